From an optimization exercise on the open Yosys and OpenROAD flow, aimed at small area, a short achievable clock period and few clock cycles; shortcuts taken in it are not production practice. RTL that was checked went through simulation tests only; none was proved equivalent to the original. Order is by start time. A run may have started before the one above it ended, and the first run may already hold edits. Some runs may be left out. An edit can pass the tests and still lose a function that they never use. No functional check of the RTL was part of runs 3 to 10, 13, 16, 17, 19 to 21, 23, 24, 26, 29, 32, 33, 37, 41 to 44 and 47.

==> design/flow/design.v <==
localparam NUM_REGS    = 16;
localparam STACK_DEPTH = 16;
localparam SP_W        = 5;
localparam CARRY_REG   = 15;
localparam [11:0] RESET_PC = 12'h200;
localparam STORE_BCD   = 1'b0;
localparam STORE_BLOCK = 1'b1;
localparam [3:0] BCD_LAST_IDX = 4'd2;
localparam [1:0] FETCH_HI      = 2'd0;
localparam [1:0] FETCH_LO      = 2'd1;
localparam [1:0] FETCH_PRESENT = 2'd2;
localparam [3:0] OP_SYS   = 4'h0;
localparam [3:0] OP_JP    = 4'h1;
localparam [3:0] OP_CALL  = 4'h2;
localparam [3:0] OP_SE_K  = 4'h3;
localparam [3:0] OP_SNE_K = 4'h4;
localparam [3:0] OP_SE_V  = 4'h5;
localparam [3:0] OP_LD_K  = 4'h6;
localparam [3:0] OP_ADD_K = 4'h7;
localparam [3:0] OP_ALU   = 4'h8;
localparam [3:0] OP_SNE_V = 4'h9;
localparam [3:0] OP_LD_I  = 4'hA;
localparam [3:0] OP_JP_V0 = 4'hB;
localparam [3:0] OP_MISC  = 4'hF;
localparam [3:0] ALU_LD   = 4'h0;
localparam [3:0] ALU_OR   = 4'h1;
localparam [3:0] ALU_AND  = 4'h2;
localparam [3:0] ALU_XOR  = 4'h3;
localparam [3:0] ALU_ADD  = 4'h4;
localparam [3:0] ALU_SUB  = 4'h5;
localparam [3:0] ALU_SHR  = 4'h6;
localparam [3:0] ALU_SUBN = 4'h7;
localparam [3:0] ALU_SHL  = 4'hE;
localparam [7:0]  F_ADD_I = 8'h1E;
localparam [7:0]  F_BCD   = 8'h33;
localparam [7:0]  F_STORE = 8'h55;
localparam [11:0] SYS_RET = 12'h0EE;
localparam CMD_W = 25;
`timescale 1ns/1ns
module fetch_unit (
    input  logic        clk,
    input  logic        reset_i,
    input  logic [11:0] pc_i,
    input  logic        pc_load_i,
    output logic        mem_rd_valid_o,
    output logic [11:0] mem_rd_addr_o,
    input  logic        mem_rd_ready_i,
    input  logic [7:0]  mem_rd_data_i,
    output logic        instr_valid_o,
    output logic [15:0] instr_o,
    input  logic        instr_ready_i
);
localparam NUM_REGS    = 16;
localparam STACK_DEPTH = 16;
localparam SP_W        = 5;
localparam CARRY_REG   = 15;
localparam [11:0] RESET_PC = 12'h200;
localparam STORE_BCD   = 1'b0;
localparam STORE_BLOCK = 1'b1;
localparam [3:0] BCD_LAST_IDX = 4'd2;
localparam [1:0] FETCH_HI      = 2'd0;
localparam [1:0] FETCH_LO      = 2'd1;
localparam [1:0] FETCH_PRESENT = 2'd2;
localparam [3:0] OP_SYS   = 4'h0;
localparam [3:0] OP_JP    = 4'h1;
localparam [3:0] OP_CALL  = 4'h2;
localparam [3:0] OP_SE_K  = 4'h3;
localparam [3:0] OP_SNE_K = 4'h4;
localparam [3:0] OP_SE_V  = 4'h5;
localparam [3:0] OP_LD_K  = 4'h6;
localparam [3:0] OP_ADD_K = 4'h7;
localparam [3:0] OP_ALU   = 4'h8;
localparam [3:0] OP_SNE_V = 4'h9;
localparam [3:0] OP_LD_I  = 4'hA;
localparam [3:0] OP_JP_V0 = 4'hB;
localparam [3:0] OP_MISC  = 4'hF;
localparam [3:0] ALU_LD   = 4'h0;
localparam [3:0] ALU_OR   = 4'h1;
localparam [3:0] ALU_AND  = 4'h2;
localparam [3:0] ALU_XOR  = 4'h3;
localparam [3:0] ALU_ADD  = 4'h4;
localparam [3:0] ALU_SUB  = 4'h5;
localparam [3:0] ALU_SHR  = 4'h6;
localparam [3:0] ALU_SUBN = 4'h7;
localparam [3:0] ALU_SHL  = 4'hE;
localparam [7:0]  F_ADD_I = 8'h1E;
localparam [7:0]  F_BCD   = 8'h33;
localparam [7:0]  F_STORE = 8'h55;
localparam [11:0] SYS_RET = 12'h0EE;
localparam CMD_W = 25;
    logic [1:0]  state_q;
    logic        rd_valid_q;
    logic [11:0] rd_addr_q;
    logic        instr_valid_q;
    logic [15:0] instr_q;
    always_ff @(posedge clk) begin
        if (reset_i) begin
            state_q       <= FETCH_HI;
            rd_valid_q    <= 1'b0;
            instr_valid_q <= 1'b0;
        end else begin
            case (state_q)
                FETCH_HI: begin
                    if (!rd_valid_q) begin
                        rd_valid_q <= 1'b1;
                        rd_addr_q  <= pc_i;
                    end else if (mem_rd_ready_i) begin
                        rd_addr_q <= rd_addr_q + 12'd1;
                        state_q   <= FETCH_LO;
                    end
                end
                FETCH_LO: begin
                    if (mem_rd_ready_i) begin
                        rd_valid_q    <= 1'b0;
                        instr_valid_q <= 1'b1;
                        state_q       <= FETCH_PRESENT;
                    end
                end
                default: begin
                    if (instr_valid_q && instr_ready_i) begin
                        instr_valid_q <= 1'b0;
                    end
                    if (pc_load_i) begin
                        rd_valid_q <= 1'b1;
                        rd_addr_q  <= pc_i;
                        state_q    <= FETCH_HI;
                    end
                end
            endcase
        end
    end
    always_ff @(posedge clk) begin
        if (rd_valid_q && mem_rd_ready_i) begin
            if (state_q == FETCH_HI) begin
                instr_q[15:8] <= mem_rd_data_i;
            end else begin
                instr_q[7:0] <= mem_rd_data_i;
            end
        end
    end
    assign mem_rd_valid_o = rd_valid_q;
    assign mem_rd_addr_o  = rd_addr_q;
    assign instr_valid_o  = instr_valid_q;
    assign instr_o        = instr_q;
endmodule
`timescale 1ns/1ns
module exec_core (
    input  logic        clk,
    input  logic        reset_i,
    input  logic        instr_valid_i,
    input  logic [15:0] instr_i,
    output logic        instr_ready_o,
    output logic [11:0] pc_o,
    output logic        pc_load_o,
    output logic        store_valid_o,
    output logic [24:0] store_cmd_o,
    input  logic        store_ready_i,
    input  logic        store_done_i,
    input  logic [3:0]  rf_rd_idx_i,
    output logic [7:0]  rf_rd_data_o
);
localparam NUM_REGS    = 16;
localparam STACK_DEPTH = 16;
localparam SP_W        = 5;
localparam CARRY_REG   = 15;
localparam [11:0] RESET_PC = 12'h200;
localparam STORE_BCD   = 1'b0;
localparam STORE_BLOCK = 1'b1;
localparam [3:0] BCD_LAST_IDX = 4'd2;
localparam [1:0] FETCH_HI      = 2'd0;
localparam [1:0] FETCH_LO      = 2'd1;
localparam [1:0] FETCH_PRESENT = 2'd2;
localparam [3:0] OP_SYS   = 4'h0;
localparam [3:0] OP_JP    = 4'h1;
localparam [3:0] OP_CALL  = 4'h2;
localparam [3:0] OP_SE_K  = 4'h3;
localparam [3:0] OP_SNE_K = 4'h4;
localparam [3:0] OP_SE_V  = 4'h5;
localparam [3:0] OP_LD_K  = 4'h6;
localparam [3:0] OP_ADD_K = 4'h7;
localparam [3:0] OP_ALU   = 4'h8;
localparam [3:0] OP_SNE_V = 4'h9;
localparam [3:0] OP_LD_I  = 4'hA;
localparam [3:0] OP_JP_V0 = 4'hB;
localparam [3:0] OP_MISC  = 4'hF;
localparam [3:0] ALU_LD   = 4'h0;
localparam [3:0] ALU_OR   = 4'h1;
localparam [3:0] ALU_AND  = 4'h2;
localparam [3:0] ALU_XOR  = 4'h3;
localparam [3:0] ALU_ADD  = 4'h4;
localparam [3:0] ALU_SUB  = 4'h5;
localparam [3:0] ALU_SHR  = 4'h6;
localparam [3:0] ALU_SUBN = 4'h7;
localparam [3:0] ALU_SHL  = 4'hE;
localparam [7:0]  F_ADD_I = 8'h1E;
localparam [7:0]  F_BCD   = 8'h33;
localparam [7:0]  F_STORE = 8'h55;
localparam [11:0] SYS_RET = 12'h0EE;
localparam CMD_W = 25;
    logic [7:0]      v_q [0:NUM_REGS-1];
    logic [11:0]     stack_q [0:STACK_DEPTH-1];
    logic [SP_W-1:0] sp_q;
    logic [11:0]     pc_q;
    logic [11:0]     i_q;
    logic             busy_q;
    logic             pc_load_q;
    logic             store_valid_q;
    logic [CMD_W-1:0] store_cmd_q;
    logic [3:0]      op;
    logic [3:0]      x;
    logic [3:0]      y;
    logic [3:0]      n;
    logic [7:0]      vx;
    logic [7:0]      vy;
    logic [7:0]      kk;
    logic [11:0]     nnn;
    logic [SP_W-2:0] sp_wr_idx;
    logic [SP_W-2:0] sp_rd_idx;
    logic            accept;
    logic            skip;
    logic            is_call;
    logic            is_ret;
    logic            is_store;
    logic [7:0]      alu_res;
    logic            alu_flag;
    logic            alu_wr;
    logic            alu_wf;
    assign op        = instr_i[15:12];
    assign x         = instr_i[11:8];
    assign y         = instr_i[7:4];
    assign n         = instr_i[3:0];
    assign vx        = v_q[x];
    assign vy        = v_q[y];
    assign nnn       = instr_i[11:0];
    assign kk        = nnn[7:0];
    assign sp_wr_idx = sp_q[SP_W-2:0];
    assign sp_rd_idx = sp_wr_idx - 1'b1;
    assign accept   = instr_valid_i && instr_ready_o;
    assign is_call  = (op == OP_CALL);
    assign is_ret   = (op == OP_SYS) && (nnn == SYS_RET);
    assign is_store = (op == OP_MISC) && ((kk == F_BCD) || (kk == F_STORE));
    always_comb begin
        alu_res  = vy;
        alu_flag = 1'b0;
        alu_wr   = 1'b1;
        alu_wf   = 1'b0;
        case (n)
            ALU_LD:  alu_res = vy;
            ALU_OR:  alu_res = vx | vy;
            ALU_AND: alu_res = vx & vy;
            ALU_XOR: alu_res = vx ^ vy;
            ALU_ADD: begin
                {alu_flag, alu_res} = {1'b0, vx} + {1'b0, vy};
                alu_wf = 1'b1;
            end
            ALU_SUB: begin
                alu_res  = vx - vy;
                alu_flag = (vx >= vy);
                alu_wf   = 1'b1;
            end
            ALU_SHR: begin
                alu_res  = vx >> 1;
                alu_flag = vx[0];
                alu_wf   = 1'b1;
            end
            ALU_SUBN: begin
                alu_res  = vy - vx;
                alu_flag = (vy >= vx);
                alu_wf   = 1'b1;
            end
            ALU_SHL: begin
                alu_res  = vx << 1;
                alu_flag = vx[7];
                alu_wf   = 1'b1;
            end
            default: alu_wr = 1'b0;
        endcase
    end
    always_comb begin
        case (op)
            OP_SE_K:  skip = (vx == kk);
            OP_SNE_K: skip = (vx != kk);
            OP_SE_V:  skip = (n == 4'h0) && (vx == vy);
            OP_SNE_V: skip = (n == 4'h0) && (vx != vy);
            default:  skip = 1'b0;
        endcase
    end
    always_ff @(posedge clk) begin
        if (reset_i) begin
            pc_q          <= RESET_PC;
            sp_q          <= {SP_W{1'b0}};
            i_q           <= 12'd0;
            busy_q        <= 1'b0;
            pc_load_q     <= 1'b0;
            store_valid_q <= 1'b0;
        end else begin
            pc_load_q <= 1'b0;
            if (store_valid_q && store_ready_i) begin
                store_valid_q <= 1'b0;
            end
            if (busy_q && store_done_i) begin
                busy_q    <= 1'b0;
                pc_load_q <= 1'b1;
                if (store_cmd_q[24] == STORE_BLOCK) begin
                    i_q <= i_q + {8'd0, store_cmd_q[11:8]} + 12'd1;
                end
            end
            if (accept) begin
                pc_q <= skip ? pc_q + 12'd4 : pc_q + 12'd2;
                case (op)
                    OP_SYS: begin
                        if (is_ret) begin
                            pc_q <= stack_q[sp_rd_idx];
                            sp_q <= sp_q - 1'b1;
                        end
                    end
                    OP_JP:    pc_q <= nnn;
                    OP_CALL: begin
                        pc_q <= nnn;
                        sp_q <= sp_q + 1'b1;
                    end
                    OP_LD_I:  i_q <= nnn;
                    OP_JP_V0: pc_q <= nnn + {4'd0, v_q[0]};
                    OP_MISC: begin
                        if (kk == F_ADD_I) begin
                            i_q <= i_q + {4'd0, vx};
                        end
                        if (is_store) begin
                            busy_q        <= 1'b1;
                            store_valid_q <= 1'b1;
                        end
                    end
                    default: ;
                endcase
                if (!is_store) begin
                    pc_load_q <= 1'b1;
                end
            end
        end
    end
    always_ff @(posedge clk) begin
        if (accept) begin
            case (op)
                OP_LD_K:  v_q[x] <= kk;
                OP_ADD_K: v_q[x] <= vx + kk;
                OP_ALU: begin
                    if (alu_wr) begin
                        v_q[x] <= alu_res;
                    end
                    if (alu_wf) begin
                        v_q[CARRY_REG] <= {7'd0, alu_flag};
                    end
                end
                OP_CALL:  stack_q[sp_wr_idx] <= pc_q + 12'd2;
                OP_MISC: begin
                    if (is_store) begin
                        store_cmd_q <= {(kk == F_BCD) ? STORE_BCD : STORE_BLOCK, i_q, x, vx};
                    end
                end
                default: ;
            endcase
        end
    end
    assign instr_ready_o = !busy_q;
    assign pc_o          = pc_q;
    assign pc_load_o     = pc_load_q;
    assign store_valid_o = store_valid_q;
    assign store_cmd_o   = store_cmd_q;
    assign rf_rd_data_o  = v_q[rf_rd_idx_i];
endmodule
`timescale 1ns/1ns
module store_unit (
    input  logic        clk,
    input  logic        reset_i,
    input  logic        store_valid_i,
    input  logic [24:0] store_cmd_i,
    output logic        store_ready_o,
    output logic        store_done_o,
    output logic [3:0]  rf_rd_idx_o,
    input  logic [7:0]  rf_rd_data_i,
    output logic        mem_wr_valid_o,
    output logic [19:0] mem_wr_o,
    input  logic        mem_wr_ready_i
);
localparam NUM_REGS    = 16;
localparam STACK_DEPTH = 16;
localparam SP_W        = 5;
localparam CARRY_REG   = 15;
localparam [11:0] RESET_PC = 12'h200;
localparam STORE_BCD   = 1'b0;
localparam STORE_BLOCK = 1'b1;
localparam [3:0] BCD_LAST_IDX = 4'd2;
localparam [1:0] FETCH_HI      = 2'd0;
localparam [1:0] FETCH_LO      = 2'd1;
localparam [1:0] FETCH_PRESENT = 2'd2;
localparam [3:0] OP_SYS   = 4'h0;
localparam [3:0] OP_JP    = 4'h1;
localparam [3:0] OP_CALL  = 4'h2;
localparam [3:0] OP_SE_K  = 4'h3;
localparam [3:0] OP_SNE_K = 4'h4;
localparam [3:0] OP_SE_V  = 4'h5;
localparam [3:0] OP_LD_K  = 4'h6;
localparam [3:0] OP_ADD_K = 4'h7;
localparam [3:0] OP_ALU   = 4'h8;
localparam [3:0] OP_SNE_V = 4'h9;
localparam [3:0] OP_LD_I  = 4'hA;
localparam [3:0] OP_JP_V0 = 4'hB;
localparam [3:0] OP_MISC  = 4'hF;
localparam [3:0] ALU_LD   = 4'h0;
localparam [3:0] ALU_OR   = 4'h1;
localparam [3:0] ALU_AND  = 4'h2;
localparam [3:0] ALU_XOR  = 4'h3;
localparam [3:0] ALU_ADD  = 4'h4;
localparam [3:0] ALU_SUB  = 4'h5;
localparam [3:0] ALU_SHR  = 4'h6;
localparam [3:0] ALU_SUBN = 4'h7;
localparam [3:0] ALU_SHL  = 4'hE;
localparam [7:0]  F_ADD_I = 8'h1E;
localparam [7:0]  F_BCD   = 8'h33;
localparam [7:0]  F_STORE = 8'h55;
localparam [11:0] SYS_RET = 12'h0EE;
localparam CMD_W = 25;
    logic             active_q;
    logic             done_q;
    logic [3:0]       cnt_q;
    logic [CMD_W-1:0] cmd_q;
    logic        cmd_kind;
    logic [11:0] cmd_base;
    logic [3:0]  cmd_last_idx;
    logic [7:0]  cmd_value;
    logic [3:0] last_idx;
    logic [7:0] hundreds;
    logic [7:0] tens;
    logic [7:0] ones;
    logic [7:0] bcd_digit;
    logic [7:0] wr_data;
    logic       wr_fire;
    assign cmd_kind     = cmd_q[24];
    assign cmd_base     = cmd_q[23:12];
    assign cmd_last_idx = cmd_q[11:8];
    assign cmd_value    = cmd_q[7:0];
    assign hundreds = cmd_value / 8'd100;
    assign tens     = (cmd_value / 8'd10) % 8'd10;
    assign ones     = cmd_value % 8'd10;
    always_comb begin
        case (cnt_q)
            4'd0:    bcd_digit = hundreds;
            4'd1:    bcd_digit = tens;
            default: bcd_digit = ones;
        endcase
    end
    assign last_idx = (cmd_kind == STORE_BCD) ? BCD_LAST_IDX : cmd_last_idx;
    assign wr_data  = (cmd_kind == STORE_BCD) ? bcd_digit : rf_rd_data_i;
    assign wr_fire  = active_q && mem_wr_ready_i;
    always_ff @(posedge clk) begin
        if (reset_i) begin
            active_q <= 1'b0;
            done_q   <= 1'b0;
            cnt_q    <= 4'd0;
        end else begin
            done_q <= 1'b0;
            if (!active_q && store_valid_i) begin
                active_q <= 1'b1;
                cnt_q    <= 4'd0;
            end else if (wr_fire) begin
                if (cnt_q == last_idx) begin
                    active_q <= 1'b0;
                    done_q   <= 1'b1;
                end else begin
                    cnt_q <= cnt_q + 4'd1;
                end
            end
        end
    end
    always_ff @(posedge clk) begin
        if (!active_q && store_valid_i) begin
            cmd_q <= store_cmd_i;
        end
    end
    assign store_ready_o  = !active_q;
    assign store_done_o   = done_q;
    assign rf_rd_idx_o    = cnt_q;
    assign mem_wr_valid_o = active_q;
    assign mem_wr_o       = {cmd_base + {8'd0, cnt_q}, wr_data};
endmodule
`timescale 1ns/1ns
module chip8_cpu (
    input  logic        clk,
    input  logic        reset_i,
    output logic        mem_rd_valid_o,
    output logic [11:0] mem_rd_addr_o,
    input  logic        mem_rd_ready_i,
    input  logic [7:0]  mem_rd_data_i,
    output logic        mem_wr_valid_o,
    output logic [19:0] mem_wr_o,
    input  logic        mem_wr_ready_i
);
localparam NUM_REGS    = 16;
localparam STACK_DEPTH = 16;
localparam SP_W        = 5;
localparam CARRY_REG   = 15;
localparam [11:0] RESET_PC = 12'h200;
localparam STORE_BCD   = 1'b0;
localparam STORE_BLOCK = 1'b1;
localparam [3:0] BCD_LAST_IDX = 4'd2;
localparam [1:0] FETCH_HI      = 2'd0;
localparam [1:0] FETCH_LO      = 2'd1;
localparam [1:0] FETCH_PRESENT = 2'd2;
localparam [3:0] OP_SYS   = 4'h0;
localparam [3:0] OP_JP    = 4'h1;
localparam [3:0] OP_CALL  = 4'h2;
localparam [3:0] OP_SE_K  = 4'h3;
localparam [3:0] OP_SNE_K = 4'h4;
localparam [3:0] OP_SE_V  = 4'h5;
localparam [3:0] OP_LD_K  = 4'h6;
localparam [3:0] OP_ADD_K = 4'h7;
localparam [3:0] OP_ALU   = 4'h8;
localparam [3:0] OP_SNE_V = 4'h9;
localparam [3:0] OP_LD_I  = 4'hA;
localparam [3:0] OP_JP_V0 = 4'hB;
localparam [3:0] OP_MISC  = 4'hF;
localparam [3:0] ALU_LD   = 4'h0;
localparam [3:0] ALU_OR   = 4'h1;
localparam [3:0] ALU_AND  = 4'h2;
localparam [3:0] ALU_XOR  = 4'h3;
localparam [3:0] ALU_ADD  = 4'h4;
localparam [3:0] ALU_SUB  = 4'h5;
localparam [3:0] ALU_SHR  = 4'h6;
localparam [3:0] ALU_SUBN = 4'h7;
localparam [3:0] ALU_SHL  = 4'hE;
localparam [7:0]  F_ADD_I = 8'h1E;
localparam [7:0]  F_BCD   = 8'h33;
localparam [7:0]  F_STORE = 8'h55;
localparam [11:0] SYS_RET = 12'h0EE;
localparam CMD_W = 25;
    logic [11:0] pc;
    logic        pc_load;
    logic        instr_valid;
    logic        instr_ready;
    logic [15:0] instr;
    logic             store_valid;
    logic             store_ready;
    logic             store_done;
    logic [CMD_W-1:0] store_cmd;
    logic [3:0]       rf_rd_idx;
    logic [7:0]       rf_rd_data;
    fetch_unit u_fetch (
        .clk            (clk),
        .reset_i        (reset_i),
        .pc_i           (pc),
        .pc_load_i      (pc_load),
        .mem_rd_valid_o (mem_rd_valid_o),
        .mem_rd_addr_o  (mem_rd_addr_o),
        .mem_rd_ready_i (mem_rd_ready_i),
        .mem_rd_data_i  (mem_rd_data_i),
        .instr_valid_o  (instr_valid),
        .instr_o        (instr),
        .instr_ready_i  (instr_ready)
    );
    exec_core u_exec (
        .clk           (clk),
        .reset_i       (reset_i),
        .instr_valid_i (instr_valid),
        .instr_i       (instr),
        .instr_ready_o (instr_ready),
        .pc_o          (pc),
        .pc_load_o     (pc_load),
        .store_valid_o (store_valid),
        .store_cmd_o   (store_cmd),
        .store_ready_i (store_ready),
        .store_done_i  (store_done),
        .rf_rd_idx_i   (rf_rd_idx),
        .rf_rd_data_o  (rf_rd_data)
    );
    store_unit u_store (
        .clk            (clk),
        .reset_i        (reset_i),
        .store_valid_i  (store_valid),
        .store_cmd_i    (store_cmd),
        .store_ready_o  (store_ready),
        .store_done_o   (store_done),
        .rf_rd_idx_o    (rf_rd_idx),
        .rf_rd_data_i   (rf_rd_data),
        .mem_wr_valid_o (mem_wr_valid_o),
        .mem_wr_o       (mem_wr_o),
        .mem_wr_ready_i (mem_wr_ready_i)
    );
endmodule
==> design/flow/run.sh <==
#!/bin/bash
# synth_recipe.tcl (not shown) runs the flow's synth.tcl, then flattens the netlist and writes it again
# the make line also repeats each setting of config.mk as NAME=value (left out here)
make -C /OpenROAD-flow-scripts/flow DESIGN_CONFIG=/design/flow/config.mk WORK_HOME=/design/flow/orfs CLKGATE_MAP_FILE= SYNTH_SCRIPT=/design/flow/synth_recipe.tcl finish
==> design/flow/config.mk <==
export PLATFORM = sky130hd
export DESIGN_NAME = chip8_cpu
export DESIGN_NICKNAME = chip8_cpu
export VERILOG_FILES = /design/flow/design.v
export SDC_FILE = /design/flow/constraint.sdc
export NUM_CORES = 4
export LEC_CHECK = 0
export CAP_MARGIN = 20
export CORE_MARGIN = 2
export CORE_UTILIZATION = 40
export PLACE_DENSITY = 0.6
export SLEW_MARGIN = 20
==> design/flow/constraint.sdc <==
create_clock -name core_clock -period 7.0 [get_ports {clk}]
set_input_delay 1.4000 -clock core_clock [delete_from_list [all_inputs] [get_ports {clk}]]
set_output_delay 1.4000 -clock core_clock [all_outputs]
set_load 0.01 [all_outputs]
==> key figures, run 1 <==
Run status
  • Status: complete, no violations

Place
  • Area after DPL: about 0.026 mm²
  • Detailed Place HPWL: 43800 µm
  • Placed Cells: 2601
  • IO Port Bufs: 45
  • Routability congestion estimate: 0.878

Layout
  • Synth-to-Final Area Change: 13.4%
  • Most common cell after layout, fill and taps aside: edfxtp_1
  • Final Instance Count excl. Fillers: ~2.7k
  • Layout cell share with drive strength beyond 1: 0.197
  • Most frequent cells in the layout: edfxtp_1, mux4_2, nor2_1
  • Final net count: 1978
  • Fin area: 0.0279 mm²
  • # diodes: 0

Detailed routing
  • Routed WL: 65000 µm
  • DR vias: between 15k and 20k
  • Post-route antenna net violation count: 0
  • Initial DRC Count: roughly 1.8k
  • Drt drc: 0
  • Pre-antenna DRT Iters: 6
  • Wire length per cell: 24.1 µm
  • Vias/cell: 6.00

Timing
  • Fin Clk Skew: slightly below 0.04 ns
  • Worst hold margin: 0.415 ns
  • Final period util: 0.964
  • Rel. slew slack: 0.219
  • Min Tclk post-route: 6.75 ns
  • Final setup violating endpoints: 0
  • Final Hold Viols: 0
  • Slew @ Worst Pin: 1.17 ns
  • Max frequency: 148 MHz
  • Slew Viols, Final: 0

Synthesis
  • Synth Flop Type: edfxtp_1
  • Post-synthesis async set-or-reset flop share: 0
  • Avg Inst Size Synth: 13.4 µm²
  • Post-synth top area cell: edfxtp_1
  • #FFs+latches synth: 451
  • Synth Net Count: 1934
  • Synthesized instance count: around 1.8k
  • Yosys warnings: 3
  • Netlist Area Pre-Place: ~0.025 mm²
  • Synth top area cells: edfxtp_1, mux4_2, dfxtp_1
  • Netlist cell types: 89
  • Register area share after synthesis: 0.526
  • Post-synth EDFFs: 391
  • Yosys top cell area share: 0.477

Critical path
  • Worst path max stage delay: roughly 0.53 ns
  • Worst path arrival time: 5.35 ns
  • CP bufs+invs: 3
  • Worst-path maximum fanout: 8
  • Setup CP Type: flop to output port
  • Crit start category: flop
  • Critical path endpoint category: output port
  • Crit path top cell by count: ha_1
  • Top delay family on crit path: simple AND/OR/NAND/NOR gates
  • CP Data Required Time: 5.60 ns
  • CP max stage cell: clkdlybuf4s50_1
  • Crit-path cells: inv_1 > ha_1 > or3b_4 > nand2_1 > ha_1 > a32o_1 > or2_1 > o31ai_4 > nand2_1 > o21ai_2 > inv_1 > ha_1 > o2111ai_2 > o2111ai_4 > mux2i_4 > or3_1 > mux2i_1 > a22o_1 > clkdlybuf4s50_1

Global routing
  • Initial antenna violation count: 5
  • Grt met1 use: 0.281
  • Largest net degree at the start of global routing: 43
  • Met2 Usage GRT: 0.338
  • GR peak layer: met2
  • Overflow after GRT: 0
  • First-pass GRT wire length: 99200 µm
  • Met3 usage: 0.0329
  • Vias in the first global route: 16.0k
  • GRT Total Usage: 0.205

Clock network
  • Clk root buf: clkbuf_16
  • Clock sink total: approximately 450
  • Clock tree buffer depth: 3
  • CTS H-tree depth: 2
  • Cts bufs inserted: 49
  • TritonCTS clock tree: built
  • Clock Pin Slew Worst Setup and Hold Paths: 0.06 ns
  • Clock Latency Late Sink: 0.62 ns

Floorplan
  • DIE HEIGHT: 252 µm
  • Starting density of the core: 0.406
  • Rows: 90
  • Core Area: 0.0606 mm²
  • Io pins: 46
  • Chip width: 252 µm
  • Die Area: about 0.063 mm²

Job
  • Max Cap Violations: 0

Worst hold path
  • Hold Crit Class: flop to flop
-- what timing repair did --
item                       CTS  global route
setup endpoints to repair    6             6
pin swaps                    0             3
setup buffers                0             7
gates resized for setup      6             6
hold buffers                 0             0
-- synthesized netlist by cell type (12+ instances only) --
cell type  number
dfxtp_1        60
nor2_1        132
nand2_1       107
inv_1          68
a22o_1         12
mux4_2        171
xnor2_1        55
xor2_1         32
a22oi_1        21
and2_1         12
ha_1           79
a221oi_1       16
a31oi_1        13
clkbuf_1       69
edfxtp_1      391
buf_1          19
nor2b_1        25
o21ai_0        74
nand3_1        35
a21oi_1        86
a21o_1         22
mux2i_1        27
nand2b_1       26
o21bai_1       17
buf_2          17
nor3_1         37
a211oi_1       16
-- final timing paths --
kind                         start          endpoint  slack (ns)  cells past startpoint
max               u_store.cnt_q[1]       mem_wr_o[4]        0.25                     19
min          u_exec.store_cmd_q[1]  u_store.cmd_q[1]        0.42                      0
max reg2reg                   flop  u_exec.v_q[8][7]        1.53                     13
min reg2reg  u_exec.store_cmd_q[1]  u_store.cmd_q[1]        0.42                      0
-- logic make-up (layout without fill, tap and decap cells) --
kind of cell	after synthesis	after routing	synth area share
buffers and inverters	179	261	0.0294
adder cells (fa/ha/maj)	91	91	0.0488
flip-flops	451	451	0.526
multiplexers	209	209	0.173
AO/OA/AOI/OAI	373	373	0.103
XOR/XNOR	87	87	0.0310
AND/OR/NAND/NOR	444	444	0.0885
-- per-layer routing --
metal | up-vias | share of wire
met5 | - | 0.00055
met4 | 6 | 0.026
met3 | 119 | 0.061
met2 | 578 | 0.48
met1 | 8200 | 0.43
li1 | 7281 | -
-- cell type report --
| cell class | instances | area (µm²) |
|---|---|---|
| clock inverter | 26 | 308 |
| timing repair buffer | 103 | 926 |
| fill | 5292 | 32700 |
| tap | 782 | 978 |
| multi-input combinational | 1204 | 11100 |
| clock buffer | 63 | 1330 |
| sequential | 451 | 13000 |
| inverter | 69 | 259 |
-- through the flow --
step / utilization / worst slack [ns] / TNS [ns]
floorplan: - / 1.35 / 0
global placement: 0.429 / 0.479 / 0
detailed placement: 0.431 / 0.451 / 0
CTS: 0.458 / 0.0200 / 0
global route: 0.460 / -0.0110 / -0.0110
finish: 0.460 / 0.253 / 0
-- flip-flops by register name (all words and copies together) (netlist names), 2 cells and up, named ones only --
register and cells:
u_exec.i_q 12, u_exec.v_q 128, u_fetch.instr_q 16, u_store.cmd_q 25, u_fetch.state_q 2, u_exec.sp_q 4, u_fetch.rd_addr_q 12, u_exec.pc_q 12
u_exec.store_cmd_q 25, u_store.cnt_q 4, u_exec.stack_q 192
Testbench counts, summed over its fixed seeds: cycles 110,611.
Power of run 1 is not shown: the default activity estimate is doubtful for this run.
==> run 2, diff against run 1 <==
==> design/flow/design.v (replaced) <==
`timescale 1ns/1ns
module chip8_cpu (
    input  logic        clk,
    input  logic        reset_i,
    output logic        mem_rd_valid_o,
    output logic [11:0] mem_rd_addr_o,
    input  logic        mem_rd_ready_i,
    input  logic [7:0]  mem_rd_data_i,
    output logic        mem_wr_valid_o,
    output logic [19:0] mem_wr_o,
    input  logic        mem_wr_ready_i
);
    logic [11:0] ra_q;
    logic        rv_q;
    logic [7:0]  hb_q;
    logic [15:0] ir_q;
    logic        irv_q;
    logic [11:1] npc_q;
    logic [7:0]  v_q [0:15];
    logic [11:1] st_q [0:15];
    logic [3:0]  sp_q;             
    logic [11:0] i_q;
    logic        wv_q;
    logic [11:0] wa_q;
    logic [7:0]  wd_q;
    logic        blk_q;            
    logic        pend_q;           
    logic [3:0]  idx_q;            
    logic [3:0]  last_q;
    logic [7:0]  bv_q;             
    logic [3:0]  op, x, y, n;
    logic [7:0]  kk, vx, vy;
    logic [11:0] nnn;
    assign op  = ir_q[15:12];
    assign x   = ir_q[11:8];
    assign y   = ir_q[7:4];
    assign n   = ir_q[3:0];
    assign kk  = ir_q[7:0];
    assign nnn = ir_q[11:0];
    assign vx  = v_q[x];
    assign vy  = v_q[y];
    logic [7:0] res;
    logic       flag;
    logic       wx, wf;
    logic       skip;
    always_comb begin
        res  = kk;
        flag = 1'b0;
        wx   = 1'b0;
        wf   = 1'b0;
        case (op)
            4'h6: begin res = kk; wx = 1'b1; end
            4'h7: begin res = vx + kk; wx = 1'b1; end
            4'h8: begin
                wx = 1'b1;
                case (n)
                    4'h0: res = vy;
                    4'h1: res = vx | vy;
                    4'h2: res = vx & vy;
                    4'h3: res = vx ^ vy;
                    4'h4: begin {flag, res} = {1'b0, vx} + {1'b0, vy}; wf = 1'b1; end
                    4'h5: begin res = vx - vy; flag = (vx >= vy); wf = 1'b1; end
                    4'h6: begin res = vx >> 1; flag = vx[0]; wf = 1'b1; end
                    4'h7: begin res = vy - vx; flag = (vy >= vx); wf = 1'b1; end
                    4'hE: begin res = vx << 1; flag = vx[7]; wf = 1'b1; end
                    default: wx = 1'b0;
                endcase
            end
            default: ;
        endcase
    end
    always_comb begin
        case (op)
            4'h3:    skip = (vx == kk);
            4'h4:    skip = (vx != kk);
            4'h5:    skip = (n == 4'h0) && (vx == vy);
            4'h9:    skip = (n == 4'h0) && (vx != vy);
            default: skip = 1'b0;
        endcase
    end
    logic is_ret, sys_miss, is_call, is_jv0, is_ldi, is_addi, is_bcd, is_blk, is_store;
    assign is_ret   = (op == 4'h0) && (nnn == 12'h0EE);
    assign sys_miss = (op == 4'h0) && (x == 4'h0) && (kk != 8'hEE);
    assign is_call  = (op == 4'h2);
    assign is_jv0   = (op == 4'hB);
    assign is_ldi   = (op == 4'hA);
    assign is_addi  = (op == 4'hF) && (kk == 8'h1E);
    assign is_bcd   = (op == 4'hF) && (kk == 8'h33);
    assign is_blk   = (op == 4'hF) && (kk == 8'h55);
    assign is_store = is_bcd || is_blk;
    logic hazard, e_hold, e_done, e_redir;
    logic [11:1] e_tgt;
    assign hazard = pend_q && blk_q &&
                    ((wx && (x >= idx_q) && (x <= last_q)) || (wf && (last_q == 4'hF)));
    assign e_hold  = (is_store && wv_q) || hazard;
    assign e_done  = irv_q && !e_hold;
    assign e_redir = e_done && (skip || sys_miss || is_jv0);
    always_comb begin
        if (skip)        e_tgt = npc_q + 11'd1;
        else if (is_jv0) e_tgt = nnn[11:1] + {4'd0, v_q[0][7:1]} + {10'd0, nnn[0] & v_q[0][0]};
        else             e_tgt = npc_q;
    end
    logic lo_fire, hi_fire;
    assign hi_fire = mem_rd_ready_i && !ra_q[0] && !e_redir;
    assign lo_fire = mem_rd_ready_i && ra_q[0] && (!irv_q || e_done) && !e_redir;
    always_ff @(posedge clk) begin
        if (reset_i) begin
            ra_q  <= 12'h200;
            rv_q  <= 1'b0;
            irv_q <= 1'b0;
        end else begin
            rv_q <= 1'b1;
            if (e_redir) begin
                ra_q <= {e_tgt, 1'b0};
            end else if (hi_fire) begin
                ra_q[0] <= 1'b1;
            end else if (lo_fire) begin
                if (hb_q[7:4] == 4'h1 || hb_q[7:4] == 4'h2)
                    ra_q <= {hb_q[3:0], mem_rd_data_i[7:1], 1'b0};
                else if (hb_q == 8'h00)
                    ra_q <= {st_q[sp_q], 1'b0};
                else
                    ra_q <= {ra_q[11:1] + 11'd1, 1'b0};
            end
            if (lo_fire)
                irv_q <= 1'b1;
            else if (e_done)
                irv_q <= 1'b0;
        end
    end
    always_ff @(posedge clk) begin
        if (hi_fire)
            hb_q <= mem_rd_data_i;
        if (lo_fire) begin
            ir_q  <= {hb_q, mem_rd_data_i};
            npc_q <= ra_q[11:1] + 11'd1;
        end
    end
    always_ff @(posedge clk) begin
        if (e_done) begin
            if (wx) v_q[x] <= res;
            if (wf) v_q[15] <= {7'd0, flag};
            if (is_call) st_q[sp_q + 4'd1] <= npc_q;
        end
    end
    always_ff @(posedge clk) begin
        if (reset_i) begin
            sp_q <= 4'hF;
            i_q  <= 12'd0;
        end else if (e_done) begin
            if (is_call) sp_q <= sp_q + 4'd1;
            if (is_ret)  sp_q <= sp_q - 4'd1;
            if (is_ldi)  i_q <= nnn;
            if (is_addi) i_q <= i_q + {4'd0, vx};
            if (is_blk)  i_q <= i_q + {8'd0, x} + 12'd1;
        end
    end
    logic [7:0] hund, tens, ones;
    assign hund = (vx >= 8'd200) ? 8'd2 : (vx >= 8'd100) ? 8'd1 : 8'd0;
    assign tens = (bv_q / 8'd10) % 8'd10;
    assign ones = bv_q % 8'd10;
    logic w_fire;
    assign w_fire = wv_q && mem_wr_ready_i;
    always_ff @(posedge clk) begin
        if (reset_i) begin
            wv_q   <= 1'b0;
            pend_q <= 1'b0;
        end else if (e_done && is_store) begin
            wv_q   <= 1'b1;
            pend_q <= is_bcd || (x != 4'h0);
        end else if (w_fire) begin
            if (!pend_q) wv_q <= 1'b0;
            pend_q <= pend_q && (idx_q != last_q);
        end
    end
    always_ff @(posedge clk) begin
        if (e_done && is_store) begin
            wa_q   <= i_q;
            wd_q   <= is_bcd ? hund : v_q[0];
            blk_q  <= is_blk;
            idx_q  <= 4'd1;
            last_q <= is_bcd ? 4'd2 : x;
            bv_q   <= vx;
        end else if (w_fire && pend_q) begin
            wa_q  <= wa_q + 12'd1;
            wd_q  <= blk_q ? v_q[idx_q] : (idx_q[1] ? ones : tens);
            idx_q <= idx_q + 4'd1;
        end
    end
    assign mem_rd_valid_o = rv_q;
    assign mem_rd_addr_o  = ra_q;
    assign mem_wr_valid_o = wv_q;
    assign mem_wr_o       = {wa_q, wd_q};
endmodule
==> run 2 against run 1 <==
Effect of this change: still clean; via count up 3.5%; core utilization down 0.081 points; global-route usage up 1.4 points; critical path depth down 4; fmax up 12%; die area down 2.6%; first-iteration DRC count down 11%; critical path type is now flop to flop; largest cell class unchanged.
==> key figures, run 2 <==
Floorplan
  • Io pins: 46
  • Die Area: 0.0618 mm²
  • DIE HEIGHT: 249 µm
  • Rows: 89
  • Chip width: about 250 µm
  • Starting density of the core: 0.405
  • Core Area: roughly 0.06 mm²

Timing
  • Aggregate negative setup slack: 0 ns
  • Unrepaired setup endpoints after global routing: false
  • Slew @ Worst Pin: 1.11 ns
  • Final period util: 0.858
  • Final setup violating endpoints: 0
  • Final Hold Viols: 0
  • Slew Viols, Final: 0
  • Min Tclk post-route: 6.01 ns
  • Rel. slew slack: 0.254
  • Fin Clk Skew: 0.0460 ns
  • Max frequency: 167 MHz

Job
  • Max Cap Violations: 0

Global routing
  • First-pass GRT wire length: 104000 µm
  • Largest net degree at the start of global routing: between 40 and 50
  • GRT Total Usage: 0.219
  • Vias in the first global route: 16.7k
  • Overflow after GRT: 0
  • Initial antenna violation count: 0

Detailed routing
  • Post-route antenna net violation count: 0
  • Pre-antenna DRT Iters: 17
  • Vias/cell: just over 6
  • Initial DRC Count: 1624
  • DR vias: 16.7k
  • Drt drc: 0
  • Routed WL: slightly below 70000 µm
  • Wire length per cell: 25.2 µm

Layout
  • Final Instance Count excl. Fillers: 2732
  • Most common cell after layout, fill and taps aside: edfxtp_1
  • Fin area: approximately 0.027 mm²
  • Sequential standard cell area: 0.0121 mm²
  • Top flop regs: st_q: 176 flops, v_q: 128 flops, ir_q: 16 flops
  • Most frequent cells in the layout: edfxtp_1, mux4_2, nor2_1
  • Final net count: 2017
  • Layout cell share with drive strength beyond 1: 0.188
  • Fill cell count: 5202
  • Finished Core Util: 0.460
  • Synth-to-Final Area Change: 13.5%
  • # diodes: 0
  • Max reg flops: 176
  • Area of the multi-input gates: 0.0111 mm²
  • Largest reg by FF count: st_q

Worst hold path
  • Hold Crit Class: flop to flop

Place
  • Routability congestion estimate: 0.983
  • Area after DPL: roughly 0.025 mm²
  • Placed Cells: 2642
  • IO Port Bufs: 45
  • Detailed Place HPWL: around 48000 µm

Critical path
  • CP Data Required Time: around 7.3 ns
  • Worst path arrival time: 6.33 ns
  • Setup CP Type: flop to flop
  • Critical path endpoint category: flop
  • Crit start category: flop
  • Worst-path maximum fanout: 15

Synthesis
  • Netlist cell types: 82
  • Synth top area cells: edfxtp_1, mux4_2, dfxtp_1
  • Netlist Area Pre-Place: 0.0239 mm²
  • Register area share after synthesis: 0.507
  • Synth Flop Type: edfxtp_1
  • Post-synthesis async set-or-reset flop share: 0
  • Top-count cell post-synth: edfxtp_1
  • Synth Net Count: 1963
  • Post-synth top area cell: edfxtp_1
  • Yosys warnings: 1
  • Synth top cells by count: edfxtp_1, mux4_2, nor2_1
  • #FFs+latches synth: 424
  • Avg Inst Size Synth: around 13 µm²
  • Synthesized instance count: 1865
  • Post-synth EDFFs: 365
  • Yosys top cell area share: 0.458

Run status
  • Status: complete, no violations

Clock network
  • Cts bufs inserted: 48
  • Clock Pin Slew Worst Setup and Hold Paths: 0.06 ns
  • Clk root buf: clkbuf_16
  • Clock Latency Late Sink: a little over 0.6 ns
  • Post-CTS Setup Bufs: 0
  • CTS H-tree depth: 2
  • PostCTS Resize Cnt: 0
  • TritonCTS clock tree: built
  • Cts hold-fix bufs: 0
  • Clock tree buffer depth: 3
  • Clock sink total: 424
-- run 2: worst paths after layout --
path              slack (ns)       end     from  cells after the start
setup / recovery        0.99   ir_q[4]     flop                     15
hold / removal          0.48  ir_q[14]  hb_q[6]                      0
setup reg to reg        0.99   ir_q[4]     flop                     15
hold reg to reg         0.48  ir_q[14]  hb_q[6]                      0
-- run 2: critical path, stage by stage, from the launching register on --
cell and delay, ns:
dfxtp_2 0.69, buf_4 0.36, mux4_2 0.53, mux4_2 0.70, inv_1 0.25, ha_1 0.33, nor4_1 0.42, and2_1 0.28
and3_1 0.19, a311oi_1 0.06, o21ai_2 0.59, nor2_4 0.14, a21o_1 0.31, nand2b_1 0.51, inv_1 0.14, buf_4 0.24
-- run 2: area by class of cell --
class,instances,area share
inverters,83,0.0115
repair buffers,114,0.0356
flip-flops and latches,424,0.447
well taps,773,0.0356
clock buffers,55,0.0459
clock inverters,35,0.0160
multi-input cells,1248,0.408
-- run 2: cells by family after synthesis --
kind of cell / after synthesis / share of synthesized area
AO/OA/AOI/OAI: 406 / 0.109
buffers and inverters: 193 / 0.0315
adder cells (fa/ha/maj): 87 / 0.0479
multiplexers: 215 / 0.183
flip-flops: 424 / 0.507
AND/OR/NAND/NOR: 469 / 0.0942
XOR/XNOR: 71 / 0.0263
-- run 2: layer usage --
| layer | wire length, µm | up-vias | global-route usage |
|---|---|---|---|
| li1 | - | 7407 | - |
| met1 | 28000 | 8420 | 0.286 |
| met2 | 33200 | 758 | 0.364 |
| met3 | 4690 | 164 | 0.0305 |
| met4 | 2890 | 0 | 0.0984 |
| met5 | 0 | - | 0 |
-- run 2: metrics by stage --
step           setup slack (ns)  hold WS [ns]
6_report                  0.995         0.481
5_1_grt                   0.598         0.501
4_1_cts                    1.04         0.483
3_5_place_dp               1.06         0.465
3_3_place_gp               1.11         0.478
2_1_floorplan              1.71         0.434
Testbench counts for the RTL of run 2, summed over its fixed seeds: cycles 57,923.
Power of run 2 is not shown: the default activity estimate is doubtful for this run.
==> run 3, diff against run 2 <==
--- a/design/flow/design.v
+++ b/design/flow/design.v
@@ -69,12 +69,14 @@
             default: ;
         endcase
     end
+    logic       eq;
+    assign eq = (vx == (op[3] || (op[2] && op[0]) ? vy : kk));
     always_comb begin
         case (op)
-            4'h3:    skip = (vx == kk);
-            4'h4:    skip = (vx != kk);
-            4'h5:    skip = (n == 4'h0) && (vx == vy);
-            4'h9:    skip = (n == 4'h0) && (vx != vy);
+            4'h3:    skip = eq;
+            4'h4:    skip = !eq;
+            4'h5:    skip = (n == 4'h0) && eq;
+            4'h9:    skip = (n == 4'h0) && !eq;
             default: skip = 1'b0;
         endcase
     end
@@ -101,8 +103,8 @@
         else             e_tgt = npc_q;
     end
     logic lo_fire, hi_fire;
-    assign hi_fire = mem_rd_ready_i && !ra_q[0] && !e_redir;
-    assign lo_fire = mem_rd_ready_i && ra_q[0] && (!irv_q || e_done) && !e_redir;
+    assign hi_fire = mem_rd_ready_i && !ra_q[0];
+    assign lo_fire = mem_rd_ready_i && ra_q[0] && (!irv_q || e_done);
     always_ff @(posedge clk) begin
         if (reset_i) begin
             ra_q  <= 12'h200;
@@ -122,7 +124,9 @@
                 else
                     ra_q <= {ra_q[11:1] + 11'd1, 1'b0};
             end
-            if (lo_fire)
+            if (e_redir)
+                irv_q <= 1'b0;
+            else if (lo_fire)
                 irv_q <= 1'b1;
             else if (e_done)
                 irv_q <= 1'b0;
--- a/design/flow/config.mk
+++ b/design/flow/config.mk
@@ -9,4 +9,5 @@
 export CORE_MARGIN = 2
 export CORE_UTILIZATION = 40
 export PLACE_DENSITY = 0.6
+export SETUP_SLACK_MARGIN = 3.5
 export SLEW_MARGIN = 20
==> run 3 against run 2 <==
Effect of this change: register-to-register slack better by 1.6 ns; routed wire length is 17% higher; critical path depth is 3 higher; sequential cell count stayed put; largest cell class is now multi-input combinational cells.
==> key figures, run 3 <==
Run status
  • Status: complete, no violations

Critical path
  • CP Data Required Time: around 7.5 ns
  • Setup CP Type: flop to flop
  • Critical path endpoint category: flop
  • Crit start category: flop
  • Worst path arrival time: approximately 4.9 ns
  • Worst-path maximum fanout: 8

Timing
  • Worst hold margin: 0.495 ns
  • Fin Clk Skew: 0.0509 ns
  • Final period util: 0.636
  • Final setup violating endpoints: 0
  • Unrepaired setup endpoints after global routing: true
  • Final Hold Viols: 0
  • Slew Viols, Final: 0
  • Min Tclk post-route: 4.45 ns
  • Rel. slew slack: 0.242
  • Aggregate negative setup slack: 0 ns
  • Slew @ Worst Pin: 1.13 ns
  • Max frequency: 225 MHz
  • Setup WS post-layout: 2.55 ns

Place
  • IO Port Bufs: between 40 and 50
  • Worst slack, placed: 1.62 ns
  • Area after DPL: 0.0257 mm²
  • Placed Cells: 2708
  • Detailed Place HPWL: 50300 µm
  • Routability congestion estimate: 0.914

Synthesis
  • Netlist cell types: 77
  • Multiplexer share of the synthesized area: 0.173
  • Synth Flop Type: edfxtp_1
  • Adder-Cell Fraction of Synth Area: 0.0471
  • Top-count cell post-synth: edfxtp_1
  • Post-synth top area cell: edfxtp_1
  • Post-synth EDFFs: 365
  • Synthesized-area fraction occupied by and/or/nand/nor cells: 0.103
  • Synth Net Count: between 2k and 2.5k
  • XOR/XNOR Fraction of Synth Area: 0.0229
  • Avg Inst Size Synth: roughly 12 µm²
  • Register area share after synthesis: 0.503
  • Synth top area cells: edfxtp_1, mux4_2, dfxtp_1
  • Compound-gate portion of the synthesized area: 0.121
  • Netlist Area Pre-Place: 0.0241 mm²
  • Synth top cells by count: edfxtp_1, mux4_2, nor2_1
  • Post-synthesis async set-or-reset flop share: 0
  • #FFs+latches synth: 424
  • Yosys top cell area share: 0.454
  • Largest family of logic cells by synthesized area: multiplexers
  • Yosys warnings: 1
  • Synthesized instance count: 1954

Floorplan
  • Die Area: 0.0623 mm²
  • Core Area: 0.0600 mm²
  • Rows: 90
  • Io pins: 46
  • DIE HEIGHT: 250 µm
  • Chip width: around 250 µm
  • Starting density of the core: 0.402

Layout
  • Synth-to-Final Area Change: 25.0%
  • Largest reg by FF count: st_q
  • Most frequent cells in the layout: edfxtp_1, buf_4, mux4_2
  • Fill cell count: 5132
  • Finished Core Util: 0.503
  • Most common cell after layout, fill and taps aside: edfxtp_1
  • Layout cell share with drive strength beyond 1: 0.325
  • Fin area: 0.0302 mm²
  • Final net count: 2256
  • Final Instance Count excl. Fillers: 2978
  • # diodes: 0
  • Top flop regs: st_q: 176 flops, v_q: 128 flops, ir_q: 16 flops
  • Max reg flops: 176

Clock network
  • TritonCTS clock tree: built
  • CTS H-tree depth: 2
  • Cts bufs inserted: 46
  • Clock tree buffer depth: 3
  • Clock sink total: 424
  • Clock Pin Slew Worst Setup and Hold Paths: around 0.060 ns
  • Clock Latency Late Sink: approximately 0.63 ns
  • Clk root buf: clkbuf_16
  • Cts hold-fix bufs: 0

Worst hold path
  • Hold Crit Class: flop to flop

Detailed routing
  • DR vias: between 15k and 20k
  • Initial DRC Count: about 2.0k
  • Routed WL: ~80000 µm
  • Vias/cell: roughly 6.3
  • Wire length per cell: 27.0 µm
  • Pre-antenna DRT Iters: 6
  • Drt drc: 0
  • Post-route antenna net violation count: 0

Global routing
  • First-pass GRT wire length: 118000 µm
  • Vias in the first global route: 18.4k
  • Initial antenna violation count: 5
  • GRT Total Usage: 0.251
  • Overflow after GRT: 0
  • Largest net degree at the start of global routing: 45

Job
  • Max Cap Violations: 0
==> run 3: cell count changes in the layout (fill, tap and decap cells not counted), moves of 26 or more <==
cell     previous run  this run
mux2i_1            27        71
buf_6               0        39
mux2_2              5        31
a21oi_2             0        29
o21ai_0            88        50
a21oi_1           109        76
mux4_2            175       135
buf_4              69       156
==> run 3: logic make-up after synthesis <==
family,count (synthesis)
AO/OA/AOI/OAI,443
XOR/XNOR,63
adder cells (fa/ha/maj),86
buffers and inverters,193
flip-flops,424
multiplexers,243
AND/OR/NAND/NOR,502
==> run 3: worst paths after layout <==
path	slack [ns]	endpoint	startpoint	cells after the start
max	2.55	v_q[15][6]	flop	18
min reg2reg	0.49	ir_q[14]	hb_q[6]	0
max reg2reg	2.55	v_q[15][6]	flop	18
min	0.49	ir_q[14]	hb_q[6]	0
==> run 3: layout make-up <==
cell class,count,area [µm²],area share
well taps,782,978,0.0324
flip-flops and latches,424,12200,0.403
repair buffers,264,2510,0.0832
clock buffers,53,1200,0.0397
multi-input cells,1344,12600,0.418
clock inverters,33,392,0.0130
inverters,78,324,0.0107
==> run 3: worst max-delay path, cell delays in order (launching register included) <==
cell,delay (ns)
dfxtp_4,0.40
buf_12,0.11
buf_12,0.12
mux4_2,0.51
mux4_2,0.65
buf_4,0.21
buf_6,0.11
fa_2,0.35
a21oi_2,0.14
o21bai_2,0.12
a21oi_2,0.16
nor2_1,0.06
nor2_2,0.14
xnor2_1,0.09
a221o_1,0.43
a22oi_2,0.25
buf_4,0.16
o21ai_4,0.10
a22o_1,0.24
==> run 3: per-layer routing <==
layer	wire length, µm	GRT usage	up-vias
li1	-	-	8049
met1	31500	0.328	9364
met2	37700	0.401	1004
met3	6410	0.0451	270
met4	4770	0.133	6
met5	36	0	-
==> run 3: repair_timing <==
item                                   in CTS  in global routing
pin swaps                                 105                 78
setup endpoints to repair                 548                520
endpoints found under the hold margin       0                  0
setup buffers                             136                 40
resized for setup                         245                109
cloned                                      8                  0
Power of run 3 is not shown: the default activity estimate is doubtful for this run.
==> run 4, diff against run 3 <==
--- a/design/flow/config.mk
+++ b/design/flow/config.mk
@@ -5,6 +5,7 @@
 export SDC_FILE = /design/flow/constraint.sdc
 export NUM_CORES = 4
 export LEC_CHECK = 0
+export ABC_AREA = 1
 export CAP_MARGIN = 20
 export CORE_MARGIN = 2
 export CORE_UTILIZATION = 40
==> run 4 against run 3 <==
Effect of this change: still clean on timing, DRC and antenna; setup slack improved by 0.43 ns; die area increased by 0.93%; via count increased by 22%; routed wire length increased by 13%; fmax up 11%; core utilization rose by 1.9 points; clock skew decreased by 0.0064 ns; critical path type unchanged; critical endpoint is now v_q[15][7]; highest routed layer unchanged.
==> key figures, run 4 <==
Global routing
  • Met2 Usage GRT: 0.442
  • First-pass GRT wire length: 131000 µm
  • GRT Total Usage: 0.274
  • Grt met1 use: 0.340
  • Met3 usage: 0.0661
  • Largest net degree at the start of global routing: 90
  • Vias in the first global route: 21.4k
  • Initial antenna violation count: 3
  • GR peak layer: met2
  • Overflow after GRT: 0

Clock network
  • Clock Latency Late Sink: 0.64 ns
  • Clk root buf: clkbuf_16
  • Clock Pin Slew Worst Setup and Hold Paths: around 0.060 ns
  • Clock sink total: 424
  • Cts bufs inserted: 49
  • CTS H-tree depth: 2
  • TritonCTS clock tree: built
  • Clock tree buffer depth: 3
  • Cts hold-fix bufs: 0

Synthesis
  • Synthesized instance count: around 2.7k
  • Post-synth EDFFs: 365
  • Yosys warnings: 1
  • Synth top cells by count: nand2_1, edfxtp_1, o21ai_0
  • Netlist cell types: 61
  • Adder-Cell Fraction of Synth Area: 0.0466
  • Top-count cell post-synth: nand2_1
  • Multiplexer share of the synthesized area: 0
  • Compound-gate portion of the synthesized area: 0.197
  • Largest family of logic cells by synthesized area: compound AO/OA/AOI/OAI gates
  • XOR/XNOR Fraction of Synth Area: 0.0216
  • Yosys top cell area share: 0.450
  • Synth Net Count: 2844
  • Synth Flop Type: edfxtp_1
  • Post-synth top area cell: edfxtp_1
  • Synthesized-area fraction occupied by and/or/nand/nor cells: 0.164
  • Netlist Area Pre-Place: between 0.02 and 0.025 mm²
  • #FFs+latches synth: 424
  • Synth top area cells: edfxtp_1, o21ai_0, nand2_1
  • Avg Inst Size Synth: 8.87 µm²
  • Post-synthesis async set-or-reset flop share: 0
  • Register area share after synthesis: 0.498

Detailed routing
  • Pre-antenna DRT Iters: 9
  • DR vias: between 20k and 25k
  • Routed WL: 90900 µm
  • Wire length per cell: between 20 and 25 µm
  • Drt drc: 0
  • Vias/cell: 6.02
  • Initial DRC Count: 2971
  • Post-route antenna net violation count: 0

Layout
  • Area of the multi-input gates: between 0.01 and 0.015 mm²
  • Most common cell after layout, fill and taps aside: edfxtp_1
  • Largest reg by FF count: st_q
  • Fill cell count: 5238
  • Synth-to-Final Area Change: 29.1%
  • Most frequent cells in the layout: edfxtp_1, nand2_1, o21ai_0
  • # diodes: 0
  • Final net count: 3051
  • Top flop regs: st_q: 176 flops, v_q: 128 flops, ir_q: 16 flops
  • Layout cell share with drive strength beyond 1: 0.226
  • Sequential standard cell area: 0.0122 mm²
  • Max reg flops: about 180

Timing
  • Final period util: 0.574
  • Slew Viols, Final: 0
  • Setup WS post-layout: 2.98 ns
  • Final Hold Viols: 0
  • Rel. slew slack: 0.242
  • Slew @ Worst Pin: 1.13 ns
  • Final setup violating endpoints: 0
  • Max frequency: 249 MHz
  • Aggregate negative setup slack: 0 ns
  • Fin Clk Skew: 0.0445 ns
  • Unrepaired setup endpoints after global routing: true
  • Min Tclk post-route: 4.02 ns

Place
  • IO Port Bufs: 45
  • Routability congestion estimate: around 1
  • Detailed Place HPWL: ~53000 µm
  • Worst slack, placed: 1.72 ns

Critical path
  • CP Data Required Time: 7.51 ns
  • Worst-path maximum fanout: 8
  • Crit start category: flop
  • Setup CP Type: flop to flop
  • Critical path endpoint category: flop
  • Worst path arrival time: around 4.5 ns

Worst hold path
  • Hold Crit Class: flop to flop

Floorplan
  • Rows: 90
  • Io pins: 46
  • Starting density of the core: 0.405
  • DIE HEIGHT: approximately 250 µm
  • Die Area: 0.0629 mm²
  • Chip width: around 250 µm
  • Core Area: 0.0602 mm²

Run status
  • Status: complete, no violations

Job
  • Max Cap Violations: 0
run 4: repair_timing:
item,4_1_cts,5_1_grt
gates resized for setup,346,183
endpoints found under the hold margin,0,0
cloned,13,7
setup buffers,117,80
pin swaps,101,124
endpoints found under the setup margin,519,480
run 4: layout make-up:
| cell class | count | share of cell area |
|---|---|---|
| Clock inverter | 25 | 0.00923 |
| Tap cell | 782 | 0.0311 |
| Timing Repair Buffer | 288 | 0.0999 |
| Clock buffer | 65 | 0.0418 |
| Inverter | 301 | 0.0389 |
| Timing Repair inverter | 2 | 0.000477 |
| Multi-Input combinational cell | 1887 | 0.392 |
| Sequential cell | 424 | 0.387 |
run 4: layer usage:
layer | part of all wire | wire length, µm | vias to the layer above
met5 | 0.00012 | 11 | -
met4 | 0.068 | 6230 | 2
met3 | 0.10 | 9420 | 396
met2 | 0.45 | 41300 | 1344
met1 | 0.37 | 33900 | 10800
li1 | - | - | 10200
run 4: through the flow:
step | std cells | utilization | area (µm²) | hold WS (ns)
4_1_cts | 3687 | 0.496 | 29900 | 0.454
5_1_grt | 3774 | 0.522 | 31500 | 0.485
2_1_floorplan | 2746 | - | 24400 | 0.427
6_report | 3774 | 0.522 | 31500 | 0.462
3_3_place_gp | 3465 | 0.423 | 25500 | 0.431
3_5_place_dp | 3467 | 0.424 | 25500 | 0.437
run 4: worst max-delay path, stage by stage (launching register included):
cell	delay (ns)
dfxtp_4	0.38
buf_8	0.16
buf_6	0.13
buf_6	0.12
o211ai_1	0.23
nand3_1	0.14
nand3_2	0.13
nand2_4	0.11
buf_6	0.16
ha_1	0.33
a21oi_1	0.17
inv_1	0.07
a31oi_2	0.19
nor2_1	0.08
nor2_1	0.11
o21ai_0	0.16
inv_1	0.11
nor2_1	0.05
nor2_1	0.08
nor2_1	0.05
nor2_1	0.08
inv_1	0.05
or2_2	0.30
nand3_4	0.13
nand3_4	0.18
o21ai_2	0.17
inv_1	0.04
run 4: worst paths after layout:
path                 from    endpoint  slack [ns]  cells after the start
setup / recovery     flop  v_q[15][7]        2.98                     26
hold / removal    hb_q[6]    ir_q[14]        0.46                      0
setup reg to reg     flop  v_q[15][7]        2.98                     26
hold reg to reg   hb_q[6]    ir_q[14]        0.46                      0
Power of run 4 is not shown: the default activity estimate is doubtful for this run.
==> run 5, diff against run 4 <==
--- a/design/flow/design.v
+++ b/design/flow/design.v
@@ -17,11 +17,13 @@
     logic        irv_q;
     logic [11:1] npc_q;
     logic [7:0]  v_q [0:15];
+    logic [7:0]  ox_q, oy_q;       
     logic [11:1] st_q [0:15];
     logic [3:0]  sp_q;             
     logic [11:0] i_q;
     logic        wv_q;
     logic [11:0] wa_q;
+    logic [11:0] na_q;             
     logic [7:0]  wd_q;
     logic        blk_q;            
     logic        pend_q;           
@@ -37,20 +39,28 @@
     assign n   = ir_q[3:0];
     assign kk  = ir_q[7:0];
     assign nnn = ir_q[11:0];
-    assign vx  = v_q[x];
-    assign vy  = v_q[y];
+    assign vx  = ox_q;
+    assign vy  = oy_q;
     logic [7:0] res;
     logic       flag;
     logic       wx, wf;
     logic       skip;
+    logic       sub_x, sub_y;
+    logic [7:0] add_a, add_b;
+    logic [9:0] add_s;
+    assign sub_x = (op == 4'h8) && (n == 4'h7);
+    assign sub_y = (op == 4'h8) && (n == 4'h5);
+    assign add_a = sub_x ? ~vx : vx;
+    assign add_b = (op == 4'h7) ? kk : sub_y ? ~vy : vy;
+    assign add_s = {1'b0, add_a, 1'b1} + {1'b0, add_b, sub_x || sub_y};
     always_comb begin
         res  = kk;
-        flag = 1'b0;
+        flag = add_s[9];
         wx   = 1'b0;
         wf   = 1'b0;
         case (op)
             4'h6: begin res = kk; wx = 1'b1; end
-            4'h7: begin res = vx + kk; wx = 1'b1; end
+            4'h7: begin res = add_s[8:1]; wx = 1'b1; end
             4'h8: begin
                 wx = 1'b1;
                 case (n)
@@ -58,10 +68,8 @@
                     4'h1: res = vx | vy;
                     4'h2: res = vx & vy;
                     4'h3: res = vx ^ vy;
-                    4'h4: begin {flag, res} = {1'b0, vx} + {1'b0, vy}; wf = 1'b1; end
-                    4'h5: begin res = vx - vy; flag = (vx >= vy); wf = 1'b1; end
+                    4'h4, 4'h5, 4'h7: begin res = add_s[8:1]; wf = 1'b1; end
                     4'h6: begin res = vx >> 1; flag = vx[0]; wf = 1'b1; end
-                    4'h7: begin res = vy - vx; flag = (vy >= vx); wf = 1'b1; end
                     4'hE: begin res = vx << 1; flag = vx[7]; wf = 1'b1; end
                     default: wx = 1'b0;
                 endcase
@@ -94,7 +102,7 @@
     logic [11:1] e_tgt;
     assign hazard = pend_q && blk_q &&
                     ((wx && (x >= idx_q) && (x <= last_q)) || (wf && (last_q == 4'hF)));
-    assign e_hold  = (is_store && wv_q) || hazard;
+    assign e_hold  = (is_store && pend_q) || hazard;
     assign e_done  = irv_q && !e_hold;
     assign e_redir = e_done && (skip || sys_miss || is_jv0);
     always_comb begin
@@ -104,7 +112,7 @@
     end
     logic lo_fire, hi_fire;
     assign hi_fire = mem_rd_ready_i && !ra_q[0];
-    assign lo_fire = mem_rd_ready_i && ra_q[0] && (!irv_q || e_done);
+    assign lo_fire = mem_rd_ready_i && ra_q[0] && (!irv_q || (e_done && !wx && !wf));
     always_ff @(posedge clk) begin
         if (reset_i) begin
             ra_q  <= 12'h200;
@@ -138,6 +146,8 @@
         if (lo_fire) begin
             ir_q  <= {hb_q, mem_rd_data_i};
             npc_q <= ra_q[11:1] + 11'd1;
+            ox_q  <= v_q[hb_q[3:0]];
+            oy_q  <= v_q[mem_rd_data_i[7:4]];
         end
     end
     always_ff @(posedge clk) begin
@@ -159,35 +169,52 @@
             if (is_blk)  i_q <= i_q + {8'd0, x} + 12'd1;
         end
     end
-    logic [7:0] hund, tens, ones;
-    assign hund = (vx >= 8'd200) ? 8'd2 : (vx >= 8'd100) ? 8'd1 : 8'd0;
-    assign tens = (bv_q / 8'd10) % 8'd10;
-    assign ones = bv_q % 8'd10;
-    logic w_fire;
-    assign w_fire = wv_q && mem_wr_ready_i;
+    logic [7:0] hund, bhund, tens, ones, gbyte;
+    assign hund  = (vx >= 8'd200) ? 8'd2 : (vx >= 8'd100) ? 8'd1 : 8'd0;
+    assign bhund = (bv_q >= 8'd200) ? 8'd2 : (bv_q >= 8'd100) ? 8'd1 : 8'd0;
+    assign tens  = (bv_q / 8'd10) % 8'd10;
+    assign ones  = bv_q % 8'd10;
+    assign gbyte = blk_q ? v_q[idx_q] : (idx_q[1] ? ones : idx_q[0] ? tens : bhund);
+    logic w_fire, out_free, issue;
+    assign w_fire   = wv_q && mem_wr_ready_i;
+    assign out_free = !wv_q || mem_wr_ready_i;
+    assign issue    = e_done && is_store;
     always_ff @(posedge clk) begin
         if (reset_i) begin
             wv_q   <= 1'b0;
             pend_q <= 1'b0;
-        end else if (e_done && is_store) begin
+        end else if (issue) begin
+            if (out_free) begin
+                wv_q   <= 1'b1;
+                pend_q <= is_bcd || (x != 4'h0);
+            end else begin
+                pend_q <= 1'b1;
+            end
+        end else if (pend_q && out_free) begin
             wv_q   <= 1'b1;
-            pend_q <= is_bcd || (x != 4'h0);
+            pend_q <= (idx_q != last_q);
         end else if (w_fire) begin
-            if (!pend_q) wv_q <= 1'b0;
-            pend_q <= pend_q && (idx_q != last_q);
-        end
-    end
-    always_ff @(posedge clk) begin
-        if (e_done && is_store) begin
-            wa_q   <= i_q;
-            wd_q   <= is_bcd ? hund : v_q[0];
+            wv_q <= 1'b0;
+        end
+    end
+    always_ff @(posedge clk) begin
+        if (issue) begin
             blk_q  <= is_blk;
-            idx_q  <= 4'd1;
             last_q <= is_bcd ? 4'd2 : x;
             bv_q   <= vx;
-        end else if (w_fire && pend_q) begin
-            wa_q  <= wa_q + 12'd1;
-            wd_q  <= blk_q ? v_q[idx_q] : (idx_q[1] ? ones : tens);
+            if (out_free) begin
+                wa_q  <= i_q;
+                wd_q  <= is_bcd ? hund : v_q[0];
+                na_q  <= i_q + 12'd1;
+                idx_q <= 4'd1;
+            end else begin
+                na_q  <= i_q;
+                idx_q <= 4'd0;
+            end
+        end else if (pend_q && out_free) begin
+            wa_q  <= na_q;
+            wd_q  <= gbyte;
+            na_q  <= na_q + 12'd1;
             idx_q <= idx_q + 4'd1;
         end
     end
--- a/design/flow/config.mk
+++ b/design/flow/config.mk
@@ -10,5 +10,4 @@
 export CORE_MARGIN = 2
 export CORE_UTILIZATION = 40
 export PLACE_DENSITY = 0.6
-export SETUP_SLACK_MARGIN = 3.5
 export SLEW_MARGIN = 20
==> run 5 against run 4 <==
Effect of this change: still clean on timing, DRC and antenna; area after synthesis decreased by 0.34%; non-clock buffer count decreased by 206; routed wire length decreased by 15%; worst hold slack improved by 0.023 ns; die area decreased by 0.33%; sequential cell count increased by 16; setup slack got worse by 1.3 ns.
==> key figures, run 5 <==
Run status
  • Status: complete, no violations

Synthesis
  • Post-synthesis async set-or-reset flop share: 0
  • Netlist cell types: 61
  • Yosys top cell area share: 0.491
  • Avg Inst Size Synth: approximately 9.4 µm²
  • Netlist Area Pre-Place: 0.0243 mm²
  • #FFs+latches synth: 440
  • Synth top area cells: edfxtp_1, o21ai_0, nand2_1
  • Register area share after synthesis: 0.526
  • Synth top cells by count: edfxtp_1, o21ai_0, nand2_1
  • Yosys warnings: 1
  • Post-synth top area cell: edfxtp_1
  • Synthesized instance count: 2572
  • Top-count cell post-synth: edfxtp_1
  • Synth Net Count: 2654
  • Synth Flop Type: edfxtp_1
  • Post-synth EDFFs: 397

Clock network
  • Clock Latency Late Sink: 0.64 ns
  • Clock tree buffer depth: 3
  • Clock sink total: 440
  • PostCTS Resize Cnt: 0
  • Post-CTS Setup Bufs: 0
  • Clock Pin Slew Worst Setup and Hold Paths: 0.06 ns
  • Clk root buf: clkbuf_16
  • CTS H-tree depth: 2
  • TritonCTS clock tree: built
  • Cts bufs inserted: 50
  • Cts hold-fix bufs: 0

Place
  • Worst slack, placed: 1.79 ns
  • Placed Cells: 3306
  • IO Port Bufs: 45
  • Detailed Place HPWL: 52100 µm
  • Routability congestion estimate: around 0.93

Critical path
  • CP max stage cell: clkinv_1
  • Worst path arrival time: 5.80 ns
  • CP Data Required Time: about 7.5 ns
  • R2R setup slack: 1.65 ns
  • Critical path endpoint category: flop
  • Worst path max stage delay: 0.90 ns
  • Crit start category: flop
  • Crit-path cells: clkinv_1 > ha_1 > o211ai_1 > nand3_1 > nand2_1 > o22ai_1 > nand3_1 > nand2_1 > nor2_2 > inv_1 > a21oi_2 > clkinv_1 > nor2_1 > nand3_1 > nand2_1 > a21oi_1
  • Setup CP Type: flop to flop
  • Worst-path maximum fanout: 28

Job
  • Max Cap Violations: 0

Layout
  • # diodes: 0
  • Largest reg by FF count: st_q
  • Final Instance Count excl. Fillers: about 3.4k
  • Top flop regs: st_q: 176 flops, v_q: 128 flops, ir_q: 16 flops
  • Max reg flops: ~180
  • Layout cell share with drive strength beyond 1: 0.0688
  • Most frequent cells in the layout: edfxtp_1, o21ai_0, nand2_1
  • Final net count: 2659
  • Synth-to-Final Area Change: 11.9%
  • Most common cell after layout, fill and taps aside: edfxtp_1

Global routing
  • Overflow after GRT: 0
  • GR peak layer: met2
  • GRT Total Usage: 0.239
  • Initial antenna violation count: 0
  • First-pass GRT wire length: roughly 120000 µm
  • Largest net degree at the start of global routing: 112
  • Met2 Usage GRT: 0.385
  • Vias in the first global route: 19.1k
  • Met3 usage: 0.0366
  • Grt met1 use: 0.319

Detailed routing
  • Routed WL: 77000 µm
  • Vias/cell: 5.91
  • Post-route antenna net violation count: 0
  • Initial DRC Count: 2387
  • DR vias: 20.1k
  • Pre-antenna DRT Iters: 8
  • Wire length per cell: ~23 µm
  • Drt drc: 0

Floorplan
  • Rows: 90
  • Die Area: approximately 0.063 mm²
  • Io pins: 46
  • Chip width: between 200 and 300 µm
  • Core Area: about 0.060 mm²
  • DIE HEIGHT: between 200 and 300 µm
  • Starting density of the core: 0.403

Timing
  • Slew Viols, Final: 0
  • Final Hold Viols: 0
  • Unrepaired setup endpoints after global routing: false
  • Setup WS post-layout: between 1.5 and 2 ns
  • Min Tclk post-route: 5.35 ns
  • Fin Clk Skew: just over 0.07 ns
  • Final setup violating endpoints: 0
  • Rel. slew slack: 0.193
  • Worst hold margin: 0.484 ns
  • Slew @ Worst Pin: between 1 and 1.5 ns
  • Max frequency: 187 MHz
  • Final period util: 0.765
  • Aggregate negative setup slack: 0 ns

Worst hold path
  • Hold Crit Class: flop to flop
==> run 5: cell count changes after synthesis, sizes merged, moves of 13 or more <==
| cell | change |
|---|---|
| o211ai | -30 |
| ha | -13 |
| inv | -32 |
| dfxtp | -16 |
| o21ai | -41 |
| buf | -37 |
| edfxtp | +32 |
| nor2 | -69 |
| xor2 | +31 |
| nand2 | -52 |
| a21oi | +31 |
| mux2i | +38 |
| clkbuf | +26 |
| nand3 | -42 |
==> run 5: worst max-delay path, delay by kind of cell (launching register included) <==
family,cells,cell delay [ns]
buf+inv,3,1.60
compound gates,4,0.91
fa+ha+maj,1,0.66
flops,1,0.59
simple gates,8,1.43
==> run 5: final timing paths <==
kind         depth (start not counted)     start  endpoint
max                                 16  idx_q[2]    pend_q
min                                  0   hb_q[5]  ir_q[13]
max reg2reg                         16  idx_q[2]    pend_q
min reg2reg                          0   hb_q[5]  ir_q[13]
==> run 5: cell families after synthesis <==
kind of cell	synth area share
adders and majority gates	0.0376
xor gates and xnor gates	0.0296
buffers and inverters	0.0647
AOI/OAI and AO/OA	0.191
and+or+nand+nor	0.135
muxes	0.0157
DFF	0.526
==> run 5: layer usage <==
metal	part of all wire	routed length, µm	vias to the layer above
li1	-	-	9240
met1	0.41	31300	9632
met2	0.46	35700	994
met3	0.081	6210	228
met4	0.050	3820	0
met5	0	0	-
==> run 5: layout make-up <==
type                       instances  area, µm²
clock buffer                      63       1320
sequential                       440      12800
tap                              782        978
multi-input combinational       1731       9980
timing repair buffer              82        721
inverter                         272       1030
clock inverter                    28        367
fill                            5567      33100
==> run 5: through the flow <==
step | util | area [µm²]
2_1_floorplan | - | 24300
3_3_place_gp | 0.422 | 25500
3_5_place_dp | 0.423 | 25500
4_1_cts | 0.451 | 27200
5_1_grt | 0.451 | 27200
6_report | 0.451 | 27200
Power of run 5 is not shown: the default activity estimate is doubtful for this run.
==> run 6, diff against run 5 <==
--- a/design/flow/config.mk
+++ b/design/flow/config.mk
@@ -10,4 +10,5 @@
 export CORE_MARGIN = 2
 export CORE_UTILIZATION = 40
 export PLACE_DENSITY = 0.6
+export SETUP_SLACK_MARGIN = 4.0
 export SLEW_MARGIN = 20
==> run 6 against run 5 <==
Effect of this change: still clean on timing, DRC and antenna; sequential share of layout area is 6.6 points lower; clock skew down 0.021 ns; register-to-register slack better by 1.6 ns; largest cell class unchanged.
==> key figures, run 6 <==
Run status
  • Status: complete, no violations

Detailed routing
  • Routed WL: 87100 µm
  • Drt drc: 0
  • Pre-antenna DRT Iters: 6
  • DR vias: approximately 22k
  • Post-route antenna net violation count: 0
  • Vias/cell: 5.93
  • Wire length per cell: 23.8 µm
  • Initial DRC Count: between 2k and 2.5k

Synthesis
  • Synth Net Count: between 2k and 3k
  • Synth top cells by count: edfxtp_1, o21ai_0, nand2_1
  • Yosys top cell area share: 0.491
  • Post-synthesis async set-or-reset flop share: 0
  • #FFs+latches synth: 440
  • Register area share after synthesis: 0.526
  • Synthesized instance count: 2572
  • Post-synth EDFFs: between 300 and 400
  • Post-synth top area cell: edfxtp_1
  • Avg Inst Size Synth: approximately 9.4 µm²
  • Netlist Area Pre-Place: 0.0243 mm²
  • Top-count cell post-synth: edfxtp_1
  • Yosys warnings: 1
  • Netlist cell types: approximately 60
  • Synth top area cells: edfxtp_1, o21ai_0, nand2_1
  • Synth Flop Type: edfxtp_1

Place
  • Detailed Place HPWL: 52700 µm
  • IO Port Bufs: 45
  • Routability congestion estimate: 0.911

Timing
  • Final period util: 0.542
  • Aggregate negative setup slack: 0 ns
  • Slew Viols, Final: 0
  • Fin Clk Skew: 0.0497 ns
  • Final Hold Viols: 0
  • Unrepaired setup endpoints after global routing: true
  • Min Tclk post-route: 3.79 ns
  • Rel. slew slack: 0.314
  • Final setup violating endpoints: 0
  • Max frequency: 264 MHz
  • Slew @ Worst Pin: 1.03 ns

Critical path
  • Worst-path maximum fanout: 8
  • Crit Reg-Reg Endpoint: v_q[0][6]
  • Worst path max stage delay: 0.41 ns
  • Worst r2r src: ir_q[12]
  • Crit start category: flop
  • CP Data Required Time: approximately 7.3 ns
  • Setup CP Type: flop to flop
  • Worst r2r path cells: 25
  • Crit path top cell by count: buf_4
  • Critical path endpoint category: flop
  • Worst path arrival time: 4.13 ns
  • CP max stage cell: edfxtp_1
  • R2R setup slack: 3.21 ns

Worst hold path
  • WHS Path Cells: 0
  • Hold Crit Class: flop to flop
  • Hold endpoint: ir_q[13]
  • Hold Startpoint: hb_q[5]

Global routing
  • Initial antenna violation count: 0
  • GRT Total Usage: 0.263
  • First-pass GRT wire length: approximately 130000 µm
  • Vias in the first global route: 20.5k
  • Overflow after GRT: 0
  • Largest net degree at the start of global routing: 113

Layout
  • Most common cell after layout, fill and taps aside: edfxtp_1
  • # diodes: 0
  • Max reg flops: ~180
  • Largest reg by FF count: st_q
  • Layout cell share with drive strength beyond 1: 0.234
  • Most frequent cells in the layout: edfxtp_1, o21ai_0, nand2_1
  • Synth-to-Final Area Change: 30.4%
  • Final net count: 2918
  • Top flop regs: st_q: 176 flops, v_q: 128 flops, ir_q: 16 flops

Clock network
  • Cts bufs inserted: 51
  • CTS H-tree depth: 2
  • Cts hold-fix bufs: 0
  • Clock tree buffer depth: 3
  • TritonCTS clock tree: built
  • Clk root buf: clkbuf_16
  • Clock sink total: 440
  • Clock Latency Late Sink: between 0.6 and 0.7 ns
  • Clock Pin Slew Worst Setup and Hold Paths: 0.06 ns

Floorplan
  • Chip width: 250 µm
  • DIE HEIGHT: 250 µm
  • Io pins: 46
  • Rows: 90
  • Core Area: 0.0602 mm²
  • Starting density of the core: 0.403
  • Die Area: 0.0627 mm²

Job
  • Max Cap Violations: 0
[run 6: worst max-delay path by stage]
stage	from	to	slack (ns)	cells past startpoint
after global placement	ir_q[14]	v_q[10][7]	2.81	22
after detailed placement	ir_q[1]	pend_q	2.69	18
after CTS	ir_q[13]	v_q[1][5]	3.34	21
after floorplan	ir_q[12]	v_q[0][5]	3.52	20
final	ir_q[12]	v_q[0][6]	3.21	25
after global routing	ir_q[12]	v_q[0][6]	3.04	25
[run 6: critical path, delay by kind of cell (launching register included)]
family / cells / cell delay, ns
AOI/OAI and AO/OA: 8 / 0.97
adders and majority gates: 1 / 0.24
buffers and inverters: 7 / 0.88
DFF: 1 / 0.41
and+or+nand+nor: 9 / 1.03
[run 6: metrics by stage]
stage | instance area (µm²) | hold slack, ns | util | std cells | setup slack [ns]
finish | 31700 | 0.480 | 0.526 | 3660 | 3.21
global route | 31700 | 0.500 | 0.526 | 3660 | 3.04
CTS | 29900 | 0.477 | 0.496 | 3562 | 3.34
detailed placement | 25800 | 0.465 | 0.428 | 3309 | 2.69
global placement | 25700 | 0.469 | 0.427 | 3308 | 2.81
floorplan | 24600 | 0.424 | - | 2572 | 3.52
[run 6: kinds of logic (layout without fill, tap and decap cells)]
group,Yosys count,in the layout,share of synthesized area
simple gates,745,745,0.135
mux,38,38,0.0157
flops,440,440,0.526
xor+xnor,82,82,0.0296
compound gates,796,798,0.191
buf+inv,401,705,0.0647
fa+ha+maj,70,70,0.0376
[run 6: final cells by class]
| cell class | instances | area [µm²] |
|---|---|---|
| Inverter | 272 | 1140 |
| Tap cell | 782 | 978 |
| Fill cell | 5139 | 28600 |
| Sequential cell | 440 | 12800 |
| Multi-Input combinational cell | 1733 | 11500 |
| Clock buffer | 64 | 1370 |
| Clock inverter | 31 | 418 |
| Timing Repair inverter | 3 | 21.3 |
| Timing Repair Buffer | 335 | 3440 |
[run 6: timing repair]
action	4_1_cts	5_1_grt
gates resized for setup	223	224
setup endpoints to repair	606	547
pin swaps	88	90
endpoints found under the hold margin	0	0
setup buffers	147	92
gates cloned	11	5
[run 6: metal layers]
metal,wire (µm),global-route usage,vias to the layer above
met5,0,0,-
met4,4550,0.120,0
met3,7570,0.0406,282
met2,40900,0.429,1127
met1,34200,0.346,10500
li1,-,-,9789
Power of run 6 is not shown: the default activity estimate is doubtful for this run.
==> run 7, diff against run 6 <==
==> design/flow/design.v (replaced) <==
`timescale 1ns/1ns
module chip8_cpu (
    input  logic        clk,
    input  logic        reset_i,
    output logic        mem_rd_valid_o,
    output logic [11:0] mem_rd_addr_o,
    input  logic        mem_rd_ready_i,
    input  logic [7:0]  mem_rd_data_i,
    output logic        mem_wr_valid_o,
    output logic [19:0] mem_wr_o,
    input  logic        mem_wr_ready_i
);
    logic [11:0] ra_q;
    logic        rv_q;
    logic [7:0]  hb_q;
    logic [11:1] st_q [0:15];
    logic [3:0]  sp_q;             
    logic        irv_q;
    logic [11:0] ir_q;
    logic [7:0]  ox_q, oy_q;       
    logic        d_wx, d_wf;       
    logic [2:0]  d_rs;             
    logic        d_addk, d_subx, d_suby;
    logic        d_skip, d_skne, d_skvy;
    logic        d_jv0, d_ldi, d_addi, d_bcd, d_blk;
    logic [7:0]  v_q [0:15];
    logic [11:0] i_q;
    logic        wv_q;
    logic [11:0] wa_q;
    logic [7:0]  wd_q;
    logic [11:0] na_q;
    logic        blk_q;            
    logic        pend_q;
    logic [3:0]  idx_q;
    logic [3:0]  last_q;
    logic [7:0]  bv_q;             
    logic [3:0]  x;
    logic [7:0]  kk;
    logic [11:0] nnn;
    assign x   = ir_q[11:8];
    assign kk  = ir_q[7:0];
    assign nnn = ir_q[11:0];
    logic [7:0] add_a, add_b;
    logic [9:0] add_s;
    assign add_a = d_subx ? ~ox_q : ox_q;
    assign add_b = d_addk ? kk : d_suby ? ~oy_q : oy_q;
    assign add_s = {1'b0, add_a, 1'b1} + {1'b0, add_b, d_subx || d_suby};
    logic [7:0] res;
    logic       flag;
    always_comb begin
        case (d_rs)
            3'd0:    res = kk;
            3'd1:    res = add_s[8:1];
            3'd2:    res = oy_q;
            3'd3:    res = ox_q | oy_q;
            3'd4:    res = ox_q & oy_q;
            3'd5:    res = ox_q ^ oy_q;
            3'd6:    res = {1'b0, ox_q[7:1]};
            default: res = {ox_q[6:0], 1'b0};
        endcase
        case (d_rs)
            3'd6:    flag = ox_q[0];
            3'd7:    flag = ox_q[7];
            default: flag = add_s[9];
        endcase
    end
    logic skip;
    assign skip = d_skip && ((ox_q == (d_skvy ? oy_q : kk)) ^ d_skne);
    logic d_store, hazard, e_hold, e_done, e_redir;
    logic [11:1] e_tgt;
    assign d_store = d_bcd || d_blk;
    assign hazard  = pend_q && blk_q &&
                     ((d_wx && (x >= idx_q) && (x <= last_q)) || (d_wf && (last_q == 4'hF)));
    assign e_hold  = (d_store && pend_q) || hazard;
    assign e_done  = irv_q && !e_hold;
    assign e_redir = e_done && (skip || d_jv0);
    always_comb begin
        if (d_skip) e_tgt = ra_q[11:1] + 11'd1;
        else        e_tgt = nnn[11:1] + {4'd0, v_q[0][7:1]} + {10'd0, nnn[0] & v_q[0][0]};
    end
    always_ff @(posedge clk) begin
        if (e_done) begin
            if (d_wx) v_q[x] <= res;
            if (d_wf) v_q[15] <= {7'd0, flag};
        end
    end
    always_ff @(posedge clk) begin
        if (reset_i)
            i_q <= 12'd0;
        else if (e_done) begin
            if (d_ldi)  i_q <= nnn;
            if (d_addi) i_q <= i_q + {4'd0, ox_q};
            if (d_blk)  i_q <= i_q + {8'd0, x} + 12'd1;
        end
    end
    logic [7:0] lb;
    logic [3:0] op, n;
    assign lb = mem_rd_data_i;
    assign op = hb_q[7:4];
    assign n  = lb[3:0];
    logic lo_call, lo_jump, lo_ret;
    logic [11:1] ra_inc;
    assign lo_call = (op == 4'h2);
    assign lo_jump = (op == 4'h1) || lo_call;
    assign lo_ret  = (hb_q == 8'h00) && (lb == 8'hEE);
    assign ra_inc  = ra_q[11:1] + 11'd1;
    logic lo_ok, lo_fire, hi_fire, lo_take;
    assign lo_ok   = !irv_q || (!d_wx && !d_wf && !(d_store && pend_q));
    assign hi_fire = mem_rd_ready_i && !ra_q[0];
    assign lo_fire = mem_rd_ready_i && ra_q[0] && lo_ok;
    assign lo_take = lo_fire && !e_redir;
    logic       n_wx, n_wf, n_addk, n_subx, n_suby, n_skip, n_skne, n_skvy;
    logic       n_jv0, n_ldi, n_addi, n_bcd, n_blk;
    logic [2:0] n_rs;
    always_comb begin
        n_wx   = 1'b0;
        n_wf   = 1'b0;
        n_rs   = 3'd1;
        n_addk = (op == 4'h7);
        n_subx = (op == 4'h8) && (n == 4'h7);
        n_suby = (op == 4'h8) && (n == 4'h5);
        n_skip = (op == 4'h3) || (op == 4'h4) ||
                 (((op == 4'h5) || (op == 4'h9)) && (n == 4'h0));
        n_skne = (op == 4'h4) || (op == 4'h9);
        n_skvy = (op == 4'h5) || (op == 4'h9);
        n_jv0  = (op == 4'hB);
        n_ldi  = (op == 4'hA);
        n_addi = (op == 4'hF) && (lb == 8'h1E);
        n_bcd  = (op == 4'hF) && (lb == 8'h33);
        n_blk  = (op == 4'hF) && (lb == 8'h55);
        case (op)
            4'h6: begin n_wx = 1'b1; n_rs = 3'd0; end
            4'h7: begin n_wx = 1'b1; n_rs = 3'd1; end
            4'h8: begin
                n_wx = 1'b1;
                case (n)
                    4'h0: n_rs = 3'd2;
                    4'h1: n_rs = 3'd3;
                    4'h2: n_rs = 3'd4;
                    4'h3: n_rs = 3'd5;
                    4'h4, 4'h5, 4'h7: begin n_rs = 3'd1; n_wf = 1'b1; end
                    4'h6: begin n_rs = 3'd6; n_wf = 1'b1; end
                    4'hE: begin n_rs = 3'd7; n_wf = 1'b1; end
                    default: n_wx = 1'b0;
                endcase
            end
            default: ;
        endcase
    end
    always_ff @(posedge clk) begin
        if (reset_i) begin
            ra_q  <= 12'h200;
            rv_q  <= 1'b0;
            irv_q <= 1'b0;
        end else begin
            rv_q <= 1'b1;
            if (e_redir)
                ra_q <= {e_tgt, 1'b0};
            else if (hi_fire)
                ra_q[0] <= 1'b1;
            else if (lo_fire) begin
                if (lo_jump)
                    ra_q <= {hb_q[3:0], lb[7:1], 1'b0};
                else if (lo_ret)
                    ra_q <= {st_q[sp_q], 1'b0};
                else
                    ra_q <= {ra_inc, 1'b0};
            end
            if (e_redir)
                irv_q <= 1'b0;
            else if (lo_fire)
                irv_q <= 1'b1;
            else if (e_done)
                irv_q <= 1'b0;
        end
    end
    always_ff @(posedge clk) begin
        if (hi_fire)
            hb_q <= lb;
        if (lo_fire) begin
            ir_q   <= {hb_q[3:0], lb};
            ox_q   <= v_q[hb_q[3:0]];
            oy_q   <= v_q[lb[7:4]];
            d_wx   <= n_wx;
            d_wf   <= n_wf;
            d_rs   <= n_rs;
            d_addk <= n_addk;
            d_subx <= n_subx;
            d_suby <= n_suby;
            d_skip <= n_skip;
            d_skne <= n_skne;
            d_skvy <= n_skvy;
            d_jv0  <= n_jv0;
            d_ldi  <= n_ldi;
            d_addi <= n_addi;
            d_bcd  <= n_bcd;
            d_blk  <= n_blk;
        end
    end
    always_ff @(posedge clk) begin
        if (lo_take && lo_call)
            st_q[sp_q + 4'd1] <= ra_inc;
    end
    always_ff @(posedge clk) begin
        if (reset_i)
            sp_q <= 4'hF;
        else if (lo_take && lo_call)
            sp_q <= sp_q + 4'd1;
        else if (lo_take && lo_ret)
            sp_q <= sp_q - 4'd1;
    end
    logic [7:0] hund, bhund, tens, ones, gbyte;
    assign hund  = (ox_q >= 8'd200) ? 8'd2 : (ox_q >= 8'd100) ? 8'd1 : 8'd0;
    assign bhund = (bv_q >= 8'd200) ? 8'd2 : (bv_q >= 8'd100) ? 8'd1 : 8'd0;
    assign tens  = (bv_q / 8'd10) % 8'd10;
    assign ones  = bv_q % 8'd10;
    assign gbyte = blk_q ? v_q[idx_q] : (idx_q[1] ? ones : idx_q[0] ? tens : bhund);
    logic w_fire, out_free, issue;
    assign w_fire   = wv_q && mem_wr_ready_i;
    assign out_free = !wv_q || mem_wr_ready_i;
    assign issue    = e_done && d_store;
    always_ff @(posedge clk) begin
        if (reset_i) begin
            wv_q   <= 1'b0;
            pend_q <= 1'b0;
        end else if (issue) begin
            if (out_free) begin
                wv_q   <= 1'b1;
                pend_q <= d_bcd || (x != 4'h0);
            end else begin
                pend_q <= 1'b1;
            end
        end else if (pend_q && out_free) begin
            wv_q   <= 1'b1;
            pend_q <= (idx_q != last_q);
        end else if (w_fire) begin
            wv_q <= 1'b0;
        end
    end
    always_ff @(posedge clk) begin
        if (issue) begin
            blk_q  <= d_blk;
            last_q <= d_bcd ? 4'd2 : x;
            bv_q   <= ox_q;
            if (out_free) begin
                wa_q  <= i_q;
                wd_q  <= d_bcd ? hund : v_q[0];
                na_q  <= i_q + 12'd1;
                idx_q <= 4'd1;
            end else begin
                na_q  <= i_q;
                idx_q <= 4'd0;
            end
        end else if (pend_q && out_free) begin
            wa_q  <= na_q;
            wd_q  <= gbyte;
            na_q  <= na_q + 12'd1;
            idx_q <= idx_q + 4'd1;
        end
    end
    assign mem_rd_valid_o = rv_q;
    assign mem_rd_addr_o  = ra_q;
    assign mem_wr_valid_o = wv_q;
    assign mem_wr_o       = {wa_q, wd_q};
endmodule
==> run 7 against run 6 <==
Effect of this change: critical path depth down 6; synthesized cell count is 5.6% lower; still clean; register-to-register slack better by 0.37 ns; routed wire length is 6.3% lower; non-clock buffer count down 110.
==> key figures, run 7 <==
Layout
  • Largest reg by FF count: st_q
  • Sequential standard cell area: ~0.013 mm²
  • # diodes: 0
  • Top flop regs: st_q: 176 flops, v_q: 128 flops
  • Fill cell count: 5183
  • Most frequent cells in the layout: edfxtp_1, o21ai_0, nand2_1
  • Max reg flops: 176
  • Final net count: 2680
  • Synth-to-Final Area Change: 25.1%
  • Area of the multi-input gates: around 0.010 mm²
  • Finished Core Util: 0.503
  • Most common cell after layout, fill and taps aside: edfxtp_1
  • Layout cell share with drive strength beyond 1: 0.188

Clock network
  • Clock Pin Slew Worst Setup and Hold Paths: 0.06 ns
  • Clk root buf: clkbuf_16
  • Clock sink total: 441
  • CTS H-tree depth: 2
  • Clock Latency Late Sink: roughly 0.63 ns
  • Clock tree buffer depth: 3
  • Cts bufs inserted: 48
  • TritonCTS clock tree: built

Worst hold path
  • Hold endpoint: v_q[15][5]
  • Hold Crit Class: flop to flop
  • Hold Startpoint: v_q[15][5]
  • WHS Path Cells: 2

Run status
  • Status: complete, no violations

Critical path
  • Crit Reg-Reg Endpoint: v_q[0][5]
  • Worst-path maximum fanout: 8
  • CP Data Required Time: 7.34 ns
  • Worst path max stage delay: 0.50 ns
  • Critical path launch point: d_suby
  • Crit-path cells: buf_6 > xnor2_2 > a21oi_2 > ha_1 > a21oi_2 > o31ai_2 > inv_1 > nor2_2 > nor2_1 > o21bai_1 > buf_4 > buf_6 > buf_6 > buf_6 > nor2_4 > o22ai_2 > a2111oi_4 > o21ai_4 > clkbuf_16
  • R2R setup slack: between 3 and 4 ns
  • Crit path top cell by count: buf_6
  • Worst r2r path cells: 19
  • Worst r2r src: d_suby
  • Worst path arrival time: 3.77 ns
  • Crit start category: flop
  • Setup CP Type: flop to flop
  • Critical path endpoint category: flop
  • CP max stage cell: edfxtp_1

Detailed routing
  • Post-route antenna net violation count: 0
  • DR vias: 20.3k
  • Pre-antenna DRT Iters: 6
  • Wire length per cell: 23.9 µm
  • Routed WL: between 80000 and 90000 µm
  • Initial DRC Count: 2351
  • Vias/cell: 5.95
  • Drt drc: 0

Synthesis
  • Register area share after synthesis: 0.543
  • #FFs+latches synth: 441
  • Post-synthesis async set-or-reset flop share: 0
  • Yosys warnings: 1
  • Synth top area cells: edfxtp_1, o21ai_0, nand2_1
  • Synthesized-area fraction occupied by and/or/nand/nor cells: 0.132
  • Synth Flop Type: edfxtp_1
  • Synth Net Count: 2509
  • Synthesized instance count: 2428
  • Adder-Cell Fraction of Synth Area: 0.0382
  • Top-count cell post-synth: edfxtp_1
  • Post-synth top area cell: edfxtp_1
  • Post-synth EDFFs: 398
  • Compound-gate portion of the synthesized area: 0.183
  • Largest family of logic cells by synthesized area: compound AO/OA/AOI/OAI gates
  • Netlist Area Pre-Place: 0.0236 mm²
  • Netlist cell types: 57
  • Synth top cells by count: edfxtp_1, o21ai_0, nand2_1
  • Multiplexer share of the synthesized area: 0.0127
  • Avg Inst Size Synth: a little under 10 µm²
  • Yosys top cell area share: 0.507
  • XOR/XNOR Fraction of Synth Area: 0.0297

Global routing
  • GRT Total Usage: 0.260
  • First-pass GRT wire length: ~120000 µm
  • Met2 Usage GRT: 0.391
  • Vias in the first global route: roughly 19k
  • Grt met1 use: 0.366
  • Initial antenna violation count: 0
  • Met3 usage: 0.0614
  • Largest net degree at the start of global routing: 89
  • GR peak layer: met2
  • Overflow after GRT: 0

Timing
  • Final Hold Viols: 0
  • Unrepaired setup endpoints after global routing: true
  • Min Tclk post-route: around 3.4 ns
  • Slew Viols, Final: 0
  • Rel. slew slack: 0.318
  • Worst hold margin: 0.507 ns
  • Final period util: 0.489
  • Max frequency: 292 MHz
  • Aggregate negative setup slack: 0 ns
  • Slew @ Worst Pin: just over 1 ns
  • Fin Clk Skew: 0.0376 ns
  • Final setup violating endpoints: 0

Place
  • IO Port Bufs: 45
  • Routability congestion estimate: 0.989
  • Detailed Place HPWL: 52600 µm

Floorplan
  • Core Area: roughly 0.06 mm²
  • Chip width: 247 µm
  • Die Area: 0.0609 mm²
  • Rows: 89
  • Starting density of the core: 0.402
  • Io pins: 46
  • DIE HEIGHT: 247 µm

Job
  • Max Cap Violations: 0
-- run 7: changes by cell type after synthesis, sizes merged, moves of 12 or more --
cell | before | now
nor2 | 204 | 240
o22ai | 40 | 62
clkbuf | 112 | 99
o21ai | 346 | 300
nand2 | 344 | 309
a21oi | 216 | 130
nand3 | 145 | 115
a22oi | 7 | 19
o221ai | 63 | 46
-- run 7: layout make-up --
cell class / instances / share of cell area
clock inverter: 35 / 0.0137
clock buffer: 55 / 0.0426
multi-input combinational: 1607 / 0.354
tap: 773 / 0.0328
timing repair buffer: 225 / 0.0842
sequential: 441 / 0.435
inverter: 268 / 0.0360
timing repair inverter: 8 / 0.00170
-- run 7: worst max-delay path, delay by kind of cell (launching register included) --
kind | cells | cell delay (ns)
simple gates | 3 | 0.23
compound gates | 7 | 1.02
flops | 1 | 0.50
fa+ha+maj | 1 | 0.31
buf+inv | 7 | 0.92
xor+xnor | 1 | 0.15
-- run 7: routing by layer --
layer  wire length [µm]  part of all wire  vias to the layer above
met5                  0                 0                        -
met4               3030             0.037                        0
met3               9170              0.11                      211
met2              35500              0.44                     1136
met1              33900              0.42                     9849
li1                   -                 -                     9111
-- run 7: cells by family after synthesis --
| family | after synthesis |
|---|---|
| compound gates | 708 |
| mux | 30 |
| simple gates | 719 |
| buf+inv | 381 |
| fa+ha+maj | 69 |
| xor+xnor | 80 |
| flops | 441 |
-- run 7: worst max path at each step --
stage	slack, ns	cells past startpoint	endpoint
6_report	3.57	19	v_q[0][5]
3_5_place_dp	2.07	14	ra_q[10]
4_1_cts	3.72	20	v_q[9][7]
2_1_floorplan	3.55	7	ra_q[1]
3_3_place_gp	2.21	14	ra_q[2]
5_1_grt	3.42	21	st_q[10][3]
-- run 7: metrics by stage --
| stage | area, µm² | std cells | setup slack (ns) |
|---|---|---|---|
| final | 29500 | 3412 | 3.57 |
| after global routing | 29500 | 3412 | 3.42 |
| after CTS | 28500 | 3370 | 3.72 |
| after detailed placement | 25000 | 3167 | 2.07 |
| after global placement | 25000 | 3167 | 2.21 |
| after floorplan | 23800 | 2428 | 3.55 |
-- run 7: repair_timing --
item,in CTS,in global routing
pin swaps,67,92
gates cloned,10,5
hold buffers,0,0
setup endpoints to repair,520,459
gates resized for setup,166,152
setup buffers,103,37
Power of run 7 is not shown: the default activity estimate is doubtful for this run.
==> run 8, diff against run 7 <==
--- a/design/flow/config.mk
+++ b/design/flow/config.mk
@@ -10,5 +10,5 @@
 export CORE_MARGIN = 2
 export CORE_UTILIZATION = 40
 export PLACE_DENSITY = 0.6
-export SETUP_SLACK_MARGIN = 4.0
+export SETUP_SLACK_MARGIN = 3.3
 export SLEW_MARGIN = 20
==> run 8 against run 7 <==
Effect of this change: global-route usage down 0.87 points; register-to-register slack lost 0.37 ns; area after synthesis stayed put; critical path type unchanged.
==> key figures, run 8 <==
Run status
  • Status: complete, no violations

Layout
  • Layout cell share with drive strength beyond 1: 0.107
  • Max reg flops: roughly 180
  • Largest reg by FF count: st_q
  • Most frequent cells in the layout: edfxtp_1, o21ai_0, nand2_1
  • Most common cell after layout, fill and taps aside: edfxtp_1
  • Final Instance Count excl. Fillers: 3316
  • Fill cell count: 5405
  • Top flop regs: st_q: 176 flops, v_q: 128 flops
  • Synth-to-Final Area Change: 16.2%
  • Final net count: 2586

Synthesis
  • Netlist cell types: 57
  • Avg Inst Size Synth: 9.71 µm²
  • Yosys warnings: 1
  • Yosys top cell area share: 0.507
  • Top-count cell post-synth: edfxtp_1
  • Post-synthesis async set-or-reset flop share: 0
  • Synth top area cells: edfxtp_1, o21ai_0, nand2_1
  • Post-synth top area cell: edfxtp_1
  • Synth Flop Type: edfxtp_1
  • Register area share after synthesis: 0.543
  • Synth top cells by count: edfxtp_1, o21ai_0, nand2_1
  • Post-synth EDFFs: 398
  • Synthesized instance count: ~2.4k
  • Netlist Area Pre-Place: around 0.024 mm²
  • Synth Net Count: 2509
  • #FFs+latches synth: ~440

Place
  • Routability congestion estimate: between 0.9 and 1
  • Placed Cells: between 3k and 4k
  • Detailed Place HPWL: 53200 µm
  • Worst slack, placed: 2.21 ns
  • IO Port Bufs: between 40 and 50

Floorplan
  • DIE HEIGHT: 247 µm
  • Die Area: 0.0609 mm²
  • Core Area: between 0.05 and 0.06 mm²
  • Chip width: about 250 µm
  • Io pins: between 40 and 50
  • Starting density of the core: 0.402
  • Rows: 89

Timing
  • Slew @ Worst Pin: ~1.2 ns
  • Max frequency: 264 MHz
  • Setup WS post-layout: 3.21 ns
  • Worst hold margin: 0.530 ns
  • Final Hold Viols: 0
  • Final period util: 0.542
  • Unrepaired setup endpoints after global routing: true
  • Min Tclk post-route: 3.79 ns
  • Slew Viols, Final: 0
  • Fin Clk Skew: 0.0468 ns
  • Aggregate negative setup slack: 0 ns
  • Rel. slew slack: 0.205
  • Final setup violating endpoints: 0

Clock network
  • Clock Latency Late Sink: 0.62 ns
  • TritonCTS clock tree: built
  • Clk root buf: clkbuf_16
  • Clock tree buffer depth: 3
  • Cts bufs inserted: 49
  • Clock Pin Slew Worst Setup and Hold Paths: 0.07 ns
  • Clock sink total: 441
  • CTS H-tree depth: 2

Global routing
  • First-pass GRT wire length: 116000 µm
  • Overflow after GRT: 0
  • Largest net degree at the start of global routing: 90
  • Initial antenna violation count: 1
  • GRT Total Usage: 0.251
  • Vias in the first global route: between 15k and 20k

Critical path
  • Critical path endpoint category: flop
  • Worst path max stage delay: 0.91 ns
  • Crit start category: flop
  • Setup CP Type: flop to flop
  • CP max stage cell: nor2_1
  • CP Data Required Time: approximately 7.2 ns
  • Worst path arrival time: 4.00 ns
  • Worst-path maximum fanout: 10
  • Crit-path cells: clkinv_4 > ha_1 > inv_1 > a21oi_1 > o21a_1 > o21a_1 > o21ai_0 > o22ai_1 > a31oi_1 > nand2_2 > nor2_1 > nand3_1 > nor2_1

Detailed routing
  • Post-route antenna net violation count: 0
  • DR vias: 19.6k
  • Pre-antenna DRT Iters: 6
  • Routed WL: 77700 µm
  • Wire length per cell: approximately 23 µm
  • Drt drc: 0
  • Vias/cell: 5.92
  • Initial DRC Count: about 2.2k

Job
  • Max Cap Violations: 0

Worst hold path
  • Hold Crit Class: flop to flop
[run 8: cell counts after synthesis]
Identical to the previous run, type by type.
[run 8: final timing paths]
kind | depth (start not counted) | slack [ns] | to | start
max | 13 | 3.21 | v_q[14][5] | ir_q[8]
min | 2 | 0.53 | v_q[15][5] | v_q[15][5]
max reg2reg | 13 | 3.21 | v_q[14][5] | ir_q[8]
min reg2reg | 2 | 0.53 | v_q[15][5] | v_q[15][5]
[run 8: worst max-delay path: cells and delay by family (launching register included)]
family          cells  cell delay [ns]
simple gates        4             1.61
compound gates      6             0.82
flops               1             0.43
fa+ha+maj           1             0.31
buf+inv             2             0.20
[run 8: metal layers]
metal  wire [µm]  GRT usage  vias up
li1            -          -     8889
met1       33400      0.354     9548
met2       34500      0.385     1016
met3        7060     0.0461      184
met4        2760     0.0939        2
met5           9          0        -
[run 8: metrics by stage]
stage,utilization,cell area [µm²]
finish,0.467,27400
global route,0.467,27400
CTS,0.462,27100
detailed placement,0.424,24900
global placement,0.424,24900
floorplan,-,23600
[run 8: logic make-up after synthesis]
group	Yosys count	synth area share
mux	30	0.0127
xor+xnor	80	0.0297
flops	441	0.543
simple gates	719	0.132
compound gates	708	0.183
fa+ha+maj	69	0.0382
buf+inv	381	0.0610
[run 8: repair_timing]
| item | 4_1_cts | 5_1_grt |
|---|---|---|
| setup buffers | 31 | 23 |
| cloned | 3 | 1 |
| hold buffers | 0 | 0 |
| pin swaps | 17 | 2 |
| resized for setup | 50 | 33 |
| endpoints found under the setup margin | 409 | 399 |
[run 8: layout make-up]
cell class              count  area [µm²]  share of cell area
repair inverters            4        22.5            0.000822
clock inverters            25         273             0.00995
diodes                      1        2.50           0.0000913
inverters                 268        1040              0.0378
multi-input cells        1606        9620               0.351
flip-flops and latches    441       12800               0.468
well taps                 773         967              0.0353
clock buffers              63        1340              0.0489
repair buffers            135        1330              0.0486
Power of run 8 is not shown: the default activity estimate is doubtful for this run.
==> run 9, diff against run 8 <==
--- a/design/flow/design.v
+++ b/design/flow/design.v
@@ -28,12 +28,13 @@
     logic        wv_q;
     logic [11:0] wa_q;
     logic [7:0]  wd_q;
-    logic [11:0] na_q;
+    logic [11:0] na_q;             
     logic        blk_q;            
     logic        pend_q;
     logic [3:0]  idx_q;
     logic [3:0]  last_q;
     logic [7:0]  bv_q;             
+    logic [11:1] ra_inc;
     logic [3:0]  x;
     logic [7:0]  kk;
     logic [11:0] nnn;
@@ -75,7 +76,7 @@
     assign e_done  = irv_q && !e_hold;
     assign e_redir = e_done && (skip || d_jv0);
     always_comb begin
-        if (d_skip) e_tgt = ra_q[11:1] + 11'd1;
+        if (d_skip) e_tgt = ra_inc;
         else        e_tgt = nnn[11:1] + {4'd0, v_q[0][7:1]} + {10'd0, nnn[0] & v_q[0][0]};
     end
     always_ff @(posedge clk) begin
@@ -84,13 +85,14 @@
             if (d_wf) v_q[15] <= {7'd0, flag};
         end
     end
+    logic [12:0] i_sum;
+    assign i_sum = {i_q, 1'b1} + {4'd0, d_blk ? {4'd0, x} : ox_q, d_blk};
     always_ff @(posedge clk) begin
         if (reset_i)
             i_q <= 12'd0;
         else if (e_done) begin
-            if (d_ldi)  i_q <= nnn;
-            if (d_addi) i_q <= i_q + {4'd0, ox_q};
-            if (d_blk)  i_q <= i_q + {8'd0, x} + 12'd1;
+            if (d_ldi)            i_q <= nnn;
+            if (d_addi || d_blk)  i_q <= i_sum[12:1];
         end
     end
     logic [7:0] lb;
@@ -99,7 +101,6 @@
     assign op = hb_q[7:4];
     assign n  = lb[3:0];
     logic lo_call, lo_jump, lo_ret;
-    logic [11:1] ra_inc;
     assign lo_call = (op == 4'h2);
     assign lo_jump = (op == 4'h1) || lo_call;
     assign lo_ret  = (hb_q == 8'h00) && (lb == 8'hEE);
@@ -109,6 +110,10 @@
     assign hi_fire = mem_rd_ready_i && !ra_q[0];
     assign lo_fire = mem_rd_ready_i && ra_q[0] && lo_ok;
     assign lo_take = lo_fire && !e_redir;
+    logic       port_fetch;
+    logic [7:0] port;
+    assign port_fetch = ra_q[0] && lo_ok && ((op == 4'h5) || (op == 4'h8) || (op == 4'h9));
+    assign port       = v_q[port_fetch ? lb[7:4] : idx_q];
     logic       n_wx, n_wf, n_addk, n_subx, n_suby, n_skip, n_skne, n_skvy;
     logic       n_jv0, n_ldi, n_addi, n_bcd, n_blk;
     logic [2:0] n_rs;
@@ -180,7 +185,7 @@
         if (lo_fire) begin
             ir_q   <= {hb_q[3:0], lb};
             ox_q   <= v_q[hb_q[3:0]];
-            oy_q   <= v_q[lb[7:4]];
+            oy_q   <= port;
             d_wx   <= n_wx;
             d_wf   <= n_wf;
             d_rs   <= n_rs;
@@ -214,11 +219,12 @@
     assign bhund = (bv_q >= 8'd200) ? 8'd2 : (bv_q >= 8'd100) ? 8'd1 : 8'd0;
     assign tens  = (bv_q / 8'd10) % 8'd10;
     assign ones  = bv_q % 8'd10;
-    assign gbyte = blk_q ? v_q[idx_q] : (idx_q[1] ? ones : idx_q[0] ? tens : bhund);
-    logic w_fire, out_free, issue;
+    assign gbyte = blk_q ? port : (idx_q[1] ? ones : idx_q[0] ? tens : bhund);
+    logic w_fire, out_free, issue, gen_go;
     assign w_fire   = wv_q && mem_wr_ready_i;
     assign out_free = !wv_q || mem_wr_ready_i;
     assign issue    = e_done && d_store;
+    assign gen_go   = pend_q && out_free && !(blk_q && port_fetch);
     always_ff @(posedge clk) begin
         if (reset_i) begin
             wv_q   <= 1'b0;
@@ -230,7 +236,7 @@
             end else begin
                 pend_q <= 1'b1;
             end
-        end else if (pend_q && out_free) begin
+        end else if (gen_go) begin
             wv_q   <= 1'b1;
             pend_q <= (idx_q != last_q);
         end else if (w_fire) begin
@@ -245,16 +251,14 @@
             if (out_free) begin
                 wa_q  <= i_q;
                 wd_q  <= d_bcd ? hund : v_q[0];
-                na_q  <= i_q + 12'd1;
                 idx_q <= 4'd1;
             end else begin
                 na_q  <= i_q;
                 idx_q <= 4'd0;
             end
-        end else if (pend_q && out_free) begin
-            wa_q  <= na_q;
+        end else if (gen_go) begin
+            wa_q  <= (idx_q == 4'd0) ? na_q : wa_q + 12'd1;
             wd_q  <= gbyte;
-            na_q  <= na_q + 12'd1;
             idx_q <= idx_q + 4'd1;
         end
     end
--- a/design/flow/config.mk
+++ b/design/flow/config.mk
@@ -10,5 +10,5 @@
 export CORE_MARGIN = 2
 export CORE_UTILIZATION = 40
 export PLACE_DENSITY = 0.6
-export SETUP_SLACK_MARGIN = 3.3
+export SETUP_SLACK_MARGIN = 4.0
 export SLEW_MARGIN = 20
==> run 9 against run 8 <==
Effect of this change: via count decreased by 3.3%; register-to-register slack improved by 0.40 ns; synthesized cell count decreased by 6.9%; critical path depth increased by 9; global-route usage decreased by 0.71 points; die area decreased by 4.2%; critical path type unchanged; setup slack improved by 0.40 ns; first-iteration DRC count decreased by 13%; sequential cell count unchanged; still clean; critical endpoint is now v_q[3][7].
==> key figures, run 9 <==
Detailed routing
  • Wire length per cell: 23.0 µm
  • Routed WL: 75600 µm
  • Drt drc: 0
  • Post-route antenna net violation count: 0
  • Pre-antenna DRT Iters: 7
  • DR vias: 19.0k
  • Initial DRC Count: between 1.5k and 2k
  • Vias/cell: between 5 and 6

Place
  • IO Port Bufs: 45
  • Detailed Place HPWL: 46300 µm
  • Routability congestion estimate: between 0.9 and 1

Layout
  • Most common cell after layout, fill and taps aside: edfxtp_1
  • Final net count: 2560
  • Largest reg by FF count: st_q
  • Max reg flops: 176
  • Top flop regs: st_q: 176 flops, v_q: 128 flops
  • Layout cell share with drive strength beyond 1: 0.239
  • Synth-to-Final Area Change: 29.7%
  • # diodes: 0
  • Most frequent cells in the layout: edfxtp_1, nor2_1, o21ai_0

Timing
  • Rel. slew slack: 0.219
  • Aggregate negative setup slack: 0 ns
  • Max frequency: 295 MHz
  • Slew Viols, Final: 0
  • Min Tclk post-route: roughly 3.4 ns
  • Fin Clk Skew: roughly 0.039 ns
  • Final Hold Viols: 0
  • Final setup violating endpoints: 0
  • Slew @ Worst Pin: 1.17 ns
  • Final period util: 0.485
  • Unrepaired setup endpoints after global routing: true

Global routing
  • Initial antenna violation count: 1
  • GRT Total Usage: 0.244
  • Largest net degree at the start of global routing: between 80 and 90
  • Vias in the first global route: between 15k and 20k
  • Overflow after GRT: 0
  • First-pass GRT wire length: 110000 µm

Synthesis
  • Avg Inst Size Synth: 9.99 µm²
  • Yosys warnings: 1
  • Netlist Area Pre-Place: around 0.023 mm²
  • #FFs+latches synth: 441
  • Synthesized instance count: about 2.3k
  • Post-synth top area cell: edfxtp_1
  • Synth Flop Type: edfxtp_1
  • Synth Net Count: 2337
  • Yosys top cell area share: 0.529
  • Synth top area cells: edfxtp_1, o21ai_0, nor2_1
  • Post-synth EDFFs: 398
  • Synth top cells by count: edfxtp_1, nor2_1, o21ai_0
  • Top-count cell post-synth: edfxtp_1
  • Register area share after synthesis: 0.567
  • Netlist cell types: 59
  • Post-synthesis async set-or-reset flop share: 0

Clock network
  • TritonCTS clock tree: built
  • Clock sink total: 441
  • Clock Pin Slew Worst Setup and Hold Paths: 0.06 ns
  • Clock tree buffer depth: 3
  • Clock Latency Late Sink: 0.60 ns
  • Clk root buf: clkbuf_16
  • CTS H-tree depth: 2
  • Cts bufs inserted: 48

Critical path
  • R2R setup slack: roughly 3.6 ns
  • Worst path arrival time: roughly 3.7 ns
  • Crit start category: flop
  • CP Data Required Time: 7.33 ns
  • Setup CP Type: flop to flop
  • Critical path endpoint category: flop
  • Worst-path maximum fanout: 8

Worst hold path
  • Hold Crit Class: flop to flop

Floorplan
  • Core Area: 0.0561 mm²
  • Chip width: about 240 µm
  • DIE HEIGHT: 242 µm
  • Starting density of the core: 0.403
  • Rows: 87
  • Io pins: 46
  • Die Area: between 0.05 and 0.06 mm²

Job
  • Max Cap Violations: 0

Run status
  • Status: complete, no violations
## run 9: logic make-up after synthesis
group,synth area share
mux,0.0142
fa+ha+maj,0.0368
compound gates,0.162
simple gates,0.141
flops,0.567
xor+xnor,0.0241
buf+inv,0.0547
## run 9: worst paths after layout
path / from / to / cells past startpoint
setup / recovery: d_suby / v_q[3][7] / 22
hold reg to reg: i_q[4] / na_q[4] / 0
setup reg to reg: d_suby / v_q[3][7] / 22
hold / removal: i_q[4] / na_q[4] / 0
## run 9: per-layer routing
| layer | global-route usage | up-vias | share of wire | routed length (µm) |
|---|---|---|---|---|
| li1 | - | 8559 | - | - |
| met1 | 0.350 | 9326 | 0.42 | 32000 |
| met2 | 0.376 | 918 | 0.45 | 34000 |
| met3 | 0.0391 | 183 | 0.087 | 6540 |
| met4 | 0.0849 | 4 | 0.038 | 2870 |
| met5 | 0 | - | 0.0013 | 101 |
## run 9: final cells by class
class	count	area, µm²
timing repair inverter	1	8.76
clock inverter	30	313
sequential	441	12800
clock buffer	58	1250
inverter	226	963
fill	4781	26800
tap	756	946
timing repair buffer	269	2860
multi-input combinational	1497	10100
## run 9: per-stage QoR
stage,worst slack [ns],utilization,cell area [µm²],hold WS (ns),instances
5_1_grt,3.41,0.522,29300,0.498,3278
3_5_place_dp,2.03,0.431,24100,0.461,2994
6_report,3.60,0.522,29300,0.483,3278
2_1_floorplan,3.65,-,22900,0.424,2261
3_3_place_gp,2.14,0.431,24100,0.460,2994
4_1_cts,3.69,0.494,27700,0.472,3206
## run 9: critical path, stage by stage (launching register included)
cell and delay, ns:
edfxtp_1 0.52, xnor2_2 0.19, a21oi_2 0.16, buf_4 0.13, fa_2 0.20, inv_2 0.06
o31ai_4 0.24, inv_2 0.08, nor2_4 0.11, nor2_1 0.04, o21bai_1 0.12, inv_1 0.08
nor2_2 0.12, nor2_1 0.05, inv_1 0.06, a21oi_2 0.06, or2_4 0.22, nand3_2 0.08
o21ai_2 0.06, a21oi_2 0.11, o211ai_1 0.09, buf_4 0.19, buf_8 0.16
## run 9: repair_timing
| item | 4_1_cts | 5_1_grt |
|---|---|---|
| setup buffers | 119 | 65 |
| gates resized for setup | 213 | 224 |
| endpoints found under the hold margin | 0 | 0 |
| pin swaps | 81 | 122 |
| endpoints found under the setup margin | 480 | 387 |
| cloned | 5 | 7 |
| hold buffers | 0 | 0 |
Power of run 9 is not shown: the default activity estimate is doubtful for this run.
==> run 10, diff against run 9 <==
--- a/design/flow/config.mk
+++ b/design/flow/config.mk
@@ -10,5 +10,5 @@
 export CORE_MARGIN = 2
 export CORE_UTILIZATION = 40
 export PLACE_DENSITY = 0.6
-export SETUP_SLACK_MARGIN = 4.0
+export SETUP_SLACK_MARGIN = 4.4
 export SLEW_MARGIN = 20
==> run 10 against run 9 <==
Effect of this change: clock skew decreased by 0.015 ns; worst hold slack got worse by 0.0069 ns; global-route usage grew 1.3 points; critical endpoint is now wd_q[6]; largest cell class unchanged; synthesized cell count unchanged; via count is 0.71% higher.
==> key figures, run 10 <==
Run status
  • Status: complete, no violations

Floorplan
  • Io pins: 46
  • Starting density of the core: 0.403
  • Chip width: 242 µm
  • Core Area: 0.0561 mm²
  • DIE HEIGHT: approximately 240 µm
  • Rows: 87
  • Die Area: 0.0584 mm²

Layout
  • Final net count: 2657
  • Largest reg by FF count: st_q
  • Max reg flops: roughly 180
  • Most frequent cells in the layout: edfxtp_1, nor2_1, nand2_1
  • Synth-to-Final Area Change: 35.2%
  • # diodes: 0
  • Most common cell after layout, fill and taps aside: edfxtp_1
  • Top flop regs: st_q: 176 flops, v_q: 128 flops
  • Layout cell share with drive strength beyond 1: 0.306
  • Fin area: 0.0305 mm²

Worst hold path
  • Hold Crit Class: flop to flop
  • Hold Startpoint: i_q[4]

Timing
  • Aggregate negative setup slack: 0 ns
  • Final setup violating endpoints: 0
  • Rel. slew slack: 0.392
  • Max frequency: 298 MHz
  • Slew @ Worst Pin: about 0.91 ns
  • Final Hold Viols: 0
  • Unrepaired setup endpoints after global routing: true
  • Min Tclk post-route: 3.36 ns
  • Fin Clk Skew: 0.0243 ns
  • Slew Viols, Final: 0
  • Final period util: 0.480

Detailed routing
  • Vias/cell: 5.67
  • Post-route antenna net violation count: 0
  • Pre-antenna DRT Iters: 6
  • Routed WL: between 70000 and 80000 µm
  • DR vias: 19.1k
  • Initial DRC Count: 1971
  • Wire length per cell: 23.1 µm
  • Drt drc: 0

Synthesis
  • Yosys top cell area share: 0.529
  • Avg Inst Size Synth: 9.99 µm²
  • Synth top area cells: edfxtp_1, o21ai_0, nor2_1
  • Yosys warnings: 1
  • Synth Flop Type: edfxtp_1
  • Synth Net Count: 2337
  • Netlist Area Pre-Place: around 0.023 mm²
  • Register area share after synthesis: 0.567
  • Post-synth EDFFs: 398
  • Netlist cell types: 59
  • Synth top cells by count: edfxtp_1, nor2_1, o21ai_0
  • #FFs+latches synth: 441
  • Post-synth top area cell: edfxtp_1
  • Post-synthesis async set-or-reset flop share: 0
  • Top-count cell post-synth: edfxtp_1
  • Synthesized instance count: 2261

Clock network
  • Clock Latency Late Sink: a little under 0.6 ns
  • Clock sink total: 441
  • CTS H-tree depth: 2
  • TritonCTS clock tree: built
  • Clock tree buffer depth: 3
  • Clk root buf: clkbuf_16
  • Cts bufs inserted: 46
  • Cts hold-fix bufs: 0
  • Clock Pin Slew Worst Setup and Hold Paths: 0.06 ns

Critical path
  • Crit start category: flop
  • Crit path top cell by count: nand2_4
  • R2R setup slack: 3.64 ns
  • Worst path max stage delay: 0.51 ns
  • Critical path launch point: bv_q[6]
  • Setup crit end: wd_q[6]
  • CP bufs+invs: 4
  • CP max stage cell: edfxtp_1
  • Worst r2r path cells: 25
  • Top delay family on crit path: simple AND/OR/NAND/NOR gates
  • Critical path endpoint category: flop
  • CP Data Required Time: 7.33 ns
  • Worst r2r src: bv_q[6]
  • Crit Reg-Reg Endpoint: wd_q[6]
  • Setup CP Type: flop to flop
  • Worst-path maximum fanout: 5
  • Worst path depth: 25
  • Worst path arrival time: 3.68 ns

Place
  • IO Port Bufs: 45
  • Detailed Place HPWL: approximately 47000 µm
  • Routability congestion estimate: just under 1
  • Area after DPL: 0.0243 mm²

Job
  • Max Cap Violations: 0

Global routing
  • GRT Total Usage: 0.257
  • Overflow after GRT: 0
  • Vias in the first global route: 18.2k
  • Initial antenna violation count: 1
  • First-pass GRT wire length: roughly 110000 µm
  • Largest net degree at the start of global routing: between 80 and 90
-- run 10: metal layers --
layer / GRT usage / vias up / share of wire
met5: 0 / - / 0.00013
met4: 0.124 / 2 / 0.050
met3: 0.0413 / 196 / 0.080
met2: 0.389 / 936 / 0.45
met1: 0.361 / 9255 / 0.42
li1: - / 8736 / -
-- run 10: how the worst min path moves through the flow --
stage,end,depth (start not counted)
after floorplan,ir_q[10],0
after global placement,na_q[4],0
after detailed placement,na_q[4],0
after CTS,na_q[4],0
after global routing,na_q[4],0
final,na_q[4],0
-- run 10: repair_timing --
action,in CTS,in global routing
setup buffers,198,84
hold endpoints to repair,0,0
setup endpoints to repair,591,538
pin swaps,111,102
resized for setup,465,214
cloned,19,1
-- run 10: cell type report --
| type | instances | area [µm²] |
|---|---|---|
| timing repair buffer | 356 | 3650 |
| tap | 756 | 946 |
| fill | 4682 | 25500 |
| clock buffer | 68 | 1340 |
| clock inverter | 17 | 185 |
| timing repair inverter | 7 | 68.8 |
| inverter | 226 | 1010 |
| multi-input combinational | 1503 | 10500 |
| sequential | 441 | 12900 |
-- run 10: cells by family (layout without fill, tap and decap cells) --
logic type	Yosys count	after routing	share of synthesized area
flops	441	441	0.567
mux	32	32	0.0142
compound gates	602	604	0.162
buf+inv	326	674	0.0547
xor+xnor	62	62	0.0241
fa+ha+maj	64	64	0.0368
simple gates	734	741	0.141
-- run 10: stage by stage --
stage | setup WS [ns] | hold slack (ns) | util | std cells
3_5_place_dp | 2.30 | 0.459 | 0.434 | 2987
4_1_cts | 3.76 | 0.474 | 0.517 | 3289
2_1_floorplan | 3.65 | 0.424 | - | 2261
3_3_place_gp | 2.41 | 0.460 | 0.434 | 2987
6_report | 3.64 | 0.476 | 0.545 | 3374
5_1_grt | 3.46 | 0.485 | 0.545 | 3374
Power of run 10 is not shown: the default activity estimate is doubtful for this run.
==> run 11, diff against run 10 <==
--- a/design/flow/design.v
+++ b/design/flow/design.v
@@ -105,11 +105,10 @@
     assign lo_jump = (op == 4'h1) || lo_call;
     assign lo_ret  = (hb_q == 8'h00) && (lb == 8'hEE);
     assign ra_inc  = ra_q[11:1] + 11'd1;
-    logic lo_ok, lo_fire, hi_fire, lo_take;
+    logic lo_ok, lo_fire, hi_fire;
     assign lo_ok   = !irv_q || (!d_wx && !d_wf && !(d_store && pend_q));
     assign hi_fire = mem_rd_ready_i && !ra_q[0];
     assign lo_fire = mem_rd_ready_i && ra_q[0] && lo_ok;
-    assign lo_take = lo_fire && !e_redir;
     logic       port_fetch;
     logic [7:0] port;
     assign port_fetch = ra_q[0] && lo_ok && ((op == 4'h5) || (op == 4'h8) || (op == 4'h9));
@@ -171,9 +170,7 @@
                 else
                     ra_q <= {ra_inc, 1'b0};
             end
-            if (e_redir)
-                irv_q <= 1'b0;
-            else if (lo_fire)
+            if (lo_fire)
                 irv_q <= 1'b1;
             else if (e_done)
                 irv_q <= 1'b0;
@@ -203,15 +200,15 @@
         end
     end
     always_ff @(posedge clk) begin
-        if (lo_take && lo_call)
+        if (lo_fire && lo_call)
             st_q[sp_q + 4'd1] <= ra_inc;
     end
     always_ff @(posedge clk) begin
         if (reset_i)
             sp_q <= 4'hF;
-        else if (lo_take && lo_call)
+        else if (lo_fire && lo_call)
             sp_q <= sp_q + 4'd1;
-        else if (lo_take && lo_ret)
+        else if (lo_fire && lo_ret)
             sp_q <= sp_q - 4'd1;
     end
     logic [7:0] hund, bhund, tens, ones, gbyte;
--- a/design/flow/config.mk
+++ b/design/flow/config.mk
@@ -10,5 +10,5 @@
 export CORE_MARGIN = 2
 export CORE_UTILIZATION = 40
 export PLACE_DENSITY = 0.6
-export SETUP_SLACK_MARGIN = 4.4
+export SETUP_SLACK_MARGIN = 4.0
 export SLEW_MARGIN = 20
==> run 11 against run 10 <==
Effect of this change: still clean on timing, DRC and antenna; die area decreased by 0.22%; worst hold slack lost 0.0045 ns; sequential cell count unchanged; critical path depth unchanged; sequential share of layout area rose by 3.2 points; clock skew up 0.022 ns; first-iteration DRC count shrank 4.1%; critical endpoint is now wd_q[5].
==> key figures, run 11 <==
Synthesis
  • Netlist Area Pre-Place: about 0.023 mm²
  • Post-synth top area cell: edfxtp_1
  • Synth top cells by count: edfxtp_1, nor2_1, o21ai_0
  • Post-synth EDFFs: 398
  • #FFs+latches synth: 441
  • Netlist cell types: 55
  • Post-synthesis async set-or-reset flop share: 0
  • Top-count cell post-synth: edfxtp_1
  • Synth top area cells: edfxtp_1, o21ai_0, nor2_1
  • Synth Flop Type: edfxtp_1
  • Synthesized instance count: 2256
  • Register area share after synthesis: 0.569
  • Avg Inst Size Synth: 9.99 µm²
  • Yosys top cell area share: 0.531
  • Synth Net Count: 2332
  • Yosys warnings: 1

Global routing
  • First-pass GRT wire length: 104000 µm
  • Grt met1 use: 0.342
  • Met3 usage: 0.0387
  • Met2 Usage GRT: 0.357
  • GR peak layer: met2
  • GRT Total Usage: 0.235
  • Vias in the first global route: 17.1k
  • Initial antenna violation count: 4
  • Largest net degree at the start of global routing: 73
  • Overflow after GRT: 0

Worst hold path
  • Hold Crit Class: flop to flop

Critical path
  • Setup CP Type: flop to flop
  • CP Data Required Time: 7.37 ns
  • Critical path endpoint category: flop
  • CP max stage cell: edfxtp_1
  • Worst-path maximum fanout: 5
  • Top delay family on crit path: simple AND/OR/NAND/NOR gates
  • Worst path max stage delay: 0.52 ns
  • Crit path top cell by count: nand2_2
  • Crit start category: flop
  • CP bufs+invs: 3
  • Worst path arrival time: 3.74 ns

Layout
  • Final net count: 2522
  • Most frequent cells in the layout: edfxtp_1, o21ai_0, nor2_1
  • Most common cell after layout, fill and taps aside: edfxtp_1
  • Largest reg by FF count: st_q
  • Max reg flops: 176
  • Synth-to-Final Area Change: 25.7%
  • Top flop regs: st_q: 176 flops, v_q: 128 flops
  • Layout cell share with drive strength beyond 1: 0.217
  • Fill cell count: approximately 4.8k

Timing
  • Max frequency: 296 MHz
  • Slew @ Worst Pin: 0.912 ns
  • Final Hold Viols: 0
  • Fin Clk Skew: 0.0467 ns
  • Unrepaired setup endpoints after global routing: true
  • Slew Viols, Final: 0
  • Rel. slew slack: 0.391
  • Min Tclk post-route: 3.38 ns
  • Final period util: 0.483
  • Final setup violating endpoints: 0
  • Aggregate negative setup slack: 0 ns

Floorplan
  • Starting density of the core: 0.407
  • Chip width: 241 µm
  • Core Area: 0.0554 mm²
  • Die Area: between 0.05 and 0.06 mm²
  • Io pins: 46
  • DIE HEIGHT: 241 µm
  • Rows: 86

Place
  • Detailed Place HPWL: 45400 µm
  • Routability congestion estimate: 0.931
  • IO Port Bufs: 45

Run status
  • Status: complete, no violations

Clock network
  • Clock sink total: 441
  • Clock tree buffer depth: 3
  • Cts hold-fix bufs: 0
  • Clock Latency Late Sink: 0.61 ns
  • TritonCTS clock tree: built
  • CTS H-tree depth: 2
  • Cts bufs inserted: 48
  • Clock Pin Slew Worst Setup and Hold Paths: 0.06 ns
  • Clk root buf: clkbuf_16

Detailed routing
  • Drt drc: 0
  • Routed WL: 71800 µm
  • Pre-antenna DRT Iters: 5
  • Wire length per cell: approximately 22 µm
  • Vias/cell: 5.74
  • DR vias: ~19k
  • Initial DRC Count: between 1.5k and 2k
  • Post-route antenna net violation count: 0

Job
  • Max Cap Violations: 0
## run 11: worst paths after layout
path            from       to  slack (ns)  depth (start not counted)
max reg2reg  bv_q[6]  wd_q[5]        3.62                         25
max          bv_q[6]  wd_q[5]        3.62                         25
min           i_q[4]  na_q[4]        0.47                          0
min reg2reg   i_q[4]  na_q[4]        0.47                          0
## run 11: logic make-up after synthesis
family | count (synthesis) | share of synthesized area
mux | 38 | 0.0169
fa+ha+maj | 64 | 0.0369
buf+inv | 324 | 0.0544
flops | 441 | 0.569
compound gates | 616 | 0.164
simple gates | 710 | 0.135
xor+xnor | 63 | 0.0245
## run 11: routing by layer
layer,share of wire,wire length (µm)
met1,0.43,30800
met2,0.45,31900
met3,0.089,6400
met4,0.036,2590
met5,0.00015,11
## run 11: metrics by stage
| stage | setup WS, ns | cell area [µm²] | hold WS [ns] | cells | utilization |
|---|---|---|---|---|---|
| after floorplan | 4.02 | 22600 | 0.424 | 2256 | - |
| after global placement | 1.73 | 23900 | 0.460 | 2985 | 0.431 |
| after detailed placement | 1.71 | 23900 | 0.457 | 2986 | 0.431 |
| after CTS | 3.70 | 27000 | 0.471 | 3158 | 0.487 |
| after global routing | 3.43 | 28300 | 0.480 | 3234 | 0.511 |
| final | 3.62 | 28300 | 0.471 | 3234 | 0.511 |
## run 11: area by class of cell
class / instances / area [µm²] / share of cell area
multi-input combinational: 1492 / 9690 / 0.342
tap: 748 / 936 / 0.0330
sequential: 441 / 12800 / 0.453
inverter: 222 / 891 / 0.0315
timing repair buffer: 237 / 2310 / 0.0814
clock inverter: 30 / 352 / 0.0124
clock buffer: 59 / 1270 / 0.0449
timing repair inverter: 4 / 45.0 / 0.00159
antenna: 1 / 2.50 / 0.0000883
## run 11: timing repair
action                                  4_1_cts  5_1_grt
pin swaps                                    55       77
endpoints found under the setup margin      390      371
gates cloned                                  4        8
setup buffers                                79       67
resized for setup                           217      181
Testbench counts for the RTL of run 11, summed over its fixed seeds: cycles 56,560.
Power of run 11 is not shown: the default activity estimate is doubtful for this run.
==> run 12, diff against run 11 <==
--- a/design/flow/config.mk
+++ b/design/flow/config.mk
@@ -9,6 +9,8 @@
 export CAP_MARGIN = 20
 export CORE_MARGIN = 2
 export CORE_UTILIZATION = 40
+export CTS_BUF_LIST = sky130_fd_sc_hd__clkbuf_8
+export CTS_CLUSTER_SIZE = 30
 export PLACE_DENSITY = 0.6
 export SETUP_SLACK_MARGIN = 4.0
 export SLEW_MARGIN = 20
==> run 12 against run 11 <==
Effect of this change: via count increased by 1.9%; core utilization down 0.24 points; die area is the same; area after synthesis unchanged; first-iteration DRC count rose by 19%; routed wire length is 1.9% higher; sequential share of layout area grew 0.22 points; worst hold slack improved by 0.0016 ns; design area is 0.48% lower; synthesized cell count stayed put; critical endpoint unchanged; largest cell class unchanged.
==> key figures, run 12 <==
Run status
  • Status: complete, no violations

Clock network
  • Clock Pin Slew Worst Setup and Hold Paths: ~0.060 ns
  • Cts hold-fix bufs: 0
  • Clock Latency Late Sink: 0.69 ns
  • TritonCTS clock tree: built
  • Clock tree buffer depth: 3
  • Cts bufs inserted: 75
  • Clk root buf: clkbuf_8
  • Clock sink total: 441
  • CTS H-tree depth: 3

Detailed routing
  • Pre-antenna DRT Iters: 6
  • Vias/cell: approximately 5.7
  • DR vias: about 19k
  • Initial DRC Count: 2241
  • WL met3: roughly 7000 µm
  • WL met1: just over 30000 µm
  • Drt drc: 0
  • Metal2 WL: 32600 µm
  • Highest metal used: met5
  • Wire length per cell: roughly 22 µm
  • Post-route antenna net violation count: 0
  • Routed WL: 73100 µm

Synthesis
  • Yosys warnings: 1
  • Synth Flop Type: edfxtp_1
  • Post-synthesis async set-or-reset flop share: 0
  • Register area share after synthesis: 0.569
  • Synthesized instance count: 2256
  • Synth top cells by count: edfxtp_1, nor2_1, o21ai_0
  • #FFs+latches synth: 441
  • Netlist cell types: 55
  • Netlist Area Pre-Place: 0.0225 mm²
  • Synth top area cells: edfxtp_1, o21ai_0, nor2_1
  • Avg Inst Size Synth: 9.99 µm²
  • Top-count cell post-synth: edfxtp_1
  • Post-synth top area cell: edfxtp_1
  • Synth Net Count: 2332
  • Post-synth EDFFs: 398
  • Yosys top cell area share: 0.531

Global routing
  • Largest net degree at the start of global routing: between 70 and 80
  • GRT Total Usage: 0.239
  • Overflow after GRT: 0
  • First-pass GRT wire length: 105000 µm
  • Vias in the first global route: about 17k
  • Initial antenna violation count: 4

Critical path
  • Worst path arrival time: 3.83 ns
  • CP max stage cell: edfxtp_1
  • Critical path endpoint category: flop
  • Setup CP Type: flop to flop
  • Worst path max stage delay: about 0.48 ns
  • Crit start category: flop
  • Worst-path maximum fanout: 5
  • Top delay family on crit path: simple AND/OR/NAND/NOR gates
  • CP bufs+invs: 4
  • CP Data Required Time: 7.44 ns

Place
  • Detailed Place HPWL: 45400 µm
  • Routability congestion estimate: 0.931
  • IO Port Bufs: 45

Floorplan
  • Rows: between 80 and 90
  • Starting density of the core: 0.407
  • Die Area: 0.0582 mm²
  • DIE HEIGHT: between 200 and 250 µm
  • Chip width: 241 µm
  • Io pins: 46
  • Core Area: 0.0554 mm²

Timing
  • Final Hold Viols: 0
  • Slew @ Worst Pin: 0.910 ns
  • Fin Clk Skew: around 0.044 ns
  • Max frequency: between 200 and 300 MHz
  • Slew Viols, Final: 0
  • Rel. slew slack: 0.391
  • Final setup violating endpoints: 0
  • Aggregate negative setup slack: 0 ns
  • Min Tclk post-route: 3.39 ns
  • Final period util: 0.485
  • Worst hold margin: 0.473 ns
  • Unrepaired setup endpoints after global routing: true

Layout
  • Layout cell share with drive strength beyond 1: 0.226
  • Top flop regs: st_q: 176 flops, v_q: 128 flops
  • Most frequent cells in the layout: edfxtp_1, nor2_1, o21ai_0
  • Most common cell after layout, fill and taps aside: edfxtp_1
  • Finished Core Util: 0.509
  • Final net count: 2558
  • Largest reg by FF count: st_q
  • Synth-to-Final Area Change: 25.1%
  • Max reg flops: ~180

Worst hold path
  • Hold Crit Class: flop to flop

Job
  • Max Cap Violations: 0
[run 12: cell families (layout without fill, tap and decap cells)]
| logic type | count (synthesis) | after routing | synth area share |
|---|---|---|---|
| buffers and inverters | 324 | 612 | 0.0544 |
| flip-flops | 441 | 441 | 0.569 |
| adder cells (fa/ha/maj) | 64 | 64 | 0.0369 |
| XOR/XNOR | 63 | 63 | 0.0245 |
| multiplexers | 38 | 38 | 0.0169 |
| AND/OR/NAND/NOR | 710 | 710 | 0.135 |
| AO/OA/AOI/OAI | 616 | 616 | 0.164 |
| other | 0 | 3 | 0 |
[run 12: final timing paths]
path / from / endpoint / slack (ns) / cells past startpoint
worst max-delay path: bv_q[5] / wd_q[5] / 3.61 / 27
worst min register to register: i_q[4] / na_q[4] / 0.47 / 0
worst max register to register: bv_q[5] / wd_q[5] / 3.61 / 27
worst min-delay path: i_q[4] / na_q[4] / 0.47 / 0
[run 12: final cells by class]
class | count | area (µm²)
clock inverters | 59 | 319
inverters | 222 | 896
multi-input cells | 1491 | 9720
diodes | 3 | 7.51
well taps | 748 | 936
repair inverters | 5 | 52.6
clock buffers | 80 | 1100
fillers | 4934 | 27200
flip-flops and latches | 441 | 12800
repair buffers | 246 | 2320
[run 12: stage by stage]
step           worst slack, ns  cell area (µm²)  cells
2_1_floorplan             4.02            22600   2256
3_3_place_gp              1.73            23900   2985
3_5_place_dp              1.71            23900   2986
4_1_cts                   3.72            26700   3220
5_1_grt                   3.41            28200   3293
6_report                  3.61            28200   3295
[run 12: metal layers]
| metal | vias to the layer above | GRT usage |
|---|---|---|
| met5 | - | 0 |
| met4 | 2 | 0.0883 |
| met3 | 199 | 0.0420 |
| met2 | 1000 | 0.364 |
| met1 | 9162 | 0.341 |
| li1 | 8554 | - |
[run 12: repair_timing]
| action | CTS | global route |
|---|---|---|
| cloned | 4 | 10 |
| setup buffers | 91 | 62 |
| pin swaps | 44 | 83 |
| resized for setup | 226 | 193 |
| endpoints found under the setup margin | 380 | 343 |
Power of run 12 is not shown: the default activity estimate is doubtful for this run.
==> run 13, diff against run 12 <==
--- a/design/flow/design.v
+++ b/design/flow/design.v
@@ -24,6 +24,10 @@
     logic        d_skip, d_skne, d_skvy;
     logic        d_jv0, d_ldi, d_addi, d_bcd, d_blk;
     logic [7:0]  v_q [0:15];
+    logic        wb_wx, wb_wf;     
+    logic [3:0]  wb_x;
+    logic [7:0]  wb_res;
+    logic        wb_flag;
     logic [11:0] i_q;
     logic        wv_q;
     logic [11:0] wa_q;
@@ -80,11 +84,34 @@
         else        e_tgt = nnn[11:1] + {4'd0, v_q[0][7:1]} + {10'd0, nnn[0] & v_q[0][0]};
     end
     always_ff @(posedge clk) begin
+        if (reset_i) begin
+            wb_wx <= 1'b0;
+            wb_wf <= 1'b0;
+        end else begin
+            wb_wx <= e_done && d_wx;
+            wb_wf <= e_done && d_wf;
+        end
+    end
+    always_ff @(posedge clk) begin
         if (e_done) begin
-            if (d_wx) v_q[x] <= res;
-            if (d_wf) v_q[15] <= {7'd0, flag};
-        end
-    end
+            wb_x    <= x;
+            wb_res  <= res;
+            wb_flag <= flag;
+        end
+    end
+    always_ff @(posedge clk) begin
+        if (wb_wx) v_q[wb_x] <= wb_res;
+        if (wb_wf) v_q[15] <= {7'd0, wb_flag};
+    end
+    function automatic [7:0] fwd(input [3:0] r, input [7:0] raw, input wx, input wf,
+                                 input [3:0] wr, input [7:0] wres, input wflag);
+        if (wf && (r == 4'hF))
+            fwd = {7'd0, wflag};
+        else if (wx && (r == wr))
+            fwd = wres;
+        else
+            fwd = raw;
+    endfunction
     logic [12:0] i_sum;
     assign i_sum = {i_q, 1'b1} + {4'd0, d_blk ? {4'd0, x} : ox_q, d_blk};
     always_ff @(posedge clk) begin
@@ -111,8 +138,10 @@
     assign lo_fire = mem_rd_ready_i && ra_q[0] && lo_ok;
     logic       port_fetch;
     logic [7:0] port;
+    logic [3:0] port_idx;
     assign port_fetch = ra_q[0] && lo_ok && ((op == 4'h5) || (op == 4'h8) || (op == 4'h9));
-    assign port       = v_q[port_fetch ? lb[7:4] : idx_q];
+    assign port_idx   = port_fetch ? lb[7:4] : idx_q;
+    assign port       = fwd(port_idx, v_q[port_idx], wb_wx, wb_wf, wb_x, wb_res, wb_flag);
     logic       n_wx, n_wf, n_addk, n_subx, n_suby, n_skip, n_skne, n_skvy;
     logic       n_jv0, n_ldi, n_addi, n_bcd, n_blk;
     logic [2:0] n_rs;
@@ -181,7 +210,7 @@
             hb_q <= lb;
         if (lo_fire) begin
             ir_q   <= {hb_q[3:0], lb};
-            ox_q   <= v_q[hb_q[3:0]];
+            ox_q   <= fwd(hb_q[3:0], v_q[hb_q[3:0]], wb_wx, wb_wf, wb_x, wb_res, wb_flag);
             oy_q   <= port;
             d_wx   <= n_wx;
             d_wf   <= n_wf;
==> run 13 against run 12 <==
Effect of this change: sequential cell count grew 19; clock skew grew 0.023 ns; setup slack gained 0.10 ns; critical endpoint is now wd_q[1].
==> key figures, run 13 <==
Run status
  • Status: complete, no violations

Synthesis
  • Yosys top cell area share: 0.527
  • Post-synth top area cell: edfxtp_1
  • Netlist cell types: 56
  • Post-synthesis async set-or-reset flop share: 0
  • Netlist Area Pre-Place: 0.0234 mm²
  • Synth top cells by count: edfxtp_1, nor2_1, o21ai_0
  • Synthesized-area fraction occupied by and/or/nand/nor cells: 0.131
  • Yosys warnings: 1
  • Multiplexer share of the synthesized area: 0.0141
  • Adder-Cell Fraction of Synth Area: 0.0355
  • Compound-gate portion of the synthesized area: 0.166
  • Post-synth EDFFs: 411
  • Synth Net Count: ~2.4k
  • Largest family of logic cells by synthesized area: compound AO/OA/AOI/OAI gates
  • Avg Inst Size Synth: 10.0 µm²
  • XOR/XNOR Fraction of Synth Area: 0.0258
  • #FFs+latches synth: 460
  • Synth top area cells: edfxtp_1, o21ai_0, nor2_1
  • Register area share after synthesis: 0.569
  • Synth Flop Type: edfxtp_1
  • Top-count cell post-synth: edfxtp_1
  • Synthesized instance count: about 2.3k

Detailed routing
  • Vias/cell: between 5 and 6
  • DR vias: roughly 20k
  • Routed WL: 78900 µm
  • Post-route antenna net violation count: 0
  • Drt drc: 0
  • Initial DRC Count: 2312
  • Wire length per cell: roughly 23 µm
  • Pre-antenna DRT Iters: 6

Critical path
  • Top delay family on crit path: simple AND/OR/NAND/NOR gates
  • Crit start category: flop
  • Critical path launch point: bv_q[6]
  • Setup CP Type: flop to flop
  • Critical path endpoint category: flop
  • CP bufs+invs: 3
  • Worst path max stage delay: around 0.5 ns
  • CP Data Required Time: 7.43 ns
  • Worst r2r src: bv_q[6]
  • CP max stage cell: edfxtp_1
  • Worst path arrival time: 3.72 ns
  • Worst-path maximum fanout: 7

Timing
  • Rel. slew slack: 0.263
  • Aggregate negative setup slack: 0 ns
  • Final period util: 0.470
  • Slew Viols, Final: 0
  • Unrepaired setup endpoints after global routing: true
  • Final Hold Viols: 0
  • Worst hold margin: 0.476 ns
  • Max frequency: 304 MHz
  • Fin Clk Skew: 0.0667 ns
  • Min Tclk post-route: approximately 3.3 ns
  • Slew @ Worst Pin: 1.10 ns
  • Final setup violating endpoints: 0

Clock network
  • Clock Latency Late Sink: 0.72 ns
  • TritonCTS clock tree: built
  • Clock sink total: 460
  • Clock tree buffer depth: 3
  • Cts bufs inserted: 78
  • Clk root buf: clkbuf_8
  • Clock Pin Slew Worst Setup and Hold Paths: roughly 0.060 ns
  • CTS H-tree depth: 3

Floorplan
  • DIE HEIGHT: around 250 µm
  • Die Area: 0.0605 mm²
  • Starting density of the core: 0.405
  • Io pins: between 40 and 50
  • Rows: 88
  • Core Area: between 0.05 and 0.06 mm²
  • Chip width: 246 µm

Layout
  • Max reg flops: 176
  • # diodes: 0
  • Final net count: 2686
  • Fill cell count: 5036
  • Top flop regs: st_q: 176 flops, v_q: 128 flops
  • Most frequent cells in the layout: edfxtp_1, nor2_1, inv_1
  • Synth-to-Final Area Change: 27.5%
  • Largest reg by FF count: st_q
  • Most common cell after layout, fill and taps aside: edfxtp_1
  • Layout cell share with drive strength beyond 1: 0.242

Global routing
  • Overflow after GRT: 0
  • GR peak layer: met2
  • Largest net degree at the start of global routing: 89
  • Vias in the first global route: 18.7k
  • Grt met1 use: 0.345
  • Initial antenna violation count: 2
  • Met3 usage: 0.0407
  • GRT Total Usage: 0.251
  • Met2 Usage GRT: 0.398
  • First-pass GRT wire length: approximately 110000 µm

Worst hold path
  • Hold Startpoint: i_q[8]
  • Hold Crit Class: flop to flop

Place
  • Routability congestion estimate: 0.949
  • IO Port Bufs: 45
  • Detailed Place HPWL: 49800 µm

Job
  • Max Cap Violations: 0
[run 13: final timing paths]
check | to | slack (ns) | cells past startpoint
worst max-delay path | wd_q[1] | 3.71 | 27
worst min register to register | na_q[8] | 0.48 | 0
worst min-delay path | na_q[8] | 0.48 | 0
worst max register to register | wd_q[1] | 3.71 | 27
[run 13: cells by family (layout without fill, tap and decap cells)]
group,count (synthesis),in the layout
buffers and inverters,358,695
XOR/XNOR,69,69
adder cells (fa/ha/maj),64,64
flip-flops,460,460
AO/OA/AOI/OAI,634,634
AND/OR/NAND/NOR,718,721
multiplexers,33,33
[run 13: timing repair]
item	in CTS	in global routing
hold buffers	0	0
gates cloned	8	5
setup endpoints to repair	333	254
setup buffers	133	87
pin swaps	76	96
resized for setup	260	214
[run 13: area by class of cell]
| class | instances | area, µm² | share of cell area |
|---|---|---|---|
| clock buffers | 83 | 1140 | 0.0383 |
| clock inverters | 63 | 427 | 0.0143 |
| inverters | 250 | 1020 | 0.0342 |
| multi-input cells | 1521 | 10000 | 0.336 |
| flip-flops and latches | 460 | 13300 | 0.447 |
| well taps | 765 | 957 | 0.0321 |
| repair buffers | 297 | 2910 | 0.0974 |
| repair inverters | 2 | 20.0 | 0.000671 |
[run 13: stage by stage]
step / util / instances / worst slack [ns] / instance area [µm²]
floorplan: - / 2336 / 3.87 / 23500
global placement: 0.426 / 3062 / 2.34 / 24600
detailed placement: 0.426 / 3062 / 2.24 / 24600
CTS: 0.490 / 3349 / 3.80 / 28300
global route: 0.516 / 3441 / 3.50 / 29900
finish: 0.516 / 3441 / 3.71 / 29900
[run 13: layer usage]
metal | vias to the layer above | part of all wire
met3 | 199 | 0.080
met1 | 9684 | 0.43
met4 | 4 | 0.037
met2 | 971 | 0.46
met5 | - | 0.00035
li1 | 8980 | -
Power of run 13 is not shown: the default activity estimate is doubtful for this run.
==> run 14, diff against run 13 <==
--- a/design/flow/design.v
+++ b/design/flow/design.v
@@ -24,10 +24,6 @@
     logic        d_skip, d_skne, d_skvy;
     logic        d_jv0, d_ldi, d_addi, d_bcd, d_blk;
     logic [7:0]  v_q [0:15];
-    logic        wb_wx, wb_wf;     
-    logic [3:0]  wb_x;
-    logic [7:0]  wb_res;
-    logic        wb_flag;
     logic [11:0] i_q;
     logic        wv_q;
     logic [11:0] wa_q;
@@ -37,7 +33,8 @@
     logic        pend_q;
     logic [3:0]  idx_q;
     logic [3:0]  last_q;
-    logic [7:0]  bv_q;             
+    logic [1:0]  bh_q;             
+    logic [6:0]  bv_q;             
     logic [11:1] ra_inc;
     logic [3:0]  x;
     logic [7:0]  kk;
@@ -47,8 +44,8 @@
     assign nnn = ir_q[11:0];
     logic [7:0] add_a, add_b;
     logic [9:0] add_s;
-    assign add_a = d_subx ? ~ox_q : ox_q;
-    assign add_b = d_addk ? kk : d_suby ? ~oy_q : oy_q;
+    assign add_a = ox_q;
+    assign add_b = d_addk ? kk : oy_q;
     assign add_s = {1'b0, add_a, 1'b1} + {1'b0, add_b, d_subx || d_suby};
     logic [7:0] res;
     logic       flag;
@@ -84,34 +81,11 @@
         else        e_tgt = nnn[11:1] + {4'd0, v_q[0][7:1]} + {10'd0, nnn[0] & v_q[0][0]};
     end
     always_ff @(posedge clk) begin
-        if (reset_i) begin
-            wb_wx <= 1'b0;
-            wb_wf <= 1'b0;
-        end else begin
-            wb_wx <= e_done && d_wx;
-            wb_wf <= e_done && d_wf;
-        end
-    end
-    always_ff @(posedge clk) begin
         if (e_done) begin
-            wb_x    <= x;
-            wb_res  <= res;
-            wb_flag <= flag;
-        end
-    end
-    always_ff @(posedge clk) begin
-        if (wb_wx) v_q[wb_x] <= wb_res;
-        if (wb_wf) v_q[15] <= {7'd0, wb_flag};
-    end
-    function automatic [7:0] fwd(input [3:0] r, input [7:0] raw, input wx, input wf,
-                                 input [3:0] wr, input [7:0] wres, input wflag);
-        if (wf && (r == 4'hF))
-            fwd = {7'd0, wflag};
-        else if (wx && (r == wr))
-            fwd = wres;
-        else
-            fwd = raw;
-    endfunction
+            if (d_wx) v_q[x] <= res;
+            if (d_wf) v_q[15] <= {7'd0, flag};
+        end
+    end
     logic [12:0] i_sum;
     assign i_sum = {i_q, 1'b1} + {4'd0, d_blk ? {4'd0, x} : ox_q, d_blk};
     always_ff @(posedge clk) begin
@@ -138,10 +112,8 @@
     assign lo_fire = mem_rd_ready_i && ra_q[0] && lo_ok;
     logic       port_fetch;
     logic [7:0] port;
-    logic [3:0] port_idx;
     assign port_fetch = ra_q[0] && lo_ok && ((op == 4'h5) || (op == 4'h8) || (op == 4'h9));
-    assign port_idx   = port_fetch ? lb[7:4] : idx_q;
-    assign port       = fwd(port_idx, v_q[port_idx], wb_wx, wb_wf, wb_x, wb_res, wb_flag);
+    assign port       = v_q[port_fetch ? lb[7:4] : idx_q];
     logic       n_wx, n_wf, n_addk, n_subx, n_suby, n_skip, n_skne, n_skvy;
     logic       n_jv0, n_ldi, n_addi, n_bcd, n_blk;
     logic [2:0] n_rs;
@@ -210,8 +182,8 @@
             hb_q <= lb;
         if (lo_fire) begin
             ir_q   <= {hb_q[3:0], lb};
-            ox_q   <= fwd(hb_q[3:0], v_q[hb_q[3:0]], wb_wx, wb_wf, wb_x, wb_res, wb_flag);
-            oy_q   <= port;
+            ox_q   <= n_subx ? ~v_q[hb_q[3:0]] : v_q[hb_q[3:0]];
+            oy_q   <= n_suby ? ~port : port;
             d_wx   <= n_wx;
             d_wf   <= n_wf;
             d_rs   <= n_rs;
@@ -240,12 +212,15 @@
         else if (lo_fire && lo_ret)
             sp_q <= sp_q - 4'd1;
     end
-    logic [7:0] hund, bhund, tens, ones, gbyte;
-    assign hund  = (ox_q >= 8'd200) ? 8'd2 : (ox_q >= 8'd100) ? 8'd1 : 8'd0;
-    assign bhund = (bv_q >= 8'd200) ? 8'd2 : (bv_q >= 8'd100) ? 8'd1 : 8'd0;
-    assign tens  = (bv_q / 8'd10) % 8'd10;
-    assign ones  = bv_q % 8'd10;
-    assign gbyte = blk_q ? port : (idx_q[1] ? ones : idx_q[0] ? tens : bhund);
+    logic [1:0] hund;
+    logic [7:0] rest;
+    logic [3:0] tens, ones;
+    logic [7:0] gbyte;
+    assign hund  = (ox_q >= 8'd200) ? 2'd2 : (ox_q >= 8'd100) ? 2'd1 : 2'd0;
+    assign rest  = ox_q - ((ox_q >= 8'd200) ? 8'd200 : (ox_q >= 8'd100) ? 8'd100 : 8'd0);
+    assign tens  = bv_q / 7'd10;
+    assign ones  = bv_q % 7'd10;
+    assign gbyte = blk_q ? port : {4'd0, idx_q[1] ? ones : idx_q[0] ? tens : {2'd0, bh_q}};
     logic w_fire, out_free, issue, gen_go;
     assign w_fire   = wv_q && mem_wr_ready_i;
     assign out_free = !wv_q || mem_wr_ready_i;
@@ -273,10 +248,11 @@
         if (issue) begin
             blk_q  <= d_blk;
             last_q <= d_bcd ? 4'd2 : x;
-            bv_q   <= ox_q;
+            bh_q   <= hund;
+            bv_q   <= rest[6:0];
             if (out_free) begin
                 wa_q  <= i_q;
-                wd_q  <= d_bcd ? hund : v_q[0];
+                wd_q  <= d_bcd ? {6'd0, hund} : v_q[0];
                 idx_q <= 4'd1;
             end else begin
                 na_q  <= i_q;
==> run 14 against run 13 <==
Effect of this change: fmax grew 10%; routed wire length shrank 9.2%; setup slack gained 0.30 ns; core utilization shrank 4.3 points; design area shrank 10%; via count shrank 6.0%; sequential cell count shrank 14; final cell count shrank 2.7%; first-iteration DRC count shrank 11%; worst hold slack gained 0.0046 ns.
==> key figures, run 14 <==
Detailed routing
  • DR vias: 18.6k
  • Vias/cell: roughly 5.6
  • WL met3: 6430 µm
  • WL met1: 31100 µm
  • Metal2 WL: 31700 µm
  • Drt drc: 0
  • Routed WL: 71700 µm
  • Highest metal used: met5
  • Post-route antenna net violation count: 0
  • Pre-antenna DRT Iters: 6
  • Initial DRC Count: 2069
  • Wire length per cell: 21.4 µm

Run status
  • Status: complete, no violations

Synthesis
  • Synth top area cells: edfxtp_1, nand2_1, o21ai_0
  • Yosys top cell area share: 0.523
  • Netlist Area Pre-Place: approximately 0.023 mm²
  • Largest family of logic cells by synthesized area: simple AND/OR/NAND/NOR gates
  • Post-synth top area cell: edfxtp_1
  • Compound-gate portion of the synthesized area: 0.152
  • Netlist cell types: 51
  • Register area share after synthesis: 0.564
  • Synthesized-area fraction occupied by and/or/nand/nor cells: 0.158
  • Yosys warnings: 1
  • #FFs+latches synth: 446
  • XOR/XNOR Fraction of Synth Area: 0.0233
  • Top-count cell post-synth: edfxtp_1
  • Synth Flop Type: edfxtp_1
  • Synthesized instance count: 2407
  • Post-synthesis async set-or-reset flop share: 0
  • Multiplexer share of the synthesized area: 0.00131
  • Avg Inst Size Synth: 9.53 µm²
  • Synth Net Count: 2484
  • Post-synth EDFFs: 399
  • Synth top cells by count: edfxtp_1, nand2_1, o21ai_0
  • Adder-Cell Fraction of Synth Area: 0.0371

Clock network
  • Clock sink total: 446
  • TritonCTS clock tree: built
  • CTS H-tree depth: 3
  • Clock Pin Slew Worst Setup and Hold Paths: 0.06 ns
  • Clock tree buffer depth: 3
  • Clock Latency Late Sink: ~0.7 ns
  • Cts hold-fix bufs: 0
  • Clk root buf: clkbuf_8
  • Cts bufs inserted: 78

Layout
  • Layout cell share with drive strength beyond 1: 0.117
  • Largest reg by FF count: st_q
  • Most frequent cells in the layout: edfxtp_1, nand2_1, inv_1
  • Most common cell after layout, fill and taps aside: edfxtp_1
  • Top flop regs: st_q: 176 flops, v_q: 128 flops
  • Area of the multi-input gates: 0.00894 mm²
  • Final net count: 2604
  • Max reg flops: 176
  • Synth-to-Final Area Change: 16.6%
  • Fill cell count: 5271
  • Sequential standard cell area: about 0.013 mm²

Timing
  • Aggregate negative setup slack: 0 ns
  • Slew @ Worst Pin: 0.946 ns
  • Slew Viols, Final: 0
  • Max frequency: roughly 330 MHz
  • Final Hold Viols: 0
  • Fin Clk Skew: approximately 0.033 ns
  • Min Tclk post-route: 2.99 ns
  • Final setup violating endpoints: 0
  • Final period util: 0.427
  • Unrepaired setup endpoints after global routing: true
  • Rel. slew slack: 0.370

Place
  • IO Port Bufs: 45
  • Detailed Place HPWL: 46600 µm
  • Routability congestion estimate: 0.925

Floorplan
  • Chip width: approximately 240 µm
  • Die Area: 0.0593 mm²
  • Io pins: 46
  • Rows: 87
  • Starting density of the core: 0.406
  • DIE HEIGHT: 243 µm
  • Core Area: 0.0565 mm²

Critical path
  • CP Data Required Time: approximately 7.4 ns
  • Worst-path maximum fanout: 16
  • CP max stage cell: clkdlybuf4s50_1
  • Crit start category: primary input
  • R2R setup slack: 4.08 ns
  • Top delay family on crit path: buffers and inverters
  • Crit-path cells: clkdlybuf4s50_1 > inv_1 > o21ai_4 > buf_4 > nand3_1 > nand3_1 > nand3_1 > nand2_1 > inv_1 > nand2_1 > nand2_1
  • Critical path endpoint category: flop
  • Worst path max stage delay: 0.77 ns
  • CP bufs+invs: 4
  • Setup CP Type: primary input to flop
  • Worst path arrival time: 3.41 ns

Global routing
  • Overflow after GRT: 0
  • First-pass GRT wire length: 106000 µm
  • GRT Total Usage: 0.235
  • Vias in the first global route: 17.6k
  • Largest net degree at the start of global routing: 129
  • Initial antenna violation count: 3

Worst hold path
  • Hold Crit Class: flop to flop

Job
  • Max Cap Violations: 0
## run 14: changes by cell type after synthesis, sizes merged, moves of 26 or more
cell / before / now
o221ai: 51 / 14
o211ai: 58 / 128
mux2i: 33 / 3
nand2: 269 / 384
buf: 15 / 41
nand3: 118 / 156
clkbuf: 93 / 65
## run 14: through the flow
stage               std cells  hold slack (ns)   util  instance area (µm²)  setup WS, ns
finish                   3347            0.480  0.473                26700          4.01
global route             3346            0.497  0.473                26700          3.95
CTS                      3319            0.477  0.465                26300          4.00
detailed placement       3137            0.468  0.427                24100          2.55
global placement         3137            0.466  0.427                24100          2.59
floorplan                2407            0.437      -                22900          3.96
## run 14: repair_timing
item,CTS,global route
endpoints found under the setup margin,469,386
pin swaps,19,17
setup buffers,36,20
resized for setup,120,53
gates cloned,4,5
## run 14: layout make-up
| class | instances | area share |
|---|---|---|
| Inverter | 269 | 0.0390 |
| Sequential cell | 446 | 0.484 |
| Clock inverter | 62 | 0.0121 |
| Antenna cell | 2 | 0.000187 |
| Tap cell | 756 | 0.0354 |
| Multi-Input combinational cell | 1588 | 0.334 |
| Timing Repair Buffer | 140 | 0.0527 |
| Timing Repair inverter | 4 | 0.000936 |
| Clock buffer | 80 | 0.0412 |
## run 14: logic make-up after synthesis
group,after synthesis
DFF,446
and+or+nand+nor,864
muxes,3
AOI/OAI and AO/OA,593
xor gates and xnor gates,61
buffers and inverters,375
adders and majority gates,65
## run 14: final timing paths
kind	startpoint	end	cells past startpoint
setup / recovery	mem_rd_data_i[6]	wd_q[1]	11
hold / removal	i_q[8]	na_q[8]	0
setup reg to reg	d_addk	v_q[15][0]	13
hold reg to reg	i_q[8]	na_q[8]	0
## run 14: metal layers
metal  vias up  track usage
li1       8700            -
met3       146       0.0534
met2       859        0.356
met1      8939        0.325
met5         -            0
met4         4       0.0940
Testbench counts for the RTL of run 14, summed over its fixed seeds: cycles 56,560.
Power of run 14 is not shown: the default activity estimate is doubtful for this run.
==> run 15, diff against run 14 <==
--- a/design/flow/config.mk
+++ b/design/flow/config.mk
@@ -9,8 +9,9 @@
 export CAP_MARGIN = 20
 export CORE_MARGIN = 2
 export CORE_UTILIZATION = 40
-export CTS_BUF_LIST = sky130_fd_sc_hd__clkbuf_8
-export CTS_CLUSTER_SIZE = 30
+export CTS_BUF_LIST = sky130_fd_sc_hd__clkbuf_16
+export CTS_CLUSTER_DIAMETER = 120
+export CTS_CLUSTER_SIZE = 24
 export PLACE_DENSITY = 0.6
 export SETUP_SLACK_MARGIN = 4.0
 export SLEW_MARGIN = 20
==> run 15 against run 14 <==
Effect of this change: still clean; fmax increased by 1.1%; critical path depth down 10; register-to-register slack improved by 0.04 ns; critical path type is now flop to output port; highest routed layer unchanged.
==> key figures, run 15 <==
Worst hold path
  • Hold Crit Class: flop to flop

Place
  • Detailed Place HPWL: 46600 µm
  • Worst slack, placed: 2.55 ns
  • IO Port Bufs: 45
  • Routability congestion estimate: 0.925

Floorplan
  • Chip width: 243 µm
  • Core Area: 0.0565 mm²
  • Io pins: 46
  • DIE HEIGHT: roughly 240 µm
  • Rows: 87
  • Starting density of the core: 0.406
  • Die Area: slightly below 0.06 mm²

Detailed routing
  • Post-route antenna net violation count: 0
  • Vias/cell: 5.61
  • Routed WL: approximately 70000 µm
  • Drt drc: 0
  • Initial DRC Count: 2158
  • DR vias: 18.2k
  • Pre-antenna DRT Iters: 5
  • Wire length per cell: ~22 µm

Synthesis
  • Synth top area cells: edfxtp_1, nand2_1, o21ai_0
  • Netlist Area Pre-Place: 0.0229 mm²
  • #FFs+latches synth: 446
  • Synth Flop Type: edfxtp_1
  • Post-synth EDFFs: 399
  • Netlist cell types: 51
  • Synth top cells by count: edfxtp_1, nand2_1, o21ai_0
  • Register area share after synthesis: 0.564
  • Post-synthesis async set-or-reset flop share: 0
  • Post-synth top area cell: edfxtp_1
  • Yosys warnings: 1
  • Synth Net Count: 2484
  • Yosys top cell area share: 0.523
  • Synthesized instance count: 2407
  • Top-count cell post-synth: edfxtp_1
  • Avg Inst Size Synth: ~9.5 µm²

Clock network
  • Clock sink total: 446
  • CTS H-tree depth: 1
  • Clock Pin Slew Worst Setup and Hold Paths: 0.10 ns
  • Clock Latency Late Sink: 0.58 ns
  • TritonCTS clock tree: built
  • Clk root buf: clkbuf_16
  • Cts bufs inserted: 22
  • Cts hold-fix bufs: 0
  • Clock tree buffer depth: 3

Critical path
  • Setup CP Type: flop to output port
  • Top delay family on crit path: buffers and inverters
  • Worst path arrival time: 1.55 ns
  • Worst-path maximum fanout: 4
  • Crit-path cells: clkdlybuf4s50_1
  • Worst path max stage delay: around 0.58 ns
  • CP max stage cell: clkdlybuf4s50_1
  • CP Data Required Time: around 5.6 ns
  • Crit start category: flop
  • CP bufs+invs: 1
  • Critical path endpoint category: output port

Layout
  • Fill cell count: approximately 5.3k
  • Layout cell share with drive strength beyond 1: 0.0943
  • Synth-to-Final Area Change: 13.6%
  • Most frequent cells in the layout: edfxtp_1, nand2_1, o21ai_0
  • Final net count: 2554
  • Max reg flops: 176
  • Top flop regs: st_q: 176 flops, v_q: 128 flops
  • Sequential standard cell area: approximately 0.013 mm²
  • Largest reg by FF count: st_q
  • Most common cell after layout, fill and taps aside: edfxtp_1
  • Area of the multi-input gates: 0.00896 mm²
  • # diodes: 0

Global routing
  • GRT Total Usage: 0.227
  • First-pass GRT wire length: 104000 µm
  • Largest net degree at the start of global routing: 129
  • Overflow after GRT: 0
  • Vias in the first global route: 17.0k
  • Initial antenna violation count: 2

Timing
  • Final period util: 0.422
  • Rel. slew slack: 0.362
  • Fin Clk Skew: 0.0305 ns
  • Unrepaired setup endpoints after global routing: true
  • Slew Viols, Final: 0
  • Aggregate negative setup slack: 0 ns
  • Final setup violating endpoints: 0
  • Setup WS post-layout: 4.05 ns
  • Max frequency: 338 MHz
  • Min Tclk post-route: about 3 ns
  • Final Hold Viols: 0
  • Slew @ Worst Pin: 0.957 ns

Run status
  • Status: complete, no violations

Job
  • Max Cap Violations: 0
run 15: cell types whose count changed in the layout (fill, tap and decap cells not counted), sizes merged:
cell,change
buf,+5
bufinv,+1
clkbuf,-58
clkdlybuf4s50,+23
clkinv,-27
diode,-2
dlygate4sd2,-21
dlymetal6s2s,-3
inv,-18
nand2,+2
run 15: logic make-up (layout without fill, tap and decap cells):
family | count (synthesis) | after routing | share of synthesized area
AOI/OAI and AO/OA | 593 | 593 | 0.152
xor gates and xnor gates | 61 | 61 | 0.0233
adders and majority gates | 65 | 65 | 0.0371
buffers and inverters | 375 | 457 | 0.0651
DFF | 446 | 446 | 0.564
muxes | 3 | 3 | 0.00131
and+or+nand+nor | 864 | 868 | 0.158
run 15: final timing paths:
kind | startpoint | end | slack, ns | cells past startpoint
worst min register to register | i_q[8] | na_q[8] | 0.49 | 0
worst max register to register | ir_q[3] | v_q[15][6] | 4.12 | 13
worst min-delay path | i_q[8] | na_q[8] | 0.49 | 0
worst max-delay path | ra_q[9] | mem_rd_addr_o[9] | 4.05 | 1
run 15: timing repair:
| item | CTS | global route |
|---|---|---|
| pin swaps | 20 | 17 |
| gates cloned | 3 | 7 |
| endpoints found under the setup margin | 456 | 360 |
| setup buffers | 36 | 25 |
| gates resized for setup | 98 | 50 |
run 15: final cells by class:
cell class / count / area share
inverter: 269 / 0.0401
clock buffer: 22 / 0.0211
multi-input combinational: 1590 / 0.344
sequential: 446 / 0.497
timing repair buffer: 144 / 0.0561
clock inverter: 18 / 0.00428
tap: 756 / 0.0363
timing repair inverter: 4 / 0.000961
run 15: layer usage:
layer | vias up | track usage | routed length, µm | share of wire
met2 | 831 | 0.347 | 31000 | 0.44
met5 | - | 0 | 27 | 0.00039
met3 | 107 | 0.0427 | 6310 | 0.090
li1 | 8560 | - | - | -
met1 | 8740 | 0.326 | 30500 | 0.44
met4 | 4 | 0.0700 | 2110 | 0.030
run 15: stage by stage:
| stage | hold slack (ns) | std cells | util | area [µm²] |
|---|---|---|---|---|
| 3_5_place_dp | 0.468 | 3137 | 0.427 | 24100 |
| 5_1_grt | 0.506 | 3249 | 0.461 | 26000 |
| 6_report | 0.494 | 3249 | 0.461 | 26000 |
| 2_1_floorplan | 0.437 | 2407 | - | 22900 |
| 4_1_cts | 0.489 | 3216 | 0.452 | 25500 |
| 3_3_place_gp | 0.466 | 3137 | 0.427 | 24100 |
Power of run 15 is not shown: the default activity estimate is doubtful for this run.
==> run 16, diff against run 15 <==
--- a/design/flow/design.v
+++ b/design/flow/design.v
@@ -87,7 +87,7 @@
         end
     end
     logic [12:0] i_sum;
-    assign i_sum = {i_q, 1'b1} + {4'd0, d_blk ? {4'd0, x} : ox_q, d_blk};
+    assign i_sum = {i_q, 1'b1} + {4'd0, ox_q, d_blk};
     always_ff @(posedge clk) begin
         if (reset_i)
             i_q <= 12'd0;
@@ -182,7 +182,8 @@
             hb_q <= lb;
         if (lo_fire) begin
             ir_q   <= {hb_q[3:0], lb};
-            ox_q   <= n_subx ? ~v_q[hb_q[3:0]] : v_q[hb_q[3:0]];
+            ox_q   <= n_blk ? {4'd0, hb_q[3:0]} :
+                      n_subx ? ~v_q[hb_q[3:0]] : v_q[hb_q[3:0]];
             oy_q   <= n_suby ? ~port : port;
             d_wx   <= n_wx;
             d_wf   <= n_wf;
==> run 16 against run 15 <==
Effect of this change: critical path depth rose by 8; sequential cell count did not move; setup slack improved by 0.0053 ns; core utilization is 0.65 points higher; routed wire length is 2.3% higher; critical path type is now primary input to flop; final cell count decreased by 0.15%; critical endpoint is now st_q[3][3]; first-iteration DRC count shrank 0.70%.
==> key figures, run 16 <==
Timing
  • Min Tclk post-route: 2.95 ns
  • Final period util: 0.421
  • Max frequency: between 300 and 400 MHz
  • Setup WS post-layout: about 4 ns
  • Aggregate negative setup slack: 0 ns
  • Worst hold margin: 0.490 ns
  • Final Hold Viols: 0
  • Final setup violating endpoints: 0
  • Unrepaired setup endpoints after global routing: true
  • Slew @ Worst Pin: 1.08 ns
  • Rel. slew slack: 0.275
  • Slew Viols, Final: 0
  • Fin Clk Skew: 0.0257 ns

Clock network
  • Clock Latency Late Sink: 0.59 ns
  • Clock tree buffer depth: 3
  • CTS H-tree depth: 1
  • Clock Pin Slew Worst Setup and Hold Paths: ~0.1 ns
  • Clk root buf: clkbuf_16
  • Cts bufs inserted: 22
  • Clock sink total: 446
  • TritonCTS clock tree: built
  • Cts hold-fix bufs: 0

Detailed routing
  • Vias/cell: 5.76
  • Pre-antenna DRT Iters: 6
  • Routed WL: 71600 µm
  • DR vias: between 15k and 20k
  • Drt drc: 0
  • Initial DRC Count: 2143
  • Post-route antenna net violation count: 0
  • Wire length per cell: about 22 µm

Synthesis
  • Post-synth EDFFs: 399
  • #FFs+latches synth: roughly 450
  • Synth top area cells: edfxtp_1, nand2_1, o21ai_0
  • Yosys warnings: 1
  • Synth Flop Type: edfxtp_1
  • Post-synth top area cell: edfxtp_1
  • Post-synthesis async set-or-reset flop share: 0
  • Synthesized instance count: 2385
  • Synth top cells by count: edfxtp_1, nand2_1, o21ai_0
  • Top-count cell post-synth: edfxtp_1
  • Netlist cell types: 51
  • Yosys top cell area share: 0.524
  • Synth Net Count: 2462
  • Avg Inst Size Synth: 9.59 µm²
  • Register area share after synthesis: 0.565
  • Netlist Area Pre-Place: around 0.023 mm²

Layout
  • Most frequent cells in the layout: edfxtp_1, nand2_1, o21ai_0
  • # diodes: 0
  • Synth-to-Final Area Change: 15.5%
  • Fill cell count: just over 5k
  • Most common cell after layout, fill and taps aside: edfxtp_1
  • Top flop regs: st_q: 176 flops, v_q: 128 flops
  • Layout cell share with drive strength beyond 1: 0.105
  • Largest reg by FF count: st_q
  • Final net count: 2549
  • Max reg flops: 176

Critical path
  • Worst r2r src: ir_q[9]
  • Critical path endpoint category: flop
  • Setup CP Type: primary input to flop
  • Worst-path maximum fanout: 11
  • Critical path launch point: mem_rd_ready_i
  • Crit start category: primary input
  • CP Data Required Time: 7.28 ns
  • Worst path arrival time: about 3.2 ns
  • Crit Reg-Reg Endpoint: wa_q[11]
  • R2R setup slack: 4.12 ns
  • Worst r2r path cells: 16

Global routing
  • Largest net degree at the start of global routing: 107
  • Vias in the first global route: 17.3k
  • Initial antenna violation count: 5
  • GRT Total Usage: 0.234
  • Overflow after GRT: 0
  • First-pass GRT wire length: 106000 µm

Floorplan
  • Io pins: 46
  • Core Area: around 0.056 mm²
  • DIE HEIGHT: 243 µm
  • Starting density of the core: 0.405
  • Rows: 87
  • Die Area: 0.0591 mm²
  • Chip width: 243 µm

Worst hold path
  • Hold Crit Class: flop to flop
  • Hold Startpoint: i_q[5]
  • WHS Path Cells: 0
  • Hold endpoint: na_q[5]

Place
  • Detailed Place HPWL: 47300 µm
  • Routability congestion estimate: between 0.9 and 1
  • Worst slack, placed: 2.40 ns
  • IO Port Bufs: 45

Job
  • Max Cap Violations: 0

Run status
  • Status: complete, no violations
run 16: cell types whose count changed after synthesis, moves of 3 or more:
cell      before  now
buf_2         26   23
o22ai_1       17   10
nand2_1      376  382
nor2_1       262  244
mux2i_1        3    8
clkbuf_1      65   71
nor3_1        19   13
o21ai_0      271  265
nand4_1       26   23
nand2_2        8    4
nand3_1      153  173
a21oi_1      117  112
inv_1        259  246
run 16: how the worst max path moves through the flow:
stage	to	slack (ns)	cells past startpoint
2_1_floorplan	st_q[1][0]	3.57	6
3_3_place_gp	oy_q[6]	2.52	10
3_5_place_dp	wd_q[6]	2.40	10
4_1_cts	v_q[9][6]	3.96	14
5_1_grt	oy_q[6]	3.95	16
6_report	st_q[3][3]	4.05	9
run 16: metrics by stage:
step / area, µm² / utilization / instances
after floorplan: 23000 / - / 2385
after global placement: 24200 / 0.429 / 3113
after detailed placement: 24200 / 0.429 / 3113
after CTS: 25700 / 0.455 / 3196
after global routing: 26400 / 0.467 / 3244
final: 26400 / 0.467 / 3244
run 16: final cells by class:
cell class              count  area [µm²]  area share
clock inverters            17        81.3     0.00308
multi-input cells        1584        9110       0.345
flip-flops and latches    446       12900       0.490
clock buffers              23         576      0.0218
repair buffers            161        1740      0.0659
well taps                 756         946      0.0358
inverters                 257        1010      0.0383
run 16: repair_timing:
action / 4_1_cts / 5_1_grt
gates cloned: 6 / 3
setup endpoints to repair: 427 / 344
pin swaps: 20 / 19
gates resized for setup: 105 / 52
setup buffers: 37 / 45
run 16: kinds of logic after synthesis:
logic type	share of synthesized area
AO/OA/AOI/OAI	0.151
XOR/XNOR	0.0234
adder cells (fa/ha/maj)	0.0372
buffers and inverters	0.0618
flip-flops	0.565
multiplexers	0.00350
AND/OR/NAND/NOR	0.158
run 16: worst max-delay path, stage by stage:
cell	delay, ns
clkdlybuf4s50_1	0.68
inv_12	0.04
nor2_4	0.13
inv_4	0.09
nor3_4	0.20
buf_12	0.15
nand2_2	0.17
nor2_4	0.18
buf_12	0.17
run 16: metal layers:
| metal | vias to the layer above | track usage | part of all wire |
|---|---|---|---|
| li1 | 8545 | - | - |
| met5 | - | 0 | 0.00043 |
| met2 | 932 | 0.370 | 0.45 |
| met3 | 159 | 0.0286 | 0.084 |
| met1 | 9060 | 0.329 | 0.42 |
| met4 | 4 | 0.0891 | 0.043 |
Power of run 16 is not shown: the default activity estimate is doubtful for this run.
==> run 17, diff against run 16 <==
--- a/design/flow/config.mk
+++ b/design/flow/config.mk
@@ -13,5 +13,5 @@
 export CTS_CLUSTER_DIAMETER = 120
 export CTS_CLUSTER_SIZE = 24
 export PLACE_DENSITY = 0.6
-export SETUP_SLACK_MARGIN = 4.0
+export SETUP_SLACK_MARGIN = 4.4
 export SLEW_MARGIN = 20
==> run 17 against run 16 <==
Effect of this change: setup slack improved by 0.23 ns; final cell count increased by 3.4%; area after synthesis is the same; critical path type unchanged; still clean on timing, DRC and antenna; core utilization rose by 3.1 points; routed wire length is 7.5% higher.
==> key figures, run 17 <==
Floorplan
  • Rows: 87
  • Starting density of the core: 0.405
  • Core Area: 0.0565 mm²
  • Io pins: 46
  • Die Area: 0.0591 mm²
  • DIE HEIGHT: 243 µm
  • Chip width: 243 µm

Timing
  • Slew @ Worst Pin: 1.04 ns
  • Setup WS post-layout: around 4.3 ns
  • Unrepaired setup endpoints after global routing: true
  • Rel. slew slack: 0.303
  • Aggregate negative setup slack: 0 ns
  • Slew Viols, Final: 0
  • Max frequency: 368 MHz
  • Final Hold Viols: 0
  • Final setup violating endpoints: 0
  • Min Tclk post-route: 2.72 ns
  • Final period util: 0.388
  • Fin Clk Skew: 0.0244 ns

Layout
  • Final net count: between 2k and 3k
  • Finished Core Util: 0.498
  • Layout cell share with drive strength beyond 1: 0.199
  • # diodes: 0
  • Fill cell count: 5008
  • Most frequent cells in the layout: edfxtp_1, nand2_1, o21ai_0
  • Top flop regs: st_q: 176 flops, v_q: 128 flops
  • Max reg flops: between 150 and 200
  • Largest reg by FF count: st_q
  • Synth-to-Final Area Change: 23.0%
  • Most common cell after layout, fill and taps aside: edfxtp_1
  • Final Instance Count excl. Fillers: 3353

Synthesis
  • Register area share after synthesis: 0.565
  • Synth top area cells: edfxtp_1, nand2_1, o21ai_0
  • Post-synth top area cell: edfxtp_1
  • Post-synth EDFFs: between 300 and 400
  • Synth Flop Type: edfxtp_1
  • Yosys warnings: 1
  • Synth top cells by count: edfxtp_1, nand2_1, o21ai_0
  • Avg Inst Size Synth: 9.59 µm²
  • Top-count cell post-synth: edfxtp_1
  • Synthesized instance count: roughly 2.4k
  • Netlist Area Pre-Place: 0.0229 mm²
  • Netlist cell types: 51
  • #FFs+latches synth: 446
  • Synth Net Count: 2462
  • Post-synthesis async set-or-reset flop share: 0
  • Yosys top cell area share: 0.524

Critical path
  • Worst path arrival time: just over 3 ns
  • Setup CP Type: primary input to flop
  • Worst-path maximum fanout: 8
  • R2R setup slack: 4.33 ns
  • Critical path endpoint category: flop
  • Crit start category: primary input
  • Worst r2r path cells: 16
  • CP Data Required Time: 7.34 ns

Run status
  • Status: complete, no violations

Detailed routing
  • Routed WL: 77000 µm
  • Wire length per cell: 23.0 µm
  • DR vias: 19.3k
  • Post-route antenna net violation count: 0
  • Pre-antenna DRT Iters: 5
  • Initial DRC Count: 2309
  • Drt drc: 0
  • Vias/cell: 5.76

Worst hold path
  • WHS Path Cells: 0
  • Hold Crit Class: flop to flop

Global routing
  • Vias in the first global route: between 15k and 20k
  • Grt met1 use: 0.339
  • Initial antenna violation count: 0
  • GRT Total Usage: 0.246
  • Largest net degree at the start of global routing: 115
  • GR peak layer: met2
  • First-pass GRT wire length: roughly 110000 µm
  • Met3 usage: 0.0279
  • Met2 Usage GRT: 0.406
  • Overflow after GRT: 0

Clock network
  • Clock sink total: 446
  • Clk root buf: clkbuf_16
  • CTS H-tree depth: 1
  • Cts bufs inserted: 22
  • Clock Latency Late Sink: 0.59 ns
  • Clock tree buffer depth: 3
  • Clock Pin Slew Worst Setup and Hold Paths: 0.10 ns
  • TritonCTS clock tree: built

Place
  • Routability congestion estimate: between 0.9 and 1
  • Placed Cells: between 3k and 4k
  • Detailed Place HPWL: 47400 µm
  • Worst slack, placed: 2.27 ns
  • IO Port Bufs: 45

Job
  • Max Cap Violations: 0
-- run 17: cell counts after synthesis --
No cell type changed its count.
-- run 17: repair_timing --
action | CTS | global route
gates resized for setup | 351 | 168
setup endpoints to repair | 600 | 512
gates cloned | 11 | 12
pin swaps | 61 | 58
hold buffers | 0 | 0
setup buffers | 126 | 55
-- run 17: cell type report --
cell class / instances / area [µm²] / area share
clock buffer: 22 / 551 / 0.0196
clock inverter: 18 / 87.6 / 0.00311
inverter: 257 / 1060 / 0.0378
multi-input combinational: 1592 / 9820 / 0.349
sequential: 446 / 13000 / 0.461
tap: 756 / 946 / 0.0336
timing repair buffer: 260 / 2690 / 0.0955
timing repair inverter: 2 / 12.5 / 0.000445
-- run 17: cells by family after synthesis --
kind of cell,after synthesis,synth area share
AOI/OAI and AO/OA,583,0.151
xor gates and xnor gates,61,0.0234
muxes,8,0.00350
adders and majority gates,65,0.0372
DFF,446,0.565
and+or+nand+nor,861,0.158
buffers and inverters,361,0.0618
-- run 17: final timing paths --
check	startpoint	to
setup / recovery	mem_rd_data_i[7]	wd_q[1]
hold / removal	hb_q[0]	ir_q[8]
setup reg to reg	ox_q[0]	ra_q[4]
hold reg to reg	hb_q[0]	ir_q[8]
-- run 17: per-layer routing --
metal,up-vias,share of wire
li1,8791,-
met1,9386,0.41
met2,964,0.47
met3,162,0.088
met4,0,0.034
met5,-,0
-- run 17: per-stage QoR --
stage               hold WS [ns]  area, µm²
floorplan                  0.437      23200
global placement           0.453      24300
finish                     0.488      28100
CTS                        0.478      26900
detailed placement         0.470      24300
global route               0.505      28100
-- run 17: critical path, stage by stage --
cell           delay [ns]
dlygate4sd2_1        0.40
inv_1                0.17
o21ai_4              0.26
clkinvlp_4           0.29
nand3_2              0.18
nand3_1              0.09
nand2_1              0.09
inv_1                0.04
nand2_1              0.07
nand2_1              0.05
Power of run 17 is not shown: the default activity estimate is doubtful for this run.
==> run 18, diff against run 17 <==
--- a/design/flow/design.v
+++ b/design/flow/design.v
@@ -87,7 +87,7 @@
         end
     end
     logic [12:0] i_sum;
-    assign i_sum = {i_q, 1'b1} + {4'd0, ox_q, d_blk};
+    assign i_sum = {i_q, 1'b1} + {4'd0, d_blk ? {4'd0, x} : ox_q, d_blk};
     always_ff @(posedge clk) begin
         if (reset_i)
             i_q <= 12'd0;
@@ -182,8 +182,7 @@
             hb_q <= lb;
         if (lo_fire) begin
             ir_q   <= {hb_q[3:0], lb};
-            ox_q   <= n_blk ? {4'd0, hb_q[3:0]} :
-                      n_subx ? ~v_q[hb_q[3:0]] : v_q[hb_q[3:0]];
+            ox_q   <= n_subx ? ~v_q[hb_q[3:0]] : v_q[hb_q[3:0]];
             oy_q   <= n_suby ? ~port : port;
             d_wx   <= n_wx;
             d_wf   <= n_wf;
==> design/flow/flow/run.sh (new file) <==
#!/bin/bash
# The standard layout, except that the port buffers are plain buffers
# (buf_4) instead of the delay cell buffer_ports picks by default.
set -euo pipefail
bash standard.sh 'BUFFER_PORTS_ARGS=-buffer_cell sky130_fd_sc_hd__buf_4' finish > standard_flow.log 2>&1
==> design/flow/standard.sh (new file) <==
#!/bin/bash
# synth_recipe.tcl (not shown) runs the flow's synth.tcl, then flattens the netlist and writes it again
# the make line also repeats each setting of config.mk as NAME=value (left out here)
make -C /OpenROAD-flow-scripts/flow DESIGN_CONFIG=/design/flow/config.mk WORK_HOME=/design/flow/orfs CLKGATE_MAP_FILE= SYNTH_SCRIPT=/design/flow/synth_recipe.tcl "${@:-finish}"
--- a/design/flow/config.mk
+++ b/design/flow/config.mk
@@ -13,5 +13,5 @@
 export CTS_CLUSTER_DIAMETER = 120
 export CTS_CLUSTER_SIZE = 24
 export PLACE_DENSITY = 0.6
-export SETUP_SLACK_MARGIN = 4.4
+export SETUP_SLACK_MARGIN = 4.0
 export SLEW_MARGIN = 20
removed: design/flow/run.sh
==> run 18 against run 17 <==
Effect of this change: sequential share of layout area grew 4.3 points; critical path depth is 3 higher; design area fell by 8.9%; worst hold slack better by 0.013 ns; via count shrank 5.6%; largest cell class unchanged.
==> key figures, run 18 <==
Global routing
  • Vias in the first global route: around 17k
  • Initial antenna violation count: 0
  • Overflow after GRT: 0
  • Largest net degree at the start of global routing: 129
  • GRT Total Usage: 0.223
  • First-pass GRT wire length: 103000 µm

Critical path
  • Worst r2r path cells: 13
  • Worst path max stage delay: 0.50 ns
  • CP Data Required Time: 7.29 ns
  • Worst-path maximum fanout: 16
  • Crit path top cell by count: nand2_1
  • Worst path depth: 13
  • CP max stage cell: inv_1
  • Crit-path cells: inv_2 > nand2_1 > nand2_1 > nand2_1 > nand2_2 > nand3_4 > nand2_1 > o21ai_4 > inv_1 > nand3_1 > nand3_1 > nand2_1 > xor2_1
  • Critical path endpoint category: flop
  • Crit start category: flop
  • CP bufs+invs: 2
  • Setup CP Type: flop to flop
  • Top delay family on crit path: simple AND/OR/NAND/NOR gates
  • Worst path arrival time: 3.16 ns

Timing
  • Final Hold Viols: 0
  • Final period util: 0.411
  • Final setup violating endpoints: 0
  • Slew @ Worst Pin: roughly 1.1 ns
  • Rel. slew slack: 0.232
  • Max frequency: 347 MHz
  • Unrepaired setup endpoints after global routing: true
  • Aggregate negative setup slack: 0 ns
  • Fin Clk Skew: 0.0348 ns
  • Slew Viols, Final: 0
  • Min Tclk post-route: 2.88 ns

Layout
  • Most frequent cells in the layout: edfxtp_1, nand2_1, inv_1
  • Layout cell share with drive strength beyond 1: 0.101
  • Most common cell after layout, fill and taps aside: edfxtp_1
  • Top flop regs: st_q: 176 flops, v_q: 128 flops
  • Final net count: 2530
  • Max reg flops: 176
  • Largest reg by FF count: st_q
  • Synth-to-Final Area Change: 11.8%
  • Final Instance Count excl. Fillers: 3224
  • # diodes: 0

Synthesis
  • Netlist cell types: just over 50
  • Top-count cell post-synth: edfxtp_1
  • Synth Flop Type: edfxtp_1
  • Post-synth EDFFs: 399
  • Synth top cells by count: edfxtp_1, nand2_1, o21ai_0
  • Synthesized instance count: 2407
  • Avg Inst Size Synth: 9.53 µm²
  • Yosys warnings: 1
  • Post-synthesis async set-or-reset flop share: 0
  • Synth top area cells: edfxtp_1, nand2_1, o21ai_0
  • #FFs+latches synth: 446
  • Synth Net Count: about 2.5k
  • Netlist Area Pre-Place: 0.0229 mm²
  • Register area share after synthesis: 0.564
  • Post-synth top area cell: edfxtp_1
  • Yosys top cell area share: 0.523

Run status
  • Status: complete, no violations

Clock network
  • Clk root buf: clkbuf_16
  • Clock tree buffer depth: 3
  • Clock Latency Late Sink: about 0.58 ns
  • Cts bufs inserted: 22
  • Clock Pin Slew Worst Setup and Hold Paths: 0.10 ns
  • Cts hold-fix bufs: 0
  • TritonCTS clock tree: built
  • Clock sink total: around 450
  • CTS H-tree depth: 1

Detailed routing
  • Vias/cell: 5.65
  • Pre-antenna DRT Iters: 6
  • Wire length per cell: 21.1 µm
  • Routed WL: 68000 µm
  • Drt drc: 0
  • DR vias: approximately 18k
  • Post-route antenna net violation count: 0
  • Initial DRC Count: 2151

Worst hold path
  • Hold Crit Class: flop to flop
  • WHS Path Cells: 0

Floorplan
  • Die Area: 0.0593 mm²
  • Starting density of the core: 0.406
  • Io pins: 46
  • DIE HEIGHT: between 200 and 250 µm
  • Chip width: 243 µm
  • Core Area: approximately 0.056 mm²
  • Rows: 87

Job
  • Max Cap Violations: 0

Place
  • Routability congestion estimate: 0.936
  • IO Port Bufs: 45
  • Detailed Place HPWL: ~46000 µm
  • Placed Cells: 3133
## run 18: changes by cell type after synthesis, moves of 6 or more
cell	change
nand3_1	-20
nor2_1	+18
inv_1	+13
o22ai_1	+7
clkbuf_1	-6
nand2_1	-6
nor3_1	+6
o21ai_0	+6
## run 18: final timing paths
check         start      end  slack [ns]
max           d_bcd  oy_q[6]        4.12
min          i_q[8]  na_q[8]        0.50
max reg2reg   d_bcd  oy_q[6]        4.12
min reg2reg  i_q[8]  na_q[8]        0.50
## run 18: timing repair
item,4_1_cts,5_1_grt
gates resized for setup,87,43
setup buffers,20,26
pin swaps,12,10
setup endpoints to repair,401,454
gates cloned,4,1
## run 18: final cells by class
cell class / instances / area, µm²
fillers: 5273 / 30900
flip-flops and latches: 446 / 12900
multi-input cells: 1589 / 8960
repair buffers: 124 / 1120
inverters: 269 / 1030
well taps: 756 / 946
clock buffers: 22 / 551
clock inverters: 17 / 82.6
repair inverters: 1 / 7.51
## run 18: worst reg2reg max path, cell delays in order, from the launching register on
cell and delay, ns:
edfxtp_1 0.49, inv_2 0.12, nand2_1 0.09, nand2_1 0.11, nand2_1 0.08, nand2_2 0.11, nand3_4 0.15, nand2_1 0.15
o21ai_4 0.12, inv_1 0.50, nand3_1 0.25, nand3_1 0.18, nand2_1 0.10, xor2_1 0.15
## run 18: logic make-up (layout without fill, tap and decap cells)
logic type	count (synthesis)	in the layout	synth area share
simple gates	864	867	0.158
compound gates	593	593	0.152
flops	446	446	0.564
buf+inv	375	433	0.0651
fa+ha+maj	65	65	0.0371
xor+xnor	61	61	0.0233
mux	3	3	0.00131
## run 18: stage by stage
stage          instance area [µm²]  utilization  setup WS (ns)  hold WS, ns
2_1_floorplan                22900            -           3.96        0.437
3_3_place_gp                 24000        0.424           3.06        0.463
3_5_place_dp                 24000        0.425           3.02        0.469
4_1_cts                      25200        0.446           3.94        0.494
5_1_grt                      25600        0.454           3.97        0.525
6_report                     25600        0.454           4.12        0.501
## run 18: metal layers
layer  part of all wire  up-vias  wire [µm]  GRT usage
met2               0.45      832      30500      0.347
li1                   -     8513          -          -
met3              0.081       99       5510     0.0251
met5                  0        -          0          0
met1               0.44     8780      30000      0.328
met4              0.029        0       1980     0.0668
Testbench counts for the RTL of run 18, summed over its fixed seeds: cycles 56,560.
Power of run 18 is not shown: the default activity estimate is doubtful for this run.
==> run 19, diff against run 18 <==
--- a/design/flow/design.v
+++ b/design/flow/design.v
@@ -76,9 +76,11 @@
     assign e_hold  = (d_store && pend_q) || hazard;
     assign e_done  = irv_q && !e_hold;
     assign e_redir = e_done && (skip || d_jv0);
+    logic [12:0] i_sum;
+    assign i_sum = {d_jv0 ? nnn : i_q, 1'b1} + {4'd0, ox_q, d_blk};
     always_comb begin
         if (d_skip) e_tgt = ra_inc;
-        else        e_tgt = nnn[11:1] + {4'd0, v_q[0][7:1]} + {10'd0, nnn[0] & v_q[0][0]};
+        else        e_tgt = i_sum[12:2];
     end
     always_ff @(posedge clk) begin
         if (e_done) begin
@@ -86,8 +88,6 @@
             if (d_wf) v_q[15] <= {7'd0, flag};
         end
     end
-    logic [12:0] i_sum;
-    assign i_sum = {i_q, 1'b1} + {4'd0, d_blk ? {4'd0, x} : ox_q, d_blk};
     always_ff @(posedge clk) begin
         if (reset_i)
             i_q <= 12'd0;
@@ -182,7 +182,8 @@
             hb_q <= lb;
         if (lo_fire) begin
             ir_q   <= {hb_q[3:0], lb};
-            ox_q   <= n_subx ? ~v_q[hb_q[3:0]] : v_q[hb_q[3:0]];
+            ox_q   <= n_blk ? {4'd0, hb_q[3:0]} :
+                      n_subx ? ~v_q[hb_q[3:0]] : v_q[(op == 4'hB) ? 4'h0 : hb_q[3:0]];
             oy_q   <= n_suby ? ~port : port;
             d_wx   <= n_wx;
             d_wf   <= n_wf;
==> run 19 against run 18 <==
Effect of this change: count of clock-buffer cells in the layout did not move; largest cell class unchanged; die area grew 2.9%; core utilization is 0.73 points higher; fmax down 2.3%; still clean on timing, DRC and antenna; setup slack worse by 0.068 ns; register-to-register slack hardly changed; global-route usage rose by 1.1 points; final cell count up 5.1%; sequential cell count stayed put; critical path type is now primary input to flop; design area up 5.6%; sequential share of layout area is 2.7 points lower; highest routed layer is now met5; critical endpoint is now ox_q[0].
==> key figures, run 19 <==
Place
  • Area after DPL: 0.0247 mm²
  • Detailed Place HPWL: approximately 48000 µm
  • IO Port Bufs: 45
  • Routability congestion estimate: 0.949

Synthesis
  • Netlist cell types: 48
  • Post-synthesis async set-or-reset flop share: 0
  • Synthesized instance count: 2528
  • Synth Flop Type: edfxtp_1
  • Top-count cell post-synth: edfxtp_1
  • Synth top cells by count: edfxtp_1, nand2_1, o21ai_0
  • Post-synth top area cell: edfxtp_1
  • Avg Inst Size Synth: 9.33 µm²
  • #FFs+latches synth: 446
  • Yosys warnings: 1
  • Synth Net Count: between 2k and 3k
  • Yosys top cell area share: 0.508
  • Post-synth EDFFs: 399
  • Register area share after synthesis: 0.548
  • Netlist Area Pre-Place: ~0.024 mm²
  • Synth top area cells: edfxtp_1, o21ai_0, nand2_1

Critical path
  • Worst r2r path cells: 18
  • Setup CP Type: primary input to flop
  • R2R setup slack: 4.12 ns
  • CP bufs+invs: 3
  • Crit-path cells: buf_4 > inv_1 > nor2_1 > nand4_1 > clkinv_1 > o221ai_1 > nand3_1 > o21ai_0
  • Critical path endpoint category: flop
  • CP Data Required Time: 7.28 ns
  • Worst r2r src: d_addk
  • Crit start category: primary input
  • Worst-path maximum fanout: 9
  • Crit Reg-Reg Endpoint: v_q[15][0]
  • CP max stage cell: nand4_1
  • Worst path max stage delay: 0.51 ns
  • Top delay family on crit path: simple AND/OR/NAND/NOR gates
  • Worst path arrival time: 3.23 ns

Clock network
  • PostCTS Resize Cnt: 80
  • Clock sink total: roughly 450
  • Clock tree buffer depth: 3
  • Clock Pin Slew Worst Setup and Hold Paths: about 0.1 ns
  • Cts hold-fix bufs: 0
  • Clk root buf: clkbuf_16
  • Post-CTS Setup Bufs: 40
  • Clock Latency Late Sink: 0.58 ns
  • CTS H-tree depth: 1
  • TritonCTS clock tree: built
  • Cts bufs inserted: 22

Global routing
  • Vias in the first global route: 17.9k
  • GRT Total Usage: 0.234
  • Largest net degree at the start of global routing: 81
  • Initial antenna violation count: 1
  • Overflow after GRT: 0
  • First-pass GRT wire length: 109000 µm

Detailed routing
  • Drt drc: 0
  • Vias/cell: 5.85
  • Wire length per cell: between 20 and 25 µm
  • Post-route antenna net violation count: 0
  • Routed WL: 75100 µm
  • Pre-antenna DRT Iters: 6
  • Initial DRC Count: 2156
  • DR vias: around 20k

Worst hold path
  • Hold endpoint: na_q[5]
  • WHS Path Cells: 0
  • Hold Startpoint: i_q[5]
  • Hold Crit Class: flop to flop

Run status
  • Status: complete, no violations

Job
  • Max Cap Violations: 0

Timing
  • Final period util: 0.421
  • Final Hold Viols: 0
  • Unrepaired setup endpoints after global routing: true
  • Min Tclk post-route: 2.95 ns
  • Slew @ Worst Pin: 0.882 ns
  • Rel. slew slack: 0.408
  • Fin Clk Skew: 0.0322 ns
  • Final setup violating endpoints: 0
  • Max frequency: between 300 and 400 MHz
  • Aggregate negative setup slack: 0 ns
  • Slew Viols, Final: 0

Layout
  • Most frequent cells in the layout: edfxtp_1, nand2_1, o21ai_0
  • Area of the multi-input gates: approximately 0.0096 mm²
  • Largest reg by FF count: st_q
  • Layout cell share with drive strength beyond 1: 0.120
  • Top flop regs: st_q: 176 flops, v_q: 128 flops
  • Max reg flops: 176
  • Final net count: 2670
  • Fill cell count: 5478
  • Synth-to-Final Area Change: 14.7%
  • Finished Core Util: 0.461
  • # diodes: 0
  • Sequential standard cell area: 0.0129 mm²
  • Fin area: about 0.027 mm²
  • Most common cell after layout, fill and taps aside: edfxtp_1

Floorplan
  • Chip width: 247 µm
  • Rows: 89
  • Core Area: 0.0587 mm²
  • Starting density of the core: 0.402
  • Die Area: 0.0609 mm²
  • DIE HEIGHT: 247 µm
  • Io pins: between 40 and 50
## run 19: cell count changes after synthesis, moves of 12 or more
cell      previous run  this run
a21oi_1            117       103
o221ai_1            14        50
clkbuf_1            65        81
o311ai_0             0        12
nand4_1             26        13
o21ai_0            271       305
nand2_1            376       394
nand3_1            153       216
a211oi_1             3        18
## run 19: how the worst max path moves through the flow
stage | cells after the start | start | end | slack [ns]
floorplan | 6 | mem_rd_ready_i | st_q[0][0] | 3.93
global placement | 16 | idx_q[1] | wd_q[7] | 3.21
detailed placement | 16 | idx_q[1] | wa_q[10] | 3.05
CTS | 13 | idx_q[3] | v_q[4][4] | 3.82
global route | 18 | d_addk | v_q[15][7] | 3.95
finish | 8 | mem_rd_data_i[0] | ox_q[0] | 4.05
## run 19: cell families after synthesis
logic type | synth area share
XOR/XNOR | 0.0215
buffers and inverters | 0.0649
adder cells (fa/ha/maj) | 0.0312
AO/OA/AOI/OAI | 0.173
AND/OR/NAND/NOR | 0.161
flip-flops | 0.548
## run 19: stage by stage
stage | std cells | setup WS, ns | hold slack [ns]
after floorplan | 2528 | 3.93 | 0.408
after detailed placement | 3259 | 3.05 | 0.416
after global routing | 3390 | 3.95 | 0.453
after CTS | 3341 | 3.82 | 0.442
final | 3390 | 4.05 | 0.442
after global placement | 3258 | 3.21 | 0.410
## run 19: final cells by class
class / instances / area share
Tap cell: 773 / 0.0358
Sequential cell: 446 / 0.478
Timing Repair inverter: 3 / 0.000879
Clock inverter: 18 / 0.00324
Timing Repair Buffer: 169 / 0.0673
Multi-Input combinational cell: 1696 / 0.356
Clock buffer: 22 / 0.0204
Inverter: 263 / 0.0388
## run 19: layer usage
metal / global-route usage / vias up / wire, µm
li1: - / 9125 / -
met1: 0.334 / 9569 / 32300
met2: 0.372 / 953 / 33800
met3: 0.0280 / 172 / 6250
met4: 0.0739 / 2 / 2740
met5: 0 / - / 13
## run 19: worst register-to-register path: stages (launching register included)
cell and delay (ns):
edfxtp_1 0.42, buf_6 0.16, nand2_1 0.05, o21ai_0 0.09, ha_1 0.38, a21oi_2 0.16, o21ai_0 0.11, a21oi_2 0.22
nor2_1 0.10, o21ai_1 0.14, nand2_1 0.09, nand2_2 0.07, nand2_1 0.05, nand2_1 0.06, nand2_1 0.06, nand2_1 0.07
inv_1 0.07, o21ai_2 0.24, nand2_1 0.09
Power of run 19 is not shown: the default activity estimate is doubtful for this run.
==> run 20, diff against run 19 <==
--- a/design/flow/config.mk
+++ b/design/flow/config.mk
@@ -13,5 +13,5 @@
 export CTS_CLUSTER_DIAMETER = 120
 export CTS_CLUSTER_SIZE = 24
 export PLACE_DENSITY = 0.6
-export SETUP_SLACK_MARGIN = 4.0
+export SETUP_SLACK_MARGIN = 4.3
 export SLEW_MARGIN = 20
==> run 20 against run 19 <==
Effect of this change: still clean; critical path depth up 11; worst hold slack worse by 0.0016 ns; global-route usage up 1.1 points; via count up 5.3%; sequential cell count unchanged; die area unchanged; clock skew down 0.0071 ns; setup slack better by 0.16 ns; synthesized cell count unchanged; final cell count up 2.2%; sequential share of layout area down 2.7 points; first-iteration DRC count up 26%.
==> key figures, run 20 <==
Floorplan
  • Chip width: 247 µm
  • DIE HEIGHT: 247 µm
  • Die Area: 0.0609 mm²
  • Rows: 89
  • Io pins: between 40 and 50
  • Starting density of the core: 0.402
  • Core Area: approximately 0.059 mm²

Clock network
  • CTS H-tree depth: 1
  • TritonCTS clock tree: built
  • Clock Latency Late Sink: 0.59 ns
  • Clock sink total: 446
  • Cts bufs inserted: 22
  • Clock Pin Slew Worst Setup and Hold Paths: around 0.1 ns
  • Clk root buf: clkbuf_16
  • Clock tree buffer depth: 3
  • Cts hold-fix bufs: 0

Global routing
  • Initial antenna violation count: 1
  • First-pass GRT wire length: 114000 µm
  • Vias in the first global route: ~19k
  • GRT Total Usage: 0.245
  • Overflow after GRT: 0
  • Largest net degree at the start of global routing: 60

Timing
  • Min Tclk post-route: 2.78 ns
  • Final period util: 0.398
  • Final setup violating endpoints: 0
  • Slew Viols, Final: 0
  • Max frequency: approximately 360 MHz
  • Aggregate negative setup slack: 0 ns
  • Final Hold Viols: 0
  • Slew @ Worst Pin: 0.858 ns
  • Unrepaired setup endpoints after global routing: true
  • Fin Clk Skew: around 0.025 ns
  • Rel. slew slack: 0.426
  • Worst hold margin: 0.440 ns

Detailed routing
  • Post-route antenna net violation count: 0
  • Routed WL: 81400 µm
  • Wire length per cell: 23.5 µm
  • DR vias: 20.9k
  • Pre-antenna DRT Iters: 9
  • Drt drc: 0
  • Vias/cell: approximately 6.0
  • Initial DRC Count: 2714

Critical path
  • Worst-path maximum fanout: 6
  • Crit start category: flop
  • CP Data Required Time: 7.49 ns
  • Setup CP Type: flop to flop
  • Worst r2r src: d_jv0
  • Crit Reg-Reg Endpoint: ra_q[11]
  • R2R setup slack: approximately 4.2 ns
  • Worst path arrival time: ~3.3 ns
  • Worst r2r path cells: 19
  • Critical path endpoint category: flop

Layout
  • Sequential standard cell area: 0.0129 mm²
  • Most common cell after layout, fill and taps aside: edfxtp_1
  • # diodes: 0
  • Most frequent cells in the layout: edfxtp_1, nand2_1, o21ai_0
  • Top flop regs: st_q: 176 flops, v_q: 128 flops
  • Final Instance Count excl. Fillers: 3465
  • Max reg flops: 176
  • Final net count: 2745
  • Synth-to-Final Area Change: 21.5%
  • Area of the multi-input gates: 0.0102 mm²
  • Largest reg by FF count: st_q
  • Fill cell count: 5271
  • Layout cell share with drive strength beyond 1: 0.176

Synthesis
  • Synthesized-area fraction occupied by and/or/nand/nor cells: 0.161
  • Synth top area cells: edfxtp_1, o21ai_0, nand2_1
  • Netlist cell types: 48
  • Netlist Area Pre-Place: 0.0236 mm²
  • Avg Inst Size Synth: 9.33 µm²
  • Synth top cells by count: edfxtp_1, nand2_1, o21ai_0
  • Post-synth top area cell: edfxtp_1
  • Post-synth EDFFs: 399
  • Largest family of logic cells by synthesized area: compound AO/OA/AOI/OAI gates
  • Multiplexer share of the synthesized area: 0
  • Synthesized instance count: 2528
  • Post-synthesis async set-or-reset flop share: 0
  • Synth Flop Type: edfxtp_1
  • Compound-gate portion of the synthesized area: 0.173
  • #FFs+latches synth: 446
  • Yosys warnings: 1
  • Synth Net Count: approximately 2.6k
  • Yosys top cell area share: 0.508
  • Adder-Cell Fraction of Synth Area: 0.0312
  • Register area share after synthesis: 0.548
  • Top-count cell post-synth: edfxtp_1
  • XOR/XNOR Fraction of Synth Area: 0.0215

Worst hold path
  • Hold Crit Class: flop to flop
  • Hold Startpoint: i_q[4]
  • Hold endpoint: na_q[4]
  • WHS Path Cells: 0

Job
  • Max Cap Violations: 0

Place
  • Routability congestion estimate: 0.925
  • Detailed Place HPWL: 48400 µm
  • Placed Cells: 3255
  • IO Port Bufs: 45

Run status
  • Status: complete, no violations
[run 20: cell count changes in the layout (fill, tap and decap cells not counted), sizes merged]
cell,delta
bufbuf,+3
clkinv,-1
clkbuf,+6
buf,+63
nand3,+1
nand2,+3
[run 20: kinds of logic after synthesis]
group	count (synthesis)
compound gates	672
xor+xnor	58
fa+ha+maj	57
buf+inv	386
flops	446
simple gates	909
[run 20: area by class of cell]
| type | count | share of cell area |
|---|---|---|
| Timing Repair Buffer | 241 | 0.0985 |
| Inverter | 263 | 0.0380 |
| Multi-Input combinational cell | 1700 | 0.356 |
| Tap cell | 773 | 0.0337 |
| Sequential cell | 446 | 0.451 |
| Clock inverter | 18 | 0.00297 |
| Clock buffer | 22 | 0.0192 |
| Timing Repair inverter | 2 | 0.000436 |
[run 20: how the worst max path moves through the flow]
stage	depth (start not counted)	slack [ns]	from	end
3_5_place_dp	13	3.27	mem_rd_data_i[5]	wd_q[0]
6_report	19	4.22	d_jv0	ra_q[11]
5_1_grt	19	4.06	d_jv0	ra_q[11]
3_3_place_gp	13	3.30	mem_rd_data_i[5]	wd_q[3]
4_1_cts	15	4.19	ir_q[9]	wd_q[4]
2_1_floorplan	10	4.30	mem_rd_data_i[4]	oy_q[7]
[run 20: routing by layer]
metal / vias up / routed length, µm / GRT usage
li1: 9310 / - / -
met1: 10000 / 32900 / 0.350
met2: 1275 / 36400 / 0.384
met3: 269 / 8550 / 0.0297
met4: 2 / 3450 / 0.0852
met5: - / 11 / 0
[run 20: repair_timing]
item                       4_1_cts  5_1_grt
pin swaps                       41       84
setup endpoints to repair      497      463
resized for setup              142      171
setup buffers                   69       70
cloned                           8       23
[run 20: stage by stage]
step                worst slack [ns]  area, µm²  utilization
floorplan                       4.30      23800            -
global placement                3.30      24800        0.423
detailed placement              3.27      24800        0.423
CTS                             4.19      27000        0.459
global route                    4.06      28700        0.489
finish                          4.22      28700        0.489
[run 20: worst max-delay path: stages (launching register included)]
cell and delay (ns):
edfxtp_1 0.47, buf_2 0.19, nand2_1 0.06, o21ai_0 0.08
ha_1 0.37, inv_1 0.11, o21bai_1 0.23, nand3_1 0.13
nand3_2 0.11, a21oi_2 0.07, nor2_1 0.14, nand2_2 0.11
nor2_2 0.10, nand2_1 0.08, nand3_1 0.09, nand2_1 0.07
nand2_1 0.09, nand2_2 0.07, nor2_2 0.10, nor2_1 0.04
Power of run 20 is not shown: the default activity estimate is doubtful for this run.
==> run 21, diff against run 20 <==
--- a/design/flow/design.v
+++ b/design/flow/design.v
@@ -20,8 +20,8 @@
     logic [7:0]  ox_q, oy_q;       
     logic        d_wx, d_wf;       
     logic [2:0]  d_rs;             
-    logic        d_addk, d_subx, d_suby;
-    logic        d_skip, d_skne, d_skvy;
+    logic        d_subx;
+    logic        d_skip, d_skne;
     logic        d_jv0, d_ldi, d_addi, d_bcd, d_blk;
     logic [7:0]  v_q [0:15];
     logic [11:0] i_q;
@@ -42,16 +42,13 @@
     assign x   = ir_q[11:8];
     assign kk  = ir_q[7:0];
     assign nnn = ir_q[11:0];
-    logic [7:0] add_a, add_b;
     logic [9:0] add_s;
-    assign add_a = ox_q;
-    assign add_b = d_addk ? kk : oy_q;
-    assign add_s = {1'b0, add_a, 1'b1} + {1'b0, add_b, d_subx || d_suby};
+    assign add_s = {1'b0, ox_q, 1'b1} + {1'b0, oy_q, d_subx};
     logic [7:0] res;
     logic       flag;
     always_comb begin
         case (d_rs)
-            3'd0:    res = kk;
+            3'd0:    res = ~add_s[8:1];
             3'd1:    res = add_s[8:1];
             3'd2:    res = oy_q;
             3'd3:    res = ox_q | oy_q;
@@ -61,21 +58,24 @@
             default: res = {ox_q[6:0], 1'b0};
         endcase
         case (d_rs)
+            3'd0:    flag = !add_s[9];
             3'd6:    flag = ox_q[0];
             3'd7:    flag = ox_q[7];
             default: flag = add_s[9];
         endcase
     end
     logic skip;
-    assign skip = d_skip && ((ox_q == (d_skvy ? oy_q : kk)) ^ d_skne);
-    logic d_store, hazard, e_hold, e_done, e_redir;
+    assign skip = d_skip && ((ox_q == oy_q) ^ d_skne);
+    logic issue;
+    logic d_store, hazard, e_hold, e_done, e_redir, e_wr;
     logic [11:1] e_tgt;
     assign d_store = d_bcd || d_blk;
     assign hazard  = pend_q && blk_q &&
                      ((d_wx && (x >= idx_q) && (x <= last_q)) || (d_wf && (last_q == 4'hF)));
     assign e_hold  = (d_store && pend_q) || hazard;
     assign e_done  = irv_q && !e_hold;
-    assign e_redir = e_done && (skip || d_jv0);
+    assign e_redir = irv_q && (skip || d_jv0);
+    assign e_wr    = irv_q && !hazard;
     logic [12:0] i_sum;
     assign i_sum = {d_jv0 ? nnn : i_q, 1'b1} + {4'd0, ox_q, d_blk};
     always_comb begin
@@ -83,18 +83,16 @@
         else        e_tgt = i_sum[12:2];
     end
     always_ff @(posedge clk) begin
-        if (e_done) begin
-            if (d_wx) v_q[x] <= res;
-            if (d_wf) v_q[15] <= {7'd0, flag};
-        end
+        if (e_wr && d_wx) v_q[x] <= res;
+        if (e_wr && d_wf) v_q[15] <= {7'd0, flag};
     end
     always_ff @(posedge clk) begin
         if (reset_i)
             i_q <= 12'd0;
-        else if (e_done) begin
-            if (d_ldi)            i_q <= nnn;
-            if (d_addi || d_blk)  i_q <= i_sum[12:1];
-        end
+        else if (irv_q && d_ldi)
+            i_q <= nnn;
+        else if ((irv_q && d_addi) || (issue && d_blk))
+            i_q <= i_sum[12:1];
     end
     logic [7:0] lb;
     logic [3:0] op, n;
@@ -114,27 +112,26 @@
     logic [7:0] port;
     assign port_fetch = ra_q[0] && lo_ok && ((op == 4'h5) || (op == 4'h8) || (op == 4'h9));
     assign port       = v_q[port_fetch ? lb[7:4] : idx_q];
-    logic       n_wx, n_wf, n_addk, n_subx, n_suby, n_skip, n_skne, n_skvy;
+    logic       n_wx, n_wf, n_kk, n_subx, n_suby, n_skip, n_skne;
     logic       n_jv0, n_ldi, n_addi, n_bcd, n_blk;
     logic [2:0] n_rs;
     always_comb begin
         n_wx   = 1'b0;
         n_wf   = 1'b0;
         n_rs   = 3'd1;
-        n_addk = (op == 4'h7);
+        n_kk   = (op == 4'h3) || (op == 4'h4) || (op == 4'h6) || (op == 4'h7);
         n_subx = (op == 4'h8) && (n == 4'h7);
         n_suby = (op == 4'h8) && (n == 4'h5);
         n_skip = (op == 4'h3) || (op == 4'h4) ||
                  (((op == 4'h5) || (op == 4'h9)) && (n == 4'h0));
         n_skne = (op == 4'h4) || (op == 4'h9);
-        n_skvy = (op == 4'h5) || (op == 4'h9);
         n_jv0  = (op == 4'hB);
         n_ldi  = (op == 4'hA);
         n_addi = (op == 4'hF) && (lb == 8'h1E);
         n_bcd  = (op == 4'hF) && (lb == 8'h33);
         n_blk  = (op == 4'hF) && (lb == 8'h55);
         case (op)
-            4'h6: begin n_wx = 1'b1; n_rs = 3'd0; end
+            4'h6: begin n_wx = 1'b1; n_rs = 3'd2; end
             4'h7: begin n_wx = 1'b1; n_rs = 3'd1; end
             4'h8: begin
                 n_wx = 1'b1;
@@ -143,7 +140,8 @@
                     4'h1: n_rs = 3'd3;
                     4'h2: n_rs = 3'd4;
                     4'h3: n_rs = 3'd5;
-                    4'h4, 4'h5, 4'h7: begin n_rs = 3'd1; n_wf = 1'b1; end
+                    4'h4, 4'h7: begin n_rs = 3'd1; n_wf = 1'b1; end
+                    4'h5: begin n_rs = 3'd0; n_wf = 1'b1; end
                     4'h6: begin n_rs = 3'd6; n_wf = 1'b1; end
                     4'hE: begin n_rs = 3'd7; n_wf = 1'b1; end
                     default: n_wx = 1'b0;
@@ -183,17 +181,15 @@
         if (lo_fire) begin
             ir_q   <= {hb_q[3:0], lb};
             ox_q   <= n_blk ? {4'd0, hb_q[3:0]} :
-                      n_subx ? ~v_q[hb_q[3:0]] : v_q[(op == 4'hB) ? 4'h0 : hb_q[3:0]];
-            oy_q   <= n_suby ? ~port : port;
+                      (n_subx || n_suby) ? ~v_q[hb_q[3:0]] :
+                      v_q[(op == 4'hB) ? 4'h0 : hb_q[3:0]];
+            oy_q   <= n_kk ? lb : port;
             d_wx   <= n_wx;
             d_wf   <= n_wf;
             d_rs   <= n_rs;
-            d_addk <= n_addk;
             d_subx <= n_subx;
-            d_suby <= n_suby;
             d_skip <= n_skip;
             d_skne <= n_skne;
-            d_skvy <= n_skvy;
             d_jv0  <= n_jv0;
             d_ldi  <= n_ldi;
             d_addi <= n_addi;
@@ -222,10 +218,10 @@
     assign tens  = bv_q / 7'd10;
     assign ones  = bv_q % 7'd10;
     assign gbyte = blk_q ? port : {4'd0, idx_q[1] ? ones : idx_q[0] ? tens : {2'd0, bh_q}};
-    logic w_fire, out_free, issue, gen_go;
+    logic w_fire, out_free, gen_go;
     assign w_fire   = wv_q && mem_wr_ready_i;
     assign out_free = !wv_q || mem_wr_ready_i;
-    assign issue    = e_done && d_store;
+    assign issue    = irv_q && d_store && !pend_q;
     assign gen_go   = pend_q && out_free && !(blk_q && port_fetch);
     always_ff @(posedge clk) begin
         if (reset_i) begin
--- a/design/flow/config.mk
+++ b/design/flow/config.mk
@@ -13,5 +13,5 @@
 export CTS_CLUSTER_DIAMETER = 120
 export CTS_CLUSTER_SIZE = 24
 export PLACE_DENSITY = 0.6
-export SETUP_SLACK_MARGIN = 4.3
+export SETUP_SLACK_MARGIN = 4.0
 export SLEW_MARGIN = 20
==> run 21 against run 20 <==
Effect of this change: setup slack worse by 0.19 ns; sequential share of layout area rose by 4.0 points; synthesized cell count increased by 0.51%.
==> key figures, run 21 <==
Run status
  • Status: complete, no violations

Synthesis
  • Synth Flop Type: edfxtp_1
  • Netlist cell types: 49
  • Synthesized instance count: ~2.5k
  • Compound-gate portion of the synthesized area: 0.169
  • XOR/XNOR Fraction of Synth Area: 0.0158
  • Adder-Cell Fraction of Synth Area: 0.0294
  • Largest family of logic cells by synthesized area: compound AO/OA/AOI/OAI gates
  • Post-synth top area cell: edfxtp_1
  • Synth top cells by count: nand2_1, edfxtp_1, o21ai_0
  • Post-synthesis async set-or-reset flop share: 0
  • Multiplexer share of the synthesized area: 0.00300
  • Synthesized-area fraction occupied by and/or/nand/nor cells: 0.166
  • Synth Net Count: 2606
  • Yosys top cell area share: 0.510
  • Post-synth EDFFs: 396
  • Yosys warnings: 1
  • Register area share after synthesis: 0.550
  • Avg Inst Size Synth: 9.18 µm²
  • #FFs+latches synth: about 440
  • Synth top area cells: edfxtp_1, nand2_1, o21ai_0
  • Top-count cell post-synth: nand2_1
  • Netlist Area Pre-Place: 0.0233 mm²

Floorplan
  • Starting density of the core: 0.404
  • Die Area: about 0.060 mm²
  • Io pins: 46
  • Rows: 88
  • Core Area: between 0.05 and 0.06 mm²
  • Chip width: around 250 µm
  • DIE HEIGHT: 245 µm

Timing
  • Aggregate negative setup slack: 0 ns
  • Final Hold Viols: 0
  • Fin Clk Skew: 0.0302 ns
  • Final period util: 0.425
  • Max frequency: 336 MHz
  • Unrepaired setup endpoints after global routing: true
  • Slew Viols, Final: 0
  • Rel. slew slack: 0.230
  • Slew @ Worst Pin: 1.15 ns
  • Worst hold margin: 0.459 ns
  • Final setup violating endpoints: 0
  • Min Tclk post-route: 2.98 ns

Global routing
  • Initial antenna violation count: 1
  • Largest net degree at the start of global routing: between 80 and 90
  • Overflow after GRT: 0
  • GRT Total Usage: 0.246
  • First-pass GRT wire length: ~110000 µm
  • Vias in the first global route: between 15k and 20k

Clock network
  • Clock sink total: between 400 and 500
  • Clock Latency Late Sink: just under 0.6 ns
  • Clk root buf: clkbuf_16
  • Clock Pin Slew Worst Setup and Hold Paths: approximately 0.10 ns
  • Cts bufs inserted: 22
  • Clock tree buffer depth: 3
  • CTS H-tree depth: 1
  • TritonCTS clock tree: built

Layout
  • Finished Core Util: 0.453
  • Synth-to-Final Area Change: 12.0%
  • Max reg flops: 176
  • Most common cell after layout, fill and taps aside: nand2_1
  • # diodes: 0
  • Final net count: 2636
  • Most frequent cells in the layout: nand2_1, edfxtp_1, o21ai_0
  • Layout cell share with drive strength beyond 1: 0.104
  • Top flop regs: st_q: 176 flops, v_q: 128 flops
  • Largest reg by FF count: st_q
  • Fin area: 0.0261 mm²

Detailed routing
  • Post-route antenna net violation count: 0
  • Drt drc: 0
  • DR vias: roughly 20k
  • Routed WL: 76100 µm
  • Initial DRC Count: approximately 2.4k
  • Pre-antenna DRT Iters: 7
  • Wire length per cell: 22.7 µm
  • Vias/cell: 5.83

Critical path
  • CP bufs+invs: 1
  • Crit-path cells: inv_1 > nand2_1 > nand2_1 > nand2_1 > nand2_2 > nand3_1 > nor2_2 > nand2_1 > nor2_2
  • Top delay family on crit path: simple AND/OR/NAND/NOR gates
  • Setup CP Type: flop to flop
  • Crit start category: flop
  • Worst-path maximum fanout: 11
  • Worst path max stage delay: 0.56 ns
  • Worst path arrival time: roughly 3.2 ns
  • CP Data Required Time: 7.22 ns
  • CP max stage cell: nor2_2
  • Critical path endpoint category: flop
  • Crit path top cell by count: nand2_1

Place
  • Detailed Place HPWL: 50900 µm
  • Area after DPL: 0.0244 mm²
  • IO Port Bufs: 45
  • Routability congestion estimate: 0.992

Job
  • Max Cap Violations: 0

Worst hold path
  • Hold Crit Class: flop to flop
## run 21: changes by cell type in the layout (fill, tap and decap cells not counted), sizes merged, moves of 11 or more
cell and change:
buf -97, a21oi +40, nand3 -27, o211ai -27, nor2 +25, o221ai -18
xor2 -16, o22ai +14, nand2 +12, o21ai -12, clkbuf -11
## run 21: repair_timing
action                                  in CTS  in global routing
cloned                                       1                  3
endpoints found under the setup margin     395                398
hold buffers                                 0                  0
setup buffers                               22                 31
gates resized for setup                     68                 72
endpoints found under the hold margin        0                  0
pin swaps                                   12                 13
## run 21: per-layer routing
| layer | share of wire | global-route usage | vias to the layer above |
|---|---|---|---|
| li1 | - | - | 8989 |
| met5 | 0.00020 | 0 | - |
| met2 | 0.46 | 0.390 | 1037 |
| met4 | 0.037 | 0.0841 | 2 |
| met1 | 0.42 | 0.343 | 9335 |
| met3 | 0.090 | 0.0379 | 164 |
## run 21: area by class of cell
type                       instances  area (µm²)
clock buffer                      22         551
clock inverter                    18        88.8
fill                            5539       31600
inverter                         265        1020
multi-input combinational       1705        9410
sequential                       443       12800
tap                              765         957
timing repair buffer             130        1240
timing repair inverter             4        25.0
## run 21: path summary, 6_finish.rpt
| kind | from | slack, ns | to | depth (start not counted) |
|---|---|---|---|---|
| hold / removal | hb_q[3] | 0.46 | ir_q[11] | 0 |
| hold reg to reg | hb_q[3] | 0.46 | ir_q[11] | 0 |
| setup reg to reg | d_blk | 4.02 | st_q[12][4] | 9 |
| setup / recovery | d_blk | 4.02 | st_q[12][4] | 9 |
## run 21: logic make-up after synthesis
group,after synthesis
DFF,443
muxes,7
AOI/OAI and AO/OA,669
xor gates and xnor gates,42
buffers and inverters,393
adders and majority gates,53
and+or+nand+nor,934
## run 21: metrics by stage
step	cells	worst slack, ns
after floorplan	2541	4.03
after global placement	3255	3.14
after detailed placement	3255	3.10
after CTS	3318	3.73
after global routing	3352	3.87
final	3352	4.02
Power of run 21 is not shown: the default activity estimate is doubtful for this run.
==> run 22, diff against run 21 <==
--- a/design/flow/design.v
+++ b/design/flow/design.v
@@ -77,10 +77,10 @@
     assign e_redir = irv_q && (skip || d_jv0);
     assign e_wr    = irv_q && !hazard;
     logic [12:0] i_sum;
-    assign i_sum = {d_jv0 ? nnn : i_q, 1'b1} + {4'd0, ox_q, d_blk};
+    assign i_sum = {i_q, 1'b1} + {4'd0, ox_q, d_blk};
     always_comb begin
         if (d_skip) e_tgt = ra_inc;
-        else        e_tgt = i_sum[12:2];
+        else        e_tgt = nnn[11:1] + {4'd0, v_q[0][7:1]} + {10'd0, nnn[0] & v_q[0][0]};
     end
     always_ff @(posedge clk) begin
         if (e_wr && d_wx) v_q[x] <= res;
@@ -182,7 +182,7 @@
             ir_q   <= {hb_q[3:0], lb};
             ox_q   <= n_blk ? {4'd0, hb_q[3:0]} :
                       (n_subx || n_suby) ? ~v_q[hb_q[3:0]] :
-                      v_q[(op == 4'hB) ? 4'h0 : hb_q[3:0]];
+                      v_q[hb_q[3:0]];
             oy_q   <= n_kk ? lb : port;
             d_wx   <= n_wx;
             d_wf   <= n_wf;
==> run 22 against run 21 <==
Effect of this change: sequential cell count did not move; global-route usage fell by 2.7 points; routed wire length fell by 13%; final cell count fell by 8.3%; synthesized cell count fell by 11%; setup slack improved by 0.11 ns; still clean; core utilization rose by 0.17 points; die area fell by 3.8%; worst hold slack improved by 0.010 ns; critical endpoint is now v_q[12][5].
==> key figures, run 22 <==
Run status
  • Status: complete, no violations

Critical path
  • CP Data Required Time: 7.27 ns
  • Setup CP Type: flop to flop
  • Crit path top cell by count: nand3_1
  • Worst path max stage delay: 0.56 ns
  • Worst-path maximum fanout: 8
  • CP bufs+invs: 2
  • Crit-path cells: ha_1 > nand2_1 > o21bai_1 > nand2_1 > o21ai_0 > nand3_1 > o21ai_0 > nand3_1 > nand3_1 > inv_2 > nand2_2 > nor2_4 > buf_12
  • Critical path endpoint category: flop
  • Crit start category: flop
  • Worst path arrival time: ~3.1 ns
  • CP max stage cell: edfxtp_1
  • Top delay family on crit path: simple AND/OR/NAND/NOR gates

Synthesis
  • Post-synthesis async set-or-reset flop share: 0
  • Yosys warnings: 1
  • Post-synth top area cell: edfxtp_1
  • Yosys top cell area share: 0.530
  • #FFs+latches synth: 443
  • Synth Net Count: 2345
  • Synth Flop Type: edfxtp_1
  • Synthesized instance count: ~2.3k
  • Netlist Area Pre-Place: 0.0224 mm²
  • Post-synth EDFFs: 396
  • Synth top cells by count: edfxtp_1, nand2_1, inv_1
  • Avg Inst Size Synth: 9.87 µm²
  • Synth top area cells: edfxtp_1, nand2_1, dfxtp_1
  • Top-count cell post-synth: edfxtp_1
  • Register area share after synthesis: 0.572
  • Netlist cell types: 51

Timing
  • Unrepaired setup endpoints after global routing: true
  • Min Tclk post-route: 2.87 ns
  • Slew Viols, Final: 0
  • Worst hold margin: 0.469 ns
  • Final Hold Viols: 0
  • Rel. slew slack: 0.361
  • Final period util: 0.409
  • Slew @ Worst Pin: roughly 0.96 ns
  • Fin Clk Skew: 0.0591 ns
  • Aggregate negative setup slack: 0 ns
  • Final setup violating endpoints: 0
  • Max frequency: 349 MHz

Detailed routing
  • DR vias: approximately 17k
  • Post-route antenna net violation count: 0
  • Pre-antenna DRT Iters: 5
  • Initial DRC Count: 1862
  • Vias/cell: 5.69
  • Wire length per cell: 21.4 µm
  • Routed WL: 65900 µm
  • Drt drc: 0

Worst hold path
  • Hold Crit Class: flop to flop

Layout
  • Top flop regs: st_q: 176 flops, v_q: 128 flops
  • Max reg flops: 176
  • Synth-to-Final Area Change: 12.2%
  • # diodes: 0
  • Most common cell after layout, fill and taps aside: edfxtp_1
  • Final Instance Count excl. Fillers: 3074
  • Finished Core Util: 0.455
  • Layout cell share with drive strength beyond 1: 0.104
  • Largest reg by FF count: st_q
  • Final net count: 2383
  • Most frequent cells in the layout: edfxtp_1, nand2_1, inv_1

Global routing
  • Initial antenna violation count: 1
  • Overflow after GRT: 0
  • First-pass GRT wire length: 96800 µm
  • Largest net degree at the start of global routing: approximately 130
  • GRT Total Usage: 0.219
  • Vias in the first global route: 16.2k

Floorplan
  • Starting density of the core: 0.405
  • Die Area: about 0.058 mm²
  • Io pins: 46
  • Core Area: 0.0553 mm²
  • DIE HEIGHT: 241 µm
  • Rows: 86
  • Chip width: 241 µm

Clock network
  • Clock sink total: 443
  • TritonCTS clock tree: built
  • Clock tree buffer depth: 3
  • Clk root buf: clkbuf_16
  • Clock Pin Slew Worst Setup and Hold Paths: 0.11 ns
  • Clock Latency Late Sink: 0.60 ns
  • Cts bufs inserted: 22
  • CTS H-tree depth: 1

Place
  • Placed Cells: 2988
  • Routability congestion estimate: 0.888
  • Detailed Place HPWL: approximately 43000 µm
  • IO Port Bufs: 45

Job
  • Max Cap Violations: 0
[run 22: changes by cell type after synthesis, sizes merged, moves of 8 or more]
cell / before / now
inv: 261 / 251
clkbuf: 92 / 68
o21ai: 305 / 191
a211oi: 12 / 4
mux2i: 7 / 30
nor2: 279 / 228
o22ai: 28 / 13
nand3: 192 / 154
a21oi: 143 / 132
nand2: 416 / 375
o311ai: 16 / 0
[run 22: worst paths after layout]
path	from	end	slack (ns)	cells after the start
worst min-delay path	v_q[15][3]	v_q[15][3]	0.47	2
worst min register to register	v_q[15][3]	v_q[15][3]	0.47	2
worst max register to register	ir_q[11]	v_q[12][5]	4.13	13
worst max-delay path	ir_q[11]	v_q[12][5]	4.13	13
[run 22: tightest hold or removal path, cell delays in order, from the launching register on]
cell and delay [ns]:
dfxtp_1 0.32, nand2_1 0.06, a21oi_1 0.05
[run 22: logic make-up after synthesis]
group,share of synthesized area
and+or+nand+nor,0.149
muxes,0.0134
AOI/OAI and AO/OA,0.146
buffers and inverters,0.0624
adders and majority gates,0.0357
DFF,0.572
xor gates and xnor gates,0.0207
[run 22: cell type report]
class                      instances  area (µm²)
clock inverter                    18        88.8
inverter                         254         992
tap                              748         936
fill                            5207       30200
sequential                       443       12800
multi-input combinational       1478        8660
clock buffer                      22         551
timing repair buffer             111        1080
[run 22: routing by layer]
metal	global-route usage	up-vias	part of all wire
li1	-	8095	-
met1	0.317	8556	0.44
met2	0.351	720	0.46
met3	0.0268	105	0.078
met4	0.0571	2	0.026
met5	0	-	0.00014
[run 22: repair_timing]
item                       4_1_cts  5_1_grt
hold buffers                     0        0
gates resized for setup         38       34
setup buffers                   21       21
setup endpoints to repair      199      203
cloned                           0        3
pin swaps                       13        8
[run 22: stage by stage]
stage	cell area [µm²]	setup WS, ns
3_5_place_dp	23700	3.29
2_1_floorplan	22600	3.86
3_3_place_gp	23700	3.34
6_report	25100	4.13
4_1_cts	24800	3.83
5_1_grt	25100	3.94
Testbench counts for the RTL of run 22, summed over its fixed seeds: cycles 56,560.
Power of run 22 is not shown: the default activity estimate is doubtful for this run.
==> run 23, diff against run 22 <==
--- a/design/flow/design.v
+++ b/design/flow/design.v
@@ -16,7 +16,7 @@
     logic [11:1] st_q [0:15];
     logic [3:0]  sp_q;             
     logic        irv_q;
-    logic [11:0] ir_q;
+    logic [3:0]  ir_q;
     logic [7:0]  ox_q, oy_q;       
     logic        d_wx, d_wf;       
     logic [2:0]  d_rs;             
@@ -37,11 +37,9 @@
     logic [6:0]  bv_q;             
     logic [11:1] ra_inc;
     logic [3:0]  x;
-    logic [7:0]  kk;
     logic [11:0] nnn;
-    assign x   = ir_q[11:8];
-    assign kk  = ir_q[7:0];
-    assign nnn = ir_q[11:0];
+    assign x   = ir_q;
+    assign nnn = {ir_q, oy_q};
     logic [9:0] add_s;
     assign add_s = {1'b0, ox_q, 1'b1} + {1'b0, oy_q, d_subx};
     logic [7:0] res;
@@ -119,7 +117,8 @@
         n_wx   = 1'b0;
         n_wf   = 1'b0;
         n_rs   = 3'd1;
-        n_kk   = (op == 4'h3) || (op == 4'h4) || (op == 4'h6) || (op == 4'h7);
+        n_kk   = (op == 4'h3) || (op == 4'h4) || (op == 4'h6) || (op == 4'h7) ||
+                 (op == 4'hA) || (op == 4'hB);
         n_subx = (op == 4'h8) && (n == 4'h7);
         n_suby = (op == 4'h8) && (n == 4'h5);
         n_skip = (op == 4'h3) || (op == 4'h4) ||
@@ -179,7 +178,7 @@
         if (hi_fire)
             hb_q <= lb;
         if (lo_fire) begin
-            ir_q   <= {hb_q[3:0], lb};
+            ir_q   <= hb_q[3:0];
             ox_q   <= n_blk ? {4'd0, hb_q[3:0]} :
                       (n_subx || n_suby) ? ~v_q[hb_q[3:0]] :
                       v_q[hb_q[3:0]];
--- a/design/flow/config.mk
+++ b/design/flow/config.mk
@@ -13,5 +13,5 @@
 export CTS_CLUSTER_DIAMETER = 120
 export CTS_CLUSTER_SIZE = 24
 export PLACE_DENSITY = 0.6
-export SETUP_SLACK_MARGIN = 4.0
+export SETUP_SLACK_MARGIN = 4.2
 export SLEW_MARGIN = 20
==> run 23 against run 22 <==
Effect of this change: still clean; sequential share of layout area fell by 2.2 points; non-clock buffer count rose by 53; worst hold slack got worse by 0.011 ns; fmax rose by 2.2%; via count rose by 1.9%; setup slack improved by 0.063 ns; final cell count rose by 3.2%; clock skew fell by 0.026 ns; die area fell by 0.75%; core utilization rose by 1.4 points; design area rose by 2.6%; global-route usage rose by 1.3 points; largest cell class unchanged; highest routed layer unchanged.
==> key figures, run 23 <==
Critical path
  • Setup CP Type: flop to flop
  • Worst path arrival time: 3.14 ns
  • Worst r2r path cells: 12
  • Critical path endpoint category: flop
  • Worst-path maximum fanout: 9
  • Worst r2r src: hb_q[4]
  • Worst path max stage delay: around 0.5 ns
  • CP max stage cell: edfxtp_1
  • Crit path top cell by count: nand2_1
  • Crit start category: flop
  • R2R setup slack: 4.20 ns
  • Crit Reg-Reg Endpoint: oy_q[5]
  • Crit-path cells: nor2_4 > nand2_2 > nand2_2 > nand3_4 > buf_4 > o21ai_4 > buf_4 > nand2_1 > o211ai_1 > nand2_1 > nand2_1 > o21ai_1
  • CP Data Required Time: around 7.3 ns

Synthesis
  • Synth top cells by count: edfxtp_1, nand2_1, inv_1
  • Top-count cell post-synth: edfxtp_1
  • Register area share after synthesis: 0.566
  • Synth top area cells: edfxtp_1, nand2_1, o21ai_0
  • Post-synth top area cell: edfxtp_1
  • Avg Inst Size Synth: about 9.6 µm²
  • Netlist cell types: 53
  • #FFs+latches synth: roughly 440
  • Yosys warnings: 1
  • Synthesized instance count: 2319
  • Synth Net Count: roughly 2.4k
  • Post-synthesis async set-or-reset flop share: 0
  • Synth Flop Type: edfxtp_1
  • Yosys top cell area share: 0.524
  • Netlist Area Pre-Place: 0.0223 mm²
  • Post-synth EDFFs: 388

Clock network
  • TritonCTS clock tree: built
  • Clock tree buffer depth: 3
  • Clk root buf: clkbuf_16
  • Cts bufs inserted: 22
  • Cts hold-fix bufs: 0
  • Clock Pin Slew Worst Setup and Hold Paths: 0.10 ns
  • CTS H-tree depth: 1
  • Clock sink total: 435
  • Clock Latency Late Sink: roughly 0.59 ns

Layout
  • # diodes: 0
  • Max reg flops: 176
  • Layout cell share with drive strength beyond 1: 0.136
  • Synth-to-Final Area Change: 15.9%
  • Final net count: 2480
  • Most common cell after layout, fill and taps aside: edfxtp_1
  • Largest reg by FF count: st_q
  • Final Instance Count excl. Fillers: 3171
  • Top flop regs: st_q: 176 flops, v_q: 128 flops
  • Most frequent cells in the layout: edfxtp_1, nand2_1, inv_1

Detailed routing
  • DR vias: 17.8k
  • Vias/cell: 5.62
  • Routed WL: just under 70000 µm
  • Wire length per cell: 21.6 µm
  • Drt drc: 0
  • Initial DRC Count: 2118
  • Pre-antenna DRT Iters: 6
  • Post-route antenna net violation count: 0

Timing
  • Min Tclk post-route: 2.80 ns
  • Aggregate negative setup slack: 0 ns
  • Slew @ Worst Pin: between 1 and 1.5 ns
  • Final setup violating endpoints: 0
  • Slew Viols, Final: 0
  • Max frequency: about 360 MHz
  • Final period util: 0.400
  • Final Hold Viols: 0
  • Unrepaired setup endpoints after global routing: true
  • Rel. slew slack: 0.314
  • Fin Clk Skew: 0.0334 ns

Worst hold path
  • WHS Path Cells: 0
  • Hold Crit Class: flop to flop
  • Hold Startpoint: hb_q[0]
  • Hold endpoint: ir_q[0]

Place
  • Routability congestion estimate: 0.916
  • Detailed Place HPWL: 44300 µm
  • Placed Cells: between 3k and 4k
  • IO Port Bufs: 45

Global routing
  • First-pass GRT wire length: about 100000 µm
  • Largest net degree at the start of global routing: approximately 130
  • Overflow after GRT: 0
  • Vias in the first global route: 16.9k
  • Initial antenna violation count: 2
  • GR peak layer: met2
  • GRT Total Usage: 0.233
  • Grt met1 use: 0.323
  • Met3 usage: 0.0359
  • Met2 Usage GRT: 0.375

Floorplan
  • Io pins: 46
  • DIE HEIGHT: 240 µm
  • Starting density of the core: 0.404
  • Core Area: 0.0551 mm²
  • Die Area: about 0.058 mm²
  • Chip width: around 240 µm
  • Rows: 86

Run status
  • Status: complete, no violations

Job
  • Max Cap Violations: 0
run 23: cell families after synthesis:
| kind of cell | after synthesis | share of synthesized area |
|---|---|---|
| buf+inv | 372 | 0.0669 |
| compound gates | 567 | 0.153 |
| simple gates | 822 | 0.153 |
| flops | 435 | 0.566 |
| mux | 14 | 0.00630 |
| xor+xnor | 48 | 0.0189 |
| fa+ha+maj | 61 | 0.0360 |
run 23: per-stage QoR:
step	utilization	cell area [µm²]	hold slack, ns	worst slack (ns)
3_3_place_gp	0.426	23400	0.429	3.06
4_1_cts	0.459	25300	0.458	4.18
3_5_place_dp	0.426	23400	0.434	3.04
6_report	0.468	25800	0.458	4.20
5_1_grt	0.468	25800	0.480	4.11
2_1_floorplan	-	22400	0.426	3.85
run 23: worst max-delay path by stage:
stage	startpoint	end	slack [ns]	cells after the start
2_1_floorplan	mem_rd_ready_i	st_q[0][0]	3.85	6
3_3_place_gp	mem_rd_data_i[4]	wd_q[0]	3.06	13
4_1_cts	hb_q[5]	oy_q[5]	4.18	12
3_5_place_dp	mem_rd_data_i[4]	wd_q[1]	3.04	13
5_1_grt	hb_q[4]	oy_q[5]	4.11	12
6_report	hb_q[4]	oy_q[5]	4.20	12
run 23: cell type report:
| class | count | area [µm²] |
|---|---|---|
| Tap cell | 748 | 936 |
| Inverter | 269 | 1060 |
| Fill cell | 5162 | 29300 |
| Timing Repair Buffer | 164 | 1740 |
| Multi-Input combinational cell | 1515 | 8790 |
| Sequential cell | 435 | 12600 |
| Clock buffer | 23 | 576 |
| Clock inverter | 17 | 88.8 |
run 23: repair_timing:
action                                 CTS  global route
setup buffers                           65            26
gates resized for setup                 72            58
endpoints found under the hold margin    0             0
cloned                                   3             1
setup endpoints to repair              437           366
pin swaps                               33            17
run 23: critical path: cells and delay by family, from the launching register on:
| family | cells | cell delay (ns) |
|---|---|---|
| DFF | 1 | 0.51 |
| buffers and inverters | 2 | 0.42 |
| AOI/OAI and AO/OA | 3 | 0.69 |
| and+or+nand+nor | 7 | 0.92 |
run 23: routing by layer:
metal,vias up,part of all wire
li1,8300,-
met1,8657,0.44
met2,704,0.46
met3,153,0.073
met4,4,0.031
met5,-,0.00034
Power of run 23 is not shown: the default activity estimate is doubtful for this run.
==> run 24, diff against run 23 <==
--- a/design/flow/config.mk
+++ b/design/flow/config.mk
@@ -13,5 +13,5 @@
 export CTS_CLUSTER_DIAMETER = 120
 export CTS_CLUSTER_SIZE = 24
 export PLACE_DENSITY = 0.6
-export SETUP_SLACK_MARGIN = 4.2
+export SETUP_SLACK_MARGIN = 4.4
 export SLEW_MARGIN = 20
==> run 24 against run 23 <==
Effect of this change: final cell count is 3.2% higher; routed wire length is 9.8% higher; still clean on timing, DRC and antenna; non-clock buffer count is 97 higher; register-to-register slack better by 0.08 ns; via count is 5.8% higher; sequential share of layout area is 3.1 points lower.
==> key figures, run 24 <==
Run status
  • Status: complete, no violations

Layout
  • Final Instance Count excl. Fillers: 3273
  • Layout cell share with drive strength beyond 1: 0.212
  • Fill cell count: 4943
  • Top flop regs: st_q: 176 flops, v_q: 128 flops
  • Synth-to-Final Area Change: 24.0%
  • Finished Core Util: 0.501
  • Most frequent cells in the layout: edfxtp_1, nand2_1, inv_1
  • Most common cell after layout, fill and taps aside: edfxtp_1
  • Final net count: 2582
  • Max reg flops: 176
  • # diodes: 0
  • Largest reg by FF count: st_q

Clock network
  • Clock Latency Late Sink: 0.58 ns
  • Clock sink total: about 440
  • TritonCTS clock tree: built
  • Cts bufs inserted: 22
  • CTS H-tree depth: 1
  • Clk root buf: clkbuf_16
  • Clock Pin Slew Worst Setup and Hold Paths: 0.11 ns
  • Cts hold-fix bufs: 0
  • Clock tree buffer depth: 3

Global routing
  • GRT Total Usage: 0.247
  • Largest net degree at the start of global routing: 89
  • Vias in the first global route: ~17k
  • Overflow after GRT: 0
  • Initial antenna violation count: 3
  • First-pass GRT wire length: 107000 µm

Floorplan
  • Core Area: approximately 0.055 mm²
  • Starting density of the core: 0.404
  • Die Area: 0.0575 mm²
  • Io pins: 46
  • Chip width: 240 µm
  • DIE HEIGHT: 240 µm
  • Rows: 86

Critical path
  • Worst-path maximum fanout: 8
  • CP max stage cell: edfxtp_1
  • CP Data Required Time: 7.30 ns
  • Crit start category: flop
  • Top delay family on crit path: buffers and inverters
  • Critical path launch point: oy_q[3]
  • Crit path top cell by count: a21oi_2
  • Worst path max stage delay: 0.52 ns
  • Worst path arrival time: roughly 3.0 ns
  • Setup CP Type: flop to flop
  • Worst r2r src: oy_q[3]
  • CP bufs+invs: 4
  • Critical path endpoint category: flop
  • Crit-path cells: inv_2 > ha_4 > nand2_1 > o21ai_2 > a21oi_2 > buf_4 > xor2_4 > nand2_2 > o2111ai_4 > a21oi_2 > clkinvlp_4 > buf_12

Timing
  • Final Hold Viols: 0
  • Worst hold margin: 0.432 ns
  • Final period util: 0.389
  • Final setup violating endpoints: 0
  • Slew @ Worst Pin: roughly 1.1 ns
  • Slew Viols, Final: 0
  • Aggregate negative setup slack: 0 ns
  • Min Tclk post-route: about 2.7 ns
  • Rel. slew slack: 0.257
  • Max frequency: 367 MHz
  • Unrepaired setup endpoints after global routing: true
  • Fin Clk Skew: 0.0412 ns

Place
  • Detailed Place HPWL: 45600 µm
  • Routability congestion estimate: about 0.93
  • Placed Cells: approximately 3.0k
  • IO Port Bufs: 45

Detailed routing
  • Vias/cell: around 5.8
  • Post-route antenna net violation count: 0
  • Pre-antenna DRT Iters: 7
  • Wire length per cell: 22.9 µm
  • DR vias: 18.8k
  • Routed WL: between 70000 and 80000 µm
  • Drt drc: 0
  • Initial DRC Count: 2172

Synthesis
  • Synthesized instance count: 2319
  • Synth Flop Type: edfxtp_1
  • Top-count cell post-synth: edfxtp_1
  • Synth top cells by count: edfxtp_1, nand2_1, inv_1
  • Yosys warnings: 1
  • Post-synthesis async set-or-reset flop share: 0
  • Netlist Area Pre-Place: 0.0223 mm²
  • Netlist cell types: 53
  • Register area share after synthesis: 0.566
  • Post-synth top area cell: edfxtp_1
  • Post-synth EDFFs: 388
  • Synth Net Count: 2392
  • Yosys top cell area share: 0.524
  • Synth top area cells: edfxtp_1, nand2_1, o21ai_0
  • Avg Inst Size Synth: ~9.6 µm²
  • #FFs+latches synth: 435

Job
  • Max Cap Violations: 0

Worst hold path
  • Hold Startpoint: hb_q[2]
  • Hold Crit Class: flop to flop
run 24: cell counts after synthesis:
Identical to the previous run, type by type.
run 24: cells by family after synthesis:
kind of cell	synth area share
muxes	0.00630
adders and majority gates	0.0360
xor gates and xnor gates	0.0189
buffers and inverters	0.0669
and+or+nand+nor	0.153
DFF	0.566
AOI/OAI and AO/OA	0.153
run 24: path summary, 6_finish.rpt:
| kind | end | slack, ns | depth (start not counted) |
|---|---|---|---|
| worst max-delay path | v_q[9][4] | 4.28 | 12 |
| worst min-delay path | ir_q[2] | 0.43 | 0 |
| worst max register to register | v_q[9][4] | 4.28 | 12 |
| worst min register to register | ir_q[2] | 0.43 | 0 |
run 24: timing repair:
item	4_1_cts	5_1_grt
cloned	7	11
pin swaps	52	65
gates resized for setup	165	159
endpoints found under the setup margin	506	447
setup buffers	123	62
endpoints found under the hold margin	0	0
run 24: cell type report:
class	instances	area, µm²	share of cell area
timing repair inverter	1	5.00	0.000181
multi-input combinational	1519	9440	0.342
sequential	435	12600	0.458
clock inverter	17	80.1	0.00290
inverter	269	1090	0.0394
clock buffer	23	576	0.0209
timing repair buffer	261	2850	0.103
tap	748	936	0.0339
run 24: layer usage:
metal	routed length [µm]	vias to the layer above	track usage
met1	30000	9113	0.340
met3	7530	232	0.0406
met2	33800	985	0.389
met5	31	-	0
met4	3690	6	0.0996
li1	-	8513	-
run 24: worst register-to-register path: cells and delay by family, from the launching register on:
family	cells	cell delay, ns
AOI/OAI and AO/OA	4	0.56
xor gates and xnor gates	1	0.19
adders and majority gates	1	0.32
buffers and inverters	4	0.66
DFF	1	0.52
and+or+nand+nor	2	0.19
run 24: metrics by stage:
| step | setup WS, ns | instance area, µm² |
|---|---|---|
| after detailed placement | 3.07 | 23400 |
| after floorplan | 3.85 | 22500 |
| after global routing | 4.22 | 27600 |
| after global placement | 3.10 | 23400 |
| final | 4.28 | 27600 |
| after CTS | 4.33 | 26200 |
Power of run 24 is not shown: the default activity estimate is doubtful for this run.
==> run 25, diff against run 24 <==
--- a/design/flow/design.v
+++ b/design/flow/design.v
@@ -16,7 +16,7 @@
     logic [11:1] st_q [0:15];
     logic [3:0]  sp_q;             
     logic        irv_q;
-    logic [3:0]  ir_q;
+    logic [11:0] ir_q;
     logic [7:0]  ox_q, oy_q;       
     logic        d_wx, d_wf;       
     logic [2:0]  d_rs;             
@@ -37,9 +37,11 @@
     logic [6:0]  bv_q;             
     logic [11:1] ra_inc;
     logic [3:0]  x;
+    logic [7:0]  kk;
     logic [11:0] nnn;
-    assign x   = ir_q;
-    assign nnn = {ir_q, oy_q};
+    assign x   = ir_q[11:8];
+    assign kk  = ir_q[7:0];
+    assign nnn = ir_q[11:0];
     logic [9:0] add_s;
     assign add_s = {1'b0, ox_q, 1'b1} + {1'b0, oy_q, d_subx};
     logic [7:0] res;
@@ -117,8 +119,7 @@
         n_wx   = 1'b0;
         n_wf   = 1'b0;
         n_rs   = 3'd1;
-        n_kk   = (op == 4'h3) || (op == 4'h4) || (op == 4'h6) || (op == 4'h7) ||
-                 (op == 4'hA) || (op == 4'hB);
+        n_kk   = (op == 4'h3) || (op == 4'h4) || (op == 4'h6) || (op == 4'h7);
         n_subx = (op == 4'h8) && (n == 4'h7);
         n_suby = (op == 4'h8) && (n == 4'h5);
         n_skip = (op == 4'h3) || (op == 4'h4) ||
@@ -178,7 +179,7 @@
         if (hi_fire)
             hb_q <= lb;
         if (lo_fire) begin
-            ir_q   <= hb_q[3:0];
+            ir_q   <= {hb_q[3:0], lb};
             ox_q   <= n_blk ? {4'd0, hb_q[3:0]} :
                       (n_subx || n_suby) ? ~v_q[hb_q[3:0]] :
                       v_q[hb_q[3:0]];
--- a/design/flow/config.mk
+++ b/design/flow/config.mk
@@ -13,5 +13,5 @@
 export CTS_CLUSTER_DIAMETER = 120
 export CTS_CLUSTER_SIZE = 24
 export PLACE_DENSITY = 0.6
-export SETUP_SLACK_MARGIN = 4.4
+export SETUP_SLACK_MARGIN = 4.2
 export SLEW_MARGIN = 20
==> run 25 against run 24 <==
Effect of this change: final cell count shrank 5.8%; highest routed layer is now met4; largest cell class unchanged; global-route usage down 2.0 points; non-clock buffer count shrank 143; routed wire length down 10%; via count fell by 7.0%; sequential share of layout area up 4.8 points; register-to-register slack about the same; first-iteration DRC count is 25% lower.
==> key figures, run 25 <==
Critical path
  • Setup CP Type: flop to flop
  • Critical path launch point: hb_q[6]
  • Worst r2r src: hb_q[6]
  • CP Data Required Time: 7.33 ns
  • Critical path endpoint category: flop
  • Crit start category: flop
  • Worst path arrival time: 3.05 ns
  • Worst-path maximum fanout: 9

Floorplan
  • Io pins: 46
  • Die Area: 0.0580 mm²
  • Core Area: around 0.055 mm²
  • Chip width: 241 µm
  • Starting density of the core: 0.405
  • DIE HEIGHT: 241 µm
  • Rows: 86

Synthesis
  • Synth Flop Type: edfxtp_1
  • Largest family of logic cells by synthesized area: simple AND/OR/NAND/NOR gates
  • Adder-Cell Fraction of Synth Area: 0.0357
  • Yosys warnings: 1
  • Top-count cell post-synth: edfxtp_1
  • Post-synthesis async set-or-reset flop share: 0
  • Multiplexer share of the synthesized area: 0.0134
  • Netlist cell types: 51
  • Netlist Area Pre-Place: 0.0224 mm²
  • Synthesized instance count: 2272
  • Post-synth EDFFs: 396
  • XOR/XNOR Fraction of Synth Area: 0.0207
  • Synth top area cells: edfxtp_1, nand2_1, dfxtp_1
  • Avg Inst Size Synth: between 9 and 10 µm²
  • Compound-gate portion of the synthesized area: 0.146
  • Synthesized-area fraction occupied by and/or/nand/nor cells: 0.149
  • Synth Net Count: 2345
  • Synth top cells by count: edfxtp_1, nand2_1, inv_1
  • #FFs+latches synth: between 400 and 500
  • Yosys top cell area share: 0.530
  • Post-synth top area cell: edfxtp_1
  • Register area share after synthesis: 0.572

Global routing
  • GR peak layer: met2
  • Met2 Usage GRT: 0.370
  • Met3 usage: 0.0301
  • Overflow after GRT: 0
  • First-pass GRT wire length: about 100000 µm
  • Vias in the first global route: approximately 17k
  • GRT Total Usage: 0.227
  • Initial antenna violation count: 0
  • Largest net degree at the start of global routing: 126
  • Grt met1 use: 0.318

Layout
  • # diodes: 0
  • Fill cell count: 5169
  • Top flop regs: st_q: 176 flops, v_q: 128 flops
  • Largest reg by FF count: st_q
  • Final net count: 2391
  • Most frequent cells in the layout: edfxtp_1, nand2_1, inv_1
  • Layout cell share with drive strength beyond 1: 0.116
  • Synth-to-Final Area Change: 13.4%
  • Most common cell after layout, fill and taps aside: edfxtp_1
  • Fin area: 0.0254 mm²
  • Max reg flops: approximately 180

Clock network
  • Clock Latency Late Sink: 0.59 ns
  • Cts hold-fix bufs: 0
  • Clock sink total: around 440
  • TritonCTS clock tree: built
  • CTS H-tree depth: 1
  • Clock tree buffer depth: 3
  • Clk root buf: clkbuf_16
  • Clock Pin Slew Worst Setup and Hold Paths: 0.11 ns
  • Cts bufs inserted: 22

Timing
  • Final period util: 0.389
  • Final Hold Viols: 0
  • Rel. slew slack: 0.393
  • Unrepaired setup endpoints after global routing: true
  • Slew @ Worst Pin: 0.910 ns
  • Min Tclk post-route: 2.72 ns
  • Aggregate negative setup slack: 0 ns
  • Slew Viols, Final: 0
  • Final setup violating endpoints: 0
  • Max frequency: around 370 MHz
  • Fin Clk Skew: ~0.05 ns

Detailed routing
  • Vias/cell: 5.69
  • Routed WL: 67500 µm
  • Pre-antenna DRT Iters: 5
  • Drt drc: 0
  • Post-route antenna net violation count: 0
  • Initial DRC Count: 1639
  • DR vias: roughly 18k
  • Wire length per cell: 21.9 µm

Place
  • Detailed Place HPWL: 43900 µm
  • Area after DPL: 0.0237 mm²
  • IO Port Bufs: 45
  • Routability congestion estimate: 0.903

Worst hold path
  • Hold Startpoint: v_q[15][1]
  • Hold Crit Class: flop to flop

Run status
  • Status: complete, no violations

Job
  • Max Cap Violations: 0
run 25: cell type report:
class                           instances  area (µm²)  share of cell area
Sequential cell                       443       12800               0.505
Multi-Input combinational cell       1479        8810               0.347
Timing Repair Buffer                  118        1180              0.0465
Inverter                              254        1010              0.0396
Tap cell                              748         936              0.0368
Clock buffer                           22         551              0.0216
Clock inverter                         18        92.6             0.00364
run 25: cell families (layout without fill, tap and decap cells):
| logic type | after synthesis | count (layout) |
|---|---|---|
| flip-flops | 443 | 443 |
| adder cells (fa/ha/maj) | 61 | 61 |
| AND/OR/NAND/NOR | 795 | 799 |
| multiplexers | 30 | 30 |
| XOR/XNOR | 53 | 53 |
| buffers and inverters | 354 | 412 |
| AO/OA/AOI/OAI | 536 | 536 |
run 25: stage by stage:
step / worst slack, ns / cells / utilization / hold WS [ns]
floorplan: 3.86 / 2272 / - / 0.434
global placement: 3.33 / 2987 / 0.428 / 0.450
detailed placement: 3.29 / 2987 / 0.428 / 0.459
CTS: 4.21 / 3063 / 0.452 / 0.474
global route: 4.17 / 3082 / 0.460 / 0.497
finish: 4.28 / 3082 / 0.460 / 0.470
run 25: critical path, stage by stage (launching register included):
cell      delay [ns]
edfxtp_1        0.52
nor2_4          0.18
nand2_2         0.14
nand2_4         0.14
nand3_4         0.20
o21ai_4         0.44
inv_1           0.30
nand3_1         0.16
nand2_1         0.15
a21oi_1         0.16
nand2_1         0.06
run 25: timing repair:
| action | 4_1_cts | 5_1_grt |
|---|---|---|
| pin swaps | 15 | 10 |
| resized for setup | 62 | 46 |
| setup buffers | 33 | 16 |
| endpoints found under the setup margin | 264 | 208 |
| gates cloned | 3 | 2 |
run 25: path summary, 6_finish.rpt:
path                endpoint  slack (ns)  cells past startpoint
hold reg to reg   v_q[15][1]        0.47                      2
hold / removal    v_q[15][1]        0.47                      2
setup / recovery     wd_q[0]        4.28                     10
setup reg to reg     wd_q[0]        4.28                     10
run 25: metal layers:
| metal | routed length (µm) | share of wire |
|---|---|---|
| met3 | 5340 | 0.079 |
| met2 | 30900 | 0.46 |
| met4 | 2130 | 0.032 |
| met5 | 0 | 0 |
| met1 | 29100 | 0.43 |
Testbench counts for the RTL of run 25, summed over its fixed seeds: cycles 56,560.
Power of run 25 is not shown: the default activity estimate is doubtful for this run.
==> run 26, diff against run 25 <==
--- a/design/flow/design.v
+++ b/design/flow/design.v
@@ -16,7 +16,7 @@
     logic [11:1] st_q [0:15];
     logic [3:0]  sp_q;             
     logic        irv_q;
-    logic [11:0] ir_q;
+    logic [3:0]  ir_q;
     logic [7:0]  ox_q, oy_q;       
     logic        d_wx, d_wf;       
     logic [2:0]  d_rs;             
@@ -37,11 +37,9 @@
     logic [6:0]  bv_q;             
     logic [11:1] ra_inc;
     logic [3:0]  x;
-    logic [7:0]  kk;
     logic [11:0] nnn;
-    assign x   = ir_q[11:8];
-    assign kk  = ir_q[7:0];
-    assign nnn = ir_q[11:0];
+    assign x   = ir_q;
+    assign nnn = {ir_q, oy_q};
     logic [9:0] add_s;
     assign add_s = {1'b0, ox_q, 1'b1} + {1'b0, oy_q, d_subx};
     logic [7:0] res;
@@ -119,7 +117,8 @@
         n_wx   = 1'b0;
         n_wf   = 1'b0;
         n_rs   = 3'd1;
-        n_kk   = (op == 4'h3) || (op == 4'h4) || (op == 4'h6) || (op == 4'h7);
+        n_kk   = (op == 4'h3) || (op == 4'h4) || (op == 4'h6) || (op == 4'h7) ||
+                 (op == 4'hA) || (op == 4'hB);
         n_subx = (op == 4'h8) && (n == 4'h7);
         n_suby = (op == 4'h8) && (n == 4'h5);
         n_skip = (op == 4'h3) || (op == 4'h4) ||
@@ -179,7 +178,7 @@
         if (hi_fire)
             hb_q <= lb;
         if (lo_fire) begin
-            ir_q   <= {hb_q[3:0], lb};
+            ir_q   <= hb_q[3:0];
             ox_q   <= n_blk ? {4'd0, hb_q[3:0]} :
                       (n_subx || n_suby) ? ~v_q[hb_q[3:0]] :
                       v_q[hb_q[3:0]];
--- a/design/flow/config.mk
+++ b/design/flow/config.mk
@@ -5,7 +5,7 @@
 export SDC_FILE = /design/flow/constraint.sdc
 export NUM_CORES = 4
 export LEC_CHECK = 0
-export ABC_AREA = 1
+export ABC_AREA = 0
 export CAP_MARGIN = 20
 export CORE_MARGIN = 2
 export CORE_UTILIZATION = 40
==> run 26 against run 25 <==
Effect of this change: sequential share of layout area shrank 3.1 points; routed wire length shrank 6.6%; first-iteration DRC count grew 1.8%; clock skew shrank 0.013 ns; die area shrank 2.6%; synthesized cell count shrank 26%; still clean on timing, DRC and antenna; count of clock-buffer cells in the layout grew 1; core utilization grew 3.3 points; fmax shrank 16%; area after synthesis shrank 2.7%.
==> key figures, run 26 <==
Timing
  • Slew @ Worst Pin: 1.10 ns
  • Max frequency: 307 MHz
  • Slew Viols, Final: 0
  • Final Hold Viols: 0
  • Final period util: 0.465
  • Fin Clk Skew: 0.0363 ns
  • Final setup violating endpoints: 0
  • Aggregate negative setup slack: 0 ns
  • Rel. slew slack: 0.269
  • Unrepaired setup endpoints after global routing: true
  • Min Tclk post-route: around 3.3 ns

Place
  • IO Port Bufs: 45
  • Detailed Place HPWL: 39800 µm
  • Routability congestion estimate: approximately 0.89

Detailed routing
  • Metal2 WL: around 30000 µm
  • DR vias: 15.2k
  • Wire length per cell: 24.8 µm
  • WL met3: between 4000 and 5000 µm
  • Initial DRC Count: between 1.5k and 2k
  • Routed WL: roughly 63000 µm
  • Vias/cell: 5.97
  • Drt drc: 0
  • Pre-antenna DRT Iters: 6
  • WL met1: roughly 27000 µm
  • Highest metal used: met5
  • Post-route antenna net violation count: 0

Synthesis
  • Register area share after synthesis: 0.577
  • Post-synth top area cell: edfxtp_1
  • Yosys warnings: 1
  • Synth top area cells: edfxtp_1, mux4_2, dfxtp_1
  • Post-synthesis async set-or-reset flop share: 0
  • Synth Net Count: ~1.8k
  • Netlist Area Pre-Place: between 0.02 and 0.025 mm²
  • Post-synth EDFFs: 388
  • Synthesized instance count: 1683
  • Netlist cell types: 81
  • Top-count cell post-synth: edfxtp_1
  • Avg Inst Size Synth: 13.0 µm²
  • #FFs+latches synth: 435
  • Yosys top cell area share: 0.534
  • Synth Flop Type: edfxtp_1
  • Synth top cells by count: edfxtp_1, nand2_1, nor2_1

Critical path
  • Crit-path cells: buf_6 > a211o_1 > a21oi_2 > a21oi_2 > xnor2_1 > inv_1 > ha_4 > a21oi_2 > a311o_1 > a211o_1 > a21oi_4 > o21a_1 > a211oi_2 > o22ai_1 > o21ba_2
  • Setup CP Type: flop to flop
  • Critical path launch point: bv_q[5]
  • R2R setup slack: 3.75 ns
  • CP bufs+invs: 2
  • Critical path endpoint category: flop
  • Top delay family on crit path: compound AO/OA/AOI/OAI gates
  • Worst path max stage delay: 0.51 ns
  • CP max stage cell: edfxtp_1
  • CP Data Required Time: 7.35 ns
  • Worst r2r src: bv_q[5]
  • Crit start category: flop
  • Crit Reg-Reg Endpoint: wd_q[0]
  • Worst-path maximum fanout: 8
  • Worst r2r path cells: 15
  • Crit path top cell by count: a21oi_2
  • Worst path arrival time: 3.61 ns

Global routing
  • First-pass GRT wire length: between 90000 and 100000 µm
  • Overflow after GRT: 0
  • Vias in the first global route: 14.5k
  • GRT Total Usage: 0.216
  • Initial antenna violation count: 2
  • Largest net degree at the start of global routing: 48

Clock network
  • Clock Pin Slew Worst Setup and Hold Paths: 0.10 ns
  • CTS H-tree depth: 1
  • Clk root buf: clkbuf_16
  • TritonCTS clock tree: built
  • Cts hold-fix bufs: 0
  • Clock tree buffer depth: 3
  • Clock Latency Late Sink: 0.58 ns
  • Cts bufs inserted: 22
  • Clock sink total: 435

Floorplan
  • Rows: 85
  • Core Area: 0.0539 mm²
  • Die Area: ~0.056 mm²
  • Chip width: roughly 240 µm
  • Io pins: 46
  • Starting density of the core: 0.405
  • DIE HEIGHT: 238 µm

Worst hold path
  • Hold Crit Class: flop to flop
  • Hold Startpoint: i_q[7]
  • WHS Path Cells: 2
  • Hold endpoint: i_q[7]

Layout
  • Largest reg by FF count: st_q
  • Synth-to-Final Area Change: 21.9%
  • Most common cell after layout, fill and taps aside: edfxtp_1
  • Layout cell share with drive strength beyond 1: 0.304
  • Max reg flops: 176
  • Most frequent cells in the layout: edfxtp_1, buf_4, nand2_1
  • Top flop regs: st_q: 176 flops, v_q: 128 flops
  • Final net count: 1904

Run status
  • Status: complete, no violations

Job
  • Max Cap Violations: 0
==> run 26: worst register-to-register path, delay by kind of cell (launching register included) <==
family          cells  cell delay (ns)
buf+inv             2             0.27
flops               1             0.51
fa+ha+maj           1             0.19
xor+xnor            1             0.14
compound gates     11             1.90
==> run 26: timing repair <==
action / 4_1_cts / 5_1_grt
setup buffers: 105 / 40
endpoints found under the setup margin: 456 / 393
gates cloned: 11 / 5
pin swaps: 71 / 67
resized for setup: 188 / 88
==> run 26: worst max path at each step <==
stage | slack (ns) | cells after the start | end
2_1_floorplan | 4.03 | 15 | wd_q[0]
3_3_place_gp | 2.57 | 7 | st_q[12][0]
3_5_place_dp | 2.50 | 7 | st_q[13][5]
4_1_cts | 3.80 | 16 | wd_q[3]
5_1_grt | 3.60 | 16 | wd_q[3]
6_report | 3.75 | 15 | wd_q[0]
==> run 26: logic make-up (layout without fill, tap and decap cells) <==
kind of cell,after synthesis,after routing,synth area share
AOI/OAI and AO/OA,371,371,0.112
xor gates and xnor gates,66,66,0.0265
muxes,145,152,0.123
and+or+nand+nor,425,427,0.0900
buffers and inverters,179,334,0.0344
other,0,1,0
DFF,435,435,0.577
adders and majority gates,62,62,0.0372
==> run 26: layer usage <==
metal | up-vias | GRT usage
li1 | 6740 | -
met1 | 7669 | 0.310
met2 | 680 | 0.344
met3 | 105 | 0.0332
met4 | 4 | 0.0562
met5 | - | 0
==> run 26: layout make-up <==
| cell class | instances | area, µm² |
|---|---|---|
| fillers | 4529 | 27300 |
| clock buffers | 23 | 576 |
| multi-input cells | 1078 | 9860 |
| inverters | 74 | 292 |
| flip-flops and latches | 435 | 12600 |
| well taps | 696 | 871 |
| clock inverters | 17 | 81.3 |
| repair buffers | 220 | 2310 |
| diodes | 1 | 2.50 |
==> run 26: per-stage QoR <==
stage               hold WS (ns)  cell area (µm²)  utilization  worst slack, ns  std cells
floorplan                  0.434            22100            -             4.03       1683
global placement           0.470            23000        0.426             2.57       2341
detailed placement         0.482            23000        0.426             2.50       2342
CTS                        0.509            25700        0.477             3.80       2498
global route               0.527            26600        0.493             3.60       2543
finish                     0.510            26600        0.493             3.75       2544
Power of run 26 is not shown: the default activity estimate is doubtful for this run.
==> run 27, diff against run 26 <==
--- a/design/flow/design.v
+++ b/design/flow/design.v
@@ -16,7 +16,7 @@
     logic [11:1] st_q [0:15];
     logic [3:0]  sp_q;             
     logic        irv_q;
-    logic [3:0]  ir_q;
+    logic [11:0] ir_q;
     logic [7:0]  ox_q, oy_q;       
     logic        d_wx, d_wf;       
     logic [2:0]  d_rs;             
@@ -37,9 +37,11 @@
     logic [6:0]  bv_q;             
     logic [11:1] ra_inc;
     logic [3:0]  x;
+    logic [7:0]  kk;
     logic [11:0] nnn;
-    assign x   = ir_q;
-    assign nnn = {ir_q, oy_q};
+    assign x   = ir_q[11:8];
+    assign kk  = ir_q[7:0];
+    assign nnn = ir_q[11:0];
     logic [9:0] add_s;
     assign add_s = {1'b0, ox_q, 1'b1} + {1'b0, oy_q, d_subx};
     logic [7:0] res;
@@ -117,8 +119,7 @@
         n_wx   = 1'b0;
         n_wf   = 1'b0;
         n_rs   = 3'd1;
-        n_kk   = (op == 4'h3) || (op == 4'h4) || (op == 4'h6) || (op == 4'h7) ||
-                 (op == 4'hA) || (op == 4'hB);
+        n_kk   = (op == 4'h3) || (op == 4'h4) || (op == 4'h6) || (op == 4'h7);
         n_subx = (op == 4'h8) && (n == 4'h7);
         n_suby = (op == 4'h8) && (n == 4'h5);
         n_skip = (op == 4'h3) || (op == 4'h4) ||
@@ -178,7 +179,7 @@
         if (hi_fire)
             hb_q <= lb;
         if (lo_fire) begin
-            ir_q   <= hb_q[3:0];
+            ir_q   <= {hb_q[3:0], lb};
             ox_q   <= n_blk ? {4'd0, hb_q[3:0]} :
                       (n_subx || n_suby) ? ~v_q[hb_q[3:0]] :
                       v_q[hb_q[3:0]];
==> design/flow/config.mk (replaced) <==
export PLATFORM = sky130hd
export DESIGN_NAME = chip8_cpu
export DESIGN_NICKNAME = chip8_cpu
export VERILOG_FILES = /design/flow/design.v
export SDC_FILE = /design/flow/constraint.sdc
export NUM_CORES = 4
export LEC_CHECK = 0
export ABC_AREA = 1
export CAP_MARGIN = 20
export CORE_MARGIN = 2
export CORE_UTILIZATION = 55
export CTS_BUF_LIST = sky130_fd_sc_hd__clkbuf_16
export CTS_CLUSTER_DIAMETER = 120
export CTS_CLUSTER_SIZE = 24
export PLACE_DENSITY = 0.7
export SETUP_SLACK_MARGIN = 4.2
export SLEW_MARGIN = 20
==> run 27 against run 26 <==
Effect of this change: via count increased by 18%; sequential share of layout area rose by 3.5 points; critical path depth down 1; worst hold slack worse by 0.037 ns; global-route usage rose by 8.6 points; setup slack better by 0.48 ns; synthesized cell count up 35%; routed wire length increased by 3.2%; design area is 5.1% lower; die area fell by 25%; count of clock-buffer cells in the layout is the same; non-clock buffer count down 93.
==> key figures, run 27 <==
Floorplan
  • Io pins: 46
  • Core Area: 0.0400 mm²
  • Starting density of the core: 0.560
  • Die Area: between 0.04 and 0.05 mm²
  • Rows: 73
  • DIE HEIGHT: 206 µm
  • Chip width: 206 µm

Synthesis
  • Synth Net Count: 2345
  • Synth top area cells: edfxtp_1, nand2_1, dfxtp_1
  • Synth Flop Type: edfxtp_1
  • Netlist cell types: between 50 and 60
  • Register area share after synthesis: 0.572
  • Post-synth EDFFs: between 300 and 400
  • Synthesized instance count: 2272
  • Yosys warnings: 1
  • Post-synthesis async set-or-reset flop share: 0
  • Post-synth top area cell: edfxtp_1
  • Top-count cell post-synth: edfxtp_1
  • Yosys top cell area share: 0.530
  • Avg Inst Size Synth: about 10 µm²
  • Netlist Area Pre-Place: approximately 0.022 mm²
  • Synth top cells by count: edfxtp_1, nand2_1, inv_1
  • #FFs+latches synth: 443

Worst hold path
  • Hold Crit Class: flop to flop
  • Hold endpoint: v_q[15][6]
  • Hold Startpoint: v_q[15][6]
  • WHS Path Cells: 2

Clock network
  • TritonCTS clock tree: built
  • Cts bufs inserted: 22
  • Clock Latency Late Sink: 0.57 ns
  • Clock tree buffer depth: 3
  • Clk root buf: clkbuf_16
  • Cts hold-fix bufs: 0
  • Clock Pin Slew Worst Setup and Hold Paths: roughly 0.1 ns
  • Clock sink total: between 400 and 500
  • CTS H-tree depth: 1

Place
  • IO Port Bufs: 45
  • Detailed Place HPWL: 42100 µm
  • Routability congestion estimate: 0.950

Global routing
  • Overflow after GRT: 0
  • Largest net degree at the start of global routing: approximately 130
  • Initial antenna violation count: 0
  • GRT Total Usage: 0.302
  • Vias in the first global route: 16.3k
  • First-pass GRT wire length: slightly below 100000 µm

Timing
  • Final period util: 0.396
  • Aggregate negative setup slack: 0 ns
  • Max frequency: 361 MHz
  • Rel. slew slack: 0.289
  • Slew @ Worst Pin: 1.07 ns
  • Min Tclk post-route: 2.77 ns
  • Unrepaired setup endpoints after global routing: true
  • Fin Clk Skew: 0.0214 ns
  • Final setup violating endpoints: 0
  • Final Hold Viols: 0
  • Slew Viols, Final: 0

Layout
  • Fill cell count: roughly 3.2k
  • Max reg flops: ~180
  • Most frequent cells in the layout: edfxtp_1, nand2_1, inv_1
  • Most common cell after layout, fill and taps aside: edfxtp_1
  • Largest reg by FF count: st_q
  • Synth-to-Final Area Change: 12.5%
  • Final net count: about 2.4k
  • Top flop regs: st_q: 176 flops, v_q: 128 flops
  • Layout cell share with drive strength beyond 1: 0.121

Critical path
  • Worst-path maximum fanout: 18
  • Worst path arrival time: 3.28 ns
  • Crit start category: primary input
  • CP bufs+invs: 5
  • CP Data Required Time: 7.50 ns
  • R2R setup slack: 4.26 ns
  • Worst path max stage delay: 0.18 ns
  • Crit Reg-Reg Endpoint: ra_q[6]
  • Crit-path cells: buf_4 > inv_1 > ha_1 > nand2_1 > inv_1 > nand4_1 > buf_4 > inv_6 > nor2_1 > nor2_1 > nand2_1 > o21ai_0 > nand2_1 > a31oi_1
  • Top delay family on crit path: buffers and inverters
  • CP max stage cell: buf_4
  • Critical path endpoint category: flop
  • Setup CP Type: primary input to flop
  • Crit path top cell by count: nand2_1
  • Critical path launch point: mem_rd_data_i[0]
  • Worst r2r path cells: 10

Detailed routing
  • Pre-antenna DRT Iters: 8
  • Initial DRC Count: 2405
  • Post-route antenna net violation count: 0
  • Routed WL: 65100 µm
  • Drt drc: 0
  • Vias/cell: approximately 6.2
  • DR vias: ~18k
  • Wire length per cell: 22.7 µm

Run status
  • Status: complete, no violations

Job
  • Max Cap Violations: 0
## run 27: cell types whose count changed after synthesis, sizes merged, moves of 18 or more
cell    delta
a211oi    -34
a21oi     +54
and2      -25
inv      +178
mux4      -97
nand2    +220
nand3    +123
nor2     +121
o211ai    +91
o21ai     +93
o221ai    +32
xnor2     -18
## run 27: kinds of logic (layout without fill, tap and decap cells)
family,Yosys count,in the layout,share of synthesized area
buffers and inverters,354,421,0.0624
AND/OR/NAND/NOR,795,798,0.149
other,0,2,0
flip-flops,443,443,0.572
adder cells (fa/ha/maj),61,61,0.0357
AO/OA/AOI/OAI,536,536,0.146
multiplexers,30,30,0.0134
XOR/XNOR,53,53,0.0207
## run 27: metal layers
layer | track usage | vias to the layer above | wire [µm]
met4 | 0.0821 | 0 | 2050
met2 | 0.463 | 1010 | 29000
met1 | 0.447 | 8619 | 27100
li1 | - | 8120 | -
met3 | 0.0506 | 142 | 6920
met5 | 0 | - | 0
## run 27: metrics by stage
step	area, µm²	utilization	std cells	setup WS (ns)	hold slack, ns
2_1_floorplan	22700	-	2272	3.86	0.434
4_1_cts	24700	0.618	2840	4.19	0.473
5_1_grt	25200	0.630	2867	4.07	0.507
3_3_place_gp	23400	0.584	2760	3.31	0.451
3_5_place_dp	23400	0.584	2761	3.31	0.460
6_report	25200	0.631	2869	4.23	0.473
## run 27: worst max-delay path by stage
stage,to,cells past startpoint,slack [ns]
final,ra_q[6],14,4.23
after global routing,wd_q[0],19,4.07
after CTS,wd_q[0],18,4.19
after detailed placement,ra_q[6],13,3.31
after global placement,ra_q[6],13,3.31
after floorplan,st_q[0][0],6,3.86
## run 27: cell type report
type	count	area (µm²)	share of cell area
diodes	2	5.00	0.000198
well taps	525	657	0.0260
clock inverters	17	76.3	0.00303
multi-input cells	1478	8810	0.349
repair buffers	127	1250	0.0494
flip-flops and latches	443	12800	0.509
inverters	254	1010	0.0400
clock buffers	23	576	0.0228
## run 27: repair_timing
item                       CTS  global route
gates resized for setup     56            54
pin swaps                   19             9
setup buffers               36            24
gates cloned                 3             1
setup endpoints to repair  396           266
## run 27: worst reg2reg max path: cells and delay by family (launching register included)
family | cells | cell delay [ns]
compound gates | 4 | 1.03
buf+inv | 2 | 0.68
flops | 1 | 0.44
simple gates | 4 | 0.52
Testbench counts for the RTL of run 27, summed over its fixed seeds: cycles 56,560.
Power of run 27 is not shown: the default activity estimate is doubtful for this run.
==> run 28, diff against run 27 <==
--- a/design/flow/config.mk
+++ b/design/flow/config.mk
@@ -8,10 +8,10 @@
 export ABC_AREA = 1
 export CAP_MARGIN = 20
 export CORE_MARGIN = 2
-export CORE_UTILIZATION = 55
+export CORE_UTILIZATION = 40
 export CTS_BUF_LIST = sky130_fd_sc_hd__clkbuf_16
 export CTS_CLUSTER_DIAMETER = 120
 export CTS_CLUSTER_SIZE = 24
-export PLACE_DENSITY = 0.7
-export SETUP_SLACK_MARGIN = 4.2
+export PLACE_DENSITY = 0.6
+export SETUP_SLACK_MARGIN = 4.3
 export SLEW_MARGIN = 20
==> run 28 against run 27 <==
Effect of this change: still clean; synthesized cell count is the same; core utilization shrank 16 points; register-to-register slack gained 0.04 ns; routed wire length grew 6.1%; highest routed layer unchanged.
==> key figures, run 28 <==
Run status
  • Status: complete, no violations

Detailed routing
  • Routed WL: 69100 µm
  • Pre-antenna DRT Iters: 5
  • Vias/cell: approximately 5.7
  • Wire length per cell: 22.0 µm
  • Initial DRC Count: 1889
  • Drt drc: 0
  • DR vias: 17.8k
  • Post-route antenna net violation count: 0

Clock network
  • Clk root buf: clkbuf_16
  • TritonCTS clock tree: built
  • Clock tree buffer depth: 3
  • Clock Pin Slew Worst Setup and Hold Paths: 0.11 ns
  • Clock Latency Late Sink: 0.59 ns
  • Clock sink total: 443
  • CTS H-tree depth: 1
  • Cts bufs inserted: 22

Synthesis
  • Synth top cells by count: edfxtp_1, nand2_1, inv_1
  • #FFs+latches synth: 443
  • Post-synth top area cell: edfxtp_1
  • Post-synthesis async set-or-reset flop share: 0
  • Synth Net Count: ~2.3k
  • Top-count cell post-synth: edfxtp_1
  • Register area share after synthesis: 0.572
  • Avg Inst Size Synth: ~10 µm²
  • Yosys warnings: 1
  • Synth top area cells: edfxtp_1, nand2_1, dfxtp_1
  • Netlist cell types: between 50 and 60
  • Yosys top cell area share: 0.530
  • Post-synth EDFFs: 396
  • Netlist Area Pre-Place: ~0.022 mm²
  • Synth Flop Type: edfxtp_1
  • Synthesized instance count: about 2.3k

Critical path
  • Setup CP Type: flop to flop
  • Crit Reg-Reg Endpoint: v_q[11][7]
  • Critical path endpoint category: flop
  • Worst path max stage delay: 0.55 ns
  • Worst r2r src: ox_q[3]
  • CP max stage cell: edfxtp_1
  • Worst r2r path cells: 10
  • Worst path arrival time: 3.03 ns
  • Crit start category: flop
  • Crit-path cells: buf_6 > ha_1 > a21oi_1 > o21ai_1 > a21oi_2 > xor2_1 > nor2_1 > nor4_4 > clkinvlp_2 > buf_6
  • R2R setup slack: 4.30 ns
  • Worst-path maximum fanout: 8
  • CP Data Required Time: 7.33 ns
  • Crit path top cell by count: buf_6

Global routing
  • Largest net degree at the start of global routing: 126
  • Initial antenna violation count: 0
  • GRT Total Usage: 0.228
  • Overflow after GRT: 0
  • Vias in the first global route: 16.4k
  • First-pass GRT wire length: 100000 µm

Layout
  • Synth-to-Final Area Change: 16.9%
  • Final Instance Count excl. Fillers: 3138
  • Largest reg by FF count: st_q
  • # diodes: 0
  • Top flop regs: st_q: 176 flops, v_q: 128 flops
  • Most common cell after layout, fill and taps aside: edfxtp_1
  • Fin area: 0.0262 mm²
  • Most frequent cells in the layout: edfxtp_1, nand2_1, inv_1
  • Layout cell share with drive strength beyond 1: 0.156
  • Final net count: 2447
  • Max reg flops: around 180
  • Finished Core Util: 0.474

Floorplan
  • Core Area: approximately 0.055 mm²
  • Die Area: roughly 0.058 mm²
  • Chip width: 241 µm
  • Starting density of the core: 0.405
  • Io pins: 46
  • Rows: 86
  • DIE HEIGHT: around 240 µm

Place
  • Routability congestion estimate: 0.915
  • Worst slack, placed: 3.25 ns
  • Placed Cells: 2986
  • IO Port Bufs: 45
  • Detailed Place HPWL: 43400 µm
  • Area after DPL: 0.0237 mm²

Timing
  • Unrepaired setup endpoints after global routing: true
  • Final setup violating endpoints: 0
  • Setup WS post-layout: 4.30 ns
  • Fin Clk Skew: 0.0488 ns
  • Worst hold margin: between 0.4 and 0.5 ns
  • Final period util: 0.385
  • Slew Viols, Final: 0
  • Slew @ Worst Pin: 1.00 ns
  • Rel. slew slack: 0.330
  • Max frequency: between 300 and 400 MHz
  • Min Tclk post-route: 2.70 ns
  • Final Hold Viols: 0
  • Aggregate negative setup slack: 0 ns

Worst hold path
  • WHS Path Cells: 2
  • Hold endpoint: v_q[15][1]
  • Hold Startpoint: v_q[15][1]
  • Hold Crit Class: flop to flop

Job
  • Max Cap Violations: 0
-- run 28: worst max path at each step --
stage | start | end | slack, ns | cells past startpoint
floorplan | mem_rd_ready_i | st_q[0][0] | 3.86 | 6
global placement | mem_rd_data_i[4] | wd_q[2] | 3.28 | 12
detailed placement | mem_rd_data_i[4] | wd_q[2] | 3.25 | 12
CTS | v_q[0][1] | ra_q[11] | 4.31 | 15
global route | ox_q[0] | v_q[15][4] | 4.25 | 15
finish | ox_q[3] | v_q[11][7] | 4.30 | 10
-- run 28: timing repair --
action                                  in CTS  in global routing
pin swaps                                   18                 29
hold buffers                                 0                  0
cloned                                       3                  9
gates resized for setup                     77                 97
endpoints found under the setup margin     241                238
setup buffers                               45                 54
-- run 28: routing by layer --
| metal | up-vias | part of all wire | wire (µm) | global-route usage |
|---|---|---|---|---|
| met4 | 0 | 0.026 | 1820 | 0.0557 |
| met1 | 8631 | 0.42 | 29200 | 0.325 |
| li1 | 8234 | - | - | - |
| met3 | 128 | 0.090 | 6240 | 0.0260 |
| met5 | - | 0 | 0 | 0 |
| met2 | 847 | 0.46 | 31800 | 0.373 |
-- run 28: cell families (layout without fill, tap and decap cells) --
family          count (synthesis)  in the layout  share of synthesized area
compound gates                536            536                      0.146
simple gates                  795            804                      0.149
fa+ha+maj                      61             61                     0.0357
mux                            30             30                     0.0134
flops                         443            443                      0.572
buf+inv                       354            463                     0.0624
xor+xnor                       53             53                     0.0207
-- run 28: layout make-up --
type | instances | area, µm²
Tap cell | 748 | 936
Sequential cell | 443 | 12800
Timing Repair Buffer | 167 | 1630
Fill cell | 5113 | 29100
Clock inverter | 17 | 76.3
Clock buffer | 23 | 576
Inverter | 254 | 1020
Timing Repair inverter | 2 | 12.5
Multi-Input combinational cell | 1484 | 9120
-- run 28: critical path: cells and delay by family, from the launching register on --
family / cells / cell delay, ns
AO/OA/AOI/OAI: 3 / 0.36
XOR/XNOR: 1 / 0.22
adder cells (fa/ha/maj): 1 / 0.24
buffers and inverters: 3 / 0.57
flip-flops: 1 / 0.55
AND/OR/NAND/NOR: 2 / 0.50
Power of run 28 is not shown: the default activity estimate is doubtful for this run.
==> run 29, diff against run 28 <==
--- a/design/flow/design.v
+++ b/design/flow/design.v
@@ -13,6 +13,7 @@
     logic [11:0] ra_q;
     logic        rv_q;
     logic [7:0]  hb_q;
+    logic        hb_vy_q;          
     logic [11:1] st_q [0:15];
     logic [3:0]  sp_q;             
     logic        irv_q;
@@ -110,7 +111,7 @@
     assign lo_fire = mem_rd_ready_i && ra_q[0] && lo_ok;
     logic       port_fetch;
     logic [7:0] port;
-    assign port_fetch = ra_q[0] && lo_ok && ((op == 4'h5) || (op == 4'h8) || (op == 4'h9));
+    assign port_fetch = ra_q[0] && lo_ok && hb_vy_q;
     assign port       = v_q[port_fetch ? lb[7:4] : idx_q];
     logic       n_wx, n_wf, n_kk, n_subx, n_suby, n_skip, n_skne;
     logic       n_jv0, n_ldi, n_addi, n_bcd, n_blk;
@@ -176,8 +177,10 @@
         end
     end
     always_ff @(posedge clk) begin
-        if (hi_fire)
-            hb_q <= lb;
+        if (hi_fire) begin
+            hb_q    <= lb;
+            hb_vy_q <= (lb[7:4] == 4'h5) || (lb[7:4] == 4'h8) || (lb[7:4] == 4'h9);
+        end
         if (lo_fire) begin
             ir_q   <= {hb_q[3:0], lb};
             ox_q   <= n_blk ? {4'd0, hb_q[3:0]} :
--- a/design/flow/config.mk
+++ b/design/flow/config.mk
@@ -13,5 +13,5 @@
 export CTS_CLUSTER_DIAMETER = 120
 export CTS_CLUSTER_SIZE = 24
 export PLACE_DENSITY = 0.6
-export SETUP_SLACK_MARGIN = 4.3
+export SETUP_SLACK_MARGIN = 4.2
 export SLEW_MARGIN = 20
==> run 29 against run 28 <==
Effect of this change: still clean; count of clock-buffer cells in the layout is 1 lower; core utilization is 1.1 points lower; setup slack worse by 0.089 ns; worst hold slack better by 0.0019 ns; sequential cell count is 1 higher; non-clock buffer count is 24 lower; synthesized cell count is 0.40% higher; clock skew is 0.0093 ns lower; final cell count is 0.67% lower; die area is 0.17% higher.
==> key figures, run 29 <==
Run status
  • Status: complete, no violations

Detailed routing
  • Drt drc: 0
  • Initial DRC Count: around 1.8k
  • Pre-antenna DRT Iters: 6
  • Vias/cell: 5.61
  • Routed WL: 67200 µm
  • DR vias: roughly 18k
  • Wire length per cell: 21.6 µm
  • Post-route antenna net violation count: 0

Synthesis
  • Yosys top cell area share: 0.531
  • Yosys warnings: 1
  • Netlist Area Pre-Place: 0.0225 mm²
  • Synth Net Count: 2354
  • Synth top area cells: edfxtp_1, nand2_1, o21ai_0
  • Post-synthesis async set-or-reset flop share: 0
  • Compound-gate portion of the synthesized area: 0.159
  • Synth Flop Type: edfxtp_1
  • XOR/XNOR Fraction of Synth Area: 0.0187
  • #FFs+latches synth: about 440
  • Synthesized-area fraction occupied by and/or/nand/nor cells: 0.143
  • Synthesized instance count: between 2k and 2.5k
  • Avg Inst Size Synth: 9.85 µm²
  • Largest family of logic cells by synthesized area: compound AO/OA/AOI/OAI gates
  • Multiplexer share of the synthesized area: 0.00713
  • Register area share after synthesis: 0.573
  • Synth top cells by count: edfxtp_1, nand2_1, nor2_1
  • Post-synth top area cell: edfxtp_1
  • Post-synth EDFFs: 397
  • Adder-Cell Fraction of Synth Area: 0.0357
  • Top-count cell post-synth: edfxtp_1
  • Netlist cell types: between 50 and 60

Layout
  • Layout cell share with drive strength beyond 1: 0.125
  • Most frequent cells in the layout: edfxtp_1, nand2_1, inv_1
  • Most common cell after layout, fill and taps aside: edfxtp_1
  • Top flop regs: st_q: 176 flops, v_q: 128 flops
  • Max reg flops: approximately 180
  • Largest reg by FF count: st_q
  • Synth-to-Final Area Change: 13.9%
  • # diodes: 0
  • Final net count: 2426

Critical path
  • Critical path endpoint category: flop
  • Crit-path cells: buf_4 > nand4_1 > buf_6 > buf_4 > nand2_4 > nand2_1 > o211ai_1 > nand3_1 > o211ai_1 > nand2_1 > nand2_1 > o21ai_1
  • CP Data Required Time: 7.34 ns
  • R2R setup slack: approximately 4.3 ns
  • Worst path arrival time: 3.12 ns
  • Crit Reg-Reg Endpoint: ox_q[3]
  • Setup CP Type: primary input to flop
  • Crit path top cell by count: nand2_1
  • Worst r2r path cells: 8
  • Worst path max stage delay: roughly 0.21 ns
  • Crit start category: primary input
  • Worst-path maximum fanout: 15
  • CP max stage cell: nand2_4

Floorplan
  • Die Area: about 0.058 mm²
  • DIE HEIGHT: 241 µm
  • Chip width: about 240 µm
  • Starting density of the core: 0.406
  • Core Area: around 0.055 mm²
  • Rows: 86
  • Io pins: 46

Timing
  • Max frequency: 359 MHz
  • Rel. slew slack: 0.370
  • Slew @ Worst Pin: about 0.94 ns
  • Slew Viols, Final: 0
  • Unrepaired setup endpoints after global routing: true
  • Aggregate negative setup slack: 0 ns
  • Final Hold Viols: 0
  • Final period util: 0.398
  • Final setup violating endpoints: 0
  • Fin Clk Skew: 0.0395 ns
  • Min Tclk post-route: approximately 2.8 ns
  • Worst hold margin: approximately 0.48 ns
  • Setup WS post-layout: ~4.2 ns

Clock network
  • TritonCTS clock tree: built
  • CTS H-tree depth: 1
  • Clk root buf: clkbuf_16
  • Clock tree buffer depth: 3
  • Clock sink total: 444
  • Cts bufs inserted: 22
  • Cts hold-fix bufs: 0
  • Clock Pin Slew Worst Setup and Hold Paths: 0.11 ns
  • Clock Latency Late Sink: 0.59 ns

Global routing
  • Vias in the first global route: 16.5k
  • Largest net degree at the start of global routing: 89
  • Overflow after GRT: 0
  • First-pass GRT wire length: 100000 µm
  • Initial antenna violation count: 1
  • GRT Total Usage: 0.226

Job
  • Max Cap Violations: 0

Worst hold path
  • Hold endpoint: na_q[0]
  • WHS Path Cells: 0
  • Hold Startpoint: i_q[0]
  • Hold Crit Class: flop to flop

Place
  • Detailed Place HPWL: 44200 µm
  • Worst slack, placed: 3.05 ns
  • IO Port Bufs: 45
  • Routability congestion estimate: between 0.9 and 1
==> run 29: cell count changes after synthesis, moves of 7 or more <==
cell	previous run	this run
o21ai_0	178	211
o22ai_1	13	20
o211ai_1	107	97
nand2_1	368	343
mux2i_1	30	16
a21oi_1	132	142
nand3_1	152	142
nor2_1	224	245
o221ai_1	37	30
o211ai_2	0	9
==> run 29: worst max path at each step <==
stage                       to  cells after the start  slack, ns        startpoint
floorplan           st_q[0][0]                      6       3.89    mem_rd_ready_i
global placement       oy_q[6]                     10       3.08  mem_rd_data_i[4]
detailed placement     oy_q[6]                     10       3.05  mem_rd_data_i[4]
CTS                    ra_q[1]                     15       4.18           ox_q[0]
global route           oy_q[6]                     14       4.18             d_blk
finish                 oy_q[6]                     12       4.21  mem_rd_data_i[4]
==> run 29: layer usage <==
metal	GRT usage	share of wire	up-vias	wire [µm]
li1	-	-	8208	-
met1	0.317	0.43	8402	29000
met2	0.363	0.46	768	30900
met3	0.0253	0.070	122	4710
met4	0.0786	0.038	0	2580
met5	0	0	-	0
==> run 29: what timing repair did <==
item | CTS | global route
pin swaps | 14 | 22
setup buffers | 39 | 31
resized for setup | 58 | 51
cloned | 4 | 5
setup endpoints to repair | 400 | 218
==> run 29: final cells by class <==
| class | instances | area [µm²] |
|---|---|---|
| fill | 5221 | 29700 |
| sequential | 444 | 12900 |
| multi-input combinational | 1492 | 8800 |
| timing repair buffer | 143 | 1350 |
| inverter | 250 | 988 |
| tap | 748 | 936 |
| clock buffer | 22 | 551 |
| clock inverter | 18 | 92.6 |
==> run 29: logic make-up (layout without fill, tap and decap cells) <==
| group | count (synthesis) | in the layout |
|---|---|---|
| simple gates | 774 | 781 |
| mux | 16 | 16 |
| fa+ha+maj | 61 | 61 |
| buf+inv | 352 | 433 |
| flops | 444 | 444 |
| compound gates | 586 | 586 |
| xor+xnor | 48 | 48 |
==> run 29: critical path, delay by kind of cell <==
| kind | cells | cell delay, ns |
|---|---|---|
| AND/OR/NAND/NOR | 6 | 0.84 |
| AO/OA/AOI/OAI | 3 | 0.37 |
| buffers and inverters | 3 | 0.48 |
==> run 29: stage by stage <==
step            util  cells  instance area (µm²)
3_5_place_dp   0.428   2998                23700
3_3_place_gp   0.428   2998                23700
4_1_cts        0.452   3081                25000
6_report       0.463   3117                25600
5_1_grt        0.463   3117                25600
2_1_floorplan      -   2281                22700
Power of run 29 is not shown: the default activity estimate is doubtful for this run.
==> run 30, diff against run 29 <==
--- a/design/flow/design.v
+++ b/design/flow/design.v
@@ -13,7 +13,6 @@
     logic [11:0] ra_q;
     logic        rv_q;
     logic [7:0]  hb_q;
-    logic        hb_vy_q;          
     logic [11:1] st_q [0:15];
     logic [3:0]  sp_q;             
     logic        irv_q;
@@ -111,7 +110,7 @@
     assign lo_fire = mem_rd_ready_i && ra_q[0] && lo_ok;
     logic       port_fetch;
     logic [7:0] port;
-    assign port_fetch = ra_q[0] && lo_ok && hb_vy_q;
+    assign port_fetch = ra_q[0] && lo_ok && ((op == 4'h5) || (op == 4'h8) || (op == 4'h9));
     assign port       = v_q[port_fetch ? lb[7:4] : idx_q];
     logic       n_wx, n_wf, n_kk, n_subx, n_suby, n_skip, n_skne;
     logic       n_jv0, n_ldi, n_addi, n_bcd, n_blk;
@@ -177,10 +176,8 @@
         end
     end
     always_ff @(posedge clk) begin
-        if (hi_fire) begin
-            hb_q    <= lb;
-            hb_vy_q <= (lb[7:4] == 4'h5) || (lb[7:4] == 4'h8) || (lb[7:4] == 4'h9);
-        end
+        if (hi_fire)
+            hb_q <= lb;
         if (lo_fire) begin
             ir_q   <= {hb_q[3:0], lb};
             ox_q   <= n_blk ? {4'd0, hb_q[3:0]} :
--- a/design/flow/config.mk
+++ b/design/flow/config.mk
@@ -15,3 +15,4 @@
 export PLACE_DENSITY = 0.6
 export SETUP_SLACK_MARGIN = 4.2
 export SLEW_MARGIN = 20
+export TNS_END_PERCENT = 0
==> run 30 against run 29 <==
Effect of this change: routed wire length decreased by 3.0%; register-to-register slack got worse by 0.27 ns; clock skew increased by 0.0068 ns; synthesized cell count decreased by 0.39%; final cell count decreased by 1.7%; via count decreased by 0.90%; worst hold slack got worse by 0.00094 ns; critical path depth increased by 1; core utilization decreased by 1.1 points; sequential cell count decreased by 1; area after synthesis decreased by 0.17%; die area decreased by 0.17%.
==> key figures, run 30 <==
Run status
  • Status: complete, no violations

Layout
  • Signal buffers: about 100
  • Most frequent cells in the layout: edfxtp_1, nand2_1, inv_1
  • Synth-to-Final Area Change: 11.3%
  • Clk_buf instances: 22
  • Largest reg by FF count: st_q
  • Final net count: 2373
  • Non-clock inverters: between 200 and 300
  • Fin area: 0.0250 mm²
  • Biggest Area Class: sequential cells
  • Layout sequential cell count: 443
  • Sequential standard cell area: 0.0128 mm²
  • Most common cell after layout, fill and taps aside: edfxtp_1
  • # diodes: 0
  • Seq area share: 0.515
  • Top flop regs: st_q: 176 flops, v_q: 128 flops
  • Area of the multi-input gates: 0.00861 mm²
  • Buffering overhead: 0.0380
  • Max reg flops: between 150 and 200
  • Layout cell share with drive strength beyond 1: 0.0950
  • Fill cell count: around 5.2k
  • Final clock-cell share: 0.0258
  • Multi-input logic portion of the cell area: 0.345
  • Multi-input gate count: 1478

Place
  • Routability congestion estimate: roughly 0.89
  • Detailed Place HPWL: roughly 43000 µm
  • Area after DPL: about 0.024 mm²
  • IO Port Bufs: 45
  • Worst slack, placed: 3.30 ns

Detailed routing
  • Vias/cell: 5.66
  • Initial DRC Count: 1899
  • Routed WL: 65200 µm
  • Pre-antenna DRT Iters: 6
  • Drt drc: 0
  • Post-route antenna net violation count: 0
  • Wire length per cell: 21.3 µm
  • DR vias: 17.3k

Timing
  • Setup WS post-layout: 3.98 ns
  • Min Tclk post-route: 3.02 ns
  • Rel. slew slack: 0.284
  • Aggregate negative setup slack: 0 ns
  • Max frequency: 331 MHz
  • Final period util: 0.432
  • Final setup violating endpoints: 0
  • Unrepaired setup endpoints after global routing: true
  • Slew Viols, Final: 0
  • Final Hold Viols: 0
  • Slew @ Worst Pin: 1.07 ns
  • Fin Clk Skew: 0.0463 ns

Synthesis
  • Post-synth top area cell: edfxtp_1
  • Netlist cell types: 51
  • Post-synthesis async set-or-reset flop share: 0
  • Yosys top cell area share: 0.530
  • Synthesized instance count: between 2k and 2.5k
  • Synth Flop Type: edfxtp_1
  • Synth Net Count: 2345
  • #FFs+latches synth: 443
  • Netlist Area Pre-Place: approximately 0.022 mm²
  • Yosys warnings: 1
  • Avg Inst Size Synth: ~9.9 µm²
  • Top-count cell post-synth: edfxtp_1
  • Register area share after synthesis: 0.572
  • Synth top area cells: edfxtp_1, nand2_1, dfxtp_1
  • Synth top cells by count: edfxtp_1, nand2_1, inv_1
  • Post-synth EDFFs: 396

Global routing
  • Largest net degree at the start of global routing: 126
  • Vias in the first global route: 16.2k
  • First-pass GRT wire length: about 97000 µm
  • GRT Total Usage: 0.218
  • Initial antenna violation count: 1
  • Overflow after GRT: 0

Clock network
  • Cts bufs inserted: 22
  • Clk root buf: clkbuf_16
  • TritonCTS clock tree: built
  • CTS H-tree depth: 1
  • Clock sink total: between 400 and 500
  • Clock Latency Late Sink: about 0.60 ns
  • Clock Pin Slew Worst Setup and Hold Paths: 0.11 ns
  • Clock tree buffer depth: 3
  • Cts hold-fix bufs: 0

Critical path
  • Crit start category: flop
  • Worst path arrival time: 3.30 ns
  • Setup CP Type: flop to flop
  • Critical path endpoint category: flop
  • CP Data Required Time: 7.28 ns
  • Worst-path maximum fanout: 8

Job
  • Max Cap Violations: 0

Floorplan
  • Chip width: 241 µm
  • Tap cells: roughly 750
  • DIE HEIGHT: 241 µm
  • Core Area: 0.0553 mm²
  • Die Area: 0.0580 mm²
  • Starting density of the core: 0.405
  • Rows: 86
  • Io pins: 46

Worst hold path
  • Hold Crit Class: flop to flop
-- run 30: cell types whose count changed after synthesis, moves of 7 or more --
cell / delta
a21oi_1: -10
mux2i_1: +14
nand2_1: +25
nand3_1: +10
nor2_1: -21
o211ai_1: +10
o211ai_2: -9
o21ai_0: -33
o221ai_1: +7
o22ai_1: -7
-- run 30: per-layer routing --
metal	GRT usage	routed length [µm]	up-vias
li1	-	-	8069
met1	0.316	28800	8467
met2	0.353	29900	712
met3	0.0221	4970	93
met4	0.0539	1530	2
met5	0	13	-
-- run 30: critical path, stage by stage (launching register included) --
cell	delay (ns)
edfxtp_1	0.57
ha_1	0.38
nand2_1	0.06
o21bai_1	0.15
nand2_1	0.05
o21ai_0	0.09
nand3_1	0.09
o21ai_0	0.07
nand3_1	0.11
nand3_1	0.24
inv_1	0.22
nand3_2	0.29
nor2_4	0.23
buf_12	0.16
-- run 30: stage by stage --
stage | utilization | hold slack, ns | std cells
floorplan | - | 0.434 | 2272
global placement | 0.428 | 0.452 | 2987
detailed placement | 0.428 | 0.462 | 2987
CTS | 0.447 | 0.475 | 3048
global route | 0.451 | 0.497 | 3064
finish | 0.451 | 0.474 | 3064
-- run 30: repair_timing --
| item | in CTS | in global routing |
|---|---|---|
| pin swaps | 11 | 6 |
| endpoints found under the hold margin | 0 | 0 |
| resized for setup | 40 | 12 |
| setup buffers | 21 | 12 |
| gates cloned | 0 | 3 |
| endpoints found under the setup margin | 420 | 449 |
-- run 30: final timing paths --
| check | from | to | slack (ns) | cells after the start |
|---|---|---|---|---|
| worst min register to register | v_q[15][3] | v_q[15][3] | 0.47 | 2 |
| worst min-delay path | v_q[15][3] | v_q[15][3] | 0.47 | 2 |
| worst max register to register | ir_q[11] | v_q[14][1] | 3.98 | 13 |
| worst max-delay path | ir_q[11] | v_q[14][1] | 3.98 | 13 |
-- run 30: cell families after synthesis --
group | synth area share
buffers and inverters | 0.0624
multiplexers | 0.0134
AO/OA/AOI/OAI | 0.146
XOR/XNOR | 0.0207
flip-flops | 0.572
AND/OR/NAND/NOR | 0.149
adder cells (fa/ha/maj) | 0.0357
Testbench counts for the RTL of run 30, summed over its fixed seeds: cycles 56,560.
Power of run 30 is not shown: the default activity estimate is doubtful for this run.
==> run 31, diff against run 30 <==
--- a/design/flow/config.mk
+++ b/design/flow/config.mk
@@ -15,4 +15,4 @@
 export PLACE_DENSITY = 0.6
 export SETUP_SLACK_MARGIN = 4.2
 export SLEW_MARGIN = 20
-export TNS_END_PERCENT = 0
+export TNS_END_PERCENT = 20
==> run 31 against run 30 <==
Effect of this change: synthesized cell count unchanged; die area unchanged; critical path depth decreased by 5; register-to-register slack improved by 0.11 ns; sequential share of layout area decreased by 1.2 points; setup slack improved by 0.11 ns; via count increased by 0.61%; clock skew increased by 0.011 ns; first-iteration DRC count decreased by 2.4%; still clean on timing, DRC and antenna; fmax increased by 3.6%; global-route usage increased by 0.31 points.
==> key figures, run 31 <==
Run status
  • Status: complete, no violations

Clock network
  • TritonCTS clock tree: built
  • Clk root buf: clkbuf_16
  • Clock Latency Late Sink: 0.60 ns
  • Cts bufs inserted: 22
  • Clock Pin Slew Worst Setup and Hold Paths: 0.10 ns
  • CTS H-tree depth: 1
  • Cts hold-fix bufs: 0
  • Clock sink total: 443
  • Clock tree buffer depth: 3

Detailed routing
  • Pre-antenna DRT Iters: 6
  • Wire length per cell: 21.5 µm
  • Initial DRC Count: 1854
  • DR vias: 17.4k
  • Drt drc: 0
  • Routed WL: about 67000 µm
  • Post-route antenna net violation count: 0
  • Vias/cell: approximately 5.6

Synthesis
  • Synth top cells by count: edfxtp_1, nand2_1, inv_1
  • Register area share after synthesis: 0.572
  • Yosys warnings: 1
  • Avg Inst Size Synth: roughly 10 µm²
  • Top-count cell post-synth: edfxtp_1
  • Synth top area cells: edfxtp_1, nand2_1, dfxtp_1
  • Post-synth EDFFs: 396
  • Synthesized instance count: between 2k and 2.5k
  • Netlist Area Pre-Place: roughly 0.022 mm²
  • Synth Flop Type: edfxtp_1
  • Synth Net Count: approximately 2.3k
  • Post-synthesis async set-or-reset flop share: 0
  • Yosys top cell area share: 0.530
  • Netlist cell types: 51
  • Post-synth top area cell: edfxtp_1
  • #FFs+latches synth: 443

Timing
  • Fin Clk Skew: 0.0576 ns
  • Aggregate negative setup slack: 0 ns
  • Min Tclk post-route: 2.91 ns
  • Setup WS post-layout: 4.09 ns
  • Slew @ Worst Pin: around 1.0 ns
  • Final period util: 0.416
  • Final Hold Viols: 0
  • Max frequency: 343 MHz
  • Final setup violating endpoints: 0
  • Slew Viols, Final: 0
  • Rel. slew slack: 0.328
  • Worst hold margin: 0.467 ns
  • Unrepaired setup endpoints after global routing: true

Critical path
  • Worst r2r path cells: 8
  • Critical path launch point: ox_q[4]
  • Critical path endpoint category: flop
  • Worst path arrival time: between 3 and 4 ns
  • Setup crit end: bv_q[6]
  • Crit Reg-Reg Endpoint: bv_q[6]
  • Setup CP Type: flop to flop
  • Worst r2r src: ox_q[4]
  • R2R setup slack: roughly 4.1 ns
  • CP Data Required Time: 7.35 ns
  • Crit start category: flop
  • Worst-path maximum fanout: 4

Global routing
  • Overflow after GRT: 0
  • Initial antenna violation count: 1
  • Vias in the first global route: 16.3k
  • GRT Total Usage: 0.221
  • First-pass GRT wire length: between 90000 and 100000 µm
  • Largest net degree at the start of global routing: 126

Layout
  • Largest reg by FF count: st_q
  • Final net count: 2409
  • Top flop regs: st_q: 176 flops, v_q: 128 flops
  • Most common cell after layout, fill and taps aside: edfxtp_1
  • Max reg flops: 176
  • Fin area: 0.0256 mm²
  • # diodes: 0
  • Most frequent cells in the layout: edfxtp_1, nand2_1, inv_1
  • Synth-to-Final Area Change: 14.1%
  • Layout cell share with drive strength beyond 1: 0.119

Floorplan
  • Chip width: 241 µm
  • DIE HEIGHT: 241 µm
  • Io pins: 46
  • Die Area: 0.0580 mm²
  • Core Area: roughly 0.055 mm²
  • Starting density of the core: 0.405
  • Rows: 86

Place
  • IO Port Bufs: 45
  • Detailed Place HPWL: between 40000 and 50000 µm
  • Area after DPL: 0.0237 mm²
  • Routability congestion estimate: 0.882
  • Worst slack, placed: 3.27 ns

Worst hold path
  • Hold Crit Class: flop to flop
  • WHS Path Cells: 2

Job
  • Max Cap Violations: 0
run 31: layout make-up:
class	count	area, µm²
well taps	748	936
flip-flops and latches	443	12800
clock buffers	22	551
inverters	254	1010
multi-input cells	1479	8760
fillers	5204	29700
repair buffers	136	1380
clock inverters	18	92.6
run 31: timing repair:
action,in CTS,in global routing
setup buffers,30,36
pin swaps,12,17
gates resized for setup,50,53
endpoints found under the setup margin,442,446
cloned,0,5
run 31: routing by layer:
layer / wire length, µm / track usage / part of all wire / up-vias
met3: 5330 / 0.0270 / 0.080 / 88
li1: - / - / - / 8150
met5: 0 / 0 / 0 / -
met4: 1510 / 0.0559 / 0.023 / 0
met2: 30700 / 0.354 / 0.46 / 754
met1: 29200 / 0.321 / 0.44 / 8457
run 31: worst min-delay path by stage:
stage	end	start
floorplan	na_q[0]	i_q[0]
global placement	v_q[15][3]	v_q[15][3]
detailed placement	v_q[15][1]	v_q[15][1]
CTS	v_q[15][1]	v_q[15][1]
global route	v_q[15][5]	v_q[15][5]
finish	v_q[15][1]	v_q[15][1]
run 31: critical path: stages, from the launching register on:
cell and delay, ns:
edfxtp_1 0.46, inv_1 0.17, a311oi_1 0.89, nor2_1 0.18, ha_1 0.27, fa_1 0.40
nand2_1 0.09, a21oi_1 0.07, xor2_1 0.16
run 31: cells by family after synthesis:
logic type	share of synthesized area
buffers and inverters	0.0624
AO/OA/AOI/OAI	0.146
XOR/XNOR	0.0207
adder cells (fa/ha/maj)	0.0357
AND/OR/NAND/NOR	0.149
flip-flops	0.572
multiplexers	0.0134
run 31: per-stage QoR:
| step | std cells | utilization |
|---|---|---|
| final | 3100 | 0.462 |
| after global routing | 3100 | 0.462 |
| after CTS | 3058 | 0.450 |
| after detailed placement | 2988 | 0.428 |
| after global placement | 2988 | 0.428 |
| after floorplan | 2272 | - |
Power of run 31 is not shown: the default activity estimate is doubtful for this run.
==> run 32, diff against run 31 <==
--- a/design/flow/design.v
+++ b/design/flow/design.v
@@ -28,7 +28,6 @@
     logic        wv_q;
     logic [11:0] wa_q;
     logic [7:0]  wd_q;
-    logic [11:0] na_q;             
     logic        blk_q;            
     logic        pend_q;
     logic [3:0]  idx_q;
@@ -66,13 +65,13 @@
     end
     logic skip;
     assign skip = d_skip && ((ox_q == oy_q) ^ d_skne);
-    logic issue;
+    logic issue, out_free;
     logic d_store, hazard, e_hold, e_done, e_redir, e_wr;
     logic [11:1] e_tgt;
     assign d_store = d_bcd || d_blk;
     assign hazard  = pend_q && blk_q &&
                      ((d_wx && (x >= idx_q) && (x <= last_q)) || (d_wf && (last_q == 4'hF)));
-    assign e_hold  = (d_store && pend_q) || hazard;
+    assign e_hold  = (d_store && (pend_q || !out_free)) || hazard;
     assign e_done  = irv_q && !e_hold;
     assign e_redir = irv_q && (skip || d_jv0);
     assign e_wr    = irv_q && !hazard;
@@ -105,7 +104,7 @@
     assign lo_ret  = (hb_q == 8'h00) && (lb == 8'hEE);
     assign ra_inc  = ra_q[11:1] + 11'd1;
     logic lo_ok, lo_fire, hi_fire;
-    assign lo_ok   = !irv_q || (!d_wx && !d_wf && !(d_store && pend_q));
+    assign lo_ok   = !irv_q || (!d_wx && !d_wf && !(d_store && (pend_q || !out_free)));
     assign hi_fire = mem_rd_ready_i && !ra_q[0];
     assign lo_fire = mem_rd_ready_i && ra_q[0] && lo_ok;
     logic       port_fetch;
@@ -218,22 +217,18 @@
     assign tens  = bv_q / 7'd10;
     assign ones  = bv_q % 7'd10;
     assign gbyte = blk_q ? port : {4'd0, idx_q[1] ? ones : idx_q[0] ? tens : {2'd0, bh_q}};
-    logic w_fire, out_free, gen_go;
+    logic w_fire, gen_go;
     assign w_fire   = wv_q && mem_wr_ready_i;
     assign out_free = !wv_q || mem_wr_ready_i;
-    assign issue    = irv_q && d_store && !pend_q;
+    assign issue    = irv_q && d_store && !pend_q && out_free;
     assign gen_go   = pend_q && out_free && !(blk_q && port_fetch);
     always_ff @(posedge clk) begin
         if (reset_i) begin
             wv_q   <= 1'b0;
             pend_q <= 1'b0;
         end else if (issue) begin
-            if (out_free) begin
-                wv_q   <= 1'b1;
-                pend_q <= d_bcd || (x != 4'h0);
-            end else begin
-                pend_q <= 1'b1;
-            end
+            wv_q   <= 1'b1;
+            pend_q <= d_bcd || (x != 4'h0);
         end else if (gen_go) begin
             wv_q   <= 1'b1;
             pend_q <= (idx_q != last_q);
@@ -247,16 +242,11 @@
             last_q <= d_bcd ? 4'd2 : x;
             bh_q   <= hund;
             bv_q   <= rest[6:0];
-            if (out_free) begin
-                wa_q  <= i_q;
-                wd_q  <= d_bcd ? {6'd0, hund} : v_q[0];
-                idx_q <= 4'd1;
-            end else begin
-                na_q  <= i_q;
-                idx_q <= 4'd0;
-            end
+            wa_q   <= i_q;
+            wd_q   <= d_bcd ? {6'd0, hund} : v_q[0];
+            idx_q  <= 4'd1;
         end else if (gen_go) begin
-            wa_q  <= (idx_q == 4'd0) ? na_q : wa_q + 12'd1;
+            wa_q  <= wa_q + 12'd1;
             wd_q  <= gbyte;
             idx_q <= idx_q + 4'd1;
         end
--- a/design/flow/config.mk
+++ b/design/flow/config.mk
@@ -13,6 +13,5 @@
 export CTS_CLUSTER_DIAMETER = 120
 export CTS_CLUSTER_SIZE = 24
 export PLACE_DENSITY = 0.6
-export SETUP_SLACK_MARGIN = 4.2
+export SETUP_SLACK_MARGIN = 4.1
 export SLEW_MARGIN = 20
-export TNS_END_PERCENT = 20
==> run 32 against run 31 <==
Effect of this change: register-to-register slack worse by 0.08 ns; critical path depth is 2 lower; first-iteration DRC count is 17% higher; highest routed layer unchanged; core utilization hardly changed; sequential share of layout area is 0.39 points lower; clock skew is 0.0052 ns lower; global-route usage is 1.3 points higher; area after synthesis is 2.2% lower.
==> key figures, run 32 <==
Run status
  • Status: complete, no violations

Place
  • Detailed Place HPWL: 43900 µm
  • Routability congestion estimate: 0.949
  • IO Port Bufs: 45

Layout
  • Most frequent cells in the layout: edfxtp_1, nand2_1, inv_1
  • Synth-to-Final Area Change: 13.9%
  • Top flop regs: st_q: 176 flops, v_q: 128 flops
  • Most common cell after layout, fill and taps aside: edfxtp_1
  • Final net count: 2384
  • Layout cell share with drive strength beyond 1: 0.118
  • # diodes: 0
  • Largest reg by FF count: st_q
  • Max reg flops: 176

Clock network
  • Clock sink total: 431
  • TritonCTS clock tree: built
  • Clk root buf: clkbuf_16
  • CTS H-tree depth: 1
  • Clock tree buffer depth: 3
  • Cts bufs inserted: 22
  • Clock Pin Slew Worst Setup and Hold Paths: 0.11 ns
  • Clock Latency Late Sink: 0.59 ns

Synthesis
  • Avg Inst Size Synth: approximately 9.7 µm²
  • Post-synth EDFFs: 380
  • Yosys warnings: 1
  • Synth Flop Type: edfxtp_1
  • Register area share after synthesis: 0.567
  • Post-synthesis async set-or-reset flop share: 0
  • Yosys top cell area share: 0.520
  • #FFs+latches synth: 431
  • Synth top cells by count: edfxtp_1, nand2_1, inv_1
  • Netlist Area Pre-Place: 0.0219 mm²
  • Post-synth top area cell: edfxtp_1
  • Synth Net Count: 2337
  • Synth top area cells: edfxtp_1, nand2_1, dfxtp_1
  • Synthesized instance count: about 2.3k
  • Top-count cell post-synth: edfxtp_1
  • Netlist cell types: 58

Detailed routing
  • Post-route antenna net violation count: 0
  • Initial DRC Count: 2178
  • Pre-antenna DRT Iters: 6
  • Routed WL: 68300 µm
  • Wire length per cell: 22.6 µm
  • Drt drc: 0
  • DR vias: about 18k
  • Vias/cell: 5.80

Critical path
  • Crit Reg-Reg Endpoint: ox_q[4]
  • Worst r2r path cells: 6
  • Crit-path cells: clkinvlp_2 > nand3_1 > nand3_1 > nand2_1 > nor2_1 > nor3_1
  • Critical path endpoint category: flop
  • Crit start category: flop
  • Worst path max stage delay: 0.96 ns
  • CP max stage cell: dfxtp_1
  • R2R setup slack: ~4 ns
  • Crit path top cell by count: nand3_1
  • Worst path arrival time: 3.36 ns
  • CP Data Required Time: 7.37 ns
  • Setup CP Type: flop to flop
  • Worst-path maximum fanout: 13

Global routing
  • Overflow after GRT: 0
  • Initial antenna violation count: 0
  • Vias in the first global route: 16.2k
  • First-pass GRT wire length: 101000 µm
  • Largest net degree at the start of global routing: 127
  • GRT Total Usage: 0.235

Floorplan
  • Rows: 85
  • Starting density of the core: 0.406
  • DIE HEIGHT: approximately 240 µm
  • Chip width: ~240 µm
  • Io pins: 46
  • Die Area: 0.0567 mm²
  • Core Area: 0.0540 mm²

Timing
  • Unrepaired setup endpoints after global routing: true
  • Slew Viols, Final: 0
  • Slew @ Worst Pin: 1.00 ns
  • Final Hold Viols: 0
  • Min Tclk post-route: 2.99 ns
  • Rel. slew slack: 0.330
  • Final period util: 0.428
  • Aggregate negative setup slack: 0 ns
  • Final setup violating endpoints: 0
  • Fin Clk Skew: 0.0524 ns
  • Max frequency: 334 MHz

Worst hold path
  • WHS Path Cells: 0
  • Hold Startpoint: hb_q[1]
  • Hold Crit Class: flop to flop
  • Hold endpoint: ir_q[9]

Job
  • Max Cap Violations: 0
[run 32: critical path, delay by kind of cell (launching register included)]
| family | cells | cell delay [ns] |
|---|---|---|
| simple gates | 5 | 0.98 |
| flops | 1 | 0.96 |
| buf+inv | 1 | 0.82 |
[run 32: worst max path at each step]
stage                   start          to  slack (ns)  cells past startpoint
2_1_floorplan  mem_wr_ready_i  st_q[0][0]        3.47                     12
3_3_place_gp   mem_wr_ready_i     oy_q[6]        2.98                     16
5_1_grt               bv_q[6]     wd_q[2]        4.01                     21
6_report                 flop     ox_q[4]        4.01                      6
3_5_place_dp   mem_wr_ready_i     oy_q[6]        2.92                     16
4_1_cts               ox_q[0]    ra_q[11]        4.06                     15
[run 32: layer usage]
layer,routed length (µm),share of wire,vias to the layer above,GRT usage
met3,6230,0.091,136,0.0384
met1,29700,0.44,8490,0.341
met2,30200,0.44,828,0.361
li1,-,-,8077,-
met4,2150,0.031,0,0.0688
met5,0,0,-,0
[run 32: cells by family (layout without fill, tap and decap cells)]
kind of cell / count (synthesis) / count (layout) / share of synthesized area
xor gates and xnor gates: 48 / 48 / 0.0192
AOI/OAI and AO/OA: 542 / 542 / 0.149
and+or+nand+nor: 800 / 814 / 0.153
muxes: 25 / 25 / 0.0114
DFF: 431 / 431 / 0.567
buffers and inverters: 359 / 408 / 0.0647
adders and majority gates: 60 / 60 / 0.0359
[run 32: repair_timing]
action | CTS | global route
setup buffers | 24 | 13
hold buffers | 0 | 0
setup endpoints to repair | 248 | 245
pin swaps | 23 | 13
cloned | 12 | 4
gates resized for setup | 86 | 42
[run 32: stage by stage]
| stage | instance area [µm²] | util | hold slack (ns) | cells | worst slack (ns) |
|---|---|---|---|---|---|
| after floorplan | 22200 | - | 0.426 | 2265 | 3.47 |
| after detailed placement | 23100 | 0.428 | 0.440 | 2930 | 2.92 |
| after global placement | 23100 | 0.428 | 0.431 | 2930 | 2.98 |
| final | 25000 | 0.462 | 0.467 | 3024 | 4.01 |
| after global routing | 25000 | 0.462 | 0.489 | 3024 | 4.01 |
| after CTS | 24600 | 0.456 | 0.466 | 3006 | 4.06 |
[run 32: final cells by class]
type	count	area, µm²
Clock buffer	23	576
Clock inverter	17	85.1
Fill cell	5017	29000
Inverter	258	1020
Multi-Input combinational cell	1489	8880
Sequential cell	431	12400
Tap cell	696	871
Timing Repair Buffer	109	1090
Timing Repair inverter	1	5.00
Power of run 32 is not shown: the default activity estimate is doubtful for this run.
==> run 33, diff against run 32 <==
--- a/design/flow/config.mk
+++ b/design/flow/config.mk
@@ -13,5 +13,5 @@
 export CTS_CLUSTER_DIAMETER = 120
 export CTS_CLUSTER_SIZE = 24
 export PLACE_DENSITY = 0.6
-export SETUP_SLACK_MARGIN = 4.1
+export SETUP_SLACK_MARGIN = 4.2
 export SLEW_MARGIN = 20
==> run 33 against run 32 <==
Effect of this change: non-clock buffer count is 67 higher; highest routed layer unchanged; synthesized cell count did not move; final cell count up 2.1%; clock skew grew 0.0035 ns.
==> key figures, run 33 <==
Clock network
  • Clock sink total: between 400 and 500
  • Cts hold-fix bufs: 0
  • Clock Pin Slew Worst Setup and Hold Paths: 0.10 ns
  • CTS H-tree depth: 1
  • TritonCTS clock tree: built
  • Clock tree buffer depth: 3
  • Clock Latency Late Sink: roughly 0.58 ns
  • Clk root buf: clkbuf_16
  • Cts bufs inserted: 22

Timing
  • Min Tclk post-route: 2.95 ns
  • Final Hold Viols: 0
  • Slew @ Worst Pin: 1.07 ns
  • Aggregate negative setup slack: 0 ns
  • Fin Clk Skew: 0.0559 ns
  • Max frequency: 339 MHz
  • Worst hold margin: around 0.44 ns
  • Slew Viols, Final: 0
  • Final period util: 0.421
  • Final setup violating endpoints: 0
  • Rel. slew slack: 0.286
  • Unrepaired setup endpoints after global routing: true
  • Setup WS post-layout: 4.05 ns

Layout
  • Max reg flops: 176
  • Finished Core Util: 0.477
  • Final net count: between 2k and 2.5k
  • Layout cell share with drive strength beyond 1: 0.153
  • Fin area: approximately 0.026 mm²
  • Fill cell count: ~5k
  • Most common cell after layout, fill and taps aside: edfxtp_1
  • Final Instance Count excl. Fillers: 3088
  • Most frequent cells in the layout: edfxtp_1, nand2_1, inv_1
  • Synth-to-Final Area Change: 17.6%
  • Top flop regs: st_q: 176 flops, v_q: 128 flops
  • Largest reg by FF count: st_q

Critical path
  • Worst r2r src: ir_q[11]
  • Crit path top cell by count: nand2_2
  • Worst path depth: 16
  • CP bufs+invs: 3
  • Setup CP Type: primary input to flop
  • Worst path max stage delay: 0.29 ns
  • Critical path endpoint category: flop
  • Critical path launch point: mem_wr_ready_i
  • Top delay family on crit path: simple AND/OR/NAND/NOR gates
  • Worst r2r path cells: 12
  • Worst-path maximum fanout: 7
  • Crit start category: primary input
  • Crit-path cells: buf_8 > inv_12 > nand2_8 > nand2_2 > nand2_2 > nand2_2 > nand2_4 > nand4_1 > buf_6 > nand2_8 > o211ai_1 > nand2_1 > o211ai_1 > nand2_2 > nand2_1 > o21ai_1
  • CP max stage cell: o211ai_1
  • CP Data Required Time: between 7 and 8 ns
  • Worst path arrival time: around 3.3 ns
  • Crit Reg-Reg Endpoint: v_q[1][7]
  • R2R setup slack: around 4.2 ns

Synthesis
  • Post-synthesis async set-or-reset flop share: 0
  • #FFs+latches synth: about 430
  • Synthesized instance count: 2265
  • Synth Flop Type: edfxtp_1
  • Yosys top cell area share: 0.520
  • Register area share after synthesis: 0.567
  • Synth top cells by count: edfxtp_1, nand2_1, inv_1
  • Avg Inst Size Synth: a little under 10 µm²
  • Netlist Area Pre-Place: 0.0219 mm²
  • Post-synth EDFFs: 380
  • Synth Net Count: 2337
  • Synth top area cells: edfxtp_1, nand2_1, dfxtp_1
  • Netlist cell types: 58
  • Yosys warnings: 1
  • Top-count cell post-synth: edfxtp_1
  • Post-synth top area cell: edfxtp_1

Floorplan
  • Rows: 85
  • DIE HEIGHT: 238 µm
  • Die Area: roughly 0.057 mm²
  • Starting density of the core: 0.406
  • Io pins: 46
  • Core Area: ~0.054 mm²
  • Chip width: 238 µm

Detailed routing
  • Initial DRC Count: 2264
  • Pre-antenna DRT Iters: 6
  • Vias/cell: 5.79
  • Drt drc: 0
  • Routed WL: 67900 µm
  • Wire length per cell: 22.0 µm
  • DR vias: approximately 18k
  • Post-route antenna net violation count: 0

Place
  • Detailed Place HPWL: 43000 µm
  • IO Port Bufs: 45
  • Placed Cells: 2930
  • Area after DPL: between 0.02 and 0.025 mm²
  • Routability congestion estimate: 0.920
  • Worst slack, placed: around 2.8 ns

Global routing
  • GRT Total Usage: 0.234
  • First-pass GRT wire length: 102000 µm
  • Overflow after GRT: 0
  • Initial antenna violation count: 1
  • Vias in the first global route: 16.7k
  • Largest net degree at the start of global routing: 127

Worst hold path
  • Hold endpoint: ir_q[11]
  • WHS Path Cells: 0
  • Hold Startpoint: hb_q[3]
  • Hold Crit Class: flop to flop

Job
  • Max Cap Violations: 0

Run status
  • Status: complete, no violations
## run 33: logic make-up (layout without fill, tap and decap cells)
logic type / Yosys count / count (layout) / synth area share
AOI/OAI and AO/OA: 542 / 542 / 0.149
xor gates and xnor gates: 48 / 48 / 0.0192
adders and majority gates: 60 / 60 / 0.0359
buffers and inverters: 359 / 475 / 0.0647
DFF: 431 / 431 / 0.567
muxes: 25 / 25 / 0.0114
other: 0 / 2 / 0
and+or+nand+nor: 800 / 809 / 0.153
## run 33: worst register-to-register path, stage by stage, from the launching register on
cell and delay (ns):
edfxtp_1 0.57, ha_1 0.38, nand2_1 0.05, inv_1 0.07
o21ai_0 0.09, a32oi_1 0.18, o22ai_1 0.09, nand3_1 0.11
nand3_1 0.10, inv_2 0.19, nand3_4 0.22, nor2_4 0.19
buf_4 0.21
## run 33: worst max-delay path by stage
stage            endpoint  slack (ns)
2_1_floorplan  st_q[0][0]        3.47
3_5_place_dp      oy_q[4]        2.81
5_1_grt           wd_q[3]        3.96
6_report          oy_q[4]        4.05
3_3_place_gp      wd_q[0]        2.87
4_1_cts           oy_q[4]        4.11
## run 33: repair_timing
action / CTS / global route
setup buffers: 71 / 34
cloned: 9 / 2
resized for setup: 91 / 71
pin swaps: 48 / 17
setup endpoints to repair: 440 / 259
## run 33: routing by layer
layer / part of all wire / GRT usage / vias to the layer above
li1: - / - / 8193
met3: 0.090 / 0.0332 / 110
met5: 0 / 0 / -
met4: 0.027 / 0.0633 / 0
met2: 0.46 / 0.373 / 861
met1: 0.42 / 0.334 / 8715
## run 33: area by class of cell
class / instances / area (µm²) / area share
Sequential cell: 431 / 12400 / 0.483
Multi-Input combinational cell: 1484 / 8910 / 0.345
Timing Repair Buffer: 176 / 1870 / 0.0723
Inverter: 258 / 1030 / 0.0400
Tap cell: 696 / 871 / 0.0338
Clock buffer: 23 / 576 / 0.0223
Clock inverter: 17 / 85.1 / 0.00330
Timing Repair inverter: 1 / 5.00 / 0.000194
Antenna cell: 2 / 5.00 / 0.000194
Power of run 33 is not shown: the default activity estimate is doubtful for this run.
==> run 34, diff against run 33 <==
--- a/design/flow/design.v
+++ b/design/flow/design.v
@@ -13,6 +13,7 @@
     logic [11:0] ra_q;
     logic        rv_q;
     logic [7:0]  hb_q;
+    logic        hb_vy_q;          
     logic [11:1] st_q [0:15];
     logic [3:0]  sp_q;             
     logic        irv_q;
@@ -103,13 +104,14 @@
     assign lo_jump = (op == 4'h1) || lo_call;
     assign lo_ret  = (hb_q == 8'h00) && (lb == 8'hEE);
     assign ra_inc  = ra_q[11:1] + 11'd1;
-    logic lo_ok, lo_fire, hi_fire;
+    logic lo_ok, lo_may, lo_fire, hi_fire;
     assign lo_ok   = !irv_q || (!d_wx && !d_wf && !(d_store && (pend_q || !out_free)));
+    assign lo_may  = !irv_q || (!d_wx && !d_wf && !(d_store && pend_q));
     assign hi_fire = mem_rd_ready_i && !ra_q[0];
     assign lo_fire = mem_rd_ready_i && ra_q[0] && lo_ok;
     logic       port_fetch;
     logic [7:0] port;
-    assign port_fetch = ra_q[0] && lo_ok && ((op == 4'h5) || (op == 4'h8) || (op == 4'h9));
+    assign port_fetch = ra_q[0] && lo_may && hb_vy_q;
     assign port       = v_q[port_fetch ? lb[7:4] : idx_q];
     logic       n_wx, n_wf, n_kk, n_subx, n_suby, n_skip, n_skne;
     logic       n_jv0, n_ldi, n_addi, n_bcd, n_blk;
@@ -175,8 +177,10 @@
         end
     end
     always_ff @(posedge clk) begin
-        if (hi_fire)
-            hb_q <= lb;
+        if (hi_fire) begin
+            hb_q    <= lb;
+            hb_vy_q <= (lb[7:4] == 4'h5) || (lb[7:4] == 4'h8) || (lb[7:4] == 4'h9);
+        end
         if (lo_fire) begin
             ir_q   <= {hb_q[3:0], lb};
             ox_q   <= n_blk ? {4'd0, hb_q[3:0]} :
--- a/design/flow/config.mk
+++ b/design/flow/config.mk
@@ -13,5 +13,5 @@
 export CTS_CLUSTER_DIAMETER = 120
 export CTS_CLUSTER_SIZE = 24
 export PLACE_DENSITY = 0.6
-export SETUP_SLACK_MARGIN = 4.2
+export SETUP_SLACK_MARGIN = 4.3
 export SLEW_MARGIN = 20
==> run 34 against run 33 <==
Effect of this change: still clean; fmax is 8.9% higher; critical path depth decreased by 1; design area decreased by 1.7%; largest cell class unchanged.
==> key figures, run 34 <==
Run status
  • Status: complete, no violations

Critical path
  • R2R setup slack: 4.29 ns
  • Worst r2r path cells: 15
  • Worst path arrival time: ~3.2 ns
  • Top delay family on crit path: simple AND/OR/NAND/NOR gates
  • Worst path max stage delay: about 0.47 ns
  • Worst-path maximum fanout: 8
  • Crit-path cells: buf_4 > inv_2 > ha_4 > inv_1 > nand4_1 > nor2_4 > a21oi_1 > o21ai_0 > nand2_1 > nand2_4 > clkinvlp_4 > nor2_4 > inv_2 > o21ai_0 > a21oi_1
  • Crit start category: flop
  • Setup CP Type: flop to flop
  • Crit Reg-Reg Endpoint: ra_q[11]
  • CP max stage cell: edfxtp_1
  • Worst r2r src: ox_q[0]
  • Critical path endpoint category: flop
  • CP Data Required Time: around 7.5 ns
  • CP bufs+invs: 5

Timing
  • Min Tclk post-route: 2.71 ns
  • Max frequency: 370 MHz
  • Unrepaired setup endpoints after global routing: true
  • Rel. slew slack: 0.383
  • Final period util: 0.387
  • Fin Clk Skew: 0.0464 ns
  • Slew Viols, Final: 0
  • Final Hold Viols: 0
  • Aggregate negative setup slack: 0 ns
  • Final setup violating endpoints: 0
  • Slew @ Worst Pin: 0.922 ns

Layout
  • Layout cell share with drive strength beyond 1: 0.160
  • Most common cell after layout, fill and taps aside: edfxtp_1
  • # diodes: 0
  • Top flop regs: st_q: 176 flops, v_q: 128 flops
  • Synth-to-Final Area Change: 17.3%
  • Sequential standard cell area: 0.0125 mm²
  • Fill cell count: approximately 4.9k
  • Max reg flops: approximately 180
  • Most frequent cells in the layout: edfxtp_1, nand2_1, o21ai_0
  • Largest reg by FF count: st_q
  • Final net count: between 2k and 2.5k
  • Area of the multi-input gates: 0.00865 mm²

Detailed routing
  • DR vias: 17.5k
  • Initial DRC Count: 2201
  • Pre-antenna DRT Iters: 6
  • Drt drc: 0
  • Vias/cell: roughly 5.8
  • Routed WL: ~67000 µm
  • Wire length per cell: 22.4 µm
  • Post-route antenna net violation count: 0

Floorplan
  • Die Area: 0.0559 mm²
  • Io pins: 46
  • Rows: 85
  • Starting density of the core: 0.403
  • Chip width: roughly 240 µm
  • Core Area: 0.0536 mm²
  • DIE HEIGHT: 236 µm

Clock network
  • Clock Latency Late Sink: between 0.5 and 0.6 ns
  • TritonCTS clock tree: built
  • Clock tree buffer depth: 3
  • Cts hold-fix bufs: 0
  • CTS H-tree depth: 1
  • Clock Pin Slew Worst Setup and Hold Paths: approximately 0.1 ns
  • Cts bufs inserted: 22
  • Clk root buf: clkbuf_16
  • Clock sink total: 432

Worst hold path
  • WHS Path Cells: 0
  • Hold endpoint: ir_q[10]
  • Hold Startpoint: hb_q[2]
  • Hold Crit Class: flop to flop

Synthesis
  • Post-synth EDFFs: 381
  • Synth top cells by count: edfxtp_1, nand2_1, nor2_1
  • Post-synth top area cell: edfxtp_1
  • Netlist Area Pre-Place: 0.0216 mm²
  • Avg Inst Size Synth: 9.92 µm²
  • Netlist cell types: 51
  • Register area share after synthesis: 0.577
  • Synth top area cells: edfxtp_1, o21ai_0, nand2_1
  • Yosys top cell area share: 0.529
  • #FFs+latches synth: 432
  • Synth Flop Type: edfxtp_1
  • Synthesized instance count: 2179
  • Post-synthesis async set-or-reset flop share: 0
  • Top-count cell post-synth: edfxtp_1
  • Synth Net Count: 2251
  • Yosys warnings: 1

Place
  • IO Port Bufs: 45
  • Detailed Place HPWL: 43200 µm
  • Routability congestion estimate: 0.951

Job
  • Max Cap Violations: 0

Global routing
  • Largest net degree at the start of global routing: between 70 and 80
  • Grt met1 use: 0.327
  • Vias in the first global route: 16.2k
  • GRT Total Usage: 0.230
  • Met3 usage: 0.0400
  • First-pass GRT wire length: between 90000 and 100000 µm
  • Initial antenna violation count: 0
  • GR peak layer: met2
  • Met2 Usage GRT: 0.356
  • Overflow after GRT: 0
## run 34: cell type report
cell class | instances | share of cell area
timing repair buffer | 187 | 0.0728
sequential | 432 | 0.492
multi-input combinational | 1440 | 0.341
inverter | 212 | 0.0330
tap | 696 | 0.0343
timing repair inverter | 3 | 0.000790
clock buffer | 22 | 0.0217
clock inverter | 18 | 0.00390
## run 34: timing repair
action	CTS	global route
resized for setup	90	87
setup buffers	52	60
pin swaps	31	30
gates cloned	6	2
setup endpoints to repair	449	399
## run 34: layer usage
metal,part of all wire,up-vias
li1,-,8029
met1,0.43,8484
met2,0.45,881
met3,0.087,137
met4,0.034,0
met5,0,-
## run 34: cell families after synthesis
| group | synth area share |
|---|---|
| and+or+nand+nor | 0.134 |
| AOI/OAI and AO/OA | 0.166 |
| DFF | 0.577 |
| buffers and inverters | 0.0575 |
| adders and majority gates | 0.0365 |
| xor gates and xnor gates | 0.0211 |
| muxes | 0.00880 |
## run 34: how the worst max path moves through the flow
stage / endpoint / slack (ns) / cells past startpoint / from
6_report: ra_q[11] / 4.29 / 15 / ox_q[0]
4_1_cts: ra_q[7] / 4.16 / 11 / mem_wr_ready_i
3_5_place_dp: oy_q[7] / 2.89 / 10 / mem_rd_data_i[4]
5_1_grt: ra_q[5] / 4.19 / 16 / ox_q[0]
2_1_floorplan: ra_q[7] / 3.82 / 10 / mem_wr_ready_i
3_3_place_gp: oy_q[7] / 2.97 / 10 / mem_rd_data_i[4]
## run 34: stage by stage
| step | hold WS [ns] | std cells | setup WS, ns | cell area, µm² | util |
|---|---|---|---|---|---|
| floorplan | 0.426 | 2179 | 3.82 | 21800 | - |
| global placement | 0.432 | 2849 | 2.97 | 22800 | 0.424 |
| detailed placement | 0.444 | 2850 | 2.89 | 22800 | 0.425 |
| CTS | 0.469 | 2948 | 4.16 | 24600 | 0.459 |
| global route | 0.494 | 3010 | 4.19 | 25400 | 0.473 |
| finish | 0.465 | 3010 | 4.29 | 25400 | 0.473 |
Testbench counts for the RTL of run 34, summed over its fixed seeds: cycles 56,578.
Power of run 34 is not shown: the default activity estimate is doubtful for this run.
==> run 35, diff against run 34 <==
--- a/design/flow/config.mk
+++ b/design/flow/config.mk
@@ -10,8 +10,8 @@
 export CORE_MARGIN = 2
 export CORE_UTILIZATION = 40
 export CTS_BUF_LIST = sky130_fd_sc_hd__clkbuf_16
-export CTS_CLUSTER_DIAMETER = 120
-export CTS_CLUSTER_SIZE = 24
+export CTS_CLUSTER_DIAMETER = 150
+export CTS_CLUSTER_SIZE = 28
 export PLACE_DENSITY = 0.6
-export SETUP_SLACK_MARGIN = 4.3
+export SETUP_SLACK_MARGIN = 4.2
 export SLEW_MARGIN = 20
==> run 35 against run 34 <==
Effect of this change: clock skew up 0.0011 ns; sequential cell count unchanged; still clean on timing, DRC and antenna; register-to-register slack about the same; design area down 1.9%; worst hold slack better by 0.0093 ns; critical path type is now primary input to flop; die area unchanged; critical path depth down 5; via count down 1.0%; synthesized cell count unchanged; first-iteration DRC count down 5.1%; sequential share of layout area up 0.92 points.
==> key figures, run 35 <==
Run status
  • Status: complete, no violations

Layout
  • Most common cell after layout, fill and taps aside: edfxtp_1
  • Fin area: around 0.025 mm²
  • # diodes: 0
  • Fill cell count: 5000
  • Final net count: between 2k and 2.5k
  • Area of the multi-input gates: roughly 0.0085 mm²
  • Layout cell share with drive strength beyond 1: 0.138
  • Largest reg by FF count: st_q
  • Synth-to-Final Area Change: 15.1%
  • Top flop regs: st_q: 176 flops, v_q: 128 flops
  • Most frequent cells in the layout: edfxtp_1, nand2_1, o21ai_0
  • Max reg flops: 176
  • Sequential standard cell area: 0.0125 mm²

Clock network
  • Cts bufs inserted: 19
  • TritonCTS clock tree: built
  • CTS H-tree depth: 1
  • Clk root buf: clkbuf_16
  • Clock Pin Slew Worst Setup and Hold Paths: 0.11 ns
  • Clock tree buffer depth: 3
  • Clock sink total: 432
  • Cts hold-fix bufs: 0
  • Clock Latency Late Sink: 0.59 ns

Detailed routing
  • Routed WL: 67600 µm
  • Post-route antenna net violation count: 0
  • Vias/cell: 5.81
  • DR vias: 17.4k
  • Pre-antenna DRT Iters: 5
  • Drt drc: 0
  • Wire length per cell: ~23 µm
  • Initial DRC Count: 2088

Floorplan
  • DIE HEIGHT: 236 µm
  • Chip width: 236 µm
  • Die Area: 0.0559 mm²
  • Io pins: 46
  • Rows: 85
  • Starting density of the core: 0.403
  • Core Area: 0.0536 mm²

Synthesis
  • Netlist cell types: 51
  • Yosys warnings: 1
  • Synthesized instance count: 2179
  • Post-synthesis async set-or-reset flop share: 0
  • Yosys top cell area share: 0.529
  • Synth top area cells: edfxtp_1, o21ai_0, nand2_1
  • Avg Inst Size Synth: 9.92 µm²
  • Netlist Area Pre-Place: 0.0216 mm²
  • Synth top cells by count: edfxtp_1, nand2_1, nor2_1
  • Synth Flop Type: edfxtp_1
  • Post-synth EDFFs: 381
  • Post-synth top area cell: edfxtp_1
  • Register area share after synthesis: 0.577
  • #FFs+latches synth: 432
  • Top-count cell post-synth: edfxtp_1
  • Synth Net Count: roughly 2.3k

Critical path
  • Critical path endpoint category: flop
  • Worst path arrival time: 3.05 ns
  • CP max stage cell: nand2_1
  • Worst r2r path cells: 10
  • Setup CP Type: primary input to flop
  • Crit start category: primary input
  • Crit path top cell by count: nor2_4
  • Worst path max stage delay: 0.30 ns
  • Crit-path cells: buf_4 > nor2_4 > nor2_2 > inv_1 > nand2_2 > nand4_4 > nor2_4 > nand2_1 > nor2_4 > buf_4
  • CP Data Required Time: 7.27 ns
  • Worst-path maximum fanout: 10

Timing
  • Rel. slew slack: 0.462
  • Final Hold Viols: 0
  • Final period util: 0.397
  • Unrepaired setup endpoints after global routing: true
  • Slew @ Worst Pin: 0.804 ns
  • Fin Clk Skew: 0.0474 ns
  • Max frequency: 360 MHz
  • Min Tclk post-route: 2.78 ns
  • Final setup violating endpoints: 0
  • Slew Viols, Final: 0
  • Aggregate negative setup slack: 0 ns

Place
  • Area after DPL: 0.0228 mm²
  • IO Port Bufs: 45
  • Detailed Place HPWL: 44000 µm
  • Routability congestion estimate: 0.951

Worst hold path
  • Hold Crit Class: flop to flop
  • WHS Path Cells: 0

Job
  • Max Cap Violations: 0

Global routing
  • GRT Total Usage: 0.233
  • Vias in the first global route: 16.2k
  • Overflow after GRT: 0
  • Initial antenna violation count: 0
  • Largest net degree at the start of global routing: 87
  • First-pass GRT wire length: 99600 µm
[run 35: layout make-up]
type                       instances  area share
timing repair inverter             3    0.000805
inverter                         212      0.0338
multi-input combinational       1440       0.340
sequential                       432       0.501
tap                              696      0.0350
clock inverter                    15     0.00297
timing repair buffer             169      0.0670
clock buffer                      19      0.0191
[run 35: metal layers]
layer / routed length [µm] / up-vias / global-route usage
li1: - / 7981 / -
met1: 28800 / 8456 / 0.330
met2: 30600 / 801 / 0.373
met3: 6270 / 115 / 0.0359
met4: 1930 / 0 / 0.0625
met5: 0 / - / 0
[run 35: repair_timing]
item	in CTS	in global routing
gates resized for setup	58	71
endpoints found under the setup margin	430	362
setup buffers	56	37
pin swaps	32	20
cloned	5	3
[run 35: path summary, 6_finish.rpt]
kind | slack, ns | from | endpoint
min reg2reg | 0.47 | hb_q[2] | ir_q[10]
min | 0.47 | hb_q[2] | ir_q[10]
max | 4.22 | mem_wr_ready_i | st_q[1][1]
max reg2reg | 4.28 | ox_q[0] | v_q[2][7]
[run 35: logic make-up after synthesis]
logic type	synth area share
compound gates	0.166
xor+xnor	0.0211
buf+inv	0.0575
mux	0.00880
flops	0.577
simple gates	0.134
fa+ha+maj	0.0365
[run 35: critical path, delay by kind of cell]
family	cells	cell delay [ns]
and+or+nand+nor	7	1.28
buffers and inverters	3	0.35
[run 35: stage by stage]
| stage | hold slack (ns) | setup slack (ns) | std cells | util |
|---|---|---|---|---|
| finish | 0.475 | 4.22 | 2986 | 0.464 |
| global route | 0.492 | 4.15 | 2986 | 0.464 |
| CTS | 0.474 | 4.09 | 2946 | 0.454 |
| floorplan | 0.426 | 3.82 | 2179 | - |
| detailed placement | 0.443 | 2.96 | 2851 | 0.425 |
| global placement | 0.436 | 2.99 | 2851 | 0.425 |
Power of run 35 is not shown: the default activity estimate is doubtful for this run.
==> run 36, diff against run 35 <==
--- a/design/flow/config.mk
+++ b/design/flow/config.mk
@@ -10,8 +10,8 @@
 export CORE_MARGIN = 2
 export CORE_UTILIZATION = 40
 export CTS_BUF_LIST = sky130_fd_sc_hd__clkbuf_16
-export CTS_CLUSTER_DIAMETER = 150
-export CTS_CLUSTER_SIZE = 28
+export CTS_CLUSTER_DIAMETER = 90
+export CTS_CLUSTER_SIZE = 18
 export PLACE_DENSITY = 0.6
 export SETUP_SLACK_MARGIN = 4.2
 export SLEW_MARGIN = 20
==> run 36 against run 35 <==
Effect of this change: routed wire length up 0.85%; core utilization up 0.61 points; setup slack got worse by 0.076 ns; via count is 0.48% higher; area after synthesis unchanged; sequential cell count unchanged; synthesized cell count did not move; largest cell class unchanged; worst hold slack got worse by 0.011 ns.
==> key figures, run 36 <==
Critical path
  • Worst path arrival time: 3.14 ns
  • Worst-path maximum fanout: 10
  • Critical path endpoint category: flop
  • CP Data Required Time: 7.29 ns
  • Crit start category: primary input
  • Setup CP Type: primary input to flop

Floorplan
  • Core Area: 0.0536 mm²
  • Io pins: 46
  • Die Area: about 0.056 mm²
  • Rows: between 80 and 90
  • Starting density of the core: 0.403
  • Chip width: about 240 µm
  • DIE HEIGHT: 236 µm

Synthesis
  • Synth Flop Type: edfxtp_1
  • Yosys warnings: 1
  • Netlist Area Pre-Place: 0.0216 mm²
  • Post-synth top area cell: edfxtp_1
  • Post-synth EDFFs: roughly 380
  • Synth top area cells: edfxtp_1, o21ai_0, nand2_1
  • Yosys top cell area share: 0.529
  • Post-synthesis async set-or-reset flop share: 0
  • Register area share after synthesis: 0.577
  • Avg Inst Size Synth: 9.92 µm²
  • Netlist cell types: 51
  • Synthesized instance count: 2179
  • Top-count cell post-synth: edfxtp_1
  • Synth top cells by count: edfxtp_1, nand2_1, nor2_1
  • #FFs+latches synth: 432
  • Synth Net Count: 2251

Clock network
  • Clock sink total: 432
  • Clock Pin Slew Worst Setup and Hold Paths: 0.08 ns
  • Clock tree buffer depth: 3
  • Cts hold-fix bufs: 0
  • Clock Latency Late Sink: 0.60 ns
  • TritonCTS clock tree: built
  • Clk root buf: clkbuf_16
  • CTS H-tree depth: 1
  • Cts bufs inserted: 28

Place
  • IO Port Bufs: 45
  • Routability congestion estimate: 0.951
  • Detailed Place HPWL: between 40000 and 50000 µm
  • Area after DPL: 0.0228 mm²

Job
  • Max Cap Violations: 0

Global routing
  • GRT Total Usage: 0.233
  • Overflow after GRT: 0
  • Initial antenna violation count: 0
  • Largest net degree at the start of global routing: 87
  • First-pass GRT wire length: 99600 µm
  • Vias in the first global route: 16.3k

Layout
  • Largest reg by FF count: st_q
  • Most frequent cells in the layout: edfxtp_1, nand2_1, o21ai_0
  • Most common cell after layout, fill and taps aside: edfxtp_1
  • Sequential standard cell area: 0.0125 mm²
  • Fin area: 0.0252 mm²
  • Final net count: roughly 2.4k
  • Synth-to-Final Area Change: 16.6%
  • Top flop regs: st_q: 176 flops, v_q: 128 flops
  • # diodes: 0
  • Max reg flops: 176
  • Fill cell count: 4975
  • Layout cell share with drive strength beyond 1: 0.144
  • Area of the multi-input gates: between 0.008 and 0.009 mm²

Detailed routing
  • Wire length per cell: 22.7 µm
  • DR vias: ~17k
  • Routed WL: 68200 µm
  • Vias/cell: 5.80
  • Initial DRC Count: 1872
  • Drt drc: 0
  • Post-route antenna net violation count: 0
  • Pre-antenna DRT Iters: 6

Timing
  • Min Tclk post-route: 2.85 ns
  • Aggregate negative setup slack: 0 ns
  • Final Hold Viols: 0
  • Max frequency: 350 MHz
  • Slew Viols, Final: 0
  • Slew @ Worst Pin: 0.728 ns
  • Unrepaired setup endpoints after global routing: true
  • Final period util: 0.408
  • Rel. slew slack: 0.513
  • Final setup violating endpoints: 0
  • Fin Clk Skew: approximately 0.026 ns

Worst hold path
  • Hold Crit Class: flop to flop

Run status
  • Status: complete, no violations
[run 36: cell type report]
type | instances | area share
tap | 696 | 0.0345
timing repair inverter | 3 | 0.000794
multi-input combinational | 1440 | 0.337
clock buffer | 28 | 0.0278
inverter | 212 | 0.0335
clock inverter | 24 | 0.00452
sequential | 432 | 0.495
timing repair buffer | 173 | 0.0673
[run 36: metal layers]
| metal | GRT usage | wire length, µm |
|---|---|---|
| met5 | 0 | 0 |
| met4 | 0.0660 | 2040 |
| met3 | 0.0387 | 5720 |
| met2 | 0.374 | 31000 |
| met1 | 0.325 | 29400 |
[run 36: worst paths after layout]
path                  start          end  slack (ns)  depth (start not counted)
max          mem_wr_ready_i  st_q[1][10]        4.15                         10
min                 hb_q[2]     ir_q[10]        0.46                          0
max reg2reg         ox_q[0]    v_q[7][5]        4.15                         13
min reg2reg         hb_q[2]     ir_q[10]        0.46                          0
[run 36: logic make-up after synthesis]
logic type                 count (synthesis)  synth area share
and+or+nand+nor                          703             0.134
AOI/OAI and AO/OA                        602             0.166
DFF                                      432             0.577
buffers and inverters                    311            0.0575
adders and majority gates                 60            0.0365
xor gates and xnor gates                  52            0.0211
muxes                                     19           0.00880
[run 36: worst max-delay path, cell delays in order]
cell and delay, ns:
buf_4 0.09, nor2_4 0.04, nor2_2 0.12, inv_1 0.07
nand2_2 0.09, nand4_4 0.26, nor2_2 0.34, nand2_1 0.34
nor2_4 0.20, buf_4 0.19
[run 36: timing repair]
item / 4_1_cts / 5_1_grt
setup buffers: 54 / 42
endpoints found under the setup margin: 427 / 398
endpoints found under the hold margin: 0 / 0
resized for setup: 53 / 84
pin swaps: 31 / 14
cloned: 4 / 5
[run 36: through the flow]
stage | std cells | hold WS (ns) | util | worst slack [ns]
floorplan | 2179 | 0.426 | - | 3.82
global route | 3008 | 0.480 | 0.470 | 4.08
finish | 3008 | 0.464 | 0.470 | 4.15
CTS | 2961 | 0.463 | 0.458 | 4.12
detailed placement | 2851 | 0.443 | 0.425 | 2.96
global placement | 2851 | 0.436 | 0.425 | 2.99
Power of run 36 is not shown: the default activity estimate is doubtful for this run.
==> run 37, diff against run 36 <==
--- a/design/flow/design.v
+++ b/design/flow/design.v
@@ -80,7 +80,7 @@
     assign i_sum = {i_q, 1'b1} + {4'd0, ox_q, d_blk};
     always_comb begin
         if (d_skip) e_tgt = ra_inc;
-        else        e_tgt = nnn[11:1] + {4'd0, v_q[0][7:1]} + {10'd0, nnn[0] & v_q[0][0]};
+        else        e_tgt = nnn[11:1];
     end
     always_ff @(posedge clk) begin
         if (e_wr && d_wx) v_q[x] <= res;
@@ -182,7 +182,7 @@
             hb_vy_q <= (lb[7:4] == 4'h5) || (lb[7:4] == 4'h8) || (lb[7:4] == 4'h9);
         end
         if (lo_fire) begin
-            ir_q   <= {hb_q[3:0], lb};
+            ir_q   <= {hb_q[3:0], lb} + ((op == 4'hB) ? {4'd0, v_q[0]} : 12'd0);
             ox_q   <= n_blk ? {4'd0, hb_q[3:0]} :
                       (n_subx || n_suby) ? ~v_q[hb_q[3:0]] :
                       v_q[hb_q[3:0]];
--- a/design/flow/config.mk
+++ b/design/flow/config.mk
@@ -10,8 +10,8 @@
 export CORE_MARGIN = 2
 export CORE_UTILIZATION = 40
 export CTS_BUF_LIST = sky130_fd_sc_hd__clkbuf_16
-export CTS_CLUSTER_DIAMETER = 90
-export CTS_CLUSTER_SIZE = 18
+export CTS_CLUSTER_DIAMETER = 120
+export CTS_CLUSTER_SIZE = 24
 export PLACE_DENSITY = 0.6
 export SETUP_SLACK_MARGIN = 4.2
 export SLEW_MARGIN = 20
==> run 37 against run 36 <==
Effect of this change: still clean on timing, DRC and antenna; non-clock buffer count decreased by 22; worst hold slack improved by 0.035 ns; critical path depth increased by 5; final cell count increased by 0.60%; fmax increased by 3.9%; clock skew increased by 0.021 ns; setup slack improved by 0.11 ns; sequential cell count unchanged; register-to-register slack improved by 0.11 ns.
==> key figures, run 37 <==
Critical path
  • Crit-path cells: nor2_4 > nor2_4 > nand2_4 > nand3_4 > buf_4 > nand2_4 > o21ai_4 > buf_4 > clkbuf_16 > o211ai_1 > nand3_1 > nand3_1 > nand3_1 > nand3_1 > o21ai_2
  • Crit path top cell by count: nand3_1
  • Critical path endpoint category: flop
  • Crit start category: flop
  • CP Data Required Time: 7.32 ns
  • Setup CP Type: flop to flop
  • Worst-path maximum fanout: 9
  • Worst path max stage delay: 0.53 ns
  • CP max stage cell: edfxtp_1
  • Worst path arrival time: ~3.1 ns

Synthesis
  • Post-synth top area cell: edfxtp_1
  • Synth top cells by count: edfxtp_1, nor2_1, nand2_1
  • Avg Inst Size Synth: 9.79 µm²
  • Synthesized instance count: between 2k and 2.5k
  • Netlist Area Pre-Place: roughly 0.022 mm²
  • Synth top area cells: edfxtp_1, o21ai_0, nor2_1
  • Synth Flop Type: edfxtp_1
  • Yosys warnings: 1
  • Top-count cell post-synth: edfxtp_1
  • Synth Net Count: 2305
  • Register area share after synthesis: 0.570
  • Yosys top cell area share: 0.524
  • Post-synth EDFFs: 381
  • Netlist cell types: 56
  • #FFs+latches synth: 432
  • Post-synthesis async set-or-reset flop share: 0

Clock network
  • Clock Latency Late Sink: around 0.58 ns
  • Clk root buf: clkbuf_16
  • Cts bufs inserted: 22
  • Clock Pin Slew Worst Setup and Hold Paths: 0.11 ns
  • TritonCTS clock tree: built
  • Cts hold-fix bufs: 0
  • Clock sink total: about 430
  • CTS H-tree depth: 1
  • Clock tree buffer depth: 3

Worst hold path
  • Hold Crit Class: flop to flop

Place
  • Area after DPL: 0.0229 mm²
  • IO Port Bufs: 45
  • Detailed Place HPWL: 44200 µm
  • Worst slack, placed: 3.09 ns
  • Placed Cells: 2900
  • Routability congestion estimate: about 0.94

Layout
  • Final Instance Count excl. Fillers: ~3k
  • Most frequent cells in the layout: edfxtp_1, nand2_1, nor2_1
  • Largest reg by FF count: st_q
  • Synth-to-Final Area Change: 15.5%
  • Layout cell share with drive strength beyond 1: 0.142
  • Final net count: 2387
  • Fin area: 0.0252 mm²
  • Most common cell after layout, fill and taps aside: edfxtp_1
  • # diodes: 0
  • Max reg flops: 176
  • Top flop regs: st_q: 176 flops, v_q: 128 flops

Detailed routing
  • Drt drc: 0
  • Vias/cell: between 5 and 6
  • DR vias: 17.6k
  • Initial DRC Count: 1961
  • Routed WL: 67700 µm
  • Pre-antenna DRT Iters: 5
  • Wire length per cell: about 22 µm
  • Post-route antenna net violation count: 0

Global routing
  • Overflow after GRT: 0
  • GRT Total Usage: 0.230
  • Grt met1 use: 0.337
  • Initial antenna violation count: 0
  • Vias in the first global route: roughly 16k
  • GR peak layer: met2
  • First-pass GRT wire length: 99000 µm
  • Met3 usage: 0.0417
  • Met2 Usage GRT: 0.346
  • Largest net degree at the start of global routing: 89

Timing
  • Setup WS post-layout: 4.25 ns
  • Aggregate negative setup slack: 0 ns
  • Final period util: 0.392
  • Min Tclk post-route: 2.75 ns
  • Slew @ Worst Pin: 0.964 ns
  • Final setup violating endpoints: 0
  • Rel. slew slack: 0.352
  • Unrepaired setup endpoints after global routing: true
  • Final Hold Viols: 0
  • Fin Clk Skew: 0.0466 ns
  • Slew Viols, Final: 0
  • Max frequency: about 360 MHz

Floorplan
  • Rows: 85
  • Core Area: approximately 0.054 mm²
  • Die Area: 0.0565 mm²
  • Starting density of the core: 0.405
  • DIE HEIGHT: roughly 240 µm
  • Io pins: 46
  • Chip width: 238 µm

Job
  • Max Cap Violations: 0

Run status
  • Status: complete, no violations
-- run 37: final timing paths --
kind,from,to,slack [ns],depth (start not counted)
hold / removal,i_q[8],i_q[8],0.50,2
hold reg to reg,i_q[8],i_q[8],0.50,2
setup reg to reg,d_blk,wd_q[3],4.25,15
setup / recovery,d_blk,wd_q[3],4.25,15
-- run 37: routing by layer --
metal  part of all wire  routed length (µm)
met5                  0                   0
met4              0.034                2310
met3               0.10                6770
met2               0.43               29200
met1               0.43               29400
-- run 37: repair_timing --
| item | in CTS | in global routing |
|---|---|---|
| setup buffers | 37 | 39 |
| cloned | 7 | 3 |
| endpoints found under the setup margin | 440 | 310 |
| gates resized for setup | 103 | 81 |
| pin swaps | 22 | 24 |
| endpoints found under the hold margin | 0 | 0 |
-- run 37: cell type report --
cell class / instances / area (µm²)
Clock buffer: 22 / 551
Inverter: 227 / 891
Fill cell: 4956 / 28700
Multi-Input combinational cell: 1478 / 8820
Timing Repair inverter: 2 / 12.5
Clock inverter: 18 / 106
Tap cell: 696 / 871
Sequential cell: 432 / 12500
Timing Repair Buffer: 151 / 1510
-- run 37: cells by family (layout without fill, tap and decap cells) --
kind of cell             after synthesis  in the layout  synth area share
AO/OA/AOI/OAI                        617            618             0.170
XOR/XNOR                              56             56            0.0225
flip-flops                           432            432             0.570
multiplexers                           7              7           0.00321
buffers and inverters                326            420            0.0589
adder cells (fa/ha/maj)               61             61            0.0363
AND/OR/NAND/NOR                      733            736             0.139
-- run 37: worst max-delay path: cells and delay by family (launching register included) --
| kind | cells | cell delay [ns] |
|---|---|---|
| compound gates | 3 | 0.35 |
| simple gates | 9 | 1.08 |
| flops | 1 | 0.53 |
| buf+inv | 3 | 0.53 |
-- run 37: stage by stage --
stage	utilization	hold slack [ns]
after floorplan	-	0.458
after global placement	0.425	0.470
after detailed placement	0.425	0.480
after CTS	0.456	0.495
after global routing	0.468	0.526
final	0.468	0.499
Power of run 37 is not shown: the default activity estimate is doubtful for this run.
==> run 38, diff against run 37 <==
--- a/design/flow/design.v
+++ b/design/flow/design.v
@@ -80,7 +80,7 @@
     assign i_sum = {i_q, 1'b1} + {4'd0, ox_q, d_blk};
     always_comb begin
         if (d_skip) e_tgt = ra_inc;
-        else        e_tgt = nnn[11:1];
+        else        e_tgt = nnn[11:1] + {4'd0, v_q[0][7:1]} + {10'd0, nnn[0] & v_q[0][0]};
     end
     always_ff @(posedge clk) begin
         if (e_wr && d_wx) v_q[x] <= res;
@@ -182,7 +182,7 @@
             hb_vy_q <= (lb[7:4] == 4'h5) || (lb[7:4] == 4'h8) || (lb[7:4] == 4'h9);
         end
         if (lo_fire) begin
-            ir_q   <= {hb_q[3:0], lb} + ((op == 4'hB) ? {4'd0, v_q[0]} : 12'd0);
+            ir_q   <= {hb_q[3:0], lb};
             ox_q   <= n_blk ? {4'd0, hb_q[3:0]} :
                       (n_subx || n_suby) ? ~v_q[hb_q[3:0]] :
                       v_q[hb_q[3:0]];
--- a/design/flow/config.mk
+++ b/design/flow/config.mk
@@ -8,10 +8,10 @@
 export ABC_AREA = 1
 export CAP_MARGIN = 20
 export CORE_MARGIN = 2
-export CORE_UTILIZATION = 40
+export CORE_UTILIZATION = 32
 export CTS_BUF_LIST = sky130_fd_sc_hd__clkbuf_16
 export CTS_CLUSTER_DIAMETER = 120
 export CTS_CLUSTER_SIZE = 24
-export PLACE_DENSITY = 0.6
+export PLACE_DENSITY = 0.5
 export SETUP_SLACK_MARGIN = 4.2
 export SLEW_MARGIN = 20
==> run 38 against run 37 <==
Effect of this change: via count down 1.7%; worst hold slack got worse by 0.039 ns; count of clock-buffer cells in the layout rose by 1; clock skew barely moved; setup slack worse by 0.053 ns; critical path depth shrank 5; critical path type is now primary input to flop.
==> key figures, run 38 <==
Run status
  • Status: complete, no violations

Timing
  • Final Hold Viols: 0
  • Fin Clk Skew: approximately 0.046 ns
  • Slew @ Worst Pin: roughly 1 ns
  • Rel. slew slack: 0.314
  • Final setup violating endpoints: 0
  • Unrepaired setup endpoints after global routing: true
  • Aggregate negative setup slack: 0 ns
  • Slew Viols, Final: 0
  • Min Tclk post-route: 2.80 ns
  • Max frequency: 357 MHz
  • Final period util: 0.400

Synthesis
  • Netlist Area Pre-Place: 0.0216 mm²
  • XOR/XNOR Fraction of Synth Area: 0.0211
  • Synth Net Count: 2251
  • Netlist cell types: 51
  • Synth Flop Type: edfxtp_1
  • Yosys warnings: 1
  • Synthesized instance count: approximately 2.2k
  • Yosys top cell area share: 0.529
  • Largest family of logic cells by synthesized area: compound AO/OA/AOI/OAI gates
  • Post-synthesis async set-or-reset flop share: 0
  • Synth top cells by count: edfxtp_1, nand2_1, nor2_1
  • Avg Inst Size Synth: 9.92 µm²
  • Compound-gate portion of the synthesized area: 0.166
  • Post-synth EDFFs: between 300 and 400
  • Synthesized-area fraction occupied by and/or/nand/nor cells: 0.134
  • Post-synth top area cell: edfxtp_1
  • Register area share after synthesis: 0.577
  • Multiplexer share of the synthesized area: 0.00880
  • #FFs+latches synth: ~430
  • Adder-Cell Fraction of Synth Area: 0.0365
  • Synth top area cells: edfxtp_1, o21ai_0, nand2_1
  • Top-count cell post-synth: edfxtp_1

Layout
  • Max reg flops: 176
  • Final Instance Count excl. Fillers: between 3k and 4k
  • Final net count: 2349
  • Most frequent cells in the layout: edfxtp_1, nand2_1, o21ai_0
  • Largest reg by FF count: st_q
  • Fin area: 0.0253 mm²
  • # diodes: 0
  • Most common cell after layout, fill and taps aside: edfxtp_1
  • Synth-to-Final Area Change: 16.9%
  • Layout cell share with drive strength beyond 1: 0.140
  • Top flop regs: st_q: 176 flops, v_q: 128 flops

Clock network
  • PostCTS Resize Cnt: 71
  • Post-CTS Setup Bufs: 57
  • Clk root buf: clkbuf_16
  • CTS H-tree depth: 1
  • Clock tree buffer depth: 3
  • Cts hold-fix bufs: 0
  • Cts bufs inserted: 22
  • TritonCTS clock tree: built
  • Clock Latency Late Sink: about 0.59 ns
  • Clock Pin Slew Worst Setup and Hold Paths: 0.10 ns
  • Clock sink total: about 430

Floorplan
  • Chip width: 264 µm
  • DIE HEIGHT: 264 µm
  • Starting density of the core: 0.322
  • Rows: 95
  • Die Area: slightly below 0.07 mm²
  • Io pins: 46
  • Core Area: 0.0670 mm²

Critical path
  • R2R setup slack: 4.28 ns
  • Worst r2r path cells: 9
  • Crit start category: primary input
  • Worst path max stage delay: 0.30 ns
  • Worst-path maximum fanout: 11
  • Worst path arrival time: 3.06 ns
  • Crit-path cells: buf_4 > nor2_4 > nor2_2 > inv_1 > nand2_2 > nand4_4 > nor2_4 > nand2_1 > nor2_4 > buf_12
  • Crit Reg-Reg Endpoint: v_q[0][3]
  • Worst r2r src: ir_q[10]
  • Setup CP Type: primary input to flop
  • CP max stage cell: nand2_1
  • Crit path top cell by count: nor2_4
  • Critical path endpoint category: flop
  • CP Data Required Time: 7.26 ns

Worst hold path
  • Hold Crit Class: flop to flop
  • WHS Path Cells: 0
  • Hold Startpoint: hb_q[2]
  • Hold endpoint: ir_q[10]

Global routing
  • First-pass GRT wire length: 103000 µm
  • Initial antenna violation count: 0
  • Overflow after GRT: 0
  • Largest net degree at the start of global routing: 76
  • Vias in the first global route: 16.3k
  • GRT Total Usage: 0.193

Detailed routing
  • Drt drc: 0
  • Vias/cell: ~5.5
  • Routed WL: between 70000 and 80000 µm
  • Post-route antenna net violation count: 0
  • Pre-antenna DRT Iters: 6
  • DR vias: approximately 17k
  • Wire length per cell: 22.2 µm
  • Initial DRC Count: 1811

Place
  • Area after DPL: 0.0230 mm²
  • Detailed Place HPWL: 45700 µm
  • IO Port Bufs: 45
  • Placed Cells: 3023
  • Routability congestion estimate: about 0.9

Job
  • Max Cap Violations: 0
## run 38: cell count changes in the layout (fill, tap and decap cells not counted), sizes merged, moves of 11 or more
| cell | before | now |
|---|---|---|
| nand3 | 119 | 107 |
| o22ai | 24 | 37 |
| xor2 | 46 | 35 |
| mux2i | 7 | 19 |
| o21ai | 276 | 259 |
| o211ai | 114 | 86 |
| nor2 | 296 | 273 |
| buf | 149 | 166 |
| inv | 238 | 220 |
| o221ai | 28 | 47 |
## run 38: final cells by class
cell class / instances / area (µm²)
clock inverter: 17 / 81.3
timing repair buffer: 168 / 1650
multi-input combinational: 1438 / 8530
timing repair inverter: 3 / 20.0
sequential: 432 / 12500
clock buffer: 23 / 576
inverter: 212 / 842
fill: 6675 / 41800
tap: 873 / 1090
## run 38: cell families (layout without fill, tap and decap cells)
logic type / count (synthesis) / after routing
buffers and inverters: 311 / 423
and+or+nand+nor: 703 / 705
xor gates and xnor gates: 52 / 52
muxes: 19 / 19
AOI/OAI and AO/OA: 602 / 602
adders and majority gates: 60 / 60
DFF: 432 / 432
## run 38: critical path, delay by kind of cell
kind,cells,cell delay [ns]
buffers and inverters,3,0.33
AND/OR/NAND/NOR,7,1.31
## run 38: worst max path at each step
| stage | start | endpoint | slack (ns) | depth (start not counted) |
|---|---|---|---|---|
| 6_report | mem_wr_ready_i | st_q[2][7] | 4.20 | 10 |
| 5_1_grt | mem_wr_ready_i | st_q[7][7] | 4.12 | 10 |
| 4_1_cts | mem_wr_ready_i | ra_q[7] | 4.13 | 11 |
| 3_5_place_dp | mem_rd_data_i[6] | wd_q[1] | 2.65 | 11 |
| 3_3_place_gp | mem_rd_data_i[6] | wd_q[1] | 2.83 | 11 |
| 2_1_floorplan | mem_wr_ready_i | ra_q[7] | 3.82 | 10 |
## run 38: per-stage QoR
step	setup slack [ns]	utilization	hold slack, ns
floorplan	3.82	-	0.426
global placement	2.83	0.343	0.436
detailed placement	2.65	0.343	0.433
CTS	4.13	0.368	0.459
global route	4.12	0.377	0.468
finish	4.20	0.377	0.460
## run 38: layer usage
metal | vias to the layer above | routed length (µm) | track usage
li1 | 7976 | - | -
met1 | 8520 | 30800 | 0.270
met2 | 697 | 32000 | 0.304
met3 | 96 | 5590 | 0.0360
met4 | 0 | 1810 | 0.0537
met5 | - | 0 | 0
Testbench counts for the RTL of run 38, summed over its fixed seeds: cycles 56,578.
Power of run 38 is not shown: the default activity estimate is doubtful for this run.
==> run 39, diff against run 38 <==
--- a/design/flow/config.mk
+++ b/design/flow/config.mk
@@ -8,10 +8,10 @@
 export ABC_AREA = 1
 export CAP_MARGIN = 20
 export CORE_MARGIN = 2
-export CORE_UTILIZATION = 32
+export CORE_UTILIZATION = 40
 export CTS_BUF_LIST = sky130_fd_sc_hd__clkbuf_16
 export CTS_CLUSTER_DIAMETER = 120
 export CTS_CLUSTER_SIZE = 24
-export PLACE_DENSITY = 0.5
+export PLACE_DENSITY = 0.6
 export SETUP_SLACK_MARGIN = 4.2
 export SLEW_MARGIN = 20
==> run 39 against run 38 <==
Effect of this change: fmax is 0.59% higher; routed wire length is 4.3% lower; critical path depth is 2 higher; synthesized cell count stayed put; die area is 20% lower; critical endpoint is now v_q[11][5]; design area is 1.8% lower; largest cell class unchanged; worst hold slack better by 0.0046 ns; non-clock buffer count is 8 lower; via count is 0.71% higher; register-to-register slack worse by 0.06 ns; clock skew is 0.0077 ns lower.
==> key figures, run 39 <==
Run status
  • Status: complete, no violations

Layout
  • Largest reg by FF count: st_q
  • Fill cell count: 5007
  • Final net count: approximately 2.3k
  • Area of the multi-input gates: between 0.008 and 0.009 mm²
  • Top flop regs: st_q: 176 flops, v_q: 128 flops
  • Max reg flops: 176
  • Sequential standard cell area: 0.0125 mm²
  • Fin area: approximately 0.025 mm²
  • Layout cell share with drive strength beyond 1: 0.135
  • Synth-to-Final Area Change: 14.8%
  • # diodes: 0
  • Most frequent cells in the layout: edfxtp_1, nand2_1, o21ai_0
  • Most common cell after layout, fill and taps aside: edfxtp_1

Timing
  • Slew Viols, Final: 0
  • Unrepaired setup endpoints after global routing: true
  • Min Tclk post-route: 2.78 ns
  • Rel. slew slack: 0.472
  • Max frequency: roughly 360 MHz
  • Fin Clk Skew: 0.0385 ns
  • Worst hold margin: 0.464 ns
  • Final setup violating endpoints: 0
  • Final period util: 0.398
  • Final Hold Viols: 0
  • Slew @ Worst Pin: 0.789 ns
  • Aggregate negative setup slack: 0 ns

Clock network
  • CTS H-tree depth: 1
  • Cts hold-fix bufs: 0
  • TritonCTS clock tree: built
  • Clock Latency Late Sink: ~0.59 ns
  • Clock sink total: 432
  • Clock Pin Slew Worst Setup and Hold Paths: 0.11 ns
  • Clk root buf: clkbuf_16
  • Cts bufs inserted: 22
  • Clock tree buffer depth: 3

Detailed routing
  • Initial DRC Count: approximately 2.0k
  • Pre-antenna DRT Iters: 6
  • Routed WL: 67200 µm
  • DR vias: roughly 17k
  • Post-route antenna net violation count: 0
  • Wire length per cell: ~23 µm
  • Vias/cell: 5.84
  • Highest metal used: met4
  • WL met1: 29200 µm
  • WL met3: 5510 µm
  • Metal2 WL: slightly above 30000 µm
  • Drt drc: 0

Critical path
  • Worst path max stage delay: 0.48 ns
  • CP Data Required Time: 7.32 ns
  • Worst path arrival time: 3.11 ns
  • Critical path launch point: ox_q[0]
  • Critical path endpoint category: flop
  • Crit path top cell by count: a21oi_1
  • CP max stage cell: fa_1
  • Crit start category: flop
  • Worst r2r src: ox_q[0]
  • Setup CP Type: flop to flop
  • Worst-path maximum fanout: 16
  • Crit-path cells: buf_4 > fa_1 > nand3_1 > nand3_2 > a21oi_1 > o21ai_0 > xor2_1 > or2_2 > nand2_1 > a21oi_1 > o211ai_1 > buf_6

Floorplan
  • Die Area: 0.0559 mm²
  • DIE HEIGHT: 236 µm
  • Chip width: ~240 µm
  • Core Area: 0.0536 mm²
  • Rows: 85
  • Io pins: 46
  • Starting density of the core: 0.403

Place
  • Area after DPL: approximately 0.023 mm²
  • Routability congestion estimate: roughly 0.95
  • Detailed Place HPWL: 44000 µm
  • IO Port Bufs: 45

Synthesis
  • Synth top area cells: edfxtp_1, o21ai_0, nand2_1
  • Yosys warnings: 1
  • Avg Inst Size Synth: 9.92 µm²
  • Synth Net Count: 2251
  • Netlist cell types: 51
  • Synth top cells by count: edfxtp_1, nand2_1, nor2_1
  • Synthesized instance count: 2179
  • Top-count cell post-synth: edfxtp_1
  • Register area share after synthesis: 0.577
  • Yosys top cell area share: 0.529
  • Post-synthesis async set-or-reset flop share: 0
  • Post-synth top area cell: edfxtp_1
  • Post-synth EDFFs: 381
  • Synth Flop Type: edfxtp_1
  • #FFs+latches synth: 432
  • Netlist Area Pre-Place: approximately 0.022 mm²

Global routing
  • Vias in the first global route: between 15k and 20k
  • Initial antenna violation count: 0
  • Overflow after GRT: 0
  • GRT Total Usage: 0.233
  • Largest net degree at the start of global routing: 87
  • First-pass GRT wire length: 99400 µm

Job
  • Max Cap Violations: 0

Worst hold path
  • Hold Startpoint: hb_q[2]
  • Hold Crit Class: flop to flop
[run 39: metal layers]
layer | vias up | global-route usage
met5 | - | 0
met4 | 0 | 0.0621
met3 | 110 | 0.0351
met2 | 737 | 0.374
met1 | 8594 | 0.330
li1 | 7970 | -
[run 39: logic make-up (layout without fill, tap and decap cells)]
kind of cell | Yosys count | in the layout | synth area share
AOI/OAI and AO/OA | 602 | 603 | 0.166
muxes | 19 | 19 | 0.00880
buffers and inverters | 311 | 415 | 0.0575
DFF | 432 | 432 | 0.577
and+or+nand+nor | 703 | 705 | 0.134
adders and majority gates | 60 | 60 | 0.0365
xor gates and xnor gates | 52 | 52 | 0.0211
[run 39: per-stage QoR]
| stage | util | instances | worst slack (ns) |
|---|---|---|---|
| final | 0.463 | 2982 | 4.22 |
| after global routing | 0.463 | 2982 | 4.10 |
| after CTS | 0.454 | 2945 | 3.99 |
| after detailed placement | 0.425 | 2851 | 2.96 |
| after global placement | 0.425 | 2851 | 2.99 |
| after floorplan | - | 2179 | 3.82 |
[run 39: worst paths after layout]
check          endpoint  slack (ns)  cells after the start
max          v_q[11][5]        4.22                     12
min            ir_q[10]        0.46                      0
max reg2reg  v_q[11][5]        4.22                     12
min reg2reg    ir_q[10]        0.46                      0
[run 39: cell type report]
type	instances	share of cell area
sequential	432	0.503
clock buffer	22	0.0222
tap	696	0.0351
multi-input combinational	1439	0.341
timing repair buffer	160	0.0606
timing repair inverter	3	0.000806
inverter	212	0.0338
clock inverter	18	0.00433
[run 39: worst max-delay path, delay by kind of cell, from the launching register on]
kind            cells  cell delay (ns)
compound gates      4             0.48
fa+ha+maj           1             0.48
simple gates        4             0.46
flops               1             0.43
buf+inv             2             0.38
xor+xnor            1             0.27
[run 39: repair_timing]
action,in CTS,in global routing
pin swaps,24,15
gates resized for setup,65,59
setup buffers,49,35
endpoints found under the hold margin,0,0
gates cloned,5,2
setup endpoints to repair,427,408
Power of run 39 is not shown: the default activity estimate is doubtful for this run.
==> run 40, diff against run 39 <==
--- a/design/flow/config.mk
+++ b/design/flow/config.mk
@@ -6,7 +6,7 @@
 export NUM_CORES = 4
 export LEC_CHECK = 0
 export ABC_AREA = 1
-export CAP_MARGIN = 20
+export CAP_MARGIN = 5
 export CORE_MARGIN = 2
 export CORE_UTILIZATION = 40
 export CTS_BUF_LIST = sky130_fd_sc_hd__clkbuf_16
@@ -14,4 +14,4 @@
 export CTS_CLUSTER_SIZE = 24
 export PLACE_DENSITY = 0.6
 export SETUP_SLACK_MARGIN = 4.2
-export SLEW_MARGIN = 20
+export SLEW_MARGIN = 5
==> run 40 against run 39 <==
Effect of this change: still clean on timing, DRC and antenna; sequential share of layout area is 0.071 points lower; first-iteration DRC count is 1.2% higher; die area unchanged; sequential cell count stayed put; clock skew down 0.0084 ns; critical path type is now primary input to flop; critical endpoint is now st_q[0][1].
==> key figures, run 40 <==
Run status
  • Status: complete, no violations

Synthesis
  • Synth top cells by count: edfxtp_1, nand2_1, nor2_1
  • Synth Net Count: around 2.3k
  • XOR/XNOR Fraction of Synth Area: 0.0211
  • Avg Inst Size Synth: roughly 9.9 µm²
  • Post-synth EDFFs: 381
  • Synthesized instance count: 2179
  • Multiplexer share of the synthesized area: 0.00880
  • Post-synthesis async set-or-reset flop share: 0
  • Synthesized-area fraction occupied by and/or/nand/nor cells: 0.134
  • Compound-gate portion of the synthesized area: 0.166
  • Synth Flop Type: edfxtp_1
  • Largest family of logic cells by synthesized area: compound AO/OA/AOI/OAI gates
  • Yosys warnings: 1
  • Yosys top cell area share: 0.529
  • Register area share after synthesis: 0.577
  • Post-synth top area cell: edfxtp_1
  • Synth top area cells: edfxtp_1, o21ai_0, nand2_1
  • #FFs+latches synth: 432
  • Top-count cell post-synth: edfxtp_1
  • Netlist Area Pre-Place: 0.0216 mm²
  • Netlist cell types: 51
  • Adder-Cell Fraction of Synth Area: 0.0365

Layout
  • Area of the multi-input gates: 0.00845 mm²
  • # diodes: 0
  • Most common cell after layout, fill and taps aside: edfxtp_1
  • Finished Core Util: 0.464
  • Layout cell share with drive strength beyond 1: 0.134
  • Max reg flops: 176
  • Sequential standard cell area: 0.0125 mm²
  • Synth-to-Final Area Change: 15.0%
  • Largest reg by FF count: st_q
  • Top flop regs: st_q: 176 flops, v_q: 128 flops
  • Fill cell count: between 4k and 5k
  • Most frequent cells in the layout: edfxtp_1, nand2_1, o21ai_0
  • Final net count: about 2.3k

Clock network
  • Clock sink total: 432
  • Clock tree buffer depth: 3
  • Clock Pin Slew Worst Setup and Hold Paths: 0.11 ns
  • Cts hold-fix bufs: 0
  • Clock Latency Late Sink: 0.59 ns
  • CTS H-tree depth: 1
  • TritonCTS clock tree: built
  • Cts bufs inserted: 22
  • Clk root buf: clkbuf_16

Timing
  • Final Hold Viols: 0
  • Slew @ Worst Pin: 0.718 ns
  • Aggregate negative setup slack: 0 ns
  • Setup WS post-layout: 4.14 ns
  • Final setup violating endpoints: 0
  • Unrepaired setup endpoints after global routing: true
  • Rel. slew slack: 0.520
  • Final period util: 0.408
  • Min Tclk post-route: 2.86 ns
  • Slew Viols, Final: 0
  • Max frequency: 350 MHz
  • Fin Clk Skew: 0.0301 ns

Place
  • IO Port Bufs: 45
  • Routability congestion estimate: between 0.9 and 1
  • Worst slack, placed: 2.96 ns
  • Detailed Place HPWL: 44000 µm

Detailed routing
  • DR vias: 17.4k
  • Vias/cell: 5.83
  • Wire length per cell: about 23 µm
  • Routed WL: 67000 µm
  • Drt drc: 0
  • Initial DRC Count: 2056
  • Post-route antenna net violation count: 0
  • Pre-antenna DRT Iters: 5

Floorplan
  • Io pins: 46
  • Rows: 85
  • Starting density of the core: 0.403
  • Chip width: 236 µm
  • Die Area: 0.0559 mm²
  • DIE HEIGHT: between 200 and 250 µm
  • Core Area: around 0.054 mm²

Global routing
  • Largest net degree at the start of global routing: 87
  • First-pass GRT wire length: around 100000 µm
  • Initial antenna violation count: 0
  • GRT Total Usage: 0.233
  • Met3 usage: 0.0344
  • Met2 Usage GRT: 0.370
  • Grt met1 use: 0.332
  • GR peak layer: met2
  • Overflow after GRT: 0
  • Vias in the first global route: ~16k

Worst hold path
  • Hold endpoint: ir_q[10]
  • WHS Path Cells: 0
  • Hold Crit Class: flop to flop
  • Hold Startpoint: hb_q[2]

Critical path
  • Worst-path maximum fanout: 11
  • Worst path max stage delay: about 0.34 ns
  • Worst r2r path cells: 12
  • Crit Reg-Reg Endpoint: v_q[2][5]
  • Crit start category: primary input
  • Crit-path cells: buf_4 > nor2_4 > nor2_2 > inv_1 > nand2_2 > nand4_4 > nor2_2 > nand2_1 > nor2_4 > buf_12
  • R2R setup slack: 4.27 ns
  • CP max stage cell: nand2_1
  • Worst path arrival time: 3.13 ns
  • Setup CP Type: primary input to flop
  • CP Data Required Time: 7.28 ns
  • Worst r2r src: ox_q[0]
  • Critical path endpoint category: flop
  • Critical path launch point: mem_wr_ready_i

Job
  • Max Cap Violations: 0
[run 40: changes by cell type in the layout (fill, tap and decap cells not counted), moves of 5 or more]
cell	previous run	this run
buf_4	134	125
nand3_1	99	94
nand3_2	5	10
buf_12	22	27
[run 40: per-layer routing]
layer / vias to the layer above / wire length (µm) / part of all wire
met5: - / 0 / 0
met4: 0 / 1870 / 0.028
met3: 105 / 5390 / 0.080
met2: 784 / 30400 / 0.45
met1: 8517 / 29400 / 0.44
li1: 7962 / - / -
[run 40: kinds of logic after synthesis]
kind of cell | Yosys count
simple gates | 703
compound gates | 602
flops | 432
buf+inv | 311
fa+ha+maj | 60
xor+xnor | 52
mux | 19
[run 40: worst max-delay path: cells and delay by family]
kind          cells  cell delay (ns)
simple gates      7             1.39
buf+inv           3             0.33
[run 40: worst max path at each step]
stage	to	slack, ns	cells past startpoint
floorplan	ra_q[7]	3.82	10
global placement	oy_q[7]	2.99	10
detailed placement	oy_q[7]	2.96	10
CTS	v_q[9][0]	4.07	14
global route	st_q[13][0]	4.09	10
finish	st_q[0][1]	4.14	10
[run 40: final cells by class]
cell class,instances,area share
flip-flops and latches,432,0.502
multi-input cells,1438,0.340
repair buffers,157,0.0625
well taps,696,0.0350
inverters,212,0.0338
clock buffers,22,0.0221
clock inverters,18,0.00393
repair inverters,3,0.000805
[run 40: metrics by stage]
stage | hold WS [ns] | instance area [µm²] | std cells
2_1_floorplan | 0.426 | 21800 | 2179
3_3_place_gp | 0.436 | 22800 | 2851
3_5_place_dp | 0.443 | 22800 | 2851
4_1_cts | 0.456 | 24300 | 2941
5_1_grt | 0.470 | 24900 | 2978
6_report | 0.457 | 24900 | 2978
[run 40: repair_timing]
item / 4_1_cts / 5_1_grt
endpoints found under the hold margin: 0 / 0
setup buffers: 45 / 35
gates cloned: 5 / 2
gates resized for setup: 62 / 71
pin swaps: 25 / 18
endpoints found under the setup margin: 428 / 399
Power of run 40 is not shown: the default activity estimate is doubtful for this run.
==> run 41, diff against run 40 <==
--- a/design/flow/design.v
+++ b/design/flow/design.v
@@ -43,7 +43,14 @@
     assign kk  = ir_q[7:0];
     assign nnn = ir_q[11:0];
     logic [9:0] add_s;
-    assign add_s = {1'b0, ox_q, 1'b1} + {1'b0, oy_q, d_subx};
+    pfx_add #(.W(8)) u_alu_add (
+        .a (ox_q),
+        .b (oy_q),
+        .ci(d_subx),
+        .s (add_s[8:1]),
+        .co(add_s[9])
+    );
+    assign add_s[0] = 1'b0;
     logic [7:0] res;
     logic       flag;
     always_comb begin
@@ -78,9 +85,18 @@
     assign e_wr    = irv_q && !hazard;
     logic [12:0] i_sum;
     assign i_sum = {i_q, 1'b1} + {4'd0, ox_q, d_blk};
+    logic [11:0] jv0_s;
+    logic        jv0_co;
+    pfx_add #(.W(12)) u_jv0_add (
+        .a (nnn),
+        .b ({4'd0, v_q[0]}),
+        .ci(1'b0),
+        .s (jv0_s),
+        .co(jv0_co)
+    );
     always_comb begin
         if (d_skip) e_tgt = ra_inc;
-        else        e_tgt = nnn[11:1] + {4'd0, v_q[0][7:1]} + {10'd0, nnn[0] & v_q[0][0]};
+        else        e_tgt = jv0_s[11:1];
     end
     always_ff @(posedge clk) begin
         if (e_wr && d_wx) v_q[x] <= res;
@@ -260,3 +276,33 @@
     assign mem_wr_valid_o = wv_q;
     assign mem_wr_o       = {wa_q, wd_q};
 endmodule
+module pfx_add #(parameter W = 8) (
+    input  logic [W-1:0] a,
+    input  logic [W-1:0] b,
+    input  logic         ci,
+    output logic [W-1:0] s,
+    output logic         co
+);
+    localparam L = $clog2(W + 1);
+    localparam N = W + 1;
+    logic [(L+1)*N-1:0] g;
+    logic [(L+1)*N-1:0] p;
+    assign g[N-1:0] = {a & b, ci};
+    assign p[N-1:0] = {a ^ b, 1'b0};
+    genvar l, i;
+    generate
+        for (l = 0; l < L; l = l + 1) begin : lv
+            for (i = 0; i < N; i = i + 1) begin : bt
+                if (i >= (1 << l)) begin : mrg
+                    assign g[(l+1)*N+i] = g[l*N+i] | (p[l*N+i] & g[l*N+i-(1<<l)]);
+                    assign p[(l+1)*N+i] = p[l*N+i] & p[l*N+i-(1<<l)];
+                end else begin : cpy
+                    assign g[(l+1)*N+i] = g[l*N+i];
+                    assign p[(l+1)*N+i] = p[l*N+i];
+                end
+            end
+        end
+    endgenerate
+    assign s  = p[N-1:1] ^ g[L*N+W-1:L*N];
+    assign co = g[L*N+W];
+endmodule
--- a/design/flow/config.mk
+++ b/design/flow/config.mk
@@ -6,7 +6,7 @@
 export NUM_CORES = 4
 export LEC_CHECK = 0
 export ABC_AREA = 1
-export CAP_MARGIN = 5
+export CAP_MARGIN = 20
 export CORE_MARGIN = 2
 export CORE_UTILIZATION = 40
 export CTS_BUF_LIST = sky130_fd_sc_hd__clkbuf_16
@@ -14,4 +14,4 @@
 export CTS_CLUSTER_SIZE = 24
 export PLACE_DENSITY = 0.6
 export SETUP_SLACK_MARGIN = 4.2
-export SLEW_MARGIN = 5
+export SLEW_MARGIN = 20
==> run 41 against run 40 <==
Effect of this change: fmax grew 2.1%; clock skew grew 0.029 ns; critical path depth unchanged.
==> key figures, run 41 <==
Worst hold path
  • Hold Crit Class: flop to flop

Critical path
  • Crit start category: primary input
  • Crit path top cell by count: nor2_1
  • Worst path arrival time: between 3 and 4 ns
  • Crit-path cells: buf_4 > inv_1 > nor2_1 > nand2_1 > nor2_1 > a31oi_1 > inv_2 > xor2_1 > nor2_1 > a21oi_1
  • CP bufs+invs: 3
  • CP max stage cell: xor2_1
  • Critical path endpoint category: flop
  • Setup CP Type: primary input to flop
  • Top delay family on crit path: simple AND/OR/NAND/NOR gates
  • CP Data Required Time: ~7.4 ns
  • Worst path max stage delay: slightly above 0.3 ns
  • Worst-path maximum fanout: 12

Place
  • Area after DPL: 0.0231 mm²
  • Worst slack, placed: 3.07 ns
  • IO Port Bufs: 45
  • Detailed Place HPWL: 44000 µm
  • Routability congestion estimate: 0.921
  • Placed Cells: between 2k and 3k

Layout
  • Fin area: 0.0251 mm²
  • Largest reg by FF count: st_q
  • Final Instance Count excl. Fillers: 3088
  • Synth-to-Final Area Change: 13.9%
  • Fill cell count: between 5k and 6k
  • Layout cell share with drive strength beyond 1: 0.125
  • Most common cell after layout, fill and taps aside: edfxtp_1
  • Max reg flops: 176
  • Top flop regs: st_q: 176 flops, v_q: 128 flops
  • Most frequent cells in the layout: edfxtp_1, nand2_1, inv_1
  • Final net count: 2439

Synthesis
  • Synthesized instance count: 2302
  • Synth top cells by count: edfxtp_1, nand2_1, inv_1, nor2_1, o21ai_0
  • Synth Net Count: 2374
  • #FFs+latches synth: 432
  • Synth Flop Type: edfxtp_1
  • Yosys top cell area share: 0.519
  • Register area share after synthesis: 0.565
  • Avg Inst Size Synth: between 9 and 10 µm²
  • Netlist cell types: 51
  • Post-synthesis async set-or-reset flop share: 0
  • Yosys warnings: 1
  • Synth top area cells: edfxtp_1, nand2_1, o21ai_0
  • Post-synth EDFFs: 381
  • Top-count cell post-synth: edfxtp_1
  • Netlist Area Pre-Place: roughly 0.022 mm²
  • Post-synth top area cell: edfxtp_1

Floorplan
  • Core Area: approximately 0.055 mm²
  • DIE HEIGHT: 239 µm
  • Chip width: 239 µm
  • Die Area: around 0.057 mm²
  • Io pins: 46
  • Starting density of the core: 0.402
  • Rows: 86

Timing
  • Unrepaired setup endpoints after global routing: true
  • Final Hold Viols: 0
  • Aggregate negative setup slack: 0 ns
  • Max frequency: 358 MHz
  • Min Tclk post-route: 2.80 ns
  • Final period util: 0.400
  • Rel. slew slack: 0.355
  • Fin Clk Skew: approximately 0.06 ns
  • Slew Viols, Final: 0
  • Setup WS post-layout: 4.20 ns
  • Final setup violating endpoints: 0
  • Slew @ Worst Pin: 0.966 ns

Detailed routing
  • Vias/cell: 5.76
  • Initial DRC Count: 2162
  • Post-route antenna net violation count: 0
  • Drt drc: 0
  • DR vias: 17.8k
  • Pre-antenna DRT Iters: 6
  • Wire length per cell: around 22 µm
  • Routed WL: 67800 µm

Clock network
  • Clk root buf: clkbuf_16
  • Clock sink total: around 430
  • Clock Pin Slew Worst Setup and Hold Paths: 0.11 ns
  • Cts hold-fix bufs: 0
  • Clock Latency Late Sink: roughly 0.60 ns
  • TritonCTS clock tree: built
  • Cts bufs inserted: 22
  • Clock tree buffer depth: 3
  • CTS H-tree depth: 1

Global routing
  • Overflow after GRT: 0
  • Vias in the first global route: 16.5k
  • Initial antenna violation count: 0
  • Largest net degree at the start of global routing: 90
  • GRT Total Usage: 0.230
  • First-pass GRT wire length: 101000 µm

Job
  • Max Cap Violations: 0

Run status
  • Status: complete, no violations
==> run 41: timing repair <==
action / in CTS / in global routing
resized for setup: 80 / 41
endpoints found under the hold margin: 0 / 0
setup buffers: 37 / 29
endpoints found under the setup margin: 370 / 380
gates cloned: 5 / 5
pin swaps: 24 / 12
==> run 41: final cells by class <==
cell class              count  area, µm²  share of cell area
clock inverters            18        101             0.00404
repair inverters            3       22.5            0.000897
inverters                 258       1010              0.0402
multi-input cells        1512       8670               0.346
well taps                 704        881              0.0351
clock buffers              22        551              0.0219
diodes                      1       2.50           0.0000997
flip-flops and latches    432      12500               0.497
repair buffers            138       1380              0.0551
==> run 41: worst paths after layout <==
check	startpoint	end	slack [ns]	cells past startpoint
setup / recovery	mem_rd_data_i[2]	ox_q[3]	4.20	10
hold reg to reg	hb_q[1]	ir_q[9]	0.45	0
setup reg to reg	d_bcd	oy_q[7]	4.27	14
hold / removal	hb_q[1]	ir_q[9]	0.45	0
==> run 41: cell families after synthesis <==
group,Yosys count,synth area share
AOI/OAI and AO/OA,601,0.163
xor gates and xnor gates,41,0.0163
adders and majority gates,60,0.0354
buffers and inverters,364,0.0665
DFF,432,0.565
muxes,2,0.000908
and+or+nand+nor,802,0.152
==> run 41: worst register-to-register path, cell delays in order, from the launching register on <==
cell and delay [ns]:
edfxtp_1 0.47, inv_2 0.13, nand2_2 0.08, nand2_2 0.08
nand2_2 0.07, nand2_4 0.13, nand3_4 0.15, nand2_8 0.21
nand2_8 0.19, o21ai_0 0.20, a21oi_1 0.07, o211ai_1 0.38
nand2_2 0.16, nand2_1 0.09, nand2_1 0.05
==> run 41: stage by stage <==
step	util	hold WS (ns)
after detailed placement	0.423	0.434
after global routing	0.458	0.491
after floorplan	-	0.426
final	0.458	0.452
after CTS	0.450	0.459
after global placement	0.422	0.427
==> run 41: layer usage <==
layer / vias up / global-route usage / wire, µm
met3: 99 / 0.0261 / 5060
met1: 8704 / 0.339 / 30400
li1: 8257 / - / -
met2: 718 / 0.363 / 30900
met4: 0 / 0.0544 / 1560
met5: - / 0 / 0
Power of run 41 is not shown: the default activity estimate is doubtful for this run.
==> run 42, diff against run 41 <==
--- a/design/flow/config.mk
+++ b/design/flow/config.mk
@@ -13,5 +13,5 @@
 export CTS_CLUSTER_DIAMETER = 120
 export CTS_CLUSTER_SIZE = 24
 export PLACE_DENSITY = 0.6
-export SETUP_SLACK_MARGIN = 4.2
+export SETUP_SLACK_MARGIN = 4.3
 export SLEW_MARGIN = 20
==> run 42 against run 41 <==
Effect of this change: still clean; routed wire length is 2.3% higher; highest routed layer unchanged; largest cell class unchanged; design area rose by 3.1%; critical path depth shrank 1; area after synthesis unchanged.
==> key figures, run 42 <==
Run status
  • Status: complete, no violations

Detailed routing
  • Wire length per cell: 22.1 µm
  • Pre-antenna DRT Iters: 6
  • Vias/cell: between 5 and 6
  • Routed WL: ~69000 µm
  • DR vias: 18.2k
  • Initial DRC Count: 2055
  • Post-route antenna net violation count: 0
  • Drt drc: 0

Global routing
  • Met3 usage: 0.0355
  • Grt met1 use: 0.337
  • Vias in the first global route: 16.7k
  • First-pass GRT wire length: 102000 µm
  • Initial antenna violation count: 1
  • Met2 Usage GRT: 0.364
  • GR peak layer: met2
  • Overflow after GRT: 0
  • GRT Total Usage: 0.235
  • Largest net degree at the start of global routing: 127

Layout
  • Most frequent cells in the layout: edfxtp_1, nand2_1, inv_1
  • Top flop regs: st_q: 176 flops, v_q: 128 flops
  • Most common cell after layout, fill and taps aside: edfxtp_1
  • Layout cell share with drive strength beyond 1: 0.154
  • Fin area: approximately 0.026 mm²
  • Final net count: 2489
  • Largest reg by FF count: st_q
  • Max reg flops: roughly 180
  • Synth-to-Final Area Change: 17.4%
  • Fill cell count: 5010

Place
  • Routability congestion estimate: 0.877
  • Detailed Place HPWL: 43700 µm
  • IO Port Bufs: 45
  • Area after DPL: 0.0232 mm²

Timing
  • Final setup violating endpoints: 0
  • Fin Clk Skew: 0.0444 ns
  • Slew Viols, Final: 0
  • Aggregate negative setup slack: 0 ns
  • Slew @ Worst Pin: 0.920 ns
  • Unrepaired setup endpoints after global routing: true
  • Final period util: 0.389
  • Max frequency: 367 MHz
  • Rel. slew slack: 0.383
  • Final Hold Viols: 0
  • Min Tclk post-route: 2.72 ns

Critical path
  • Setup CP Type: flop to flop
  • CP Data Required Time: 7.34 ns
  • Worst-path maximum fanout: 5
  • Critical path endpoint category: flop
  • Worst path arrival time: 3.07 ns
  • Crit start category: flop

Clock network
  • TritonCTS clock tree: built
  • Clock Pin Slew Worst Setup and Hold Paths: 0.11 ns
  • Clk root buf: clkbuf_16
  • Cts hold-fix bufs: 0
  • Clock tree buffer depth: 3
  • Cts bufs inserted: 22
  • Clock Latency Late Sink: 0.59 ns
  • Clock sink total: 432
  • CTS H-tree depth: 1

Synthesis
  • Top-count cell post-synth: edfxtp_1
  • Netlist cell types: 51
  • Synth top area cells: edfxtp_1, nand2_1, o21ai_0
  • Synth top cells by count: edfxtp_1, nand2_1, inv_1, nor2_1, o21ai_0
  • Synth Flop Type: edfxtp_1
  • Post-synth EDFFs: 381
  • Post-synth top area cell: edfxtp_1
  • Register area share after synthesis: 0.565
  • Post-synthesis async set-or-reset flop share: 0
  • Avg Inst Size Synth: roughly 9.6 µm²
  • Netlist Area Pre-Place: approximately 0.022 mm²
  • Synthesized instance count: roughly 2.3k
  • Synth Net Count: 2374
  • Yosys top cell area share: 0.519
  • Yosys warnings: 1
  • #FFs+latches synth: 432

Floorplan
  • Die Area: ~0.057 mm²
  • DIE HEIGHT: 239 µm
  • Starting density of the core: 0.402
  • Io pins: 46
  • Chip width: 239 µm
  • Rows: 86
  • Core Area: 0.0548 mm²

Job
  • Max Cap Violations: 0

Worst hold path
  • Hold Crit Class: flop to flop
-- run 42: cell counts after synthesis --
Identical to the previous run, type by type.
-- run 42: final timing paths --
kind / from / slack (ns) / depth (start not counted) / endpoint
worst max-delay path: ox_q[4] / 4.28 / 9 / bv_q[6]
worst min-delay path: hb_q[0] / 0.46 / 0 / ir_q[8]
worst max register to register: ox_q[4] / 4.28 / 9 / bv_q[6]
worst min register to register: hb_q[0] / 0.46 / 0 / ir_q[8]
-- run 42: kinds of logic after synthesis --
group,Yosys count,share of synthesized area
compound gates,601,0.163
xor+xnor,41,0.0163
fa+ha+maj,60,0.0354
buf+inv,364,0.0665
flops,432,0.565
mux,2,0.000908
simple gates,802,0.152
-- run 42: metrics by stage --
| stage | instances | utilization | worst slack, ns | hold slack [ns] |
|---|---|---|---|---|
| 2_1_floorplan | 2302 | - | 3.28 | 0.426 |
| 6_report | 3138 | 0.473 | 4.28 | 0.463 |
| 5_1_grt | 3137 | 0.473 | 4.21 | 0.470 |
| 3_5_place_dp | 2973 | 0.423 | 3.03 | 0.436 |
| 4_1_cts | 3081 | 0.457 | 4.25 | 0.461 |
| 3_3_place_gp | 2973 | 0.423 | 3.07 | 0.432 |
-- run 42: final cells by class --
cell class | count | area [µm²] | share of cell area
flip-flops and latches | 432 | 12500 | 0.482
multi-input cells | 1517 | 8870 | 0.343
repair buffers | 183 | 1960 | 0.0757
inverters | 258 | 1020 | 0.0394
well taps | 704 | 881 | 0.0340
clock buffers | 22 | 551 | 0.0213
clock inverters | 18 | 100 | 0.00387
repair inverters | 3 | 20.0 | 0.000773
diodes | 1 | 2.50 | 0.0000967
-- run 42: worst max-delay path, cell delays in order, from the launching register on --
cell	delay (ns)
edfxtp_1	0.46
inv_2	0.14
buf_4	0.16
a311oi_2	0.57
nor2_1	0.20
ha_1	0.26
fa_1	0.40
nand2_1	0.09
a21oi_1	0.07
xor2_1	0.16
-- run 42: per-layer routing --
layer  vias to the layer above  routed length [µm]
met5                         -                   0
met4                         0                2470
met3                       153                6060
met2                       835               31200
met1                      8838               29600
li1                       8364                   -
-- run 42: timing repair --
item	in CTS	in global routing
endpoints found under the setup margin	463	400
setup buffers	61	47
resized for setup	81	95
pin swaps	37	19
cloned	7	9
Power of run 42 is not shown: the default activity estimate is doubtful for this run.
==> run 43, diff against run 42 <==
--- a/design/flow/design.v
+++ b/design/flow/design.v
@@ -84,7 +84,15 @@
     assign e_redir = irv_q && (skip || d_jv0);
     assign e_wr    = irv_q && !hazard;
     logic [12:0] i_sum;
-    assign i_sum = {i_q, 1'b1} + {4'd0, ox_q, d_blk};
+    logic        i_co;
+    pfx_add #(.W(12)) u_i_add (
+        .a (i_q),
+        .b ({4'd0, ox_q}),
+        .ci(d_blk),
+        .s (i_sum[12:1]),
+        .co(i_co)
+    );
+    assign i_sum[0] = 1'b0;
     logic [11:0] jv0_s;
     logic        jv0_co;
     pfx_add #(.W(12)) u_jv0_add (
@@ -119,7 +127,14 @@
     assign lo_call = (op == 4'h2);
     assign lo_jump = (op == 4'h1) || lo_call;
     assign lo_ret  = (hb_q == 8'h00) && (lb == 8'hEE);
-    assign ra_inc  = ra_q[11:1] + 11'd1;
+    logic ra_co;
+    pfx_add #(.W(11)) u_ra_inc (
+        .a (ra_q[11:1]),
+        .b (11'd0),
+        .ci(1'b1),
+        .s (ra_inc),
+        .co(ra_co)
+    );
     logic lo_ok, lo_may, lo_fire, hi_fire;
     assign lo_ok   = !irv_q || (!d_wx && !d_wf && !(d_store && (pend_q || !out_free)));
     assign lo_may  = !irv_q || (!d_wx && !d_wf && !(d_store && pend_q));
--- a/design/flow/config.mk
+++ b/design/flow/config.mk
@@ -13,5 +13,5 @@
 export CTS_CLUSTER_DIAMETER = 120
 export CTS_CLUSTER_SIZE = 24
 export PLACE_DENSITY = 0.6
-export SETUP_SLACK_MARGIN = 4.3
+export SETUP_SLACK_MARGIN = 4.2
 export SLEW_MARGIN = 20
==> run 43 against run 42 <==
Effect of this change: die area decreased by 0.71%; highest routed layer unchanged; critical path depth increased by 3; synthesized cell count decreased by 4.7%; sequential share of layout area rose by 1.9 points; largest cell class unchanged; still clean; fmax fell by 3.5%; first-iteration DRC count increased by 1.4%; routed wire length down 2.3%; final cell count is 4.9% lower; setup slack got worse by 0.10 ns; design area is 3.7% lower; global-route usage fell by 0.25 points.
==> key figures, run 43 <==
Floorplan
  • DIE HEIGHT: 238 µm
  • Core Area: 0.0539 mm²
  • Rows: 85
  • Io pins: 46
  • Chip width: 238 µm
  • Starting density of the core: 0.406
  • Die Area: 0.0566 mm²

Global routing
  • First-pass GRT wire length: 100000 µm
  • Overflow after GRT: 0
  • Initial antenna violation count: 1
  • GRT Total Usage: 0.232
  • Vias in the first global route: 16.2k
  • Largest net degree at the start of global routing: 89

Layout
  • Largest reg by FF count: st_q
  • Most frequent cells in the layout: edfxtp_1, nand2_1, o21ai_0
  • Finished Core Util: 0.462
  • Layout cell share with drive strength beyond 1: 0.130
  • Max reg flops: about 180
  • Final net count: between 2k and 2.5k
  • Synth-to-Final Area Change: 13.9%
  • Top flop regs: st_q: 176 flops, v_q: 128 flops
  • Most common cell after layout, fill and taps aside: edfxtp_1

Detailed routing
  • Drt drc: 0
  • DR vias: around 17k
  • Initial DRC Count: roughly 2.1k
  • Pre-antenna DRT Iters: 5
  • Routed WL: 67800 µm
  • Vias/cell: 5.79
  • Wire length per cell: around 23 µm
  • Post-route antenna net violation count: 0

Clock network
  • Clock Latency Late Sink: 0.57 ns
  • TritonCTS clock tree: built
  • Clock sink total: 432
  • Clock Pin Slew Worst Setup and Hold Paths: between 0.1 and 0.15 ns
  • CTS H-tree depth: 1
  • Cts bufs inserted: 21
  • Clock tree buffer depth: 3
  • Cts hold-fix bufs: 0
  • Clk root buf: clkbuf_16

Timing
  • Slew @ Worst Pin: a little under 1 ns
  • Max frequency: 354 MHz
  • Unrepaired setup endpoints after global routing: true
  • Min Tclk post-route: 2.82 ns
  • Aggregate negative setup slack: 0 ns
  • Rel. slew slack: 0.346
  • Final period util: 0.403
  • Slew Viols, Final: 0
  • Final setup violating endpoints: 0
  • Fin Clk Skew: 0.0209 ns
  • Setup WS post-layout: 4.18 ns
  • Final Hold Viols: 0

Critical path
  • Setup crit end: oy_q[0]
  • Critical path endpoint category: flop
  • Worst r2r src: d_blk
  • Critical path launch point: d_blk
  • Worst r2r path cells: 12
  • Setup CP Type: flop to flop
  • Crit start category: flop
  • Worst-path maximum fanout: 12
  • CP Data Required Time: ~7.3 ns
  • Crit Reg-Reg Endpoint: oy_q[0]
  • R2R setup slack: 4.18 ns
  • Worst path arrival time: just over 3 ns

Synthesis
  • Synth top area cells: edfxtp_1, o21ai_0, nand2_1
  • Synthesized instance count: 2194
  • Post-synth EDFFs: between 300 and 400
  • Yosys top cell area share: 0.523
  • Post-synth top area cell: edfxtp_1
  • Register area share after synthesis: 0.569
  • Top-count cell post-synth: edfxtp_1
  • Yosys warnings: 1
  • Synth Net Count: 2266
  • Avg Inst Size Synth: 9.97 µm²
  • Netlist Area Pre-Place: 0.0219 mm²
  • Synth Flop Type: edfxtp_1
  • Synth top cells by count: edfxtp_1, nand2_1, nor2_1
  • Post-synthesis async set-or-reset flop share: 0
  • Netlist cell types: 57
  • #FFs+latches synth: 432

Place
  • Detailed Place HPWL: ~45000 µm
  • IO Port Bufs: between 40 and 50
  • Routability congestion estimate: 0.911
  • Worst slack, placed: 2.79 ns

Run status
  • Status: complete, no violations

Worst hold path
  • Hold Crit Class: flop to flop
  • WHS Path Cells: 0

Job
  • Max Cap Violations: 0
-- run 43: cell count changes after synthesis, moves of 9 or more --
cell,before,now
clkbuf_1,67,53
o221ai_1,29,38
nand3_1,165,107
inv_1,248,225
o211ai_1,104,92
mux2i_1,2,36
nand2_1,343,275
o32ai_1,0,9
nor2_1,248,259
-- run 43: final cells by class --
cell class / count / area, µm²
fill: 4974 / 29000
sequential: 432 / 12500
multi-input combinational: 1438 / 8640
timing repair buffer: 144 / 1420
inverter: 233 / 906
tap: 696 / 871
clock buffer: 21 / 526
clock inverter: 17 / 68.8
timing repair inverter: 1 / 7.51
antenna: 1 / 2.50
-- run 43: cells by family after synthesis --
group,share of synthesized area
buf+inv,0.0621
flops,0.569
compound gates,0.165
xor+xnor,0.0212
fa+ha+maj,0.0357
simple gates,0.130
mux,0.0165
-- run 43: metal layers --
metal,vias to the layer above,track usage,wire (µm)
li1,7970,-,-
met5,-,0,0
met3,112,0.0239,5010
met1,8430,0.330,29300
met4,0,0.0648,2090
met2,757,0.378,31400
-- run 43: worst min path at each step --
stage | end | from | slack (ns)
floorplan | ir_q[8] | hb_q[0] | 0.43
global placement | ir_q[9] | hb_q[1] | 0.43
detailed placement | ir_q[9] | hb_q[1] | 0.45
CTS | ir_q[9] | hb_q[1] | 0.47
global route | ir_q[9] | hb_q[1] | 0.49
finish | ir_q[9] | hb_q[1] | 0.47
-- run 43: stage by stage --
stage	cell area [µm²]	hold WS (ns)	std cells
finish	24900	0.469	2983
global placement	22900	0.430	2863
detailed placement	22900	0.451	2863
global route	24900	0.487	2982
floorplan	21900	0.426	2194
CTS	24500	0.474	2960
-- run 43: worst max-delay path: stages (launching register included) --
cell      delay, ns
edfxtp_1       0.43
nor2_2         0.20
nor2_4         0.06
nand2_2        0.20
nand2_8        0.14
nand2_4        0.25
nand2_4        0.19
o211ai_1       0.31
nand3_1        0.12
nand3_1        0.13
nand2_1        0.18
nand2_1        0.10
o21ai_0        0.19
-- run 43: what timing repair did --
action	CTS	global route
setup buffers	56	18
gates cloned	3	4
resized for setup	88	55
setup endpoints to repair	481	388
pin swaps	27	8
Power of run 43 is not shown: the default activity estimate is doubtful for this run.
==> run 44, diff against run 43 <==
--- a/design/flow/config.mk
+++ b/design/flow/config.mk
@@ -13,5 +13,5 @@
 export CTS_CLUSTER_DIAMETER = 120
 export CTS_CLUSTER_SIZE = 24
 export PLACE_DENSITY = 0.6
-export SETUP_SLACK_MARGIN = 4.2
+export SETUP_SLACK_MARGIN = 4.1
 export SLEW_MARGIN = 20
==> run 44 against run 43 <==
Effect of this change: via count is 1.3% higher; still clean on timing, DRC and antenna; synthesized cell count stayed put; count of clock-buffer cells in the layout is 2 higher; design area is 0.43% lower; sequential cell count stayed put; register-to-register slack hardly changed; core utilization is 0.20 points lower; largest cell class unchanged; area after synthesis stayed put; fmax is 2.5% lower; clock skew is 0.030 ns higher; setup slack worse by 0.072 ns; routed wire length is 1.2% higher.
==> key figures, run 44 <==
Clock network
  • CTS H-tree depth: 1
  • Cts hold-fix bufs: 0
  • Cts bufs inserted: 22
  • Clock Latency Late Sink: around 0.60 ns
  • Clock Pin Slew Worst Setup and Hold Paths: 0.11 ns
  • Clock tree buffer depth: 3
  • Clk root buf: clkbuf_16
  • TritonCTS clock tree: built
  • Clock sink total: around 430

Layout
  • Most common cell after layout, fill and taps aside: edfxtp_1
  • Top flop regs: st_q: 176 flops, v_q: 128 flops
  • Layout cell share with drive strength beyond 1: 0.124
  • Largest reg by FF count: st_q
  • Max reg flops: 176
  • Final Instance Count excl. Fillers: 2973
  • Most frequent cells in the layout: edfxtp_1, nand2_1, o21ai_0
  • Synth-to-Final Area Change: 13.4%
  • Final net count: 2333

Synthesis
  • Synth top cells by count: edfxtp_1, nand2_1, nor2_1
  • Synth Net Count: 2266
  • Compound-gate portion of the synthesized area: 0.165
  • Post-synthesis async set-or-reset flop share: 0
  • Multiplexer share of the synthesized area: 0.0165
  • Synth top area cells: edfxtp_1, o21ai_0, nand2_1
  • Yosys warnings: 1
  • Largest family of logic cells by synthesized area: compound AO/OA/AOI/OAI gates
  • Avg Inst Size Synth: 9.97 µm²
  • Synth Flop Type: edfxtp_1
  • XOR/XNOR Fraction of Synth Area: 0.0212
  • Synthesized-area fraction occupied by and/or/nand/nor cells: 0.130
  • Post-synth top area cell: edfxtp_1
  • Top-count cell post-synth: edfxtp_1
  • #FFs+latches synth: 432
  • Synthesized instance count: 2194
  • Adder-Cell Fraction of Synth Area: 0.0357
  • Post-synth EDFFs: about 380
  • Register area share after synthesis: 0.569
  • Yosys top cell area share: 0.523
  • Netlist Area Pre-Place: 0.0219 mm²
  • Netlist cell types: between 50 and 60

Detailed routing
  • WL met3: 5580 µm
  • Post-route antenna net violation count: 0
  • Drt drc: 0
  • WL met1: 29500 µm
  • Highest metal used: met4
  • Initial DRC Count: between 2k and 2.5k
  • Metal2 WL: 31400 µm
  • Wire length per cell: 23.1 µm
  • Vias/cell: about 5.9
  • Pre-antenna DRT Iters: 7
  • DR vias: roughly 17k
  • Routed WL: approximately 69000 µm

Critical path
  • Setup CP Type: primary input to flop
  • CP max stage cell: nand2_2
  • Worst path max stage delay: roughly 0.37 ns
  • Critical path endpoint category: flop
  • Worst-path maximum fanout: 15
  • Critical path launch point: mem_wr_ready_i
  • CP bufs+invs: 2
  • Worst r2r src: idx_q[0]
  • Crit start category: primary input
  • CP Data Required Time: between 7 and 8 ns
  • Worst path arrival time: 3.18 ns
  • Crit-path cells: buf_4 > nor2_1 > o21ai_0 > nand2_2 > nor2_4 > nand2_1 > nor2_4 > buf_12
  • Crit path top cell by count: nor2_4
  • Top delay family on crit path: simple AND/OR/NAND/NOR gates

Floorplan
  • Die Area: 0.0566 mm²
  • Chip width: 238 µm
  • Rows: 85
  • DIE HEIGHT: 238 µm
  • Starting density of the core: 0.406
  • Core Area: 0.0539 mm²
  • Io pins: 46

Timing
  • Max frequency: between 300 and 400 MHz
  • Aggregate negative setup slack: 0 ns
  • Unrepaired setup endpoints after global routing: true
  • Rel. slew slack: 0.324
  • Final Hold Viols: 0
  • Min Tclk post-route: 2.90 ns
  • Worst hold margin: 0.453 ns
  • Final setup violating endpoints: 0
  • Slew Viols, Final: 0
  • Fin Clk Skew: 0.0505 ns
  • Final period util: 0.414
  • Slew @ Worst Pin: approximately 1.0 ns

Global routing
  • Largest net degree at the start of global routing: 69
  • Vias in the first global route: 16.2k
  • Initial antenna violation count: 1
  • GRT Total Usage: 0.233
  • First-pass GRT wire length: just over 100000 µm
  • Overflow after GRT: 0

Place
  • IO Port Bufs: between 40 and 50
  • Routability congestion estimate: between 0.9 and 1
  • Detailed Place HPWL: 46000 µm
  • Placed Cells: 2865

Worst hold path
  • Hold Crit Class: flop to flop
  • Hold Startpoint: hb_q[1]

Job
  • Max Cap Violations: 0

Run status
  • Status: complete, no violations
run 44: cell counts after synthesis:
No cell type changed its count.
run 44: worst register-to-register path, stage by stage, from the launching register on:
cell and delay, ns:
dfxtp_1 0.76, ha_1 0.27, nor2_1 0.05, o211ai_1 0.15, nand3_1 0.10, nand2_1 0.08
o22ai_1 0.08, nand3_1 0.12, nand3_1 0.11, inv_2 0.19, nand2_2 0.26, nor2_4 0.32
run 44: cell type report:
class,instances,area [µm²]
fill,4957,29100
multi-input combinational,1437,8600
antenna,1,2.50
sequential,432,12500
clock inverter,16,77.6
tap,696,871
inverter,233,903
clock buffer,23,576
timing repair inverter,3,20.0
timing repair buffer,132,1280
run 44: per-stage QoR:
| stage | util | setup WS (ns) | area (µm²) |
|---|---|---|---|
| after global placement | 0.424 | 2.99 | 22800 |
| after detailed placement | 0.424 | 2.95 | 22800 |
| after floorplan | - | 4.01 | 21900 |
| after global routing | 0.460 | 3.99 | 24800 |
| final | 0.460 | 4.10 | 24800 |
| after CTS | 0.449 | 4.09 | 24200 |
run 44: logic make-up after synthesis:
logic type	Yosys count
xor+xnor	53
fa+ha+maj	60
mux	36
compound gates	596
buf+inv	329
flops	432
simple gates	688
run 44: what timing repair did:
action	4_1_cts	5_1_grt
hold endpoints to repair	0	0
gates resized for setup	97	52
endpoints found under the setup margin	463	394
cloned	4	4
pin swaps	12	17
setup buffers	29	31
run 44: metal layers:
metal / GRT usage / vias to the layer above
li1: - / 7956
met1: 0.335 / 8514
met2: 0.371 / 890
met3: 0.0239 / 131
met4: 0.0764 / 0
met5: 0 / -
run 44: worst paths after layout:
check / slack (ns) / end / cells after the start
worst max-delay path: 4.10 / st_q[5][9] / 8
worst min-delay path: 0.45 / ir_q[9] / 0
worst max register to register: 4.19 / v_q[4][6] / 11
worst min register to register: 0.45 / ir_q[9] / 0
Power of run 44 is not shown: the default activity estimate is doubtful for this run.
==> run 45, diff against run 44 <==
==> design/flow/design.v: back to that of run 34 <==
--- a/design/flow/config.mk
+++ b/design/flow/config.mk
@@ -10,8 +10,8 @@
 export CORE_MARGIN = 2
 export CORE_UTILIZATION = 40
 export CTS_BUF_LIST = sky130_fd_sc_hd__clkbuf_16
-export CTS_CLUSTER_DIAMETER = 120
-export CTS_CLUSTER_SIZE = 24
+export CTS_CLUSTER_DIAMETER = 130
+export CTS_CLUSTER_SIZE = 26
 export PLACE_DENSITY = 0.6
-export SETUP_SLACK_MARGIN = 4.1
+export SETUP_SLACK_MARGIN = 4.25
 export SLEW_MARGIN = 20
==> run 45 against run 44 <==
Effect of this change: sequential share of layout area is 0.86 points lower; clock skew is 0.029 ns lower; first-iteration DRC count is 16% lower; fmax is 1.4% higher; non-clock buffer count is 43 higher; largest cell class unchanged; synthesized cell count is 0.68% lower; setup slack better by 0.041 ns; worst hold slack better by 0.0015 ns; final cell count is 0.74% higher.
==> key figures, run 45 <==
Critical path
  • Critical path launch point: ox_q[0]
  • Worst-path maximum fanout: 8
  • R2R setup slack: 4.15 ns
  • Critical path endpoint category: flop
  • Crit Reg-Reg Endpoint: v_q[14][5]
  • Crit start category: flop
  • Setup CP Type: flop to flop
  • Worst r2r path cells: 12
  • Worst r2r src: ox_q[0]
  • Setup crit end: v_q[14][5]
  • Worst path arrival time: 3.17 ns
  • CP Data Required Time: 7.31 ns

Layout
  • Final Instance Count excl. Fillers: 2995
  • # diodes: 0
  • Final net count: 2357
  • Top flop regs: st_q: 176 flops, v_q: 128 flops
  • Synth-to-Final Area Change: 16.8%
  • Fin area: 0.0252 mm²
  • Most common cell after layout, fill and taps aside: edfxtp_1
  • Largest reg by FF count: st_q
  • Most frequent cells in the layout: edfxtp_1, nand2_1, o21ai_0
  • Max reg flops: 176
  • Finished Core Util: 0.471
  • Layout cell share with drive strength beyond 1: 0.151

Synthesis
  • Register area share after synthesis: 0.577
  • Top-count cell post-synth: edfxtp_1
  • Yosys top cell area share: 0.529
  • Post-synth EDFFs: ~380
  • Synthesized instance count: 2179
  • Avg Inst Size Synth: 9.92 µm²
  • Yosys warnings: 1
  • Netlist Area Pre-Place: 0.0216 mm²
  • Synth Flop Type: edfxtp_1
  • Synth Net Count: 2251
  • Synth top area cells: edfxtp_1, o21ai_0, nand2_1
  • Post-synth top area cell: edfxtp_1
  • Post-synthesis async set-or-reset flop share: 0
  • Synth top cells by count: edfxtp_1, nand2_1, nor2_1
  • Netlist cell types: 51
  • #FFs+latches synth: 432

Place
  • IO Port Bufs: 45
  • Worst slack, placed: 2.83 ns
  • Placed Cells: 2852
  • Routability congestion estimate: 0.920
  • Area after DPL: 0.0228 mm²
  • Detailed Place HPWL: 44300 µm

Global routing
  • Overflow after GRT: 0
  • Met3 usage: 0.0333
  • Vias in the first global route: 16.5k
  • GRT Total Usage: 0.240
  • Met2 Usage GRT: 0.383
  • Largest net degree at the start of global routing: slightly below 90
  • Initial antenna violation count: 3
  • GR peak layer: met2
  • Grt met1 use: 0.343
  • First-pass GRT wire length: 102000 µm

Timing
  • Slew Viols, Final: 0
  • Min Tclk post-route: 2.85 ns
  • Aggregate negative setup slack: 0 ns
  • Final setup violating endpoints: 0
  • Worst hold margin: 0.454 ns
  • Unrepaired setup endpoints after global routing: true
  • Final period util: 0.408
  • Rel. slew slack: 0.396
  • Setup WS post-layout: ~4.1 ns
  • Fin Clk Skew: roughly 0.021 ns
  • Final Hold Viols: 0
  • Max frequency: 350 MHz
  • Slew @ Worst Pin: between 0.9 and 1 ns

Detailed routing
  • Post-route antenna net violation count: 0
  • Wire length per cell: 23.6 µm
  • Pre-antenna DRT Iters: 6
  • Initial DRC Count: 2080
  • Routed WL: 70600 µm
  • DR vias: 17.7k
  • Vias/cell: between 5 and 6
  • Drt drc: 0

Floorplan
  • Chip width: around 240 µm
  • Starting density of the core: 0.403
  • DIE HEIGHT: between 200 and 250 µm
  • Io pins: 46
  • Core Area: 0.0536 mm²
  • Rows: 85
  • Die Area: 0.0559 mm²

Clock network
  • Clock Pin Slew Worst Setup and Hold Paths: 0.11 ns
  • Clock sink total: approximately 430
  • Clk root buf: clkbuf_16
  • Clock Latency Late Sink: 0.58 ns
  • Clock tree buffer depth: 3
  • TritonCTS clock tree: built
  • CTS H-tree depth: 1
  • Cts bufs inserted: 20

Worst hold path
  • Hold Crit Class: flop to flop

Run status
  • Status: complete, no violations

Job
  • Max Cap Violations: 0
[run 45: changes by cell type after synthesis, moves of 5 or more]
cell,previous run,this run
o32ai_1,9,0
o21ai_2,6,1
mux2i_1,36,19
o22ai_1,30,37
nor2_1,259,271
a221oi_1,4,9
inv_1,225,205
o211ai_1,92,86
o221ai_1,38,47
o21ai_0,236,245
clkbuf_1,53,60
[run 45: worst min-delay path by stage]
| stage | startpoint | slack [ns] | cells after the start | to |
|---|---|---|---|---|
| 6_report | hb_q[2] | 0.45 | 0 | ir_q[10] |
| 5_1_grt | hb_q[2] | 0.48 | 0 | ir_q[10] |
| 4_1_cts | hb_q[2] | 0.45 | 0 | ir_q[10] |
| 3_5_place_dp | hb_q[2] | 0.43 | 0 | ir_q[10] |
| 3_3_place_gp | hb_q[2] | 0.43 | 0 | ir_q[10] |
| 2_1_floorplan | hb_q[2] | 0.43 | 0 | ir_q[10] |
[run 45: repair_timing]
item / 4_1_cts / 5_1_grt
pin swaps: 34 / 29
cloned: 6 / 4
gates resized for setup: 71 / 105
setup buffers: 59 / 38
endpoints found under the setup margin: 447 / 402
hold buffers: 0 / 0
[run 45: critical path, stage by stage, from the launching register on]
cell,delay (ns)
edfxtp_1,0.49
buf_6,0.17
fa_2,0.39
nand3_2,0.08
nand3_2,0.09
a21oi_2,0.17
o21ai_2,0.06
xor2_1,0.19
or2_2,0.14
nand2_1,0.04
a21oi_1,0.13
o211ai_1,0.32
buf_4,0.32
[run 45: area by class of cell]
| cell class | instances | area (µm²) |
|---|---|---|
| clock inverter | 16 | 80.1 |
| multi-input combinational | 1440 | 8630 |
| sequential | 432 | 12500 |
| fill | 4927 | 28400 |
| timing repair buffer | 175 | 1810 |
| timing repair inverter | 4 | 27.5 |
| tap | 696 | 871 |
| inverter | 212 | 841 |
| clock buffer | 20 | 500 |
[run 45: cell families (layout without fill, tap and decap cells)]
logic type	after synthesis	count (layout)	share of synthesized area
simple gates	703	706	0.134
compound gates	602	603	0.166
flops	432	432	0.577
buf+inv	311	427	0.0575
fa+ha+maj	60	60	0.0365
xor+xnor	52	52	0.0211
mux	19	19	0.00880
[run 45: per-layer routing]
layer | part of all wire | vias to the layer above
met5 | 0.00044 | -
met4 | 0.031 | 4
met3 | 0.086 | 143
met2 | 0.46 | 875
met1 | 0.43 | 8676
li1 | - | 8001
Testbench counts for the RTL of run 45, summed over its fixed seeds: cycles 56,578.
Power of run 45 is not shown: the default activity estimate is doubtful for this run.
==> run 46, diff against run 45 <==
--- a/design/flow/config.mk
+++ b/design/flow/config.mk
@@ -10,8 +10,9 @@
 export CORE_MARGIN = 2
 export CORE_UTILIZATION = 40
 export CTS_BUF_LIST = sky130_fd_sc_hd__clkbuf_16
-export CTS_CLUSTER_DIAMETER = 130
-export CTS_CLUSTER_SIZE = 26
+export CTS_CLUSTER_DIAMETER = 120
+export CTS_CLUSTER_SIZE = 24
+export GPL_ROUTABILITY_DRIVEN = 0
 export PLACE_DENSITY = 0.6
-export SETUP_SLACK_MARGIN = 4.25
+export SETUP_SLACK_MARGIN = 4.2
 export SLEW_MARGIN = 20
==> run 46 against run 45 <==
Effect of this change: register-to-register slack improved by 0.06 ns; critical path depth decreased by 2; still clean on timing, DRC and antenna; largest cell class unchanged; die area unchanged.
==> key figures, run 46 <==
Layout
  • Final net count: 2321
  • # diodes: 0
  • Fin area: 0.0246 mm²
  • Max reg flops: 176
  • Final Instance Count excl. Fillers: 2960
  • Top flop regs: st_q: 176 flops, v_q: 128 flops
  • Most frequent cells in the layout: edfxtp_1, nand2_1, o21ai_0
  • Finished Core Util: 0.459
  • Layout cell share with drive strength beyond 1: 0.126
  • Synth-to-Final Area Change: 13.8%
  • Most common cell after layout, fill and taps aside: edfxtp_1
  • Largest reg by FF count: st_q

Synthesis
  • Yosys top cell area share: 0.529
  • Top-count cell post-synth: edfxtp_1
  • Register area share after synthesis: 0.577
  • Post-synth EDFFs: 381
  • Netlist Area Pre-Place: 0.0216 mm²
  • Netlist cell types: between 50 and 60
  • Synth Flop Type: edfxtp_1
  • Avg Inst Size Synth: 9.92 µm²
  • Synth top cells by count: edfxtp_1, nand2_1, nor2_1
  • Post-synth top area cell: edfxtp_1
  • Post-synthesis async set-or-reset flop share: 0
  • Synthesized instance count: 2179
  • Synth Net Count: about 2.3k
  • Synth top area cells: edfxtp_1, o21ai_0, nand2_1
  • Yosys warnings: 1
  • #FFs+latches synth: 432

Timing
  • Slew Viols, Final: 0
  • Aggregate negative setup slack: 0 ns
  • Worst hold margin: roughly 0.47 ns
  • Setup WS post-layout: 4.16 ns
  • Min Tclk post-route: 2.84 ns
  • Max frequency: 352 MHz
  • Final period util: 0.406
  • Fin Clk Skew: 0.0309 ns
  • Final Hold Viols: 0
  • Final setup violating endpoints: 0
  • Unrepaired setup endpoints after global routing: true
  • Rel. slew slack: 0.326
  • Slew @ Worst Pin: 1.01 ns

Detailed routing
  • Drt drc: 0
  • DR vias: 17.3k
  • Post-route antenna net violation count: 0
  • Vias/cell: 5.85
  • Pre-antenna DRT Iters: 6
  • Initial DRC Count: 2282
  • Routed WL: ~65000 µm
  • Wire length per cell: 22.1 µm

Global routing
  • First-pass GRT wire length: a little under 100000 µm
  • Initial antenna violation count: 0
  • Vias in the first global route: 16.1k
  • Overflow after GRT: 0
  • Largest net degree at the start of global routing: 110
  • GRT Total Usage: 0.226

Worst hold path
  • Hold Crit Class: flop to flop
  • Hold endpoint: ir_q[10]
  • WHS Path Cells: 0
  • Hold Startpoint: hb_q[2]

Place
  • Area after DPL: 0.0228 mm²
  • IO Port Bufs: 45
  • Detailed Place HPWL: about 42000 µm
  • Placed Cells: 2849
  • Worst slack, placed: 2.98 ns

Floorplan
  • Io pins: 46
  • DIE HEIGHT: 236 µm
  • Rows: 85
  • Core Area: 0.0536 mm²
  • Chip width: 236 µm
  • Starting density of the core: 0.403
  • Die Area: 0.0559 mm²

Critical path
  • Crit start category: primary input
  • CP Data Required Time: 7.33 ns
  • Worst path arrival time: 3.17 ns
  • Worst r2r path cells: 10
  • Worst-path maximum fanout: 38
  • Critical path endpoint category: flop
  • Crit Reg-Reg Endpoint: v_q[1][7]
  • Worst r2r src: ox_q[0]
  • R2R setup slack: 4.21 ns
  • Setup CP Type: primary input to flop

Clock network
  • Clock Latency Late Sink: 0.58 ns
  • CTS H-tree depth: 1
  • TritonCTS clock tree: built
  • Clock tree buffer depth: 3
  • Clock sink total: 432
  • Clk root buf: clkbuf_16
  • Clock Pin Slew Worst Setup and Hold Paths: 0.11 ns
  • Cts bufs inserted: 21

Run status
  • Status: complete, no violations

Job
  • Max Cap Violations: 0
[run 46: cell types whose count changed in the layout (fill, tap and decap cells not counted), moves of 4 or more]
cell,change
nand2_1,+9
nand3_1,+6
buf_12,-11
o21ai_0,+5
buf_6,-4
nand2_2,-7
buf_4,-21
nand3_2,-5
[run 46: metal layers]
layer / vias to the layer above / global-route usage / share of wire
li1: 7916 / - / -
met1: 8363 / 0.325 / 0.42
met2: 896 / 0.355 / 0.45
met3: 148 / 0.0302 / 0.092
met4: 0 / 0.0721 / 0.035
met5: - / 0 / 0
[run 46: cell type report]
cell class / count / area (µm²)
Fill cell: 4992 / 29000
Clock inverter: 17 / 68.8
Tap cell: 696 / 871
Clock buffer: 21 / 526
Sequential cell: 432 / 12500
Timing Repair inverter: 4 / 27.5
Inverter: 212 / 830
Multi-Input combinational cell: 1439 / 8430
Timing Repair Buffer: 139 / 1380
[run 46: worst max-delay path, stage by stage]
cell and delay (ns):
buf_4 0.15, nand3_2 0.30, nand2_8 0.31, inv_6 0.15, o21ai_0 0.19, o22ai_1 0.09, o211ai_1 0.25, nand2_1 0.17
nand2_1 0.09, o21ai_1 0.05
[run 46: worst max-delay path by stage]
stage | startpoint | to | slack (ns) | cells after the start
finish | mem_rd_data_i[4] | oy_q[7] | 4.16 | 10
CTS | idx_q[1] | v_q[10][6] | 4.17 | 13
global route | bv_q[6] | wd_q[1] | 4.10 | 21
detailed placement | mem_rd_data_i[4] | oy_q[7] | 2.98 | 10
global placement | mem_rd_data_i[4] | oy_q[7] | 3.03 | 10
floorplan | mem_wr_ready_i | ra_q[7] | 3.82 | 10
[run 46: cell families (layout without fill, tap and decap cells)]
| family | count (synthesis) | count (layout) | share of synthesized area |
|---|---|---|---|
| compound gates | 602 | 603 | 0.166 |
| xor+xnor | 52 | 52 | 0.0211 |
| fa+ha+maj | 60 | 60 | 0.0365 |
| buf+inv | 311 | 393 | 0.0575 |
| flops | 432 | 432 | 0.577 |
| mux | 19 | 19 | 0.00880 |
| simple gates | 703 | 705 | 0.134 |
[run 46: what timing repair did]
item / in CTS / in global routing
setup endpoints to repair: 429 / 390
resized for setup: 58 / 67
pin swaps: 25 / 12
setup buffers: 41 / 23
gates cloned: 4 / 4
hold buffers: 0 / 0
Power of run 46 is not shown: the default activity estimate is doubtful for this run.
==> run 47, diff against run 46 <==
--- a/design/flow/design.v
+++ b/design/flow/design.v
@@ -17,7 +17,7 @@
     logic [11:1] st_q [0:15];
     logic [3:0]  sp_q;             
     logic        irv_q;
-    logic [11:0] ir_q;
+    logic [3:0]  ir_q;
     logic [7:0]  ox_q, oy_q;       
     logic        d_wx, d_wf;       
     logic [2:0]  d_rs;             
@@ -37,11 +37,9 @@
     logic [6:0]  bv_q;             
     logic [11:1] ra_inc;
     logic [3:0]  x;
-    logic [7:0]  kk;
     logic [11:0] nnn;
-    assign x   = ir_q[11:8];
-    assign kk  = ir_q[7:0];
-    assign nnn = ir_q[11:0];
+    assign x   = ir_q;
+    assign nnn = {ir_q, oy_q};
     logic [9:0] add_s;
     assign add_s = {1'b0, ox_q, 1'b1} + {1'b0, oy_q, d_subx};
     logic [7:0] res;
@@ -120,7 +118,8 @@
         n_wx   = 1'b0;
         n_wf   = 1'b0;
         n_rs   = 3'd1;
-        n_kk   = (op == 4'h3) || (op == 4'h4) || (op == 4'h6) || (op == 4'h7);
+        n_kk   = (op == 4'h3) || (op == 4'h4) || (op == 4'h6) || (op == 4'h7) ||
+                 (op == 4'hA) || (op == 4'hB);
         n_subx = (op == 4'h8) && (n == 4'h7);
         n_suby = (op == 4'h8) && (n == 4'h5);
         n_skip = (op == 4'h3) || (op == 4'h4) ||
@@ -182,7 +181,7 @@
             hb_vy_q <= (lb[7:4] == 4'h5) || (lb[7:4] == 4'h8) || (lb[7:4] == 4'h9);
         end
         if (lo_fire) begin
-            ir_q   <= {hb_q[3:0], lb};
+            ir_q   <= hb_q[3:0];
             ox_q   <= n_blk ? {4'd0, hb_q[3:0]} :
                       (n_subx || n_suby) ? ~v_q[hb_q[3:0]] :
                       v_q[hb_q[3:0]];
--- a/design/flow/config.mk
+++ b/design/flow/config.mk
@@ -12,7 +12,6 @@
 export CTS_BUF_LIST = sky130_fd_sc_hd__clkbuf_16
 export CTS_CLUSTER_DIAMETER = 120
 export CTS_CLUSTER_SIZE = 24
-export GPL_ROUTABILITY_DRIVEN = 0
 export PLACE_DENSITY = 0.6
 export SETUP_SLACK_MARGIN = 4.2
 export SLEW_MARGIN = 20
==> run 47 against run 46 <==
Effect of this change: highest routed layer unchanged; still clean; register-to-register slack gained 0.03 ns; fmax grew 2.7%; area after synthesis is essentially flat; design area grew 1.8%; non-clock buffer count grew 27.
==> key figures, run 47 <==
Place
  • IO Port Bufs: 45
  • Routability congestion estimate: 0.918
  • Detailed Place HPWL: 44100 µm

Synthesis
  • Post-synth EDFFs: between 300 and 400
  • Yosys warnings: 1
  • Synth top cells by count: edfxtp_1, nand2_1, inv_1
  • #FFs+latches synth: 424
  • Multiplexer share of the synthesized area: 0.00787
  • Yosys top cell area share: 0.518
  • Top-count cell post-synth: edfxtp_1
  • Avg Inst Size Synth: just under 10 µm²
  • Largest family of logic cells by synthesized area: compound AO/OA/AOI/OAI gates
  • Register area share after synthesis: 0.565
  • Compound-gate portion of the synthesized area: 0.160
  • XOR/XNOR Fraction of Synth Area: 0.0199
  • Post-synthesis async set-or-reset flop share: 0
  • Synth top area cells: edfxtp_1, nand2_1, o21ai_0
  • Netlist Area Pre-Place: 0.0216 mm²
  • Synth Net Count: 2310
  • Netlist cell types: 50
  • Adder-Cell Fraction of Synth Area: 0.0365
  • Synth Flop Type: edfxtp_1
  • Synthesized instance count: 2238
  • Post-synth top area cell: edfxtp_1
  • Synthesized-area fraction occupied by and/or/nand/nor cells: 0.149

Timing
  • Rel. slew slack: 0.466
  • Unrepaired setup endpoints after global routing: true
  • Slew Viols, Final: 0
  • Max frequency: roughly 360 MHz
  • Slew @ Worst Pin: 0.800 ns
  • Final Hold Viols: 0
  • Final setup violating endpoints: 0
  • Min Tclk post-route: 2.76 ns
  • Final period util: 0.395
  • Fin Clk Skew: 0.0301 ns
  • Aggregate negative setup slack: 0 ns

Floorplan
  • Chip width: ~240 µm
  • Core Area: 0.0536 mm²
  • Io pins: 46
  • Starting density of the core: 0.403
  • DIE HEIGHT: about 240 µm
  • Rows: 85
  • Die Area: 0.0559 mm²

Critical path
  • CP Data Required Time: 7.28 ns
  • Setup CP Type: flop to flop
  • Critical path endpoint category: flop
  • CP bufs+invs: 4
  • Crit-path cells: clkinvlp_4 > ha_1 > o21bai_1 > nand2_1 > a32oi_1 > o22ai_1 > nand3_2 > nand3_4 > inv_2 > buf_4 > nand3_4 > nor2_4 > buf_4
  • Worst path arrival time: 3.05 ns
  • Worst-path maximum fanout: 4
  • Top delay family on crit path: buffers and inverters
  • Crit start category: flop
  • CP max stage cell: edfxtp_1
  • Worst path max stage delay: 0.45 ns

Clock network
  • Cts bufs inserted: 21
  • CTS H-tree depth: 1
  • TritonCTS clock tree: built
  • Clock Pin Slew Worst Setup and Hold Paths: 0.11 ns
  • Clock tree buffer depth: 3
  • Clk root buf: clkbuf_16
  • Clock Latency Late Sink: between 0.5 and 0.6 ns
  • Clock sink total: roughly 420

Layout
  • Layout cell share with drive strength beyond 1: 0.138
  • Synth-to-Final Area Change: 15.9%
  • Largest reg by FF count: st_q
  • Most common cell after layout, fill and taps aside: edfxtp_1
  • Most frequent cells in the layout: edfxtp_1, nand2_1, inv_1
  • Final net count: roughly 2.4k
  • Top flop regs: st_q: 176 flops, v_q: 128 flops
  • Max reg flops: 176
  • Fill cell count: 4972
  • # diodes: 0

Detailed routing
  • Pre-antenna DRT Iters: 6
  • Wire length per cell: between 20 and 25 µm
  • Routed WL: 67200 µm
  • Drt drc: 0
  • Post-route antenna net violation count: 0
  • Vias/cell: 5.83
  • DR vias: 17.8k
  • Initial DRC Count: 1950

Global routing
  • First-pass GRT wire length: 99300 µm
  • Overflow after GRT: 0
  • Largest net degree at the start of global routing: 70
  • Vias in the first global route: 16.4k
  • Initial antenna violation count: 2
  • GRT Total Usage: 0.230

Worst hold path
  • Hold Crit Class: flop to flop

Run status
  • Status: complete, no violations

Job
  • Max Cap Violations: 0
run 47: cell count changes after synthesis, moves of 6 or more:
cell,delta
nor2_1,-53
nand2_1,+79
o21ai_0,-31
a21oi_1,+16
o22ai_1,-24
o211ai_1,+21
o32ai_1,+7
o21bai_1,+7
edfxtp_1,-8
o221ai_1,-14
o21ai_1,-6
inv_1,+28
nand3_1,+44
run 47: stage by stage:
step / area, µm² / cells / worst slack (ns) / util / hold slack, ns
floorplan: 21800 / 2238 / 3.50 / - / 0.448
global placement: 22800 / 2906 / 3.26 / 0.425 / 0.467
detailed placement: 22800 / 2906 / 3.25 / 0.425 / 0.479
CTS: 24400 / 3000 / 4.21 / 0.456 / 0.494
global route: 25000 / 3044 / 4.16 / 0.467 / 0.519
finish: 25000 / 3044 / 4.24 / 0.467 / 0.499
run 47: kinds of logic (layout without fill, tap and decap cells):
logic type | after synthesis | count (layout)
AO/OA/AOI/OAI | 575 | 575
XOR/XNOR | 49 | 49
adder cells (fa/ha/maj) | 60 | 60
buffers and inverters | 341 | 448
flip-flops | 424 | 424
multiplexers | 17 | 17
AND/OR/NAND/NOR | 772 | 775
run 47: final cells by class:
type	count	area [µm²]	share of cell area
clock buffer	23	576	0.0230
multi-input combinational	1476	8640	0.345
tap	696	871	0.0348
sequential	424	12200	0.489
clock inverter	15	61.3	0.00245
timing repair buffer	166	1710	0.0681
timing repair inverter	1	7.51	0.000300
inverter	243	946	0.0378
run 47: timing repair:
action,4_1_cts,5_1_grt
gates cloned,3,1
hold buffers,0,0
gates resized for setup,70,52
setup endpoints to repair,423,413
pin swaps,29,5
setup buffers,53,43
run 47: path summary, 6_finish.rpt:
path           start         end  slack [ns]  depth (start not counted)
min reg2reg   i_q[6]      i_q[6]        0.50                          2
min           i_q[6]      i_q[6]        0.50                          2
max          ir_q[0]  v_q[10][2]        4.24                         13
max reg2reg  ir_q[0]  v_q[10][2]        4.24                         13
run 47: metal layers:
metal / GRT usage / wire length (µm) / part of all wire / up-vias
met4: 0.0616 / 1950 / 0.029 / 0
met1: 0.335 / 29300 / 0.44 / 8624
met3: 0.0272 / 5540 / 0.082 / 128
met5: 0 / 0 / 0 / -
li1: - / - / - / 8109
met2: 0.363 / 30400 / 0.45 / 897
run 47: tightest hold or removal path, cell delays in order, from the launching register on:
cell and delay (ns):
dfxtp_1 0.34, nand2_1 0.07, a21oi_1 0.05
Power of run 47 is not shown: the default activity estimate is doubtful for this run.
==> run 48, diff against run 47 <==
--- a/design/flow/design.v
+++ b/design/flow/design.v
@@ -17,7 +17,7 @@
     logic [11:1] st_q [0:15];
     logic [3:0]  sp_q;             
     logic        irv_q;
-    logic [3:0]  ir_q;
+    logic [11:0] ir_q;
     logic [7:0]  ox_q, oy_q;       
     logic        d_wx, d_wf;       
     logic [2:0]  d_rs;             
@@ -37,9 +37,11 @@
     logic [6:0]  bv_q;             
     logic [11:1] ra_inc;
     logic [3:0]  x;
+    logic [7:0]  kk;
     logic [11:0] nnn;
-    assign x   = ir_q;
-    assign nnn = {ir_q, oy_q};
+    assign x   = ir_q[11:8];
+    assign kk  = ir_q[7:0];
+    assign nnn = ir_q[11:0];
     logic [9:0] add_s;
     assign add_s = {1'b0, ox_q, 1'b1} + {1'b0, oy_q, d_subx};
     logic [7:0] res;
@@ -118,8 +120,7 @@
         n_wx   = 1'b0;
         n_wf   = 1'b0;
         n_rs   = 3'd1;
-        n_kk   = (op == 4'h3) || (op == 4'h4) || (op == 4'h6) || (op == 4'h7) ||
-                 (op == 4'hA) || (op == 4'hB);
+        n_kk   = (op == 4'h3) || (op == 4'h4) || (op == 4'h6) || (op == 4'h7);
         n_subx = (op == 4'h8) && (n == 4'h7);
         n_suby = (op == 4'h8) && (n == 4'h5);
         n_skip = (op == 4'h3) || (op == 4'h4) ||
@@ -181,7 +182,7 @@
             hb_vy_q <= (lb[7:4] == 4'h5) || (lb[7:4] == 4'h8) || (lb[7:4] == 4'h9);
         end
         if (lo_fire) begin
-            ir_q   <= hb_q[3:0];
+            ir_q   <= {hb_q[3:0], lb};
             ox_q   <= n_blk ? {4'd0, hb_q[3:0]} :
                       (n_subx || n_suby) ? ~v_q[hb_q[3:0]] :
                       v_q[hb_q[3:0]];
--- a/design/flow/config.mk
+++ b/design/flow/config.mk
@@ -9,9 +9,8 @@
 export CAP_MARGIN = 20
 export CORE_MARGIN = 2
 export CORE_UTILIZATION = 40
-export CTS_BUF_LIST = sky130_fd_sc_hd__clkbuf_16
-export CTS_CLUSTER_DIAMETER = 120
-export CTS_CLUSTER_SIZE = 24
+export CTS_BUF_LIST = sky130_fd_sc_hd__clkbuf_8
+export CTS_CLUSTER_SIZE = 30
 export PLACE_DENSITY = 0.6
 export SETUP_SLACK_MARGIN = 4.2
 export SLEW_MARGIN = 20
==> run 48 against run 47 <==
Effect of this change: area after synthesis about the same; critical path depth shrank 12; fmax increased by 0.50%; core utilization up 1.1 points; non-clock buffer count rose by 2; register-to-register slack better by 0.07 ns; sequential share of layout area decreased by 0.16 points; routed wire length increased by 1.6%.
==> key figures, run 48 <==
Timing
  • Final Hold Viols: 0
  • Fin Clk Skew: 0.0454 ns
  • Aggregate negative setup slack: 0 ns
  • Slew Viols, Final: 0
  • Setup WS post-layout: about 4.2 ns
  • Slew @ Worst Pin: 0.800 ns
  • Rel. slew slack: 0.467
  • Unrepaired setup endpoints after global routing: true
  • Max frequency: 363 MHz
  • Final period util: 0.393
  • Min Tclk post-route: approximately 2.8 ns
  • Final setup violating endpoints: 0

Place
  • Placed Cells: ~2.9k
  • Routability congestion estimate: between 0.9 and 1
  • Worst slack, placed: about 3.0 ns
  • Detailed Place HPWL: 44000 µm
  • IO Port Bufs: 45

Floorplan
  • Io pins: 46
  • Chip width: around 240 µm
  • Die Area: 0.0559 mm²
  • Starting density of the core: 0.403
  • DIE HEIGHT: 236 µm
  • Rows: 85
  • Core Area: ~0.054 mm²

Layout
  • Sequential standard cell area: 0.0125 mm²
  • Layout cell share with drive strength beyond 1: 0.158
  • Synth-to-Final Area Change: 18.5%
  • Top flop regs: st_q: 176 flops, v_q: 128 flops
  • Most frequent cells in the layout: edfxtp_1, nand2_1, o21ai_0
  • Largest reg by FF count: st_q
  • Final Instance Count excl. Fillers: just over 3k
  • Finished Core Util: 0.478
  • Max reg flops: between 150 and 200
  • Most common cell after layout, fill and taps aside: edfxtp_1
  • Fill cell count: 4942
  • Area of the multi-input gates: 0.00840 mm²
  • Final net count: 2401

Detailed routing
  • Routed WL: around 70000 µm
  • Wire length per cell: 22.1 µm
  • Pre-antenna DRT Iters: 6
  • Initial DRC Count: between 2k and 2.5k
  • DR vias: 17.6k
  • Drt drc: 0
  • Post-route antenna net violation count: 0
  • Vias/cell: 5.72

Clock network
  • Clock Pin Slew Worst Setup and Hold Paths: approximately 0.060 ns
  • Cts hold-fix bufs: 0
  • TritonCTS clock tree: built
  • CTS H-tree depth: 3
  • Clock sink total: 432
  • Clk root buf: clkbuf_8
  • Clock tree buffer depth: 3
  • Cts bufs inserted: between 70 and 80
  • Clock Latency Late Sink: 0.68 ns

Global routing
  • Initial antenna violation count: 0
  • First-pass GRT wire length: 100000 µm
  • Largest net degree at the start of global routing: 87
  • Vias in the first global route: approximately 17k
  • Overflow after GRT: 0
  • GRT Total Usage: 0.238

Critical path
  • CP max stage cell: dfxtp_1
  • Worst-path maximum fanout: 5
  • Crit-path cells: buf_4
  • Worst path arrival time: between 1 and 1.5 ns
  • Worst path max stage delay: roughly 0.49 ns
  • Setup CP Type: flop to output port
  • R2R setup slack: around 4.3 ns
  • Top delay family on crit path: flip-flops
  • CP Data Required Time: 5.60 ns
  • Critical path endpoint category: output port
  • Crit start category: flop
  • CP bufs+invs: 1

Synthesis
  • Yosys top cell area share: 0.529
  • Post-synth top area cell: edfxtp_1
  • Post-synth EDFFs: 381
  • Netlist Area Pre-Place: 0.0216 mm²
  • Register area share after synthesis: 0.577
  • Synthesized instance count: 2179
  • Synth Flop Type: edfxtp_1
  • #FFs+latches synth: 432
  • Synth Net Count: 2251
  • Netlist cell types: 51
  • Top-count cell post-synth: edfxtp_1
  • Synth top area cells: edfxtp_1, o21ai_0, nand2_1
  • Post-synthesis async set-or-reset flop share: 0
  • Yosys warnings: 1
  • Avg Inst Size Synth: 9.92 µm²
  • Synth top cells by count: edfxtp_1, nand2_1, nor2_1

Job
  • Max Cap Violations: 0

Run status
  • Status: complete, no violations

Worst hold path
  • Hold Crit Class: flop to flop
[run 48: cell count changes after synthesis, sizes merged, moves of 8 or more]
cell,previous run,this run
a21oi,143,128
nand2,364,283
edfxtp,373,381
nor2,218,273
nand3,152,107
inv,240,209
o22ai,13,37
o211ai,107,86
o21ai,225,259
o221ai,33,47
[run 48: timing repair]
item | in CTS | in global routing
setup buffers | 31 | 61
gates resized for setup | 59 | 52
pin swaps | 9 | 21
endpoints found under the setup margin | 379 | 376
gates cloned | 4 | 2
[run 48: through the flow]
stage               hold WS, ns  instance area, µm²
floorplan                 0.426               21800
global route              0.474               25600
CTS                       0.457               24800
finish                    0.456               25600
global placement          0.436               22800
detailed placement        0.443               22800
[run 48: area by class of cell]
cell class,count,share of cell area
Antenna cell,1,0.0000977
Sequential cell,432,0.487
Clock buffer,75,0.0403
Inverter,212,0.0325
Clock inverter,60,0.0156
Timing Repair Buffer,168,0.0622
Timing Repair inverter,3,0.000781
Multi-Input combinational cell,1438,0.328
Tap cell,696,0.0340
[run 48: logic make-up after synthesis]
family,Yosys count,synth area share
AND/OR/NAND/NOR,703,0.134
buffers and inverters,311,0.0575
adder cells (fa/ha/maj),60,0.0365
multiplexers,19,0.00880
XOR/XNOR,52,0.0211
flip-flops,432,0.577
AO/OA/AOI/OAI,602,0.166
[run 48: worst paths after layout]
path                            cells past startpoint     from               end
worst max register to register                     11  ox_q[0]         v_q[6][4]
worst min register to register                      0  hb_q[2]          ir_q[10]
worst max-delay path                                1  ra_q[3]  mem_rd_addr_o[3]
worst min-delay path                                0  hb_q[2]          ir_q[10]
[run 48: layer usage]
| layer | up-vias | share of wire | GRT usage |
|---|---|---|---|
| met5 | - | 0 | 0 |
| met4 | 0 | 0.032 | 0.0882 |
| met3 | 143 | 0.090 | 0.0520 |
| met2 | 811 | 0.45 | 0.368 |
| met1 | 8559 | 0.42 | 0.328 |
| li1 | 8131 | - | - |
Testbench counts for the RTL of run 48, summed over its fixed seeds: cycles 56,578.
Power of run 48 is not shown: the default activity estimate is doubtful for this run.
==> run 49, diff against run 48 <==
--- a/design/flow/config.mk
+++ b/design/flow/config.mk
@@ -9,8 +9,9 @@
 export CAP_MARGIN = 20
 export CORE_MARGIN = 2
 export CORE_UTILIZATION = 40
-export CTS_BUF_LIST = sky130_fd_sc_hd__clkbuf_8
-export CTS_CLUSTER_SIZE = 30
-export PLACE_DENSITY = 0.6
+export CTS_BUF_LIST = sky130_fd_sc_hd__clkbuf_16
+export CTS_CLUSTER_DIAMETER = 120
+export CTS_CLUSTER_SIZE = 24
+export PLACE_DENSITY = 0.68
 export SETUP_SLACK_MARGIN = 4.2
 export SLEW_MARGIN = 20
==> run 49 against run 48 <==
Effect of this change: first-iteration DRC count up 14%; critical path type is now flop to flop; design area decreased by 2.3%; count of clock-buffer cells in the layout fell by 54; highest routed layer unchanged; final cell count is 3.0% lower; still clean on timing, DRC and antenna; setup slack worse by 0.010 ns; non-clock buffer count down 1.
==> key figures, run 49 <==
Run status
  • Status: complete, no violations

Timing
  • Rel. slew slack: 0.352
  • Aggregate negative setup slack: 0 ns
  • Max frequency: ~360 MHz
  • Fin Clk Skew: just under 0.04 ns
  • Final Hold Viols: 0
  • Final setup violating endpoints: 0
  • Worst hold margin: 0.461 ns
  • Slew @ Worst Pin: 0.965 ns
  • Final period util: 0.394
  • Slew Viols, Final: 0
  • Unrepaired setup endpoints after global routing: true
  • Min Tclk post-route: between 2 and 3 ns

Floorplan
  • Core Area: 0.0536 mm²
  • Chip width: 236 µm
  • Starting density of the core: 0.403
  • Die Area: 0.0559 mm²
  • Io pins: 46
  • DIE HEIGHT: 236 µm
  • Rows: 85

Detailed routing
  • Pre-antenna DRT Iters: 6
  • Wire length per cell: 22.3 µm
  • Drt drc: 0
  • Post-route antenna net violation count: 0
  • Routed WL: around 67000 µm
  • Initial DRC Count: 2347
  • DR vias: ~17k
  • Vias/cell: 5.84

Clock network
  • Clock Pin Slew Worst Setup and Hold Paths: approximately 0.1 ns
  • Clock sink total: 432
  • CTS H-tree depth: 1
  • Clock tree buffer depth: 3
  • Cts hold-fix bufs: 0
  • Cts bufs inserted: 21
  • TritonCTS clock tree: built
  • Clk root buf: clkbuf_16
  • Clock Latency Late Sink: 0.58 ns

Synthesis
  • Synth top area cells: edfxtp_1, o21ai_0, nand2_1
  • Yosys warnings: 1
  • Netlist cell types: 51
  • Netlist Area Pre-Place: 0.0216 mm²
  • Synth Flop Type: edfxtp_1
  • Synth Net Count: 2251
  • Post-synthesis async set-or-reset flop share: 0
  • Top-count cell post-synth: edfxtp_1
  • Post-synth top area cell: edfxtp_1
  • Post-synth EDFFs: ~380
  • #FFs+latches synth: 432
  • Synthesized instance count: 2179
  • Avg Inst Size Synth: 9.92 µm²
  • Yosys top cell area share: 0.529
  • Synth top cells by count: edfxtp_1, nand2_1, nor2_1
  • Register area share after synthesis: 0.577

Critical path
  • CP Data Required Time: 7.45 ns
  • Worst-path maximum fanout: 6
  • Worst path max stage delay: roughly 0.52 ns
  • Worst r2r src: ox_q[7]
  • Crit-path cells: inv_1 > ha_4 > inv_1 > nand4_1 > nor2_4 > a21oi_1 > o21ai_0 > nand2_1 > nand2_4 > clkinvlp_4 > buf_4 > a21oi_1 > a32oi_1 > nor2_1 > nor2_1
  • Critical path endpoint category: flop
  • Critical path launch point: ox_q[7]
  • CP max stage cell: edfxtp_1
  • Setup CP Type: flop to flop
  • Crit start category: flop
  • Worst path arrival time: between 3 and 4 ns

Global routing
  • Vias in the first global route: 16.2k
  • First-pass GRT wire length: 98800 µm
  • Largest net degree at the start of global routing: 98
  • Initial antenna violation count: 1
  • Overflow after GRT: 0
  • GRT Total Usage: 0.229

Layout
  • Fill cell count: 4882
  • Largest reg by FF count: st_q
  • Layout cell share with drive strength beyond 1: 0.141
  • Finished Core Util: 0.467
  • Top flop regs: st_q: 176 flops, v_q: 128 flops
  • Max reg flops: 176
  • Synth-to-Final Area Change: 15.8%
  • Most frequent cells in the layout: edfxtp_1, nand2_1, o21ai_0
  • Final net count: 2351
  • Fin area: 0.0250 mm²
  • Most common cell after layout, fill and taps aside: edfxtp_1

Place
  • IO Port Bufs: 45
  • Routability congestion estimate: between 0.9 and 1
  • Detailed Place HPWL: 42700 µm
  • Area after DPL: 0.0227 mm²

Worst hold path
  • Hold Crit Class: flop to flop
  • Hold Startpoint: hb_q[2]

Job
  • Max Cap Violations: 0
-- run 49: changes by cell type in the layout (fill, tap and decap cells not counted), moves of 4 or more --
| cell | before | now |
|---|---|---|
| clkbuf_8 | 75 | 0 |
| clkbuf_16 | 0 | 22 |
| clkinv_1 | 15 | 2 |
| inv_1 | 214 | 203 |
| buf_4 | 139 | 131 |
| clkinv_2 | 8 | 0 |
| bufinv_16 | 4 | 0 |
| nand2_1 | 268 | 264 |
-- run 49: cells by family after synthesis --
kind of cell	Yosys count	synth area share
flip-flops	432	0.577
XOR/XNOR	52	0.0211
AND/OR/NAND/NOR	703	0.134
buffers and inverters	311	0.0575
multiplexers	19	0.00880
AO/OA/AOI/OAI	602	0.166
adder cells (fa/ha/maj)	60	0.0365
-- run 49: final cells by class --
class	instances	area, µm²	area share
Antenna cell	1	2.50	0.000100
Clock buffer	21	526	0.0210
Clock inverter	17	68.8	0.00275
Inverter	212	842	0.0337
Multi-Input combinational cell	1440	8530	0.341
Sequential cell	432	12500	0.499
Tap cell	696	871	0.0348
Timing Repair Buffer	167	1670	0.0669
Timing Repair inverter	5	35.0	0.00140
-- run 49: through the flow --
step / worst slack (ns) / cells
floorplan: 3.82 / 2179
global placement: 3.00 / 2846
detailed placement: 2.93 / 2846
CTS: 4.14 / 2945
global route: 4.15 / 2991
finish: 4.24 / 2991
-- run 49: repair_timing --
action,4_1_cts,5_1_grt
gates cloned,6,5
setup buffers,55,39
gates resized for setup,68,72
endpoints found under the setup margin,437,400
pin swaps,32,15
-- run 49: per-layer routing --
layer,share of wire,wire length (µm),vias up,track usage
met2,0.45,30200,895,0.359
met4,0.039,2580,0,0.0863
met5,0,0,-,0
li1,-,-,7998,-
met1,0.42,27900,8433,0.324
met3,0.091,6090,147,0.0340
-- run 49: path summary, 6_finish.rpt --
path         depth (start not counted)       end  slack (ns)
max                                 15   ra_q[5]        4.24
min                                  0  ir_q[10]        0.46
max reg2reg                         15   ra_q[5]        4.24
min reg2reg                          0  ir_q[10]        0.46
-- run 49: critical path, delay by kind of cell, from the launching register on --
family          cells  cell delay [ns]
flops               1             0.52
fa+ha+maj           1             0.28
compound gates      4             0.40
simple gates        6             0.68
buf+inv             4             0.77
Power of run 49 is not shown: the default activity estimate is doubtful for this run.
==> run 50, diff against run 49 <==
--- a/design/flow/config.mk
+++ b/design/flow/config.mk
@@ -12,6 +12,6 @@
 export CTS_BUF_LIST = sky130_fd_sc_hd__clkbuf_16
 export CTS_CLUSTER_DIAMETER = 120
 export CTS_CLUSTER_SIZE = 24
-export PLACE_DENSITY = 0.68
+export PLACE_DENSITY = 0.52
 export SETUP_SLACK_MARGIN = 4.2
 export SLEW_MARGIN = 20
==> run 50 against run 49 <==
Effect of this change: clock skew is 0.0052 ns lower; die area is the same; routed wire length increased by 6.9%; via count fell by 0.29%; critical path depth shrank 5; critical endpoint is now v_q[7][4].
==> key figures, run 50 <==
Layout
  • Largest reg by FF count: st_q
  • Fill cell count: between 5k and 6k
  • Most common cell after layout, fill and taps aside: edfxtp_1
  • Synth-to-Final Area Change: 16.0%
  • Top flop regs: st_q: 176 flops, v_q: 128 flops
  • Most frequent cells in the layout: edfxtp_1, nand2_1, o21ai_0
  • Max reg flops: 176
  • Final net count: 2345
  • Layout cell share with drive strength beyond 1: 0.143

Timing
  • Fin Clk Skew: 0.0332 ns
  • Final period util: 0.391
  • Worst hold margin: 0.447 ns
  • Max frequency: 365 MHz
  • Min Tclk post-route: 2.74 ns
  • Unrepaired setup endpoints after global routing: true
  • Slew Viols, Final: 0
  • Rel. slew slack: 0.374
  • Final setup violating endpoints: 0
  • Final Hold Viols: 0
  • Aggregate negative setup slack: 0 ns
  • Slew @ Worst Pin: slightly above 0.9 ns

Place
  • Detailed Place HPWL: roughly 46000 µm
  • IO Port Bufs: 45
  • Routability congestion estimate: 0.907

Global routing
  • GRT Total Usage: 0.247
  • First-pass GRT wire length: 104000 µm
  • Vias in the first global route: 16.1k
  • Initial antenna violation count: 0
  • Largest net degree at the start of global routing: 74
  • Overflow after GRT: 0

Detailed routing
  • Drt drc: 0
  • Vias/cell: 5.83
  • Pre-antenna DRT Iters: 6
  • DR vias: 17.4k
  • Routed WL: 71400 µm
  • Post-route antenna net violation count: 0
  • Wire length per cell: 23.9 µm
  • Initial DRC Count: 1832

Clock network
  • TritonCTS clock tree: built
  • Clock tree buffer depth: 3
  • Clock Pin Slew Worst Setup and Hold Paths: 0.11 ns
  • Cts bufs inserted: 22
  • Clk root buf: clkbuf_16
  • CTS H-tree depth: 1
  • Clock Latency Late Sink: 0.58 ns
  • Clock sink total: 432

Floorplan
  • Chip width: approximately 240 µm
  • Core Area: 0.0536 mm²
  • Rows: 85
  • Die Area: roughly 0.056 mm²
  • Starting density of the core: 0.403
  • DIE HEIGHT: 236 µm
  • Io pins: 46

Critical path
  • Worst path max stage delay: around 0.53 ns
  • Crit path top cell by count: a21oi_1
  • CP Data Required Time: ~7.3 ns
  • Crit start category: flop
  • Top delay family on crit path: compound AO/OA/AOI/OAI gates
  • Worst-path maximum fanout: 16
  • R2R setup slack: 4.26 ns
  • Worst path arrival time: 3.05 ns
  • CP max stage cell: edfxtp_1
  • CP bufs+invs: 3
  • Critical path endpoint category: flop
  • Setup CP Type: flop to flop
  • Crit-path cells: inv_2 > ha_4 > a21oi_1 > o21ai_0 > a21oi_1 > xor2_1 > o2111ai_1 > a21oi_2 > clkinvlp_4 > buf_12

Synthesis
  • Post-synth EDFFs: 381
  • Post-synthesis async set-or-reset flop share: 0
  • Register area share after synthesis: 0.577
  • Netlist cell types: between 50 and 60
  • Synth top cells by count: edfxtp_1, nand2_1, nor2_1
  • Yosys warnings: 1
  • Synth Flop Type: edfxtp_1
  • Netlist Area Pre-Place: roughly 0.022 mm²
  • Post-synth top area cell: edfxtp_1
  • Adder-Cell Fraction of Synth Area: 0.0365
  • Yosys top cell area share: 0.529
  • Compound-gate portion of the synthesized area: 0.166
  • XOR/XNOR Fraction of Synth Area: 0.0211
  • Top-count cell post-synth: edfxtp_1
  • Multiplexer share of the synthesized area: 0.00880
  • Avg Inst Size Synth: between 9 and 10 µm²
  • Synthesized-area fraction occupied by and/or/nand/nor cells: 0.134
  • Synthesized instance count: between 2k and 2.5k
  • Synth Net Count: roughly 2.3k
  • #FFs+latches synth: roughly 430
  • Synth top area cells: edfxtp_1, o21ai_0, nand2_1
  • Largest family of logic cells by synthesized area: compound AO/OA/AOI/OAI gates

Job
  • Max Cap Violations: 0

Worst hold path
  • Hold Crit Class: flop to flop

Run status
  • Status: complete, no violations
## run 50: per-stage QoR
stage          std cells  setup WS [ns]  cell area [µm²]   util
2_1_floorplan       2179           3.82            21800      -
3_3_place_gp        2850           2.86            22800  0.425
3_5_place_dp        2850           2.83            22800  0.425
4_1_cts             2953           4.16            24600  0.458
5_1_grt             2985           4.11            25100  0.468
6_report            2986           4.26            25100  0.468
## run 50: cells by family (layout without fill, tap and decap cells)
logic type | Yosys count | count (layout)
simple gates | 703 | 706
compound gates | 602 | 602
flops | 432 | 432
buf+inv | 311 | 418
fa+ha+maj | 60 | 60
xor+xnor | 52 | 52
mux | 19 | 19
other cells | 0 | 1
## run 50: path summary, 6_finish.rpt
kind / from / endpoint / cells after the start
max: ox_q[3] / v_q[7][4] / 10
min: hb_q[2] / ir_q[10] / 0
max reg2reg: ox_q[3] / v_q[7][4] / 10
min reg2reg: hb_q[2] / ir_q[10] / 0
## run 50: final cells by class
class	count	area [µm²]	area share
repair buffers	163	1700	0.0678
diodes	1	2.50	0.0000998
inverters	212	850	0.0339
flip-flops and latches	432	12500	0.498
repair inverters	3	20.0	0.000798
clock inverters	18	98.8	0.00394
well taps	696	871	0.0347
clock buffers	22	551	0.0219
multi-input cells	1439	8510	0.339
## run 50: routing by layer
| metal | global-route usage | wire length, µm | vias up |
|---|---|---|---|
| met5 | 0 | 0 | - |
| li1 | - | - | 7972 |
| met1 | 0.375 | 32900 | 8591 |
| met4 | 0.0608 | 1760 | 0 |
| met2 | 0.378 | 31600 | 753 |
| met3 | 0.0255 | 5260 | 106 |
## run 50: what timing repair did
item | in CTS | in global routing
setup buffers | 58 | 29
pin swaps | 31 | 19
resized for setup | 78 | 74
cloned | 5 | 3
hold buffers | 0 | 0
setup endpoints to repair | 447 | 385
Power of run 50 is not shown: the default activity estimate is doubtful for this run.
==> run 51, diff against run 50 <==
--- a/design/flow/config.mk
+++ b/design/flow/config.mk
@@ -12,6 +12,6 @@
 export CTS_BUF_LIST = sky130_fd_sc_hd__clkbuf_16
 export CTS_CLUSTER_DIAMETER = 120
 export CTS_CLUSTER_SIZE = 24
-export PLACE_DENSITY = 0.52
+export PLACE_DENSITY = 0.45
 export SETUP_SLACK_MARGIN = 4.2
 export SLEW_MARGIN = 20
==> run 51 against run 50 <==
Effect of this change: still clean on timing, DRC and antenna; clock skew down 0.0066 ns; largest cell class unchanged; sequential share of layout area fell by 0.31 points; register-to-register slack is essentially flat; first-iteration DRC count fell by 3.7%; fmax decreased by 3.7%; non-clock buffer count up 18; via count is 1.1% lower; final cell count up 0.60%; area after synthesis is the same; highest routed layer unchanged; die area unchanged.
==> key figures, run 51 <==
Timing
  • Final Hold Viols: 0
  • Final setup violating endpoints: 0
  • Aggregate negative setup slack: 0 ns
  • Final period util: 0.406
  • Unrepaired setup endpoints after global routing: true
  • Rel. slew slack: 0.253
  • Setup WS post-layout: just over 4 ns
  • Fin Clk Skew: 0.0266 ns
  • Slew Viols, Final: 0
  • Slew @ Worst Pin: 1.11 ns
  • Min Tclk post-route: 2.84 ns
  • Max frequency: 352 MHz

Floorplan
  • Rows: 85
  • Chip width: 236 µm
  • Starting density of the core: 0.403
  • Core Area: between 0.05 and 0.06 mm²
  • Die Area: 0.0559 mm²
  • DIE HEIGHT: 236 µm
  • Io pins: 46

Clock network
  • Clock Pin Slew Worst Setup and Hold Paths: 0.10 ns
  • Clock sink total: 432
  • TritonCTS clock tree: built
  • Clock tree buffer depth: 3
  • Cts hold-fix bufs: 0
  • CTS H-tree depth: 1
  • Cts bufs inserted: 22
  • Clk root buf: clkbuf_16
  • Clock Latency Late Sink: 0.58 ns

Synthesis
  • Synthesized instance count: 2179
  • Post-synthesis async set-or-reset flop share: 0
  • Netlist cell types: 51
  • Synth top cells by count: edfxtp_1, nand2_1, nor2_1
  • #FFs+latches synth: around 430
  • Yosys warnings: 1
  • Synth Net Count: 2251
  • Post-synth top area cell: edfxtp_1
  • Post-synth EDFFs: roughly 380
  • Register area share after synthesis: 0.577
  • Synth Flop Type: edfxtp_1
  • Yosys top cell area share: 0.529
  • Synth top area cells: edfxtp_1, o21ai_0, nand2_1
  • Avg Inst Size Synth: 9.92 µm²
  • Netlist Area Pre-Place: 0.0216 mm²
  • Top-count cell post-synth: edfxtp_1

Critical path
  • R2R setup slack: approximately 4.3 ns
  • Crit Reg-Reg Endpoint: v_q[8][6]
  • Worst r2r path cells: 14
  • Critical path launch point: mem_wr_ready_i
  • Worst path arrival time: about 3.1 ns
  • Worst r2r src: ox_q[3]
  • Crit start category: primary input
  • Critical path endpoint category: flop
  • Setup CP Type: primary input to flop
  • CP Data Required Time: 7.28 ns
  • Worst-path maximum fanout: 10

Layout
  • Most common cell after layout, fill and taps aside: edfxtp_1
  • Synth-to-Final Area Change: 16.8%
  • Final net count: 2364
  • Max reg flops: 176
  • # diodes: 0
  • Layout cell share with drive strength beyond 1: 0.156
  • Largest reg by FF count: st_q
  • Top flop regs: st_q: 176 flops, v_q: 128 flops
  • Most frequent cells in the layout: edfxtp_1, nand2_1, o21ai_0

Worst hold path
  • Hold endpoint: ir_q[10]
  • WHS Path Cells: 0
  • Hold Startpoint: hb_q[2]
  • Hold Crit Class: flop to flop

Global routing
  • Overflow after GRT: 0
  • Vias in the first global route: 16.2k
  • GRT Total Usage: 0.252
  • Initial antenna violation count: 0
  • First-pass GRT wire length: approximately 110000 µm
  • Largest net degree at the start of global routing: 85

Place
  • Routability congestion estimate: approximately 0.85
  • Detailed Place HPWL: 47100 µm
  • IO Port Bufs: 45
  • Worst slack, placed: 2.86 ns

Detailed routing
  • DR vias: ~17k
  • Pre-antenna DRT Iters: 5
  • Initial DRC Count: 1764
  • Vias/cell: 5.74
  • Routed WL: between 70000 and 80000 µm
  • Post-route antenna net violation count: 0
  • Wire length per cell: 24.2 µm
  • Drt drc: 0

Run status
  • Status: complete, no violations

Job
  • Max Cap Violations: 0
[run 51: kinds of logic (layout without fill, tap and decap cells)]
| family | Yosys count | after routing | share of synthesized area |
|---|---|---|---|
| compound gates | 602 | 602 | 0.166 |
| fa+ha+maj | 60 | 60 | 0.0365 |
| flops | 432 | 432 | 0.577 |
| xor+xnor | 52 | 52 | 0.0211 |
| mux | 19 | 19 | 0.00880 |
| buf+inv | 311 | 437 | 0.0575 |
| simple gates | 703 | 706 | 0.134 |
[run 51: how the worst max path moves through the flow]
stage / depth (start not counted) / endpoint
4_1_cts: 11 / ra_q[6]
3_5_place_dp: 10 / oy_q[4]
2_1_floorplan: 10 / ra_q[7]
6_report: 10 / st_q[7][5]
5_1_grt: 10 / st_q[7][5]
3_3_place_gp: 10 / oy_q[4]
[run 51: repair_timing]
item	in CTS	in global routing
gates cloned	5	4
resized for setup	86	90
hold endpoints to repair	0	0
pin swaps	31	32
setup buffers	54	50
endpoints found under the setup margin	464	400
[run 51: per-layer routing]
metal / vias up / part of all wire / GRT usage
met3: 103 / 0.064 / 0.0290
li1: 8017 / - / -
met4: 0 / 0.028 / 0.0572
met2: 627 / 0.44 / 0.386
met1: 8492 / 0.47 / 0.382
met5: - / 0 / 0
[run 51: layout make-up]
type / count / area [µm²]
Tap cell: 696 / 871
Multi-Input combinational cell: 1439 / 8580
Sequential cell: 432 / 12500
Timing Repair Buffer: 181 / 1790
Clock buffer: 22 / 551
Fill cell: 5072 / 28400
Clock inverter: 18 / 96.3
Timing Repair inverter: 4 / 25.0
Inverter: 212 / 852
[run 51: through the flow]
step / cells / instance area, µm² / utilization / hold WS [ns]
after global placement: 2851 / 22800 / 0.425 / 0.432
after CTS: 2950 / 24500 / 0.457 / 0.460
after global routing: 3004 / 25200 / 0.471 / 0.478
after detailed placement: 2851 / 22800 / 0.425 / 0.435
final: 3004 / 25200 / 0.471 / 0.460
after floorplan: 2179 / 21800 / - / 0.426
[run 51: worst max-delay path: stages]
cell and delay [ns]:
buf_4 0.09, nor2_4 0.04, nor2_2 0.13, inv_1 0.07, nand2_2 0.09, nand4_4 0.30
nor2_4 0.30, nand2_1 0.30, nor2_4 0.23, buf_12 0.16
Power of run 51 is not shown: the default activity estimate is doubtful for this run.
==> run 52, diff against run 51 <==
--- a/design/flow/config.mk
+++ b/design/flow/config.mk
@@ -12,6 +12,6 @@
 export CTS_BUF_LIST = sky130_fd_sc_hd__clkbuf_16
 export CTS_CLUSTER_DIAMETER = 120
 export CTS_CLUSTER_SIZE = 24
-export PLACE_DENSITY = 0.45
+export PLACE_DENSITY = 0.55
 export SETUP_SLACK_MARGIN = 4.2
 export SLEW_MARGIN = 20
==> run 52 against run 51 <==
Effect of this change: critical path depth increased by 3; sequential share of layout area is 0.62 points higher; clock skew is 0.0088 ns higher; fmax grew 2.4%; register-to-register slack is essentially flat; count of clock-buffer cells in the layout stayed put; core utilization down 0.60 points; design area is 1.3% lower; non-clock buffer count is 27 lower; sequential cell count is the same; final cell count shrank 0.93%.
==> key figures, run 52 <==
Global routing
  • Largest net degree at the start of global routing: 110
  • First-pass GRT wire length: 104000 µm
  • Initial antenna violation count: 0
  • GRT Total Usage: 0.243
  • Vias in the first global route: 16.3k
  • Overflow after GRT: 0

Floorplan
  • Starting density of the core: 0.403
  • DIE HEIGHT: 236 µm
  • Io pins: 46
  • Die Area: 0.0559 mm²
  • Rows: 85
  • Chip width: 236 µm
  • Core Area: 0.0536 mm²

Detailed routing
  • Initial DRC Count: 1938
  • Vias/cell: 5.84
  • Drt drc: 0
  • Post-route antenna net violation count: 0
  • Routed WL: 69200 µm
  • Wire length per cell: 23.3 µm
  • Pre-antenna DRT Iters: 5
  • DR vias: 17.4k

Timing
  • Aggregate negative setup slack: 0 ns
  • Max frequency: between 300 and 400 MHz
  • Final Hold Viols: 0
  • Slew Viols, Final: 0
  • Min Tclk post-route: between 2 and 3 ns
  • Final setup violating endpoints: 0
  • Fin Clk Skew: 0.0354 ns
  • Worst hold margin: 0.460 ns
  • Unrepaired setup endpoints after global routing: true
  • Rel. slew slack: 0.297
  • Final period util: 0.396
  • Slew @ Worst Pin: approximately 1.1 ns

Critical path
  • Crit-path cells: buf_4 > inv_1 > o21ai_2 > buf_12 > inv_8 > o211ai_1 > nand3_1 > nand3_1 > nand3_1 > nand2_1 > inv_1 > nand2_1 > nand2_1
  • Worst path max stage delay: 0.24 ns
  • Setup crit end: wd_q[2]
  • Worst r2r src: d_bcd
  • Worst r2r path cells: 16
  • Setup CP Type: primary input to flop
  • Critical path endpoint category: flop
  • CP bufs+invs: 5
  • Critical path launch point: mem_rd_data_i[5]
  • Crit Reg-Reg Endpoint: wd_q[2]
  • Worst path arrival time: 3.12 ns
  • CP max stage cell: nand3_1
  • Worst-path maximum fanout: 33
  • Worst path depth: 13
  • Crit start category: primary input
  • R2R setup slack: between 4 and 5 ns
  • Top delay family on crit path: simple AND/OR/NAND/NOR gates
  • CP Data Required Time: between 7 and 8 ns

Place
  • IO Port Bufs: 45
  • Area after DPL: 0.0228 mm²
  • Detailed Place HPWL: 44900 µm
  • Placed Cells: ~2.8k
  • Routability congestion estimate: 0.922

Clock network
  • TritonCTS clock tree: built
  • Cts hold-fix bufs: 0
  • Clock sink total: 432
  • Clock Pin Slew Worst Setup and Hold Paths: 0.10 ns
  • Clock Latency Late Sink: 0.59 ns
  • Clk root buf: clkbuf_16
  • CTS H-tree depth: 1
  • Cts bufs inserted: 22
  • Clock tree buffer depth: 3

Layout
  • Synth-to-Final Area Change: 15.3%
  • Area of the multi-input gates: 0.00850 mm²
  • Max reg flops: 176
  • Final Instance Count excl. Fillers: between 2k and 3k
  • Sequential standard cell area: 0.0125 mm²
  • Most common cell after layout, fill and taps aside: edfxtp_1
  • # diodes: 0
  • Final net count: 2336
  • Top flop regs: st_q: 176 flops, v_q: 128 flops
  • Largest reg by FF count: st_q
  • Most frequent cells in the layout: edfxtp_1, nand2_1, o21ai_0
  • Fill cell count: roughly 5.0k
  • Layout cell share with drive strength beyond 1: 0.135
  • Fin area: 0.0249 mm²

Synthesis
  • Synth top cells by count: edfxtp_1, nand2_1, nor2_1
  • Synth Flop Type: edfxtp_1
  • Top-count cell post-synth: edfxtp_1
  • Register area share after synthesis: 0.577
  • Post-synth EDFFs: 381
  • XOR/XNOR Fraction of Synth Area: 0.0211
  • #FFs+latches synth: 432
  • Synth Net Count: 2251
  • Yosys warnings: 1
  • Post-synth top area cell: edfxtp_1
  • Netlist cell types: 51
  • Largest family of logic cells by synthesized area: compound AO/OA/AOI/OAI gates
  • Compound-gate portion of the synthesized area: 0.166
  • Netlist Area Pre-Place: 0.0216 mm²
  • Synthesized instance count: 2179
  • Post-synthesis async set-or-reset flop share: 0
  • Yosys top cell area share: 0.529
  • Synthesized-area fraction occupied by and/or/nand/nor cells: 0.134
  • Adder-Cell Fraction of Synth Area: 0.0365
  • Synth top area cells: edfxtp_1, o21ai_0, nand2_1
  • Multiplexer share of the synthesized area: 0.00880
  • Avg Inst Size Synth: 9.92 µm²

Worst hold path
  • Hold Crit Class: flop to flop

Run status
  • Status: complete, no violations

Job
  • Max Cap Violations: 0
-- run 52: cell counts after synthesis --
Identical to the previous run, type by type.
-- run 52: stage by stage --
stage / setup WS, ns / utilization
global route: 4.14 / 0.465
global placement: 2.90 / 0.424
CTS: 4.12 / 0.456
detailed placement: 2.85 / 0.424
finish: 4.23 / 0.465
floorplan: 3.82 / -
-- run 52: cell families after synthesis --
logic type,Yosys count
flops,432
buf+inv,311
xor+xnor,52
fa+ha+maj,60
simple gates,703
compound gates,602
mux,19
-- run 52: how the worst min path moves through the flow --
stage          cells past startpoint       end  slack (ns)     from
5_1_grt                            0  ir_q[10]        0.46  hb_q[2]
6_report                           0  ir_q[10]        0.46  hb_q[2]
2_1_floorplan                      0  ir_q[10]        0.43  hb_q[2]
3_5_place_dp                       0  ir_q[10]        0.43  hb_q[2]
3_3_place_gp                       0  ir_q[10]        0.43  hb_q[2]
4_1_cts                            0  ir_q[10]        0.46  hb_q[2]
-- run 52: layout make-up --
| type | count | area share |
|---|---|---|
| timing repair buffer | 154 | 0.0628 |
| timing repair inverter | 3 | 0.000803 |
| inverter | 212 | 0.0339 |
| clock inverter | 18 | 0.00387 |
| tap | 696 | 0.0349 |
| clock buffer | 22 | 0.0221 |
| multi-input combinational | 1439 | 0.341 |
| sequential | 432 | 0.501 |
-- run 52: repair_timing --
item | CTS | global route
gates cloned | 6 | 1
pin swaps | 25 | 15
setup buffers | 49 | 31
endpoints found under the setup margin | 428 | 341
resized for setup | 75 | 64
-- run 52: worst reg2reg max path, delay by kind of cell, from the launching register on --
family,cells,cell delay (ns)
and+or+nand+nor,11,1.44
buffers and inverters,3,0.43
AOI/OAI and AO/OA,2,0.23
DFF,1,0.42
-- run 52: routing by layer --
metal | track usage | vias to the layer above | routed length, µm
met2 | 0.376 | 753 | 30700
li1 | - | 7952 | -
met1 | 0.361 | 8565 | 31400
met4 | 0.0619 | 0 | 1790
met3 | 0.0319 | 106 | 5300
met5 | 0 | - | 0
Power of run 52 is not shown: the default activity estimate is doubtful for this run.
==> run 53, diff against run 52 <==
--- a/design/flow/config.mk
+++ b/design/flow/config.mk
@@ -12,6 +12,6 @@
 export CTS_BUF_LIST = sky130_fd_sc_hd__clkbuf_16
 export CTS_CLUSTER_DIAMETER = 120
 export CTS_CLUSTER_SIZE = 24
-export PLACE_DENSITY = 0.55
-export SETUP_SLACK_MARGIN = 4.2
+export PLACE_DENSITY = 0.52
+export SETUP_SLACK_MARGIN = 4.3
 export SLEW_MARGIN = 20
==> run 53 against run 52 <==
Effect of this change: clock skew down 0.0089 ns; still clean; routed wire length up 4.4%; die area did not move; sequential cell count did not move; first-iteration DRC count is 5.0% lower; core utilization rose by 1.8 points; non-clock buffer count grew 50; worst hold slack got worse by 0.0041 ns.
==> key figures, run 53 <==
Run status
  • Status: complete, no violations

Critical path
  • Worst path max stage delay: roughly 0.52 ns
  • Crit-path cells: inv_2 > ha_4 > nand2_4 > nor3_4 > a21oi_2 > buf_4 > o21ai_2 > nand2_1 > nand2_1 > nand2_1 > nand2_2 > nor2_4 > o22ai_4 > clkinvlp_4 > clkbuf_16
  • Crit path top cell by count: nand2_1
  • CP Data Required Time: 7.32 ns
  • Top delay family on crit path: buffers and inverters
  • CP bufs+invs: 4
  • CP max stage cell: edfxtp_1
  • Worst-path maximum fanout: 8
  • Crit start category: flop
  • Worst path arrival time: 3.16 ns
  • Setup CP Type: flop to flop
  • Critical path endpoint category: flop

Job
  • Max Cap Violations: 0

Synthesis
  • #FFs+latches synth: 432
  • Post-synth EDFFs: approximately 380
  • Yosys top cell area share: 0.529
  • Synth top cells by count: edfxtp_1, nand2_1, nor2_1
  • Synth top area cells: edfxtp_1, o21ai_0, nand2_1
  • Register area share after synthesis: 0.577
  • Netlist Area Pre-Place: 0.0216 mm²
  • Yosys warnings: 1
  • Top-count cell post-synth: edfxtp_1
  • Synth Flop Type: edfxtp_1
  • Post-synthesis async set-or-reset flop share: 0
  • Synthesized instance count: 2179
  • Post-synth top area cell: edfxtp_1
  • Avg Inst Size Synth: between 9 and 10 µm²
  • Synth Net Count: 2251
  • Netlist cell types: just over 50

Timing
  • Final period util: 0.406
  • Slew Viols, Final: 0
  • Fin Clk Skew: ~0.026 ns
  • Unrepaired setup endpoints after global routing: true
  • Rel. slew slack: 0.343
  • Aggregate negative setup slack: 0 ns
  • Slew @ Worst Pin: 0.985 ns
  • Final setup violating endpoints: 0
  • Min Tclk post-route: 2.85 ns
  • Final Hold Viols: 0
  • Max frequency: 351 MHz

Place
  • IO Port Bufs: 45
  • Routability congestion estimate: 0.935
  • Detailed Place HPWL: around 46000 µm

Clock network
  • TritonCTS clock tree: built
  • CTS H-tree depth: 1
  • Cts bufs inserted: 22
  • Clock Pin Slew Worst Setup and Hold Paths: 0.11 ns
  • Clock tree buffer depth: 3
  • Clock Latency Late Sink: around 0.58 ns
  • Clk root buf: clkbuf_16
  • Clock sink total: 432

Detailed routing
  • DR vias: 17.6k
  • Pre-antenna DRT Iters: 6
  • Initial DRC Count: 1842
  • Vias/cell: 5.80
  • Wire length per cell: 23.9 µm
  • Drt drc: 0
  • Routed WL: 72300 µm
  • Post-route antenna net violation count: 0

Layout
  • Max reg flops: 176
  • Top flop regs: st_q: 176 flops, v_q: 128 flops
  • Fill cell count: 4970
  • Most common cell after layout, fill and taps aside: edfxtp_1
  • Synth-to-Final Area Change: 19.8%
  • Largest reg by FF count: st_q
  • # diodes: 0
  • Finished Core Util: 0.483
  • Final net count: 2389
  • Most frequent cells in the layout: edfxtp_1, nand2_1, o21ai_0
  • Layout cell share with drive strength beyond 1: 0.183

Global routing
  • GR peak layer: met2
  • Largest net degree at the start of global routing: 87
  • Met3 usage: 0.0464
  • Grt met1 use: 0.362
  • Vias in the first global route: 16.4k
  • Met2 Usage GRT: 0.382
  • Initial antenna violation count: 1
  • First-pass GRT wire length: around 110000 µm
  • GRT Total Usage: 0.250
  • Overflow after GRT: 0

Floorplan
  • Core Area: approximately 0.054 mm²
  • Die Area: roughly 0.056 mm²
  • Rows: 85
  • Starting density of the core: 0.403
  • Chip width: between 200 and 250 µm
  • Io pins: 46
  • DIE HEIGHT: 236 µm

Worst hold path
  • Hold Crit Class: flop to flop
## run 53: timing repair
item / 4_1_cts / 5_1_grt
gates resized for setup: 132 / 132
pin swaps: 42 / 49
cloned: 9 / 4
endpoints found under the hold margin: 0 / 0
setup buffers: 74 / 55
endpoints found under the setup margin: 455 / 404
hold buffers: 0 / 0
## run 53: path summary, 6_finish.rpt
kind / start / to / slack (ns) / cells past startpoint
max: ox_q[3] / v_q[14][6] / 4.15 / 15
min: hb_q[2] / ir_q[10] / 0.46 / 0
max reg2reg: ox_q[3] / v_q[14][6] / 4.15 / 15
min reg2reg: hb_q[2] / ir_q[10] / 0.46 / 0
## run 53: area by class of cell
class / count / area [µm²] / share of cell area
tap: 696 / 871 / 0.0336
timing repair buffer: 204 / 2080 / 0.0804
inverter: 212 / 870 / 0.0336
clock inverter: 16 / 85.1 / 0.00329
sequential: 432 / 12500 / 0.482
clock buffer: 24 / 601 / 0.0232
timing repair inverter: 5 / 30.0 / 0.00116
multi-input combinational: 1440 / 8870 / 0.343
## run 53: cells by family after synthesis
family,synth area share
AND/OR/NAND/NOR,0.134
AO/OA/AOI/OAI,0.166
flip-flops,0.577
buffers and inverters,0.0575
adder cells (fa/ha/maj),0.0365
XOR/XNOR,0.0211
multiplexers,0.00880
## run 53: per-layer routing
layer,wire length [µm],share of wire
met1,32300,0.45
met3,5760,0.080
met2,32100,0.44
met5,19,0.00026
met4,2020,0.028
## run 53: through the flow
step	instances	worst slack [ns]	hold WS [ns]	cell area [µm²]
floorplan	2179	3.82	0.426	21800
detailed placement	2847	2.84	0.435	22700
finish	3029	4.15	0.456	25900
CTS	2970	4.24	0.454	24900
global route	3029	4.08	0.490	25900
global placement	2847	2.92	0.429	22700
## run 53: worst register-to-register path, stage by stage (launching register included)
cell	delay (ns)
edfxtp_1	0.52
inv_2	0.14
ha_4	0.33
nand2_4	0.07
nor3_4	0.19
a21oi_2	0.09
buf_4	0.13
o21ai_2	0.10
nand2_1	0.08
nand2_1	0.08
nand2_1	0.07
nand2_2	0.10
nor2_4	0.05
o22ai_4	0.17
clkinvlp_4	0.24
clkbuf_16	0.24
Power of run 53 is not shown: the default activity estimate is doubtful for this run.

separate check: timing with driven ports:
Ports are ideal in the flow. The routed layouts listed here were re-timed in OpenROAD. Step 1: set_driving_cell puts a clkbuf_16 on clk and a buf_2 on each other input, an assumption about the parent block. Step 2 moves the port delays by t, midway between the first and last clock arrival at a register: inputs arrive t later, outputs are due t later. That takes back most of the time a late clock gives input paths. a / b / c = ideal ports / drivers / drivers and shift; a / b = the first two.
| run | t, ns | slack for setup (ns) | latest minus earliest clock arrival (ns) | worst data-port slew with drivers (ns) | cell pins on the clock port's net |
|---|---|---|---|---|---|
| run 1 | 0.655 | 0.253 / 0.196 / 0.851 | 0.041 / 0.041 | 0.10 | 1 |
| run 2 | 0.655 | 0.995 / 0.995 / 0.995 | 0.046 / 0.046 | 0.06 | 1 |
| run 3 | 0.674 | 2.548 / 2.548 / 2.548 | 0.056 / 0.056 | 0.07 | 1 |
| run 4 | 0.675 | 2.979 / 2.979 / 2.979 | 0.045 / 0.045 | 0.04 | 1 |
| run 5 | 0.663 | 1.645 / 1.645 / 1.645 | 0.075 / 0.075 | 0.03 | 1 |
| run 6 | 0.671 | 3.209 / 3.209 / 3.209 | 0.050 / 0.050 | 0.03 | 1 |
| run 7 | 0.674 | 3.575 / 3.575 / 3.338 | 0.038 / 0.038 | 0.04 | 1 |
| run 8 | 0.663 | 3.206 / 3.206 / 2.940 | 0.049 / 0.048 | 0.04 | 1 |
| run 9 | 0.639 | 3.605 / 3.605 / 3.097 | 0.042 / 0.042 | 0.09 | 1 |
| run 10 | 0.637 | 3.641 / 3.641 / 3.364 | 0.024 / 0.024 | 0.11 | 1 |
| run 11 | 0.649 | 3.620 / 3.620 / 3.153 | 0.047 / 0.047 | 0.12 | 1 |
| run 12 | 0.724 | 3.607 / 3.558 / 2.834 | 0.045 / 0.044 | 0.11 | 1 |
| run 13 | 0.740 | 3.708 / 3.708 / 3.250 | 0.067 / 0.067 | 0.11 | 1 |
| run 14 | 0.722 | 4.012 / 3.989 / 3.307 | 0.036 / 0.036 | 0.06 | 1 |
| run 15 | 0.627 | 4.046 / 3.985 / 3.451 | 0.031 / 0.031 | 0.06 | 1 |
| run 16 | 0.627 | 4.051 / 3.999 / 3.395 | 0.026 / 0.026 | 0.11 | 1 |
| run 17 | 0.633 | 4.284 / 4.303 / 3.677 | 0.024 / 0.024 | 0.10 | 1 |
| run 18 | 0.625 | 4.121 / 4.121 / 3.569 | 0.037 / 0.037 | 0.04 | 1 |
| run 19 | 0.629 | 4.054 / 4.091 / 3.462 | 0.032 / 0.032 | 0.04 | 1 |
| run 20 | 0.643 | 4.217 / 4.217 / 3.681 | 0.025 / 0.025 | 0.04 | 1 |
| run 21 | 0.636 | 4.024 / 4.024 / 3.396 | 0.031 / 0.030 | 0.14 | 1 |
| run 22 | 0.633 | 4.134 / 4.134 / 3.557 | 0.060 / 0.059 | 0.07 | 1 |
| run 23 | 0.637 | 4.197 / 4.197 / 3.593 | 0.034 / 0.035 | 0.10 | 1 |
| run 24 | 0.617 | 4.278 / 4.251 / 3.634 | 0.041 / 0.041 | 0.12 | 1 |
| run 25 | 0.623 | 4.279 / 4.279 / 3.721 | 0.051 / 0.051 | 0.05 | 1 |
| run 26 | 0.633 | 3.748 / 3.748 / 3.561 | 0.045 / 0.045 | 0.08 | 1 |
| run 27 | 0.622 | 4.228 / 4.261 / 3.641 | 0.022 / 0.022 | 0.04 | 1 |
| run 28 | 0.624 | 4.303 / 4.287 / 3.761 | 0.050 / 0.050 | 0.04 | 1 |
| run 29 | 0.631 | 4.214 / 4.187 / 3.561 | 0.039 / 0.040 | 0.08 | 1 |
| run 30 | 0.637 | 3.979 / 3.979 / 3.625 | 0.053 / 0.053 | 0.07 | 1 |
| run 31 | 0.631 | 4.085 / 4.085 / 3.573 | 0.058 / 0.057 | 0.06 | 1 |
| run 32 | 0.626 | 4.005 / 4.005 / 3.468 | 0.054 / 0.054 | 0.06 | 1 |
| run 33 | 0.610 | 4.054 / 4.075 / 3.465 | 0.056 / 0.056 | 0.12 | 1 |
| run 34 | 0.624 | 4.294 / 4.279 / 3.703 | 0.050 / 0.050 | 0.09 | 1 |
| run 35 | 0.623 | 4.222 / 4.257 / 3.633 | 0.047 / 0.047 | 0.09 | 1 |
| run 36 | 0.644 | 4.147 / 4.152 / 3.535 | 0.026 / 0.026 | 0.08 | 1 |
| run 37 | 0.616 | 4.253 / 4.253 / 3.676 | 0.049 / 0.050 | 0.07 | 1 |
| run 38 | 0.629 | 4.200 / 4.231 / 3.602 | 0.056 / 0.056 | 0.04 | 1 |
| run 39 | 0.629 | 4.216 / 4.216 / 3.650 | 0.039 / 0.039 | 0.08 | 1 |
| run 40 | 0.629 | 4.144 / 4.178 / 3.548 | 0.031 / 0.031 | 0.08 | 1 |
| run 41 | 0.627 | 4.203 / 4.198 / 3.572 | 0.060 / 0.059 | 0.06 | 1 |
| run 42 | 0.627 | 4.277 / 4.246 / 3.719 | 0.045 / 0.045 | 0.04 | 1 |
| run 43 | 0.615 | 4.177 / 4.177 / 3.578 | 0.021 / 0.021 | 0.08 | 1 |
| run 44 | 0.635 | 4.105 / 4.134 / 3.499 | 0.051 / 0.050 | 0.09 | 1 |
| run 45 | 0.635 | 4.146 / 4.146 / 3.680 | 0.026 / 0.026 | 0.07 | 1 |
| run 46 | 0.631 | 4.160 / 4.143 / 3.511 | 0.031 / 0.031 | 0.07 | 1 |
| run 47 | 0.616 | 4.235 / 4.193 / 3.694 | 0.030 / 0.030 | 0.04 | 1 |
| run 48 | 0.708 | 4.249 / 4.198 / 3.593 | 0.047 / 0.046 | 0.09 | 1 |
| run 49 | 0.621 | 4.239 / 4.239 / 3.642 | 0.039 / 0.039 | 0.10 | 1 |
| run 50 | 0.629 | 4.263 / 4.250 / 3.686 | 0.033 / 0.033 | 0.08 | 1 |
| run 51 | 0.631 | 4.158 / 4.193 / 3.562 | 0.031 / 0.031 | 0.05 | 1 |
| run 52 | 0.633 | 4.225 / 4.246 / 3.613 | 0.041 / 0.040 | 0.04 | 1 |
| run 53 | 0.625 | 4.155 / 4.155 / 3.713 | 0.028 / 0.028 | 0.05 | 1 |
After both steps setup and hold are still met in every run listed. The setup slack of run 12, which loses most, moves by -0.049 ns with the drivers and by -0.773 ns with both steps.
